Background: an optimization exercise with open tools, aiming at small area, a short achievable clock period and few clock cycles per item. Do not read the settings as production practice. At most, simulation tests tie the RTL to the original design; equivalence was not proved. Order is by start time. A run may have started before the one above it ended, and the first run may already hold edits. The series may have gaps, and a smaller design here may also do less where the tests do not look. Function not checked in runs 5 to 9, 11, 12, 14, 16 to 18, 21, 22, 24 and 26: the RTL went through the layout flow alone. Power figures rest on the tool's default switching activity, not on a simulated workload.

**design.v**
```verilog
`default_nettype none
package ugd_pkg;
    localparam int SAMPLE_W  = 32;
    localparam int FRAC_BITS = 16;
    localparam int TOL_W     = 16;
    localparam int ERR_W     = 2;
    localparam int STEP_W = SAMPLE_W + 1;           
    localparam int DEV_W  = SAMPLE_W + 2;           
    localparam int CMP_W  = SAMPLE_W + 3;           
    localparam int NUM_W  = SAMPLE_W + 3;           
    localparam int MAG_W  = SAMPLE_W + 2;           
    localparam int DVD_W  = MAG_W + FRAC_BITS;      
    localparam int Q_W    = SAMPLE_W + 1;           
    localparam int CNT_W  = $clog2(DVD_W + 1);
    localparam logic [Q_W-1:0] SAT_POS = {2'b00, {(SAMPLE_W-1){1'b1}}};
    localparam logic [Q_W-1:0] SAT_NEG = {2'b01, {(SAMPLE_W-1){1'b0}}};
    localparam logic [TOL_W-1:0] TOL_RESET = TOL_W'(1);
    typedef enum logic [ERR_W-1:0] {
        ERR_OK       = 2'd0,
        ERR_FEW      = 2'd1,
        ERR_ZERO     = 2'd2,
        ERR_NONUNI   = 2'd3
    } t_err;
endpackage
`default_nettype wire
`default_nettype none
import ugd_pkg::*;
module uniform_grid_derivative
(
    input  wire logic                       i_clk,
    input  wire logic                       i_rst_n,
    input  wire logic                       i_cfg_wr_en,
    input  wire logic [ugd_pkg::TOL_W-1:0]           i_cfg_wr_data,
    input  wire logic                       i_in_valid,
    output logic                            o_in_ready,
    input  wire logic signed [ugd_pkg::SAMPLE_W-1:0] i_voltage_sample,
    input  wire logic signed [ugd_pkg::SAMPLE_W-1:0] i_current_sample,
    input  wire logic                       i_sequence_end,
    output logic                            o_out_valid,
    input  wire logic                       i_out_ready,
    output logic signed [ugd_pkg::SAMPLE_W-1:0]      o_derivative,
    output logic [ugd_pkg::ERR_W-1:0]                o_error_code,
    output logic                            o_run_last
);
    typedef enum logic [5:0] {
        ST_IDLE  = 6'b000001,
        ST_CHECK = 6'b000010,
        ST_SETUP = 6'b000100,
        ST_MAG   = 6'b001000,
        ST_DIV   = 6'b010000,
        ST_FIN   = 6'b100000
    } t_state;
    t_state r_state, n_state;
    logic [TOL_W-1:0]           r_tol;
    logic signed [SAMPLE_W-1:0] r_v, n_v, r_c, n_c;
    logic                       r_end, n_end;
    logic signed [STEP_W-1:0]   r_step, n_step;
    logic signed [SAMPLE_W-1:0] r_hist0, n_hist0, r_hist1, n_hist1, r_prev, n_prev;
    logic signed [STEP_W-1:0]   r_grid, n_grid;
    logic [1:0]                 r_pts, n_pts;
    logic                       r_err, n_err;
    logic r_job_first, n_job_first, r_job_center, n_job_center, r_job_last, n_job_last;
    logic r_cur_last, n_cur_last;
    logic signed [NUM_W-1:0] r_num, n_num;
    logic                    r_neg, n_neg;
    logic [MAG_W-1:0]        r_dm, n_dm, r_rem, n_rem;
    logic [DVD_W-1:0]        r_dvd, n_dvd;
    logic [Q_W-1:0]          r_q, n_q;
    logic                    r_big, n_big;
    logic [CNT_W-1:0]        r_cnt, n_cnt;
    logic                       r_out_valid, n_out_valid;
    logic signed [SAMPLE_W-1:0] r_out_d, n_out_d;
    ugd_pkg::t_err              r_out_err, n_out_err;
    logic                       r_out_last, n_out_last;
    logic                     out_free;
    logic signed [DEV_W-1:0]  dev;
    logic signed [CMP_W-1:0]  dev_hi, dev_lo;
    logic                     too_far;
    logic signed [NUM_W-1:0]  i0_x, i1_x, c_x, num_first, num_center, num_last;
    logic [NUM_W-1:0]         num_abs;
    logic signed [MAG_W-1:0]  den;
    logic [MAG_W-1:0]         den_abs;
    logic [MAG_W:0]           rem_try;
    logic                     rem_ge;
    logic [Q_W-1:0]           q_lim, q_sat;
    logic                     pending;
    assign out_free = !r_out_valid || i_out_ready;
    assign dev     = DEV_W'(r_step) - DEV_W'(r_grid);
    assign dev_hi  = CMP_W'(dev) - CMP_W'(signed'({1'b0, r_tol}));
    assign dev_lo  = CMP_W'(dev) + CMP_W'(signed'({1'b0, r_tol}));
    assign too_far = (!dev_hi[CMP_W-1] && (dev_hi != '0)) || dev_lo[CMP_W-1];
    assign i0_x       = NUM_W'(r_hist1);
    assign i1_x       = NUM_W'(r_hist0);
    assign c_x        = NUM_W'(r_c);
    assign num_first  = (i1_x <<< 2) - (i0_x <<< 1) - i0_x - c_x;
    assign num_center = c_x - i0_x;
    assign num_last   = (c_x <<< 1) + c_x - (i1_x <<< 2) + i0_x;
    assign num_abs = r_num[NUM_W-1] ? NUM_W'(-r_num) : NUM_W'(r_num);
    assign den     = {r_grid, 1'b0};
    assign den_abs = den[MAG_W-1] ? MAG_W'(-den) : MAG_W'(den);
    assign rem_try = {r_rem, r_dvd[DVD_W-1]};
    assign rem_ge  = rem_try >= {1'b0, r_dm};
    assign q_lim   = r_neg ? SAT_NEG : SAT_POS;
    assign q_sat   = (r_big || (r_q > q_lim)) ? q_lim : r_q;
    assign pending = r_job_first || r_job_center || r_job_last;
    always_comb begin
        n_state      = r_state;
        n_v          = r_v;
        n_c          = r_c;
        n_end        = r_end;
        n_step       = r_step;
        n_hist0      = r_hist0;
        n_hist1      = r_hist1;
        n_prev       = r_prev;
        n_grid       = r_grid;
        n_pts        = r_pts;
        n_err        = r_err;
        n_job_first  = r_job_first;
        n_job_center = r_job_center;
        n_job_last   = r_job_last;
        n_cur_last   = r_cur_last;
        n_num        = r_num;
        n_neg        = r_neg;
        n_dm         = r_dm;
        n_rem        = r_rem;
        n_dvd        = r_dvd;
        n_q          = r_q;
        n_big        = r_big;
        n_cnt        = r_cnt;
        n_out_valid  = r_out_valid && !i_out_ready;
        n_out_d      = r_out_d;
        n_out_err    = r_out_err;
        n_out_last   = r_out_last;
        case (r_state)
            ST_IDLE: begin
                if (i_in_valid) begin
                    n_v     = i_voltage_sample;
                    n_c     = i_current_sample;
                    n_end   = i_sequence_end;
                    n_step  = STEP_W'(i_voltage_sample) - STEP_W'(r_prev);
                    n_state = ST_CHECK;
                end
            end
            ST_CHECK: begin
                if (out_free) begin
                    n_state = ST_IDLE;
                    if (r_err) begin
                        if (r_end) begin
                            n_hist0 = '0; n_hist1 = '0; n_prev = '0;
                            n_grid  = '0; n_pts   = '0; n_err  = 1'b0;
                        end
                    end else if (r_pts < 2'd2 && r_end) begin
                        n_out_valid = 1'b1; n_out_d = '0;
                        n_out_err   = ERR_FEW; n_out_last = 1'b1;
                        n_hist0 = '0; n_hist1 = '0; n_prev = '0;
                        n_grid  = '0; n_pts   = '0; n_err  = 1'b0;
                    end else if (r_pts == 2'd0) begin
                        n_hist0 = r_c;
                        n_prev  = r_v;
                        n_pts   = 2'd1;
                    end else if (r_pts == 2'd1) begin
                        if (r_step == '0) begin
                            n_out_valid = 1'b1; n_out_d = '0;
                            n_out_err   = ERR_ZERO; n_out_last = 1'b1;
                            n_err       = 1'b1;
                        end else begin
                            n_grid  = r_step;
                            n_hist1 = r_hist0;
                            n_hist0 = r_c;
                            n_prev  = r_v;
                            n_pts   = 2'd2;
                        end
                    end else if (too_far) begin
                        n_out_valid = 1'b1; n_out_d = '0;
                        n_out_err   = ERR_NONUNI; n_out_last = 1'b1;
                        if (r_end) begin
                            n_hist0 = '0; n_hist1 = '0; n_prev = '0;
                            n_grid  = '0; n_pts   = '0; n_err  = 1'b0;
                        end else begin
                            n_err = 1'b1;
                        end
                    end else begin
                        n_job_first  = (r_pts == 2'd2);
                        n_job_center = 1'b1;
                        n_job_last   = r_end;
                        n_state      = ST_SETUP;
                    end
                end
            end
            ST_SETUP: begin
                if (r_job_first) begin
                    n_num = num_first; n_job_first = 1'b0; n_cur_last = 1'b0;
                end else if (r_job_center) begin
                    n_num = num_center; n_job_center = 1'b0; n_cur_last = 1'b0;
                end else begin
                    n_num = num_last; n_job_last = 1'b0; n_cur_last = 1'b1;
                end
                n_state = ST_MAG;
            end
            ST_MAG: begin
                n_dvd   = {MAG_W'(num_abs), {FRAC_BITS{1'b0}}};
                n_neg   = r_num[NUM_W-1] ^ r_grid[STEP_W-1];
                n_dm    = den_abs;
                n_rem   = '0;
                n_q     = '0;
                n_big   = 1'b0;
                n_cnt   = '0;
                n_state = ST_DIV;
            end
            ST_DIV: begin
                n_rem = rem_ge ? MAG_W'(rem_try - {1'b0, r_dm}) : MAG_W'(rem_try);
                n_dvd = {r_dvd[DVD_W-2:0], 1'b0};
                n_big = r_big || r_q[Q_W-1];
                n_q   = {r_q[Q_W-2:0], rem_ge};
                n_cnt = r_cnt + CNT_W'(1);
                if (r_cnt == CNT_W'(DVD_W - 1)) begin
                    n_state = ST_FIN;
                end
            end
            ST_FIN: begin
                if (out_free) begin
                    n_out_valid = 1'b1;
                    n_out_d     = r_neg ? SAMPLE_W'(-q_sat) : SAMPLE_W'(q_sat);
                    n_out_err   = ERR_OK;
                    n_out_last  = r_cur_last;
                    if (pending) begin
                        n_state = ST_SETUP;
                    end else begin
                        n_state = ST_IDLE;
                        if (r_end) begin
                            n_hist0 = '0; n_hist1 = '0; n_prev = '0;
                            n_grid  = '0; n_pts   = '0; n_err  = 1'b0;
                        end else begin
                            n_hist1 = r_hist0;
                            n_hist0 = r_c;
                            n_prev  = r_v;
                            n_pts   = 2'd3;
                        end
                    end
                end
            end
            default: begin
                n_state = ST_IDLE;
            end
        endcase
    end
    always_ff @(posedge i_clk) begin
        if (!i_rst_n) begin
            r_state      <= ST_IDLE;
            r_tol        <= TOL_RESET;
            r_hist0      <= '0;
            r_hist1      <= '0;
            r_prev       <= '0;
            r_grid       <= '0;
            r_pts        <= '0;
            r_err        <= 1'b0;
            r_job_first  <= 1'b0;
            r_job_center <= 1'b0;
            r_job_last   <= 1'b0;
            r_out_valid  <= 1'b0;
        end else begin
            r_state      <= n_state;
            if (i_cfg_wr_en) begin
                r_tol <= i_cfg_wr_data;
            end
            r_hist0      <= n_hist0;
            r_hist1      <= n_hist1;
            r_prev       <= n_prev;
            r_grid       <= n_grid;
            r_pts        <= n_pts;
            r_err        <= n_err;
            r_job_first  <= n_job_first;
            r_job_center <= n_job_center;
            r_job_last   <= n_job_last;
            r_out_valid  <= n_out_valid;
        end
    end
    always_ff @(posedge i_clk) begin
        r_v        <= n_v;
        r_c        <= n_c;
        r_end      <= n_end;
        r_step     <= n_step;
        r_cur_last <= n_cur_last;
        r_num      <= n_num;
        r_neg      <= n_neg;
        r_dm       <= n_dm;
        r_rem      <= n_rem;
        r_dvd      <= n_dvd;
        r_q        <= n_q;
        r_big      <= n_big;
        r_cnt      <= n_cnt;
        r_out_d    <= n_out_d;
        r_out_err  <= n_out_err;
        r_out_last <= n_out_last;
    end
    assign o_in_ready   = (r_state == ST_IDLE);
    assign o_out_valid  = r_out_valid;
    assign o_derivative = r_out_d;
    assign o_error_code = r_out_err;
    assign o_run_last   = r_out_last;
endmodule
`default_nettype wire
```
**run.sh**
```bash
#!/bin/bash
# synth_recipe.tcl (not shown) runs the flow's synth.tcl, then flattens the netlist and writes it again
# the make line also repeats each setting of config.mk as NAME=value (left out here)
make -C /OpenROAD-flow-scripts/flow DESIGN_CONFIG=/design/flow/config.mk WORK_HOME=/design/flow/orfs CLKGATE_MAP_FILE= SYNTH_SCRIPT=/design/flow/synth_recipe.tcl finish
```
**config.mk**
```make
export PLATFORM = sky130hd
export DESIGN_NAME = uniform_grid_derivative
export DESIGN_NICKNAME = uniform_grid_derivative
export VERILOG_FILES = /design/flow/design.v
export SDC_FILE = /design/flow/constraint.sdc
export NUM_CORES = 4
export LEC_CHECK = 0
export CAP_MARGIN = 20
export CORE_MARGIN = 2
export CORE_UTILIZATION = 40
export SLEW_MARGIN = 20
```
**constraint.sdc**
```tcl
create_clock -name core_clock -period 7.0 [get_ports {i_clk}]
set_input_delay 1.4000 -clock core_clock [delete_from_list [all_inputs] [get_ports {i_clk}]]
set_output_delay 1.4000 -clock core_clock [all_outputs]
set_load 0.01 [all_outputs]
```
==> out/qor.yml, run 1 <==
rsz0062_at_grt: "no"
setup_viol: 0
wl_microns: 85800
worstPathArrival_ns: 7.06
critPathMaxStageDelay_ns: 0.50
synth_nets: 4040
max_freq_mhz: 150
cp-end-kind: "register"
h-tree-depth: 2
final.setup_skew_ns: 0.0331
dr.pass1.iters: 5
synth_edf_count: 311
fin_crit_ns: 6.68
finalCritPeriodShare: 0.954
multi_input_area_sq_mm: 0.0201
via_count: 26109
p_leak_nw: 15.2
drv_cap: 0
numCtsBuffers: 55
critPathRequiredTime_ns: 7.38
pwr_density_cell_mw_per_mm2: 223
hp-start: "r_v[3]"
slew-limit-headroom: 0.308
met1_usage: 0.274
switching_share: 0.312
hold_class: "reg -> reg"
clock_path_buffers: 3
p_clk_frac: 0.350
rows: 107
port_buffers: 122
antenna_found_initial: 2
ir_worst_vdd_uv: 227
reg2reg_from: "r_grid[1]"
drc: 0
synthFlopType: "edfxtp_1"
hold_viol_final: 0
gr-usage-met3: 0.0288
seq_area_sq_mm: 0.0125
tightest_slew_ns: 1.04
fillers: 8069
io_pins: 123
avgSynthCellArea_sq_um: 9.66
area_delta_synth_final_pct: 13.3
gp_congestion: 0.889
cp_slowest_cell: "or4_1"
cts_tree: "done"
worstPathMaxFanout: 24
async_flop_share: 0
core_sq_mm: 0.0850
clock_latency_ns: 0.63
cts.sinks: 469
r2r_end: "r_out_d[24]"
avgViaCountPerCell: 5.38
p_int_mw: 5.95
ant_nets: 0
grt_busiest_layer: "met2"
cp_cell_sequence: "inv_1 -> ha_1 -> nor2b_4 -> o31a_1 -> or3_2 -> a21oi_1 -> o21ai_0 -> xor2_1 -> ha_1 -> nand4b_1 -> o211a_1 -> a2111oi_1 -> nor4b_2 -> nand3_1 -> or4_1 -> nor4_2 -> nand4_1 -> nand4bb_1 -> or4_1 -> o21ai_2 -> nand3_1 -> o311ai_1 -> a21boi_4 -> buf_16"
grt_pass1_wl_microns: 139000
p_seq_frac: 0.365
yosys_warnings: 1
nNetsFinal: 4149
drv_slew: 0
wl_per_cell_microns: 17.7
die_w_microns: 297
dr.first_iter.drc_count: 1633
power.total_mw: 8.65
crit_type: "reg -> reg"
ctsHoldBuffers: 0
grt-ovfl-total: 0
rr_worst_depth: 24
outcome: "no timing/DRC/antenna violations"
synth_area_sq_mm: 0.0343
diodes: 0
die_area_sq_mm: 0.0881
r2r_setup_slack_ns: 0.32
detailed_place_hpwl_microns: 63700
yosysUniqueCellTypes: 94
ys_ff_latch: 469
setup_tns_ns: 0
start_util: 0.403
switchingPower_mw: 2.70
synth_cells: 3549
use_met2: 0.305
ys_seq_area_frac: 0.365
die_h_microns: 297
cts_root_buffer: "clkbuf_16"
hold_depth: 1
cp-start-kind: "register"
drive_gt1_frac: 0.0559
clkTransAtPathRegs_ns: 0.06
grt_start_max_net_pins: 99
track_usage: 0.191
hold_path_end: "r_prev[3]"
grt_pass1_vias: 25714
combPwrFrac: 0.284
how the worst max path moves through the flow:
stage                         start     endpoint  slack (ns)  depth (start not counted)
final                     r_grid[1]  r_out_d[24]        0.32                         24
after global placement    r_step[0]  r_out_d[29]        0.22                         24
after global routing      r_grid[1]  r_hist0[22]       0.003                         26
after detailed placement  r_step[0]  r_out_d[29]        0.12                         25
after CTS                 r_step[0]  r_out_d[19]        0.08                         25
after floorplan           r_grid[1]   r_out_d[0]        0.30                         23
repair_timing:
| item | 4_1_cts | 5_1_grt |
|---|---|---|
| hold endpoints to repair | 0 | 0 |
| setup endpoints to repair | 0 | 99 |
| setup buffers | 0 | 6 |
| gates resized for setup | 0 | 10 |
critical path: cells and delay by family, from the launching register on:
kind	cells	cell delay (ns)
AOI/OAI and AO/OA	8	1.93
adders and majority gates	2	0.68
xor gates and xnor gates	1	0.18
and+or+nand+nor	11	2.92
buffers and inverters	2	0.34
DFF	1	0.39
cell families after synthesis:
kind of cell | synth area share
compound gates | 0.200
simple gates | 0.137
flops | 0.365
buf+inv | 0.0524
fa+ha+maj | 0.176
xor+xnor | 0.0552
mux | 0.0147
final cells by class:
class,instances,area share
sequential,469,0.322
tap,1144,0.0368
inverter,344,0.0332
multi-input combinational,2621,0.516
clock buffer,73,0.0390
clock inverter,31,0.0106
timing repair buffer,167,0.0422
cell usage in the layout, fill, tap and decap left out, drive strengths merged, types with 45 or more instances in the layout:
cell type and n:
a211oi 50, a21o 88, a21oi 228, a22o 131
and2 45, clkbuf 74, clkdlybuf4s50 122, dfxtp 158
edfxtp 311, fa 128, ha 277, inv 344
nand2 204, nand2b 46, nand3 58, nor2 282
nor3 74, o21a 50, o21ai 200, xnor2 135
xor2 81
state kept, by name, indices dropped and copies added, names as in the netlist, 2 cells and up:
register	flops
r_c	32
r_cnt	6
r_dm	33
r_dvd	34
r_grid	33
r_hist0	32
r_hist1	32
r_num	35
r_out_d	32
r_out_err	2
r_prev	32
r_pts	2
r_q	33
r_rem	34
r_state	6
r_step	33
r_tol	16
r_v	32
routing by layer:
| layer | part of all wire | vias to the layer above |
|---|---|---|
| met2 | 0.44 | 427 |
| met1 | 0.49 | 12477 |
| met4 | 0.018 | 4 |
| met3 | 0.044 | 92 |
| li1 | - | 13109 |
| met5 | 0.00036 | - |
through the flow:
step | utilization | instance area [sq um] | worst slack, ns | instances | hold WS (ns)
floorplan | - | 34300 | 0.297 | 3549 | 0.436
global placement | 0.432 | 36800 | 0.223 | 4735 | 0.437
detailed placement | 0.433 | 36800 | 0.121 | 4736 | 0.441
CTS | 0.455 | 38700 | 0.0759 | 4840 | 0.456
global route | 0.457 | 38900 | 0.00342 | 4849 | 0.462
finish | 0.457 | 38900 | 0.321 | 4849 | 0.453
power groups by stage:
stage	Clock, mW	Sequential [mW]	Combinational, mW
after CTS	3.12	3.16	2.44
after global placement	0	3.22	2.42
after detailed placement	0	3.22	2.42
after global routing	3.23	3.17	2.78
final	3.03	3.16	2.46
after floorplan	0	3.19	1.83
synth_stat cells, drive strengths merged (46+ instances only):
| master | instances | area (sq um) |
|---|---|---|
| nand2b | 46 | 288 |
| xnor2 | 135 | 1180 |
| nand2 | 204 | 768 |
| ha | 277 | 3470 |
| a22o | 131 | 1150 |
| fa | 128 | 2560 |
| inv | 344 | 1290 |
| o21a | 50 | 375 |
| a21oi | 228 | 1160 |
| dfxtp | 158 | 3160 |
| clkbuf | 86 | 323 |
| edfxtp | 311 | 9340 |
| xor2 | 81 | 709 |
| nor2 | 282 | 1060 |
| a21o | 88 | 661 |
| a211oi | 50 | 380 |
| nor3 | 74 | 370 |
| o21ai | 200 | 1010 |
| nand3 | 58 | 295 |
Testbench counts, summed over its fixed seeds: cycles 168,499, items 3,235.
==> run 2: changes to the inputs <==
==> design.v (replaced) <==
`default_nettype none
package ugd_pkg;
    localparam int SAMPLE_W  = 32;
    localparam int FRAC_BITS = 16;
    localparam int TOL_W     = 16;
    localparam int ERR_W     = 2;
    localparam int STEP_W = SAMPLE_W + 1;           
    localparam int DEV_W  = SAMPLE_W + 2;           
    localparam int CMP_W  = SAMPLE_W + 3;           
    localparam int NUM_W  = SAMPLE_W + 3;           
    localparam int MAG_W  = SAMPLE_W + 2;           
    localparam int DVD_W  = MAG_W + FRAC_BITS;      
    localparam int Q_W    = SAMPLE_W + 1;           
    localparam int CNT_W  = $clog2(DVD_W + 1);
    localparam logic [Q_W-1:0] SAT_POS = {2'b00, {(SAMPLE_W-1){1'b1}}};
    localparam logic [Q_W-1:0] SAT_NEG = {2'b01, {(SAMPLE_W-1){1'b0}}};
    localparam logic [TOL_W-1:0] TOL_RESET = TOL_W'(1);
    typedef enum logic [ERR_W-1:0] {
        ERR_OK       = 2'd0,
        ERR_FEW      = 2'd1,
        ERR_ZERO     = 2'd2,
        ERR_NONUNI   = 2'd3
    } t_err;
endpackage
`default_nettype wire
`default_nettype none
import ugd_pkg::*;
module uniform_grid_derivative
(
    input  wire logic                       i_clk,
    input  wire logic                       i_rst_n,
    input  wire logic                       i_cfg_wr_en,
    input  wire logic [ugd_pkg::TOL_W-1:0]           i_cfg_wr_data,
    input  wire logic                       i_in_valid,
    output logic                            o_in_ready,
    input  wire logic signed [ugd_pkg::SAMPLE_W-1:0] i_voltage_sample,
    input  wire logic signed [ugd_pkg::SAMPLE_W-1:0] i_current_sample,
    input  wire logic                       i_sequence_end,
    output logic                            o_out_valid,
    input  wire logic                       i_out_ready,
    output logic signed [ugd_pkg::SAMPLE_W-1:0]      o_derivative,
    output logic [ugd_pkg::ERR_W-1:0]                o_error_code,
    output logic                            o_run_last
);
    localparam int W = 35;
    typedef enum logic [3:0] {
        S_A   = 4'd0,    
        S_ACC = 4'd1,    
        S_B   = 4'd2,    
        S_F2  = 4'd3,    
        S_F3  = 4'd4,    
        S_DIV = 4'd5,    
        S_CV  = 4'd6,    
        S_LC  = 4'd7,    
        S_L1  = 4'd8,    
        S_L2  = 4'd9,    
        S_L3  = 4'd10    
    } t_state;
    typedef enum logic [2:0] {
        ACT_NONE  = 3'd0,
        ACT_CLEAR = 3'd1,    
        ACT_BREAK = 3'd2,    
        ACT_P0    = 3'd3,    
        ACT_P1    = 3'd4,    
        ACT_SHIFT = 3'd5,    
        ACT_ENDJ  = 3'd6     
    } t_act;
    t_state r_state, n_state;
    t_act   r_act, n_act;
    logic   r_ready, n_ready;
    logic [TOL_W-1:0]   r_tol;
    logic signed [33:0] r_e, n_e;           
    logic signed [32:0] r_h, n_h;           
    logic signed [31:0] r_i1, n_i1, r_i0, n_i0;
    logic [1:0]         r_pts, n_pts;
    logic               r_brk, n_brk;
    logic               r_pc, n_pc, r_pl, n_pl, r_ewr, n_ewr;
    logic signed [W-1:0] r_rem, n_rem;
    logic [31:0]         r_q, n_q;
    logic [4:0]          r_cnt, n_cnt;
    logic                r_ex, n_ex, r_gneg, n_gneg, r_dn, n_dn, r_jlast, n_jlast;
    logic                r_conv, n_conv;
    logic                r_out_valid, n_out_valid;
    logic [1:0]          r_out_err, n_out_err;
    logic                r_out_last, n_out_last;
    logic signed [W-1:0] pa_x, pa_y, pa;
    logic                pa_inv;
    logic xv, xc, xi0, xr, xe, ye, yh, yi0, yi1, y4r;
    logic st_a, st_b, st_f2, st_f3, st_div, st_cv, st_lc, st_l1, st_l2, st_l3;
    logic ewr_now, acc_e;
    always_comb begin
        st_a   = (r_state == S_A);
        st_b   = (r_state == S_B);
        st_f2  = (r_state == S_F2);
        st_f3  = (r_state == S_F3);
        st_div = (r_state == S_DIV);
        st_cv  = (r_state == S_CV);
        st_lc  = (r_state == S_LC);
        st_l1  = (r_state == S_L1);
        st_l2  = (r_state == S_L2);
        st_l3  = (r_state == S_L3);
        ewr_now = st_div && r_ewr;                             
        acc_e   = r_ready && (r_act == ACT_P0 || r_act == ACT_P1);
        xv  = st_a || acc_e || (ewr_now && !r_pl);
        xc  = (st_b && r_pts[0]) || st_f2 || (st_cv && !r_pl) || (ewr_now && r_pl);
        xi0 = st_b && !r_pts[0];
        xr  = st_f3 || st_l3 || (st_lc && !r_pl);
        xe  = (st_lc && r_pl) || st_l1 || st_l2;
        ye  = st_a;
        yh  = (r_ready && r_act == ACT_P1) || (ewr_now && !r_pl);
        yi1 = (st_b && !r_pts[0]) || st_l1;
        yi0 = (st_b && r_pts[0]) || st_f3 || (st_cv && !r_pl) || (st_lc && r_pl) || st_l3;
        y4r = st_f2 || st_l2;
        pa_inv = st_a || st_b || st_f3 || (st_cv && !r_pl) || (st_lc && r_pl) || st_l1 || st_l2 || st_l3;
        pa_x = ({W{xv}}  & W'(i_voltage_sample))
             | ({W{xc}}  & W'(i_current_sample))
             | ({W{xi0}} & W'(r_i0))
             | ({W{xr}}  & r_rem)
             | ({W{xe}}  & W'(r_e));
        pa_y = ({W{ye}}  & W'(r_e))
             | ({W{yh}}  & W'(r_h))
             | ({W{yi0}} & W'(r_i0))
             | ({W{yi1}} & W'(r_i1))
             | ({W{y4r}} & (r_rem <<< 2));
    end
    assign pa = pa_x + (pa_y ^ {W{pa_inv}}) + W'(pa_inv);
    logic signed [W-1:0] dvs, step_t;
    logic                sub, qbit, rem_zero;
    assign dvs      = W'(signed'({r_h, 1'b0}));
    assign sub      = (r_rem[W-1] == r_h[32]);
    assign step_t   = {r_rem[W-2:0], r_q[31]} + (sub ? ~dvs : dvs) + W'(sub);
    assign qbit     = ~(step_t[W-1] ^ r_dn);
    assign rem_zero = (r_rem == '0);
    logic        exact, qneg, ovf, corr;
    logic [32:0] r33;
    logic [31:0] res;
    assign exact = r_ex || rem_zero;
    assign qneg  = r_gneg ^ r_dn;
    assign ovf   = r_q[31] ^ qneg;
    assign corr  = r_dn ^ (r_gneg & ~exact);
    assign r33   = {r_q[31], r_q} + 33'(corr);
    always_comb begin
        if (ovf)                     res = qneg ? 32'h8000_0000 : 32'h7fff_ffff;
        else if (r33[32] != r33[31]) res = 32'h7fff_ffff;
        else                         res = r33[31:0];
    end
    logic too_far, out_free;
    assign too_far  = (r_rem > W'(signed'({1'b0, r_tol}))) || (r_rem < -(W'(signed'({1'b0, r_tol}))));
    assign out_free = !r_out_valid || i_out_ready;
    logic emit, load;
    logic [1:0] emit_code;
    logic load_sig, load_last, load_ewr;
    always_comb begin
        n_state     = r_state;
        n_act       = r_act;
        n_ready     = 1'b0;
        n_e         = r_e;
        n_h         = r_h;
        n_i1        = r_i1;
        n_i0        = r_i0;
        n_pts       = r_pts;
        n_brk       = r_brk;
        n_pc        = r_pc;
        n_pl        = r_pl;
        n_ewr       = r_ewr;
        n_rem       = r_rem;
        n_q         = r_q;
        n_cnt       = r_cnt;
        n_ex        = r_ex;
        n_gneg      = r_gneg;
        n_dn        = r_dn;
        n_jlast     = r_jlast;
        n_conv      = 1'b0;
        n_out_valid = r_out_valid && !i_out_ready;
        n_out_err   = r_out_err;
        n_out_last  = r_out_last;
        emit        = 1'b0;
        emit_code   = 2'd0;
        load        = 1'b0;
        load_sig    = 1'b0;
        load_last   = 1'b0;
        load_ewr    = 1'b0;
        if (r_ready) begin
            case (r_act)
                ACT_CLEAR: begin n_pts = 2'd0; n_brk = 1'b0; end
                ACT_BREAK: n_brk = 1'b1;
                ACT_P0: begin
                    n_e = pa[33:0]; n_i1 = i_current_sample; n_pts = 2'd1;
                end
                ACT_P1: begin
                    n_e = pa[33:0]; n_i0 = r_i1; n_i1 = i_current_sample; n_pts = 2'd2;
                end
                ACT_SHIFT: begin
                    n_i0 = r_i1; n_i1 = i_current_sample; n_pts = 2'd3;
                end
                ACT_ENDJ: begin n_pts = 2'd0; n_brk = 1'b0; end
                default: ;
            endcase
        end
        if (ewr_now) begin
            n_e   = pa[33:0];
            n_ewr = 1'b0;
        end
        case (r_state)
            S_A: begin
                if (i_in_valid) begin
                    n_rem = pa;
                    if (r_pts == 2'd1) n_h = pa[32:0];
                    if (r_brk || (r_pts == 2'd0 && !i_sequence_end)) begin
                        n_act   = r_brk ? (i_sequence_end ? ACT_CLEAR : ACT_NONE) : ACT_P0;
                        n_ready = 1'b1;
                        n_state = S_ACC;
                    end else begin
                        n_state = S_B;
                    end
                end
            end
            S_ACC: n_state = S_A;
            S_B: begin
                if (r_pts < 2'd2 && i_sequence_end) begin
                    if (out_free) begin
                        emit = 1'b1; emit_code = ERR_FEW;
                        n_act = ACT_CLEAR; n_ready = 1'b1; n_state = S_ACC;
                    end
                end else if (r_pts == 2'd1) begin
                    if (rem_zero) begin
                        if (out_free) begin
                            emit = 1'b1; emit_code = ERR_ZERO;
                            n_act = ACT_BREAK; n_ready = 1'b1; n_state = S_ACC;
                        end
                    end else begin
                        n_act = ACT_P1; n_ready = 1'b1; n_state = S_ACC;
                    end
                end else if (too_far) begin
                    if (out_free) begin
                        emit = 1'b1; emit_code = ERR_NONUNI;
                        n_act = i_sequence_end ? ACT_CLEAR : ACT_BREAK;
                        n_ready = 1'b1; n_state = S_ACC;
                    end
                end else if (r_pts == 2'd2) begin
                    n_rem = pa;                  
                    n_pc = 1'b1; n_pl = i_sequence_end;
                    n_state = S_F2;
                end else if (out_free) begin
                    load = 1'b1;                 
                    load_ewr = 1'b1;
                    n_pc = 1'b0; n_pl = i_sequence_end;
                    n_act = i_sequence_end ? ACT_ENDJ : ACT_SHIFT;
                    n_ready = 1'b1;
                    n_state = S_DIV;
                end
            end
            S_F2: begin
                n_rem = pa;                      
                n_state = S_F3;
            end
            S_F3: begin
                if (out_free) begin
                    load = 1'b1; load_sig = 1'b1;    
                    load_ewr = 1'b1;
                    if (r_pl) begin
                        n_act = ACT_ENDJ; n_ready = 1'b1;
                    end
                    n_state = S_DIV;
                end
            end
            S_DIV: begin
                n_rem = step_t;
                n_q   = {r_q[30:0], qbit};
                n_ex  = (r_ex || rem_zero) && !r_q[31];
                n_cnt = r_cnt + 5'd1;
                if (r_cnt == 5'd31) begin
                    n_conv = 1'b1;
                    if (r_pc)      n_state = S_CV;
                    else if (r_pl) n_state = S_L1;
                    else           n_state = S_A;
                end
            end
            S_CV: begin
                if (!r_pl) begin
                    n_rem = pa;                  
                    n_act = ACT_SHIFT; n_ready = 1'b1;
                end
                n_state = S_LC;
            end
            S_LC: begin
                if (out_free) begin
                    load = 1'b1;                 
                    n_pc = 1'b0;
                    n_state = S_DIV;
                end
            end
            S_L1: begin
                n_rem = pa;                      
                n_state = S_L2;
            end
            S_L2: begin
                n_rem = pa;                      
                n_state = S_L3;
            end
            S_L3: begin
                if (out_free) begin
                    load = 1'b1; load_sig = 1'b1; load_last = 1'b1;    
                    n_pl = 1'b0;
                    n_state = S_DIV;
                end
            end
            default: n_state = S_A;
        endcase
        if (load) begin
            n_rem   = W'(pa[W-1:16]) | {{16{pa[W-1]}}, 19'd0};
            n_q     = {pa[15:0], 16'd0};
            n_gneg  = pa[W-1];
            n_dn    = r_h[32] ^ load_sig;
            n_ex    = 1'b0;
            n_cnt   = 5'd0;
            n_jlast = load_last;
            n_ewr   = load_ewr;
        end
        if (emit) begin
            n_q         = '0;
            n_out_valid = 1'b1;
            n_out_err   = emit_code;
            n_out_last  = 1'b1;
        end
        if (r_conv) begin
            n_q         = res;
            n_out_valid = 1'b1;
            n_out_err   = ERR_OK;
            n_out_last  = r_jlast;
        end
    end
    always_ff @(posedge i_clk) begin
        if (!i_rst_n) begin
            r_state     <= S_A;
            r_ready     <= 1'b0;
            r_tol       <= TOL_RESET;
            r_pts       <= 2'd0;
            r_brk       <= 1'b0;
            r_pc        <= 1'b0;
            r_pl        <= 1'b0;
            r_ewr       <= 1'b0;
            r_conv      <= 1'b0;
            r_out_valid <= 1'b0;
        end else begin
            r_state     <= n_state;
            r_ready     <= n_ready;
            if (i_cfg_wr_en) begin
                r_tol <= i_cfg_wr_data;
            end
            r_pts       <= n_pts;
            r_brk       <= n_brk;
            r_pc        <= n_pc;
            r_pl        <= n_pl;
            r_ewr       <= n_ewr;
            r_conv      <= n_conv;
            r_out_valid <= n_out_valid;
        end
    end
    always_ff @(posedge i_clk) begin
        r_act      <= n_act;
        r_e        <= n_e;
        r_h        <= n_h;
        r_i1       <= n_i1;
        r_i0       <= n_i0;
        r_rem      <= n_rem;
        r_q        <= n_q;
        r_cnt      <= n_cnt;
        r_ex       <= n_ex;
        r_gneg     <= n_gneg;
        r_dn       <= n_dn;
        r_jlast    <= n_jlast;
        r_out_err  <= n_out_err;
        r_out_last <= n_out_last;
    end
    assign o_in_ready   = r_ready;
    assign o_out_valid  = r_out_valid;
    assign o_derivative = r_q;
    assign o_error_code = r_out_err;
    assign o_run_last   = r_out_last;
endmodule
`default_nettype wire
==> run 2 against run 1 <==
- routed wire length decreased by 28%
- count of clock-buffer cells in the layout decreased by 34
- hold slack improved by 0.0042 ns
- clock power decreased by 51%
- non-clock buffer count increased by 1
- register-to-register slack improved by 0.50 ns
- utilization increased by 1.6 points
- first-iteration DRC count increased by 13%
- design area decreased by 47%
==> out/qor.yml, run 2 <==
ys_ff_latch: 242  # -48%
slew-limit-headroom: 0.344  # +0.0360
clkTransAtPathRegs_ns: 0.06  # about the same
dr.first_iter.drc_count: 1844  # +13%
layout_commonest_cell: "edfxtp_1"
power.total_mw: 8.31  # -4.0%
worstPathMaxFanout: 28  # +17%
outcome: "no timing/DRC/antenna violations"
clock_latency_ns: 0.59  # -0.04 ns
synth_top_cell_area_share: 0.350  # +0.0778
grt_start_max_net_pins: 48  # -52%
hold_class: "reg -> reg"
hold_viol_final: 0  # unchanged
h-tree-depth: 1  # -1
final_area_sq_mm: 0.0205  # -47%
detailed_place_hpwl_microns: 45600  # -28%
numCtsBuffers: 29  # -47%
grt_pass1_vias: 15310  # -40%
avgSynthCellArea_sq_um: 9.58  # -0.83%
ys_seq_area_frac: 0.392  # +0.0277
synth_area_sq_mm: 0.0176  # -49%
wl_microns: 61600  # -28%
die_w_microns: 214  # -28%
drive_gt1_frac: 0.0640  # +0.00813
avgViaCountPerCell: 6.16  # +14%
async_flop_share: 0  # unchanged
yosys_warnings: 1  # unchanged
wl_per_cell_microns: 24.3  # +37%
cts_tree: "done"
rows: 76  # -29%
cp-start-kind: "register"
pwr_density_cell_mw_per_mm2: 406  # +82%
synthFlopType: "edfxtp_1"
largest_reg_flops: 35  # unchanged
holdWs_ns: 0.458  # +0.00418 ns
synth_area_leader_cell: "edfxtp_1"
rsz0062_at_grt: "no"
clock_path_buffers: 3  # unchanged
via_count: 15626  # -40%
finalCritPeriodShare: 0.882  # -0.0720
ir_worst_vdd_uv: 268  # +18%
grt-ovfl-total: 0  # unchanged
synth_area_leaders: "edfxtp_1 (35%), ha_1 (8.8%), xnor2_1 (6.6%)"
dr.pass1.iters: 10  # +5
drc: 0  # unchanged
area_delta_synth_final_pct: 16.5
final.setup_skew_ns: 0.0165  # -0.0166 ns
critPathRequiredTime_ns: 7.44  # +0.06 ns
post-cts-setup-buffers: 0  # unchanged
core_sq_mm: 0.0433  # -49%
tightest_slew_ns: 0.982  # -0.0571 ns
placed_area_sq_mm: 0.0196  # -47%
nNetsFinal: 2143  # -48%
largest_register: "r_rem"
diodes: 0  # unchanged
timing.final.ws_setup_ns: 0.825  # +0.504 ns
p_leak_nw: 7.77  # -49%
port_buffers: 122  # unchanged
yosysUniqueCellTypes: 87  # -7.4%
dp.cells: 2485  # -48%
layout_common_cells: "edfxtp_1 (205), nand2_1 (174), xnor2_1 (132), ha_1 (124), clkdlybuf4s50_1 (122)"
grt_pass1_wl_microns: 92900  # -33%
die_h_microns: 214  # -28%
final_core_util: 0.473  # +0.0162
die_area_sq_mm: 0.0456  # -48%
synth_cells: 1835  # -48%
cts_root_buffer: "clkbuf_16"
synth_common_cells: "edfxtp_1 (205), nand2_1 (174), xnor2_1 (132)"
drv_slew: 0  # unchanged
dp_slack_ns: 0.947  # +0.826 ns
max_freq_mhz: 162  # +8.2%
yosysMostFrequentCell: "edfxtp_1"
fin_crit_ns: 6.17  # -0.504 ns
synth_nets: 2047  # -49%
cts.sinks: 242  # -48%
ctsHoldBuffers: 0  # unchanged
drv_cap: 0  # unchanged
cp-end-kind: "register"
io_pins: 123  # unchanged
final_cells: 2538  # -48%
setup_viol: 0  # unchanged
crit_type: "reg -> reg"
reg.largest.list: "r_rem (35), r_e (34), r_h (33)"
ant_nets: 0  # unchanged
setup_tns_ns: 0  # unchanged
ctsResizeCount: 0  # unchanged
synth_edf_count: 205  # -34%
antenna_found_initial: 0  # -2
worstPathArrival_ns: 6.61  # -0.45 ns
start_util: 0.406  # +0.00301
track_usage: 0.268  # +0.0765
gp_congestion: 0.950  # +6.9%
-- run 2: cell count changes after synthesis, moves of 121 or more --
cell / previous run / this run
a21oi_1: 224 / 98
a22o_1: 131 / 2
dfxtp_1: 158 / 37
fa_1: 128 / 2
ha_1: 277 / 124
inv_1: 343 / 67
nor2_1: 282 / 110
-- run 2: layer usage --
metal | wire [microns] | GRT usage
met2 | 28900 | 0.448
met1 | 25900 | 0.356
met3 | 4890 | 0.0414
met5 | 0 | 0
met4 | 1910 | 0.0819
-- run 2: layout make-up --
| cell class | count | area (sq um) |
|---|---|---|
| fillers | 4082 | 22800 |
| flip-flops and latches | 242 | 6900 |
| repair buffers | 168 | 1570 |
| well taps | 585 | 732 |
| multi-input cells | 1422 | 10100 |
| clock inverters | 14 | 105 |
| inverters | 68 | 255 |
| clock buffers | 39 | 805 |
-- run 2: worst paths after layout --
path / startpoint / endpoint / slack [ns] / cells after the start
setup / recovery: r_state[0] / r_rem[4] / 0.83 / 18
hold / removal: r_i1[21] / r_i0[21] / 0.46 / 0
setup reg to reg: r_state[0] / r_rem[4] / 0.83 / 18
hold reg to reg: r_i1[21] / r_i0[21] / 0.46 / 0
-- run 2: kinds of logic (layout without fill, tap and decap cells) --
group,Yosys count,after routing,share of synthesized area
xor+xnor,174,174,0.0875
compound gates,542,542,0.220
mux,29,29,0.0165
fa+ha+maj,127,127,0.0911
buf+inv,171,289,0.0377
simple gates,550,550,0.155
flops,242,242,0.392
-- run 2: where the power goes --
part	switching, mW	internal [mW]
sequential	0.468	1.97
combinational	2.64	1.75
clock	0.634	0.839
-- run 2: critical path: stages, from the launching register on --
cell and delay [ns]:
dfxtp_1 0.92, nor2_1 0.24, nor2_1 0.26, o2111a_2 0.68, buf_4 0.47, xnor2_1 0.13
ha_1 0.38, nor2b_1 0.20, o2111ai_1 0.16, nand3_1 0.14, nor4bb_1 0.59, o21ai_0 0.26
o21ai_0 0.21, buf_4 0.17, a21o_1 0.11, a21oi_1 0.07, xnor2_1 0.68, a22oi_1 0.18
o21ai_0 0.11
Testbench counts for the RTL of run 2, summed over its fixed seeds: cycles 106,914, items 3,235.
==> run 3: changes to the inputs <==
--- a/config.mk
+++ b/config.mk
@@ -5,6 +5,7 @@
 export SDC_FILE = /design/flow/constraint.sdc
 export NUM_CORES = 4
 export LEC_CHECK = 0
+export ABC_CLOCK_PERIOD_IN_PS = 2500
 export CAP_MARGIN = 20
 export CORE_MARGIN = 2
 export CORE_UTILIZATION = 40
==> run 3 against run 2 <==
- cell count stayed put
- flip-flop and latch count stayed put
- critical path depth stayed put
- utilization stayed put
- global-route usage stayed put
- fmax stayed put
- worst setup slack stayed put
- largest power group unchanged
- via count stayed put
- power stayed put
- area after synthesis stayed put
- critical endpoint unchanged
- non-clock buffer count stayed put
- largest cell class unchanged
- routed wire length stayed put
==> out/qor.yml, run 3 <==
outcome: "no timing/DRC/antenna violations"
setup_tns_ns: 0  # unchanged
r2r_setup_slack_ns: 0.83  # about the same
cts_root_buffer: "clkbuf_16"
drv_slew: 0  # unchanged
numCtsBuffers: 29  # unchanged
synth_area_leader_cell: "edfxtp_1"
dr.first_iter.drc_count: 1844  # unchanged
ys_seq_area_frac: 0.392  # unchanged
clock_path_buffers: 3  # unchanged
synth_edf_count: 205  # unchanged
synth_common_cells: "edfxtp_1 (205), nand2_1 (174), xnor2_1 (132)"
tightest_slew_ns: 0.982  # unchanged
max_freq_mhz: 162  # unchanged
wl_microns: 61600  # unchanged
hold_viol_final: 0  # unchanged
dr.pass1.iters: 10  # unchanged
ctsResizeCount: 0  # unchanged
avgSynthCellArea_sq_um: 9.58  # unchanged
final_area_sq_mm: 0.0205  # unchanged
drv_cap: 0  # unchanged
nNetsFinal: 2143  # unchanged
clock_latency_ns: 0.59  # about the same
fin_crit_ns: 6.17  # unchanged
final.setup_skew_ns: 0.0165  # unchanged
finalCritPeriodShare: 0.882  # unchanged
yosysMostFrequentCell: "edfxtp_1"
setup_viol: 0  # unchanged
die_w_microns: 214  # unchanged
gp_congestion: 0.950  # unchanged
cp-end-kind: "register"
final_core_util: 0.473  # unchanged
rows: 76  # unchanged
avgViaCountPerCell: 6.16  # unchanged
final_cells: 2538  # unchanged
async_flop_share: 0  # unchanged
cts.sinks: 242  # unchanged
pwr_density_cell_mw_per_mm2: 406  # unchanged
io_pins: 123  # unchanged
ant_nets: 0  # unchanged
critPathTopFamily: "compound AO/OA/AOI/OAI gates"
critical_path_buf_inv_count: 2  # unchanged
grt_start_max_net_pins: 48  # unchanged
ys_ff_latch: 242  # unchanged
ctsHoldBuffers: 0  # unchanged
cp_common_cell: "o21ai_0"
core_sq_mm: 0.0433  # unchanged
slew-limit-headroom: 0.344  # unchanged
synthFlopType: "edfxtp_1"
worstPathMaxFanout: 28  # unchanged
antenna_found_initial: 0  # unchanged
cp_slowest_cell: "dfxtp_1"
crit_type: "reg -> reg"
layout_commonest_cell: "edfxtp_1"
post-cts-setup-buffers: 0  # unchanged
detailed_place_hpwl_microns: 45600  # unchanged
critPathRequiredTime_ns: 7.44  # about the same
dp.cells: 2485  # unchanged
grt-ovfl-total: 0  # unchanged
synth_top_cell_area_share: 0.350  # unchanged
grt_pass1_wl_microns: 92900  # unchanged
ir_worst_vdd_uv: 268  # unchanged
synth_cells: 1835  # unchanged
track_usage: 0.268  # unchanged
critPathMaxStageDelay_ns: 0.92  # about the same
port_buffers: 122  # unchanged
via_count: 15626  # unchanged
placed_area_sq_mm: 0.0196  # unchanged
hold_class: "reg -> reg"
rsz0062_at_grt: "no"
area_delta_synth_final_pct: 16.5  # unchanged
die_area_sq_mm: 0.0456  # unchanged
start_util: 0.406  # unchanged
largest_register: "r_rem"
cp_cell_sequence: "nor2_1 -> nor2_1 -> o2111a_2 -> buf_4 -> xnor2_1 -> ha_1 -> nor2b_1 -> o2111ai_1 -> nand3_1 -> nor4bb_1 -> o21ai_0 -> o21ai_0 -> buf_4 -> a21o_1 -> a21oi_1 -> xnor2_1 -> a22oi_1 -> o21ai_0"
cp-start-kind: "register"
reg.largest.list: "r_rem (35), r_e (34), r_h (33)"
diodes: 0  # unchanged
synth_area_sq_mm: 0.0176  # unchanged
synth_nets: 2047  # unchanged
layout_common_cells: "edfxtp_1 (205), nand2_1 (174), xnor2_1 (132), ha_1 (124), clkdlybuf4s50_1 (122)"
yosys_warnings: 1  # unchanged
yosysUniqueCellTypes: 87  # unchanged
clkTransAtPathRegs_ns: 0.06  # about the same
cts_tree: "done"
drive_gt1_frac: 0.0640  # unchanged
worstPathArrival_ns: 6.61  # about the same
die_h_microns: 214  # unchanged
drc: 0  # unchanged
h-tree-depth: 1  # unchanged
wl_per_cell_microns: 24.3  # unchanged
p_leak_nw: 7.77  # unchanged
synth_area_leaders: "edfxtp_1 (35%), ha_1 (8.8%), xnor2_1 (6.6%)"
largest_reg_flops: 35  # unchanged
grt_pass1_vias: 15310  # unchanged
==> run 3: layer usage <==
| layer | vias up | track usage | routed length, microns |
|---|---|---|---|
| met5 | - | 0 | 0 |
| met4 | 0 | 0.0819 | 1910 |
| met3 | 116 | 0.0414 | 4890 |
| met2 | 754 | 0.448 | 28900 |
| met1 | 7555 | 0.356 | 25900 |
| li1 | 7201 | - | - |
==> run 3: logic make-up after synthesis <==
logic type | after synthesis | synth area share
simple gates | 550 | 0.155
compound gates | 542 | 0.220
flops | 242 | 0.392
xor+xnor | 174 | 0.0875
buf+inv | 171 | 0.0377
fa+ha+maj | 127 | 0.0911
mux | 29 | 0.0165
==> run 3: cell type report <==
type | instances | area (sq um)
Fill cell | 4082 | 22800
Multi-Input combinational cell | 1422 | 10100
Sequential cell | 242 | 6900
Timing Repair Buffer | 168 | 1570
Clock buffer | 39 | 805
Tap cell | 585 | 732
Inverter | 68 | 255
Clock inverter | 14 | 105
==> run 3: final timing paths <==
path,from,endpoint,depth (start not counted)
max reg2reg,r_state[0],r_rem[4],18
max,r_state[0],r_rem[4],18
min reg2reg,r_i1[21],r_i0[21],0
min,r_i1[21],r_i0[21],0
==> run 3: metrics by stage <==
stage	setup slack (ns)	power [mW]	hold WS, ns
floorplan	1.30	5.23	0.425
global placement	1.03	6.72	0.434
detailed placement	0.947	6.75	0.438
CTS	0.937	8.25	0.455
global route	0.255	8.78	0.466
finish	0.825	8.31	0.458
==> run 3: where the power goes <==
| group | internal [mW] | leakage [nW] | total, mW | switching [mW] |
|---|---|---|---|---|
| combinational | 1.75 | 5.14 | 4.39 | 2.64 |
| clock | 0.839 | 0.449 | 1.47 | 0.634 |
| sequential | 1.97 | 2.18 | 2.44 | 0.468 |
==> run 4: changes to the inputs <==
--- a/config.mk
+++ b/config.mk
@@ -9,4 +9,5 @@
 export CAP_MARGIN = 20
 export CORE_MARGIN = 2
 export CORE_UTILIZATION = 40
+export SETUP_SLACK_MARGIN = 3.5
 export SLEW_MARGIN = 20
==> run 4 against run 3 <==
- count of clock-buffer cells in the layout shrank 8
- synthesized cell count is the same
- hold slack lost 0.0080 ns
- clock skew shrank 0.0021 ns
- critical endpoint is now r_rem[28]
- largest cell class unchanged
==> out/qor.yml, run 4 <==
rsz0062_at_grt: "yes"
layout_common_cells: "edfxtp_1 (205), buf_4 (177), nand2_1 (156), clkdlybuf4s50_1 (119), xnor2_1 (100)"
multi_input_area_sq_mm: 0.0126  # +24%
critPathMaxStageDelay_ns: 0.48  # -0.44 ns
synth_nets: 2047  # unchanged
grt_pass1_wl_microns: 104000  # +12%
avgViaCountPerCell: 6.42  # +4.2%
yosys_warnings: 1  # unchanged
fillers: 3417  # -16%
hold_depth: 0  # unchanged
synthFlopType: "edfxtp_1"
hold_path_end: "r_i0[8]"
die_w_microns: 214  # unchanged
grt_start_max_net_pins: 35  # -27%
max_freq_mhz: 213  # +31%
synth_area_sq_mm: 0.0176  # unchanged
critPathTopFamily: "compound AO/OA/AOI/OAI gates"
clock_latency_ns: 0.60  # about the same
die_area_sq_mm: 0.0456  # unchanged
cts_tree: "done"
avgSynthCellArea_sq_um: 9.58  # unchanged
start_util: 0.406  # unchanged
hp-start: "r_i1[8]"
largest_register: "r_rem"
rows: 76  # unchanged
critical_path_buf_inv_count: 4  # +2
reg.largest.list: "r_rem (35), r_e (34), r_h (33)"
pwr_density_cell_mw_per_mm2: 402  # -1.0%
worstPathMaxFanout: 7  # -75%
dr.pass1.iters: 10  # unchanged
layout_commonest_cell: "edfxtp_1"
ir_worst_vdd_uv: 283  # +5.6%
area_delta_synth_final_pct: 47.7
cp_slowest_cell: "a2111o_1"
r2r_setup_slack_ns: 2.30  # +1.47 ns
drc: 0  # unchanged
dp_slack_ns: 1.30  # +0.353 ns
synth_area_leader_cell: "edfxtp_1"
reg2reg_from: "r_state[3]"
cp-end-kind: "register"
synth_common_cells: "edfxtp_1 (205), nand2_1 (174), xnor2_1 (132)"
final_area_sq_mm: 0.0260  # +27%
r2r_end: "r_rem[28]"
nNetsFinal: 2404  # +12%
synth_area_leaders: "edfxtp_1 (35%), ha_1 (8.8%), xnor2_1 (6.6%)"
diodes: 0  # unchanged
drv_cap: 0  # unchanged
io_pins: 123  # unchanged
finalCritPeriodShare: 0.672  # -0.210
cp_common_cell: "buf_4"
rr_worst_depth: 21  # +3
hold_viol_final: 0  # unchanged
antenna_found_initial: 0  # unchanged
crit_type: "reg -> reg"
hold_class: "reg -> reg"
drv_slew: 0  # unchanged
cp_cell_sequence: "buf_8 -> or3b_4 -> a21oi_4 -> buf_6 -> a222oi_1 -> buf_4 -> a2111o_1 -> nand2_2 -> fa_2 -> nor2b_2 -> o2111ai_2 -> nand3_2 -> nor4bb_4 -> buf_4 -> o211ai_1 -> nand2_1 -> nor3_4 -> o21bai_1 -> a21oi_2 -> xnor2_4 -> a221o_1"
drive_gt1_frac: 0.298  # +0.234
seq_area_sq_mm: 0.00692  # +0.36%
synth_cells: 1835  # unchanged
async_flop_share: 0  # unchanged
via_count: 17963  # +15%
slew-limit-headroom: 0.354  # +0.0102
holdWs_ns: 0.450  # -0.00802 ns
track_usage: 0.305  # +0.0375
cp-start-kind: "register"
cts_root_buffer: "clkbuf_16"
core_sq_mm: 0.0433  # unchanged
placed_area_sq_mm: 0.0199  # +1.5%
timing.final.ws_setup_ns: 2.30  # +1.47 ns
final_core_util: 0.600  # +0.127
tightest_slew_ns: 0.966  # -0.0152 ns
clock_path_buffers: 3  # unchanged
final.setup_skew_ns: 0.0144  # -0.00208 ns
h-tree-depth: 1  # unchanged
setup_tns_ns: 0  # unchanged
gp_congestion: 0.939  # -1.2%
clkTransAtPathRegs_ns: 0.07  # about the same
p_leak_nw: 10.0  # +29%
outcome: "no timing/DRC/antenna violations"
critPathRequiredTime_ns: 7.35  # -0.09 ns
yosysMostFrequentCell: "edfxtp_1"
grt-ovfl-total: 0  # unchanged
worstPathArrival_ns: 5.05  # -1.56 ns
wl_microns: 73700  # +20%
setup_viol: 0  # unchanged
ys_seq_area_frac: 0.392  # unchanged
detailed_place_hpwl_microns: 44800  # -1.7%
largest_reg_flops: 35  # unchanged
port_buffers: 122  # unchanged
synth_edf_count: 205  # unchanged
ys_ff_latch: 242  # unchanged
die_h_microns: 214  # unchanged
fin_crit_ns: 4.70  # -1.47 ns
wl_per_cell_microns: 26.3  # +8.4%
numCtsBuffers: 30  # +3.4%
cts.sinks: 242  # unchanged
ant_nets: 0  # unchanged
yosysUniqueCellTypes: 87  # unchanged
grt_pass1_vias: 17161  # +12%
synth_top_cell_area_share: 0.350  # unchanged
dr.first_iter.drc_count: 2283  # +24%
==> run 4: cell count changes in the layout (fill, tap and decap cells not counted), sizes merged, moves of 2 or more <==
cell / before / now
nand3: 46 / 48
bufinv: 1 / 7
o32a: 1 / 7
a21o: 52 / 55
clkinvlp: 2 / 0
nand2: 174 / 177
dlygate4sd2: 0 / 2
clkdlybuf4s50: 122 / 119
bufbuf: 0 / 3
buf: 46 / 284
clkinv: 9 / 15
clkbuf: 39 / 33
==> run 4: cells by family (layout without fill, tap and decap cells) <==
| family | after synthesis | after routing | synth area share |
|---|---|---|---|
| flip-flops | 242 | 242 | 0.392 |
| AND/OR/NAND/NOR | 550 | 557 | 0.155 |
| multiplexers | 29 | 29 | 0.0165 |
| buffers and inverters | 171 | 534 | 0.0377 |
| XOR/XNOR | 174 | 174 | 0.0875 |
| adder cells (fa/ha/maj) | 127 | 127 | 0.0911 |
| AO/OA/AOI/OAI | 542 | 552 | 0.220 |
==> run 4: layer usage <==
layer  track usage  routed length [microns]  part of all wire
met2         0.497                    33500              0.45
met1         0.382                    27400              0.37
met3        0.0611                     7940              0.11
met4         0.164                     4910             0.067
met5             0                        0                 0
==> run 4: area by class of cell <==
type                       instances  area share
clock buffer                      31      0.0291
tap                              585      0.0282
inverter                          68      0.0106
sequential                       242       0.267
multi-input combinational       1439       0.485
clock inverter                    24      0.0119
timing repair buffer             411       0.169
==> run 4: worst max path at each step <==
stage,slack [ns],start,to,cells after the start
after floorplan,2.35,r_tol[5],r_rem[0],21
after global placement,1.43,r_tol[5],r_rem[1],19
after detailed placement,1.30,r_tol[5],r_rem[1],21
after CTS,2.37,r_tol[5],r_rem[30],20
after global routing,2.14,r_tol[5],r_rem[14],23
final,2.30,r_state[3],r_rem[28],21
==> run 4: power breakdown <==
part / leakage [nW] / internal [mW] / total (mW) / switching [mW]
clock: 0.531 / 1.04 / 1.72 / 0.681
sequential: 2.19 / 1.97 / 2.36 / 0.389
combinational: 7.29 / 2.83 / 6.35 / 3.52
total: 10.0 / 5.84 / 10.4 / 4.59
==> run 4: repair_timing <==
action	CTS	global route
resized for setup	357	152
hold buffers	0	0
setup endpoints to repair	226	221
setup buffers	145	90
pin swaps	131	125
cloned	29	4
==> run 4: stage by stage <==
stage	instances	power [mW]
after floorplan	1835	5.34
after CTS	2706	9.61
after global placement	2477	6.77
after detailed placement	2477	6.81
after global routing	2800	10.8
final	2800	10.4
==> run 5: changes to the inputs <==
==> design.v (replaced) <==
`default_nettype none
package ugd_pkg;
    localparam int SAMPLE_W  = 32;
    localparam int FRAC_BITS = 16;
    localparam int TOL_W     = 16;
    localparam int ERR_W     = 2;
    localparam int STEP_W = SAMPLE_W + 1;           
    localparam int DEV_W  = SAMPLE_W + 2;           
    localparam int CMP_W  = SAMPLE_W + 3;           
    localparam int NUM_W  = SAMPLE_W + 3;           
    localparam int MAG_W  = SAMPLE_W + 2;           
    localparam int DVD_W  = MAG_W + FRAC_BITS;      
    localparam int Q_W    = SAMPLE_W + 1;           
    localparam int CNT_W  = $clog2(DVD_W + 1);
    localparam logic [Q_W-1:0] SAT_POS = {2'b00, {(SAMPLE_W-1){1'b1}}};
    localparam logic [Q_W-1:0] SAT_NEG = {2'b01, {(SAMPLE_W-1){1'b0}}};
    localparam logic [TOL_W-1:0] TOL_RESET = TOL_W'(1);
    typedef enum logic [ERR_W-1:0] {
        ERR_OK       = 2'd0,
        ERR_FEW      = 2'd1,
        ERR_ZERO     = 2'd2,
        ERR_NONUNI   = 2'd3
    } t_err;
endpackage
`default_nettype wire
`default_nettype none
import ugd_pkg::*;
module uniform_grid_derivative
(
    input  wire logic                       i_clk,
    input  wire logic                       i_rst_n,
    input  wire logic                       i_cfg_wr_en,
    input  wire logic [ugd_pkg::TOL_W-1:0]           i_cfg_wr_data,
    input  wire logic                       i_in_valid,
    output logic                            o_in_ready,
    input  wire logic signed [ugd_pkg::SAMPLE_W-1:0] i_voltage_sample,
    input  wire logic signed [ugd_pkg::SAMPLE_W-1:0] i_current_sample,
    input  wire logic                       i_sequence_end,
    output logic                            o_out_valid,
    input  wire logic                       i_out_ready,
    output logic signed [ugd_pkg::SAMPLE_W-1:0]      o_derivative,
    output logic [ugd_pkg::ERR_W-1:0]                o_error_code,
    output logic                            o_run_last
);
    localparam int W = 35;
    localparam int S_A   = 0;    
    localparam int S_ACC = 1;    
    localparam int S_B   = 2;    
    localparam int S_F2  = 3;    
    localparam int S_F3  = 4;    
    localparam int S_DIV = 5;    
    localparam int S_CV  = 6;    
    localparam int S_LC  = 7;    
    localparam int S_L1  = 8;    
    localparam int S_L2  = 9;    
    localparam int S_L3  = 10;   
    localparam int NS    = 11;
    typedef enum logic [2:0] {
        ACT_NONE  = 3'd0,
        ACT_CLEAR = 3'd1,    
        ACT_BREAK = 3'd2,    
        ACT_P0    = 3'd3,    
        ACT_P1    = 3'd4,    
        ACT_SHIFT = 3'd5,    
        ACT_ENDJ  = 3'd6     
    } t_act;
    logic [NS-1:0] r_st, n_st;
    t_act   r_act, n_act;
    logic   r_ready, n_ready;
    logic [TOL_W-1:0]   r_tol;
    logic signed [33:0] r_e, n_e;           
    logic signed [32:0] r_h, n_h;           
    logic signed [31:0] r_i1, n_i1, r_i0, n_i0;
    logic [1:0]         r_pts, n_pts;
    logic               r_brk, n_brk;
    logic               r_pc, n_pc, r_pl, n_pl, r_ewr, n_ewr;
    logic signed [W-1:0] r_rem, n_rem;
    logic [31:0]         r_q, n_q;
    logic [3:0]          r_cnt, n_cnt;
    logic                r_ex, n_ex, r_gneg, n_gneg, r_dn, n_dn, r_jlast, n_jlast;
    logic                r_conv, n_conv;
    logic                r_out_valid, n_out_valid;
    logic [1:0]          r_out_err, n_out_err;
    logic                r_out_last, n_out_last;
    logic signed [W-1:0] pa_x, pa_y, pa;
    logic                pa_inv;
    logic xv, xc, xi0, xr, xe, ye, yh, yi0, yi1, y4r;
    logic ewr_now, acc_e, acc_h;
    always_comb begin
        ewr_now = r_st[S_DIV] && r_ewr;                        
        acc_e   = r_ready && (r_act == ACT_P0 || r_act == ACT_P1);
        acc_h   = r_ready && (r_act == ACT_P1);
        xv  = r_st[S_A] || acc_e || (ewr_now && !r_pl);
        xc  = (r_st[S_B] && r_pts[0]) || r_st[S_F2] || (r_st[S_CV] && !r_pl) || (ewr_now && r_pl);
        xi0 = r_st[S_B] && !r_pts[0];
        xr  = r_st[S_F3] || r_st[S_L3] || (r_st[S_LC] && !r_pl);
        xe  = (r_st[S_LC] && r_pl) || r_st[S_L1] || r_st[S_L2];
        ye  = r_st[S_A];
        yh  = acc_h || (ewr_now && !r_pl);
        yi1 = (r_st[S_B] && !r_pts[0]) || r_st[S_L1];
        yi0 = (r_st[S_B] && r_pts[0]) || r_st[S_F3] || (r_st[S_CV] && !r_pl)
              || (r_st[S_LC] && r_pl) || r_st[S_L3];
        y4r = r_st[S_F2] || r_st[S_L2];
        pa_inv = r_st[S_A] || r_st[S_B] || r_st[S_F3] || r_st[S_CV] || (r_st[S_LC] && r_pl)
                 || r_st[S_L1] || r_st[S_L2] || r_st[S_L3];
        pa_x = ({W{xv}}  & W'(i_voltage_sample))
             | ({W{xc}}  & W'(i_current_sample))
             | ({W{xi0}} & W'(r_i0))
             | ({W{xr}}  & r_rem)
             | ({W{xe}}  & W'(r_e));
        pa_y = ({W{ye}}  & W'(r_e))
             | ({W{yh}}  & W'(r_h))
             | ({W{yi0}} & W'(r_i0))
             | ({W{yi1}} & W'(r_i1))
             | ({W{y4r}} & (r_rem <<< 2));
    end
    assign pa = pa_x + (pa_y ^ {W{pa_inv}}) + W'(pa_inv);
    logic signed [W-1:0] pa_top;
    assign pa_top = W'(signed'(pa[W-1:16]));
    logic signed [W-1:0] dvs, step_t, step_u;
    logic                sub1, sub2, qb1, qb2, rem_zero, t_zero;
    assign dvs      = W'(signed'({r_h, 1'b0}));
    assign sub1     = (r_rem[W-1] == r_h[32]);
    assign step_t   = {r_rem[W-2:0], r_q[31]} + (sub1 ? ~dvs : dvs) + W'(sub1);
    assign qb1      = ~(step_t[W-1] ^ r_dn);
    assign sub2     = (step_t[W-1] == r_h[32]);
    assign step_u   = {step_t[W-2:0], r_q[30]} + (sub2 ? ~dvs : dvs) + W'(sub2);
    assign qb2      = ~(step_u[W-1] ^ r_dn);
    assign rem_zero = (r_rem == '0);
    assign t_zero   = (step_t == '0);
    logic        exact, qneg, ovf, corr;
    logic [32:0] r33;
    logic [31:0] res;
    assign exact = r_ex || rem_zero;
    assign qneg  = r_gneg ^ r_dn;
    assign ovf   = r_q[31] ^ qneg;
    assign corr  = r_dn ^ (r_gneg & ~exact);
    assign r33   = {r_q[31], r_q} + 33'(corr);
    always_comb begin
        if (ovf)                     res = qneg ? 32'h8000_0000 : 32'h7fff_ffff;
        else if (r33[32] != r33[31]) res = 32'h7fff_ffff;
        else                         res = r33[31:0];
    end
    logic        hi_same, too_far, out_free;
    logic [15:0] dmag;
    assign hi_same  = (r_rem[W-1:16] == '0) || (r_rem[W-1:16] == '1);
    assign dmag     = r_rem[15:0] ^ {16{r_rem[W-1]}};
    assign too_far  = !hi_same || (r_rem[W-1] ? (dmag >= r_tol) : (dmag > r_tol));
    assign out_free = !r_out_valid || i_out_ready;
    logic emit, load;
    logic [1:0] emit_code;
    logic load_sig, load_last, load_ewr;
    always_comb begin
        n_st        = '0;
        n_act       = r_act;
        n_ready     = 1'b0;
        n_e         = r_e;
        n_h         = r_h;
        n_i1        = r_i1;
        n_i0        = r_i0;
        n_pts       = r_pts;
        n_brk       = r_brk;
        n_pc        = r_pc;
        n_pl        = r_pl;
        n_ewr       = r_ewr;
        n_rem       = r_rem;
        n_q         = r_q;
        n_cnt       = r_cnt;
        n_ex        = r_ex;
        n_gneg      = r_gneg;
        n_dn        = r_dn;
        n_jlast     = r_jlast;
        n_conv      = 1'b0;
        n_out_valid = r_out_valid && !i_out_ready;
        n_out_err   = r_out_err;
        n_out_last  = r_out_last;
        emit        = 1'b0;
        emit_code   = 2'd0;
        load        = 1'b0;
        load_sig    = 1'b0;
        load_last   = 1'b0;
        load_ewr    = 1'b0;
        if (r_ready) begin
            case (r_act)
                ACT_CLEAR: begin n_pts = 2'd0; n_brk = 1'b0; end
                ACT_BREAK: n_brk = 1'b1;
                ACT_P0: begin
                    n_e = pa[33:0]; n_i1 = i_current_sample; n_pts = 2'd1;
                end
                ACT_P1: begin
                    n_e = pa[33:0]; n_i0 = r_i1; n_i1 = i_current_sample; n_pts = 2'd2;
                end
                ACT_SHIFT: begin
                    n_i0 = r_i1; n_i1 = i_current_sample; n_pts = 2'd3;
                end
                ACT_ENDJ: begin n_pts = 2'd0; n_brk = 1'b0; end
                default: ;
            endcase
        end
        if (ewr_now) begin
            n_e   = pa[33:0];
            n_ewr = 1'b0;
        end
        if (r_st[S_A]) begin
            if (i_in_valid) begin
                n_rem = pa;
                if (r_pts == 2'd1) n_h = pa[32:0];
                if (r_brk || (r_pts == 2'd0 && !i_sequence_end)) begin
                    n_act   = r_brk ? (i_sequence_end ? ACT_CLEAR : ACT_NONE) : ACT_P0;
                    n_ready = 1'b1;
                    n_st[S_ACC] = 1'b1;
                end else begin
                    n_st[S_B] = 1'b1;
                end
            end else begin
                n_st[S_A] = 1'b1;
            end
        end
        if (r_st[S_ACC]) n_st[S_A] = 1'b1;
        if (r_st[S_B]) begin
            n_rem  = r_pts[0] ? pa_top : pa;
            n_q    = {pa[15:0], 16'd0};
            n_gneg = pa[W-1];
            n_dn   = r_h[32];
            n_ex   = 1'b0;
            n_cnt  = 4'd0;
            n_jlast = 1'b0;
            if (r_pts < 2'd2 && i_sequence_end) begin
                if (out_free) begin
                    emit = 1'b1; emit_code = ERR_FEW;
                    n_act = ACT_CLEAR; n_ready = 1'b1; n_st[S_ACC] = 1'b1;
                end else begin
                    n_st[S_A] = 1'b1;
                end
            end else if (r_pts == 2'd1) begin
                if (rem_zero) begin
                    if (out_free) begin
                        emit = 1'b1; emit_code = ERR_ZERO;
                        n_act = ACT_BREAK; n_ready = 1'b1; n_st[S_ACC] = 1'b1;
                    end else begin
                        n_st[S_A] = 1'b1;
                    end
                end else begin
                    n_act = ACT_P1; n_ready = 1'b1; n_st[S_ACC] = 1'b1;
                end
            end else if (too_far) begin
                if (out_free) begin
                    emit = 1'b1; emit_code = ERR_NONUNI;
                    n_act = i_sequence_end ? ACT_CLEAR : ACT_BREAK;
                    n_ready = 1'b1; n_st[S_ACC] = 1'b1;
                end else begin
                    n_st[S_A] = 1'b1;
                end
            end else if (r_pts == 2'd2) begin
                n_pc = 1'b1; n_pl = i_sequence_end;      
                n_st[S_F2] = 1'b1;
            end else if (out_free) begin
                load_ewr = 1'b1;                         
                n_pc = 1'b0; n_pl = i_sequence_end;
                n_act = i_sequence_end ? ACT_ENDJ : ACT_SHIFT;
                n_ready = 1'b1;
                n_st[S_DIV] = 1'b1;
            end else begin
                n_st[S_A] = 1'b1;
            end
            if (!out_free) begin
                n_q = r_q;                               
            end
            n_ewr = load_ewr;
        end
        if (r_st[S_F2]) begin
            n_rem = pa;                          
            n_st[S_F3] = 1'b1;
        end
        if (r_st[S_F3]) begin
            if (out_free) begin
                load = 1'b1; load_sig = 1'b1;    
                load_ewr = 1'b1;
                if (r_pl) begin
                    n_act = ACT_ENDJ; n_ready = 1'b1;
                end
                n_st[S_DIV] = 1'b1;
            end else begin
                n_st[S_F3] = 1'b1;
            end
        end
        if (r_st[S_DIV]) begin
            n_rem = step_u;
            n_q   = {r_q[29:0], qb1, qb2};
            n_ex  = (((r_ex || rem_zero) && !r_q[31]) || t_zero) && !r_q[30];
            n_cnt = r_cnt + 4'd1;
            if (r_cnt == 4'd15) begin
                n_conv = 1'b1;
                if (r_pc)      n_st[S_CV] = 1'b1;
                else if (r_pl) n_st[S_L1] = 1'b1;
                else           n_st[S_A]  = 1'b1;
            end else begin
                n_st[S_DIV] = 1'b1;
            end
        end
        if (r_st[S_CV]) begin
            if (!r_pl) begin
                n_rem = pa;                      
                n_act = ACT_SHIFT; n_ready = 1'b1;
            end
            n_st[S_LC] = 1'b1;
        end
        if (r_st[S_LC]) begin
            if (out_free) begin
                load = 1'b1;                     
                n_pc = 1'b0;
                n_st[S_DIV] = 1'b1;
            end else begin
                n_st[S_LC] = 1'b1;
            end
        end
        if (r_st[S_L1]) begin
            n_rem = pa;                          
            n_st[S_L2] = 1'b1;
        end
        if (r_st[S_L2]) begin
            n_rem = pa;                          
            n_st[S_L3] = 1'b1;
        end
        if (r_st[S_L3]) begin
            if (out_free) begin
                load = 1'b1; load_sig = 1'b1; load_last = 1'b1;    
                n_pl = 1'b0;
                n_st[S_DIV] = 1'b1;
            end else begin
                n_st[S_L3] = 1'b1;
            end
        end
        if (load) begin
            n_rem   = pa_top;
            n_q     = {pa[15:0], 16'd0};
            n_gneg  = pa[W-1];
            n_dn    = r_h[32] ^ load_sig;
            n_ex    = 1'b0;
            n_cnt   = 4'd0;
            n_jlast = load_last;
            n_ewr   = load_ewr;
        end
        if (emit) begin
            n_q         = '0;
            n_out_valid = 1'b1;
            n_out_err   = emit_code;
            n_out_last  = 1'b1;
        end
        if (r_conv) begin
            n_q         = res;
            n_out_valid = 1'b1;
            n_out_err   = ERR_OK;
            n_out_last  = r_jlast;
        end
    end
    always_ff @(posedge i_clk) begin
        if (!i_rst_n) begin
            r_st        <= NS'(1) << S_A;
            r_ready     <= 1'b0;
            r_tol       <= TOL_RESET;
            r_pts       <= 2'd0;
            r_brk       <= 1'b0;
            r_pc        <= 1'b0;
            r_pl        <= 1'b0;
            r_ewr       <= 1'b0;
            r_conv      <= 1'b0;
            r_out_valid <= 1'b0;
        end else begin
            r_st        <= n_st;
            r_ready     <= n_ready;
            if (i_cfg_wr_en) begin
                r_tol <= i_cfg_wr_data;
            end
            r_pts       <= n_pts;
            r_brk       <= n_brk;
            r_pc        <= n_pc;
            r_pl        <= n_pl;
            r_ewr       <= n_ewr;
            r_conv      <= n_conv;
            r_out_valid <= n_out_valid;
        end
    end
    always_ff @(posedge i_clk) begin
        r_act      <= n_act;
        r_e        <= n_e;
        r_h        <= n_h;
        r_i1       <= n_i1;
        r_i0       <= n_i0;
        r_rem      <= n_rem;
        r_q        <= n_q;
        r_cnt      <= n_cnt;
        r_ex       <= n_ex;
        r_gneg     <= n_gneg;
        r_dn       <= n_dn;
        r_jlast    <= n_jlast;
        r_out_err  <= n_out_err;
        r_out_last <= n_out_last;
    end
    assign o_in_ready   = r_ready;
    assign o_out_valid  = r_out_valid;
    assign o_derivative = r_q;
    assign o_error_code = r_out_err;
    assign o_run_last   = r_out_last;
endmodule
`default_nettype wire
--- a/config.mk
+++ b/config.mk
@@ -5,9 +5,8 @@
 export SDC_FILE = /design/flow/constraint.sdc
 export NUM_CORES = 4
 export LEC_CHECK = 0
-export ABC_CLOCK_PERIOD_IN_PS = 2500
 export CAP_MARGIN = 20
 export CORE_MARGIN = 2
 export CORE_UTILIZATION = 40
-export SETUP_SLACK_MARGIN = 3.5
+export SETUP_SLACK_MARGIN = 2.5
 export SLEW_MARGIN = 20
==> run 5 against run 4 <==
- critical endpoint is now r_rem[27]
- non-clock buffer count down 96
- hold slack got worse by 0.0010 ns
- design area down 3.3%
- highest routed layer unchanged
- via count grew 8.7%
- synthesized cell count up 22%
- global-route usage up 0.096 points
- fmax down 25%
- die area grew 10%
- sequential share of layout area is 0.18 points lower
- utilization decreased by 7.5 points
==> out/qor.yml, run 5 <==
outcome: "no timing/DRC/antenna violations"
cts_root_buffer: "clkbuf_16"
cp-start-kind: "register"
grt_pass1_vias: 19056  # +11%
layout_commonest_cell: "nand2_1"
drc: 0  # unchanged
synth_top_cell_area_share: 0.258  # -0.0918
area_delta_synth_final_pct: 29.4
drv_slew: 0  # unchanged
core_sq_mm: 0.0478  # +11%
drv_cap: 0  # unchanged
avgSynthCellArea_sq_um: 8.67  # -9.4%
rr_worst_depth: 26  # +24%
largest_reg_flops: 35  # unchanged
via_count: 19527  # +8.7%
synth_area_leader_cell: "edfxtp_1"
io_pins: 123  # unchanged
cp_slowest_cell: "edfxtp_1"
ys_seq_area_frac: 0.342  # -0.0504
grt-ovfl-total: 0  # unchanged
critPathRequiredTime_ns: 7.44  # +0.09 ns
synth_nets: 2447  # +20%
reg.largest.list: "r_rem (35), r_e (34), r_h (33)"
async_flop_share: 0  # unchanged
diodes: 0  # unchanged
ys_ff_latch: 248  # +2.5%
max_freq_mhz: 159  # -25%
track_usage: 0.306  # +0.000958
tightest_slew_ns: 1.07  # +0.107 ns
drive_gt1_frac: 0.193  # -0.106
reg2reg_from: "r_h[32]"
yosysMostFrequentCell: "nand2_1"
cp-end-kind: "register"
synth_area_sq_mm: 0.0194  # +10%
gp_congestion: 0.975  # +3.9%
r2r_setup_slack_ns: 0.69  # -1.60 ns
synthFlopType: "edfxtp_1"
start_util: 0.406  # -0.000702
grt_pass1_wl_microns: 118000  # +13%
crit_cells: 26  # +24%
grt_start_max_net_pins: 42  # +20%
h-tree-depth: 1  # unchanged
yosys_warnings: 1  # unchanged
synth_cells: 2237  # +22%
fin_crit_ns: 6.31  # +1.60 ns
clock_latency_ns: 0.59  # about the same
gr-usage-met3: 0.0499  # -0.0112
dr.pass1.iters: 13  # +3
setup_viol: 0  # unchanged
critical_path_buf_inv_count: 4  # unchanged
synth_area_leaders: "edfxtp_1 (26%), dfxtp_1 (8.4%), ha_1 (7.8%)"
met1_usage: 0.382  # +0.000668
synth_edf_count: 167  # -19%
wl_per_cell_microns: 25.6  # -2.7%
avgViaCountPerCell: 6.28  # -2.1%
ant_nets: 0  # unchanged
worstPathMaxFanout: 8  # +1
largest_register: "r_rem"
crit_type: "reg -> reg"
use_met2: 0.495  # -0.00250
hold_viol_final: 0  # unchanged
layout_common_cells: "nand2_1 (261), edfxtp_1 (167), buf_4 (162), nor2_1 (152), a21oi_1 (148)"
port_buffers: 122  # unchanged
seq_area_sq_mm: 0.00665  # -4.0%
hold_class: "reg -> reg"
grt_busiest_layer: "met2"
rsz0062_at_grt: "yes"
clock_path_buffers: 3  # unchanged
die_h_microns: 224  # +5.0%
rows: 80  # +5.3%
critPathMaxStageDelay_ns: 0.46  # -0.02 ns
fillers: 4451  # +30%
numCtsBuffers: 30  # unchanged
die_w_microns: 224  # +5.0%
synth_common_cells: "nand2_1 (269), a21oi_1 (174), edfxtp_1 (167)"
yosysUniqueCellTypes: 90  # +3.4%
r2r_end: "r_rem[27]"
die_area_sq_mm: 0.0503  # +10%
ctsHoldBuffers: 0  # unchanged
cts_tree: "done"
critPathTopFamily: "compound AO/OA/AOI/OAI gates"
wl_microns: 79600  # +8.1%
hold_depth: 0  # unchanged
slew-limit-headroom: 0.279  # -0.0748
crit_end: "r_rem[27]"
worstPathArrival_ns: 6.75  # +1.70 ns
finalCritPeriodShare: 0.901  # +0.229
antenna_found_initial: 0  # unchanged
nNetsFinal: 2681  # +12%
clkTransAtPathRegs_ns: 0.07  # about the same
detailed_place_hpwl_microns: 57700  # +29%
multi_input_area_sq_mm: 0.0134  # +6.5%
setup_tns_ns: 0  # unchanged
startpoint: "r_h[32]"
cts.sinks: 248  # +2.5%
final.setup_skew_ns: 0.0189  # +0.00448 ns
dr.first_iter.drc_count: 2399  # +5.1%
[run 5: cell count changes in the layout (fill, tap and decap cells not counted), moves of 22 or more]
cell / before / now
dfxtp_1: 29 / 74
a22oi_1: 61 / 9
edfxtp_1: 205 / 167
buf_6: 57 / 18
nor2_1: 85 / 152
xor2_1: 32 / 106
a21oi_1: 62 / 148
nand2_1: 156 / 261
nand3_1: 38 / 105
nor2b_1: 32 / 9
o21ai_0: 50 / 72
[run 5: through the flow]
step	instances	setup WS (ns)	utilization	instance area, sq um	hold slack (ns)
global placement	2953	0.174	0.457	21800	0.431
CTS	3068	0.748	0.505	24200	0.460
global route	3110	0.473	0.525	25100	0.461
finish	3110	0.695	0.525	25100	0.449
detailed placement	2953	0.140	0.457	21800	0.437
floorplan	2237	0.912	-	19600	0.412
[run 5: cell type report]
| type | instances | share of cell area |
|---|---|---|
| timing repair inverter | 1 | 0.000299 |
| multi-input combinational | 1797 | 0.534 |
| clock buffer | 42 | 0.0341 |
| clock inverter | 14 | 0.00783 |
| inverter | 78 | 0.0119 |
| sequential | 248 | 0.265 |
| tap | 615 | 0.0307 |
| timing repair buffer | 315 | 0.116 |
[run 5: worst min path at each step]
stage,start,endpoint
2_1_floorplan,r_st[1],r_st[0]
3_3_place_gp,r_st[1],r_st[0]
3_5_place_dp,r_i1[11],r_i0[11]
4_1_cts,r_i1[11],r_i0[11]
5_1_grt,r_i1[11],r_i0[11]
6_report,r_i1[11],r_i0[11]
[run 5: routing by layer]
metal	up-vias	wire length [microns]
met3	251	6380
met2	984	36100
met5	-	0
met4	0	6000
li1	8855	-
met1	9437	31100
[run 5: cell families (layout without fill, tap and decap cells)]
family	count (synthesis)	count (layout)	synth area share
and+or+nand+nor	746	747	0.178
muxes	31	31	0.0161
xor gates and xnor gates	247	247	0.112
DFF	248	248	0.342
adders and majority gates	125	125	0.0816
buffers and inverters	194	450	0.0385
AOI/OAI and AO/OA	646	647	0.232
[run 5: what timing repair did]
item	CTS	global route
pin swaps	58	44
setup buffers	54	41
setup endpoints to repair	110	93
gates cloned	5	1
resized for setup	155	117
[run 5: worst reg2reg max path: stages, from the launching register on]
cell,delay (ns)
edfxtp_1,0.46
xor2_4,0.33
buf_12,0.19
inv_4,0.05
ha_2,0.16
or2_4,0.22
fa_2,0.35
a21o_1,0.21
a31oi_4,0.18
or3_4,0.18
a21boi_4,0.06
nor2_2,0.13
xnor3_2,0.40
buf_6,0.18
xor2_2,0.14
ha_1,0.31
buf_6,0.14
a211o_4,0.36
a211o_1,0.31
a21oi_2,0.18
nor2_1,0.14
or3_1,0.37
o221a_2,0.27
a21o_1,0.23
xnor2_2,0.19
a221oi_1,0.27
o21ai_1,0.15
Power of run 5 is not shown: default switching activity piles up to over one toggle a cycle in this logic, so the estimate is an artifact.
==> run 6: changes to the inputs <==
--- a/config.mk
+++ b/config.mk
@@ -8,5 +8,5 @@
 export CAP_MARGIN = 20
 export CORE_MARGIN = 2
 export CORE_UTILIZATION = 40
-export SETUP_SLACK_MARGIN = 2.5
+export SETUP_SLACK_MARGIN = 3.5
 export SLEW_MARGIN = 20
==> run 6 against run 5 <==
- via count grew 2.0%
- non-clock buffer count grew 36
- still clean
- cell count grew 1.3%
- area after synthesis is the same
- utilization grew 2.1 points
==> out/qor.yml, run 6 <==
die_w_microns: 224  # unchanged
reg2reg_from: "r_h[32]"
detailed_place_hpwl_microns: 58700  # +1.8%
ys_seq_area_frac: 0.342  # unchanged
grt_pass1_wl_microns: 115000  # -1.9%
synth_edf_count: 167  # unchanged
critPathMaxStageDelay_ns: 0.49  # +0.03 ns
holdWs_ns: 0.458  # +0.00930 ns
clkTransAtPathRegs_ns: 0.06  # about the same
yosysMostFrequentCell: "nand2_1"
setup_viol: 0  # unchanged
worstPathArrival_ns: 6.83  # +0.08 ns
clock_path_buffers: 3  # unchanged
grt_start_max_net_pins: 42  # unchanged
max_freq_mhz: 157  # -1.2%
r2r_setup_slack_ns: 0.62  # -0.08 ns
hold_class: "reg -> reg"
cp_common_cell: "buf_4"
final.setup_skew_ns: 0.0248  # +0.00590 ns
multi_input_area_sq_mm: 0.0142  # +5.8%
fillers: 4320  # -2.9%
cp-end-kind: "register"
ant_nets: 0  # unchanged
ctsHoldBuffers: 0  # unchanged
clock_latency_ns: 0.60  # about the same
wl_microns: 81500  # +2.4%
yosysUniqueCellTypes: 90  # unchanged
finalCritPeriodShare: 0.912  # +0.0109
crit_cells: 32  # +23%
synth_nets: 2447  # unchanged
h-tree-depth: 1  # unchanged
rsz0062_at_grt: "yes"
start_util: 0.406  # unchanged
reg.largest.list: "r_rem (35), r_e (34), r_h (33)"
async_flop_share: 0  # unchanged
cp_slowest_cell: "a2111oi_4"
cts_tree: "done"
wl_per_cell_microns: 25.9  # +1.1%
startpoint: "r_h[32]"
r2r_end: "r_rem[32]"
antenna_found_initial: 0  # unchanged
die_h_microns: 224  # unchanged
via_count: 19913  # +2.0%
port_buffers: 122  # unchanged
drv_slew: 0  # unchanged
synth_area_leaders: "edfxtp_1 (26%), dfxtp_1 (8.4%), ha_1 (7.8%)"
largest_reg_flops: 35  # unchanged
synth_common_cells: "nand2_1 (269), a21oi_1 (174), edfxtp_1 (167)"
avgSynthCellArea_sq_um: 8.67  # unchanged
dr.first_iter.drc_count: 2458  # +2.5%
layout_commonest_cell: "nand2_1"
synth_area_leader_cell: "edfxtp_1"
dp.cells: 2952  # -0.034%
nNetsFinal: 2721  # +1.5%
tightest_slew_ns: 1.18  # +0.103 ns
largest_register: "r_rem"
area_delta_synth_final_pct: 34.4
drc: 0  # unchanged
core_sq_mm: 0.0478  # unchanged
io_pins: 123  # unchanged
synth_cells: 2237  # unchanged
seq_area_sq_mm: 0.00667  # +0.34%
avgViaCountPerCell: 6.32  # +0.71%
hold_viol_final: 0  # unchanged
critical_path_buf_inv_count: 8  # +4
setup_tns_ns: 0  # unchanged
critPathRequiredTime_ns: 7.45  # about the same
rows: 80  # unchanged
cts_root_buffer: "clkbuf_16"
cp-start-kind: "register"
ys_ff_latch: 248  # unchanged
synth_top_cell_area_share: 0.258  # unchanged
slew-limit-headroom: 0.210  # -0.0688
gp_congestion: 0.954  # -2.1%
drive_gt1_frac: 0.248  # +0.0554
grt_pass1_vias: 18492  # -3.0%
synth_area_sq_mm: 0.0194  # unchanged
critPathTopFamily: "compound AO/OA/AOI/OAI gates"
fin_crit_ns: 6.38  # +0.0760 ns
dr.pass1.iters: 10  # -3
track_usage: 0.300  # -0.00614
cts.sinks: 248  # unchanged
outcome: "no timing/DRC/antenna violations"
numCtsBuffers: 29  # -3.3%
final_cells: 3149  # +1.3%
synthFlopType: "edfxtp_1"
grt-ovfl-total: 0  # unchanged
crit_end: "r_rem[32]"
drv_cap: 0  # unchanged
layout_common_cells: "nand2_1 (260), buf_4 (191), edfxtp_1 (167), nor2_1 (144), clkdlybuf4s50_1 (121)"
crit_type: "reg -> reg"
worstPathMaxFanout: 10  # +2
yosys_warnings: 1  # unchanged
rr_worst_depth: 32  # +23%
die_area_sq_mm: 0.0503  # unchanged
diodes: 0  # unchanged
## run 6: logic make-up (layout without fill, tap and decap cells)
group,after synthesis,after routing,synth area share
simple gates,746,748,0.178
xor+xnor,247,247,0.112
mux,31,31,0.0161
flops,248,248,0.342
fa+ha+maj,125,125,0.0816
compound gates,646,651,0.232
buf+inv,194,484,0.0385
## run 6: area by class of cell
class	count	share of cell area
timing repair buffer	351	0.124
clock inverter	15	0.00374
timing repair inverter	1	0.000288
inverter	78	0.0115
multi-input combinational	1802	0.544
clock buffer	39	0.0314
tap	615	0.0295
sequential	248	0.256
## run 6: layer usage
metal,global-route usage,part of all wire,vias up
met1,0.382,0.39,9654
met3,0.0402,0.076,246
met2,0.493,0.46,1056
met4,0.165,0.071,0
met5,0,0,-
li1,-,-,8957
## run 6: how the worst min path moves through the flow
stage / startpoint / end / slack, ns / depth (start not counted)
after floorplan: r_st[1] / r_st[0] / 0.41 / 2
after global placement: r_i1[1] / r_i0[1] / 0.44 / 0
after detailed placement: r_i1[26] / r_i0[26] / 0.44 / 0
after CTS: r_i1[14] / r_i0[14] / 0.46 / 0
after global routing: r_i1[10] / r_i0[10] / 0.47 / 0
final: r_i1[14] / r_i0[14] / 0.46 / 0
## run 6: metrics by stage
stage	utilization	cell area [sq um]	worst slack, ns
floorplan	-	20000	0.913
global placement	0.463	22200	0.0900
detailed placement	0.463	22200	0.0496
CTS	0.491	23500	0.677
global route	0.545	26100	0.329
finish	0.545	26100	0.618
## run 6: what timing repair did
item | CTS | global route
setup buffers | 26 | 106
resized for setup | 40 | 315
endpoints found under the setup margin | 138 | 148
pin swaps | 23 | 111
gates cloned | 0 | 10
Power of run 6 is left out for the same reason.
==> run 7: changes to the inputs <==
--- a/design.v
+++ b/design.v
@@ -25,6 +25,38 @@
 `default_nettype wire
 `default_nettype none
 import ugd_pkg::*;
+module ugd_add #(parameter int N = 35)
+(
+    input  wire logic [N-1:0] a,
+    input  wire logic [N-1:0] b,
+    input  wire logic         ci,
+    output logic      [N-1:0] s
+);
+    localparam int M = N + 1;                
+    localparam int L = $clog2(M);
+    logic [M-1:0] g [0:L];
+    logic [M-1:0] p [0:L];
+    logic [M-1:0] p0;
+    always_comb begin
+        g[0] = {a & b, ci};
+        p[0] = {a ^ b, 1'b0};
+        p0   = p[0];
+        for (int l = 0; l < L; l++) begin
+            for (int i = 0; i < M; i++) begin
+                if ((i >> l) & 1) begin
+                    g[l+1][i] = g[l][i] | (p[l][i] & g[l][((i >> l) << l) - 1]);
+                    p[l+1][i] = p[l][i] & p[l][((i >> l) << l) - 1];
+                end else begin
+                    g[l+1][i] = g[l][i];
+                    p[l+1][i] = p[l][i];
+                end
+            end
+        end
+        for (int i = 1; i < M; i++) begin
+            s[i-1] = p0[i] ^ g[L][i-1];
+        end
+    end
+endmodule
 module uniform_grid_derivative
 (
     input  wire logic                       i_clk,
@@ -70,6 +102,7 @@
     logic [TOL_W-1:0]   r_tol;
     logic signed [33:0] r_e, n_e;           
     logic signed [32:0] r_h, n_h;           
+    logic [W-1:0]       r_t, n_t;           
     logic signed [31:0] r_i1, n_i1, r_i0, n_i0;
     logic [1:0]         r_pts, n_pts;
     logic               r_brk, n_brk;
@@ -84,29 +117,31 @@
     logic                r_out_last, n_out_last;
     logic signed [W-1:0] pa_x, pa_y, pa;
     logic                pa_inv;
-    logic xv, xc, xi0, xr, xe, ye, yh, yi0, yi1, y4r;
+    logic xv, xc, xi0, xr, xr2, xe, ye, yh, yi0, yi1, y4r;
     logic ewr_now, acc_e, acc_h;
     always_comb begin
         ewr_now = r_st[S_DIV] && r_ewr;                        
         acc_e   = r_ready && (r_act == ACT_P0 || r_act == ACT_P1);
         acc_h   = r_ready && (r_act == ACT_P1);
         xv  = r_st[S_A] || acc_e || (ewr_now && !r_pl);
-        xc  = (r_st[S_B] && r_pts[0]) || r_st[S_F2] || (r_st[S_CV] && !r_pl) || (ewr_now && r_pl);
+        xc  = (r_st[S_B] && r_pts == 2'd3) || r_st[S_F2] || (r_st[S_CV] && !r_pl) || (ewr_now && r_pl);
         xi0 = r_st[S_B] && !r_pts[0];
         xr  = r_st[S_F3] || r_st[S_L3] || (r_st[S_LC] && !r_pl);
+        xr2 = r_st[S_B] && r_pts == 2'd1;
         xe  = (r_st[S_LC] && r_pl) || r_st[S_L1] || r_st[S_L2];
         ye  = r_st[S_A];
         yh  = acc_h || (ewr_now && !r_pl);
         yi1 = (r_st[S_B] && !r_pts[0]) || r_st[S_L1];
-        yi0 = (r_st[S_B] && r_pts[0]) || r_st[S_F3] || (r_st[S_CV] && !r_pl)
+        yi0 = (r_st[S_B] && r_pts == 2'd3) || r_st[S_F3] || (r_st[S_CV] && !r_pl)
               || (r_st[S_LC] && r_pl) || r_st[S_L3];
-        y4r = r_st[S_F2] || r_st[S_L2];
-        pa_inv = r_st[S_A] || r_st[S_B] || r_st[S_F3] || r_st[S_CV] || (r_st[S_LC] && r_pl)
+        y4r = r_st[S_F2] || r_st[S_L2] || (r_st[S_B] && r_pts == 2'd1);
+        pa_inv = r_st[S_A] || (r_st[S_B] && r_pts != 2'd1) || r_st[S_F3] || r_st[S_CV] || (r_st[S_LC] && r_pl)
                  || r_st[S_L1] || r_st[S_L2] || r_st[S_L3];
         pa_x = ({W{xv}}  & W'(i_voltage_sample))
              | ({W{xc}}  & W'(i_current_sample))
              | ({W{xi0}} & W'(r_i0))
              | ({W{xr}}  & r_rem)
+             | ({W{xr2}} & (r_rem <<< 1))
              | ({W{xe}}  & W'(r_e));
         pa_y = ({W{ye}}  & W'(r_e))
              | ({W{yh}}  & W'(r_h))
@@ -114,20 +149,25 @@
              | ({W{yi1}} & W'(r_i1))
              | ({W{y4r}} & (r_rem <<< 2));
     end
-    assign pa = pa_x + (pa_y ^ {W{pa_inv}}) + W'(pa_inv);
+    ugd_add #(.N(W)) u_pa (.a(pa_x), .b(pa_y ^ {W{pa_inv}}), .ci(pa_inv), .s(pa));
     logic signed [W-1:0] pa_top;
     assign pa_top = W'(signed'(pa[W-1:16]));
-    logic signed [W-1:0] dvs, step_t, step_u;
-    logic                sub1, sub2, qb1, qb2, rem_zero, t_zero;
-    assign dvs      = W'(signed'({r_h, 1'b0}));
-    assign sub1     = (r_rem[W-1] == r_h[32]);
-    assign step_t   = {r_rem[W-2:0], r_q[31]} + (sub1 ? ~dvs : dvs) + W'(sub1);
-    assign qb1      = ~(step_t[W-1] ^ r_dn);
-    assign sub2     = (step_t[W-1] == r_h[32]);
-    assign step_u   = {step_t[W-2:0], r_q[30]} + (sub2 ? ~dvs : dvs) + W'(sub2);
-    assign qb2      = ~(step_u[W-1] ^ r_dn);
+    logic [W-1:0] dvs, dvs3, dx, d3x, t1, ta, tb, t2;
+    logic         sub1, sub2, qb1, qb2, rem_zero, t_zero;
+    assign dvs  = W'(signed'({r_h, 1'b0}));
+    assign dvs3 = r_t;
+    assign sub1 = (r_rem[W-1] == r_h[32]);
+    assign dx   = dvs ^ {W{sub1}};
+    assign d3x  = dvs3 ^ {W{sub1}};
+    ugd_add #(.N(W)) u_t1 (.a({r_rem[W-2:0], r_q[31]}),          .b(dx),  .ci(sub1), .s(t1));
+    ugd_add #(.N(W)) u_ta (.a({r_rem[W-3:0], r_q[31], r_q[30]}), .b(dx),  .ci(sub1), .s(ta));
+    ugd_add #(.N(W)) u_tb (.a({r_rem[W-3:0], r_q[31], r_q[30]}), .b(d3x), .ci(sub1), .s(tb));
+    assign sub2 = (t1[W-1] == r_h[32]);
+    assign t2   = (sub2 == sub1) ? tb : ta;
+    assign qb1  = ~(t1[W-1] ^ r_dn);
+    assign qb2  = ~(t2[W-1] ^ r_dn);
     assign rem_zero = (r_rem == '0);
-    assign t_zero   = (step_t == '0);
+    assign t_zero   = (t1 == '0);
     logic        exact, qneg, ovf, corr;
     logic [32:0] r33;
     logic [31:0] res;
@@ -156,6 +196,7 @@
         n_ready     = 1'b0;
         n_e         = r_e;
         n_h         = r_h;
+        n_t         = r_t;
         n_i1        = r_i1;
         n_i0        = r_i0;
         n_pts       = r_pts;
@@ -233,6 +274,7 @@
                     n_st[S_A] = 1'b1;
                 end
             end else if (r_pts == 2'd1) begin
+                n_t = pa;                                
                 if (rem_zero) begin
                     if (out_free) begin
                         emit = 1'b1; emit_code = ERR_ZERO;
@@ -285,7 +327,7 @@
             end
         end
         if (r_st[S_DIV]) begin
-            n_rem = step_u;
+            n_rem = t2;
             n_q   = {r_q[29:0], qb1, qb2};
             n_ex  = (((r_ex || rem_zero) && !r_q[31]) || t_zero) && !r_q[30];
             n_cnt = r_cnt + 4'd1;
@@ -385,6 +427,7 @@
         r_act      <= n_act;
         r_e        <= n_e;
         r_h        <= n_h;
+        r_t        <= n_t;
         r_i1       <= n_i1;
         r_i0       <= n_i0;
         r_rem      <= n_rem;
==> run 7 against run 6 <==
- die area rose by 11%
- via count rose by 9.5%
- fmax rose by 24%
- critical endpoint unchanged
- non-clock buffer count rose by 79
- highest routed layer is now met5
- clock skew fell by 0.0048 ns
- count of clock-buffer cells in the layout rose by 13
- critical path type unchanged
- cell count rose by 8.1%
- still clean on timing, DRC and antenna
==> out/qor.yml, run 7 <==
outcome: "no timing/DRC/antenna violations"
final_cells: 3404  # +8.1%
critPathMaxStageDelay_ns: 0.40  # -0.09 ns
yosys_warnings: 4  # +3
pwr_density_cell_mw_per_mm2: 479
yosysUniqueCellTypes: 92  # +2.2%
critPathRequiredTime_ns: 7.43  # -0.02 ns
cts_tree: "done"
p_int_mw: 7.62
switching_share: 0.468
rows: 85  # +6.3%
fin_crit_ns: 5.15  # -1.23 ns
dr.first_iter.drc_count: 3057  # +24%
final_area_sq_mm: 0.0299  # +15%
drv_cap: 0  # unchanged
p_clk_frac: 0.128
drc: 0  # unchanged
crit_type: "reg -> reg"
clock_path_buffers: 3  # unchanged
async_flop_share: 0  # unchanged
yosysMostFrequentCell: "nand2_1"
cts.sinks: 283  # +14%
ys_ff_latch: 283  # +14%
synth_area_sq_mm: 0.0216  # +11%
grt_start_max_net_pins: 50  # +19%
final.setup_skew_ns: 0.0200  # -0.00481 ns
cp_cell_sequence: "buf_12 -> nor2b_4 -> or2_4 -> a222oi_1 -> nand3_1 -> xnor2_2 -> ha_4 -> a21o_1 -> a221o_1 -> a21oi_4 -> o31ai_4 -> a221o_1 -> o211ai_4 -> a21oi_4 -> a31o_4 -> a21o_1 -> fa_2 -> xnor2_4 -> nor2_1 -> a31oi_1 -> o22ai_1 -> o21ai_1 -> nand3_1"
drive_gt1_frac: 0.257  # +0.00879
gp_congestion: 0.956  # +0.17%
combPwrFrac: 0.683
timing.final.ws_setup_ns: 1.85  # +1.23 ns
synth_nets: 2589  # +5.8%
antenna_found_initial: 1  # +1
cp_slowest_cell: "a221o_1"
dp.cells: 3090  # +4.7%
finalCritPeriodShare: 0.736  # -0.175
slew-limit-headroom: 0.177  # -0.0331
diodes: 0  # unchanged
grt_pass1_vias: 20833  # +13%
cp-start-kind: "register"
nNetsFinal: 2945  # +8.2%
numCtsBuffers: 35  # +21%
power.total_mw: 14.3
synth_area_leader_cell: "edfxtp_1"
setup_viol: 0  # unchanged
h-tree-depth: 2  # +1
io_pins: 123  # unchanged
avgViaCountPerCell: 6.41  # +1.3%
setup_tns_ns: 0  # unchanged
p_leak_nw: 11.8
grt_pass1_wl_microns: 130000  # +13%
r2r_setup_slack_ns: 1.85  # +1.23 ns
synth_top_cell_area_share: 0.280  # +0.0220
tightest_slew_ns: 1.23  # +0.0535 ns
drv_slew: 0  # unchanged
die_w_microns: 237  # +5.5%
synth_common_cells: "nand2_1 (239), edfxtp_1 (202), xnor2_1 (164)"
hold_class: "reg -> reg"
synthFlopType: "edfxtp_1"
layout_commonest_cell: "nand2_1"
placed_area_sq_mm: 0.0242  # +9.1%
cts_root_buffer: "clkbuf_16"
dp_slack_ns: 1.17  # +1.12 ns
core_sq_mm: 0.0536  # +12%
die_area_sq_mm: 0.0559  # +11%
synth_edf_count: 202  # +21%
avgSynthCellArea_sq_um: 9.30  # +7.2%
hold_viol_final: 0  # unchanged
cp-end-kind: "register"
ant_nets: 0  # unchanged
synth_cells: 2327  # +4.0%
dr.pass1.iters: 10  # unchanged
switchingPower_mw: 6.70
ir_worst_vdd_uv: 320
clkTransAtPathRegs_ns: 0.06  # about the same
worstPathArrival_ns: 5.58  # -1.25 ns
area_delta_synth_final_pct: 38.4
wl_microns: 90500  # +11%
max_freq_mhz: 194  # +24%
p_seq_frac: 0.189
ys_seq_area_frac: 0.355  # +0.0134
grt-ovfl-total: 0  # unchanged
start_util: 0.404  # -0.00202
detailed_place_hpwl_microns: 59700  # +1.7%
port_buffers: 122  # unchanged
rsz0062_at_grt: "yes"
synth_area_leaders: "edfxtp_1 (28%), ha_1 (9.0%), dfxtp_1 (7.5%)"
reg.largest.list: "r_rem (35), r_t (35), r_e (34)"
layout_common_cells: "nand2_1 (229), edfxtp_1 (202), buf_4 (180), ha_1 (133), xnor2_1 (121)"
via_count: 21804  # +9.5%
die_h_microns: 237  # +5.5%
wl_per_cell_microns: 26.6  # +2.7%
clock_latency_ns: 0.55  # -0.05 ns
worstPathMaxFanout: 8  # -2
ctsHoldBuffers: 0  # unchanged
track_usage: 0.306  # +0.00582
## run 7: cell count changes after synthesis, moves of 24 or more
cell	before	now
a22oi_1	9	74
ha_1	121	156
xnor2_1	122	164
a221o_1	10	43
edfxtp_1	167	202
nand2_1	269	239
xor2_1	124	68
a222oi_1	63	33
a21oi_1	174	138
nor2b_1	13	37
nand3_1	110	80
## run 7: worst paths after layout
kind / startpoint / to / cells after the start
worst max-delay path: r_pts[0] / r_rem[32] / 23
worst min-delay path: r_i1[21] / r_i0[21] / 0
worst max register to register: r_pts[0] / r_rem[32] / 23
worst min register to register: r_i1[21] / r_i0[21] / 0
## run 7: routing by layer
layer  track usage  part of all wire
met5             0           0.00019
met4         0.150             0.056
met3        0.0774              0.12
met2         0.475              0.44
met1         0.396              0.38
## run 7: logic make-up (layout without fill, tap and decap cells)
| family | after synthesis | in the layout | share of synthesized area |
|---|---|---|---|
| AO/OA/AOI/OAI | 695 | 697 | 0.232 |
| AND/OR/NAND/NOR | 684 | 685 | 0.151 |
| flip-flops | 283 | 283 | 0.355 |
| XOR/XNOR | 233 | 234 | 0.0950 |
| buffers and inverters | 210 | 587 | 0.0368 |
| adder cells (fa/ha/maj) | 177 | 177 | 0.109 |
| multiplexers | 45 | 45 | 0.0209 |
## run 7: final cells by class
type | instances | area (sq um)
tap | 696 | 871
clock buffer | 52 | 1010
inverter | 95 | 382
multi-input combinational | 1838 | 15400
fill | 4574 | 23700
sequential | 283 | 7750
clock inverter | 10 | 106
timing repair buffer | 430 | 4410
## run 7: critical path, delay by kind of cell (launching register included)
kind / cells / cell delay, ns
fa+ha+maj: 2 / 0.62
buf+inv: 1 / 0.12
simple gates: 5 / 0.74
compound gates: 13 / 2.74
flops: 1 / 0.35
xor+xnor: 2 / 0.45
## run 7: power groups by stage
stage | registers (mW) | clock network, mW | logic, mW
3_5_place_dp | 2.64 | 0 | 7.04
5_1_grt | 2.68 | 1.90 | 10.4
6_report | 2.71 | 1.83 | 9.79
4_1_cts | 2.63 | 1.84 | 8.68
2_1_floorplan | 2.36 | 0 | 5.16
3_3_place_gp | 2.64 | 0 | 6.90
## run 7: metrics by stage
stage	hold slack [ns]	util
4_1_cts	0.453	0.529
2_1_floorplan	0.426	-
3_5_place_dp	0.448	0.451
3_3_place_gp	0.439	0.451
5_1_grt	0.466	0.558
6_report	0.460	0.558
## run 7: repair_timing
item,CTS,global route
cloned,11,0
endpoints found under the setup margin,174,163
pin swaps,124,100
setup buffers,162,79
endpoints found under the hold margin,0,0
gates resized for setup,299,186
==> run 8: changes to the inputs <==
--- a/design.v
+++ b/design.v
@@ -112,6 +112,7 @@
     logic [3:0]          r_cnt, n_cnt;
     logic                r_ex, n_ex, r_gneg, n_gneg, r_dn, n_dn, r_jlast, n_jlast;
     logic                r_conv, n_conv;
+    logic                r_sat, n_sat;
     logic                r_out_valid, n_out_valid;
     logic [1:0]          r_out_err, n_out_err;
     logic                r_out_last, n_out_last;
@@ -173,7 +174,7 @@
     logic [31:0] res;
     assign exact = r_ex || rem_zero;
     assign qneg  = r_gneg ^ r_dn;
-    assign ovf   = r_q[31] ^ qneg;
+    assign ovf   = r_sat;
     assign corr  = r_dn ^ (r_gneg & ~exact);
     assign r33   = {r_q[31], r_q} + 33'(corr);
     always_comb begin
@@ -212,6 +213,7 @@
         n_dn        = r_dn;
         n_jlast     = r_jlast;
         n_conv      = 1'b0;
+        n_sat       = r_sat;
         n_out_valid = r_out_valid && !i_out_ready;
         n_out_err   = r_out_err;
         n_out_last  = r_out_last;
@@ -331,7 +333,10 @@
             n_q   = {r_q[29:0], qb1, qb2};
             n_ex  = (((r_ex || rem_zero) && !r_q[31]) || t_zero) && !r_q[30];
             n_cnt = r_cnt + 4'd1;
-            if (r_cnt == 4'd15) begin
+            if (r_cnt == 4'd0) begin
+                n_sat = qb1 ^ r_gneg ^ r_dn;     
+            end
+            if (r_cnt == 4'd15 || (r_cnt == 4'd0 && (qb1 ^ r_gneg ^ r_dn))) begin
                 n_conv = 1'b1;
                 if (r_pc)      n_st[S_CV] = 1'b1;
                 else if (r_pl) n_st[S_L1] = 1'b1;
@@ -437,6 +442,7 @@
         r_gneg     <= n_gneg;
         r_dn       <= n_dn;
         r_jlast    <= n_jlast;
+        r_sat      <= n_sat;
         r_out_err  <= n_out_err;
         r_out_last <= n_out_last;
     end
==> run 8 against run 7 <==
- still clean
- count of clock-buffer cells in the layout is 16 lower
- via count up 4.0%
- critical path depth grew 4
- design area rose by 4.6%
- register-to-register slack improved by 0.11 ns
- area after synthesis up 2.1%
- die area rose by 2.0%
- hold slack got worse by 0.0066 ns
- critical endpoint is now r_ex
- largest cell class unchanged
- largest power group unchanged
==> out/qor.yml, run 8 <==
ctsHoldBuffers: 0  # unchanged
rows: 86  # +1.2%
slew-limit-headroom: 0.277  # +0.100
crit_type: "reg -> reg"
hold_viol_final: 0  # unchanged
hold_class: "reg -> reg"
cts.sinks: 284  # +0.35%
layout_common_cells: "nand2_1 (229), edfxtp_1 (203), buf_4 (173), nor2_1 (141), xnor2_1 (125)"
synth_edf_count: 203  # +0.50%
synth_cells: 2398  # +3.1%
yosysMostFrequentCell: "nand2_1"
max_freq_mhz: 198  # +2.2%
grt_start_max_net_pins: 62  # +24%
critPathTopFamily: "buffers and inverters"
grt-ovfl-total: 0  # unchanged
die_area_sq_mm: 0.0571  # +2.0%
via_count: 22686  # +4.0%
wl_microns: 95600  # +5.7%
fin_crit_ns: 5.04  # -0.111 ns
layout_commonest_cell: "nand2_1"
gp_congestion: 0.919  # -3.8%
setup_tns_ns: 0  # unchanged
clock_path_buffers: 3  # unchanged
drive_gt1_frac: 0.280  # +0.0228
finalCritPeriodShare: 0.720  # -0.0159
synthFlopType: "edfxtp_1"
worstPathArrival_ns: 5.57  # about the same
critical_path_buf_inv_count: 12  # +11
drv_slew: 0  # unchanged
clock_latency_ns: 0.62  # +0.07 ns
die_w_microns: 239  # +1.0%
yosysUniqueCellTypes: 98  # +6.5%
synth_area_leader_cell: "edfxtp_1"
start_util: 0.402  # -0.00122
cp_common_cell: "buf_4"
wl_per_cell_microns: 27.4  # +3.1%
io_pins: 123  # unchanged
grt_pass1_wl_microns: 139000  # +6.6%
synth_nets: 2661  # +2.8%
worstPathMaxFanout: 7  # -1
cts_root_buffer: "clkbuf_16"
tightest_slew_ns: 1.08  # -0.153 ns
synth_area_sq_mm: 0.0221  # +2.1%
cts_tree: "done"
dr.first_iter.drc_count: 3075  # +0.59%
numCtsBuffers: 31  # -11%
area_delta_synth_final_pct: 41.8
synth_area_leaders: "edfxtp_1 (28%), ha_1 (8.9%), dfxtp_1 (7.3%)"
drv_cap: 0  # unchanged
setup_viol: 0  # unchanged
die_h_microns: 239  # +1.0%
p_leak_nw: 12.0  # +1.7%
yosys_warnings: 4  # unchanged
synth_common_cells: "nand2_1 (239), edfxtp_1 (203), nor2_1 (173)"
port_buffers: 122  # unchanged
reg.largest.list: "r_rem (35), r_t (35), r_e (34)"
ys_ff_latch: 284  # +0.35%
cp-end-kind: "register"
antenna_found_initial: 3  # +2
async_flop_share: 0  # unchanged
synth_top_cell_area_share: 0.276  # -0.00433
cp-start-kind: "register"
core_sq_mm: 0.0549  # +2.4%
detailed_place_hpwl_microns: 61900  # +3.8%
avgSynthCellArea_sq_um: 9.21  # -0.95%
critPathRequiredTime_ns: 7.53  # +0.10 ns
drc: 0  # unchanged
nNetsFinal: 3022  # +2.6%
ys_seq_area_frac: 0.350  # -0.00585
ant_nets: 0  # unchanged
track_usage: 0.322  # +0.0166
critPathMaxStageDelay_ns: 0.47  # +0.07 ns
dr.pass1.iters: 10  # unchanged
final.setup_skew_ns: 0.0308  # +0.0108 ns
grt_pass1_vias: 21843  # +4.8%
h-tree-depth: 1  # -1
cp_slowest_cell: "edfxtp_1"
avgViaCountPerCell: 6.50  # +1.5%
clkTransAtPathRegs_ns: 0.07  # about the same
ir_worst_vdd_uv: 308  # -3.8%
final_core_util: 0.571  # +0.0123
pwr_density_cell_mw_per_mm2: 484  # +1.2%
rsz0062_at_grt: "yes"
outcome: "no timing/DRC/antenna violations"
==> run 8: repair_timing <==
| action | CTS | global route |
|---|---|---|
| setup buffers | 197 | 63 |
| gates resized for setup | 416 | 168 |
| setup endpoints to repair | 177 | 175 |
| cloned | 12 | 1 |
| pin swaps | 125 | 133 |
==> run 8: power breakdown <==
| group | total (mW) | internal, mW | switching, mW | leakage [nW] |
|---|---|---|---|---|
| Clock | 1.83 | 1.06 | 0.765 | 0.541 |
| Combinational | 10.8 | 4.95 | 5.85 | 8.92 |
| Sequential | 2.54 | 2.15 | 0.394 | 2.52 |
==> run 8: metal layers <==
layer / track usage / vias to the layer above / wire, microns
li1: - / 9773 / -
met5: 0 / - / 0
met4: 0.163 / 0 / 5470
met2: 0.498 / 1534 / 41900
met1: 0.427 / 11053 / 37000
met3: 0.0669 / 326 / 11300
==> run 8: worst paths after layout <==
| check | startpoint | slack, ns | cells after the start | to |
|---|---|---|---|---|
| setup / recovery | r_h[32] | 1.96 | 27 | r_ex |
| hold / removal | r_i1[14] | 0.45 | 0 | r_i0[14] |
| setup reg to reg | r_h[32] | 1.96 | 27 | r_ex |
| hold reg to reg | r_i1[14] | 0.45 | 0 | r_i0[14] |
==> run 8: cells by family after synthesis <==
logic type	count (synthesis)	synth area share
AND/OR/NAND/NOR	714	0.153
buffers and inverters	211	0.0376
multiplexers	44	0.0201
flip-flops	284	0.350
AO/OA/AOI/OAI	726	0.235
XOR/XNOR	242	0.0980
adder cells (fa/ha/maj)	177	0.107
==> run 8: area by class of cell <==
type                            instances  area, sq um
Sequential cell                       284         7780
Fill cell                            4663        23600
Multi-Input combinational cell       1904        16400
Clock inverter                         22          293
Antenna cell                            1         2.50
Clock buffer                           36          815
Inverter                               82          313
Timing Repair Buffer                  456         4850
Tap cell                              704          881
==> run 8: metrics by stage <==
step                      hold WS [ns]  area [sq um]  cells  power [mW]  worst slack [ns]
final                            0.453         31300   3489        15.2              1.96
after global routing             0.462         31300   3488        15.9              1.69
after CTS                        0.455         29900   3421        13.8              2.21
after detailed placement         0.439         24800   3154        9.90              1.14
after global placement           0.435         24800   3154        9.81              1.24
after floorplan                  0.405         22800   2398        7.66              2.38
==> run 9: changes to the inputs <==
--- a/config.mk
+++ b/config.mk
@@ -10,3 +10,4 @@
 export CORE_UTILIZATION = 40
 export SETUP_SLACK_MARGIN = 3.5
 export SLEW_MARGIN = 20
+export SYNTH_HIERARCHICAL = 1
==> run 9 against run 8 <==
- register-to-register slack better by 0.22 ns
- critical path type unchanged
- first-iteration DRC count is 28% lower
- worst setup slack better by 0.22 ns
- flip-flop and latch count stayed put
- clock skew is 0.010 ns lower
- synthesized cell count is 3.0% lower
- global-route usage is 4.5 points lower
- critical path depth is 4 lower
- fmax is 4.7% higher
==> out/qor.yml, run 9 <==
gp_congestion: 0.929  # +1.0%
detailed_place_hpwl_microns: 53400  # -14%
critPathRequiredTime_ns: 7.41  # -0.12 ns
yosys_warnings: 10  # +6
via_count: 20301  # -11%
drive_gt1_frac: 0.218  # -0.0615
final_cells: 3298  # -5.5%
multi_input_area_sq_mm: 0.0150  # -8.6%
setup_tns_ns: 0  # unchanged
drv_cap: 0  # unchanged
slew-limit-headroom: 0.235  # -0.0428
h-tree-depth: 2  # +1
die_h_microns: 238  # -0.28%
area_delta_synth_final_pct: 30.9
synth_area_leaders: "edfxtp_1 (28%), ha_1 (8.7%), xnor2_1 (7.4%)"
start_util: 0.406  # +0.00397
yosysUniqueCellTypes: 79  # -19%
setup_viol: 0  # unchanged
avgViaCountPerCell: 6.16  # -5.3%
grt_pass1_vias: 19876  # -9.0%
clock_path_buffers: 3  # unchanged
cp-end-kind: "register"
ys_ff_latch: 284  # unchanged
yosysMostFrequentCell: "nand2_1"
ir_worst_vdd_uv: 333  # +8.4%
gr-usage-met3: 0.0585  # -0.00832
io_pins: 123  # unchanged
holdWs_ns: 0.456  # +0.00312 ns
cts_root_buffer: "clkbuf_16"
seq_area_sq_mm: 0.00779  # about the same
grt_start_max_net_pins: 72  # +16%
reg.largest.list: "r_rem (35), r_t (35), r_e (34)"
antenna_found_initial: 1  # -2
nNetsFinal: 2837  # -6.1%
final_area_sq_mm: 0.0287  # -8.3%
ys_seq_area_frac: 0.352  # +0.00203
track_usage: 0.277  # -0.0450
die_area_sq_mm: 0.0568  # -0.57%
hold_class: "reg -> reg"
synth_top_cell_area_share: 0.278  # +0.00161
port_buffers: 122  # unchanged
hold_viol_final: 0  # unchanged
avgSynthCellArea_sq_um: 9.43  # +2.5%
numCtsBuffers: 37  # +19%
drv_slew: 0  # unchanged
placed_area_sq_mm: 0.0245  # -1.4%
synth_area_leader_cell: "edfxtp_1"
synth_nets: 2590  # -2.7%
met1_usage: 0.353  # -0.0737
outcome: "no timing/DRC/antenna violations"
ctsHoldBuffers: 0  # unchanged
grt-ovfl-total: 0  # unchanged
wl_microns: 81200  # -15%
max_freq_mhz: 208  # +4.7%
drc: 0  # unchanged
synth_edf_count: 203  # unchanged
pwr_density_cell_mw_per_mm2: 531  # +9.7%
wl_per_cell_microns: 24.6  # -10%
cts.sinks: 284  # unchanged
finalCritPeriodShare: 0.688  # -0.0321
hp-start: "r_i1[20]"
diodes: 0  # -1
dp.cells: 3079  # -2.4%
cts_tree: "done"
synth_common_cells: "nand2_1 (224), edfxtp_1 (203), xnor2_1 (186)"
fin_crit_ns: 4.82  # -0.225 ns
core_sq_mm: 0.0540  # -1.6%
final.setup_skew_ns: 0.0205  # -0.0103 ns
ant_nets: 0  # unchanged
clock_latency_ns: 0.58  # -0.04 ns
worstPathArrival_ns: 5.23  # -0.34 ns
synth_area_sq_mm: 0.0219  # -0.58%
use_met2: 0.451  # -0.0465
rsz0062_at_grt: "yes"
worstPathMaxFanout: 16  # +9
crit_type: "reg -> reg"
synthFlopType: "edfxtp_1"
layout_common_cells: "nand2_1 (212), edfxtp_1 (203), xnor2_1 (151), ha_1 (137), buf_4 (129)"
cp-start-kind: "register"
grt_busiest_layer: "met2"
rows: 85  # -1.2%
clkTransAtPathRegs_ns: 0.06  # about the same
reg2reg_from: "r_pts[0]"
dr.first_iter.drc_count: 2204  # -28%
final_core_util: 0.532  # -0.0390
die_w_microns: 238  # -0.28%
synth_cells: 2327  # -3.0%
tightest_slew_ns: 1.15  # +0.0687 ns
startpoint: "r_pts[0]"
dr.pass1.iters: 9  # -1
fillers: 4837  # +3.7%
p_leak_nw: 11.0  # -8.1%
async_flop_share: 0  # unchanged
layout_commonest_cell: "nand2_1"
grt_pass1_wl_microns: 121000  # -13%
[run 9: layout make-up]
class | instances | area share
multi-input combinational | 1804 | 0.521
clock buffer | 48 | 0.0361
inverter | 123 | 0.0165
tap | 696 | 0.0303
sequential | 284 | 0.271
timing repair buffer | 324 | 0.117
clock inverter | 19 | 0.00771
[run 9: kinds of logic after synthesis]
kind of cell    Yosys count  share of synthesized area
xor+xnor                250                     0.0998
mux                      52                     0.0237
fa+ha+maj               177                      0.109
simple gates            662                      0.149
buf+inv                 242                     0.0430
compound gates          660                      0.224
flops                   284                      0.352
[run 9: per-layer routing]
metal,vias up,wire length [microns]
met2,908,37700
met3,197,6340
met5,-,12
met1,9963,33300
met4,2,3830
li1,9231,-
[run 9: through the flow]
step	worst slack, ns	total power [mW]
global route	2.03	16.1
global placement	1.06	10.6
CTS	2.33	14.4
finish	2.18	15.3
detailed placement	1.06	10.8
floorplan	2.52	8.56
[run 9: timing repair]
item / CTS / global route
pin swaps: 97 / 99
gates resized for setup: 196 / 117
setup endpoints to repair: 208 / 175
setup buffers: 91 / 50
gates cloned: 9 / 1
[run 9: path summary, 6_finish.rpt]
kind / to / slack, ns / cells past startpoint
max: r_rem[21] / 2.18 / 23
max reg2reg: r_rem[21] / 2.18 / 23
min reg2reg: r_i0[20] / 0.46 / 0
min: r_i0[20] / 0.46 / 0
[run 9: where the power goes]
| part | total (mW) | internal (mW) | switching [mW] | leakage (nW) |
|---|---|---|---|---|
| combinational | 10.7 | 4.92 | 5.76 | 7.88 |
| sequential | 2.57 | 2.14 | 0.432 | 2.51 |
| clock | 2.00 | 1.20 | 0.806 | 0.616 |
[run 9: critical path, cell delays in order (launching register included)]
cell and delay, ns:
dfxtp_2 0.32, buf_6 0.12, nor2b_4 0.04, or2_4 0.31
buf_12 0.16, buf_16 0.16, a222oi_1 0.33, nand3_1 0.14
xnor2_1 0.14, ha_1 0.34, and2_4 0.16, a221o_1 0.31
a21oi_2 0.26, a21oi_2 0.09, buf_6 0.15, a21o_4 0.22
a311oi_2 0.26, a311oi_2 0.08, buf_4 0.19, a21o_4 0.27
a221oi_2 0.23, a211oi_2 0.08, a21oi_1 0.15, a21oi_1 0.08
==> run 10: changes to the inputs <==
==> design.v (replaced) <==
`default_nettype none
package ugd_pkg;
    localparam int SAMPLE_W  = 32;
    localparam int FRAC_BITS = 16;
    localparam int TOL_W     = 16;
    localparam int ERR_W     = 2;
    localparam int STEP_W = SAMPLE_W + 1;           
    localparam int DEV_W  = SAMPLE_W + 2;           
    localparam int CMP_W  = SAMPLE_W + 3;           
    localparam int NUM_W  = SAMPLE_W + 3;           
    localparam int MAG_W  = SAMPLE_W + 2;           
    localparam int DVD_W  = MAG_W + FRAC_BITS;      
    localparam int Q_W    = SAMPLE_W + 1;           
    localparam int CNT_W  = $clog2(DVD_W + 1);
    localparam logic [Q_W-1:0] SAT_POS = {2'b00, {(SAMPLE_W-1){1'b1}}};
    localparam logic [Q_W-1:0] SAT_NEG = {2'b01, {(SAMPLE_W-1){1'b0}}};
    localparam logic [TOL_W-1:0] TOL_RESET = TOL_W'(1);
    typedef enum logic [ERR_W-1:0] {
        ERR_OK       = 2'd0,
        ERR_FEW      = 2'd1,
        ERR_ZERO     = 2'd2,
        ERR_NONUNI   = 2'd3
    } t_err;
endpackage
`default_nettype wire
`default_nettype none
import ugd_pkg::*;
module ugd_add #(parameter int N = 35)
(
    input  wire logic [N-1:0] a,
    input  wire logic [N-1:0] b,
    input  wire logic         ci,
    output logic      [N-1:0] s
);
    localparam int M = N + 1;                
    localparam int L = $clog2(M);
    logic [M-1:0] g [0:L];
    logic [M-1:0] p [0:L];
    logic [M-1:0] p0;
    always_comb begin
        g[0] = {a & b, ci};
        p[0] = {a ^ b, 1'b0};
        p0   = p[0];
        for (int l = 0; l < L; l++) begin
            for (int i = 0; i < M; i++) begin
                if ((i >> l) & 1) begin
                    g[l+1][i] = g[l][i] | (p[l][i] & g[l][((i >> l) << l) - 1]);
                    p[l+1][i] = p[l][i] & p[l][((i >> l) << l) - 1];
                end else begin
                    g[l+1][i] = g[l][i];
                    p[l+1][i] = p[l][i];
                end
            end
        end
        for (int i = 1; i < M; i++) begin
            s[i-1] = p0[i] ^ g[L][i-1];
        end
    end
endmodule
module uniform_grid_derivative
(
    input  wire logic                       i_clk,
    input  wire logic                       i_rst_n,
    input  wire logic                       i_cfg_wr_en,
    input  wire logic [ugd_pkg::TOL_W-1:0]           i_cfg_wr_data,
    input  wire logic                       i_in_valid,
    output logic                            o_in_ready,
    input  wire logic signed [ugd_pkg::SAMPLE_W-1:0] i_voltage_sample,
    input  wire logic signed [ugd_pkg::SAMPLE_W-1:0] i_current_sample,
    input  wire logic                       i_sequence_end,
    output logic                            o_out_valid,
    input  wire logic                       i_out_ready,
    output logic signed [ugd_pkg::SAMPLE_W-1:0]      o_derivative,
    output logic [ugd_pkg::ERR_W-1:0]                o_error_code,
    output logic                            o_run_last
);
    localparam int W = 35;
    localparam int S_A    = 0;    
    localparam int S_ACC0 = 1;    
    localparam int S_ACC1 = 2;    
    localparam int S_ACCN = 3;    
    localparam int S_B0   = 4;    
    localparam int S_B1   = 5;    
    localparam int S_B2   = 6;    
    localparam int S_B3   = 7;    
    localparam int S_F2   = 8;    
    localparam int S_F3   = 9;    
    localparam int S_D0V  = 10;   
    localparam int S_D0C  = 11;   
    localparam int S_D0   = 12;   
    localparam int S_DIV  = 13;   
    localparam int S_CVA  = 14;   
    localparam int S_CVB  = 15;   
    localparam int S_LCR  = 16;   
    localparam int S_LCE  = 17;   
    localparam int S_L1   = 18;   
    localparam int S_L2   = 19;   
    localparam int S_L3   = 20;   
    localparam int NS     = 21;
    typedef enum logic [2:0] {
        ACT_NONE  = 3'd0,
        ACT_CLEAR = 3'd1,    
        ACT_BREAK = 3'd2,    
        ACT_P0    = 3'd3,    
        ACT_P1    = 3'd4,    
        ACT_SHIFT = 3'd5,    
        ACT_ENDJ  = 3'd6     
    } t_act;
    logic [NS-1:0] r_st, n_st;
    t_act   r_act, n_act;
    logic   r_ready, n_ready;
    logic [TOL_W-1:0]   r_tol;
    logic signed [33:0] r_e, n_e;           
    logic signed [32:0] r_h, n_h;           
    logic [W-1:0]       r_t, n_t;           
    logic signed [31:0] r_i1, n_i1, r_i0, n_i0;
    logic [1:0]         r_pts, n_pts;
    logic               r_brk, n_brk;
    logic               r_pc, n_pc, r_pl, n_pl;
    logic signed [W-1:0] r_rem, n_rem;
    logic [31:0]         r_q, n_q;
    logic [3:0]          r_cnt, n_cnt;
    logic                r_sub, n_sub;
    logic                r_ex, n_ex, r_gneg, n_gneg, r_dn, n_dn, r_jlast, n_jlast;
    logic                r_conv, n_conv, r_sat, n_sat;
    logic                r_out_valid, n_out_valid;
    logic [1:0]          r_out_err, n_out_err;
    logic                r_out_last, n_out_last;
    logic signed [W-1:0] pa_x, pa_y, pa, pa_top;
    logic xv, xc, xi0, xr, xr2, xe, ye, yh, yi0, yi1, y4r, pa_inv;
    always_comb begin
        xv  = r_st[S_A] | r_st[S_ACC0] | r_st[S_ACC1] | r_st[S_D0V];
        xc  = r_st[S_B3] | r_st[S_F2] | r_st[S_CVA] | r_st[S_D0C];
        xi0 = r_st[S_B2];
        xr  = r_st[S_F3] | r_st[S_L3] | r_st[S_LCR];
        xr2 = r_st[S_B1];
        xe  = r_st[S_LCE] | r_st[S_L1] | r_st[S_L2];
        ye  = r_st[S_A];
        yh  = r_st[S_ACC1] | r_st[S_D0V];
        yi0 = r_st[S_B3] | r_st[S_F3] | r_st[S_CVA] | r_st[S_LCE] | r_st[S_L3];
        yi1 = r_st[S_B2] | r_st[S_L1];
        y4r = r_st[S_F2] | r_st[S_L2] | r_st[S_B1];
        pa_inv = r_st[S_A] | r_st[S_B2] | r_st[S_B3] | r_st[S_F3] | r_st[S_CVA] | r_st[S_LCE]
               | r_st[S_L1] | r_st[S_L2] | r_st[S_L3];
        pa_x = ({W{xv}}  & W'(i_voltage_sample))
             | ({W{xc}}  & W'(i_current_sample))
             | ({W{xi0}} & W'(r_i0))
             | ({W{xr}}  & r_rem)
             | ({W{xr2}} & (r_rem <<< 1))
             | ({W{xe}}  & W'(r_e));
        pa_y = ({W{ye}}  & W'(r_e))
             | ({W{yh}}  & W'(r_h))
             | ({W{yi0}} & W'(r_i0))
             | ({W{yi1}} & W'(r_i1))
             | ({W{y4r}} & (r_rem <<< 2));
    end
    ugd_add #(.N(W)) u_pa (.a(pa_x), .b(pa_y ^ {W{pa_inv}}), .ci(pa_inv), .s(pa));
    assign pa_top = W'(signed'(pa[W-1:16]));
    logic [W-1:0] dvs, dx, d3x, t1, ta, tb, t2;
    logic         sub2, qb1, qb2, rem_zero, t_zero;
    assign dvs  = W'(signed'({r_h, 1'b0}));
    assign dx   = dvs ^ {W{r_sub}};
    assign d3x  = r_t ^ {W{r_sub}};
    ugd_add #(.N(W)) u_t1 (.a({r_rem[W-2:0], r_q[31]}),          .b(dx),  .ci(r_sub), .s(t1));
    ugd_add #(.N(W)) u_ta (.a({r_rem[W-3:0], r_q[31], r_q[30]}), .b(dx),  .ci(r_sub), .s(ta));
    ugd_add #(.N(W)) u_tb (.a({r_rem[W-3:0], r_q[31], r_q[30]}), .b(d3x), .ci(r_sub), .s(tb));
    assign sub2 = (t1[W-1] == r_h[32]);
    assign t2   = (sub2 == r_sub) ? tb : ta;
    assign qb1  = ~(t1[W-1] ^ r_dn);
    assign qb2  = ~(t2[W-1] ^ r_dn);
    assign rem_zero = (r_rem == '0);
    assign t_zero   = (t1 == '0);
    logic        exact, qneg, corr;
    logic [32:0] r33;
    logic [31:0] res;
    assign exact = r_ex || rem_zero;
    assign qneg  = r_gneg ^ r_dn;
    assign corr  = r_dn ^ (r_gneg & ~exact);
    assign r33   = {r_q[31], r_q} + 33'(corr);
    always_comb begin
        if (r_sat)                   res = qneg ? 32'h8000_0000 : 32'h7fff_ffff;
        else if (r33[32] != r33[31]) res = 32'h7fff_ffff;
        else                         res = r33[31:0];
    end
    logic        hi_same, too_far, out_free;
    logic [15:0] dmag;
    assign hi_same  = (r_rem[W-1:16] == '0) || (r_rem[W-1:16] == '1);
    assign dmag     = r_rem[15:0] ^ {16{r_rem[W-1]}};
    assign too_far  = !hi_same || (r_rem[W-1] ? (dmag >= r_tol) : (dmag > r_tol));
    assign out_free = !r_out_valid || i_out_ready;
    logic d0, dlast, dexit, sat0, load, emit;
    logic [1:0] emit_code;
    logic load_sig;
    always_comb begin
        n_st        = '0;
        n_act       = r_act;
        n_ready     = 1'b0;
        n_e         = r_e;
        n_h         = r_h;
        n_t         = r_t;
        n_i1        = r_i1;
        n_i0        = r_i0;
        n_pts       = r_pts;
        n_brk       = r_brk;
        n_pc        = r_pc;
        n_pl        = r_pl;
        n_rem       = r_rem;
        n_q         = r_q;
        n_cnt       = r_cnt;
        n_sub       = r_sub;
        n_ex        = r_ex;
        n_gneg      = r_gneg;
        n_dn        = r_dn;
        n_jlast     = r_jlast;
        n_conv      = 1'b0;
        n_sat       = r_sat;
        n_out_valid = r_out_valid && !i_out_ready;
        n_out_err   = r_out_err;
        n_out_last  = r_out_last;
        emit        = 1'b0;
        emit_code   = 2'd0;
        load        = 1'b0;
        load_sig    = 1'b0;
        if (r_ready) begin
            case (r_act)
                ACT_CLEAR, ACT_ENDJ: begin n_pts = 2'd0; n_brk = 1'b0; end
                ACT_BREAK: n_brk = 1'b1;
                ACT_P0: begin n_i1 = i_current_sample; n_pts = 2'd1; end
                ACT_P1: begin n_i0 = r_i1; n_i1 = i_current_sample; n_pts = 2'd2; end
                ACT_SHIFT: begin n_i0 = r_i1; n_i1 = i_current_sample; n_pts = 2'd3; end
                default: ;
            endcase
        end
        if (r_st[S_ACC0] | r_st[S_ACC1] | r_st[S_D0V] | r_st[S_D0C]) begin
            n_e = pa[33:0];
        end
        if (r_st[S_A]) begin
            n_rem = pa;                                      
            if (r_pts == 2'd1) n_h = pa[32:0];
            if (!i_in_valid) begin
                n_st[S_A] = 1'b1;
            end else if (r_brk) begin
                n_act = i_sequence_end ? ACT_CLEAR : ACT_NONE;
                n_ready = 1'b1; n_st[S_ACCN] = 1'b1;
            end else begin
                case (r_pts)
                    2'd0: begin
                        if (i_sequence_end) n_st[S_B0] = 1'b1;
                        else begin
                            n_act = ACT_P0; n_ready = 1'b1; n_st[S_ACC0] = 1'b1;
                        end
                    end
                    2'd1: n_st[S_B1] = 1'b1;
                    2'd2: n_st[S_B2] = 1'b1;
                    default: n_st[S_B3] = 1'b1;
                endcase
            end
        end
        if (r_st[S_ACC0] | r_st[S_ACC1] | r_st[S_ACCN]) n_st[S_A] = 1'b1;
        if (r_st[S_B0]) begin
            if (out_free) begin
                emit = 1'b1; emit_code = ERR_FEW;
                n_act = ACT_CLEAR; n_ready = 1'b1; n_st[S_ACCN] = 1'b1;
            end else n_st[S_A] = 1'b1;
        end
        if (r_st[S_B1]) begin
            n_t = pa;                                        
            if (i_sequence_end || rem_zero) begin
                if (out_free) begin
                    emit = 1'b1; emit_code = i_sequence_end ? ERR_FEW : ERR_ZERO;
                    n_act = i_sequence_end ? ACT_CLEAR : ACT_BREAK;
                    n_ready = 1'b1; n_st[S_ACCN] = 1'b1;
                end else n_st[S_A] = 1'b1;
            end else begin
                n_act = ACT_P1; n_ready = 1'b1; n_st[S_ACC1] = 1'b1;
            end
        end
        if (r_st[S_B2] | r_st[S_B3]) begin
            n_pc = r_st[S_B2];
            n_pl = i_sequence_end;
            if (too_far) begin
                if (out_free) begin
                    emit = 1'b1; emit_code = ERR_NONUNI;
                    n_act = i_sequence_end ? ACT_CLEAR : ACT_BREAK;
                    n_ready = 1'b1; n_st[S_ACCN] = 1'b1;
                end else n_st[S_A] = 1'b1;
            end else if (r_st[S_B2]) begin
                n_st[S_F2] = 1'b1;                           
            end else if (out_free) begin
                n_act = i_sequence_end ? ACT_ENDJ : ACT_SHIFT;
                n_ready = 1'b1;
                if (i_sequence_end) n_st[S_D0C] = 1'b1; else n_st[S_D0V] = 1'b1;
            end else n_st[S_A] = 1'b1;
        end
        if (r_st[S_B2]) n_rem = pa;
        if (r_st[S_B3]) begin
            n_rem  = pa_top;
            n_q    = out_free ? ({pa[15:0], 16'd0} & {32{~too_far}}) : r_q;
            n_sub  = (pa[W-1] == r_h[32]);
            n_gneg = pa[W-1];
            n_dn   = r_h[32];
            n_ex   = 1'b0;
            n_cnt  = 4'd0;
            n_jlast = 1'b0;
        end
        if (r_st[S_F2]) begin
            n_rem = pa;                                      
            n_st[S_F3] = 1'b1;
        end
        if (r_st[S_F3]) begin
            if (out_free) begin
                load = 1'b1; load_sig = 1'b1;                
                if (r_pl) begin
                    n_act = ACT_ENDJ; n_ready = 1'b1; n_st[S_D0C] = 1'b1;
                end else n_st[S_D0V] = 1'b1;
            end else n_st[S_F3] = 1'b1;
        end
        if (r_st[S_CVA]) begin
            n_rem = pa;                                      
            n_act = ACT_SHIFT; n_ready = 1'b1;
            n_st[S_LCR] = 1'b1;
        end
        if (r_st[S_CVB]) n_st[S_LCE] = 1'b1;
        if (r_st[S_LCR] | r_st[S_LCE]) begin
            if (out_free) begin
                load = 1'b1; n_pc = 1'b0; n_st[S_D0] = 1'b1;
            end else begin
                if (r_st[S_LCR]) n_st[S_LCR] = 1'b1; else n_st[S_LCE] = 1'b1;
            end
        end
        if (r_st[S_L1]) begin
            n_rem = pa;                                      
            n_st[S_L2] = 1'b1;
        end
        if (r_st[S_L2]) begin
            n_rem = pa;                                      
            n_st[S_L3] = 1'b1;
        end
        if (r_st[S_L3]) begin
            if (out_free) begin
                load = 1'b1; load_sig = 1'b1;                
                n_pl = 1'b0; n_st[S_D0] = 1'b1;
            end else n_st[S_L3] = 1'b1;
        end
        if (load) begin
            n_rem   = pa_top;
            n_q     = {pa[15:0], 16'd0};
            n_sub   = (pa[W-1] == r_h[32]);
            n_gneg  = pa[W-1];
            n_dn    = r_h[32] ^ load_sig;
            n_ex    = 1'b0;
            n_cnt   = 4'd0;
            n_jlast = r_st[S_L3];
        end
        d0    = r_st[S_D0V] | r_st[S_D0C] | r_st[S_D0];
        sat0  = qb1 ^ r_gneg ^ r_dn;                         
        dlast = r_st[S_DIV] && r_cnt == 4'd15;
        dexit = dlast || (d0 && sat0);
        if (d0 | r_st[S_DIV]) begin
            n_rem = t2;
            n_q   = {r_q[29:0], qb1, qb2};
            n_sub = (t2[W-1] == r_h[32]);
            n_ex  = (((r_ex || rem_zero) && !r_q[31]) || t_zero) && !r_q[30];
            n_cnt = r_cnt + 4'd1;
            if (d0) n_sat = sat0;
            if (dexit) begin
                n_conv = 1'b1;
                case ({r_pc, r_pl})
                    2'b11:   n_st[S_CVB] = 1'b1;
                    2'b10:   n_st[S_CVA] = 1'b1;
                    2'b01:   n_st[S_L1]  = 1'b1;
                    default: n_st[S_A]   = 1'b1;
                endcase
            end else begin
                n_st[S_DIV] = 1'b1;
            end
        end
        if (emit) begin
            n_q         = '0;
            n_out_valid = 1'b1;
            n_out_err   = emit_code;
            n_out_last  = 1'b1;
        end
        if (r_conv) begin
            n_q         = res;
            n_out_valid = 1'b1;
            n_out_err   = ERR_OK;
            n_out_last  = r_jlast;
        end
    end
    always_ff @(posedge i_clk) begin
        if (!i_rst_n) begin
            r_st        <= NS'(1) << S_A;
            r_ready     <= 1'b0;
            r_tol       <= TOL_RESET;
            r_pts       <= 2'd0;
            r_brk       <= 1'b0;
            r_pc        <= 1'b0;
            r_pl        <= 1'b0;
            r_conv      <= 1'b0;
            r_out_valid <= 1'b0;
        end else begin
            r_st        <= n_st;
            r_ready     <= n_ready;
            if (i_cfg_wr_en) begin
                r_tol <= i_cfg_wr_data;
            end
            r_pts       <= n_pts;
            r_brk       <= n_brk;
            r_pc        <= n_pc;
            r_pl        <= n_pl;
            r_conv      <= n_conv;
            r_out_valid <= n_out_valid;
        end
    end
    always_ff @(posedge i_clk) begin
        r_act      <= n_act;
        r_e        <= n_e;
        r_h        <= n_h;
        r_t        <= n_t;
        r_i1       <= n_i1;
        r_i0       <= n_i0;
        r_rem      <= n_rem;
        r_q        <= n_q;
        r_cnt      <= n_cnt;
        r_sub      <= n_sub;
        r_ex       <= n_ex;
        r_gneg     <= n_gneg;
        r_dn       <= n_dn;
        r_jlast    <= n_jlast;
        r_sat      <= n_sat;
        r_out_err  <= n_out_err;
        r_out_last <= n_out_last;
    end
    assign o_in_ready   = r_ready;
    assign o_out_valid  = r_out_valid;
    assign o_derivative = r_q;
    assign o_error_code = r_out_err;
    assign o_run_last   = r_out_last;
endmodule
`default_nettype wire
==> run 10 against run 9 <==
- still clean
- area after synthesis shrank 1.8%
- global-route usage rose by 0.81 points
- sequential share of layout area increased by 1.9 points
- critical endpoint is now r_rem[27]
==> out/qor.yml, run 10 <==
cts_tree: "done"
outcome: "no timing/DRC/antenna violations"
yosysMostFrequentCell: "edfxtp_1"
placed_area_sq_mm: 0.0238  # -2.6%
synth_top_cell_area_share: 0.340  # +0.0621
cp-start-kind: "register"
nNetsFinal: 2692  # -5.1%
synth_area_leaders: "edfxtp_1 (34%), ha_1 (8.8%), xor2_1 (5.3%)"
async_flop_share: 0  # unchanged
start_util: 0.402  # -0.00399
io_pins: 123  # unchanged
hold_viol_final: 0  # unchanged
fillers: 4577  # -5.4%
detailed_place_hpwl_microns: 50900  # -4.7%
dr.first_iter.drc_count: 2378  # +7.9%
critPathRequiredTime_ns: 7.42  # about the same
grt_pass1_vias: 19297  # -2.9%
slew-limit-headroom: 0.261  # +0.0267
dr.pass1.iters: 8  # -1
setup_viol: 0  # unchanged
synth_area_sq_mm: 0.0216  # -1.8%
ys_seq_area_frac: 0.386  # +0.0346
die_h_microns: 236  # -0.87%
finalCritPeriodShare: 0.681  # -0.00715
die_area_sq_mm: 0.0558  # -1.7%
h-tree-depth: 2  # unchanged
hold_class: "reg -> reg"
cts.sinks: 294  # +3.5%
yosysUniqueCellTypes: 80  # +1.3%
track_usage: 0.285  # +0.00809
drc: 0  # unchanged
wl_microns: 81900  # +0.94%
ant_nets: 0  # unchanged
grt-ovfl-total: 0  # unchanged
cts_root_buffer: "clkbuf_16"
pwr_density_cell_mw_per_mm2: 386  # -27%
setup_tns_ns: 0  # unchanged
drv_cap: 0  # unchanged
grt_start_max_net_pins: 82  # +14%
synth_nets: 2407  # -7.1%
layout_commonest_cell: "edfxtp_1"
clock_path_buffers: 3  # unchanged
clock_latency_ns: 0.59  # about the same
reg.largest.list: "r_rem (35), r_t (35), r_e (34)"
area_delta_synth_final_pct: 33.6
final_area_sq_mm: 0.0288  # +0.29%
port_buffers: 122  # unchanged
synth_common_cells: "edfxtp_1 (244), nand2_1 (181), ha_1 (152)"
avgViaCountPerCell: 6.19  # +0.51%
gp_congestion: 0.929  # about the same
tightest_slew_ns: 1.11  # -0.0373 ns
synth_cells: 2145  # -7.8%
drive_gt1_frac: 0.230  # +0.0119
clkTransAtPathRegs_ns: 0.06  # about the same
ys_ff_latch: 294  # +3.5%
final_cells: 3158  # -4.2%
multi_input_area_sq_mm: 0.0144  # -4.1%
dp.cells: 2895  # -6.0%
rsz0062_at_grt: "yes"
via_count: 19538  # -3.8%
synth_area_leader_cell: "edfxtp_1"
core_sq_mm: 0.0536  # -0.79%
ir_worst_vdd_uv: 234  # -30%
antenna_found_initial: 4  # +3
grt_pass1_wl_microns: 121000  # +0.32%
seq_area_sq_mm: 0.00835  # +7.2%
avgSynthCellArea_sq_um: 10.1  # +6.6%
synth_edf_count: 244  # +20%
cp-end-kind: "register"
worstPathMaxFanout: 8  # -8
worstPathArrival_ns: 5.19  # -0.04 ns
p_leak_nw: 11.1  # +0.65%
drv_slew: 0  # unchanged
die_w_microns: 236  # -0.87%
rows: 85  # unchanged
synthFlopType: "edfxtp_1"
max_freq_mhz: 210  # +1.0%
yosys_warnings: 10  # unchanged
final.setup_skew_ns: 0.0293  # +0.00889 ns
numCtsBuffers: 39  # +5.4%
layout_common_cells: "edfxtp_1 (244), nand2_1 (173), buf_4 (139), ha_1 (123), inv_1 (115)"
crit_type: "reg -> reg"
wl_per_cell_microns: 25.9  # +5.4%
fin_crit_ns: 4.77  # -0.0500 ns
ctsHoldBuffers: 0  # unchanged
run 10: worst max-delay path, cell delays in order, from the launching register on:
cell and delay (ns):
dfxtp_4 0.36, or4_4 0.63, buf_12 0.20, a222oi_1 0.36, nand2_1 0.17, ha_1 0.34, nand4_1 0.18, o22ai_2 0.32
o211ai_1 0.24, a21oi_4 0.38, a21o_4 0.22, a311oi_4 0.11, a311oi_4 0.36, nor2b_4 0.31, buf_8 0.18, a211oi_1 0.06
a21oi_1 0.16
run 10: final timing paths:
kind,start,slack (ns),cells past startpoint,endpoint
hold reg to reg,r_i1[24],0.44,0,r_i0[24]
setup reg to reg,r_st[7],2.23,16,r_rem[27]
hold / removal,r_i1[24],0.44,0,r_i0[24]
setup / recovery,r_st[7],2.23,16,r_rem[27]
run 10: timing repair:
item,in CTS,in global routing
setup endpoints to repair,208,200
gates cloned,15,1
setup buffers,126,48
gates resized for setup,232,147
pin swaps,89,71
run 10: logic make-up after synthesis:
kind of cell | count (synthesis) | share of synthesized area
AND/OR/NAND/NOR | 607 | 0.140
adder cells (fa/ha/maj) | 176 | 0.110
multiplexers | 58 | 0.0269
XOR/XNOR | 254 | 0.104
flip-flops | 294 | 0.386
buffers and inverters | 221 | 0.0403
AO/OA/AOI/OAI | 535 | 0.193
run 10: final cells by class:
class                   instances  area share
multi-input cells            1635       0.499
flip-flops and latches        294       0.290
repair buffers                338       0.121
clock buffers                  56      0.0386
well taps                     696      0.0302
inverters                     122      0.0166
clock inverters                14     0.00491
diodes                          3    0.000261
run 10: per-layer routing:
metal  GRT usage  wire length (microns)
met5           0                     12
met2       0.457                  37200
met4       0.129                   3990
met1       0.376                  33200
met3      0.0525                   7540
run 10: power breakdown:
group	total, mW	switching, mW	internal (mW)
combinational	6.68	3.72	2.95
sequential	2.45	0.193	2.26
clock	2.00	0.821	1.18
run 10: per-stage QoR:
stage,setup WS [ns],hold WS (ns),power [mW],util
2_1_floorplan,2.55,0.413,6.06,-
3_3_place_gp,1.59,0.426,7.35,0.445
3_5_place_dp,1.53,0.433,7.47,0.445
4_1_cts,2.45,0.446,10.5,0.517
5_1_grt,2.23,0.454,11.7,0.537
6_report,2.23,0.443,11.1,0.537
Testbench counts for the RTL of run 10, summed over its fixed seeds: cycles 43,827, items 3,235.
==> run 11: changes to the inputs <==
--- a/design.v
+++ b/design.v
@@ -127,21 +127,62 @@
     logic [1:0]          r_out_err, n_out_err;
     logic                r_out_last, n_out_last;
     logic signed [W-1:0] pa_x, pa_y, pa, pa_top;
+    localparam int K_XV = 0;
+    localparam int K_XC = 1;
+    localparam int K_XI0 = 2;
+    localparam int K_XR = 3;
+    localparam int K_XR2 = 4;
+    localparam int K_XE = 5;
+    localparam int K_YE = 6;
+    localparam int K_YH = 7;
+    localparam int K_YI0 = 8;
+    localparam int K_YI1 = 9;
+    localparam int K_Y4R = 10;
+    localparam int K_INV = 11;
+    localparam int K_RPA = 12;
+    localparam int K_RTOP = 13;
+    localparam int K_RT2 = 14;
+    localparam int K_QLD = 15;
+    localparam int K_QSH = 16;
+    localparam int K_EWR = 17;
+    localparam int NK = 18;
+    logic [NK-1:0] r_sel, n_sel;
     logic xv, xc, xi0, xr, xr2, xe, ye, yh, yi0, yi1, y4r, pa_inv;
+    function automatic logic [NK-1:0] sel_of(input logic [NS-1:0] st);
+        sel_of = '0;
+        sel_of[K_XV]  = st[S_A] | st[S_ACC0] | st[S_ACC1] | st[S_D0V];
+        sel_of[K_XC]  = st[S_B3] | st[S_F2] | st[S_CVA] | st[S_D0C];
+        sel_of[K_XI0] = st[S_B2];
+        sel_of[K_XR]  = st[S_F3] | st[S_L3] | st[S_LCR];
+        sel_of[K_XR2] = st[S_B1];
+        sel_of[K_XE]  = st[S_LCE] | st[S_L1] | st[S_L2];
+        sel_of[K_YE]  = st[S_A];
+        sel_of[K_YH]  = st[S_ACC1] | st[S_D0V];
+        sel_of[K_YI0] = st[S_B3] | st[S_F3] | st[S_CVA] | st[S_LCE] | st[S_L3];
+        sel_of[K_YI1] = st[S_B2] | st[S_L1];
+        sel_of[K_Y4R] = st[S_F2] | st[S_L2] | st[S_B1];
+        sel_of[K_INV] = st[S_A] | st[S_B2] | st[S_B3] | st[S_F3] | st[S_CVA] | st[S_LCE]
+              | st[S_L1] | st[S_L2] | st[S_L3];
+        sel_of[K_RPA]  = st[S_A] | st[S_B2] | st[S_F2] | st[S_CVA] | st[S_L1] | st[S_L2];
+        sel_of[K_RTOP] = st[S_B3] | st[S_F3] | st[S_LCR] | st[S_LCE] | st[S_L3];
+        sel_of[K_RT2]  = st[S_D0V] | st[S_D0C] | st[S_D0] | st[S_DIV];
+        sel_of[K_QLD]  = st[S_B3] | st[S_F3] | st[S_LCR] | st[S_LCE] | st[S_L3];
+        sel_of[K_QSH]  = st[S_D0V] | st[S_D0C] | st[S_D0] | st[S_DIV];
+        sel_of[K_EWR]  = st[S_ACC0] | st[S_ACC1] | st[S_D0V] | st[S_D0C];
+    endfunction
     always_comb begin
-        xv  = r_st[S_A] | r_st[S_ACC0] | r_st[S_ACC1] | r_st[S_D0V];
-        xc  = r_st[S_B3] | r_st[S_F2] | r_st[S_CVA] | r_st[S_D0C];
-        xi0 = r_st[S_B2];
-        xr  = r_st[S_F3] | r_st[S_L3] | r_st[S_LCR];
-        xr2 = r_st[S_B1];
-        xe  = r_st[S_LCE] | r_st[S_L1] | r_st[S_L2];
-        ye  = r_st[S_A];
-        yh  = r_st[S_ACC1] | r_st[S_D0V];
-        yi0 = r_st[S_B3] | r_st[S_F3] | r_st[S_CVA] | r_st[S_LCE] | r_st[S_L3];
-        yi1 = r_st[S_B2] | r_st[S_L1];
-        y4r = r_st[S_F2] | r_st[S_L2] | r_st[S_B1];
-        pa_inv = r_st[S_A] | r_st[S_B2] | r_st[S_B3] | r_st[S_F3] | r_st[S_CVA] | r_st[S_LCE]
-               | r_st[S_L1] | r_st[S_L2] | r_st[S_L3];
+        xv  = r_sel[K_XV];
+        xc  = r_sel[K_XC];
+        xi0 = r_sel[K_XI0];
+        xr  = r_sel[K_XR];
+        xr2 = r_sel[K_XR2];
+        xe  = r_sel[K_XE];
+        ye  = r_sel[K_YE];
+        yh  = r_sel[K_YH];
+        yi0 = r_sel[K_YI0];
+        yi1 = r_sel[K_YI1];
+        y4r = r_sel[K_Y4R];
+        pa_inv = r_sel[K_INV];
         pa_x = ({W{xv}}  & W'(i_voltage_sample))
              | ({W{xc}}  & W'(i_current_sample))
              | ({W{xi0}} & W'(r_i0))
@@ -231,11 +272,10 @@
                 default: ;
             endcase
         end
-        if (r_st[S_ACC0] | r_st[S_ACC1] | r_st[S_D0V] | r_st[S_D0C]) begin
+        if (r_sel[K_EWR]) begin
             n_e = pa[33:0];
         end
-        if (r_st[S_A]) begin
-            n_rem = pa;                                      
+        if (r_st[S_A]) begin                                 
             if (r_pts == 2'd1) n_h = pa[32:0];
             if (!i_in_valid) begin
                 n_st[S_A] = 1'b1;
@@ -292,10 +332,7 @@
                 if (i_sequence_end) n_st[S_D0C] = 1'b1; else n_st[S_D0V] = 1'b1;
             end else n_st[S_A] = 1'b1;
         end
-        if (r_st[S_B2]) n_rem = pa;
         if (r_st[S_B3]) begin
-            n_rem  = pa_top;
-            n_q    = out_free ? ({pa[15:0], 16'd0} & {32{~too_far}}) : r_q;
             n_sub  = (pa[W-1] == r_h[32]);
             n_gneg = pa[W-1];
             n_dn   = r_h[32];
@@ -303,8 +340,7 @@
             n_cnt  = 4'd0;
             n_jlast = 1'b0;
         end
-        if (r_st[S_F2]) begin
-            n_rem = pa;                                      
+        if (r_st[S_F2]) begin                                
             n_st[S_F3] = 1'b1;
         end
         if (r_st[S_F3]) begin
@@ -315,8 +351,7 @@
                 end else n_st[S_D0V] = 1'b1;
             end else n_st[S_F3] = 1'b1;
         end
-        if (r_st[S_CVA]) begin
-            n_rem = pa;                                      
+        if (r_st[S_CVA]) begin                               
             n_act = ACT_SHIFT; n_ready = 1'b1;
             n_st[S_LCR] = 1'b1;
         end
@@ -328,12 +363,10 @@
                 if (r_st[S_LCR]) n_st[S_LCR] = 1'b1; else n_st[S_LCE] = 1'b1;
             end
         end
-        if (r_st[S_L1]) begin
-            n_rem = pa;                                      
+        if (r_st[S_L1]) begin                                
             n_st[S_L2] = 1'b1;
         end
-        if (r_st[S_L2]) begin
-            n_rem = pa;                                      
+        if (r_st[S_L2]) begin                                
             n_st[S_L3] = 1'b1;
         end
         if (r_st[S_L3]) begin
@@ -343,8 +376,6 @@
             end else n_st[S_L3] = 1'b1;
         end
         if (load) begin
-            n_rem   = pa_top;
-            n_q     = {pa[15:0], 16'd0};
             n_sub   = (pa[W-1] == r_h[32]);
             n_gneg  = pa[W-1];
             n_dn    = r_h[32] ^ load_sig;
@@ -357,8 +388,6 @@
         dlast = r_st[S_DIV] && r_cnt == 4'd15;
         dexit = dlast || (d0 && sat0);
         if (d0 | r_st[S_DIV]) begin
-            n_rem = t2;
-            n_q   = {r_q[29:0], qb1, qb2};
             n_sub = (t2[W-1] == r_h[32]);
             n_ex  = (((r_ex || rem_zero) && !r_q[31]) || t_zero) && !r_q[30];
             n_cnt = r_cnt + 4'd1;
@@ -375,14 +404,20 @@
                 n_st[S_DIV] = 1'b1;
             end
         end
+        if (r_sel[K_RPA])                          n_rem = pa;
+        else if (r_sel[K_RTOP] && (out_free || r_st[S_B3])) n_rem = pa_top;
+        else if (r_sel[K_RT2])                     n_rem = t2;
+        if (r_conv)                             n_q = res;
+        else if (r_sel[K_QSH])                     n_q = {r_q[29:0], qb1, qb2};
+        else if (out_free && (r_sel[K_QLD] || emit))
+            n_q = {pa[15:0], 16'd0} & {32{r_sel[K_QLD] && !(r_st[S_B3] && too_far)}};
+        n_sel = sel_of(n_st);
         if (emit) begin
-            n_q         = '0;
             n_out_valid = 1'b1;
             n_out_err   = emit_code;
             n_out_last  = 1'b1;
         end
         if (r_conv) begin
-            n_q         = res;
             n_out_valid = 1'b1;
             n_out_err   = ERR_OK;
             n_out_last  = r_jlast;
@@ -391,6 +426,7 @@
     always_ff @(posedge i_clk) begin
         if (!i_rst_n) begin
             r_st        <= NS'(1) << S_A;
+            r_sel       <= sel_of(NS'(1) << S_A);
             r_ready     <= 1'b0;
             r_tol       <= TOL_RESET;
             r_pts       <= 2'd0;
@@ -401,6 +437,7 @@
             r_out_valid <= 1'b0;
         end else begin
             r_st        <= n_st;
+            r_sel       <= n_sel;
             r_ready     <= n_ready;
             if (i_cfg_wr_en) begin
                 r_tol <= i_cfg_wr_data;
--- a/config.mk
+++ b/config.mk
@@ -7,7 +7,7 @@
 export LEC_CHECK = 0
 export CAP_MARGIN = 20
 export CORE_MARGIN = 2
-export CORE_UTILIZATION = 40
+export CORE_UTILIZATION = 60
 export SETUP_SLACK_MARGIN = 3.5
 export SLEW_MARGIN = 20
 export SYNTH_HIERARCHICAL = 1
==> run 11 against run 10 <==
- still clean
- fmax increased by 7.5%
- global-route usage increased by 14 points
- power increased by 16%
- utilization increased by 29 points
- synthesized cell count increased by 1.9%
- die area decreased by 31%
- combinational power increased by 23%
- sequential power increased by 8.2%
- count of clock-buffer cells in the layout decreased by 10
- via count increased by 9.0%
- critical path depth increased by 1
- cell count decreased by 4.4%
- critical path type unchanged
==> out/qor.yml, run 11 <==
outcome: "no timing/DRC/antenna violations"
fillers: 1995  # -56%
grt-ovfl-total: 0  # unchanged
max_freq_mhz: 225  # +7.5%
cts_tree: "done"
gp_congestion: 0.953  # +2.6%
synth_common_cells: "edfxtp_1 (244), xor2_1 (158), ha_1 (152)"
worstPathArrival_ns: 4.71  # -0.48 ns
synth_top_cell_area_share: 0.333  # -0.00673
io_pins: 123  # unchanged
clock_path_buffers: 3  # unchanged
multi_input_area_sq_mm: 0.0152  # +6.0%
drive_gt1_frac: 0.293  # +0.0630
numCtsBuffers: 38  # -2.6%
hold_viol_final: 0  # unchanged
hold_depth: 0  # unchanged
setup_viol: 0  # unchanged
slew-limit-headroom: 0.276  # +0.0143
final_core_util: 0.827  # +0.290
rsz0062_at_grt: "yes"
clock_latency_ns: 0.58  # about the same
drv_cap: 0  # unchanged
cp_slowest_cell: "edfxtp_1"
r2r_end: "r_rem[23]"
via_count: 21302  # +9.0%
async_flop_share: 0  # unchanged
grt_pass1_vias: 20328  # +5.3%
ctsHoldBuffers: 0  # unchanged
critical_path_buf_inv_count: 6  # +4
cts.sinks: 307  # +4.4%
nNetsFinal: 2785  # +3.5%
setup_tns_ns: 0  # unchanged
avgSynthCellArea_sq_um: 10.1  # +0.15%
ant_nets: 0  # unchanged
hp-start: "r_i1[7]"
wl_microns: 87400  # +6.7%
synth_cells: 2185  # +1.9%
r2r_setup_slack_ns: 2.56  # +0.33 ns
ir_worst_vdd_uv: 260  # +11%
dr.pass1.iters: 9  # +1
core_sq_mm: 0.0363  # -32%
power.total_mw: 12.9  # +16%
rr_worst_depth: 17  # +1
die_h_microns: 195  # -17%
hold_class: "reg -> reg"
start_util: 0.605  # +0.203
pwr_density_cell_mw_per_mm2: 430  # +11%
critPathMaxStageDelay_ns: 0.48  # -0.15 ns
final.setup_skew_ns: 0.0214  # -0.00795 ns
cp-start-kind: "register"
cts_root_buffer: "clkbuf_16"
timing.final.ws_setup_ns: 2.56  # +0.332 ns
clkTransAtPathRegs_ns: 0.06  # about the same
cp_common_cell: "buf_12"
detailed_place_hpwl_microns: 51700  # +1.5%
cp-end-kind: "register"
reg.largest.list: "r_rem (35), r_t (35), r_e (34)"
synth_nets: 2447  # +1.7%
layout_commonest_cell: "edfxtp_1"
area_delta_synth_final_pct: 36.7
diodes: 0  # -3
reg2reg_from: "r_sub"
finalCritPeriodShare: 0.634  # -0.0475
h-tree-depth: 2  # unchanged
synth_area_sq_mm: 0.0220  # +2.0%
critPathTopFamily: "compound AO/OA/AOI/OAI gates"
synth_area_leader_cell: "edfxtp_1"
cp_cell_sequence: "buf_4 -> bufbuf_16 -> xor2_2 -> ha_4 -> and2_1 -> a221oi_4 -> o2bb2ai_2 -> a21o_4 -> a31o_1 -> a311oi_2 -> buf_4 -> xnor2_4 -> buf_12 -> buf_12 -> buf_12 -> mux2i_2 -> o21ai_0"
p_leak_nw: 11.6  # +4.5%
grt_start_max_net_pins: 56  # -32%
yosysUniqueCellTypes: 80  # unchanged
dr.first_iter.drc_count: 2974  # +25%
dp_slack_ns: 1.30  # -0.230 ns
antenna_found_initial: 1  # -3
critPathRequiredTime_ns: 7.28  # -0.14 ns
ys_seq_area_frac: 0.390  # +0.00419
fin_crit_ns: 4.44  # -0.332 ns
port_buffers: 122  # unchanged
die_w_microns: 195  # -17%
seq_area_sq_mm: 0.00862  # +3.3%
wl_per_cell_microns: 29.0  # +12%
synthFlopType: "edfxtp_1"
hold_path_end: "r_i0[7]"
avgViaCountPerCell: 7.06  # +14%
grt_pass1_wl_microns: 122000  # +0.73%
yosys_warnings: 10  # unchanged
synth_area_leaders: "edfxtp_1 (33%), ha_1 (8.6%), xor2_1 (6.3%)"
die_area_sq_mm: 0.0382  # -31%
synth_edf_count: 244  # unchanged
crit_type: "reg -> reg"
worstPathMaxFanout: 18  # +10
track_usage: 0.423  # +0.138
drv_slew: 0  # unchanged
drc: 0  # unchanged
rows: 70  # -18%
yosysMostFrequentCell: "edfxtp_1"
ys_ff_latch: 307  # +4.4%
tightest_slew_ns: 1.09  # -0.0214 ns
layout_common_cells: "edfxtp_1 (244), buf_4 (181), inv_1 (121), xor2_1 (116), a21oi_1 (112)"
run 11: cells by family (layout without fill, tap and decap cells):
logic type	Yosys count	after routing	share of synthesized area
AOI/OAI and AO/OA	629	630	0.209
and+or+nand+nor	535	536	0.126
DFF	307	307	0.390
xor gates and xnor gates	254	254	0.101
buffers and inverters	229	593	0.0396
adders and majority gates	176	176	0.108
muxes	55	55	0.0251
run 11: area by class of cell:
| cell class | count | area share |
|---|---|---|
| Timing Repair Buffer | 399 | 0.130 |
| Inverter | 126 | 0.0160 |
| Tap cell | 468 | 0.0195 |
| Sequential cell | 307 | 0.287 |
| Clock inverter | 22 | 0.00832 |
| Multi-Input combinational cell | 1651 | 0.506 |
| Clock buffer | 46 | 0.0337 |
run 11: timing repair:
action / CTS / global route
setup buffers: 144 / 86
setup endpoints to repair: 200 / 214
gates resized for setup: 409 / 177
gates cloned: 7 / 3
pin swaps: 147 / 99
run 11: worst max-delay path by stage:
stage                               startpoint   endpoint  cells past startpoint  slack [ns]
after detailed placement              r_rem[9]    r_q[24]                     17        1.30
after floorplan           i_voltage_sample[16]  r_rem[24]                     15        2.75
after CTS                                r_sub     r_q[0]                     16        2.74
after global routing                     r_sub     r_q[0]                     17        2.50
after global placement                r_rem[9]    r_q[24]                     17        1.37
final                                    r_sub  r_rem[23]                     17        2.56
run 11: metal layers:
metal / wire length, microns / share of wire / global-route usage / up-vias
met5: 0 / 0 / 0 / -
met4: 7180 / 0.082 / 0.229 / 0
met3: 11100 / 0.13 / 0.103 / 482
met2: 38600 / 0.44 / 0.684 / 1714
met1: 30500 / 0.35 / 0.525 / 10202
li1: - / - / - / 8904
run 11: per-stage QoR:
stage / cell area (sq um) / hold slack [ns] / std cells
global route: 30100 / 0.467 / 3019
floorplan: 22500 / 0.427 / 2185
detailed placement: 24100 / 0.439 / 2711
CTS: 28300 / 0.452 / 2930
finish: 30100 / 0.457 / 3019
global placement: 24100 / 0.435 / 2711
run 11: where the power goes:
part | leakage [nW] | switching, mW | internal [mW]
clock | 0.616 | 0.856 | 1.19
sequential | 2.78 | 0.287 | 2.36
combinational | 8.18 | 4.48 | 3.76
==> run 12: changes to the inputs <==
--- a/config.mk
+++ b/config.mk
@@ -7,7 +7,7 @@
 export LEC_CHECK = 0
 export CAP_MARGIN = 20
 export CORE_MARGIN = 2
-export CORE_UTILIZATION = 60
-export SETUP_SLACK_MARGIN = 3.5
+export CORE_UTILIZATION = 70
+export SETUP_SLACK_MARGIN = 4.0
 export SLEW_MARGIN = 20
 export SYNTH_HIERARCHICAL = 1
==> run 12 against run 11 <==
- the flow now stops in global routing (5_1_grt)
- area after synthesis stayed put
- synthesized cell count unchanged
==> out/qor.yml, run 12 <==
outcome: "aborted with a tool error"
outcome.stop_stage: "global routing (5_1_grt)"
first-error: "[ERROR GRT-0232] Routing congestion too high. Check the congestion heatmap in the GUI."
synth_edf_count: 244  # unchanged
placed_area_sq_mm: 0.0240  # -0.25%
start_util: 0.715  # +0.110
h-tree-depth: 2  # unchanged
io_pins: 123  # unchanged
synth_common_cells: "edfxtp_1 (244), xor2_1 (158), ha_1 (152)"
synth_nets: 2447  # unchanged
worst_endpoint: "r_q[21]$_DFFE_PP_/D"
dp.cells: 2637  # -2.7%
synth_top_cell_area_share: 0.333  # unchanged
track_usage: 0.903
grt_start_max_net_pins: 56
rows: 64  # -8.6%
async_flop_share: 0  # unchanged
synth_area_leader_cell: "edfxtp_1"
die_w_microns: 181  # -7.3%
detailed_place_hpwl_microns: 49100  # -5.1%
ys_seq_area_frac: 0.390  # unchanged
ctsHoldBuffers: 0  # unchanged
synthFlopType: "edfxtp_1"
synth_area_sq_mm: 0.0220  # unchanged
worst_path_end_type: "register data pin"
avgSynthCellArea_sq_um: 10.1  # unchanged
synth_cells: 2185  # unchanged
yosys_warnings: 10  # unchanged
synth_area_leaders: "edfxtp_1 (33%), ha_1 (8.6%), xor2_1 (6.3%)"
yosysMostFrequentCell: "edfxtp_1"
gp_congestion: 0.996  # +4.5%
cts_root_buffer: "clkbuf_16"
die_h_microns: 181  # -7.3%
ys_ff_latch: 307  # unchanged
grt-ovfl-total: 664
clock_path_buffers: 3  # unchanged
yosysUniqueCellTypes: 80  # unchanged
numCtsBuffers: 36  # -5.3%
cts.sinks: 307  # unchanged
port_buffers: 122  # unchanged
run 12: cell counts after synthesis:
Identical to the previous run, type by type.
run 12: what timing repair did:
action                                  4_1_cts
setup buffers                               112
gates cloned                                 10
pin swaps                                   137
resized for setup                           361
endpoints found under the setup margin      276
run 12: kinds of logic after synthesis:
logic type               after synthesis  synth area share
adder cells (fa/ha/maj)              176             0.108
AO/OA/AOI/OAI                        629             0.209
XOR/XNOR                             254             0.101
flip-flops                           307             0.390
multiplexers                          55            0.0251
AND/OR/NAND/NOR                      535             0.126
buffers and inverters                229            0.0396
run 12: metrics by stage:
step / utilization / setup WS, ns
4_1_cts: 0.904 / 2.67
3_5_place_dp: 0.782 / 1.26
3_3_place_gp: 0.782 / 1.34
2_1_floorplan: - / 2.76
run 12: worst max-delay path by stage:
stage,to,slack (ns),depth (start not counted)
2_1_floorplan,r_rem[24],2.76,15
3_3_place_gp,r_rem[18],1.34,15
3_5_place_dp,r_rem[32],1.26,15
4_1_cts,r_q[0],2.67,18
run 12: metal layers:
layer | track usage | GRT overflow
met5 | 0.499 | 3
met4 | 0.966 | 254
met3 | 0.797 | 27
met1 | 0.873 | 13
met2 | 1.03 | 367
==> run 13: changes to the inputs <==
==> design.v: back to that of run 10 <==
--- a/config.mk
+++ b/config.mk
@@ -7,7 +7,7 @@
 export LEC_CHECK = 0
 export CAP_MARGIN = 20
 export CORE_MARGIN = 2
-export CORE_UTILIZATION = 70
-export SETUP_SLACK_MARGIN = 4.0
+export CORE_UTILIZATION = 60
+export SETUP_SLACK_MARGIN = 2.5
 export SLEW_MARGIN = 20
 export SYNTH_HIERARCHICAL = 1
==> run 13 against run 12 <==
- the run now finishes clean
- area after synthesis fell by 2.0%
- synthesized cell count down 1.8%
==> out/qor.yml, run 13 <==
port_buffers: 122  # unchanged
ys_ff_latch: 294  # -4.2%
synth_area_sq_mm: 0.0216  # -2.0%
clock_path_buffers: 3  # unchanged
hold_depth: 0
setup_tns_ns: 0
final_core_util: 0.754
fin_crit_ns: 4.76
ys_seq_area_frac: 0.386  # -0.00419
die_area_sq_mm: 0.0375
core_sq_mm: 0.0355
h-tree-depth: 2  # unchanged
cp-end-kind: "register"
critPathRequiredTime_ns: 7.26
start_util: 0.608  # -0.108
wl_microns: 76800
clkTransAtPathRegs_ns: 0.06
synth_edf_count: 244  # unchanged
synth_mux_area_frac: 0.0269  # +0.00184
grt_busiest_layer: "met2"
worstPathMaxFanout: 5
synth_cells: 2145  # -1.8%
synth-compound-area-share: 0.193  # -0.0167
hold_class: "reg -> reg"
max_freq_mhz: 210
cts_tree: "done"
diodes: 0
via_count: 19459
rows: 69  # +7.8%
outcome: "no timing/DRC/antenna violations"
pwr_density_cell_mw_per_mm2: 387
hp-start: "r_i1[27]"
dr.pass1.iters: 9
synth_common_cells: "edfxtp_1 (244), nand2_1 (181), ha_1 (152)"
track_usage: 0.388
die_w_microns: 194  # +6.8%
seq_area_sq_mm: 0.00835
avgViaCountPerCell: 6.80
cts_root_buffer: "clkbuf_16"
yosys_warnings: 10  # unchanged
drive_gt1_frac: 0.169
ant_nets: 0
tightest_slew_ns: 1.06
die_h_microns: 194  # +6.8%
wl_per_cell_microns: 26.8
synthFlopType: "edfxtp_1"
startpoint: "i_voltage_sample[6]"
synthAdderAreaFrac: 0.110  # +0.00219
crit_type: "in -> reg"
met1_usage: 0.529
yosysMostFrequentCell: "edfxtp_1"
p_leak_nw: 10.5
worstPathArrival_ns: 5.02
rr_worst_depth: 17
grt-ovfl-total: 0
synth_top_cell_area_share: 0.340  # +0.00673
grt_pass1_vias: 18630
drv_slew: 0
io_pins: 123  # unchanged
drv_cap: 0
ir_worst_vdd_uv: 285
async_flop_share: 0  # unchanged
antenna_found_initial: 2
synth_area_leaders: "edfxtp_1 (34%), ha_1 (8.8%), xor2_1 (5.3%)"
drc: 0
nNetsFinal: 2637
synth_nets: 2407  # -1.6%
grt_pass1_wl_microns: 112000
reg2reg_from: "r_st[0]"
dr.first_iter.drc_count: 2800
yosys.area_share.simple: 0.140  # +0.0141
synth_comb_area_leader: "compound AO/OA/AOI/OAI gates"
cts.sinks: 294  # -4.2%
clock_latency_ns: 0.57
synth_area_leader_cell: "edfxtp_1"
layout_common_cells: "edfxtp_1 (244), nand2_1 (178), ha_1 (137), nor2_1 (130), buf_4 (127)"
finalCritPeriodShare: 0.680
cp-start-kind: "input port"
gr-usage-met3: 0.0900
hold_viol_final: 0
layout_commonest_cell: "edfxtp_1"
use_met2: 0.579
fillers: 2437
numCtsBuffers: 36  # unchanged
gp_congestion: 0.929  # -6.8%
final.setup_skew_ns: 0.0221
r2r_setup_slack_ns: 2.25
rsz0062_at_grt: "yes"
area_delta_synth_final_pct: 24.1
multi_input_area_sq_mm: 0.0134
yosysUniqueCellTypes: 80  # unchanged
reg.largest.list: "r_rem (35), r_t (35), r_e (34)"
grt_start_max_net_pins: 83
detailed_place_hpwl_microns: 47600  # -3.0%
avgSynthCellArea_sq_um: 10.1  # -0.15%
synth-xor-area-share: 0.104  # +0.00205
slew-limit-headroom: 0.296
setup_viol: 0
-- run 13: cell types whose count changed after synthesis, moves of 18 or more --
cell	previous run	this run
a221oi_1	25	5
xnor2_1	95	123
a22oi_1	123	3
nand2_1	124	181
nor2_1	91	135
nor2b_1	46	28
xor2_1	158	130
a222oi_1	34	96
-- run 13: logic make-up (layout without fill, tap and decap cells) --
kind of cell               count (synthesis)  in the layout
buffers and inverters                    221            473
xor gates and xnor gates                 254            254
and+or+nand+nor                          607            609
DFF                                      294            294
AOI/OAI and AO/OA                        535            536
muxes                                     58             58
adders and majority gates                176            176
-- run 13: metrics by stage --
step	instance area, sq um	hold slack, ns	worst slack [ns]	total power [mW]	std cells
finish	26800	0.448	2.24	10.4	2861
global route	26800	0.462	2.19	10.8	2861
CTS	25800	0.449	2.41	9.79	2819
detailed placement	23300	0.440	0.933	7.38	2662
global placement	23300	0.420	0.971	7.25	2662
floorplan	21600	0.413	2.52	5.94	2145
-- run 13: path summary, 6_finish.rpt --
check,endpoint
worst max-delay path,r_rem[15]
worst min-delay path,r_i0[27]
worst max register to register,r_rem[15]
worst min register to register,r_i0[27]
-- run 13: final cells by class --
cell class	count	area share
multi-input cells	1633	0.500
flip-flops and latches	294	0.312
repair buffers	288	0.106
clock buffers	45	0.0357
well taps	461	0.0215
inverters	122	0.0174
clock inverters	18	0.00809
-- run 13: power by group --
group          internal [mW]  switching, mW
sequential              2.26          0.206
combinational           2.49           3.49
clock                   1.15          0.774
-- run 13: what timing repair did --
item	4_1_cts	5_1_grt
resized for setup	121	98
setup buffers	87	37
hold buffers	0	0
endpoints found under the setup margin	151	74
pin swaps	57	71
cloned	7	3
-- run 13: worst max-delay path, cell delays in order --
cell,delay (ns)
clkdlybuf4s50_1,0.42
a222oi_1,0.30
nand2_1,0.19
ha_4,0.33
nand4_1,0.13
a211oi_2,0.33
o211ai_1,0.27
a21oi_4,0.33
a21o_4,0.22
a21oi_4,0.06
fa_2,0.56
inv_4,0.04
nor2b_4,0.12
a211oi_2,0.24
a21oi_1,0.07
-- run 13: metal layers --
layer	share of wire	up-vias
li1	-	8549
met1	0.39	9330
met2	0.43	1304
met3	0.12	274
met4	0.058	2
met5	0.000026	-
Testbench counts for the RTL of run 13, summed over its fixed seeds: cycles 43,827, items 3,235.
==> run 14: changes to the inputs <==
==> design.v: back to that of run 11 <==
==> run 14 against run 13 <==
- still clean
- hold slack better by 0.0066 ns
- design area up 1.5%
- combinational power rose by 5.5%
- via count is 0.93% higher
- area after synthesis increased by 2.0%
- clock skew down 0.00077 ns
- worst setup slack gained 0.25 ns
- cell count increased by 0.38%
- global-route usage is 0.56 points higher
- non-clock buffer count is 35 lower
- synthesized cell count increased by 1.9%
- critical path type unchanged
- critical endpoint is now r_rem[33]
- largest cell class unchanged
- largest power group unchanged
- highest routed layer is now met4
==> out/qor.yml, run 14 <==
hold_viol_final: 0  # unchanged
wl_microns: 78300  # +2.0%
power.total_mw: 10.9  # +4.8%
gp_congestion: 0.956  # +3.0%
area_delta_synth_final_pct: 23.5
drc: 0  # unchanged
dr.pass1.iters: 8  # -1
max_freq_mhz: 222  # +5.4%
clkTransAtPathRegs_ns: 0.06  # about the same
layout_common_cells: "edfxtp_1 (244), a21oi_1 (138), xor2_1 (137), inv_1 (124), ha_1 (123)"
port_buffers: 122  # unchanged
r2r_end: "r_q[0]"
r2r_setup_slack_ns: 2.50  # +0.25 ns
die_h_microns: 195  # +0.98%
grt-ovfl-total: 0  # unchanged
critPathMaxStageDelay_ns: 0.35  # -0.21 ns
reg.largest.list: "r_rem (35), r_t (35), r_e (34)"
clock_path_buffers: 3  # unchanged
outcome: "no timing/DRC/antenna violations"
cp-start-kind: "input port"
final.setup_skew_ns: 0.0213  # -0.000765 ns
start_util: 0.605  # -0.00248
async_flop_share: 0  # unchanged
rr_worst_depth: 18  # +1
drv_cap: 0  # unchanged
cp_cell_sequence: "dlygate4sd2_1 -> a22oi_2 -> nand3_1 -> ha_4 -> nand4_1 -> buf_4 -> o22ai_4 -> o211ai_1 -> a21oi_4 -> buf_12 -> a21o_4 -> a31o_1 -> a311oi_2 -> inv_2 -> nor3_4 -> buf_12 -> clkbuf_16 -> a21oi_1 -> o21ai_0"
ctsHoldBuffers: 0  # unchanged
seq_area_sq_mm: 0.00862  # +3.3%
rows: 70  # +1.4%
worstPathArrival_ns: 4.89  # -0.13 ns
timing.final.ws_setup_ns: 2.49  # +0.246 ns
grt_pass1_wl_microns: 114000  # +2.4%
yosysUniqueCellTypes: 80  # unchanged
ys_seq_area_frac: 0.390  # +0.00419
synth_top_cell_area_share: 0.333  # -0.00673
hold_class: "reg -> reg"
cp_common_cell: "buf_12"
grt_start_max_net_pins: 56  # -33%
critPathRequiredTime_ns: 7.38  # +0.12 ns
track_usage: 0.393  # +0.00559
synth_area_leader_cell: "edfxtp_1"
io_pins: 123  # unchanged
finalCritPeriodShare: 0.644  # -0.0351
antenna_found_initial: 2  # unchanged
dp_slack_ns: 1.33  # +0.394 ns
grt_pass1_vias: 19298  # +3.6%
dr.first_iter.drc_count: 2305  # -18%
cp-end-kind: "register"
synth_common_cells: "edfxtp_1 (244), xor2_1 (158), ha_1 (152)"
rsz0062_at_grt: "yes"
multi_input_area_sq_mm: 0.0137  # +2.3%
ys_ff_latch: 307  # +4.4%
yosys_warnings: 10  # unchanged
cts.sinks: 307  # +4.4%
layout_commonest_cell: "edfxtp_1"
synth_cells: 2185  # +1.9%
avgViaCountPerCell: 6.84  # +0.54%
wl_per_cell_microns: 27.3  # +1.6%
reg2reg_from: "r_sub"
die_w_microns: 195  # +0.98%
worstPathMaxFanout: 8  # +3
critical_path_buf_inv_count: 6  # +4
critPathTopFamily: "compound AO/OA/AOI/OAI gates"
fillers: 2568  # +5.4%
synth_area_leaders: "edfxtp_1 (33%), ha_1 (8.6%), xor2_1 (6.3%)"
fin_crit_ns: 4.51  # -0.246 ns
tightest_slew_ns: 1.03  # -0.0268 ns
slew-limit-headroom: 0.309  # +0.0129
setup_tns_ns: 0  # unchanged
numCtsBuffers: 38  # +5.6%
clock_latency_ns: 0.57  # about the same
synth_edf_count: 244  # unchanged
synthFlopType: "edfxtp_1"
p_leak_nw: 10.6  # +0.78%
cts_root_buffer: "clkbuf_16"
cts_tree: "done"
setup_viol: 0  # unchanged
nNetsFinal: 2637  # unchanged
core_sq_mm: 0.0363  # +2.4%
detailed_place_hpwl_microns: 52100  # +9.5%
synth_nets: 2447  # +1.7%
via_count: 19639  # +0.93%
hp-start: "r_i1[31]"
cp_slowest_cell: "a311oi_2"
ant_nets: 0  # unchanged
avgSynthCellArea_sq_um: 10.1  # +0.15%
h-tree-depth: 2  # unchanged
synth_area_sq_mm: 0.0220  # +2.0%
crit_type: "in -> reg"
pwr_density_cell_mw_per_mm2: 400  # +3.2%
drive_gt1_frac: 0.164  # -0.00562
hold_depth: 0  # unchanged
yosysMostFrequentCell: "edfxtp_1"
drv_slew: 0  # unchanged
hold_path_end: "r_i0[31]"
ir_worst_vdd_uv: 212  # -26%
die_area_sq_mm: 0.0382  # +2.0%
## run 14: final cells by class
| cell class | count | area share |
|---|---|---|
| multi-input combinational | 1649 | 0.504 |
| sequential | 307 | 0.317 |
| timing repair buffer | 253 | 0.0952 |
| clock buffer | 52 | 0.0396 |
| tap | 468 | 0.0215 |
| inverter | 126 | 0.0175 |
| clock inverter | 16 | 0.00539 |
| antenna | 1 | 0.0000921 |
## run 14: through the flow
step,hold WS (ns),std cells,utilization,instance area [sq um]
floorplan,0.427,2185,-,22000
global placement,0.432,2717,0.655,23800
detailed placement,0.440,2718,0.656,23800
CTS,0.452,2821,0.706,25700
global route,0.459,2871,0.748,27200
finish,0.455,2872,0.748,27200
## run 14: repair_timing
| item | in CTS | in global routing |
|---|---|---|
| resized for setup | 50 | 182 |
| setup endpoints to repair | 115 | 89 |
| setup buffers | 33 | 44 |
| pin swaps | 13 | 84 |
| gates cloned | 2 | 5 |
## run 14: worst max path at each step
stage	cells after the start	start	slack, ns	endpoint
floorplan	16	r_sub	2.50	r_rem[8]
global placement	15	i_voltage_sample[7]	1.41	r_rem[20]
detailed placement	15	i_current_sample[7]	1.33	r_rem[23]
CTS	14	i_voltage_sample[16]	2.46	r_rem[12]
global route	19	r_sel[6]	2.42	r_rem[33]
finish	19	i_voltage_sample[6]	2.49	r_rem[33]
## run 14: routing by layer
| layer | GRT usage | up-vias | part of all wire |
|---|---|---|---|
| met5 | 0 | - | 0 |
| met4 | 0.216 | 0 | 0.064 |
| met3 | 0.0819 | 326 | 0.11 |
| met2 | 0.642 | 1274 | 0.46 |
| met1 | 0.490 | 9422 | 0.37 |
| li1 | - | 8617 | - |
## run 14: cells by family (layout without fill, tap and decap cells)
| kind of cell | Yosys count | count (layout) | share of synthesized area |
|---|---|---|---|
| buf+inv | 229 | 447 | 0.0396 |
| mux | 55 | 55 | 0.0251 |
| xor+xnor | 254 | 254 | 0.101 |
| compound gates | 629 | 629 | 0.209 |
| fa+ha+maj | 176 | 176 | 0.108 |
| other cells | 0 | 1 | 0 |
| flops | 307 | 307 | 0.390 |
| simple gates | 535 | 535 | 0.126 |
## run 14: power by group
part           total, mW  internal [mW]  switching, mW
Combinational       6.31           2.62           3.69
Clock               1.97           1.15          0.821
Sequential          2.58           2.36          0.215
==> run 15: changes to the inputs <==
==> design.v: back to that of run 10 <==
--- a/config.mk
+++ b/config.mk
@@ -8,6 +8,6 @@
 export CAP_MARGIN = 20
 export CORE_MARGIN = 2
 export CORE_UTILIZATION = 60
-export SETUP_SLACK_MARGIN = 2.5
+export SETUP_SLACK_MARGIN = 3.5
 export SLEW_MARGIN = 20
 export SYNTH_HIERARCHICAL = 1
==> run 15 against run 14 <==
- clock skew is 0.0039 ns higher
- synthesized cell count down 1.8%
- global-route usage increased by 0.67 points
- count of clock-buffer cells in the layout fell by 8
- via count up 0.50%
- power decreased by 0.88%
- cell count grew 0.94%
- design area is 2.6% higher
- critical path depth is 2 lower
- worst setup slack lost 0.18 ns
- first-iteration DRC count fell by 0.91%
==> out/qor.yml, run 15 <==
combPwrFrac: 0.592  # +0.011
ys_seq_area_frac: 0.386  # -0.00419
synth_area_leader_cell: "edfxtp_1"
yosys_warnings: 10  # unchanged
tightest_slew_ns: 1.21  # +0.183 ns
setup_viol: 0  # unchanged
drv_cap: 0  # unchanged
final.setup_skew_ns: 0.0252  # +0.00388 ns
grt-ovfl-total: 0  # unchanged
p_seq_frac: 0.230  # -0.007
synth_cells: 2145  # -1.8%
cts_tree: "done"
track_usage: 0.400  # +0.00666
synth_area_sq_mm: 0.0216  # -2.0%
multi_input_area_sq_mm: 0.0142  # +3.7%
grt_pass1_wl_microns: 115000  # +0.53%
synth_area_leaders: "edfxtp_1 (34%), ha_1 (8.8%), xor2_1 (5.3%)"
ant_nets: 0  # unchanged
dr.first_iter.drc_count: 2284  # -0.91%
cts_root_buffer: "clkbuf_16"
async_flop_share: 0  # unchanged
numCtsBuffers: 36  # -5.3%
crit_type: "reg -> reg"
h-tree-depth: 2  # unchanged
avgSynthCellArea_sq_um: 10.1  # -0.15%
worstPathMaxFanout: 8  # unchanged
p_clk_frac: 0.178  # -0.004
seq_area_sq_mm: 0.00834  # -3.3%
dp.cells: 2660  # -2.1%
outcome: "no timing/DRC/antenna violations"
clock_latency_ns: 0.59  # +0.02 ns
grt_start_max_net_pins: 82  # +46%
detailed_place_hpwl_microns: 47400  # -9.1%
power.total_mw: 10.8  # -0.88%
switchingPower_mw: 4.62  # -2.4%
ys_ff_latch: 294  # -4.2%
dp_slack_ns: 1.38  # +0.0543 ns
via_count: 19737  # +0.50%
rr_worst_depth: 17  # -1
rows: 69  # -1.4%
final_area_sq_mm: 0.0279  # +2.6%
final_core_util: 0.785  # +0.0379
yosysUniqueCellTypes: 80  # unchanged
gp_congestion: 0.974  # +1.8%
hold_viol_final: 0  # unchanged
drive_gt1_frac: 0.225  # +0.0613
worstPathArrival_ns: 5.12  # +0.23 ns
final_cells: 2899  # +0.94%
dr.pass1.iters: 9  # +1
die_w_microns: 194  # -0.97%
placed_area_sq_mm: 0.0235  # -1.3%
synth_edf_count: 244  # unchanged
core_sq_mm: 0.0355  # -2.4%
hold_depth: 2  # +2
nNetsFinal: 2672  # +1.3%
cts.sinks: 294  # -4.2%
port_buffers: 122  # unchanged
hold_class: "reg -> reg"
p_leak_nw: 10.9  # +2.7%
die_h_microns: 194  # -0.97%
slew-limit-headroom: 0.192  # -0.117
clkTransAtPathRegs_ns: 0.06  # about the same
cp-start-kind: "register"
holdWs_ns: 0.439  # -0.0160 ns
synthFlopType: "edfxtp_1"
grt_pass1_vias: 19206  # -0.48%
drv_slew: 0  # unchanged
layout_commonest_cell: "edfxtp_1"
clock_path_buffers: 3  # unchanged
fin_crit_ns: 4.69  # +0.178 ns
synth_common_cells: "edfxtp_1 (244), nand2_1 (181), ha_1 (152)"
avgViaCountPerCell: 6.81  # -0.44%
cp-end-kind: "register"
synth_top_cell_area_share: 0.340  # +0.00673
layout_common_cells: "edfxtp_1 (244), nand2_1 (174), buf_4 (155), ha_1 (128), inv_1 (117)"
drc: 0  # unchanged
pwr_density_cell_mw_per_mm2: 386  # -3.4%
antenna_found_initial: 3  # +1
timing.final.ws_setup_ns: 2.31  # -0.178 ns
p_int_mw: 6.15  # +0.28%
finalCritPeriodShare: 0.670  # +0.0255
switching_share: 0.429  # -0.00661
wl_per_cell_microns: 26.5  # -2.9%
ir_worst_vdd_uv: 267  # +26%
start_util: 0.608  # +0.00248
reg.largest.list: "r_rem (35), r_t (35), r_e (34)"
max_freq_mhz: 213  # -3.8%
wl_microns: 76800  # -2.0%
die_area_sq_mm: 0.0375  # -1.9%
critPathRequiredTime_ns: 7.43  # +0.05 ns
fillers: 2343  # -8.8%
yosysMostFrequentCell: "edfxtp_1"
rsz0062_at_grt: "yes"
synth_nets: 2407  # -1.6%
area_delta_synth_final_pct: 29.3
io_pins: 123  # unchanged
setup_tns_ns: 0  # unchanged
run 15: changes by cell type after synthesis, moves of 20 or more:
cell	change
nand2_1	+57
xnor2_1	+28
xor2_1	-28
nor2_1	+44
a22oi_1	-120
a222oi_1	+62
a221oi_1	-20
run 15: timing repair:
item	4_1_cts	5_1_grt
pin swaps	121	65
gates cloned	10	1
hold buffers	0	0
resized for setup	266	79
setup buffers	122	38
endpoints found under the setup margin	208	205
endpoints found under the hold margin	0	0
run 15: kinds of logic after synthesis:
family / after synthesis / share of synthesized area
AO/OA/AOI/OAI: 535 / 0.193
XOR/XNOR: 254 / 0.104
adder cells (fa/ha/maj): 176 / 0.110
buffers and inverters: 221 / 0.0403
flip-flops: 294 / 0.386
multiplexers: 58 / 0.0269
AND/OR/NAND/NOR: 607 / 0.140
run 15: power by group through the flow:
stage                     logic, mW  registers (mW)  clock network [mW]
after floorplan                3.53            2.52                   0
after global placement         4.49            2.76                   0
after detailed placement       4.63            2.76                   0
after CTS                      5.83            2.46                1.92
after global routing           6.74            2.48                2.00
final                          6.37            2.48                1.92
run 15: layout make-up:
type / instances / area share
well taps: 461 / 0.0207
diodes: 1 / 0.0000898
repair buffers: 321 / 0.112
flip-flops and latches: 294 / 0.299
clock buffers: 44 / 0.0349
inverters: 122 / 0.0169
clock inverters: 21 / 0.00745
multi-input cells: 1635 / 0.509
run 15: final timing paths:
check / from / endpoint / slack, ns
setup / recovery: r_st[2] / r_rem[5] / 2.31
hold / removal: r_st[15] / r_st[17] / 0.44
setup reg to reg: r_st[2] / r_rem[5] / 2.31
hold reg to reg: r_st[15] / r_st[17] / 0.44
run 15: critical path, stage by stage, from the launching register on:
cell and delay, ns:
dfxtp_2 0.32, or2_4 0.26, or3_4 0.48, buf_12 0.19, a222oi_1 0.27, nand2_1 0.16, ha_4 0.29, nand4_1 0.19
a211oi_4 0.33, o211ai_1 0.28, a21oi_4 0.33, buf_4 0.19, a21o_4 0.18, a21oi_4 0.10, o311ai_4 0.38, nor2b_2 0.33
a211oi_1 0.07, a21oi_1 0.16
run 15: per-layer routing:
| layer | vias up | global-route usage | part of all wire | wire length (microns) |
|---|---|---|---|---|
| li1 | 8625 | - | - | - |
| met1 | 9499 | 0.531 | 0.38 | 29100 |
| met2 | 1321 | 0.601 | 0.44 | 33700 |
| met3 | 292 | 0.0992 | 0.12 | 9190 |
| met4 | 0 | 0.223 | 0.063 | 4850 |
| met5 | - | 0 | 0 | 0 |
Testbench counts for the RTL of run 15, summed over its fixed seeds: cycles 43,827, items 3,235.
==> run 16: changes to the inputs <==
--- a/design.v
+++ b/design.v
@@ -127,34 +127,79 @@
     logic [1:0]          r_out_err, n_out_err;
     logic                r_out_last, n_out_last;
     logic signed [W-1:0] pa_x, pa_y, pa, pa_top;
-    logic xv, xc, xi0, xr, xr2, xe, ye, yh, yi0, yi1, y4r, pa_inv;
+    localparam int K_XV = 0;
+    localparam int K_XC = 1;
+    localparam int K_XI0 = 2;
+    localparam int K_XR = 3;
+    localparam int K_XR2 = 4;
+    localparam int K_XE = 5;
+    localparam int K_YE = 6;
+    localparam int K_YH = 7;
+    localparam int K_YI0 = 8;
+    localparam int K_YI1 = 9;
+    localparam int K_Y4R = 10;
+    localparam int K_Y4RN = 18;
+    localparam int K_INV = 11;
+    localparam int K_RPA = 12;
+    localparam int K_RTOP = 13;
+    localparam int K_RT2 = 14;
+    localparam int K_QLD = 15;
+    localparam int K_QSH = 16;
+    localparam int K_EWR = 17;
+    localparam int NK = 19;
+    logic [NK-1:0] r_sel, n_sel;
+    logic xv, xc, xi0, xr, xr2, xe, ye, yh, yi0, yi1, y4r, y4rn, pa_inv;
+    function automatic logic [NK-1:0] sel_of(input logic [NS-1:0] st);
+        sel_of = '0;
+        sel_of[K_XV]  = st[S_A] | st[S_ACC0] | st[S_ACC1] | st[S_D0V];
+        sel_of[K_XC]  = st[S_B3] | st[S_F2] | st[S_CVA] | st[S_D0C];
+        sel_of[K_XI0] = st[S_B2];
+        sel_of[K_XR]  = st[S_F3] | st[S_L3] | st[S_LCR];
+        sel_of[K_XR2] = st[S_B1];
+        sel_of[K_XE]  = st[S_LCE] | st[S_L1] | st[S_L2];
+        sel_of[K_YE]  = st[S_A];
+        sel_of[K_YH]  = st[S_ACC1] | st[S_D0V];
+        sel_of[K_YI0] = st[S_B3] | st[S_F3] | st[S_CVA] | st[S_LCE] | st[S_L3];
+        sel_of[K_YI1] = st[S_B2] | st[S_L1];
+        sel_of[K_Y4R] = st[S_F2] | st[S_B1];
+        sel_of[K_Y4RN] = st[S_L2];
+        sel_of[K_INV] = st[S_A] | st[S_B2] | st[S_B3] | st[S_F3] | st[S_CVA] | st[S_LCE]
+              | st[S_L1] | st[S_L2] | st[S_L3];
+        sel_of[K_RPA]  = st[S_A] | st[S_B2] | st[S_F2] | st[S_CVA] | st[S_L1] | st[S_L2];
+        sel_of[K_RTOP] = st[S_B3] | st[S_F3] | st[S_LCR] | st[S_LCE] | st[S_L3];
+        sel_of[K_RT2]  = st[S_D0V] | st[S_D0C] | st[S_D0] | st[S_DIV];
+        sel_of[K_QLD]  = st[S_B3] | st[S_F3] | st[S_LCR] | st[S_LCE] | st[S_L3];
+        sel_of[K_QSH]  = st[S_D0V] | st[S_D0C] | st[S_D0] | st[S_DIV];
+        sel_of[K_EWR]  = st[S_ACC0] | st[S_ACC1] | st[S_D0V] | st[S_D0C];
+    endfunction
     always_comb begin
-        xv  = r_st[S_A] | r_st[S_ACC0] | r_st[S_ACC1] | r_st[S_D0V];
-        xc  = r_st[S_B3] | r_st[S_F2] | r_st[S_CVA] | r_st[S_D0C];
-        xi0 = r_st[S_B2];
-        xr  = r_st[S_F3] | r_st[S_L3] | r_st[S_LCR];
-        xr2 = r_st[S_B1];
-        xe  = r_st[S_LCE] | r_st[S_L1] | r_st[S_L2];
-        ye  = r_st[S_A];
-        yh  = r_st[S_ACC1] | r_st[S_D0V];
-        yi0 = r_st[S_B3] | r_st[S_F3] | r_st[S_CVA] | r_st[S_LCE] | r_st[S_L3];
-        yi1 = r_st[S_B2] | r_st[S_L1];
-        y4r = r_st[S_F2] | r_st[S_L2] | r_st[S_B1];
-        pa_inv = r_st[S_A] | r_st[S_B2] | r_st[S_B3] | r_st[S_F3] | r_st[S_CVA] | r_st[S_LCE]
-               | r_st[S_L1] | r_st[S_L2] | r_st[S_L3];
+        xv  = r_sel[K_XV];
+        xc  = r_sel[K_XC];
+        xi0 = r_sel[K_XI0];
+        xr  = r_sel[K_XR];
+        xr2 = r_sel[K_XR2];
+        xe  = r_sel[K_XE];
+        ye  = r_sel[K_YE];
+        yh  = r_sel[K_YH];
+        yi0 = r_sel[K_YI0];
+        yi1 = r_sel[K_YI1];
+        y4r = r_sel[K_Y4R];
+        y4rn = r_sel[K_Y4RN];
+        pa_inv = r_sel[K_INV];
         pa_x = ({W{xv}}  & W'(i_voltage_sample))
              | ({W{xc}}  & W'(i_current_sample))
              | ({W{xi0}} & W'(r_i0))
              | ({W{xr}}  & r_rem)
              | ({W{xr2}} & (r_rem <<< 1))
              | ({W{xe}}  & W'(r_e));
-        pa_y = ({W{ye}}  & W'(r_e))
-             | ({W{yh}}  & W'(r_h))
-             | ({W{yi0}} & W'(r_i0))
-             | ({W{yi1}} & W'(r_i1))
-             | ({W{y4r}} & (r_rem <<< 2));
+        pa_y = ({W{ye}}   & ~(W'(r_e)))
+             | ({W{yh}}   & W'(r_h))
+             | ({W{yi0}}  & ~(W'(r_i0)))
+             | ({W{yi1}}  & ~(W'(r_i1)))
+             | ({W{y4r}}  & (r_rem <<< 2))
+             | ({W{y4rn}} & ~(r_rem <<< 2));
     end
-    ugd_add #(.N(W)) u_pa (.a(pa_x), .b(pa_y ^ {W{pa_inv}}), .ci(pa_inv), .s(pa));
+    ugd_add #(.N(W)) u_pa (.a(pa_x), .b(pa_y), .ci(pa_inv), .s(pa));
     assign pa_top = W'(signed'(pa[W-1:16]));
     logic [W-1:0] dvs, dx, d3x, t1, ta, tb, t2;
     logic         sub2, qb1, qb2, rem_zero, t_zero;
@@ -231,11 +276,10 @@
                 default: ;
             endcase
         end
-        if (r_st[S_ACC0] | r_st[S_ACC1] | r_st[S_D0V] | r_st[S_D0C]) begin
+        if (r_sel[K_EWR]) begin
             n_e = pa[33:0];
         end
-        if (r_st[S_A]) begin
-            n_rem = pa;                                      
+        if (r_st[S_A]) begin                                 
             if (r_pts == 2'd1) n_h = pa[32:0];
             if (!i_in_valid) begin
                 n_st[S_A] = 1'b1;
@@ -292,19 +336,14 @@
                 if (i_sequence_end) n_st[S_D0C] = 1'b1; else n_st[S_D0V] = 1'b1;
             end else n_st[S_A] = 1'b1;
         end
-        if (r_st[S_B2]) n_rem = pa;
         if (r_st[S_B3]) begin
-            n_rem  = pa_top;
-            n_q    = out_free ? ({pa[15:0], 16'd0} & {32{~too_far}}) : r_q;
-            n_sub  = (pa[W-1] == r_h[32]);
             n_gneg = pa[W-1];
             n_dn   = r_h[32];
             n_ex   = 1'b0;
             n_cnt  = 4'd0;
             n_jlast = 1'b0;
         end
-        if (r_st[S_F2]) begin
-            n_rem = pa;                                      
+        if (r_st[S_F2]) begin                                
             n_st[S_F3] = 1'b1;
         end
         if (r_st[S_F3]) begin
@@ -315,8 +354,7 @@
                 end else n_st[S_D0V] = 1'b1;
             end else n_st[S_F3] = 1'b1;
         end
-        if (r_st[S_CVA]) begin
-            n_rem = pa;                                      
+        if (r_st[S_CVA]) begin                               
             n_act = ACT_SHIFT; n_ready = 1'b1;
             n_st[S_LCR] = 1'b1;
         end
@@ -328,12 +366,10 @@
                 if (r_st[S_LCR]) n_st[S_LCR] = 1'b1; else n_st[S_LCE] = 1'b1;
             end
         end
-        if (r_st[S_L1]) begin
-            n_rem = pa;                                      
+        if (r_st[S_L1]) begin                                
             n_st[S_L2] = 1'b1;
         end
-        if (r_st[S_L2]) begin
-            n_rem = pa;                                      
+        if (r_st[S_L2]) begin                                
             n_st[S_L3] = 1'b1;
         end
         if (r_st[S_L3]) begin
@@ -343,9 +379,6 @@
             end else n_st[S_L3] = 1'b1;
         end
         if (load) begin
-            n_rem   = pa_top;
-            n_q     = {pa[15:0], 16'd0};
-            n_sub   = (pa[W-1] == r_h[32]);
             n_gneg  = pa[W-1];
             n_dn    = r_h[32] ^ load_sig;
             n_ex    = 1'b0;
@@ -357,9 +390,6 @@
         dlast = r_st[S_DIV] && r_cnt == 4'd15;
         dexit = dlast || (d0 && sat0);
         if (d0 | r_st[S_DIV]) begin
-            n_rem = t2;
-            n_q   = {r_q[29:0], qb1, qb2};
-            n_sub = (t2[W-1] == r_h[32]);
             n_ex  = (((r_ex || rem_zero) && !r_q[31]) || t_zero) && !r_q[30];
             n_cnt = r_cnt + 4'd1;
             if (d0) n_sat = sat0;
@@ -375,14 +405,21 @@
                 n_st[S_DIV] = 1'b1;
             end
         end
+        if (r_sel[K_RPA])                          n_rem = pa;
+        else if (r_sel[K_RTOP] && (out_free || r_st[S_B3])) n_rem = pa_top;
+        else if (r_sel[K_RT2])                     n_rem = t2;
+        if (r_conv)                             n_q = res;
+        else if (r_sel[K_QSH])                     n_q = {r_q[29:0], qb1, qb2};
+        else if (out_free && (r_sel[K_QLD] || emit))
+            n_q = {pa[15:0], 16'd0} & {32{r_sel[K_QLD] && !(r_st[S_B3] && too_far)}};
+        n_sel = sel_of(n_st);
+        n_sub = (r_sel[K_RTOP] ? pa[W-1] : t2[W-1]) == r_h[32];
         if (emit) begin
-            n_q         = '0;
             n_out_valid = 1'b1;
             n_out_err   = emit_code;
             n_out_last  = 1'b1;
         end
         if (r_conv) begin
-            n_q         = res;
             n_out_valid = 1'b1;
             n_out_err   = ERR_OK;
             n_out_last  = r_jlast;
@@ -391,6 +428,7 @@
     always_ff @(posedge i_clk) begin
         if (!i_rst_n) begin
             r_st        <= NS'(1) << S_A;
+            r_sel       <= sel_of(NS'(1) << S_A);
             r_ready     <= 1'b0;
             r_tol       <= TOL_RESET;
             r_pts       <= 2'd0;
@@ -401,6 +439,7 @@
             r_out_valid <= 1'b0;
         end else begin
             r_st        <= n_st;
+            r_sel       <= n_sel;
             r_ready     <= n_ready;
             if (i_cfg_wr_en) begin
                 r_tol <= i_cfg_wr_data;
--- a/config.mk
+++ b/config.mk
@@ -8,6 +8,6 @@
 export CAP_MARGIN = 20
 export CORE_MARGIN = 2
 export CORE_UTILIZATION = 60
-export SETUP_SLACK_MARGIN = 3.5
+export SETUP_SLACK_MARGIN = 1.5
 export SLEW_MARGIN = 20
 export SYNTH_HIERARCHICAL = 1
==> run 16 against run 15 <==
- highest routed layer unchanged
- utilization down 9.2 points
- combinational power up 28%
- largest power group unchanged
- flip-flop and latch count up 13
- clock power up 3%
- cell count down 0.59%
- register-to-register slack worse by 0.70 ns
- design area down 9.5%
- fmax down 13%
- via count down 1.6%
- global-route usage down 0.67 points
- critical endpoint is now r_rem[13]
- critical path type unchanged
- power up 19%
- first-iteration DRC count up 2.5%
==> out/qor.yml, run 16 <==
yosys_warnings: 10  # unchanged
grt_pass1_vias: 19174  # -0.17%
ir_worst_vdd_uv: 438  # +64%
grt_pass1_wl_microns: 113000  # -1.4%
finalCritPeriodShare: 0.770  # +0.100
avgViaCountPerCell: 6.74  # -1.0%
io_pins: 123  # unchanged
ys_seq_area_frac: 0.390  # +0.00422
yosysMostFrequentCell: "edfxtp_1"
layout_commonest_cell: "edfxtp_1"
drive_gt1_frac: 0.0779  # -0.147
synthFlopType: "edfxtp_1"
synth_area_sq_mm: 0.0220  # +1.9%
crit_type: "reg -> reg"
antenna_found_initial: 0  # -3
clock_path_buffers: 3  # unchanged
hp-start: "r_i1[3]"
dr.first_iter.drc_count: 2341  # +2.5%
dp.cells: 2808  # +5.6%
p_leak_nw: 9.75  # -11%
ys_ff_latch: 307  # +4.4%
hold_class: "reg -> reg"
layout_common_cells: "edfxtp_1 (243), nand2_1 (170), nor2_1 (152), a21oi_1 (152), ha_1 (152)"
dr.pass1.iters: 6  # -3
final_cells: 2882  # -0.59%
clkTransAtPathRegs_ns: 0.06  # about the same
multi_input_area_sq_mm: 0.0126  # -11%
reg2reg_from: "r_sub"
grt_start_max_net_pins: 56  # -32%
die_area_sq_mm: 0.0382  # +1.9%
drv_slew: 0  # unchanged
synth_cells: 2263  # +5.5%
critPathRequiredTime_ns: 7.29  # -0.14 ns
drc: 0  # unchanged
die_w_microns: 195  # +0.92%
fin_crit_ns: 5.39  # +0.700 ns
die_h_microns: 195  # +0.92%
detailed_place_hpwl_microns: 53200  # +12%
outcome: "no timing/DRC/antenna violations"
pwr_density_cell_mw_per_mm2: 508  # +32%
core_sq_mm: 0.0363  # +2.4%
synth_area_leader_cell: "edfxtp_1"
switching_share: 0.474  # +0.0450
rows: 70  # +1.4%
yosysUniqueCellTypes: 76  # -5.0%
h-tree-depth: 2  # unchanged
reg.largest.list: "r_rem (35), r_t (35), r_e (34)"
wl_microns: 75300  # -2.0%
fillers: 2815  # +20%
switchingPower_mw: 6.08  # +32%
grt-ovfl-total: 0  # unchanged
worstPathMaxFanout: 34  # +26
cp-end-kind: "register"
tightest_slew_ns: 1.21  # -0.00425 ns
via_count: 19426  # -1.6%
combPwrFrac: 0.638  # +0.046
wl_per_cell_microns: 26.1  # -1.4%
synth_nets: 2525  # +4.9%
p_int_mw: 6.75  # +9.8%
diodes: 0  # -1
hold_viol_final: 0  # unchanged
slew-limit-headroom: 0.189  # -0.00295
port_buffers: 122  # unchanged
numCtsBuffers: 37  # +2.8%
cts_tree: "done"
area_delta_synth_final_pct: 14.8
ant_nets: 0  # unchanged
worstPathArrival_ns: 5.68  # +0.56 ns
p_clk_frac: 0.154  # -0.024
p_seq_frac: 0.209  # -0.021
synth_area_leaders: "edfxtp_1 (33%), ha_1 (8.7%), dfxtp_1 (5.8%)"
setup_tns_ns: 0  # unchanged
synth_top_cell_area_share: 0.332  # -0.00767
track_usage: 0.393  # -0.00670
max_freq_mhz: 186  # -13%
synth_common_cells: "edfxtp_1 (243), nand2_1 (170), a21oi_1 (152), ha_1 (152), nor2_1 (152)"
cts.sinks: 307  # +4.4%
gp_congestion: 0.985  # +1.2%
cts_root_buffer: "clkbuf_16"
async_flop_share: 0  # unchanged
clock_latency_ns: 0.58  # about the same
start_util: 0.604  # -0.00323
synth_edf_count: 243  # -0.41%
nNetsFinal: 2648  # -0.90%
final.setup_skew_ns: 0.0266  # +0.00139 ns
setup_viol: 0  # unchanged
rsz0062_at_grt: "no"
startpoint: "r_sub"
cp-start-kind: "register"
drv_cap: 0  # unchanged
seq_area_sq_mm: 0.00859  # +3.0%
avgSynthCellArea_sq_um: 9.71  # -3.4%
## run 16: cell types whose count changed in the layout (fill, tap and decap cells not counted), sizes merged, moves of 37 or more
cell / previous run / this run
a22oi: 3 / 93
o21ai: 68 / 109
buf: 196 / 63
xnor2: 125 / 88
a222oi: 96 / 4
## run 16: through the flow
stage / hold WS (ns) / util / power [mW] / setup WS [ns] / area, sq um
2_1_floorplan: 0.421 / - / 8.27 / 1.97 / 22000
3_3_place_gp: 0.430 / 0.656 / 10.4 / 1.36 / 23900
3_5_place_dp: 0.432 / 0.657 / 10.6 / 1.18 / 23900
4_1_cts: 0.445 / 0.691 / 12.6 / 1.58 / 25100
5_1_grt: 0.449 / 0.694 / 13.5 / 1.52 / 25200
6_report: 0.449 / 0.694 / 12.8 / 1.61 / 25200
## run 16: worst paths after layout
check / endpoint / slack [ns] / cells after the start
hold reg to reg: r_i0[3] / 0.45 / 0
setup / recovery: r_rem[13] / 1.61 / 15
setup reg to reg: r_rem[13] / 1.61 / 15
hold / removal: r_i0[3] / 0.45 / 0
## run 16: critical path: stages, from the launching register on
cell and delay, ns:
dfxtp_4 0.67, buf_4 0.30, xor2_1 0.28, ha_1 0.34, and2_1 0.18, a221o_1 0.31, a21oi_2 0.18, a21oi_2 0.16
a21o_4 0.26, a31o_1 0.21, a311oi_1 0.42, buf_4 0.25, xnor2_4 0.15, buf_4 0.55, mux2i_1 0.60, a21oi_1 0.16
## run 16: layout make-up
class / count / share of cell area
Inverter: 127 / 0.0189
Clock buffer: 50 / 0.0413
Timing Repair Buffer: 185 / 0.0688
Clock inverter: 17 / 0.00739
Tap cell: 468 / 0.0232
Sequential cell: 307 / 0.340
Multi-Input combinational cell: 1728 / 0.500
## run 16: repair_timing
item | 4_1_cts | 5_1_grt
resized for setup | 2 | 5
pin swaps | 0 | 1
hold buffers | 0 | 0
setup buffers | 1 | 4
endpoints found under the setup margin | 22 | 20
## run 16: metal layers
metal / routed length, microns / up-vias / global-route usage
met4: 4510 / 0 / 0.230
met2: 33800 / 1149 / 0.621
met5: 0 / - / 0
met1: 29300 / 9307 / 0.503
met3: 7680 / 268 / 0.0812
li1: - / 8702 / -
## run 16: power groups by stage
stage	logic [mW]	registers (mW)	clock network [mW]
2_1_floorplan	5.67	2.60	0
3_3_place_gp	7.68	2.72	0
3_5_place_dp	7.85	2.72	0
5_1_grt	8.79	2.68	2.04
4_1_cts	7.96	2.67	1.98
6_report	8.18	2.67	1.97
## run 16: logic make-up (layout without fill, tap and decap cells)
family / Yosys count / count (layout) / synth area share
adder cells (fa/ha/maj): 176 / 176 / 0.108
AND/OR/NAND/NOR: 610 / 610 / 0.135
AO/OA/AOI/OAI: 669 / 669 / 0.214
XOR/XNOR: 219 / 219 / 0.0876
multiplexers: 54 / 54 / 0.0246
flip-flops: 307 / 307 / 0.390
buffers and inverters: 228 / 379 / 0.0396
==> run 17: changes to the inputs <==
--- a/config.mk
+++ b/config.mk
@@ -8,6 +8,6 @@
 export CAP_MARGIN = 20
 export CORE_MARGIN = 2
 export CORE_UTILIZATION = 60
-export SETUP_SLACK_MARGIN = 1.5
+export SETUP_SLACK_MARGIN = 2.5
 export SLEW_MARGIN = 20
 export SYNTH_HIERARCHICAL = 1
==> run 17 against run 16 <==
- area after synthesis is the same
- count of clock-buffer cells in the layout shrank 7
- sequential power shrank 5%
==> out/qor.yml, run 17 <==
synth_common_cells: "edfxtp_1 (243), nand2_1 (170), a21oi_1 (152), ha_1 (152), nor2_1 (152)"
outcome: "no timing/DRC/antenna violations"
core_sq_mm: 0.0363  # unchanged
synth_area_sq_mm: 0.0220  # unchanged
critPathRequiredTime_ns: 7.40  # +0.11 ns
synth_edf_count: 243  # unchanged
worstPathArrival_ns: 4.92  # -0.76 ns
rsz0062_at_grt: "no"
cp-start-kind: "register"
numCtsBuffers: 37  # unchanged
rows: 70  # unchanged
die_h_microns: 195  # unchanged
port_buffers: 122  # unchanged
setup_tns_ns: 0  # unchanged
synth_cells: 2263  # unchanged
r2r_setup_slack_ns: 2.48  # +0.87 ns
start_util: 0.604  # unchanged
cp-end-kind: "register"
antenna_found_initial: 1  # +1
io_pins: 123  # unchanged
detailed_place_hpwl_microns: 52000  # -2.2%
hold_viol_final: 0  # unchanged
cts_tree: "done"
avgViaCountPerCell: 6.72  # -0.25%
nNetsFinal: 2713  # +2.5%
grt_start_max_net_pins: 56  # unchanged
h-tree-depth: 2  # unchanged
final.setup_skew_ns: 0.0256  # -0.000992 ns
setup_viol: 0  # unchanged
wl_per_cell_microns: 26.6  # +2.0%
yosysUniqueCellTypes: 76  # unchanged
layout_common_cells: "edfxtp_1 (243), nand2_1 (168), nor2_1 (150), a21oi_1 (147), ha_1 (131)"
synth_area_leader_cell: "edfxtp_1"
cts.sinks: 307  # unchanged
ir_worst_vdd_uv: 316  # -28%
via_count: 19821  # +2.0%
tightest_slew_ns: 1.05  # -0.153 ns
dr.pass1.iters: 7  # +1
ys_ff_latch: 307  # unchanged
yosysMostFrequentCell: "edfxtp_1"
dr.first_iter.drc_count: 2629  # +12%
synthFlopType: "edfxtp_1"
reg.largest.list: "r_rem (35), r_t (35), r_e (34)"
finalCritPeriodShare: 0.646  # -0.124
max_freq_mhz: 221  # +19%
grt_pass1_wl_microns: 115000  # +1.9%
p_leak_nw: 10.5  # +7.8%
gr-usage-met3: 0.0772  # -0.00397
drv_cap: 0  # unchanged
worstPathMaxFanout: 22  # -35%
final_core_util: 0.737  # +0.0435
crit_type: "reg -> reg"
slew-limit-headroom: 0.297  # +0.108
track_usage: 0.400  # +0.00657
clkTransAtPathRegs_ns: 0.06  # about the same
async_flop_share: 0  # unchanged
ys_seq_area_frac: 0.390  # unchanged
met1_usage: 0.530  # +0.0272
clock_latency_ns: 0.58  # about the same
power.total_mw: 13.4  # +4.2%
synth_nets: 2525  # unchanged
drv_slew: 0  # unchanged
gp_congestion: 0.930  # -5.6%
grt_busiest_layer: "met2"
grt_pass1_vias: 19310  # +0.71%
wl_microns: 78600  # +4.4%
grt-ovfl-total: 0  # unchanged
drc: 0  # unchanged
clock_path_buffers: 3  # unchanged
die_area_sq_mm: 0.0382  # unchanged
use_met2: 0.629  # +0.00794
ctsHoldBuffers: 0  # unchanged
synth_top_cell_area_share: 0.332  # unchanged
pwr_density_cell_mw_per_mm2: 498  # -2.0%
area_delta_synth_final_pct: 22.0
avgSynthCellArea_sq_um: 9.71  # unchanged
layout_commonest_cell: "edfxtp_1"
cts_root_buffer: "clkbuf_16"
ant_nets: 0  # unchanged
hold_class: "reg -> reg"
die_w_microns: 195  # unchanged
synth_area_leaders: "edfxtp_1 (33%), ha_1 (8.7%), dfxtp_1 (5.8%)"
timing.final.ws_setup_ns: 2.48  # +0.868 ns
fin_crit_ns: 4.52  # -0.868 ns
dp_slack_ns: 0.988  # -0.191 ns
holdWs_ns: 0.449  # -0.000442 ns
yosys_warnings: 10  # unchanged
drive_gt1_frac: 0.152  # +0.0746
-- run 17: through the flow --
stage	instances	area, sq um
after floorplan	2263	22000
after global placement	2783	23700
after detailed placement	2783	23700
after CTS	2898	25700
after global routing	2948	26800
final	2948	26800
-- run 17: area by class of cell --
type | instances | area, sq um
Timing Repair inverter | 2 | 15.0
Timing Repair Buffer | 248 | 2350
Clock inverter | 24 | 203
Antenna cell | 1 | 2.50
Clock buffer | 43 | 990
Fill cell | 2653 | 9540
Multi-Input combinational cell | 1728 | 13600
Inverter | 127 | 492
Tap cell | 468 | 586
Sequential cell | 307 | 8600
-- run 17: repair_timing --
item,in CTS,in global routing
setup buffers,48,46
gates cloned,0,3
pin swaps,25,58
endpoints found under the setup margin,110,86
resized for setup,74,147
-- run 17: worst paths after layout --
| check | start | to | cells after the start |
|---|---|---|---|
| max | r_sel[5] | r_rem[24] | 15 |
| min reg2reg | r_i1[11] | r_i0[11] | 0 |
| max reg2reg | r_sel[5] | r_rem[24] | 15 |
| min | r_i1[11] | r_i0[11] | 0 |
-- run 17: cells by family after synthesis --
group / synth area share
compound gates: 0.214
xor+xnor: 0.0876
fa+ha+maj: 0.108
buf+inv: 0.0396
flops: 0.390
mux: 0.0246
simple gates: 0.135
-- run 17: metal layers --
layer  up-vias  wire (microns)
li1       8812               -
met1      9438           29400
met2      1278           34900
met3       293            9350
met4         0            4930
met5         -               0
-- run 17: report_power, final --
part	total [mW]	leakage [nW]	internal (mW)	switching [mW]
combinational	8.89	7.16	3.71	5.18
clock	1.94	0.582	1.13	0.817
sequential	2.53	2.77	2.31	0.220
-- run 17: critical path, stage by stage (launching register included) --
cell and delay [ns]:
dfxtp_2 0.70, buf_4 0.51, a22oi_1 0.15, nand3_2 0.14, ha_4 0.22, o211ai_1 0.37, a211oi_4 0.10, o211ai_1 0.41
a21oi_4 0.16, a21o_4 0.28, a31o_1 0.25, a311oi_4 0.26, nor3b_4 0.41, clkbuf_16 0.24, a21oi_1 0.04, o21ai_0 0.11
==> run 18: changes to the inputs <==
--- a/config.mk
+++ b/config.mk
@@ -11,3 +11,4 @@
 export SETUP_SLACK_MARGIN = 2.5
 export SLEW_MARGIN = 20
 export SYNTH_HIERARCHICAL = 1
+export TNS_END_PERCENT = 10
==> run 18 against run 17 <==
- routed wire length decreased by 1.9%
- combinational power decreased by 4.3%
- critical path depth decreased by 1
- fmax decreased by 2.9%
- utilization decreased by 2.0 points
- first-iteration DRC count increased by 0.72%
- design area decreased by 2.8%
- sequential power about the same
- critical path type unchanged
==> out/qor.yml, run 18 <==
finalCritPeriodShare: 0.665  # +0.0191
synth_area_leader_cell: "edfxtp_1"
reg.largest.list: "r_rem (35), r_t (35), r_e (34)"
synthFlopType: "edfxtp_1"
dr.pass1.iters: 8  # +1
wl_per_cell_microns: 26.4  # -0.98%
drv_slew: 0  # unchanged
rows: 70  # unchanged
via_count: 19755  # -0.33%
slew-limit-headroom: 0.276  # -0.0213
cp-start-kind: "register"
tightest_slew_ns: 1.09  # +0.0320 ns
synth_common_cells: "edfxtp_1 (243), nand2_1 (170), a21oi_1 (152), ha_1 (152), nor2_1 (152)"
yosysUniqueCellTypes: 76  # unchanged
ctsHoldBuffers: 0  # unchanged
avgSynthCellArea_sq_um: 9.71  # unchanged
synth_nets: 2525  # unchanged
port_buffers: 122  # unchanged
power.total_mw: 13.0  # -3.0%
crit_type: "reg -> reg"
clock_latency_ns: 0.56  # -0.02 ns
critPathRequiredTime_ns: 7.29  # -0.11 ns
worstPathMaxFanout: 11  # -50%
cts_tree: "done"
numCtsBuffers: 37  # unchanged
worstPathArrival_ns: 4.94  # +0.02 ns
die_area_sq_mm: 0.0382  # unchanged
p_leak_nw: 10.1  # -3.8%
cts_root_buffer: "clkbuf_16"
max_freq_mhz: 215  # -2.9%
hold_class: "reg -> reg"
grt_pass1_vias: 19196  # -0.59%
detailed_place_hpwl_microns: 52000  # unchanged
ys_seq_area_frac: 0.390  # unchanged
setup_tns_ns: 0  # unchanged
h-tree-depth: 2  # unchanged
setup_viol: 0  # unchanged
grt_start_max_net_pins: 56  # unchanged
die_h_microns: 195  # unchanged
fin_crit_ns: 4.66  # +0.134 ns
io_pins: 123  # unchanged
hold_viol_final: 0  # unchanged
antenna_found_initial: 2  # +1
synth_top_cell_area_share: 0.332  # unchanged
ir_worst_vdd_uv: 302  # -4.4%
rsz0062_at_grt: "yes"
clkTransAtPathRegs_ns: 0.06  # about the same
dr.first_iter.drc_count: 2648  # +0.72%
grt_pass1_wl_microns: 115000  # -0.42%
pwr_density_cell_mw_per_mm2: 497  # -0.25%
synth_area_leaders: "edfxtp_1 (33%), ha_1 (8.7%), dfxtp_1 (5.8%)"
drive_gt1_frac: 0.122  # -0.0305
area_delta_synth_final_pct: 18.6
ys_ff_latch: 307  # unchanged
start_util: 0.604  # unchanged
drv_cap: 0  # unchanged
layout_commonest_cell: "edfxtp_1"
yosysMostFrequentCell: "edfxtp_1"
cp-end-kind: "register"
nNetsFinal: 2686  # -1.0%
gp_congestion: 0.930  # unchanged
layout_common_cells: "edfxtp_1 (243), nand2_1 (168), nor2_1 (150), a21oi_1 (150), ha_1 (145)"
final.setup_skew_ns: 0.0171  # -0.00848 ns
synth_cells: 2263  # unchanged
ant_nets: 0  # unchanged
drc: 0  # unchanged
track_usage: 0.398  # -0.00173
cts.sinks: 307  # unchanged
synth_edf_count: 243  # unchanged
core_sq_mm: 0.0363  # unchanged
grt-ovfl-total: 0  # unchanged
yosys_warnings: 10  # unchanged
die_w_microns: 195  # unchanged
outcome: "no timing/DRC/antenna violations"
wl_microns: 77100  # -1.9%
clock_path_buffers: 3  # unchanged
async_flop_share: 0  # unchanged
synth_area_sq_mm: 0.0220  # unchanged
avgViaCountPerCell: 6.76  # +0.59%
## run 18: worst paths after layout
| path | start | end | slack, ns | cells after the start |
|---|---|---|---|---|
| worst min-delay path | r_i1[11] | r_i0[11] | 0.45 | 0 |
| worst min register to register | r_i1[11] | r_i0[11] | 0.45 | 0 |
| worst max-delay path | r_st[19] | r_rem[15] | 2.34 | 14 |
| worst max register to register | r_st[19] | r_rem[15] | 2.34 | 14 |
## run 18: cell type report
type,count,area [sq um]
Fill cell,2785,10300
Tap cell,468,586
Clock buffer,43,990
Timing Repair Buffer,222,2050
Multi-Input combinational cell,1728,13100
Clock inverter,24,203
Antenna cell,1,2.50
Sequential cell,307,8590
Inverter,127,489
Timing Repair inverter,1,7.51
## run 18: metal layers
metal	wire length (microns)	global-route usage	up-vias
met5	0	0	-
li1	-	-	8758
met3	8690	0.0712	230
met1	29600	0.532	9476
met2	34700	0.629	1291
met4	4080	0.193	0
## run 18: logic make-up after synthesis
group,synth area share
multiplexers,0.0246
adder cells (fa/ha/maj),0.108
buffers and inverters,0.0396
AND/OR/NAND/NOR,0.135
flip-flops,0.390
AO/OA/AOI/OAI,0.214
XOR/XNOR,0.0876
## run 18: critical path, cell delays in order, from the launching register on
cell        delay, ns
dfxtp_1          0.76
clkinvlp_4       0.62
o211ai_1         0.39
ha_1             0.17
o211ai_1         0.19
a211oi_4         0.34
o211ai_1         0.26
a21oi_4          0.29
a21o_4           0.21
a21oi_2          0.07
fa_2             0.56
inv_4            0.06
nor2b_4          0.15
a211oi_2         0.23
a21oi_1          0.06
## run 18: what timing repair did
action	CTS	global route
setup buffers	45	24
gates resized for setup	62	49
endpoints found under the setup margin	110	106
gates cloned	0	1
pin swaps	24	27
## run 18: power breakdown
group | internal [mW] | leakage [nW] | switching, mW
sequential | 2.31 | 2.77 | 0.210
combinational | 3.52 | 6.76 | 4.99
clock | 1.13 | 0.582 | 0.812
## run 18: through the flow
| step | hold slack (ns) | utilization | cell area (sq um) | std cells | setup WS, ns |
|---|---|---|---|---|---|
| after floorplan | 0.421 | - | 22000 | 2263 | 2.52 |
| after global placement | 0.424 | 0.651 | 23700 | 2783 | 1.22 |
| after detailed placement | 0.436 | 0.652 | 23700 | 2783 | 0.988 |
| after CTS | 0.446 | 0.704 | 25600 | 2895 | 2.40 |
| after global routing | 0.462 | 0.717 | 26100 | 2921 | 2.28 |
| final | 0.446 | 0.717 | 26100 | 2921 | 2.34 |
==> run 19: changes to the inputs <==
--- a/design.v
+++ b/design.v
@@ -123,6 +123,7 @@
     logic                r_sub, n_sub;
     logic                r_ex, n_ex, r_gneg, n_gneg, r_dn, n_dn, r_jlast, n_jlast;
     logic                r_conv, n_conv, r_sat, n_sat;
+    logic                r_lead, n_lead;
     logic                r_out_valid, n_out_valid;
     logic [1:0]          r_out_err, n_out_err;
     logic                r_out_last, n_out_last;
@@ -214,6 +215,22 @@
     assign qb1  = ~(t1[W-1] ^ r_dn);
     assign qb2  = ~(t2[W-1] ^ r_dn);
     assign rem_zero = (r_rem == '0);
+    logic [W-1:0] dvm, dsm, skmask, base;
+    logic [9:0]   nz, nsm;
+    logic [35:0]  dvp;
+    logic         skip_ok;
+    assign dvm  = dvs ^ {W{r_h[32]}};
+    assign dvp  = {1'b0, dvm};
+    always_comb begin
+        for (int k = 0; k < 9; k++) nz[k] = |dvp[4*k +: 4];
+        nz[9] = 1'b0;
+        nsm = nz;
+        for (int k = 1; k < 16; k = k * 2) nsm = nsm | (nsm >> k);
+        for (int i = 0; i < W; i++) dsm[i] = nsm[i / 4 + 1];
+    end
+    assign skmask  = ~(dsm >> 10);           
+    assign skip_ok = r_lead && dsm[10] && (((r_rem ^ {W{r_rem[W-1]}}) & skmask) == '0);
+    assign base    = {r_rem[W-9:0], r_q[31:24]};
     assign t_zero   = (t1 == '0);
     logic        exact, qneg, corr;
     logic [32:0] r33;
@@ -233,7 +250,7 @@
     assign dmag     = r_rem[15:0] ^ {16{r_rem[W-1]}};
     assign too_far  = !hi_same || (r_rem[W-1] ? (dmag >= r_tol) : (dmag > r_tol));
     assign out_free = !r_out_valid || i_out_ready;
-    logic d0, dlast, dexit, sat0, load, emit;
+    logic d0, dlast, dexit, sat0, load, emit, skip;
     logic [1:0] emit_code;
     logic load_sig;
     always_comb begin
@@ -259,6 +276,7 @@
         n_jlast     = r_jlast;
         n_conv      = 1'b0;
         n_sat       = r_sat;
+        n_lead      = r_lead;
         n_out_valid = r_out_valid && !i_out_ready;
         n_out_err   = r_out_err;
         n_out_last  = r_out_last;
@@ -378,6 +396,7 @@
                 n_pl = 1'b0; n_st[S_D0] = 1'b1;
             end else n_st[S_L3] = 1'b1;
         end
+        if (load || r_st[S_B3]) n_lead = 1'b1;
         if (load) begin
             n_gneg  = pa[W-1];
             n_dn    = r_h[32] ^ load_sig;
@@ -386,13 +405,16 @@
             n_jlast = r_st[S_L3];
         end
         d0    = r_st[S_D0V] | r_st[S_D0C] | r_st[S_D0];
+        skip  = r_sel[K_RT2] && skip_ok;
         sat0  = qb1 ^ r_gneg ^ r_dn;                         
-        dlast = r_st[S_DIV] && r_cnt == 4'd15;
-        dexit = dlast || (d0 && sat0);
+        dlast = skip ? (r_cnt >= 4'd12) : (r_st[S_DIV] && r_cnt == 4'd15);
+        dexit = dlast || (d0 && sat0 && !skip);
         if (d0 | r_st[S_DIV]) begin
-            n_ex  = (((r_ex || rem_zero) && !r_q[31]) || t_zero) && !r_q[30];
-            n_cnt = r_cnt + 4'd1;
-            if (d0) n_sat = sat0;
+            if (skip) n_ex = (r_ex || rem_zero) && (r_q[31:24] == 8'd0);
+            else      n_ex = (((r_ex || rem_zero) && !r_q[31]) || t_zero) && !r_q[30];
+            n_cnt  = r_cnt + (skip ? 4'd4 : 4'd1);
+            n_lead = skip;
+            if (d0) n_sat = sat0 && !skip;
             if (dexit) begin
                 n_conv = 1'b1;
                 case ({r_pc, r_pl})
@@ -407,13 +429,15 @@
         end
         if (r_sel[K_RPA])                          n_rem = pa;
         else if (r_sel[K_RTOP] && (out_free || r_st[S_B3])) n_rem = pa_top;
+        else if (skip)                          n_rem = base;
         else if (r_sel[K_RT2])                     n_rem = t2;
         if (r_conv)                             n_q = res;
+        else if (skip)                          n_q = {r_q[23:0], {8{qneg}}};
         else if (r_sel[K_QSH])                     n_q = {r_q[29:0], qb1, qb2};
         else if (out_free && (r_sel[K_QLD] || emit))
             n_q = {pa[15:0], 16'd0} & {32{r_sel[K_QLD] && !(r_st[S_B3] && too_far)}};
         n_sel = sel_of(n_st);
-        n_sub = (r_sel[K_RTOP] ? pa[W-1] : t2[W-1]) == r_h[32];
+        n_sub = (r_sel[K_RTOP] ? pa[W-1] : skip ? base[W-1] : t2[W-1]) == r_h[32];
         if (emit) begin
             n_out_valid = 1'b1;
             n_out_err   = emit_code;
@@ -468,6 +492,7 @@
         r_dn       <= n_dn;
         r_jlast    <= n_jlast;
         r_sat      <= n_sat;
+        r_lead     <= n_lead;
         r_out_err  <= n_out_err;
         r_out_last <= n_out_last;
     end
--- a/config.mk
+++ b/config.mk
@@ -8,7 +8,6 @@
 export CAP_MARGIN = 20
 export CORE_MARGIN = 2
 export CORE_UTILIZATION = 60
-export SETUP_SLACK_MARGIN = 2.5
+export SETUP_SLACK_MARGIN = 2.0
 export SLEW_MARGIN = 20
 export SYNTH_HIERARCHICAL = 1
-export TNS_END_PERCENT = 10
==> run 19 against run 18 <==
- non-clock buffer count shrank 30
- flip-flop and latch count grew 1
- critical path type unchanged
- first-iteration DRC count shrank 13%
- still clean
- global-route usage grew 0.89 points
- largest cell class unchanged
- sequential power grew 3%
==> out/qor.yml, run 19 <==
p_seq_frac: 0.191  # -0.003
antenna_found_initial: 2  # unchanged
via_count: 20724  # +4.9%
wl_microns: 81100  # +5.2%
detailed_place_hpwl_microns: 58400  # +12%
clkTransAtPathRegs_ns: 0.07  # about the same
grt_pass1_vias: 20246  # +5.5%
port_buffers: 122  # unchanged
setup_tns_ns: 0  # unchanged
avgSynthCellArea_sq_um: 9.51  # -2.1%
drive_gt1_frac: 0.0866  # -0.0353
worstPathMaxFanout: 25  # +14
synth_edf_count: 244  # +0.41%
die_h_microns: 200  # +2.2%
dr.first_iter.drc_count: 2308  # -13%
nNetsFinal: 2778  # +3.4%
synth_nets: 2680  # +6.1%
combPwrFrac: 0.666  # +0.010
synth_area_leader_cell: "edfxtp_1"
drv_slew: 0  # unchanged
hold_class: "reg -> reg"
ctsHoldBuffers: 0  # unchanged
dp_slack_ns: 1.06  # +0.0758 ns
dr.pass1.iters: 6  # -2
rows: 71  # +1.4%
cts_tree: "done"
layout_common_cells: "edfxtp_1 (244), nand2_1 (192), ha_1 (153), nor2_1 (134), xor2_1 (127)"
p_clk_frac: 0.143  # -0.006
area_delta_synth_final_pct: 13.9
synth_area_sq_mm: 0.0230  # +4.5%
reg.largest.list: "r_rem (35), r_t (35), r_e (34)"
core_sq_mm: 0.0377  # +3.6%
p_leak_nw: 10.3  # +2.2%
die_w_microns: 200  # +2.2%
switching_share: 0.481  # +0.0171
gp_congestion: 0.998  # +7.3%
async_flop_share: 0  # unchanged
max_freq_mhz: 201  # -6.5%
track_usage: 0.407  # +0.00889
finalCritPeriodShare: 0.712  # +0.0465
clock_path_buffers: 3  # unchanged
crit_type: "reg -> reg"
yosysUniqueCellTypes: 81  # +6.6%
synth_common_cells: "edfxtp_1 (244), nand2_1 (193), ha_1 (154)"
critPathRequiredTime_ns: 7.24  # -0.05 ns
h-tree-depth: 2  # unchanged
clock_latency_ns: 0.54  # -0.02 ns
fin_crit_ns: 4.98  # +0.325 ns
drc: 0  # unchanged
die_area_sq_mm: 0.0399  # +4.4%
synth_area_leaders: "edfxtp_1 (32%), ha_1 (8.4%), dfxtp_1 (5.6%)"
diodes: 0  # -1
grt-ovfl-total: 0  # unchanged
avgViaCountPerCell: 6.79  # +0.44%
numCtsBuffers: 35  # -5.4%
ir_worst_vdd_uv: 310  # +2.7%
timing.final.ws_setup_ns: 2.02  # -0.325 ns
yosys_warnings: 10  # unchanged
synth_top_cell_area_share: 0.319  # -0.0131
slew-limit-headroom: 0.200  # -0.0757
wl_per_cell_microns: 26.6  # +0.76%
worstPathArrival_ns: 5.22  # +0.28 ns
tightest_slew_ns: 1.20  # +0.112 ns
final.setup_skew_ns: 0.0183  # +0.00122 ns
synthFlopType: "edfxtp_1"
ys_ff_latch: 308  # +0.33%
p_int_mw: 7.04  # +1.3%
yosysMostFrequentCell: "edfxtp_1"
hold_viol_final: 0  # unchanged
switchingPower_mw: 6.53  # +8.5%
start_util: 0.610  # +0.00521
grt_start_max_net_pins: 77  # +38%
drv_cap: 0  # unchanged
cts_root_buffer: "clkbuf_16"
rsz0062_at_grt: "no"
synth_cells: 2416  # +6.8%
layout_commonest_cell: "edfxtp_1"
ys_seq_area_frac: 0.375  # -0.0156
setup_viol: 0  # unchanged
io_pins: 123  # unchanged
outcome: "no timing/DRC/antenna violations"
ant_nets: 0  # unchanged
pwr_density_cell_mw_per_mm2: 519  # +4.3%
grt_pass1_wl_microns: 121000  # +5.5%
cp-end-kind: "register"
cp-start-kind: "register"
cts.sinks: 308  # +0.33%
-- run 19: cell count changes after synthesis, moves of 16 or more --
cell | before | now
a22oi_1 | 93 | 122
o21ai_0 | 101 | 122
a31oi_1 | 4 | 21
o21ai_1 | 8 | 27
nor2_1 | 152 | 136
or3_1 | 12 | 28
nand2_1 | 170 | 193
a21oi_1 | 152 | 126
-- run 19: cells by family (layout without fill, tap and decap cells) --
kind of cell / count (synthesis) / count (layout) / synth area share
multiplexers: 74 / 74 / 0.0330
flip-flops: 308 / 308 / 0.375
XOR/XNOR: 218 / 218 / 0.0831
buffers and inverters: 262 / 386 / 0.0471
adder cells (fa/ha/maj): 178 / 178 / 0.105
AND/OR/NAND/NOR: 673 / 673 / 0.146
AO/OA/AOI/OAI: 703 / 703 / 0.211
-- run 19: critical path: stages (launching register included) --
cell and delay [ns]:
dfxtp_4 0.67, buf_12 0.29, buf_4 0.27, xor2_1 0.19, ha_1 0.29, a21o_1 0.23, a221o_1 0.38, a221oi_4 0.38
o2bb2ai_2 0.09, a21o_4 0.24, a31o_1 0.21, a311oi_1 0.59, mux2i_1 0.39, xor2_1 0.24, nand3_1 0.11, a22oi_1 0.10
-- run 19: power groups by stage --
stage          logic [mW]  registers [mW]  clock network, mW
6_report             9.03            2.59               1.94
3_5_place_dp         8.57            2.67                  0
5_1_grt              9.74            2.60               2.00
3_3_place_gp         8.31            2.66                  0
2_1_floorplan        6.17            2.55                  0
4_1_cts              8.80            2.58               1.94
-- run 19: final timing paths --
path                            startpoint  endpoint  slack (ns)  cells after the start
worst max-delay path                 r_sub    r_q[0]        2.02                     15
worst min-delay path              r_i1[31]  r_i0[31]        0.45                      0
worst max register to register       r_sub    r_q[0]        2.02                     15
worst min register to register    r_i1[31]  r_i0[31]        0.45                      0
-- run 19: repair_timing --
| action | CTS | global route |
|---|---|---|
| cloned | 0 | 0 |
| gates resized for setup | 7 | 11 |
| setup buffers | 9 | 3 |
| endpoints found under the setup margin | 53 | 55 |
| pin swaps | 2 | 2 |
-- run 19: routing by layer --
metal	share of wire	wire (microns)	global-route usage	vias to the layer above
met4	0.063	5130	0.234	2
met1	0.37	30200	0.517	9876
li1	-	-	-	9180
met3	0.11	9200	0.0873	304
met2	0.45	36500	0.643	1362
met5	0.00011	9	0	-
-- run 19: cell type report --
| class | count | area, sq um |
|---|---|---|
| Multi-Input combinational cell | 1846 | 13400 |
| Sequential cell | 308 | 8610 |
| Timing Repair Buffer | 192 | 1780 |
| Tap cell | 511 | 639 |
| Clock buffer | 42 | 927 |
| Clock inverter | 21 | 256 |
| Inverter | 131 | 498 |
| Fill cell | 2981 | 11500 |
-- run 19: through the flow --
stage / cell area [sq um] / std cells / power (mW) / utilization / hold slack (ns)
floorplan: 23000 / 2416 / 8.72 / - / 0.421
global route: 26200 / 3051 / 14.3 / 0.694 / 0.465
finish: 26200 / 3051 / 13.6 / 0.694 / 0.454
CTS: 26000 / 3047 / 13.3 / 0.691 / 0.449
global placement: 24700 / 2975 / 11.0 / 0.656 / 0.429
detailed placement: 24700 / 2975 / 11.2 / 0.657 / 0.434
Testbench counts for the RTL of run 19, summed over its fixed seeds: cycles 41,124, items 3,235.
==> run 20: changes to the inputs <==
--- a/config.mk
+++ b/config.mk
@@ -7,7 +7,7 @@
 export LEC_CHECK = 0
 export CAP_MARGIN = 20
 export CORE_MARGIN = 2
-export CORE_UTILIZATION = 60
-export SETUP_SLACK_MARGIN = 2.0
+export CORE_UTILIZATION = 65
+export SETUP_SLACK_MARGIN = 2.5
 export SLEW_MARGIN = 20
 export SYNTH_HIERARCHICAL = 1
==> run 20 against run 19 <==
- routed wire length rose by 1.6%
- non-clock buffer count rose by 37
- combinational power up 4.9%
- count of clock-buffer cells in the layout up 5
- design area increased by 3.6%
- first-iteration DRC count grew 34%
- worst setup slack better by 0.27 ns
- fmax grew 5.7%
- register-to-register slack better by 0.27 ns
- flip-flop and latch count is the same
- cell count decreased by 0.56%
- sequential power rose by 5%
- largest power group unchanged
==> out/qor.yml, run 20 <==
ir_worst_vdd_uv: 477  # +54%
synthFlopType: "edfxtp_1"
max_freq_mhz: 212  # +5.7%
die_w_microns: 192  # -3.8%
tightest_slew_ns: 1.22  # +0.0237 ns
fillers: 2250  # -25%
die_h_microns: 192  # -3.8%
start_util: 0.663  # +0.0535
worstPathMaxFanout: 7  # -72%
clock_path_buffers: 3  # unchanged
setup_tns_ns: 0  # unchanged
grt_start_max_net_pins: 65  # -16%
setup_viol: 0  # unchanged
slew-limit-headroom: 0.179  # -0.0204
async_flop_share: 0  # unchanged
cts_tree: "done"
fin_crit_ns: 4.71  # -0.270 ns
synth_common_cells: "edfxtp_1 (244), nand2_1 (193), ha_1 (154)"
hold_class: "reg -> reg"
final.setup_skew_ns: 0.0235  # +0.00514 ns
outcome: "no timing/DRC/antenna violations"
reg.largest.list: "r_rem (35), r_t (35), r_e (34)"
synth_area_leaders: "edfxtp_1 (32%), ha_1 (8.4%), dfxtp_1 (5.6%)"
avgSynthCellArea_sq_um: 9.51  # unchanged
drc: 0  # unchanged
p_leak_nw: 10.7  # +3.5%
synth_area_leader_cell: "edfxtp_1"
clkTransAtPathRegs_ns: 0.07  # about the same
seq_area_sq_mm: 0.00862  # about the same
final_area_sq_mm: 0.0271  # +3.6%
synth_nets: 2680  # unchanged
critPathRequiredTime_ns: 7.22  # -0.02 ns
dr.first_iter.drc_count: 3100  # +34%
wl_per_cell_microns: 27.2  # +2.2%
dr.pass1.iters: 8  # +2
ctsHoldBuffers: 0  # unchanged
holdWs_ns: 0.441  # -0.0133 ns
port_buffers: 122  # unchanged
rows: 68  # -4.2%
ys_ff_latch: 308  # unchanged
grt_pass1_wl_microns: 121000  # -0.47%
placed_area_sq_mm: 0.0246  # -0.67%
detailed_place_hpwl_microns: 57100  # -2.2%
gp_congestion: 0.991  # -0.68%
rsz0062_at_grt: "yes"
via_count: 21608  # +4.3%
cp-end-kind: "register"
cts_root_buffer: "clkbuf_16"
yosysUniqueCellTypes: 81  # unchanged
die_area_sq_mm: 0.0368  # -7.5%
wl_microns: 82400  # +1.6%
cp-start-kind: "register"
grt_pass1_vias: 20551  # +1.5%
yosysMostFrequentCell: "edfxtp_1"
layout_commonest_cell: "edfxtp_1"
nNetsFinal: 2816  # +1.4%
multi_input_area_sq_mm: 0.0140  # +4.1%
antenna_found_initial: 0  # -2
layout_common_cells: "edfxtp_1 (244), nand2_1 (191), ha_1 (145), nor2_1 (128), inv_1 (126)"
worstPathArrival_ns: 4.93  # -0.29 ns
core_sq_mm: 0.0346  # -8.1%
avgViaCountPerCell: 7.12  # +4.8%
yosys_warnings: 10  # unchanged
synth_edf_count: 244  # unchanged
crit_type: "reg -> reg"
area_delta_synth_final_pct: 17.9
grt-ovfl-total: 0  # unchanged
drv_cap: 0  # unchanged
h-tree-depth: 2  # unchanged
hold_viol_final: 0  # unchanged
numCtsBuffers: 34  # -2.9%
drv_slew: 0  # unchanged
cts.sinks: 308  # unchanged
clock_latency_ns: 0.54  # about the same
pwr_density_cell_mw_per_mm2: 522  # +0.64%
ant_nets: 0  # unchanged
io_pins: 123  # unchanged
synth_area_sq_mm: 0.0230  # unchanged
synth_cells: 2416  # unchanged
drive_gt1_frac: 0.132  # +0.0453
synth_top_cell_area_share: 0.319  # unchanged
finalCritPeriodShare: 0.673  # -0.0386
track_usage: 0.435  # +0.0280
ys_seq_area_frac: 0.375  # unchanged
## run 20: final timing paths
check,startpoint,end,slack (ns),cells past startpoint
min,r_i1[19],r_i0[19],0.44,0
max reg2reg,r_rem[18],r_q[1],2.29,18
max,r_rem[18],r_q[1],2.29,18
min reg2reg,r_i1[19],r_i0[19],0.44,0
## run 20: cell families after synthesis
family	synth area share
buffers and inverters	0.0471
adder cells (fa/ha/maj)	0.105
multiplexers	0.0330
flip-flops	0.375
AND/OR/NAND/NOR	0.146
AO/OA/AOI/OAI	0.211
XOR/XNOR	0.0831
## run 20: cell type report
type                       count  share of cell area
tap                          455              0.0210
antenna                        1           0.0000924
inverter                     131              0.0184
multi-input combinational   1848               0.517
sequential                   308               0.318
clock inverter                15             0.00619
timing repair buffer         229              0.0803
clock buffer                  47              0.0390
## run 20: where the power goes
part | internal (mW) | switching, mW
Sequential | 2.30 | 0.412
Clock | 1.18 | 0.784
Combinational | 3.97 | 5.50
## run 20: metrics by stage
stage	power, mW	worst slack (ns)	util	instances
6_report	14.1	2.29	0.782	3034
5_1_grt	14.8	2.18	0.782	3033
4_1_cts	13.2	2.51	0.757	2993
3_5_place_dp	11.1	1.48	0.709	2906
3_3_place_gp	10.7	1.65	0.709	2906
2_1_floorplan	8.77	2.51	-	2416
## run 20: what timing repair did
item | 4_1_cts | 5_1_grt
gates resized for setup | 41 | 118
gates cloned | 1 | 1
hold endpoints to repair | 0 | 0
setup buffers | 24 | 38
endpoints found under the setup margin | 113 | 93
pin swaps | 14 | 65
## run 20: routing by layer
layer / part of all wire / wire (microns) / up-vias / GRT usage
met1: 0.35 / 29200 / 10110 / 0.560
met3: 0.14 / 11700 / 433 / 0.118
met2: 0.43 / 35700 / 1792 / 0.660
met4: 0.071 / 5850 / 0 / 0.252
li1: - / - / 9273 / -
met5: 0 / 0 / - / 0
## run 20: worst max-delay path, stage by stage (launching register included)
cell and delay, ns:
edfxtp_1 0.45, or4_4 0.57, or4b_4 0.55, nor4b_4 0.21, buf_4 0.19, nor2_2 0.05
nand2_1 0.07, xnor2_1 0.14, ha_2 0.21, and3_4 0.18, nand4_1 0.14, nor3_2 0.29
nand2_2 0.12, nor3_4 0.23, xnor2_2 0.16, ha_4 0.29, buf_4 0.17, o21ai_1 0.24
a22oi_2 0.12
==> run 21: changes to the inputs <==
--- a/design.v
+++ b/design.v
@@ -112,7 +112,6 @@
     logic [TOL_W-1:0]   r_tol;
     logic signed [33:0] r_e, n_e;           
     logic signed [32:0] r_h, n_h;           
-    logic [W-1:0]       r_t, n_t;           
     logic signed [31:0] r_i1, n_i1, r_i0, n_i0;
     logic [1:0]         r_pts, n_pts;
     logic               r_brk, n_brk;
@@ -132,37 +131,35 @@
     localparam int K_XC = 1;
     localparam int K_XI0 = 2;
     localparam int K_XR = 3;
-    localparam int K_XR2 = 4;
-    localparam int K_XE = 5;
-    localparam int K_YE = 6;
-    localparam int K_YH = 7;
-    localparam int K_YI0 = 8;
-    localparam int K_YI1 = 9;
-    localparam int K_Y4R = 10;
-    localparam int K_Y4RN = 18;
-    localparam int K_INV = 11;
-    localparam int K_RPA = 12;
-    localparam int K_RTOP = 13;
-    localparam int K_RT2 = 14;
-    localparam int K_QLD = 15;
-    localparam int K_QSH = 16;
-    localparam int K_EWR = 17;
-    localparam int NK = 19;
+    localparam int K_XE = 4;
+    localparam int K_YE = 5;
+    localparam int K_YH = 6;
+    localparam int K_YI0 = 7;
+    localparam int K_YI1 = 8;
+    localparam int K_Y4R = 9;
+    localparam int K_INV = 10;
+    localparam int K_RPA = 11;
+    localparam int K_RTOP = 12;
+    localparam int K_RT2 = 13;
+    localparam int K_QLD = 14;
+    localparam int K_QSH = 15;
+    localparam int K_EWR = 16;
+    localparam int K_Y4RN = 17;
+    localparam int NK = 18;
     logic [NK-1:0] r_sel, n_sel;
-    logic xv, xc, xi0, xr, xr2, xe, ye, yh, yi0, yi1, y4r, y4rn, pa_inv;
+    logic xv, xc, xi0, xr, xe, ye, yh, yi0, yi1, y4r, y4rn, pa_inv;
     function automatic logic [NK-1:0] sel_of(input logic [NS-1:0] st);
         sel_of = '0;
         sel_of[K_XV]  = st[S_A] | st[S_ACC0] | st[S_ACC1] | st[S_D0V];
         sel_of[K_XC]  = st[S_B3] | st[S_F2] | st[S_CVA] | st[S_D0C];
         sel_of[K_XI0] = st[S_B2];
         sel_of[K_XR]  = st[S_F3] | st[S_L3] | st[S_LCR];
-        sel_of[K_XR2] = st[S_B1];
         sel_of[K_XE]  = st[S_LCE] | st[S_L1] | st[S_L2];
         sel_of[K_YE]  = st[S_A];
         sel_of[K_YH]  = st[S_ACC1] | st[S_D0V];
         sel_of[K_YI0] = st[S_B3] | st[S_F3] | st[S_CVA] | st[S_LCE] | st[S_L3];
         sel_of[K_YI1] = st[S_B2] | st[S_L1];
-        sel_of[K_Y4R] = st[S_F2] | st[S_B1];
+        sel_of[K_Y4R] = st[S_F2];
         sel_of[K_Y4RN] = st[S_L2];
         sel_of[K_INV] = st[S_A] | st[S_B2] | st[S_B3] | st[S_F3] | st[S_CVA] | st[S_LCE]
               | st[S_L1] | st[S_L2] | st[S_L3];
@@ -178,7 +175,6 @@
         xc  = r_sel[K_XC];
         xi0 = r_sel[K_XI0];
         xr  = r_sel[K_XR];
-        xr2 = r_sel[K_XR2];
         xe  = r_sel[K_XE];
         ye  = r_sel[K_YE];
         yh  = r_sel[K_YH];
@@ -191,7 +187,6 @@
              | ({W{xc}}  & W'(i_current_sample))
              | ({W{xi0}} & W'(r_i0))
              | ({W{xr}}  & r_rem)
-             | ({W{xr2}} & (r_rem <<< 1))
              | ({W{xe}}  & W'(r_e));
         pa_y = ({W{ye}}   & ~(W'(r_e)))
              | ({W{yh}}   & W'(r_h))
@@ -202,14 +197,23 @@
     end
     ugd_add #(.N(W)) u_pa (.a(pa_x), .b(pa_y), .ci(pa_inv), .s(pa));
     assign pa_top = W'(signed'(pa[W-1:16]));
-    logic [W-1:0] dvs, dx, d3x, t1, ta, tb, t2;
+    logic [W-1:0] dvs, dx, d2x, cs_s, cs_c, t1, ta, tb, t2;
+    logic [W-1:0] base2;
     logic         sub2, qb1, qb2, rem_zero, t_zero;
+    assign base2 = {r_rem[W-3:0], r_q[31], r_q[30]};
     assign dvs  = W'(signed'({r_h, 1'b0}));
     assign dx   = dvs ^ {W{r_sub}};
-    assign d3x  = r_t ^ {W{r_sub}};
+    assign d2x  = (dvs << 1) ^ {W{r_sub}};
+    always_comb begin
+        for (int i = 0; i < W; i++) begin
+            cs_s[i] = base2[i] ^ dx[i] ^ d2x[i];
+            if (i > 0) cs_c[i] = (base2[i-1] & dx[i-1]) | (base2[i-1] & d2x[i-1]) | (dx[i-1] & d2x[i-1]);
+        end
+        cs_c[0] = r_sub;
+    end
     ugd_add #(.N(W)) u_t1 (.a({r_rem[W-2:0], r_q[31]}),          .b(dx),  .ci(r_sub), .s(t1));
-    ugd_add #(.N(W)) u_ta (.a({r_rem[W-3:0], r_q[31], r_q[30]}), .b(dx),  .ci(r_sub), .s(ta));
-    ugd_add #(.N(W)) u_tb (.a({r_rem[W-3:0], r_q[31], r_q[30]}), .b(d3x), .ci(r_sub), .s(tb));
+    ugd_add #(.N(W)) u_ta (.a(base2), .b(dx),  .ci(r_sub), .s(ta));
+    ugd_add #(.N(W)) u_tb (.a(cs_s), .b(cs_c), .ci(r_sub), .s(tb));
     assign sub2 = (t1[W-1] == r_h[32]);
     assign t2   = (sub2 == r_sub) ? tb : ta;
     assign qb1  = ~(t1[W-1] ^ r_dn);
@@ -259,7 +263,6 @@
         n_ready     = 1'b0;
         n_e         = r_e;
         n_h         = r_h;
-        n_t         = r_t;
         n_i1        = r_i1;
         n_i0        = r_i0;
         n_pts       = r_pts;
@@ -326,7 +329,6 @@
             end else n_st[S_A] = 1'b1;
         end
         if (r_st[S_B1]) begin
-            n_t = pa;                                        
             if (i_sequence_end || rem_zero) begin
                 if (out_free) begin
                     emit = 1'b1; emit_code = i_sequence_end ? ERR_FEW : ERR_ZERO;
@@ -480,7 +482,6 @@
         r_act      <= n_act;
         r_e        <= n_e;
         r_h        <= n_h;
-        r_t        <= n_t;
         r_i1       <= n_i1;
         r_i0       <= n_i0;
         r_rem      <= n_rem;
--- a/config.mk
+++ b/config.mk
@@ -7,7 +7,7 @@
 export LEC_CHECK = 0
 export CAP_MARGIN = 20
 export CORE_MARGIN = 2
-export CORE_UTILIZATION = 65
+export CORE_UTILIZATION = 60
 export SETUP_SLACK_MARGIN = 2.5
 export SLEW_MARGIN = 20
 export SYNTH_HIERARCHICAL = 1
==> run 21 against run 20 <==
- global-route usage is 4.6 points lower
- critical path depth shrank 3
- non-clock buffer count increased by 40
- synthesized cell count is 1.3% lower
- worst setup slack improved by 0.18 ns
==> out/qor.yml, run 21 <==
outcome: "no timing/DRC/antenna violations"
drive_gt1_frac: 0.160  # +0.0283
reg.largest.list: "r_rem (35), r_e (34), r_h (33)"
cp-start-kind: "register"
critical_path_buf_inv_count: 2  # unchanged
r2r_setup_slack_ns: 2.47  # +0.18 ns
die_h_microns: 197  # +2.4%
rows: 70  # +2.9%
async_flop_share: 0  # unchanged
synth_edf_count: 209  # -14%
largest_register: "r_rem"
hold_class: "reg -> reg"
yosysUniqueCellTypes: 86  # +6.2%
antenna_found_initial: 2  # +2
yosys_warnings: 10  # unchanged
layout_common_cells: "nand2_1 (231), edfxtp_1 (209), nor2_1 (171), inv_1 (145)"
setup_tns_ns: 0  # unchanged
detailed_place_hpwl_microns: 54300  # -4.8%
timing.final.ws_setup_ns: 2.47  # +0.176 ns
dr.first_iter.drc_count: 2449  # -21%
avgViaCountPerCell: 6.80  # -4.5%
critPathMaxStageDelay_ns: 1.08  # +0.51 ns
start_util: 0.608  # -0.0552
io_pins: 123  # unchanged
dp.cells: 2906  # unchanged
fillers: 2661  # +18%
final.setup_skew_ns: 0.0258  # +0.00236 ns
worstPathMaxFanout: 21  # +14
hold_depth: 0  # unchanged
port_buffers: 122  # unchanged
final_cells: 3060  # +0.86%
ctsHoldBuffers: 0  # unchanged
synth_area_sq_mm: 0.0223  # -3.1%
synth_area_leader_cell: "edfxtp_1"
gp_congestion: 0.975  # -1.6%
cts_tree: "done"
yosysMostFrequentCell: "nand2_1"
ys_seq_area_frac: 0.339  # -0.0362
largest_reg_flops: 35
grt_pass1_vias: 19902  # -3.2%
numCtsBuffers: 34  # unchanged
rsz0062_at_grt: "yes"
reg2reg_from: "r_sel[4]"
crit_cells: 15  # -3
hold_viol_final: 0  # unchanged
fin_crit_ns: 4.53  # -0.176 ns
cp-end-kind: "register"
critPathTopFamily: "compound AO/OA/AOI/OAI gates"
tightest_slew_ns: 1.20  # -0.0202 ns
rr_worst_depth: 15  # -3
dr.pass1.iters: 10  # +2
max_freq_mhz: 221  # +3.9%
cts_root_buffer: "clkbuf_16"
worstPathArrival_ns: 4.80  # -0.13 ns
via_count: 20805  # -3.7%
wl_microns: 78200  # -5.1%
area_delta_synth_final_pct: 22.7
synth_top_cell_area_share: 0.282  # -0.0371
synth_common_cells: "nand2_1 (233), edfxtp_1 (209), nor2_1 (174)"
die_w_microns: 197  # +2.4%
core_sq_mm: 0.0366  # +5.7%
track_usage: 0.389  # -0.0459
crit_type: "reg -> reg"
cp_slowest_cell: "dfxtp_1"
grt_start_max_net_pins: 58  # -11%
dp_slack_ns: 1.27  # -0.201 ns
wl_per_cell_microns: 25.6  # -5.9%
cp_cell_sequence: "buf_4 -> a222oi_1 -> nand2_1 -> ha_2 -> a21o_1 -> a211oi_1 -> o21ai_0 -> o2bb2ai_2 -> a21o_4 -> a311oi_2 -> a311oi_4 -> a31oi_2 -> buf_6 -> and3_4 -> a221oi_1"
clock_path_buffers: 3  # unchanged
drv_slew: 0  # unchanged
r2r_end: "r_rem[27]"
avgSynthCellArea_sq_um: 9.33  # -1.8%
synth_nets: 2682  # +0.075%
slew-limit-headroom: 0.193  # +0.0136
nNetsFinal: 2867  # +1.8%
synth_cells: 2385  # -1.3%
synth_area_leaders: "edfxtp_1 (28%), ha_1 (8.7%), dfxtp_1 (5.7%)"
hp-start: "r_i1[9]"
clkTransAtPathRegs_ns: 0.06  # about the same
setup_viol: 0  # unchanged
critPathRequiredTime_ns: 7.27  # +0.05 ns
finalCritPeriodShare: 0.648  # -0.0252
ys_ff_latch: 272  # -12%
drv_cap: 0  # unchanged
drc: 0  # unchanged
ant_nets: 0  # unchanged
cts.sinks: 272  # -12%
die_area_sq_mm: 0.0387  # +4.9%
grt_pass1_wl_microns: 116000  # -4.0%
layout_commonest_cell: "nand2_1"
h-tree-depth: 2  # unchanged
hold_path_end: "r_i0[9]"
synthFlopType: "edfxtp_1"
clock_latency_ns: 0.56  # +0.02 ns
grt-ovfl-total: 0  # unchanged
## run 21: metrics by stage
stage / area [sq um] / util / hold slack [ns]
6_report: 27300 / 0.746 / 0.446
5_1_grt: 27300 / 0.746 / 0.458
4_1_cts: 26000 / 0.710 / 0.447
3_5_place_dp: 24000 / 0.656 / 0.438
3_3_place_gp: 24000 / 0.656 / 0.430
2_1_floorplan: 22300 / - / 0.421
## run 21: cell families (layout without fill, tap and decap cells)
group / count (synthesis) / count (layout) / share of synthesized area
AND/OR/NAND/NOR: 704 / 704 / 0.153
flip-flops: 272 / 272 / 0.339
multiplexers: 60 / 60 / 0.0271
other: 0 / 2 / 0
AO/OA/AOI/OAI: 683 / 683 / 0.222
buffers and inverters: 271 / 476 / 0.0496
adder cells (fa/ha/maj): 211 / 211 / 0.138
XOR/XNOR: 184 / 184 / 0.0727
## run 21: area by class of cell
type	count	area [sq um]	area share
diodes	2	5.00	0.000183
clock buffers	39	891	0.0326
clock inverters	17	199	0.00729
inverters	150	577	0.0211
multi-input cells	1842	14900	0.547
flip-flops and latches	272	7550	0.276
well taps	468	586	0.0214
repair buffers	269	2570	0.0941
repair inverters	1	7.51	0.000275
## run 21: how the worst max path moves through the flow
stage                               from         to  slack, ns
CTS                 i_voltage_sample[10]  r_rem[29]       2.50
finish                          r_sel[4]  r_rem[27]       2.47
detailed placement   i_voltage_sample[8]  r_rem[19]       1.27
global placement     i_voltage_sample[8]  r_rem[28]       1.42
global route                       r_sub  r_rem[28]       2.44
floorplan           i_voltage_sample[16]  r_rem[32]       2.49
## run 21: timing repair
action | 4_1_cts | 5_1_grt
endpoints found under the setup margin | 96 | 63
resized for setup | 104 | 131
cloned | 0 | 5
pin swaps | 47 | 79
setup buffers | 39 | 51
## run 21: per-layer routing
| layer | track usage | vias to the layer above | wire [microns] |
|---|---|---|---|
| met1 | 0.515 | 10057 | 30200 |
| li1 | - | 9216 | - |
| met3 | 0.0797 | 261 | 8420 |
| met5 | 0 | - | 0 |
| met2 | 0.621 | 1271 | 35600 |
| met4 | 0.172 | 0 | 4010 |
Power of run 21 is not shown: the default activity estimate is doubtful for this run.
==> run 22: changes to the inputs <==
--- a/design.v
+++ b/design.v
@@ -215,7 +215,9 @@
     ugd_add #(.N(W)) u_ta (.a(base2), .b(dx),  .ci(r_sub), .s(ta));
     ugd_add #(.N(W)) u_tb (.a(cs_s), .b(cs_c), .ci(r_sub), .s(tb));
     assign sub2 = (t1[W-1] == r_h[32]);
-    assign t2   = (sub2 == r_sub) ? tb : ta;
+    logic t2b;                               
+    assign t2b  = (sub2 == r_sub);
+    assign t2   = t2b ? tb : ta;
     assign qb1  = ~(t1[W-1] ^ r_dn);
     assign qb2  = ~(t2[W-1] ^ r_dn);
     assign rem_zero = (r_rem == '0);
@@ -255,6 +257,7 @@
     assign too_far  = !hi_same || (r_rem[W-1] ? (dmag >= r_tol) : (dmag > r_tol));
     assign out_free = !r_out_valid || i_out_ready;
     logic d0, dlast, dexit, sat0, load, emit, skip;
+    logic rs_t2, rs_base, rs_pa, rs_top, qs_sh, qs_sk, qs_cv, qs_ld;
     logic [1:0] emit_code;
     logic load_sig;
     always_comb begin
@@ -429,17 +432,22 @@
                 n_st[S_DIV] = 1'b1;
             end
         end
-        if (r_sel[K_RPA])                          n_rem = pa;
-        else if (r_sel[K_RTOP] && (out_free || r_st[S_B3])) n_rem = pa_top;
-        else if (skip)                          n_rem = base;
-        else if (r_sel[K_RT2])                     n_rem = t2;
-        if (r_conv)                             n_q = res;
-        else if (skip)                          n_q = {r_q[23:0], {8{qneg}}};
-        else if (r_sel[K_QSH])                     n_q = {r_q[29:0], qb1, qb2};
-        else if (out_free && (r_sel[K_QLD] || emit))
-            n_q = {pa[15:0], 16'd0} & {32{r_sel[K_QLD] && !(r_st[S_B3] && too_far)}};
+        rs_t2   = r_sel[K_RT2] && !skip;
+        rs_base = skip;
+        rs_pa   = r_sel[K_RPA];
+        rs_top  = r_sel[K_RTOP] && (out_free || r_st[S_B3]);
+        if (rs_t2 || rs_base || rs_pa || rs_top)
+            n_rem = ({W{rs_t2 && t2b}} & tb) | ({W{rs_t2 && !t2b}} & ta)
+                  | ({W{rs_base}} & base) | ({W{rs_pa}} & pa) | ({W{rs_top}} & pa_top);
+        qs_sh   = r_sel[K_QSH] && !skip;
+        qs_sk   = skip;
+        qs_cv   = r_conv;
+        qs_ld   = out_free && r_sel[K_QLD] && !(r_st[S_B3] && too_far);
+        if (qs_sh || qs_sk || qs_cv || qs_ld || (out_free && emit))
+            n_q = ({32{qs_sh}} & {r_q[29:0], qb1, qb2}) | ({32{qs_sk}} & {r_q[23:0], {8{qneg}}})
+                | ({32{qs_cv}} & res) | ({32{qs_ld}} & {pa[15:0], 16'd0});
         n_sel = sel_of(n_st);
-        n_sub = (r_sel[K_RTOP] ? pa[W-1] : skip ? base[W-1] : t2[W-1]) == r_h[32];
+        n_sub = ((rs_t2 & t2[W-1]) | (skip & base[W-1]) | (r_sel[K_RTOP] & pa[W-1])) == r_h[32];
         if (emit) begin
             n_out_valid = 1'b1;
             n_out_err   = emit_code;
==> run 22 against run 21 <==
- sequential share of layout area grew 0.37 points
- routed wire length grew 0.83%
- hold slack lost 0.0032 ns
- area after synthesis shrank 3.2%
- global-route usage grew 1.2 points
- cell count shrank 3.7%
- flip-flop and latch count is the same
- count of clock-buffer cells in the layout grew 3
- first-iteration DRC count shrank 9.7%
- die area shrank 3.1%
- register-to-register slack lost 0.08 ns
- critical path type unchanged
- largest cell class unchanged
- highest routed layer is now met5
==> out/qor.yml, run 22 <==
numCtsBuffers: 34  # unchanged
ir_worst_vdd_uv: 318
dp.cells: 2772  # -4.6%
reg2reg_from: "r_rem[28]"
cp_slowest_cell: "edfxtp_1"
max_freq_mhz: 217  # -1.6%
diodes: 0  # -2
clkTransAtPathRegs_ns: 0.06  # about the same
cts_root_buffer: "clkbuf_16"
cts.sinks: 272  # unchanged
worstPathMaxFanout: 8  # -62%
finalCritPeriodShare: 0.658  # +0.0107
critPathMaxStageDelay_ns: 0.63  # -0.45 ns
clock_latency_ns: 0.54  # -0.02 ns
port_buffers: 122  # unchanged
fin_crit_ns: 4.61  # +0.0752 ns
synth_nets: 2555  # -4.7%
layout_commonest_cell: "nand2_1"
power.total_mw: 8.90
yosys_warnings: 10  # unchanged
wl_per_cell_microns: 26.8  # +4.7%
hp-start: "r_i1[4]"
layout_common_cells: "nand2_1 (223), edfxtp_1 (209), nor2_1 (148), inv_1 (127), buf_4 (127)"
die_area_sq_mm: 0.0375  # -3.1%
dp_slack_ns: 1.12  # -0.154 ns
critical_path_buf_inv_count: 1  # -1
p_leak_nw: 10.5
slew-limit-headroom: 0.105  # -0.0877
final_cells: 2948  # -3.7%
reg.largest.list: "r_rem (35), r_e (34), r_h (33)"
synth_area_sq_mm: 0.0216  # -3.2%
final_area_sq_mm: 0.0270  # -1.3%
worstPathArrival_ns: 4.89  # +0.09 ns
track_usage: 0.401  # +0.0116
io_pins: 123  # unchanged
seq_area_sq_mm: 0.00755  # about the same
final_core_util: 0.760  # +0.0138
critPathTopFamily: "simple AND/OR/NAND/NOR gates"
synth_cells: 2258  # -5.3%
ys_seq_area_frac: 0.350  # +0.0110
yosysMostFrequentCell: "nand2_1"
drv_cap: 0  # unchanged
drive_gt1_frac: 0.179  # +0.0183
hold_class: "reg -> reg"
wl_microns: 78900  # +0.83%
outcome: "no timing/DRC/antenna violations"
die_w_microns: 194  # -1.6%
h-tree-depth: 2  # unchanged
cts_tree: "done"
largest_register: "r_rem"
grt_pass1_vias: 19941  # +0.20%
crit_type: "reg -> reg"
tightest_slew_ns: 1.34  # +0.137 ns
synth_top_cell_area_share: 0.291  # +0.00920
holdWs_ns: 0.442  # -0.00323 ns
synth_area_leader_cell: "edfxtp_1"
yosysUniqueCellTypes: 80  # -7.0%
area_delta_synth_final_pct: 25.1
setup_tns_ns: 0  # unchanged
cp-end-kind: "register"
synthFlopType: "edfxtp_1"
avgViaCountPerCell: 6.88  # +1.3%
ant_nets: 0  # unchanged
setup_viol: 0  # unchanged
fillers: 2423  # -8.9%
drc: 0  # unchanged
synth_common_cells: "nand2_1 (234), edfxtp_1 (209), nor2_1 (156)"
grt_start_max_net_pins: 41  # -29%
timing.final.ws_setup_ns: 2.39  # -0.0752 ns
ctsHoldBuffers: 0  # unchanged
rsz0062_at_grt: "yes"
async_flop_share: 0  # unchanged
cp-start-kind: "register"
core_sq_mm: 0.0355  # -3.1%
cp_cell_sequence: "nor4_1 -> nand3_1 -> nor3b_4 -> nor2_2 -> nand2_2 -> xnor2_2 -> ha_2 -> nand2_2 -> nor4_4 -> or4b_4 -> nor3_4 -> xnor2_2 -> ha_4 -> nor2_4 -> clkbuf_16 -> a21oi_1 -> a221o_1"
via_count: 20295  # -2.5%
final.setup_skew_ns: 0.0139  # -0.0119 ns
start_util: 0.607  # about the same
hold_viol_final: 0  # unchanged
grt_pass1_wl_microns: 116000  # +0.36%
die_h_microns: 194  # -1.6%
avgSynthCellArea_sq_um: 9.55  # +2.3%
detailed_place_hpwl_microns: 53800  # -1.1%
drv_slew: 0  # unchanged
antenna_found_initial: 2  # unchanged
grt-ovfl-total: 0  # unchanged
placed_area_sq_mm: 0.0233  # -3.0%
rows: 69  # -1.4%
gp_congestion: 0.968  # -0.77%
critPathRequiredTime_ns: 7.28  # about the same
synth_edf_count: 209  # unchanged
nNetsFinal: 2758  # -3.8%
ys_ff_latch: 272  # unchanged
dr.pass1.iters: 7  # -3
multi_input_area_sq_mm: 0.0146  # -2.2%
dr.first_iter.drc_count: 2212  # -9.7%
startpoint: "r_rem[28]"
clock_path_buffers: 3  # unchanged
pwr_density_cell_mw_per_mm2: 330
largest_reg_flops: 35  # unchanged
synth_area_leaders: "edfxtp_1 (29%), ha_1 (9.0%), dfxtp_1 (5.9%)"
## run 22: changes by cell type in the layout (fill, tap and decap cells not counted), sizes merged, moves of 16 or more
cell           before  now
inv               149  131
a221o              11   58
nor2              175  159
mux2i              58   40
clkdlybuf4s50     105   89
o21ai             129  102
## run 22: repair_timing
action | in CTS | in global routing
endpoints found under the setup margin | 87 | 82
pin swaps | 80 | 110
setup buffers | 53 | 55
gates cloned | 3 | 3
gates resized for setup | 113 | 179
## run 22: final cells by class
type,instances,area share
clock buffer,42,0.0350
clock inverter,20,0.00947
inverter,131,0.0187
multi-input combinational,1752,0.541
sequential,272,0.280
tap,461,0.0214
timing repair buffer,269,0.0937
timing repair inverter,1,0.000278
## run 22: kinds of logic after synthesis
group | count (synthesis) | share of synthesized area
flops | 272 | 0.350
buf+inv | 237 | 0.0448
xor+xnor | 186 | 0.0756
compound gates | 642 | 0.218
fa+ha+maj | 211 | 0.142
simple gates | 661 | 0.146
mux | 49 | 0.0235
## run 22: worst paths after layout
path              to  slack, ns  cells after the start
max          r_q[30]       2.39                     17
min          r_i0[4]       0.44                      0
max reg2reg  r_q[30]       2.39                     17
min reg2reg  r_i0[4]       0.44                      0
## run 22: per-layer routing
metal	wire (microns)	part of all wire	vias to the layer above	GRT usage
li1	-	-	8844	-
met1	28200	0.36	9732	0.482
met5	11	0.00014	-	0
met4	6140	0.078	2	0.251
met2	36300	0.46	1342	0.657
met3	8260	0.10	375	0.0856
## run 22: power by group
group	switching [mW]	internal [mW]
Combinational	2.79	2.04
Clock	0.729	1.15
Sequential	0.230	1.96
Total	3.75	5.15
==> run 23: changes to the inputs <==
==> design.v: back to that of run 19 <==
==> run 23 against run 22 <==
- design area is 0.83% higher
- first-iteration DRC count is 24% higher
- still clean
- synthesized cell count rose by 7.0%
- utilization shrank 3.8 points
- critical endpoint is now r_q[17]
==> out/qor.yml, run 23 <==
h-tree-depth: 2  # unchanged
timing.final.ws_setup_ns: 2.40  # +0.00497 ns
gp_congestion: 0.993  # +2.6%
grt-ovfl-total: 0  # unchanged
synth_cells: 2416  # +7.0%
die_h_microns: 200  # +3.2%
wl_per_cell_microns: 27.0  # +0.87%
synthFlopType: "edfxtp_1"
yosys.area_share.simple: 0.146  # -0.000530
synth-xor-area-share: 0.0831  # +0.00756
clock_path_buffers: 3  # unchanged
detailed_place_hpwl_microns: 58500  # +8.9%
reg.largest.list: "r_rem (35), r_t (35), r_e (34)"
cts.sinks: 308  # +13%
synth-compound-area-share: 0.211  # -0.00693
cts_root_buffer: "clkbuf_16"
core_sq_mm: 0.0377  # +6.2%
synth_comb_area_leader: "compound AO/OA/AOI/OAI gates"
via_count: 21225  # +4.6%
synth_area_sq_mm: 0.0230  # +6.5%
clkTransAtPathRegs_ns: 0.07  # about the same
wl_microns: 83500  # +5.9%
numCtsBuffers: 35  # +2.9%
grt_start_max_net_pins: 67  # +63%
cp_slowest_cell: "or4_4"
yosys_warnings: 10  # unchanged
rsz0062_at_grt: "yes"
io_pins: 123  # unchanged
port_buffers: 122  # unchanged
layout_commonest_cell: "edfxtp_1"
cts_tree: "done"
drive_gt1_frac: 0.134  # -0.0449
hold_class: "reg -> reg"
drv_slew: 0  # unchanged
holdWs_ns: 0.447  # +0.00412 ns
die_area_sq_mm: 0.0399  # +6.4%
synth_nets: 2680  # +4.9%
final_core_util: 0.722  # -0.0381
track_usage: 0.413  # +0.0127
nNetsFinal: 2821  # +2.3%
area_delta_synth_final_pct: 18.4
ir_worst_vdd_uv: 369  # +16%
setup_viol: 0  # unchanged
finalCritPeriodShare: 0.658  # -0.000710
cp-end-kind: "register"
pwr_density_cell_mw_per_mm2: 504  # +53%
synth_common_cells: "edfxtp_1 (244), nand2_1 (193), ha_1 (154)"
yosysUniqueCellTypes: 81  # +1.3%
dr.pass1.iters: 7  # unchanged
drv_cap: 0  # unchanged
synth_edf_count: 244  # +17%
antenna_found_initial: 1  # -1
setup_tns_ns: 0  # unchanged
synth_top_cell_area_share: 0.319  # +0.0279
worstPathMaxFanout: 8  # unchanged
slew-limit-headroom: 0.202  # +0.0965
ys_seq_area_frac: 0.375  # +0.0252
final.setup_skew_ns: 0.0166  # +0.00267 ns
critPathRequiredTime_ns: 7.26  # -0.02 ns
cp_cell_sequence: "or4_4 -> or4b_4 -> nor4b_4 -> nor2_2 -> nand2_2 -> xnor2_2 -> ha_2 -> and3_4 -> nand4_1 -> nor3_2 -> nand2_2 -> nor3_4 -> xnor2_2 -> ha_4 -> nor2_4 -> a21oi_2 -> o31ai_1 -> a31oi_1"
fin_crit_ns: 4.60  # -0.00497 ns
worstPathArrival_ns: 4.86  # -0.03 ns
max_freq_mhz: 217  # +0.11%
die_w_microns: 200  # +3.2%
rows: 71  # +2.9%
layout_common_cells: "edfxtp_1 (244), nand2_1 (190), ha_1 (143), nor2_1 (130), inv_1 (126)"
drc: 0  # unchanged
cp-start-kind: "register"
hold_viol_final: 0  # unchanged
ys_ff_latch: 308  # +13%
synth_area_leader_cell: "edfxtp_1"
yosysMostFrequentCell: "edfxtp_1"
async_flop_share: 0  # unchanged
dr.first_iter.drc_count: 2753  # +24%
crit_type: "reg -> reg"
grt_pass1_vias: 20457  # +2.6%
dp_slack_ns: 1.42  # +0.297 ns
outcome: "no timing/DRC/antenna violations"
avgViaCountPerCell: 6.86  # -0.38%
p_leak_nw: 10.7  # +1.4%
clock_latency_ns: 0.54  # about the same
grt_pass1_wl_microns: 123000  # +6.1%
start_util: 0.610  # +0.00222
synthAdderAreaFrac: 0.105  # -0.0372
critPathMaxStageDelay_ns: 0.56  # -0.07 ns
avgSynthCellArea_sq_um: 9.51  # -0.43%
tightest_slew_ns: 1.19  # -0.150 ns
ant_nets: 0  # unchanged
synth_mux_area_frac: 0.0330  # +0.00951
synth_area_leaders: "edfxtp_1 (32%), ha_1 (8.4%), dfxtp_1 (5.6%)"
-- run 23: cell types whose count changed after synthesis, moves of 26 or more --
cell	before	now
a222oi_1	32	4
a22oi_1	51	122
nand2_1	234	193
xor2_1	101	127
fa_1	56	24
edfxtp_1	209	244
nand3_1	35	66
o21ai_0	92	122
a221o_1	58	14
-- run 23: stage by stage --
stage	power [mW]	instance area, sq um	instances
6_report	13.7	27200	3095
5_1_grt	14.4	27200	3092
4_1_cts	13.1	26400	3064
3_5_place_dp	11.1	24700	2969
3_3_place_gp	10.9	24700	2967
2_1_floorplan	8.77	23000	2416
-- run 23: area by class of cell --
class | count | area, sq um
antenna | 3 | 7.51
clock buffer | 43 | 948
clock inverter | 18 | 168
fill | 2887 | 10500
inverter | 131 | 500
multi-input combinational | 1848 | 14100
sequential | 308 | 8610
tap | 511 | 639
timing repair buffer | 232 | 2220
timing repair inverter | 1 | 6.26
-- run 23: per-layer routing --
| metal | wire (microns) | global-route usage |
|---|---|---|
| met3 | 10500 | 0.106 |
| met5 | 82 | 0.0166 |
| met1 | 31200 | 0.537 |
| met2 | 36300 | 0.624 |
| met4 | 5500 | 0.239 |
-- run 23: repair_timing --
item	4_1_cts	5_1_grt
endpoints found under the setup margin	140	123
cloned	3	1
hold buffers	0	0
pin swaps	28	63
setup buffers	31	27
endpoints found under the hold margin	0	0
gates resized for setup	74	97
-- run 23: worst paths after layout --
check	startpoint	endpoint	slack, ns	depth (start not counted)
setup / recovery	r_rem[19]	r_q[17]	2.40	18
hold / removal	r_i1[7]	r_i0[7]	0.45	0
setup reg to reg	r_rem[19]	r_q[17]	2.40	18
hold reg to reg	r_i1[7]	r_i0[7]	0.45	0
-- run 23: kinds of logic (layout without fill, tap and decap cells) --
| logic type | after synthesis | after routing |
|---|---|---|
| fa+ha+maj | 178 | 178 |
| compound gates | 703 | 704 |
| xor+xnor | 218 | 218 |
| simple gates | 673 | 674 |
| other cells | 0 | 3 |
| mux | 74 | 74 |
| flops | 308 | 308 |
| buf+inv | 262 | 425 |
-- run 23: critical path: cells and delay by family (launching register included) --
family	cells	cell delay [ns]
and+or+nand+nor	11	2.81
xor gates and xnor gates	2	0.27
AOI/OAI and AO/OA	3	0.25
DFF	1	0.43
adders and majority gates	2	0.55
-- run 23: where the power goes --
group | internal [mW] | total, mW | leakage, nW | switching [mW]
registers | 2.30 | 2.67 | 2.78 | 0.368
logic | 3.80 | 9.16 | 7.36 | 5.37
clock network | 1.08 | 1.86 | 0.542 | 0.785
Testbench counts for the RTL of run 23, summed over its fixed seeds: cycles 41,124, items 3,235.
==> run 24: changes to the inputs <==
==> design.v: back to that of run 22 <==
--- a/config.mk
+++ b/config.mk
@@ -8,6 +8,7 @@
 export CAP_MARGIN = 20
 export CORE_MARGIN = 2
 export CORE_UTILIZATION = 60
+export PLACE_DENSITY = 0.75
 export SETUP_SLACK_MARGIN = 2.5
 export SLEW_MARGIN = 20
 export SYNTH_HIERARCHICAL = 1
==> run 24 against run 23 <==
- cell count shrank 5.1%
- routed wire length is 6.2% lower
- design area decreased by 2.1%
- still clean on timing, DRC and antenna
- largest cell class unchanged
- critical endpoint is now r_q[28]
- critical path depth increased by 1
==> out/qor.yml, run 24 <==
yosysMostFrequentCell: "nand2_1"
numCtsBuffers: 30  # -14%
synth_common_cells: "nand2_1 (234), edfxtp_1 (209), nor2_1 (156)"
dp_slack_ns: 1.14  # -0.275 ns
async_flop_share: 0  # unchanged
use_met2: 0.657  # +0.0332
grt_pass1_wl_microns: 117000  # -5.4%
grt_busiest_layer: "met2"
largest_reg_flops: 35
synth_top_cell_area_share: 0.291  # -0.0279
holdWs_ns: 0.448  # +0.00179 ns
slew-limit-headroom: 0.175  # -0.0272
cp_slowest_cell: "or4_4"
die_h_microns: 194  # -3.1%
avgSynthCellArea_sq_um: 9.55  # +0.43%
yosysUniqueCellTypes: 80  # -1.2%
setup_tns_ns: 0  # unchanged
synth_area_sq_mm: 0.0216  # -6.1%
hold_class: "reg -> reg"
final.setup_skew_ns: 0.0190  # +0.00247 ns
timing.final.ws_setup_ns: 2.34  # -0.0526 ns
die_w_microns: 194  # -3.1%
wl_per_cell_microns: 26.7  # -1.2%
grt_pass1_vias: 20139  # -1.6%
grt_start_max_net_pins: 41  # -39%
setup_viol: 0  # unchanged
yosys_warnings: 10  # unchanged
max_freq_mhz: 215  # -1.1%
tightest_slew_ns: 1.24  # +0.0464 ns
dr.first_iter.drc_count: 2535  # -7.9%
power.total_mw: 8.75  # -36%
layout_commonest_cell: "nand2_1"
worstPathMaxFanout: 4  # -4
layout_common_cells: "nand2_1 (229), edfxtp_1 (209), nor2_1 (149), ha_1 (131), inv_1 (126)"
critPathMaxStageDelay_ns: 0.59  # +0.03 ns
synth_area_leader_cell: "edfxtp_1"
rows: 69  # -2.8%
multi_input_area_sq_mm: 0.0144  # +2.1%
avgViaCountPerCell: 6.91  # +0.69%
pwr_density_cell_mw_per_mm2: 329  # -35%
wl_microns: 78300  # -6.2%
ys_seq_area_frac: 0.350  # -0.0252
synthFlopType: "edfxtp_1"
crit_type: "reg -> reg"
synth_edf_count: 209  # -14%
synth_nets: 2555  # -4.7%
clock_latency_ns: 0.60  # +0.06 ns
synth_area_leaders: "edfxtp_1 (29%), ha_1 (9.0%), dfxtp_1 (5.9%)"
cts.sinks: 272  # -12%
drive_gt1_frac: 0.162  # +0.0280
fin_crit_ns: 4.66  # +0.0526 ns
synth_cells: 2258  # -6.5%
cts_root_buffer: "clkbuf_16"
area_delta_synth_final_pct: 23.4
antenna_found_initial: 1  # unchanged
drc: 0  # unchanged
fillers: 2512  # -13%
seq_area_sq_mm: 0.00755  # -12%
drv_cap: 0  # unchanged
met1_usage: 0.487  # -0.0507
ys_ff_latch: 272  # -12%
reg.largest.list: "r_rem (35), r_e (34), r_h (33)"
port_buffers: 122  # unchanged
h-tree-depth: 1  # -1
worstPathArrival_ns: 4.98  # +0.12 ns
cp-start-kind: "register"
clock_path_buffers: 3  # unchanged
detailed_place_hpwl_microns: 53600  # -8.5%
gp_congestion: 0.966  # -2.8%
drv_slew: 0  # unchanged
cp-end-kind: "register"
rsz0062_at_grt: "yes"
largest_register: "r_rem"
hold_viol_final: 0  # unchanged
core_sq_mm: 0.0355  # -5.8%
dr.pass1.iters: 9  # +2
via_count: 20280  # -4.5%
track_usage: 0.400  # -0.0133
ant_nets: 0  # unchanged
die_area_sq_mm: 0.0375  # -6.0%
cp_common_cell: "nor4_4"
cp_cell_sequence: "or4_4 -> nor4_4 -> nor3b_4 -> nor2_2 -> nand2_1 -> xnor2_1 -> ha_2 -> nand2_2 -> nor4_4 -> or4b_4 -> nor3_4 -> xnor2_2 -> ha_4 -> nor2_4 -> buf_4 -> buf_6 -> a21oi_2 -> a21oi_1 -> o21ai_1"
grt-ovfl-total: 0  # unchanged
p_leak_nw: 10.4  # -2.3%
critPathRequiredTime_ns: 7.32  # +0.06 ns
clkTransAtPathRegs_ns: 0.06  # about the same
io_pins: 123  # unchanged
nNetsFinal: 2747  # -2.6%
outcome: "no timing/DRC/antenna violations"
start_util: 0.607  # -0.00222
gr-usage-met3: 0.0732  # -0.0326
ir_worst_vdd_uv: 274  # -26%
finalCritPeriodShare: 0.665  # +0.00751
cts_tree: "done"
run 24: cell types whose count changed after synthesis, moves of 26 or more:
cell	previous run	this run
a22oi_1	122	51
a221o_1	14	58
nand2_1	193	234
edfxtp_1	244	209
fa_1	24	56
nand3_1	66	35
o21ai_0	122	92
a222oi_1	4	32
xor2_1	127	101
run 24: cell families (layout without fill, tap and decap cells):
family / count (synthesis) / in the layout / synth area share
flip-flops: 272 / 272 / 0.350
XOR/XNOR: 186 / 186 / 0.0756
buffers and inverters: 237 / 450 / 0.0448
other: 0 / 2 / 0
multiplexers: 49 / 49 / 0.0235
AO/OA/AOI/OAI: 642 / 642 / 0.218
adder cells (fa/ha/maj): 211 / 211 / 0.142
AND/OR/NAND/NOR: 661 / 664 / 0.146
run 24: per-stage QoR:
| step | area, sq um | utilization | cells |
|---|---|---|---|
| finish | 26600 | 0.750 | 2937 |
| global route | 26600 | 0.749 | 2935 |
| CTS | 25300 | 0.713 | 2874 |
| detailed placement | 23300 | 0.656 | 2769 |
| global placement | 23300 | 0.656 | 2769 |
| floorplan | 21700 | - | 2258 |
run 24: final cells by class:
class	instances	share of cell area
clock buffers	38	0.0317
clock inverters	18	0.00795
diodes	2	0.000188
well taps	461	0.0217
repair buffers	263	0.0952
inverters	131	0.0190
flip-flops and latches	272	0.284
multi-input cells	1752	0.540
run 24: power breakdown:
group          internal [mW]  total, mW  switching [mW]
logic                   2.03       4.89            2.85
clock network           1.00       1.71           0.712
registers               1.95       2.15           0.197
run 24: metal layers:
metal / wire length (microns) / vias up / part of all wire
li1: - / 8819 / -
met3: 8240 / 334 / 0.11
met4: 5590 / 0 / 0.071
met2: 36700 / 1400 / 0.47
met5: 0 / - / 0
met1: 27800 / 9727 / 0.35
run 24: worst paths after layout:
check | start | to | slack, ns | cells past startpoint
worst max-delay path | r_rem[6] | r_q[28] | 2.34 | 19
worst min-delay path | r_i1[4] | r_i0[4] | 0.45 | 0
worst max register to register | r_rem[6] | r_q[28] | 2.34 | 19
worst min register to register | r_i1[4] | r_i0[4] | 0.45 | 0
run 24: timing repair:
| action | CTS | global route |
|---|---|---|
| resized for setup | 80 | 140 |
| pin swaps | 47 | 100 |
| setup buffers | 45 | 59 |
| endpoints found under the setup margin | 107 | 115 |
| hold buffers | 0 | 0 |
| gates cloned | 4 | 2 |
run 24: worst max-delay path: cells and delay by family, from the launching register on:
family	cells	cell delay, ns
AND/OR/NAND/NOR	10	2.58
adder cells (fa/ha/maj)	2	0.54
flip-flops	1	0.43
XOR/XNOR	2	0.30
AO/OA/AOI/OAI	3	0.29
buffers and inverters	2	0.24
==> run 25: changes to the inputs <==
--- a/design.v
+++ b/design.v
@@ -232,7 +232,10 @@
         nz[9] = 1'b0;
         nsm = nz;
         for (int k = 1; k < 16; k = k * 2) nsm = nsm | (nsm >> k);
-        for (int i = 0; i < W; i++) dsm[i] = nsm[i / 4 + 1];
+        for (int i = 0; i < W; i++) begin
+            dsm[i] = nsm[i / 4 + 1];
+            for (int j = i; j < 4 * (i / 4) + 4 && j < W; j++) dsm[i] = dsm[i] | dvm[j];
+        end
     end
     assign skmask  = ~(dsm >> 10);           
     assign skip_ok = r_lead && dsm[10] && (((r_rem ^ {W{r_rem[W-1]}}) & skmask) == '0);
--- a/config.mk
+++ b/config.mk
@@ -8,7 +8,6 @@
 export CAP_MARGIN = 20
 export CORE_MARGIN = 2
 export CORE_UTILIZATION = 60
-export PLACE_DENSITY = 0.75
 export SETUP_SLACK_MARGIN = 2.5
 export SLEW_MARGIN = 20
 export SYNTH_HIERARCHICAL = 1
==> run 25 against run 24 <==
- combinational power shrank 28%
- clock power fell by 8%
- via count rose by 0.42%
- power decreased by 19%
- count of clock-buffer cells in the layout is 2 lower
- flip-flop and latch count did not move
- die area increased by 2.4%
- critical path type unchanged
==> out/qor.yml, run 25 <==
yosys_warnings: 10  # unchanged
yosysMostFrequentCell: "nand2_1"
detailed_place_hpwl_microns: 52900  # -1.2%
rows: 70  # +1.4%
core_sq_mm: 0.0364  # +2.7%
avgViaCountPerCell: 6.81  # -1.3%
hold_class: "reg -> reg"
final_area_sq_mm: 0.0269  # +1.2%
clkTransAtPathRegs_ns: 0.06  # about the same
start_util: 0.606  # -0.00155
timing.final.ws_setup_ns: 2.47  # +0.130 ns
finalCritPeriodShare: 0.647  # -0.0186
dp_slack_ns: 1.33  # +0.184 ns
ys_ff_latch: 272  # unchanged
ant_nets: 0  # unchanged
synth_area_leaders: "edfxtp_1 (28%), ha_1 (8.8%), dfxtp_1 (5.7%)"
die_area_sq_mm: 0.0383  # +2.4%
synth_area_leader_cell: "edfxtp_1"
critPathMaxStageDelay_ns: 0.42  # -0.17 ns
wl_microns: 77000  # -1.7%
placed_area_sq_mm: 0.0240  # +3.1%
drive_gt1_frac: 0.168  # +0.00598
ir_worst_vdd_uv: 226  # -17%
gp_congestion: 0.940  # -2.6%
holdWs_ns: 0.447  # -0.00104 ns
drv_cap: 0  # unchanged
cp_slowest_cell: "dfxtp_4"
worstPathArrival_ns: 4.84  # -0.14 ns
grt_start_max_net_pins: 68  # +66%
yosysUniqueCellTypes: 84  # +5.0%
grt_pass1_wl_microns: 113000  # -2.9%
async_flop_share: 0  # unchanged
track_usage: 0.384  # -0.0161
cp_common_cell: "buf_12"
layout_common_cells: "nand2_1 (256), edfxtp_1 (209), ha_1 (128), a21oi_1 (123), inv_1 (122)"
synth_common_cells: "nand2_1 (262), edfxtp_1 (209), ha_1 (155)"
io_pins: 123  # unchanged
clock_latency_ns: 0.60  # about the same
cp-start-kind: "register"
synthFlopType: "edfxtp_1"
dr.first_iter.drc_count: 2366  # -6.7%
cts_root_buffer: "clkbuf_16"
largest_register: "r_rem"
hold_viol_final: 0  # unchanged
largest_reg_flops: 35  # unchanged
synth_cells: 2314  # +2.5%
p_leak_nw: 10.7  # +2.4%
synth_top_cell_area_share: 0.284  # -0.00688
outcome: "no timing/DRC/antenna violations"
setup_viol: 0  # unchanged
tightest_slew_ns: 1.22  # -0.0188 ns
h-tree-depth: 1  # unchanged
reg.largest.list: "r_rem (35), r_e (34), r_h (33)"
synth_edf_count: 209  # unchanged
drv_slew: 0  # unchanged
die_h_microns: 196  # +1.2%
clock_path_buffers: 3  # unchanged
rsz0062_at_grt: "yes"
cp_cell_sequence: "buf_16 -> xor2_1 -> buf_4 -> ha_1 -> a21o_1 -> a221o_1 -> a221oi_4 -> o2bb2ai_2 -> a21o_4 -> a31o_1 -> a311oi_4 -> xnor2_4 -> buf_12 -> buf_12 -> mux2_2 -> a222oi_1 -> o21ai_0"
grt-ovfl-total: 0  # unchanged
grt_pass1_vias: 19405  # -3.6%
ys_seq_area_frac: 0.341  # -0.00826
slew-limit-headroom: 0.176  # +0.00169
setup_tns_ns: 0  # unchanged
wl_per_cell_microns: 25.8  # -3.4%
cts.sinks: 272  # unchanged
via_count: 20366  # +0.42%
area_delta_synth_final_pct: 21.9
die_w_microns: 196  # +1.2%
synth_area_sq_mm: 0.0221  # +2.4%
synth_nets: 2611  # +2.2%
pwr_density_cell_mw_per_mm2: 263  # -20%
fin_crit_ns: 4.53  # -0.130 ns
critPathRequiredTime_ns: 7.32  # about the same
cts_tree: "done"
crit_type: "reg -> reg"
final.setup_skew_ns: 0.0262  # +0.00714 ns
dr.pass1.iters: 7  # -2
worstPathMaxFanout: 10  # +6
antenna_found_initial: 0  # -1
cp-end-kind: "register"
avgSynthCellArea_sq_um: 9.54  # about the same
layout_commonest_cell: "nand2_1"
max_freq_mhz: 221  # +2.9%
port_buffers: 122  # unchanged
drc: 0  # unchanged
nNetsFinal: 2790  # +1.6%
numCtsBuffers: 30  # unchanged
==> run 25: critical path, delay by kind of cell (launching register included) <==
kind	cells	cell delay (ns)
buf+inv	4	0.66
mux	1	0.37
compound gates	9	2.28
xor+xnor	2	0.34
flops	1	0.42
fa+ha+maj	1	0.18
==> run 25: area by class of cell <==
class,count,area [sq um]
diodes,4,10.0
clock buffers,36,816
clock inverters,20,145
fillers,2641,9520
inverters,128,493
multi-input cells,1798,14700
flip-flops and latches,272,7550
well taps,468,586
repair buffers,263,2590
==> run 25: final timing paths <==
path                 start         to  slack [ns]  cells past startpoint
setup / recovery     r_sub  r_rem[16]        2.47                     17
hold / removal    r_i1[13]   r_i0[13]        0.45                      0
setup reg to reg     r_sub  r_rem[16]        2.47                     17
hold reg to reg   r_i1[13]   r_i0[13]        0.45                      0
==> run 25: layer usage <==
| metal | wire, microns | GRT usage |
|---|---|---|
| met4 | 4290 | 0.187 |
| met3 | 7940 | 0.0607 |
| met1 | 28400 | 0.489 |
| met2 | 36400 | 0.641 |
| met5 | 0 | 0 |
==> run 25: kinds of logic after synthesis <==
family,synth area share
xor gates and xnor gates,0.0778
AOI/OAI and AO/OA,0.211
buffers and inverters,0.0449
adders and majority gates,0.139
muxes,0.0350
and+or+nand+nor,0.152
DFF,0.341
==> run 25: per-stage QoR <==
stage	utilization	cells	power, mW
6_report	0.739	2989	7.09
5_1_grt	0.738	2985	7.40
4_1_cts	0.703	2933	6.72
3_5_place_dp	0.659	2847	5.05
3_3_place_gp	0.659	2847	4.98
2_1_floorplan	-	2314	4.14
==> run 25: repair_timing <==
| action | 4_1_cts | 5_1_grt |
|---|---|---|
| gates resized for setup | 54 | 121 |
| cloned | 4 | 6 |
| pin swaps | 17 | 101 |
| endpoints found under the setup margin | 115 | 116 |
| setup buffers | 26 | 46 |
| hold buffers | 0 | 0 |
==> run 25: where the power goes <==
part | internal [mW] | leakage (nW) | total (mW) | switching [mW]
Combinational | 1.51 | 7.78 | 3.53 | 2.03
Clock | 0.870 | 0.471 | 1.57 | 0.700
Sequential | 1.90 | 2.45 | 1.99 | 0.0898
Total | 4.28 | 10.7 | 7.09 | 2.82
Testbench counts for the RTL of run 25, summed over its fixed seeds: cycles 39,783, items 3,235.
==> run 26: changes to the inputs <==
--- a/design.v
+++ b/design.v
@@ -57,6 +57,38 @@
         end
     end
 endmodule
+module ugd_add_ks #(parameter int N = 35)
+(
+    input  wire logic [N-1:0] a,
+    input  wire logic [N-1:0] b,
+    input  wire logic         ci,
+    output logic      [N-1:0] s
+);
+    localparam int M = N + 1;                
+    localparam int L = $clog2(M);
+    logic [M-1:0] g [0:L];
+    logic [M-1:0] p [0:L];
+    logic [M-1:0] p0;
+    always_comb begin
+        g[0] = {a & b, ci};
+        p[0] = {a ^ b, 1'b0};
+        p0   = p[0];
+        for (int l = 0; l < L; l++) begin
+            for (int i = 0; i < M; i++) begin
+                if (i >= (1 << l)) begin
+                    g[l+1][i] = g[l][i] | (p[l][i] & g[l][i - (1 << l)]);
+                    p[l+1][i] = p[l][i] & p[l][i - (1 << l)];
+                end else begin
+                    g[l+1][i] = g[l][i];
+                    p[l+1][i] = p[l][i];
+                end
+            end
+        end
+        for (int i = 1; i < M; i++) begin
+            s[i-1] = p0[i] ^ g[L][i-1];
+        end
+    end
+endmodule
 module uniform_grid_derivative
 (
     input  wire logic                       i_clk,
@@ -211,7 +243,7 @@
         end
         cs_c[0] = r_sub;
     end
-    ugd_add #(.N(W)) u_t1 (.a({r_rem[W-2:0], r_q[31]}),          .b(dx),  .ci(r_sub), .s(t1));
+    ugd_add_ks #(.N(W)) u_t1 (.a({r_rem[W-2:0], r_q[31]}),          .b(dx),  .ci(r_sub), .s(t1));
     ugd_add #(.N(W)) u_ta (.a(base2), .b(dx),  .ci(r_sub), .s(ta));
     ugd_add #(.N(W)) u_tb (.a(cs_s), .b(cs_c), .ci(r_sub), .s(tb));
     assign sub2 = (t1[W-1] == r_h[32]);
==> run 26 against run 25 <==
- flip-flop and latch count unchanged
- global-route usage hardly changed
- routed wire length is 1.4% higher
- area after synthesis grew 2.9%
- clock skew rose by 0.014 ns
- non-clock buffer count down 14
- die area rose by 2.9%
- sequential share of layout area down 0.38 points
- synthesized cell count increased by 5.4%
- hold slack lost 0.0012 ns
- largest cell class unchanged
==> out/qor.yml, run 26 <==
outcome: "no timing/DRC/antenna violations"
critPathMaxStageDelay_ns: 0.43  # about the same
core_sq_mm: 0.0375  # +2.9%
slew-limit-headroom: 0.319  # +0.142
yosys_warnings: 13  # +3
r2r_end: "r_q[29]"
drv_slew: 0  # unchanged
worstPathMaxFanout: 10  # unchanged
cp-end-kind: "register"
crit_type: "reg -> reg"
ant_nets: 0  # unchanged
tightest_slew_ns: 1.01  # -0.202 ns
synth_area_leaders: "edfxtp_1 (28%), ha_1 (8.6%), dfxtp_1 (5.6%)"
final.setup_skew_ns: 0.0398  # +0.0136 ns
synth_cells: 2440  # +5.4%
yosysUniqueCellTypes: 91  # +8.3%
dr.pass1.iters: 7  # unchanged
switching_share: 0.446  # +0.0487
final_core_util: 0.728  # -0.0112
port_buffers: 122  # unchanged
cp_cell_sequence: "nor4_1 -> nand4_1 -> nor3_4 -> nor2_1 -> nand2_1 -> xnor2_1 -> ha_2 -> ha_2 -> nand3_2 -> or3_4 -> nor3_4 -> nand2_1 -> o21a_1 -> ha_4 -> or3_1 -> mux2i_1 -> o22ai_1 -> a21o_1"
h-tree-depth: 1  # unchanged
wl_microns: 78100  # +1.4%
synth_area_leader_cell: "edfxtp_1"
p_clk_frac: 0.169  # -0.052
finalCritPeriodShare: 0.647  # about the same
dr.first_iter.drc_count: 2042  # -14%
die_area_sq_mm: 0.0394  # +2.9%
die_w_microns: 199  # +1.4%
clkTransAtPathRegs_ns: 0.06  # about the same
avgSynthCellArea_sq_um: 9.31  # -2.4%
io_pins: 123  # unchanged
wl_per_cell_microns: 25.0  # -3.1%
numCtsBuffers: 30  # unchanged
setup_viol: 0  # unchanged
hold_path_end: "r_i0[9]"
p_leak_nw: 11.0  # +2.6%
yosys.area_share.simple: 0.150  # -0.00161
setup_tns_ns: 0  # unchanged
synth_edf_count: 209  # unchanged
layout_common_cells: "nand2_1 (241), edfxtp_1 (209), a21oi_1 (171), ha_1 (132), nor2_1 (128)"
drc: 0  # unchanged
rows: 71  # +1.4%
switchingPower_mw: 4.26  # +51%
layout_commonest_cell: "nand2_1"
ys_ff_latch: 272  # unchanged
rr_worst_depth: 18  # +1
pwr_density_cell_mw_per_mm2: 350  # +33%
r2r_setup_slack_ns: 2.47  # about the same
synth_comb_area_leader: "compound AO/OA/AOI/OAI gates"
max_freq_mhz: 221  # about the same
grt_pass1_wl_microns: 116000  # +2.4%
synthFlopType: "edfxtp_1"
avgViaCountPerCell: 6.68  # -2.0%
drv_cap: 0  # unchanged
ctsHoldBuffers: 0  # unchanged
largest_register: "r_rem"
critPathRequiredTime_ns: 7.37  # +0.05 ns
synth_area_sq_mm: 0.0227  # +2.9%
largest_reg_flops: 35  # unchanged
cp-start-kind: "register"
grt_start_max_net_pins: 64  # -5.9%
p_seq_frac: 0.219  # -0.061
synth_nets: 2733  # +4.7%
drive_gt1_frac: 0.137  # -0.0304
synth_common_cells: "nand2_1 (242), edfxtp_1 (209), a21oi_1 (177)"
start_util: 0.606  # about the same
synthAdderAreaFrac: 0.131  # -0.00779
gp_congestion: 0.988  # +5.1%
async_flop_share: 0  # unchanged
cts_root_buffer: "clkbuf_16"
grt_pass1_vias: 20273  # +4.5%
area_delta_synth_final_pct: 20.0
yosysMostFrequentCell: "nand2_1"
via_count: 20887  # +2.6%
synth-xor-area-share: 0.0801  # +0.00231
cp_slowest_cell: "edfxtp_1"
grt-ovfl-total: 0  # unchanged
fillers: 2838  # +7.5%
clock_latency_ns: 0.61  # about the same
hold_viol_final: 0  # unchanged
synth-compound-area-share: 0.216  # +0.00558
ir_worst_vdd_uv: 327  # +44%
p_int_mw: 5.30  # +24%
cts_tree: "done"
detailed_place_hpwl_microns: 55300  # +4.5%
reg.largest.list: "r_rem (35), r_e (34), r_h (33)"
antenna_found_initial: 0  # unchanged
fin_crit_ns: 4.53  # +0.000830 ns
worstPathArrival_ns: 4.89  # +0.05 ns
cts.sinks: 272  # unchanged
die_h_microns: 199  # +1.4%
track_usage: 0.383  # -0.000475
hold_class: "reg -> reg"
hp-start: "r_i1[9]"
clock_path_buffers: 3  # unchanged
synth_mux_area_frac: 0.0444  # +0.00941
nNetsFinal: 2884  # +3.4%
combPwrFrac: 0.612  # +0.114
hold_depth: 0  # unchanged
synth_top_cell_area_share: 0.276  # -0.00808
rsz0062_at_grt: "yes"
ys_seq_area_frac: 0.332  # -0.00970
reg2reg_from: "r_rem[0]"
[run 26: logic make-up (layout without fill, tap and decap cells)]
kind of cell	count (synthesis)	after routing
muxes	98	98
adders and majority gates	207	207
buffers and inverters	257	430
AOI/OAI and AO/OA	700	700
and+or+nand+nor	700	702
other	0	2
DFF	272	272
xor gates and xnor gates	206	206
[run 26: critical path, delay by kind of cell, from the launching register on]
| family | cells | cell delay (ns) |
|---|---|---|
| simple gates | 10 | 2.35 |
| fa+ha+maj | 3 | 0.75 |
| compound gates | 3 | 0.50 |
| flops | 1 | 0.43 |
| mux | 1 | 0.14 |
| xor+xnor | 1 | 0.13 |
[run 26: final cells by class]
cell class / count / area, sq um / area share
tap: 511 / 639 / 0.0234
clock inverter: 14 / 144 / 0.00528
multi-input combinational: 1913 / 15300 / 0.560
inverter: 125 / 472 / 0.0173
sequential: 272 / 7540 / 0.277
timing repair buffer: 249 / 2360 / 0.0864
antenna: 2 / 5.00 / 0.000183
clock buffer: 42 / 851 / 0.0312
[run 26: stage by stage]
step	setup WS (ns)	cells	total power, mW	cell area, sq um	hold slack [ns]
floorplan	2.50	2440	5.81	22800	0.421
global placement	1.09	2984	7.11	24400	0.432
detailed placement	1.12	2984	7.21	24400	0.439
CTS	2.42	3081	9.02	26200	0.428
global route	2.31	3126	10.1	27300	0.447
finish	2.47	3128	9.56	27300	0.446
[run 26: power groups by stage]
stage | Sequential [mW] | Combinational (mW) | Clock, mW
6_report | 2.10 | 5.85 | 1.61
2_1_floorplan | 2.15 | 3.66 | 0
5_1_grt | 2.11 | 6.27 | 1.68
4_1_cts | 2.08 | 5.32 | 1.62
3_5_place_dp | 2.23 | 4.98 | 0
3_3_place_gp | 2.22 | 4.90 | 0
[run 26: worst max path at each step]
stage	slack, ns	cells after the start	from	to
floorplan	2.50	15	r_sub	r_rem[34]
global placement	1.09	14	i_voltage_sample[6]	r_rem[28]
detailed placement	1.12	13	i_voltage_sample[7]	r_rem[31]
CTS	2.42	19	r_rem[2]	r_q[29]
global route	2.31	20	r_rem[2]	r_q[29]
finish	2.47	18	r_rem[0]	r_q[29]
[run 26: per-layer routing]
layer	track usage	vias up	part of all wire
met3	0.0593	315	0.094
met5	0	-	0
li1	-	9371	-
met4	0.209	0	0.067
met2	0.641	1239	0.47
met1	0.478	9962	0.37
[run 26: what timing repair did]
item / CTS / global route
gates cloned: 3 / 2
setup buffers: 38 / 42
resized for setup: 55 / 104
pin swaps: 17 / 65
setup endpoints to repair: 113 / 93
==> run 27: changes to the inputs <==
--- a/design.v
+++ b/design.v
@@ -57,38 +57,6 @@
         end
     end
 endmodule
-module ugd_add_ks #(parameter int N = 35)
-(
-    input  wire logic [N-1:0] a,
-    input  wire logic [N-1:0] b,
-    input  wire logic         ci,
-    output logic      [N-1:0] s
-);
-    localparam int M = N + 1;                
-    localparam int L = $clog2(M);
-    logic [M-1:0] g [0:L];
-    logic [M-1:0] p [0:L];
-    logic [M-1:0] p0;
-    always_comb begin
-        g[0] = {a & b, ci};
-        p[0] = {a ^ b, 1'b0};
-        p0   = p[0];
-        for (int l = 0; l < L; l++) begin
-            for (int i = 0; i < M; i++) begin
-                if (i >= (1 << l)) begin
-                    g[l+1][i] = g[l][i] | (p[l][i] & g[l][i - (1 << l)]);
-                    p[l+1][i] = p[l][i] & p[l][i - (1 << l)];
-                end else begin
-                    g[l+1][i] = g[l][i];
-                    p[l+1][i] = p[l][i];
-                end
-            end
-        end
-        for (int i = 1; i < M; i++) begin
-            s[i-1] = p0[i] ^ g[L][i-1];
-        end
-    end
-endmodule
 module uniform_grid_derivative
 (
     input  wire logic                       i_clk,
@@ -243,7 +211,7 @@
         end
         cs_c[0] = r_sub;
     end
-    ugd_add_ks #(.N(W)) u_t1 (.a({r_rem[W-2:0], r_q[31]}),          .b(dx),  .ci(r_sub), .s(t1));
+    ugd_add #(.N(W)) u_t1 (.a({r_rem[W-2:0], r_q[31]}),          .b(dx),  .ci(r_sub), .s(t1));
     ugd_add #(.N(W)) u_ta (.a(base2), .b(dx),  .ci(r_sub), .s(ta));
     ugd_add #(.N(W)) u_tb (.a(cs_s), .b(cs_c), .ci(r_sub), .s(tb));
     assign sub2 = (t1[W-1] == r_h[32]);
--- a/config.mk
+++ b/config.mk
@@ -8,6 +8,7 @@
 export CAP_MARGIN = 20
 export CORE_MARGIN = 2
 export CORE_UTILIZATION = 60
+export PLACE_DENSITY = 0.75
 export SETUP_SLACK_MARGIN = 2.5
 export SLEW_MARGIN = 20
 export SYNTH_HIERARCHICAL = 1
==> run 27 against run 26 <==
- hold slack better by 0.0043 ns
- routed wire length up 3.3%
- combinational power down 34%
- count of clock-buffer cells in the layout unchanged
- critical path type unchanged
- largest cell class unchanged
==> out/qor.yml, run 27 <==
tightest_slew_ns: 1.16  # +0.145 ns
grt_pass1_vias: 20204  # -0.34%
setup_viol: 0  # unchanged
synth-compound-area-share: 0.211  # -0.00558
final.setup_skew_ns: 0.0263  # -0.0134 ns
critPathRequiredTime_ns: 7.29  # -0.08 ns
yosys.area_share.simple: 0.152  # +0.00161
clock_path_buffers: 3  # unchanged
synth_area_leader_cell: "edfxtp_1"
drv_cap: 0  # unchanged
die_area_sq_mm: 0.0383  # -2.8%
cts_tree: "done"
numCtsBuffers: 34  # +13%
rsz0062_at_grt: "yes"
hold_viol_final: 0  # unchanged
die_w_microns: 196  # -1.4%
async_flop_share: 0  # unchanged
via_count: 21069  # +0.87%
drive_gt1_frac: 0.195  # +0.0573
dr.first_iter.drc_count: 2782  # +36%
drv_slew: 0  # unchanged
clkTransAtPathRegs_ns: 0.06  # about the same
hold_class: "reg -> reg"
nNetsFinal: 2841  # -1.5%
layout_common_cells: "nand2_1 (257), edfxtp_1 (209), buf_4 (157), ha_1 (128), inv_1 (122)"
cts_root_buffer: "clkbuf_16"
ys_ff_latch: 272  # unchanged
p_int_mw: 4.61  # -13%
outcome: "no timing/DRC/antenna violations"
max_freq_mhz: 212  # -4.0%
combPwrFrac: 0.504  # -0.108
synth_nets: 2611  # -4.5%
port_buffers: 122  # unchanged
reg2reg_from: "r_sub"
rows: 70  # -1.4%
grt_pass1_wl_microns: 117000  # +0.34%
synth_edf_count: 209  # unchanged
antenna_found_initial: 3  # +3
track_usage: 0.395  # +0.0115
dr.pass1.iters: 13  # +6
cp-end-kind: "register"
p_seq_frac: 0.262  # +0.043
cp-start-kind: "register"
yosys_warnings: 10  # -3
layout_commonest_cell: "nand2_1"
grt-ovfl-total: 0  # unchanged
die_h_microns: 196  # -1.4%
switching_share: 0.396  # -0.0501
detailed_place_hpwl_microns: 53600  # -3.0%
area_delta_synth_final_pct: 26.1
p_leak_nw: 11.3  # +2.6%
multi_input_area_sq_mm: 0.0151  # -1.2%
grt_start_max_net_pins: 68  # +6.3%
r2r_setup_slack_ns: 2.28  # -0.19 ns
placed_area_sq_mm: 0.0241  # -1.4%
crit_end: "r_rem[31]"
timing.final.ws_setup_ns: 2.28  # -0.189 ns
synth_common_cells: "nand2_1 (262), edfxtp_1 (209), ha_1 (155)"
start_util: 0.606  # about the same
wl_per_cell_microns: 26.5  # +6.3%
avgViaCountPerCell: 6.93  # +3.8%
io_pins: 123  # unchanged
synth_top_cell_area_share: 0.284  # +0.00808
slew-limit-headroom: 0.225  # -0.0939
largest_register: "r_rem"
wl_microns: 80700  # +3.3%
h-tree-depth: 2  # +1
avgSynthCellArea_sq_um: 9.54  # +2.4%
synthFlopType: "edfxtp_1"
worstPathArrival_ns: 5.01  # +0.12 ns
fin_crit_ns: 4.72  # +0.189 ns
ys_seq_area_frac: 0.341  # +0.00970
synth_area_leaders: "edfxtp_1 (28%), ha_1 (8.8%), dfxtp_1 (5.7%)"
seq_area_sq_mm: 0.00754  # unchanged
yosysMostFrequentCell: "nand2_1"
reg.largest.list: "r_rem (35), r_e (34), r_h (33)"
ir_worst_vdd_uv: 208  # -36%
worstPathMaxFanout: 7  # -3
pwr_density_cell_mw_per_mm2: 274  # -22%
drc: 0  # unchanged
synth_area_sq_mm: 0.0221  # -2.8%
gp_congestion: 0.985  # -0.31%
final_area_sq_mm: 0.0278  # +2.0%
fillers: 2385  # -16%
yosysUniqueCellTypes: 84  # -7.7%
power.total_mw: 7.62  # -20%
synth_cells: 2314  # -5.2%
holdWs_ns: 0.450  # +0.00426 ns
clock_latency_ns: 0.56  # -0.05 ns
synth-xor-area-share: 0.0778  # -0.00231
cts.sinks: 272  # unchanged
rr_worst_depth: 16  # -2
synth_comb_area_leader: "compound AO/OA/AOI/OAI gates"
finalCritPeriodShare: 0.674  # +0.0270
core_sq_mm: 0.0364  # -2.8%
switchingPower_mw: 3.02  # -29%
crit_type: "reg -> reg"
dp_slack_ns: 0.977  # -0.142 ns
r2r_end: "r_rem[31]"
setup_tns_ns: 0  # unchanged
p_clk_frac: 0.234  # +0.065
ant_nets: 0  # unchanged
startpoint: "r_sub"
largest_reg_flops: 35  # unchanged
synthAdderAreaFrac: 0.139  # +0.00779
synth_mux_area_frac: 0.0350  # -0.00941
-- run 27: changes by cell type after synthesis, sizes merged, moves of 7 or more --
cell	before	now
a21oi	184	140
a221oi	7	23
a222oi	32	50
a22oi	54	47
buf	42	32
mux2	22	49
mux2i	76	22
nand2	243	262
nand4	29	22
nor2	132	115
nor3	60	40
o211ai	64	28
o21ai	103	81
xnor2	95	82
-- run 27: metrics by stage --
step / util / std cells
after floorplan: - / 2314
after global placement: 0.661 / 2858
after detailed placement: 0.661 / 2858
after CTS: 0.720 / 2973
after global routing: 0.764 / 3037
final: 0.764 / 3039
-- run 27: layer usage --
layer | up-vias | global-route usage | wire length, microns
li1 | 9123 | - | -
met5 | - | 0 | 65
met2 | 1483 | 0.645 | 37300
met4 | 2 | 0.251 | 6160
met1 | 10049 | 0.482 | 28800
met3 | 412 | 0.0765 | 8310
-- run 27: area by class of cell --
class / instances / area share
diodes: 2 / 0.000180
clock buffers: 42 / 0.0335
clock inverters: 19 / 0.00611
inverters: 128 / 0.0176
multi-input cells: 1797 / 0.542
flip-flops and latches: 272 / 0.271
well taps: 468 / 0.0210
repair buffers: 310 / 0.108
repair inverters: 1 / 0.000270
-- run 27: cell families (layout without fill, tap and decap cells) --
logic type,after synthesis,in the layout
AND/OR/NAND/NOR,689,690
AO/OA/AOI/OAI,629,629
flip-flops,272,272
buffers and inverters,246,500
adder cells (fa/ha/maj),211,211
XOR/XNOR,196,196
multiplexers,71,71
other,0,2
-- run 27: how the worst min path moves through the flow --
stage / from / to / slack [ns] / depth (start not counted)
2_1_floorplan: r_i1[10] / r_i0[10] / 0.42 / 0
3_3_place_gp: r_i1[2] / r_i0[2] / 0.43 / 0
3_5_place_dp: r_i1[2] / r_i0[2] / 0.44 / 0
4_1_cts: r_i1[10] / r_i0[10] / 0.45 / 0
5_1_grt: r_i1[17] / r_i0[17] / 0.46 / 0
6_report: r_i1[2] / r_i0[2] / 0.45 / 0
-- run 27: worst max-delay path, stage by stage, from the launching register on --
cell and delay [ns]:
dfxtp_4 0.48, buf_12 0.20, xor2_4 0.21, buf_6 0.16, fa_1 0.47, ha_1 0.35
nand4_1 0.18, a211oi_2 0.44, o211ai_1 0.26, a21oi_4 0.37, a21o_4 0.21, a21oi_2 0.07
fa_2 0.54, inv_2 0.03, mux2_4 0.29, a21oi_2 0.12, nand2_1 0.07
-- run 27: power by group through the flow --
stage          registers, mW  logic (mW)  clock network, mW
3_3_place_gp            2.01        2.97                  0
6_report                2.00        3.84               1.78
5_1_grt                 2.00        4.03               1.84
4_1_cts                 1.98        3.31               1.78
2_1_floorplan           2.05        2.09                  0
3_5_place_dp            2.02        3.05                  0
-- run 27: repair_timing --
action                                 CTS  global route
setup buffers                           49            57
endpoints found under the hold margin    0             0
gates resized for setup                 89           190
hold buffers                             0             0
setup endpoints to repair              133           116
pin swaps                               18           139
gates cloned                             5             7
Testbench counts for the RTL of run 27, summed over its fixed seeds: cycles 39,783, items 3,235.
==> run 28: changes to the inputs <==
--- a/config.mk
+++ b/config.mk
@@ -8,7 +8,6 @@
 export CAP_MARGIN = 20
 export CORE_MARGIN = 2
 export CORE_UTILIZATION = 60
-export PLACE_DENSITY = 0.75
-export SETUP_SLACK_MARGIN = 2.5
+export SETUP_SLACK_MARGIN = 3.0
 export SLEW_MARGIN = 20
 export SYNTH_HIERARCHICAL = 1
==> run 28 against run 27 <==
- still clean on timing, DRC and antenna
- global-route usage grew 1.8 points
- cell count increased by 2.1%
- area after synthesis did not move
- first-iteration DRC count fell by 5.5%
- utilization grew 3.1 points
- via count up 1.5%
- worst setup slack gained 0.31 ns
- count of clock-buffer cells in the layout down 1
- clock skew shrank 0.0015 ns
- critical path type unchanged
- largest cell class unchanged
==> out/qor.yml, run 28 <==
outcome: "no timing/DRC/antenna violations"
switching_share: 0.395  # -0.000736
drv_cap: 0  # unchanged
p_seq_frac: 0.260  # -0.002
final_core_util: 0.795  # +0.0311
p_int_mw: 4.68  # +1.5%
detailed_place_hpwl_microns: 54700  # +2.1%
multi_input_area_sq_mm: 0.0157  # +4.0%
p_clk_frac: 0.222  # -0.012
synthFlopType: "edfxtp_1"
fin_crit_ns: 4.40  # -0.313 ns
placed_area_sq_mm: 0.0243  # +0.95%
p_leak_nw: 11.5  # +2.4%
largest_register: "r_rem"
worstPathArrival_ns: 4.73  # -0.28 ns
gp_congestion: 1.02  # +3.1%
ys_ff_latch: 272  # unchanged
final_cells: 3104  # +2.1%
avgViaCountPerCell: 6.89  # -0.63%
dr.pass1.iters: 9  # -4
cp-start-kind: "register"
tightest_slew_ns: 0.986  # -0.175 ns
switchingPower_mw: 3.05  # +1.2%
io_pins: 123  # unchanged
layout_commonest_cell: "nand2_1"
reg.largest.list: "r_rem (35), r_e (34), r_h (33)"
clock_path_buffers: 3  # unchanged
yosysMostFrequentCell: "nand2_1"
hold_class: "reg -> reg"
crit_type: "reg -> reg"
worstPathMaxFanout: 8  # +1
wl_microns: 82700  # +2.6%
grt_pass1_vias: 20676  # +2.3%
track_usage: 0.413  # +0.0177
finalCritPeriodShare: 0.629  # -0.0447
rr_worst_depth: 17  # +1
hold_depth: 0  # unchanged
pwr_density_cell_mw_per_mm2: 267  # -2.6%
antenna_found_initial: 3  # unchanged
avgSynthCellArea_sq_um: 9.54  # unchanged
nNetsFinal: 2906  # +2.3%
yosysUniqueCellTypes: 84  # unchanged
hold_viol_final: 0  # unchanged
cts.sinks: 272  # unchanged
setup_viol: 0  # unchanged
synth_nets: 2611  # unchanged
max_freq_mhz: 227  # +7.1%
cts_root_buffer: "clkbuf_16"
ir_worst_vdd_uv: 205  # -1.5%
die_h_microns: 196  # unchanged
synth_common_cells: "nand2_1 (262), edfxtp_1 (209), ha_1 (155)"
largest_reg_flops: 35  # unchanged
synth_edf_count: 209  # unchanged
ys_seq_area_frac: 0.341  # unchanged
critPathRequiredTime_ns: 7.32  # +0.03 ns
seq_area_sq_mm: 0.00755  # about the same
numCtsBuffers: 31  # -8.8%
yosys_warnings: 10  # unchanged
rsz0062_at_grt: "yes"
die_w_microns: 196  # unchanged
die_area_sq_mm: 0.0383  # unchanged
async_flop_share: 0  # unchanged
clock_latency_ns: 0.61  # +0.05 ns
fillers: 2294  # -3.8%
synth_cells: 2314  # unchanged
dp.cells: 2833  # -0.87%
grt_pass1_wl_microns: 121000  # +4.0%
final.setup_skew_ns: 0.0248  # -0.00150 ns
slew-limit-headroom: 0.341  # +0.116
grt_start_max_net_pins: 68  # unchanged
final_area_sq_mm: 0.0290  # +4.1%
start_util: 0.606  # unchanged
cp-end-kind: "register"
ant_nets: 0  # unchanged
cts_tree: "done"
setup_tns_ns: 0  # unchanged
dr.first_iter.drc_count: 2630  # -5.5%
synth_area_leaders: "edfxtp_1 (28%), ha_1 (8.8%), dfxtp_1 (5.7%)"
grt-ovfl-total: 0  # unchanged
rows: 70  # unchanged
wl_per_cell_microns: 26.7  # +0.45%
port_buffers: 122  # unchanged
core_sq_mm: 0.0364  # unchanged
synth_area_sq_mm: 0.0221  # unchanged
drc: 0  # unchanged
layout_common_cells: "nand2_1 (254), edfxtp_1 (209), buf_4 (201), inv_1 (122), ha_1 (114)"
synth_area_leader_cell: "edfxtp_1"
clkTransAtPathRegs_ns: 0.07  # about the same
area_delta_synth_final_pct: 31.2
combPwrFrac: 0.518  # +0.014
drv_slew: 0  # unchanged
via_count: 21383  # +1.5%
h-tree-depth: 1  # -1
synth_top_cell_area_share: 0.284  # unchanged
drive_gt1_frac: 0.248  # +0.0533
==> run 28: cell types whose count changed in the layout (fill, tap and decap cells not counted), moves of 8 or more <==
cell	delta
mux2_4	-8
buf_12	+16
buf_6	+9
ha_4	+14
dlygate4sd2_1	+18
clkdlybuf4s50_1	-11
ha_1	-14
xor2_1	-8
a21oi_2	+19
mux2_2	+8
a21oi_1	-23
dlymetal6s2s_1	-17
buf_4	+44
==> run 28: worst paths after layout <==
| path | start | to | slack [ns] |
|---|---|---|---|
| max | r_sub | r_q[0] | 2.60 |
| min | r_i1[8] | r_i0[8] | 0.45 |
| max reg2reg | r_sub | r_q[0] | 2.60 |
| min reg2reg | r_i1[8] | r_i0[8] | 0.45 |
==> run 28: final cells by class <==
cell class,instances,share of cell area
Tap cell,468,0.0202
Antenna cell,2,0.000173
Sequential cell,272,0.261
Clock inverter,17,0.00713
Timing Repair Buffer,376,0.124
Multi-Input combinational cell,1798,0.541
Clock buffer,41,0.0288
Inverter,128,0.0170
Timing Repair inverter,2,0.000432
==> run 28: kinds of logic after synthesis <==
logic type | count (synthesis) | synth area share
XOR/XNOR | 196 | 0.0778
flip-flops | 272 | 0.341
AO/OA/AOI/OAI | 629 | 0.211
AND/OR/NAND/NOR | 689 | 0.152
buffers and inverters | 246 | 0.0449
adder cells (fa/ha/maj) | 211 | 0.139
multiplexers | 71 | 0.0350
==> run 28: timing repair <==
action / 4_1_cts / 5_1_grt
gates resized for setup: 199 / 157
pin swaps: 99 / 118
cloned: 7 / 3
hold buffers: 0 / 0
setup buffers: 141 / 60
endpoints found under the setup margin: 157 / 157
==> run 28: power groups by stage <==
stage	Sequential (mW)	Clock (mW)	Combinational [mW]
3_3_place_gp	2.11	0	2.94
6_report	2.01	1.71	4.00
5_1_grt	2.02	1.77	4.21
2_1_floorplan	2.05	0	2.17
3_5_place_dp	2.11	0	3.01
4_1_cts	2.01	1.70	3.54
==> run 28: layer usage <==
metal | track usage | vias up | wire length, microns
met1 | 0.503 | 10262 | 29400
li1 | - | 9241 | -
met2 | 0.680 | 1474 | 38100
met4 | 0.273 | 0 | 6640
met5 | 0 | - | 0
met3 | 0.0676 | 406 | 8590
==> run 28: critical path, cell delays in order (launching register included) <==
cell and delay [ns]:
dfxtp_4 0.49, buf_12 0.21, buf_12 0.12, xor2_4 0.18, buf_6 0.15, fa_1 0.46
ha_4 0.29, and3_1 0.22, and2_1 0.20, a221oi_4 0.34, o2bb2ai_2 0.09, a21o_4 0.21
a31o_1 0.24, a311oi_4 0.38, mux2i_2 0.17, xor2_1 0.18, nand2_1 0.09, nand3_1 0.10
==> run 28: per-stage QoR <==
stage | hold WS (ns) | setup slack (ns) | power [mW]
after floorplan | 0.421 | 2.74 | 4.22
after CTS | 0.451 | 2.64 | 7.24
after detailed placement | 0.440 | 1.39 | 5.12
after global routing | 0.466 | 2.44 | 7.99
after global placement | 0.433 | 1.52 | 5.05
final | 0.455 | 2.60 | 7.73
==> run 29: changes to the inputs <==
--- a/config.mk
+++ b/config.mk
@@ -8,6 +8,7 @@
 export CAP_MARGIN = 20
 export CORE_MARGIN = 2
 export CORE_UTILIZATION = 60
-export SETUP_SLACK_MARGIN = 3.0
+export SETUP_SLACK_MARGIN = 2.5
 export SLEW_MARGIN = 20
 export SYNTH_HIERARCHICAL = 1
+export TNS_END_PERCENT = 10
==> run 29 against run 28 <==
- still clean on timing, DRC and antenna
- utilization decreased by 6.7 points
- via count decreased by 6.5%
- first-iteration DRC count decreased by 13%
- sequential power about the same
- critical path depth increased by 1
- cell count decreased by 4.2%
- non-clock buffer count decreased by 126
- synthesized cell count unchanged
- flip-flop and latch count unchanged
- power decreased by 8.5%
- design area decreased by 8.5%
- sequential share of layout area increased by 2.4 points
- highest routed layer is now met5
==> out/qor.yml, run 29 <==
tightest_slew_ns: 1.12  # +0.138 ns
reg.largest.list: "r_rem (35), r_e (34), r_h (33)"
synthFlopType: "edfxtp_1"
setup_tns_ns: 0  # unchanged
cts.sinks: 272  # unchanged
die_h_microns: 196  # unchanged
dp_slack_ns: 1.29  # -0.101 ns
die_area_sq_mm: 0.0383  # unchanged
worstPathArrival_ns: 5.02  # +0.29 ns
synth_cells: 2314  # unchanged
cp-end-kind: "register"
layout_commonest_cell: "nand2_1"
r2r_setup_slack_ns: 2.47  # -0.13 ns
largest_reg_flops: 35  # unchanged
fin_crit_ns: 4.53  # +0.131 ns
finalCritPeriodShare: 0.648  # +0.0186
grt-ovfl-total: 0  # unchanged
synth_top_cell_area_share: 0.284  # unchanged
ir_worst_vdd_uv: 192  # -6.3%
track_usage: 0.378  # -0.0345
p_leak_nw: 10.6  # -8.0%
antenna_found_initial: 1  # -2
holdWs_ns: 0.452  # -0.00274 ns
detailed_place_hpwl_microns: 53300  # -2.6%
final.setup_skew_ns: 0.0160  # -0.00885 ns
dr.pass1.iters: 9  # unchanged
ys_seq_area_frac: 0.341  # unchanged
cp-start-kind: "register"
cp_slowest_cell: "dfxtp_4"
synth_area_leader_cell: "edfxtp_1"
grt_start_max_net_pins: 68  # unchanged
ant_nets: 0  # unchanged
diodes: 0  # -2
avgViaCountPerCell: 6.72  # -2.4%
pwr_density_cell_mw_per_mm2: 267  # about the same
clock_latency_ns: 0.58  # -0.03 ns
drv_slew: 0  # unchanged
port_buffers: 122  # unchanged
startpoint: "r_sub"
reg2reg_from: "r_sub"
rows: 70  # unchanged
hold_viol_final: 0  # unchanged
crit_end: "r_sub"
grt_pass1_wl_microns: 112000  # -7.4%
multi_input_area_sq_mm: 0.0145  # -7.4%
final_area_sq_mm: 0.0265  # -8.5%
r2r_end: "r_sub"
worstPathMaxFanout: 7  # -1
async_flop_share: 0  # unchanged
slew-limit-headroom: 0.248  # -0.0924
clock_path_buffers: 3  # unchanged
outcome: "no timing/DRC/antenna violations"
critPathRequiredTime_ns: 7.49  # +0.17 ns
synth_edf_count: 209  # unchanged
start_util: 0.606  # unchanged
ys_ff_latch: 272  # unchanged
crit_type: "reg -> reg"
yosysUniqueCellTypes: 84  # unchanged
cts_tree: "done"
gp_congestion: 0.958  # -5.7%
placed_area_sq_mm: 0.0240  # -1.1%
largest_register: "r_rem"
h-tree-depth: 1  # unchanged
ctsHoldBuffers: 0  # unchanged
drive_gt1_frac: 0.154  # -0.0943
drv_cap: 0  # unchanged
wl_per_cell_microns: 25.2  # -5.6%
area_delta_synth_final_pct: 20.1
core_sq_mm: 0.0364  # unchanged
wl_microns: 74900  # -9.5%
drc: 0  # unchanged
cts_root_buffer: "clkbuf_16"
nNetsFinal: 2778  # -4.4%
hold_depth: 0  # unchanged
numCtsBuffers: 31  # unchanged
yosysMostFrequentCell: "nand2_1"
synth_common_cells: "nand2_1 (262), edfxtp_1 (209), ha_1 (155)"
timing.final.ws_setup_ns: 2.47  # -0.131 ns
synth_area_sq_mm: 0.0221  # unchanged
io_pins: 123  # unchanged
via_count: 19998  # -6.5%
yosys_warnings: 10  # unchanged
rsz0062_at_grt: "yes"
die_w_microns: 196  # unchanged
clkTransAtPathRegs_ns: 0.06  # about the same
seq_area_sq_mm: 0.00754  # -0.12%
grt_pass1_vias: 19543  # -5.5%
critPathMaxStageDelay_ns: 0.43  # -0.06 ns
hold_class: "reg -> reg"
cp_cell_sequence: "buf_8 -> buf_12 -> xor2_4 -> buf_4 -> fa_1 -> ha_1 -> and2_1 -> a221o_1 -> a21oi_2 -> a21oi_4 -> a21o_4 -> a311oi_2 -> a311oi_2 -> mux2i_1 -> buf_4 -> nor2b_1 -> a221oi_2 -> xor2_1"
synth_nets: 2611  # unchanged
dr.first_iter.drc_count: 2278  # -13%
setup_viol: 0  # unchanged
synth_area_leaders: "edfxtp_1 (28%), ha_1 (8.8%), dfxtp_1 (5.7%)"
fillers: 2721  # +19%
max_freq_mhz: 221  # -2.9%
avgSynthCellArea_sq_um: 9.54  # unchanged
rr_worst_depth: 18  # +1
layout_common_cells: "nand2_1 (259), edfxtp_1 (209), ha_1 (135), a21oi_1 (126), inv_1 (123)"
[run 29: cell type report]
class,count,share of cell area
inverters,128,0.0185
well taps,468,0.0221
multi-input cells,1798,0.548
flip-flops and latches,272,0.284
clock inverters,14,0.00283
clock buffers,44,0.0346
repair buffers,250,0.0896
[run 29: cells by family (layout without fill, tap and decap cells)]
kind of cell,Yosys count,count (layout),synth area share
multiplexers,71,71,0.0350
buffers and inverters,246,436,0.0449
XOR/XNOR,196,197,0.0778
AO/OA/AOI/OAI,629,629,0.211
AND/OR/NAND/NOR,689,690,0.152
adder cells (fa/ha/maj),211,211,0.139
flip-flops,272,272,0.341
[run 29: report_power, final]
part | switching [mW] | total [mW] | internal, mW
Clock | 0.690 | 1.60 | 0.912
Combinational | 2.00 | 3.48 | 1.49
Sequential | 0.0863 | 1.99 | 1.90
Total | 2.77 | 7.07 | 4.30
[run 29: through the flow]
| stage | instances | util | total power [mW] |
|---|---|---|---|
| after floorplan | 2314 | - | 4.13 |
| after global placement | 2852 | 0.659 | 4.99 |
| after detailed placement | 2853 | 0.660 | 5.06 |
| after CTS | 2934 | 0.699 | 6.75 |
| after global routing | 2974 | 0.728 | 7.37 |
| final | 2974 | 0.728 | 7.07 |
[run 29: timing repair]
item	in CTS	in global routing
gates resized for setup	37	120
pin swaps	8	61
endpoints found under the setup margin	88	137
setup buffers	22	37
endpoints found under the hold margin	0	0
gates cloned	1	3
[run 29: critical path: cells and delay by family (launching register included)]
kind,cells,cell delay (ns)
AOI/OAI and AO/OA,7,1.49
xor gates and xnor gates,2,0.47
adders and majority gates,2,0.76
buffers and inverters,4,0.74
DFF,1,0.43
muxes,1,0.27
and+or+nand+nor,2,0.28
[run 29: layer usage]
metal | up-vias | global-route usage | part of all wire
li1 | 8973 | - | -
met3 | 277 | 0.0595 | 0.091
met1 | 9597 | 0.469 | 0.37
met4 | 2 | 0.204 | 0.065
met2 | 1149 | 0.637 | 0.48
met5 | - | 0 | 0.00016
[run 29: worst min path at each step]
stage / start / end / slack, ns
floorplan: r_i1[10] / r_i0[10] / 0.42
global placement: r_i1[2] / r_i0[2] / 0.43
detailed placement: r_i1[7] / r_i0[7] / 0.44
CTS: r_i1[13] / r_i0[13] / 0.44
global route: r_i1[7] / r_i0[7] / 0.46
finish: r_i1[13] / r_i0[13] / 0.45
==> run 30: changes to the inputs <==
--- a/config.mk
+++ b/config.mk
@@ -8,7 +8,6 @@
 export CAP_MARGIN = 20
 export CORE_MARGIN = 2
 export CORE_UTILIZATION = 60
-export SETUP_SLACK_MARGIN = 2.5
+export SETUP_SLACK_MARGIN = 2.25
 export SLEW_MARGIN = 20
 export SYNTH_HIERARCHICAL = 1
-export TNS_END_PERCENT = 10
==> run 30 against run 29 <==
- cell count is 1.2% lower
- still clean on timing, DRC and antenna
- clock power is 7% higher
- clock skew is 0.0077 ns higher
- largest cell class unchanged
- power is 2.1% lower
- hold slack better by 0.0059 ns
- fmax is 2.1% lower
- synthesized cell count stayed put
- critical path type is now in -> reg
- register-to-register slack worse by 0.04 ns
==> out/qor.yml, run 30 <==
synth_area_leader_cell: "edfxtp_1"
cp-start-kind: "input port"
drc: 0  # unchanged
layout_common_cells: "nand2_1 (262), edfxtp_1 (209), ha_1 (152), a21oi_1 (131), inv_1 (124)"
core_sq_mm: 0.0364  # unchanged
largest_register: "r_rem"
yosysUniqueCellTypes: 84  # unchanged
setup_viol: 0  # unchanged
die_h_microns: 196  # unchanged
antenna_found_initial: 1  # unchanged
ir_worst_vdd_uv: 201  # +4.6%
fin_crit_ns: 4.63  # +0.0957 ns
hold_class: "reg -> reg"
wl_met1_microns: 27400  # -0.49%
p_int_mw: 4.25  # -1.2%
hold_path_end: "r_i0[13]"
combPwrFrac: 0.464  # -0.029
grt-ovfl-total: 0  # unchanged
crit_type: "in -> reg"
synth_top_cell_area_share: 0.284  # unchanged
outcome: "no timing/DRC/antenna violations"
p_seq_frac: 0.287  # +0.006
numCtsBuffers: 30  # -3.2%
cts_root_buffer: "clkbuf_16"
ys_seq_area_frac: 0.341  # unchanged
grt_start_max_net_pins: 68  # unchanged
cp-end-kind: "register"
io_pins: 123  # unchanged
cts.sinks: 272  # unchanged
max_freq_mhz: 216  # -2.1%
ant_nets: 0  # unchanged
layout_commonest_cell: "nand2_1"
multi_input_area_sq_mm: 0.0139  # -4.1%
drv_slew: 0  # unchanged
power.total_mw: 6.92  # -2.1%
h-tree-depth: 1  # unchanged
reg2reg_from: "r_rem[17]"
grt_pass1_wl_microns: 112000  # -0.49%
cts_tree: "done"
setup_tns_ns: 0  # unchanged
start_util: 0.606  # unchanged
slew-limit-headroom: 0.269  # +0.0206
dr.pass1.iters: 11  # +2
wl_microns: 73400  # -2.0%
rr_worst_depth: 20  # +2
track_usage: 0.378  # about the same
hold_viol_final: 0  # unchanged
final.setup_skew_ns: 0.0237  # +0.00774 ns
yosys_warnings: 10  # unchanged
die_area_sq_mm: 0.0383  # unchanged
clkTransAtPathRegs_ns: 0.06  # about the same
route.met3.wl_microns: 6890  # +1.2%
yosysMostFrequentCell: "nand2_1"
hp-start: "r_i1[13]"
switching_share: 0.386  # -0.00591
clock_latency_ns: 0.60  # +0.02 ns
synth_nets: 2611  # unchanged
rows: 70  # unchanged
drv_cap: 0  # unchanged
seq_area_sq_mm: 0.00754  # about the same
synth_area_sq_mm: 0.0221  # unchanged
tightest_slew_ns: 1.09  # -0.0350 ns
critPathRequiredTime_ns: 7.43  # -0.06 ns
avgViaCountPerCell: 6.71  # -0.15%
area_delta_synth_final_pct: 16.0
top_layer_used: "met5"
die_w_microns: 196  # unchanged
fillers: 2844  # +4.5%
port_buffers: 122  # unchanged
rsz0062_at_grt: "yes"
via_count: 19720  # -1.4%
async_flop_share: 0  # unchanged
hold_depth: 0  # unchanged
drive_gt1_frac: 0.119  # -0.0345
p_clk_frac: 0.249  # +0.023
detailed_place_hpwl_microns: 53100  # -0.32%
worstPathMaxFanout: 4  # -3
ys_ff_latch: 272  # unchanged
synthFlopType: "edfxtp_1"
met2_length_microns: 34500  # -3.2%
finalCritPeriodShare: 0.661  # +0.0137
pwr_density_cell_mw_per_mm2: 270  # +1.3%
synth_edf_count: 209  # unchanged
avgSynthCellArea_sq_um: 9.54  # unchanged
synth_cells: 2314  # unchanged
nNetsFinal: 2741  # -1.3%
clock_path_buffers: 3  # unchanged
switchingPower_mw: 2.67  # -3.6%
wl_per_cell_microns: 25.0  # -0.74%
dr.first_iter.drc_count: 2037  # -11%
p_leak_nw: 10.2  # -3.5%
synth_common_cells: "nand2_1 (262), edfxtp_1 (209), ha_1 (155)"
r2r_setup_slack_ns: 2.43  # -0.04 ns
gp_congestion: 0.972  # +1.5%
r2r_end: "r_q[13]"
worstPathArrival_ns: 5.06  # +0.04 ns
reg.largest.list: "r_rem (35), r_e (34), r_h (33)"
grt_pass1_vias: 19535  # -0.041%
synth_area_leaders: "edfxtp_1 (28%), ha_1 (8.8%), dfxtp_1 (5.7%)"
ctsHoldBuffers: 0  # unchanged
largest_reg_flops: 35  # unchanged
-- run 30: cell counts after synthesis --
No cell type changed its count.
-- run 30: power groups by stage --
stage / clock network, mW / registers (mW) / logic (mW)
2_1_floorplan: 0 / 2.05 / 2.07
3_3_place_gp: 0 / 2.06 / 2.91
3_5_place_dp: 0 / 2.06 / 2.96
4_1_cts: 1.72 / 1.99 / 3.06
5_1_grt: 1.78 / 1.99 / 3.47
6_report: 1.72 / 1.99 / 3.21
-- run 30: kinds of logic after synthesis --
| group | share of synthesized area |
|---|---|
| compound gates | 0.211 |
| xor+xnor | 0.0778 |
| simple gates | 0.152 |
| mux | 0.0350 |
| flops | 0.341 |
| fa+ha+maj | 0.139 |
| buf+inv | 0.0449 |
-- run 30: worst max path at each step --
stage / start / to / slack (ns) / cells past startpoint
global placement: i_voltage_sample[6] / r_rem[32] / 1.53 / 15
global route: i_voltage_sample[6] / r_rem[16] / 2.18 / 14
CTS: r_sub / r_rem[2] / 2.24 / 16
detailed placement: i_voltage_sample[6] / r_rem[33] / 1.40 / 15
finish: i_voltage_sample[6] / r_rem[16] / 2.37 / 12
floorplan: r_rem[21] / r_q[8] / 2.35 / 21
-- run 30: stage by stage --
stage	cell area (sq um)	setup WS [ns]	util	std cells	hold WS, ns
CTS	25200	2.24	0.693	2921	0.449
global route	25600	2.18	0.703	2936	0.456
finish	25600	2.37	0.703	2937	0.458
global placement	24000	1.53	0.658	2852	0.425
floorplan	22200	2.35	-	2314	0.421
detailed placement	24000	1.40	0.658	2852	0.432
-- run 30: area by class of cell --
class / instances / share of cell area
inverter: 128 / 0.0191
clock buffer: 44 / 0.0358
timing repair buffer: 216 / 0.0773
clock inverter: 12 / 0.00640
sequential: 272 / 0.295
multi-input combinational: 1796 / 0.544
antenna: 1 / 0.0000977
tap: 468 / 0.0229
-- run 30: worst max-delay path, stage by stage --
cell and delay, ns:
clkdlybuf4s50_1 0.45, a222oi_1 0.26, nand2_1 0.19, ha_4 0.32, nand4_1 0.16, a211oi_2 0.28
o211ai_1 0.21, and2_1 0.23, fa_1 0.38, xnor2_1 0.80, a222oi_1 0.25, o21ai_0 0.12
-- run 30: per-layer routing --
layer | track usage | up-vias
met4 | 0.209 | 2
met1 | 0.473 | 9393
met5 | 0 | -
met3 | 0.0653 | 271
li1 | - | 8908
met2 | 0.624 | 1146
-- run 30: timing repair --
action,4_1_cts,5_1_grt
setup buffers,13,14
cloned,0,1
gates resized for setup,15,36
pin swaps,5,8
endpoints found under the setup margin,82,119
==> run 31: changes to the inputs <==
--- a/config.mk
+++ b/config.mk
@@ -11,3 +11,4 @@
 export SETUP_SLACK_MARGIN = 2.25
 export SLEW_MARGIN = 20
 export SYNTH_HIERARCHICAL = 1
+export TNS_END_PERCENT = 10
==> run 31 against run 30 <==
- still clean on timing, DRC and antenna
- count of clock-buffer cells in the layout down 3
- worst setup slack worse by 0.064 ns
- cell count up 0.54%
- utilization up 0.23 points
- via count up 1.3%
- fmax down 1.4%
==> out/qor.yml, run 31 <==
yosysMostFrequentCell: "nand2_1"
die_area_sq_mm: 0.0383  # unchanged
synth_area_leader_cell: "edfxtp_1"
clock_latency_ns: 0.60  # about the same
synthAdderAreaFrac: 0.139  # unchanged
final_cells: 2953  # +0.54%
synth_area_leaders: "edfxtp_1 (28%), ha_1 (8.8%), dfxtp_1 (5.7%)"
synth_cells: 2314  # unchanged
cp-end-kind: "register"
dr.pass1.iters: 9  # -2
power.total_mw: 6.81  # -1.6%
yosys.area_share.simple: 0.152  # unchanged
grt-ovfl-total: 0  # unchanged
avgViaCountPerCell: 6.76  # +0.75%
h-tree-depth: 1  # unchanged
dp_slack_ns: 1.37  # -0.0269 ns
synth-compound-area-share: 0.211  # unchanged
nNetsFinal: 2758  # +0.62%
worstPathArrival_ns: 5.14  # +0.08 ns
drive_gt1_frac: 0.126  # +0.00643
die_w_microns: 196  # unchanged
diodes: 0  # -1
area_delta_synth_final_pct: 16.4
placed_area_sq_mm: 0.0239  # -0.45%
start_util: 0.606  # unchanged
final.setup_skew_ns: 0.0255  # +0.00178 ns
hold_class: "reg -> reg"
track_usage: 0.373  # -0.00498
clkTransAtPathRegs_ns: 0.06  # about the same
dr.first_iter.drc_count: 2218  # +8.9%
grt_pass1_wl_microns: 111000  # -0.51%
p_leak_nw: 10.3  # +0.28%
worstPathMaxFanout: 6  # +2
slew-limit-headroom: 0.243  # -0.0260
clock_path_buffers: 3  # unchanged
antenna_found_initial: 0  # -1
layout_common_cells: "nand2_1 (262), edfxtp_1 (209), ha_1 (153), a21oi_1 (131), inv_1 (124)"
timing.final.ws_setup_ns: 2.31  # -0.0642 ns
io_pins: 123  # unchanged
ctsHoldBuffers: 0  # unchanged
ys_ff_latch: 272  # unchanged
numCtsBuffers: 30  # unchanged
final_core_util: 0.705  # +0.00230
dp.cells: 2838  # -0.49%
fin_crit_ns: 4.69  # +0.0642 ns
avgSynthCellArea_sq_um: 9.54  # unchanged
async_flop_share: 0  # unchanged
reg.largest.list: "r_rem (35), r_e (34), r_h (33)"
wl_per_cell_microns: 24.7  # -1.3%
synthFlopType: "edfxtp_1"
synth_comb_area_leader: "compound AO/OA/AOI/OAI gates"
critPathRequiredTime_ns: 7.45  # +0.02 ns
cts_tree: "done"
holdWs_ns: 0.448  # -0.0100 ns
grt_start_max_net_pins: 68  # unchanged
ant_nets: 0  # unchanged
drv_slew: 0  # unchanged
hold_viol_final: 0  # unchanged
rsz0062_at_grt: "yes"
synth_mux_area_frac: 0.0350  # unchanged
synth_common_cells: "nand2_1 (262), edfxtp_1 (209), ha_1 (155)"
outcome: "no timing/DRC/antenna violations"
synth-xor-area-share: 0.0778  # unchanged
largest_register: "r_rem"
detailed_place_hpwl_microns: 52400  # -1.3%
core_sq_mm: 0.0364  # unchanged
cts.sinks: 272  # unchanged
drv_cap: 0  # unchanged
rows: 70  # unchanged
setup_tns_ns: 0  # unchanged
synth_nets: 2611  # unchanged
final_area_sq_mm: 0.0257  # +0.33%
finalCritPeriodShare: 0.671  # +0.00917
via_count: 19976  # +1.3%
cts_root_buffer: "clkbuf_16"
tightest_slew_ns: 1.13  # +0.0387 ns
yosys_warnings: 10  # unchanged
grt_pass1_vias: 19611  # +0.39%
setup_viol: 0  # unchanged
port_buffers: 122  # unchanged
cp-start-kind: "input port"
max_freq_mhz: 213  # -1.4%
wl_microns: 72800  # -0.77%
synth_top_cell_area_share: 0.284  # unchanged
pwr_density_cell_mw_per_mm2: 265  # -1.9%
synth_area_sq_mm: 0.0221  # unchanged
gp_congestion: 0.970  # -0.23%
synth_edf_count: 209  # unchanged
yosysUniqueCellTypes: 84  # unchanged
layout_commonest_cell: "nand2_1"
largest_reg_flops: 35  # unchanged
crit_type: "in -> reg"
drc: 0  # unchanged
ir_worst_vdd_uv: 207  # +2.8%
ys_seq_area_frac: 0.341  # unchanged
die_h_microns: 196  # unchanged
[run 31: worst max-delay path, stage by stage]
cell and delay, ns:
clkdlybuf4s50_1 0.45, a222oi_1 0.24, nand2_1 0.12, ha_1 0.37, o211ai_1 0.15, a211oi_2 0.29
o211ai_1 0.23, a21oi_4 0.31, a21o_1 0.24, a21oi_1 0.12, xnor2_1 0.88, a221oi_1 0.23
nand2_1 0.11
[run 31: final timing paths]
kind	from	end	slack, ns	cells after the start
worst max-delay path	i_voltage_sample[4]	r_rem[20]	2.31	13
worst min-delay path	r_i1[8]	r_i0[8]	0.45	0
worst max register to register	r_rem[23]	r_q[2]	2.36	21
worst min register to register	r_i1[8]	r_i0[8]	0.45	0
[run 31: kinds of logic after synthesis]
logic type	count (synthesis)
buf+inv	246
mux	71
fa+ha+maj	211
simple gates	689
xor+xnor	196
compound gates	629
flops	272
[run 31: report_power, final]
| part | switching (mW) | internal, mW |
|---|---|---|
| logic | 1.86 | 1.34 |
| clock network | 0.693 | 0.912 |
| registers | 0.111 | 1.90 |
| total | 2.66 | 4.15 |
[run 31: timing repair]
item	in CTS	in global routing
setup buffers	20	37
pin swaps	3	11
setup endpoints to repair	81	82
resized for setup	25	41
cloned	0	2
[run 31: area by class of cell]
| class | instances | area, sq um |
|---|---|---|
| Inverter | 128 | 489 |
| Fill cell | 2783 | 10700 |
| Timing Repair Buffer | 233 | 2090 |
| Tap cell | 468 | 586 |
| Clock inverter | 15 | 163 |
| Clock buffer | 41 | 832 |
| Multi-Input combinational cell | 1796 | 14000 |
| Sequential cell | 272 | 7540 |
[run 31: layer usage]
metal,vias to the layer above,track usage,wire (microns)
li1,8934,-,-
met1,9594,0.474,27300
met2,1186,0.626,34500
met3,262,0.0521,6940
met4,0,0.187,4060
met5,-,0,0
==> run 32: changes to the inputs <==
--- a/config.mk
+++ b/config.mk
@@ -8,7 +8,6 @@
 export CAP_MARGIN = 20
 export CORE_MARGIN = 2
 export CORE_UTILIZATION = 60
-export SETUP_SLACK_MARGIN = 2.25
+export SETUP_SLACK_MARGIN = 2.4
 export SLEW_MARGIN = 20
 export SYNTH_HIERARCHICAL = 1
-export TNS_END_PERCENT = 10
==> run 32 against run 31 <==
- largest cell class unchanged
- combinational power grew 6%
- fmax grew 3.3%
- design area is 1.6% higher
- synthesized cell count unchanged
==> out/qor.yml, run 32 <==
yosysMostFrequentCell: "nand2_1"
detailed_place_hpwl_microns: 53500  # +2.1%
wl_per_cell_microns: 25.8  # +4.7%
grt_pass1_wl_microns: 113000  # +1.9%
h-tree-depth: 1  # unchanged
largest_reg_flops: 35  # unchanged
synth_area_sq_mm: 0.0221  # unchanged
nNetsFinal: 2753  # -0.18%
ctsHoldBuffers: 0  # unchanged
synth_edf_count: 209  # unchanged
ant_nets: 0  # unchanged
dp.cells: 2843  # +0.18%
clock_latency_ns: 0.60  # about the same
rsz0062_at_grt: "yes"
gp_congestion: 0.962  # -0.85%
synth_area_leaders: "edfxtp_1 (28%), ha_1 (8.8%), dfxtp_1 (5.7%)"
layout_commonest_cell: "nand2_1"
cp_slowest_cell: "xnor2_1"
final.setup_skew_ns: 0.0218  # -0.00376 ns
yosys_warnings: 10  # unchanged
cp-start-kind: "input port"
synth_nets: 2611  # unchanged
crit_type: "in -> reg"
avgSynthCellArea_sq_um: 9.54  # unchanged
clock_path_buffers: 3  # unchanged
cp_common_cell: "a222oi_1"
antenna_found_initial: 1  # +1
port_buffers: 122  # unchanged
critPathMaxStageDelay_ns: 0.77  # -0.11 ns
synth_top_cell_area_share: 0.284  # unchanged
ys_seq_area_frac: 0.341  # unchanged
setup_viol: 0  # unchanged
pwr_density_cell_mw_per_mm2: 268  # +1.2%
finalCritPeriodShare: 0.649  # -0.0211
worstPathArrival_ns: 4.98  # -0.16 ns
reg.largest.list: "r_rem (35), r_e (34), r_h (33)"
final_cells: 2949  # -0.14%
cts.sinks: 272  # unchanged
largest_register: "r_rem"
core_sq_mm: 0.0364  # unchanged
die_h_microns: 196  # unchanged
synth_cells: 2314  # unchanged
synth_common_cells: "nand2_1 (262), edfxtp_1 (209), ha_1 (155)"
io_pins: 123  # unchanged
wl_microns: 76100  # +4.5%
dr.first_iter.drc_count: 2374  # +7.0%
drive_gt1_frac: 0.132  # +0.00630
worstPathMaxFanout: 4  # -2
avgViaCountPerCell: 6.86  # +1.5%
critPathRequiredTime_ns: 7.43  # -0.02 ns
die_w_microns: 196  # unchanged
max_freq_mhz: 220  # +3.3%
die_area_sq_mm: 0.0383  # unchanged
grt_pass1_vias: 19644  # +0.17%
cts_root_buffer: "clkbuf_16"
cp_cell_sequence: "clkdlybuf4s50_1 -> a222oi_1 -> nand2_1 -> ha_4 -> nand4_1 -> a211oi_2 -> o211ai_1 -> and2_1 -> fa_1 -> xnor2_1 -> a222oi_1 -> o21ai_1"
cp-end-kind: "register"
layout_common_cells: "nand2_1 (261), edfxtp_1 (209), ha_1 (146), a21oi_1 (131), inv_1 (124)"
slew-limit-headroom: 0.269  # +0.0257
numCtsBuffers: 31  # +3.3%
start_util: 0.606  # unchanged
drv_cap: 0  # unchanged
grt_start_max_net_pins: 68  # unchanged
hold_viol_final: 0  # unchanged
rows: 70  # unchanged
via_count: 20244  # +1.3%
fin_crit_ns: 4.55  # -0.148 ns
yosysUniqueCellTypes: 84  # unchanged
tightest_slew_ns: 1.09  # -0.0383 ns
dr.pass1.iters: 10  # +1
area_delta_synth_final_pct: 18.3
drv_slew: 0  # unchanged
synth_area_leader_cell: "edfxtp_1"
ir_worst_vdd_uv: 246  # +19%
ys_ff_latch: 272  # unchanged
setup_tns_ns: 0  # unchanged
cts_tree: "done"
track_usage: 0.382  # +0.00914
drc: 0  # unchanged
synthFlopType: "edfxtp_1"
grt-ovfl-total: 0  # unchanged
p_leak_nw: 10.4  # +1.1%
async_flop_share: 0  # unchanged
clkTransAtPathRegs_ns: 0.07  # about the same
hold_class: "reg -> reg"
outcome: "no timing/DRC/antenna violations"
[run 32: cell counts after synthesis]
Identical to the previous run, type by type.
[run 32: what timing repair did]
action                                  4_1_cts  5_1_grt
setup buffers                                15       27
gates resized for setup                      32       69
pin swaps                                     5       32
endpoints found under the setup margin       81      106
gates cloned                                  0        6
[run 32: area by class of cell]
type                       instances  area, sq um
tap                              468          586
clock inverter                    10         95.1
timing repair buffer             226         2180
inverter                         128          484
sequential                       272         7540
fill                            2779        10300
multi-input combinational       1797        14300
clock buffer                      47          907
antenna                            1         2.50
[run 32: logic make-up (layout without fill, tap and decap cells)]
kind of cell,after synthesis,in the layout,share of synthesized area
AO/OA/AOI/OAI,629,629,0.211
other,0,1,0
flip-flops,272,272,0.341
adder cells (fa/ha/maj),211,211,0.139
AND/OR/NAND/NOR,689,690,0.152
XOR/XNOR,196,196,0.0778
multiplexers,71,71,0.0350
buffers and inverters,246,411,0.0449
[run 32: final timing paths]
kind                             endpoint                 from  slack (ns)  depth (start not counted)
worst max-delay path            r_rem[16]  i_voltage_sample[6]        2.45                         12
worst min register to register   r_i0[13]             r_i1[13]        0.45                          0
worst max register to register  r_sel[10]                r_sub        2.46                         16
worst min-delay path             r_i0[13]             r_i1[13]        0.45                          0
[run 32: power by group]
group	total, mW	leakage (nW)	switching [mW]	internal [mW]
clock network	1.63	0.491	0.702	0.930
registers	1.99	2.45	0.0877	1.90
logic	3.38	7.43	1.97	1.41
total	7.00	10.4	2.76	4.24
[run 32: layer usage]
layer | wire length, microns | vias up | share of wire | global-route usage
met5 | 10 | - | 0.00013 | 0
met4 | 5470 | 2 | 0.072 | 0.232
met3 | 6890 | 324 | 0.090 | 0.0562
met2 | 35700 | 1222 | 0.47 | 0.633
met1 | 28000 | 9774 | 0.37 | 0.474
li1 | - | 8922 | - | -
[run 32: per-stage QoR]
| stage | total power, mW | util | worst slack (ns) | cell area (sq um) | hold slack [ns] |
|---|---|---|---|---|---|
| global placement | 4.98 | 0.657 | 1.35 | 23900 | 0.422 |
| global route | 7.28 | 0.717 | 2.33 | 26100 | 0.460 |
| CTS | 6.72 | 0.693 | 2.40 | 25200 | 0.446 |
| detailed placement | 5.04 | 0.657 | 1.37 | 23900 | 0.429 |
| finish | 7.00 | 0.717 | 2.45 | 26100 | 0.447 |
| floorplan | 4.13 | - | 2.43 | 22200 | 0.421 |
[run 32: critical path, delay by kind of cell]
family,cells,cell delay [ns]
and+or+nand+nor,3,0.53
adders and majority gates,2,0.70
AOI/OAI and AO/OA,5,1.14
xor gates and xnor gates,1,0.77
buffers and inverters,1,0.44
==> run 33: changes to the inputs <==
--- a/config.mk
+++ b/config.mk
@@ -8,6 +8,6 @@
 export CAP_MARGIN = 20
 export CORE_MARGIN = 2
 export CORE_UTILIZATION = 60
-export SETUP_SLACK_MARGIN = 2.4
+export SETUP_SLACK_MARGIN = 2.0
 export SLEW_MARGIN = 20
 export SYNTH_HIERARCHICAL = 1
==> run 33 against run 32 <==
- still clean
- first-iteration DRC count shrank 1.0%
- register-to-register slack lost 0.27 ns
- count of clock-buffer cells in the layout decreased by 6
- routed wire length down 4.2%
- clock skew decreased by 0.00054 ns
- highest routed layer is now met4
==> out/qor.yml, run 33 <==
avgViaCountPerCell: 6.77  # -1.3%
max_freq_mhz: 204  # -7.2%
power.total_mw: 6.98  # -0.30%
hold_class: "reg -> reg"
cp-start-kind: "input port"
synth_cells: 2314  # unchanged
async_flop_share: 0  # unchanged
dr.first_iter.drc_count: 2350  # -1.0%
setup_tns_ns: 0  # unchanged
die_area_sq_mm: 0.0383  # unchanged
via_count: 19786  # -2.3%
rr_worst_depth: 16  # unchanged
switchingPower_mw: 2.69  # -2.6%
yosysMostFrequentCell: "nand2_1"
wl_per_cell_microns: 25.0  # -3.3%
synth_edf_count: 209  # unchanged
final_area_sq_mm: 0.0254  # -2.8%
drc: 0  # unchanged
detailed_place_hpwl_microns: 52100  # -2.6%
port_buffers: 122  # unchanged
layout_commonest_cell: "nand2_1"
ant_nets: 0  # unchanged
die_w_microns: 196  # unchanged
start_util: 0.606  # unchanged
drv_cap: 0  # unchanged
ys_seq_area_frac: 0.341  # unchanged
critPathRequiredTime_ns: 7.47  # +0.04 ns
synth_top_cell_area_share: 0.284  # unchanged
p_seq_frac: 0.299  # +0.015
grt_start_max_net_pins: 68  # unchanged
crit_type: "in -> reg"
hold_viol_final: 0  # unchanged
cts_root_buffer: "clkbuf_16"
synth_area_leaders: "edfxtp_1 (28%), ha_1 (8.8%), dfxtp_1 (5.7%)"
worstPathArrival_ns: 5.36  # +0.38 ns
wl_microns: 72900  # -4.2%
setup_viol: 0  # unchanged
critical_path_buf_inv_count: 1  # unchanged
nNetsFinal: 2723  # -1.1%
largest_register: "r_rem"
switching_share: 0.385  # -0.00915
outcome: "no timing/DRC/antenna violations"
grt-ovfl-total: 0  # unchanged
placed_area_sq_mm: 0.0238  # -0.67%
clock_latency_ns: 0.61  # about the same
clkTransAtPathRegs_ns: 0.06  # about the same
layout_common_cells: "nand2_1 (262), edfxtp_1 (209), ha_1 (153), a21oi_1 (131), inv_1 (125)"
antenna_found_initial: 3  # +2
core_sq_mm: 0.0364  # unchanged
cp_slowest_cell: "xnor2_1"
cts.sinks: 272  # unchanged
rsz0062_at_grt: "no"
grt_pass1_wl_microns: 111000  # -1.6%
track_usage: 0.376  # -0.00635
synth_common_cells: "nand2_1 (262), edfxtp_1 (209), ha_1 (155)"
p_int_mw: 4.29  # +1.2%
largest_reg_flops: 35  # unchanged
drive_gt1_frac: 0.107  # -0.0250
finalCritPeriodShare: 0.699  # +0.0500
fillers: 2872  # +3.3%
die_h_microns: 196  # unchanged
grt_pass1_vias: 19415  # -1.2%
crit_cells: 13  # +1
synthFlopType: "edfxtp_1"
drv_slew: 0  # unchanged
p_leak_nw: 10.1  # -2.2%
area_delta_synth_final_pct: 15.0
cts_tree: "done"
ys_ff_latch: 272  # unchanged
reg.largest.list: "r_rem (35), r_e (34), r_h (33)"
ir_worst_vdd_uv: 184  # -25%
cp_common_cell: "nand2_1"
fin_crit_ns: 4.90  # +0.350 ns
dr.pass1.iters: 11  # +1
critPathTopFamily: "compound AO/OA/AOI/OAI gates"
yosysUniqueCellTypes: 84  # unchanged
critPathMaxStageDelay_ns: 0.91  # +0.14 ns
h-tree-depth: 1  # unchanged
synth_nets: 2611  # unchanged
io_pins: 123  # unchanged
avgSynthCellArea_sq_um: 9.54  # unchanged
pwr_density_cell_mw_per_mm2: 275  # +2.6%
clock_path_buffers: 3  # unchanged
cp_cell_sequence: "clkdlybuf4s50_1 -> a222oi_1 -> nand2_1 -> ha_1 -> nand4_1 -> a211oi_2 -> o211ai_1 -> a21oi_2 -> a21o_1 -> a21oi_1 -> xnor2_1 -> a221oi_1 -> nand2_1"
numCtsBuffers: 31  # unchanged
p_clk_frac: 0.260  # +0.027
hold_depth: 0  # unchanged
worstPathMaxFanout: 6  # +2
slew-limit-headroom: 0.194  # -0.0746
tightest_slew_ns: 1.20  # +0.111 ns
synth_area_sq_mm: 0.0221  # unchanged
synth_area_leader_cell: "edfxtp_1"
cp-end-kind: "register"
gp_congestion: 0.984  # +2.3%
rows: 70  # unchanged
final.setup_skew_ns: 0.0212  # -0.000544 ns
yosys_warnings: 10  # unchanged
combPwrFrac: 0.440  # -0.043
## run 33: cell types whose count changed in the layout (fill, tap and decap cells not counted), sizes merged
cell and delta:
clkbuf -11, inv +2, bufinv +4, xnor2 +1, clkinv +2, buf -25, diode +1, clkinvlp -1
and2 -1
## run 33: path summary, 6_finish.rpt
check | startpoint | to | slack (ns)
worst max-delay path | i_voltage_sample[6] | r_rem[20] | 2.10
worst min-delay path | r_i1[15] | r_i0[15] | 0.45
worst max register to register | r_sub | r_rem[8] | 2.19
worst min register to register | r_i1[15] | r_i0[15] | 0.45
## run 33: cell families after synthesis
logic type,after synthesis,share of synthesized area
and+or+nand+nor,689,0.152
AOI/OAI and AO/OA,629,0.211
DFF,272,0.341
buffers and inverters,246,0.0449
adders and majority gates,211,0.139
xor gates and xnor gates,196,0.0778
muxes,71,0.0350
## run 33: timing repair
action / in CTS / in global routing
endpoints found under the setup margin: 81 / 76
endpoints found under the hold margin: 0 / 0
pin swaps: 3 / 1
hold buffers: 0 / 0
gates cloned: 2 / 0
resized for setup: 18 / 25
setup buffers: 11 / 14
## run 33: area by class of cell
| class | instances | area [sq um] | area share |
|---|---|---|---|
| well taps | 468 | 586 | 0.0231 |
| inverters | 128 | 485 | 0.0191 |
| multi-input cells | 1797 | 13800 | 0.545 |
| clock inverters | 17 | 230 | 0.00907 |
| diodes | 2 | 5.00 | 0.000197 |
| clock buffers | 41 | 901 | 0.0355 |
| flip-flops and latches | 272 | 7540 | 0.297 |
| repair buffers | 196 | 1800 | 0.0711 |
## run 33: power groups by stage
stage	clock network [mW]	registers [mW]	logic, mW
floorplan	0	2.05	2.07
global placement	0	2.14	2.79
detailed placement	0	2.14	2.85
CTS	1.81	2.10	2.95
global route	1.87	2.10	3.31
finish	1.82	2.09	3.07
## run 33: routing by layer
layer | track usage | vias up | wire, microns
met5 | 0 | - | 0
met4 | 0.196 | 0 | 4540
met3 | 0.0609 | 282 | 7010
met2 | 0.623 | 1184 | 34000
met1 | 0.475 | 9437 | 27400
li1 | - | 8883 | -
## run 33: metrics by stage
| step | worst slack, ns | hold slack [ns] | utilization | std cells |
|---|---|---|---|---|
| finish | 2.10 | 0.450 | 0.697 | 2921 |
| detailed placement | 1.08 | 0.437 | 0.653 | 2834 |
| global placement | 1.15 | 0.433 | 0.653 | 2834 |
| global route | 1.99 | 0.458 | 0.696 | 2919 |
| CTS | 2.00 | 0.450 | 0.689 | 2905 |
| floorplan | 2.06 | 0.421 | - | 2314 |

==> re-timing with driven ports <==
The flow's constraints put no driver on any port. The routed layouts listed below were extracted and timed again, unchanged, in two steps. Step 1, drivers: a clkbuf_16 drives i_clk and a buf_2 each remaining input, both assumed. Step 2 also shifts input and output timing later by t, the mid clock arrival at the registers, as if the neighbouring blocks saw the same clock. Slacks: no drivers / after step 1 / after step 2; pairs: no drivers / after step 1.
run	shift t [ns]	setup WS [ns]	worst setup path after step 2	clock arrival spread, ns	slew at the worst register clock pin (ns)
run 1	0.678	0.321 / 0.321 / 0.321	register to register	0.034 / 0.034	0.07 / 0.07
run 2	0.639	0.825 / 0.825 / 0.811	input to register	0.017 / 0.017	0.06 / 0.06
run 3	0.639	0.825 / 0.825 / 0.811	input to register	0.017 / 0.017	0.06 / 0.06
run 4	0.651	2.296 / 2.296 / 1.735	input to register	0.015 / 0.015	0.07 / 0.07
run 5	0.643	0.695 / 0.695 / 0.695	register to register	0.020 / 0.021	0.07 / 0.07
run 6	0.647	0.618 / 0.618 / 0.618	register to register	0.025 / 0.025	0.06 / 0.06
run 7	0.603	1.847 / 1.847 / 1.374	input to register	0.020 / 0.021	0.06 / 0.06
run 8	0.667	1.958 / 1.958 / 1.622	input to register	0.031 / 0.031	0.07 / 0.07
run 9	0.631	2.183 / 2.183 / 1.651	input to register	0.022 / 0.022	0.07 / 0.07
run 10	0.637	2.233 / 2.233 / 1.662	input to register	0.031 / 0.031	0.06 / 0.06
run 11	0.633	2.565 / 2.565 / 2.086	input to register	0.022 / 0.021	0.07 / 0.07
run 13	0.615	2.243 / 2.250 / 1.665	input to register	0.022 / 0.022	0.06 / 0.06
run 14	0.618	2.489 / 2.495 / 1.908	input to register	0.022 / 0.022	0.06 / 0.06
run 15	0.637	2.311 / 2.311 / 1.785	input to register	0.025 / 0.025	0.06 / 0.06
run 16	0.629	1.611 / 1.611 / 1.133	input to register	0.027 / 0.027	0.07 / 0.07
run 17	0.625	2.479 / 2.479 / 1.969	input to register	0.025 / 0.026	0.06 / 0.06
run 18	0.619	2.345 / 2.345 / 1.807	input to register	0.018 / 0.018	0.06 / 0.06
run 19	0.587	2.019 / 2.019 / 1.580	input to register	0.018 / 0.019	0.07 / 0.07
run 20	0.585	2.290 / 2.290 / 1.836	input to register	0.023 / 0.023	0.07 / 0.07
run 21	0.610	2.466 / 2.466 / 1.910	input to register	0.026 / 0.026	0.06 / 0.06
run 22	0.587	2.391 / 2.391 / 1.927	input to register	0.015 / 0.015	0.06 / 0.06
run 23	0.593	2.396 / 2.396 / 1.923	input to register	0.017 / 0.017	0.07 / 0.07
run 24	0.643	2.343 / 2.343 / 1.902	input to register	0.019 / 0.019	0.07 / 0.07
run 25	0.641	2.473 / 2.473 / 1.879	input to register	0.027 / 0.026	0.07 / 0.07
run 26	0.649	2.472 / 2.472 / 1.922	input to register	0.040 / 0.040	0.07 / 0.07
run 27	0.599	2.284 / 2.284 / 1.878	input to register	0.026 / 0.027	0.06 / 0.06
run 28	0.654	2.596 / 2.596 / 2.076	input to register	0.028 / 0.028	0.07 / 0.07
run 29	0.633	2.466 / 2.466 / 1.872	input to register	0.017 / 0.017	0.06 / 0.06
run 30	0.645	2.370 / 2.405 / 1.760	input to register	0.024 / 0.024	0.07 / 0.07
run 31	0.645	2.306 / 2.340 / 1.694	input to register	0.026 / 0.025	0.07 / 0.07
run 32	0.651	2.454 / 2.456 / 1.836	input to register	0.022 / 0.023	0.07 / 0.07
run 33	0.661	2.104 / 2.137 / 1.476	input to register	0.022 / 0.022	0.06 / 0.06
After both steps every run listed still meets setup and hold. For run 33, which loses most, drivers alone change the setup slack by +0.033 ns; drivers and shift together by -0.628 ns.
